Context: an optimization exercise on an open-source flow, tuned for small area, a short achievable clock period and few clock cycles per item. The choices shown serve that exercise and are no tape-out recipe.
Where RTL was checked, it was by simulation tests only, not by an equivalence proof against the original.
Runs are listed by start time; runs that overlapped did not see each other's results, and the first one shown may already differ from the original design.
Not every run is shown, and edits may drop behaviour that the tests do not exercise.
No functional check of the RTL was part of runs 3 to 5, 8 and 9.
Power figures rest on the tool's default switching activity, not on a simulated workload.

==> flow/design.v <==
`timescale 1ns / 1ps
package itaf_pkg;
    localparam logic [6:0] MAX_CHARS = 7'd64;
    localparam logic [1:0] BSEL_OCT = 2'd0;
    localparam logic [1:0] BSEL_DEC = 2'd1;
    localparam logic [7:0] CH_SPACE = 8'h20;
    localparam logic [7:0] CH_PLUS  = 8'h2B;
    localparam logic [7:0] CH_MINUS = 8'h2D;
    localparam logic [7:0] CH_ZERO  = 8'h30;
    localparam logic [7:0] CH_X     = 8'h58;
    localparam logic [7:0] CH_NONE  = 8'h00;
    typedef logic [6:0] count_t;
    typedef enum logic [1:0] {
        BASE_OCT = 2'd0,
        BASE_DEC = 2'd1,
        BASE_HEX = 2'd2
    } base_t;
    typedef enum logic [2:0] {
        BK_IDLE,
        BK_CONV,
        BK_COUNT,
        BK_PLAN,
        BK_EMIT
    } back_state_t;
    typedef struct packed {
        base_t       base;
        logic [7:0]  sign_ch;
        logic        has_sign;
        logic [1:0]  pfx_len;
        count_t      width;
        logic [5:0]  prec;
        logic        left;
        logic        zpad;
        logic        lc;
    } desc_t;
    localparam int DESC_W = 29;
    function automatic logic [7:0] digit_char(input logic [3:0] d, input logic lc);
        digit_char = ((d < 4'd10) ? (8'h30 + {4'h0, d}) : (8'h37 + {4'h0, d})) | {2'b00, lc, 5'b00000};
    endfunction
endpackage
`timescale 1ns / 1ps
module itaf_front
#(
    parameter int VALUE_WIDTH = 64
)
(
    input  logic                   item_valid,
    input  logic [VALUE_WIDTH-1:0] value,
    input  logic [1:0]             base_select,
    input  logic [6:0]             min_width,
    input  logic [5:0]             min_digits,
    input  logic                   signed_mode,
    input  logic                   left_justify,
    input  logic                   zero_pad,
    input  logic                   plus_sign,
    input  logic                   space_sign,
    input  logic                   alt_prefix,
    input  logic                   lower_case,
    input  logic                   queue_full,
    output logic                   push,
    output itaf_pkg::desc_t                  push_desc,
    output logic [VALUE_WIDTH-1:0] push_mag
);
    logic       negative;
    itaf_pkg::base_t      base;
    logic [1:0] fixed_len;
    logic [6:0] prec_limit;
    assign negative = signed_mode && value[VALUE_WIDTH-1];
    assign push     = item_valid && !queue_full;
    assign push_mag = negative ? (~value + VALUE_WIDTH'(1)) : value;
    always_comb
    begin
        unique case (base_select)
            itaf_pkg::BSEL_OCT: base = itaf_pkg::BASE_OCT;
            itaf_pkg::BSEL_DEC: base = itaf_pkg::BASE_DEC;
            default:  base = itaf_pkg::BASE_HEX;
        endcase
    end
    always_comb
    begin
        push_desc.base = base;
        push_desc.lc   = lower_case;
        push_desc.left = left_justify;
        push_desc.zpad = zero_pad && !left_justify;
        priority if (negative)
            push_desc.sign_ch = itaf_pkg::CH_MINUS;
        else if (signed_mode && plus_sign)
            push_desc.sign_ch = itaf_pkg::CH_PLUS;
        else if (signed_mode && space_sign)
            push_desc.sign_ch = itaf_pkg::CH_SPACE;
        else
            push_desc.sign_ch = itaf_pkg::CH_NONE;
        push_desc.has_sign = (push_desc.sign_ch != itaf_pkg::CH_NONE);
        if (alt_prefix && base == itaf_pkg::BASE_HEX)
            push_desc.pfx_len = 2'd2;
        else if (alt_prefix && base == itaf_pkg::BASE_OCT)
            push_desc.pfx_len = 2'd1;
        else
            push_desc.pfx_len = 2'd0;
        push_desc.width = (min_width > itaf_pkg::MAX_CHARS) ? itaf_pkg::MAX_CHARS : min_width;
        fixed_len  = {1'b0, push_desc.has_sign} + push_desc.pfx_len;
        prec_limit = itaf_pkg::MAX_CHARS - {5'b0, fixed_len};
        push_desc.prec = ({1'b0, min_digits} > prec_limit) ? prec_limit[5:0] : min_digits;
    end
endmodule
`timescale 1ns / 1ps
module itaf_queue
#(
    parameter int DATA_W = 8
)
(
    input  logic              clk,
    input  logic              rst_n,
    input  logic              push,
    input  logic [DATA_W-1:0] push_data,
    input  logic              pop,
    output logic              full,
    output logic              not_empty,
    output logic [DATA_W-1:0] pop_data
);
    logic [DATA_W-1:0] entry_reg [2];
    logic              wr_ptr_reg, wr_ptr_next;
    logic              rd_ptr_reg, rd_ptr_next;
    logic [1:0]        count_reg, count_next;
    assign full      = (count_reg == 2'd2);
    assign not_empty = (count_reg != 2'd0);
    assign pop_data  = entry_reg[rd_ptr_reg];
    always_comb
    begin
        wr_ptr_next = push ? !wr_ptr_reg : wr_ptr_reg;
        rd_ptr_next = pop ? !rd_ptr_reg : rd_ptr_reg;
        count_next  = count_reg + {1'b0, push} - {1'b0, pop};
    end
    always_ff @(posedge clk or negedge rst_n)
    begin
        if (!rst_n)
        begin
            wr_ptr_reg <= 1'b0;
            rd_ptr_reg <= 1'b0;
            count_reg  <= 2'd0;
        end
        else
        begin
            wr_ptr_reg <= wr_ptr_next;
            rd_ptr_reg <= rd_ptr_next;
            count_reg  <= count_next;
        end
    end
    always_ff @(posedge clk)
    begin
        if (push)
        begin
            entry_reg[wr_ptr_reg] <= push_data;
        end
    end
endmodule
`timescale 1ns / 1ps
module itaf_back
#(
    parameter int VALUE_WIDTH = 64
)
(
    input  logic                   clk,
    input  logic                   rst_n,
    input  logic                   q_valid,
    input  itaf_pkg::desc_t                  q_desc,
    input  logic [VALUE_WIDTH-1:0] q_mag,
    output logic                   q_pop,
    output logic                   char_valid,
    input  logic                   char_stall,
    output logic [7:0]             out_char,
    output logic                   last_char
);
    localparam int NDIG   = (VALUE_WIDTH + 2) / 3;
    localparam int STEPS  = (VALUE_WIDTH + 3) / 4;
    localparam int BIN_W  = 4 * STEPS;
    localparam int OCT_W  = 3 * NDIG;
    localparam int HEX_W  = 4 * NDIG;
    localparam int IDX_W  = $clog2(NDIG);
    localparam int ND_W   = $clog2(NDIG + 1);
    localparam int STEP_W = $clog2(STEPS);
    itaf_pkg::back_state_t       state_reg, state_next;
    itaf_pkg::desc_t             desc_reg, desc_next;
    logic [BIN_W-1:0]  bin_reg, bin_next;
    logic [4*NDIG-1:0] digit_reg, digit_next;
    logic [STEP_W-1:0] step_reg, step_next;
    logic [ND_W-1:0]   nd_reg, nd_next;
    itaf_pkg::count_t            lead_reg, lead_next;
    itaf_pkg::count_t            pfx_start_reg, pfx_start_next;
    itaf_pkg::count_t            zero_start_reg, zero_start_next;
    itaf_pkg::count_t            dig_start_reg, dig_start_next;
    itaf_pkg::count_t            trail_start_reg, trail_start_next;
    itaf_pkg::count_t            last_pos_reg, last_pos_next;
    itaf_pkg::count_t            pos_reg, pos_next;
    logic              char_valid_reg, char_valid_next;
    logic [7:0]        out_char_reg, out_char_next;
    logic              last_char_reg, last_char_next;
    logic [OCT_W-1:0]  oct_ext;
    logic [HEX_W-1:0]  hex_ext;
    logic [4*NDIG-1:0] dab_dig;
    logic [4*NDIG-1:0] dab_adj;
    logic [BIN_W-1:0]  dab_bin;
    logic [ND_W-1:0]   nd_calc;
    itaf_pkg::count_t            nd_ext, fixed_len, prec_eff, content, pad, lead, zp, trail;
    itaf_pkg::count_t            pfx_start, zero_start, dig_start, trail_start;
    itaf_pkg::count_t            digit_pos;
    logic [7:0]        emit_char;
    logic              emit_load;
    assign oct_ext = OCT_W'(q_mag);
    assign hex_ext = HEX_W'(q_mag);
    always_comb
    begin
        dab_dig = digit_reg;
        dab_bin = bin_reg;
        dab_adj = digit_reg;
        for (int s = 0; s < 4; s++)
        begin
            for (int i = 0; i < NDIG; i++)
            begin
                dab_adj[4*i +: 4] = (dab_dig[4*i +: 4] >= 4'd5) ? dab_dig[4*i +: 4] + 4'd3 : dab_dig[4*i +: 4];
            end
            dab_dig[3:0] = {dab_adj[2:0], dab_bin[BIN_W-1]};
            for (int i = 1; i < NDIG; i++)
            begin
                dab_dig[4*i +: 4] = {dab_adj[4*i +: 3], dab_adj[4*i-1]};
            end
            dab_bin = {dab_bin[BIN_W-2:0], 1'b0};
        end
    end
    always_comb
    begin
        nd_calc = ND_W'(1);
        for (int i = 0; i < NDIG; i++)
        begin
            if (digit_reg[4*i +: 4] != 4'd0)
            begin
                nd_calc = ND_W'(i + 1);
            end
        end
    end
    always_comb
    begin
        nd_ext      = itaf_pkg::count_t'(nd_reg);
        fixed_len   = itaf_pkg::count_t'(desc_reg.has_sign) + itaf_pkg::count_t'(desc_reg.pfx_len);
        prec_eff    = (itaf_pkg::count_t'(desc_reg.prec) > nd_ext) ? itaf_pkg::count_t'(desc_reg.prec) : nd_ext;
        content     = fixed_len + prec_eff;
        pad         = (desc_reg.width > content) ? desc_reg.width - content : '0;
        lead        = (!desc_reg.left && !desc_reg.zpad) ? pad : '0;
        zp          = desc_reg.zpad ? pad : '0;
        trail       = desc_reg.left ? pad : '0;
        pfx_start   = lead + itaf_pkg::count_t'(desc_reg.has_sign);
        zero_start  = pfx_start + itaf_pkg::count_t'(desc_reg.pfx_len);
        dig_start   = zero_start + zp + (prec_eff - nd_ext);
        trail_start = dig_start + nd_ext;
    end
    always_comb
    begin
        digit_pos = trail_start_reg - itaf_pkg::count_t'(1) - pos_reg;
        priority if (pos_reg < lead_reg)
            emit_char = itaf_pkg::CH_SPACE;
        else if (pos_reg < pfx_start_reg)
            emit_char = desc_reg.sign_ch;
        else if (pos_reg < zero_start_reg)
            emit_char = (pos_reg == pfx_start_reg) ? itaf_pkg::CH_ZERO
                                                   : (itaf_pkg::CH_X | {2'b00, desc_reg.lc, 5'b00000});
        else if (pos_reg < dig_start_reg)
            emit_char = itaf_pkg::CH_ZERO;
        else if (pos_reg < trail_start_reg)
            emit_char = itaf_pkg::digit_char(digit_reg[4*digit_pos[IDX_W-1:0] +: 4], desc_reg.lc);
        else
            emit_char = itaf_pkg::CH_SPACE;
    end
    assign emit_load = (state_reg == itaf_pkg::BK_EMIT) && (!char_valid_reg || !char_stall);
    assign q_pop     = (state_reg == itaf_pkg::BK_IDLE) && q_valid;
    always_comb
    begin
        state_next       = state_reg;
        desc_next        = desc_reg;
        bin_next         = bin_reg;
        digit_next       = digit_reg;
        step_next        = step_reg;
        nd_next          = nd_reg;
        lead_next        = lead_reg;
        pfx_start_next   = pfx_start_reg;
        zero_start_next  = zero_start_reg;
        dig_start_next   = dig_start_reg;
        trail_start_next = trail_start_reg;
        last_pos_next    = last_pos_reg;
        pos_next         = pos_reg;
        out_char_next    = out_char_reg;
        last_char_next   = last_char_reg;
        char_valid_next  = char_valid_reg && char_stall;
        unique case (state_reg)
            itaf_pkg::BK_IDLE:
            begin
                if (q_valid)
                begin
                    desc_next = q_desc;
                    bin_next  = BIN_W'(q_mag);
                    step_next = STEP_W'(STEPS - 1);
                    for (int i = 0; i < NDIG; i++)
                    begin
                        unique case (q_desc.base)
                            itaf_pkg::BASE_DEC: digit_next[4*i +: 4] = 4'd0;
                            itaf_pkg::BASE_OCT: digit_next[4*i +: 4] = {1'b0, oct_ext[3*i +: 3]};
                            default:  digit_next[4*i +: 4] = hex_ext[4*i +: 4];
                        endcase
                    end
                    state_next = (q_desc.base == itaf_pkg::BASE_DEC) ? itaf_pkg::BK_CONV : itaf_pkg::BK_COUNT;
                end
            end
            itaf_pkg::BK_CONV:
            begin
                digit_next = dab_dig;
                bin_next   = dab_bin;
                step_next  = step_reg - STEP_W'(1);
                if (step_reg == '0)
                begin
                    state_next = itaf_pkg::BK_COUNT;
                end
            end
            itaf_pkg::BK_COUNT:
            begin
                nd_next    = nd_calc;
                state_next = itaf_pkg::BK_PLAN;
            end
            itaf_pkg::BK_PLAN:
            begin
                lead_next        = lead;
                pfx_start_next   = pfx_start;
                zero_start_next  = zero_start;
                dig_start_next   = dig_start;
                trail_start_next = trail_start;
                last_pos_next    = trail_start + trail - itaf_pkg::count_t'(1);
                pos_next         = '0;
                state_next       = itaf_pkg::BK_EMIT;
            end
            itaf_pkg::BK_EMIT:
            begin
                if (emit_load)
                begin
                    char_valid_next = 1'b1;
                    out_char_next   = emit_char;
                    last_char_next  = (pos_reg == last_pos_reg);
                    pos_next        = pos_reg + itaf_pkg::count_t'(1);
                    if (pos_reg == last_pos_reg)
                    begin
                        state_next = itaf_pkg::BK_IDLE;
                    end
                end
            end
            default:
            begin
                state_next = itaf_pkg::BK_IDLE;
            end
        endcase
    end
    always_ff @(posedge clk or negedge rst_n)
    begin
        if (!rst_n)
        begin
            state_reg      <= itaf_pkg::BK_IDLE;
            char_valid_reg <= 1'b0;
        end
        else
        begin
            state_reg      <= state_next;
            char_valid_reg <= char_valid_next;
        end
    end
    always_ff @(posedge clk)
    begin
        desc_reg        <= desc_next;
        bin_reg         <= bin_next;
        digit_reg       <= digit_next;
        step_reg        <= step_next;
        nd_reg          <= nd_next;
        lead_reg        <= lead_next;
        pfx_start_reg   <= pfx_start_next;
        zero_start_reg  <= zero_start_next;
        dig_start_reg   <= dig_start_next;
        trail_start_reg <= trail_start_next;
        last_pos_reg    <= last_pos_next;
        pos_reg         <= pos_next;
        out_char_reg    <= out_char_next;
        last_char_reg   <= last_char_next;
    end
    assign char_valid = char_valid_reg;
    assign out_char   = out_char_reg;
    assign last_char  = last_char_reg;
endmodule
`timescale 1ns / 1ps
module integer_to_ascii_formatter
#(
    parameter int VALUE_WIDTH = 64
)
(
    input  logic                   clk,
    input  logic                   rst_n,
    input  logic                   item_valid,
    output logic                   item_stall,
    input  logic [VALUE_WIDTH-1:0] value,
    input  logic [1:0]             base_select,
    input  logic [6:0]             min_width,
    input  logic [5:0]             min_digits,
    input  logic                   signed_mode,
    input  logic                   left_justify,
    input  logic                   zero_pad,
    input  logic                   plus_sign,
    input  logic                   space_sign,
    input  logic                   alt_prefix,
    input  logic                   lower_case,
    output logic                   char_valid,
    input  logic                   char_stall,
    output logic [7:0]             out_char,
    output logic                   last_char
);
    localparam int DATA_W = VALUE_WIDTH + itaf_pkg::DESC_W;
    logic                   queue_full;
    logic                   push;
    itaf_pkg::desc_t                  push_desc;
    logic [VALUE_WIDTH-1:0] push_mag;
    logic                   q_valid;
    logic                   q_pop;
    logic [DATA_W-1:0]      q_data;
    itaf_pkg::desc_t                  q_desc;
    logic [VALUE_WIDTH-1:0] q_mag;
    assign item_stall = queue_full;
    assign q_desc     = q_data[DATA_W-1:VALUE_WIDTH];
    assign q_mag      = q_data[VALUE_WIDTH-1:0];
    itaf_front #(
        .VALUE_WIDTH (VALUE_WIDTH)
    ) u_front (
        .item_valid   (item_valid),
        .value        (value),
        .base_select  (base_select),
        .min_width    (min_width),
        .min_digits   (min_digits),
        .signed_mode  (signed_mode),
        .left_justify (left_justify),
        .zero_pad     (zero_pad),
        .plus_sign    (plus_sign),
        .space_sign   (space_sign),
        .alt_prefix   (alt_prefix),
        .lower_case   (lower_case),
        .queue_full   (queue_full),
        .push         (push),
        .push_desc    (push_desc),
        .push_mag     (push_mag)
    );
    itaf_queue #(
        .DATA_W (DATA_W)
    ) u_queue (
        .clk       (clk),
        .rst_n     (rst_n),
        .push      (push),
        .push_data ({push_desc, push_mag}),
        .pop       (q_pop),
        .full      (queue_full),
        .not_empty (q_valid),
        .pop_data  (q_data)
    );
    itaf_back #(
        .VALUE_WIDTH (VALUE_WIDTH)
    ) u_back (
        .clk        (clk),
        .rst_n      (rst_n),
        .q_valid    (q_valid),
        .q_desc     (q_desc),
        .q_mag      (q_mag),
        .q_pop      (q_pop),
        .char_valid (char_valid),
        .char_stall (char_stall),
        .out_char   (out_char),
        .last_char  (last_char)
    );
endmodule
==> flow/run.sh <==
#!/bin/bash
# synth_recipe.tcl (not shown) runs the flow's synth.tcl, then flattens the netlist and writes it again
# the make line also repeats each setting of config.mk as NAME=value (left out here)
make -C /OpenROAD-flow-scripts/flow DESIGN_CONFIG=/design/flow/config.mk WORK_HOME=/design/flow/orfs CLKGATE_MAP_FILE= SYNTH_SCRIPT=/design/flow/synth_recipe.tcl finish
==> flow/config.mk <==
export PLATFORM = sky130hd
export DESIGN_NAME = integer_to_ascii_formatter
export DESIGN_NICKNAME = integer_to_ascii_formatter
export VERILOG_FILES = /design/flow/design.v
export SDC_FILE = /design/flow/constraint.sdc
export NUM_CORES = 4
export LEC_CHECK = 0
export CAP_MARGIN = 20
export CORE_MARGIN = 2
export CORE_UTILIZATION = 40
export SLEW_MARGIN = 20
==> flow/constraint.sdc <==
create_clock -name core_clock -period 10.0 [get_ports {clk}]
set_input_delay 2.0000 -clock core_clock [delete_from_list [all_inputs] [get_ports {clk}]]
set_output_delay 2.0000 -clock core_clock [all_outputs]
set_load 0.01 [all_outputs]
==> flow_summary.html, run 1 <==
<table>
<tr><th>Metric</th><th>Value</th></tr>
<tr><th colspan="2">Placed design</th></tr>
<tr><td>GPL Wtd Cong</td><td>0.860</td></tr>
<tr><td>Input/output buffers</td><td>99</td></tr>
<tr><td>HPWL after detailed placement</td><td>59.4 mm</td></tr>
<tr><td>Cell count after placement</td><td>4,265</td></tr>
<tr><th colspan="2">Clock tree</th></tr>
<tr><td>Cts-stage hold buffer count</td><td>0</td></tr>
<tr><td>Clock tree from TritonCTS</td><td>done</td></tr>
<tr><td>Number of levels in the clock H-tree</td><td>2</td></tr>
<tr><td>Largest buffer count on any clock path</td><td>3</td></tr>
<tr><td>Library cell used as clock root buffer</td><td>clkbuf_16</td></tr>
<tr><td>Clock transition time at the flip-flop clock pins of the worst setup and hold paths</td><td>0.06 ns</td></tr>
<tr><td>Clock sink count</td><td>427</td></tr>
<tr><td>Inserted Clock Buffers</td><td>48</td></tr>
<tr><td>Clock latency on the worst-skew pair</td><td>0.61 ns</td></tr>
<tr><th colspan="2">Drt</th></tr>
<tr><td>Total Routed Length</td><td>79.5 mm</td></tr>
<tr><td>Number of vias per cell after detailed routing</td><td>5.39</td></tr>
<tr><td>First-iteration detailed-routing DRC count</td><td>1,881</td></tr>
<tr><td>Count of TritonRoute iterations in the first routing pass</td><td>8</td></tr>
<tr><td>DRC errors left</td><td>0</td></tr>
<tr><td>Avg WL per Cell</td><td>18.2 um</td></tr>
<tr><td>DR vias</td><td>23,500</td></tr>
<tr><td>Number of nets still failing antenna checks after routing</td><td>0</td></tr>
<tr><th colspan="2">Outcome</th></tr>
<tr><td>Result of the run</td><td>timing/DRC/antenna clean</td></tr>
<tr><th colspan="2">Worst hold path</th></tr>
<tr><td>Type of the tightest min-delay check</td><td>reg -&gt; reg</td></tr>
<tr><td>Min-Delay Startpoint</td><td>u_queue.count_reg[1]</td></tr>
<tr><th colspan="2">Critical path</th></tr>
<tr><td>Start point of the critical path</td><td>u_back.nd_reg[1]</td></tr>
<tr><td>Critical Path Sink Type</td><td>flip-flop</td></tr>
<tr><td>Slowest cell on the critical path</td><td>fa_1</td></tr>
<tr><td>Endpoint of the lowest-slack register-to-register path</td><td>u_back.last_pos_reg[6]</td></tr>
<tr><td>Data required time of the critical path</td><td>10.35 ns</td></tr>
<tr><td>CP most frequent cell</td><td>ha_1</td></tr>
<tr><td>Max stage delay on crit path</td><td>0.52 ns</td></tr>
<tr><td>Critical setup path kind</td><td>reg -&gt; reg</td></tr>
<tr><td>Count of cells along the worst register-to-register path</td><td>43</td></tr>
<tr><td>Worst endpoint data arrival time</td><td>9.89 ns</td></tr>
<tr><td>Minimum setup slack among reg-to-reg paths</td><td>0.45 ns</td></tr>
<tr><td>Critical Path Source Type</td><td>flip-flop</td></tr>
<tr><td>Critical Path Sink</td><td>u_back.last_pos_reg[6]</td></tr>
<tr><td>Largest driver fanout on the critical path</td><td>6</td></tr>
<tr><td>Origin of the critical flop-to-flop path</td><td>u_back.nd_reg[1]</td></tr>
<tr><th colspan="2">Yosys</th></tr>
<tr><td>Syn_area_per_cell</td><td>10.2 um^2</td></tr>
<tr><td>Number of flip-flops and latches in the synthesized netlist</td><td>427</td></tr>
<tr><td>Share of the yosys chip area belonging to registers</td><td>39.7%</td></tr>
<tr><td>Post-Synthesis Cell Area</td><td>32,200 um^2</td></tr>
<tr><td>Cell variety after synth</td><td>96</td></tr>
<tr><td>Post-Synthesis Cells</td><td>3,156</td></tr>
<tr><td>Number of warning messages in the yosys log</td><td>3</td></tr>
<tr><td>Number of enable flip-flop cells after synthesis</td><td>419</td></tr>
<tr><td>Top FF cell, synth</td><td>edfxtp_1</td></tr>
<tr><td>Share of synthesized registers carrying an async set or reset</td><td>1.87%</td></tr>
<tr><th colspan="2">Timing</th></tr>
<tr><td>Count of final setup violators</td><td>0</td></tr>
<tr><td>Final hold viol count</td><td>0</td></tr>
<tr><td>Slew HR</td><td>20.9%</td></tr>
<tr><td>Worst slew pin tran</td><td>1.18 ns</td></tr>
<tr><td>Final clock period utilization by the worst path</td><td>95.5%</td></tr>
<tr><td>Number of max-slew violations in the final report</td><td>0</td></tr>
<tr><td>Maximum clock skew at final layout</td><td>0.0184 ns</td></tr>
<tr><td>Minimum period implied by the final worst setup slack</td><td>9.55 ns</td></tr>
<tr><td>Maximum operating frequency</td><td>0.105 GHz</td></tr>
<tr><th colspan="2">Floorplanning</th></tr>
<tr><td>Standard-cell row count</td><td>104</td></tr>
<tr><td>Number of primary I/O pins</td><td>101</td></tr>
<tr><td>Overall die area</td><td>82,800 um^2</td></tr>
<tr><td>Die height</td><td>288 um</td></tr>
<tr><td>Width of the die</td><td>288 um</td></tr>
<tr><td>Area of the core</td><td>80,200 um^2</td></tr>
<tr><td>Effective utilization at floorplan</td><td>40.2%</td></tr>
<tr><th colspan="2">Cells and area</th></tr>
<tr><td>Inserted Diodes</td><td>0</td></tr>
<tr><td>Final layout net count</td><td>3,645</td></tr>
<tr><td>Total area of multi-input combinational cells</td><td>18,100 um^2</td></tr>
<tr><td>Filler cell count</td><td>7,556</td></tr>
<tr><td>Area growth, synth to finish</td><td>12.6%</td></tr>
<tr><td>FF/Latch Area</td><td>12,800 um^2</td></tr>
<tr><td>Final instance count without filler cells</td><td>4,357</td></tr>
<tr><td>Fraction of layout instances using a drive strength above 1</td><td>9.01%</td></tr>
<tr><td>Number of flip-flops in the largest register</td><td>178</td></tr>
<tr><th colspan="2">Global route</th></tr>
<tr><td>Global-route usage over all layers</td><td>19.1%</td></tr>
<tr><td>Number of antenna violations at the first check in global routing</td><td>0</td></tr>
<tr><td>Largest net degree at the start of global routing</td><td>76</td></tr>
<tr><td>Vias in the first global route</td><td>22,200</td></tr>
<tr><td>Wire length of the first global-routing pass</td><td>124 mm</td></tr>
<tr><td>Overflow after GRT</td><td>0</td></tr>
<tr><th colspan="2">Flow run</th></tr>
<tr><td>Max Cap Viol</td><td>0</td></tr>
</table>
-- how the worst min path moves through the flow --
stage / depth (start not counted) / slack, ns / end
finish: 1 / 0.50 / u_queue.count_reg[1]
global route: 1 / 0.53 / u_queue.count_reg[1]
CTS: 1 / 0.50 / u_queue.count_reg[1]
detailed placement: 1 / 0.49 / u_queue.count_reg[1]
global placement: 1 / 0.49 / u_queue.count_reg[1]
floorplan: 1 / 0.46 / u_queue.wr_ptr_reg
-- synthesized netlist by cell type, types with 13 or more instances --
library cell	number	area share, %
xnor2_1	149	4.1
o211ai_1	21	0.49
and3_1	19	0.37
nor2b_1	54	1.0
nand2_1	188	2.2
a211oi_1	20	0.47
edfxtp_1	419	39
and2_1	15	0.29
a21o_1	68	1.6
nor3b_1	55	1.3
o31ai_1	13	0.30
a22oi_1	33	0.77
inv_1	311	3.6
nand2b_1	108	2.1
a21boi_1	13	0.30
mux4_2	24	1.7
buf_1	15	0.17
o21a_1	32	0.75
o21ai_0	114	1.8
nand3_1	41	0.64
o22ai_1	27	0.52
ha_1	281	11
nor2_1	237	2.8
nor3_1	46	0.72
a21oi_1	205	3.2
fa_1	15	0.93
clkbuf_1	48	0.56
mux2i_1	166	5.2
xor2_1	55	1.5
mux2_2	108	3.8
a21boi_0	14	0.33
-- kinds of logic (layout without fill, tap and decap cells) --
group	Yosys count	after routing	share of synthesized area (%)
adder cells (fa/ha/maj)	296	296	11.9
other	1	1	0.0116
flip-flops	427	427	39.7
AND/OR/NAND/NOR	840	840	13.3
buffers and inverters	387	528	4.56
AO/OA/AOI/OAI	701	701	14.3
XOR/XNOR	205	205	5.62
multiplexers	299	299	10.7
-- critical path: cells and delay by family (launching register included) --
family / cells / cell delay [ns]
AND/OR/NAND/NOR: 8 / 1.29
flip-flops: 1 / 0.40
XOR/XNOR: 6 / 1.02
AO/OA/AOI/OAI: 10 / 1.79
adder cells (fa/ha/maj): 12 / 3.99
buffers and inverters: 6 / 0.40
multiplexers: 1 / 0.37
-- per-layer routing --
| metal | global-route usage (%) | share of wire (%) |
|---|---|---|
| met2 | 28.8 | 43 |
| met1 | 28.6 | 49 |
| met5 | 0 | 0 |
| met3 | 2.96 | 6.3 |
| met4 | 4.51 | 2.0 |
-- cell type report --
cell class	instances	area share [%]
timing repair buffer	125	3.29
tap	1060	3.66
multi-input combinational	2342	49.9
clock buffer	60	3.49
inverter	315	3.26
sequential	427	35.3
clock inverter	28	1.14
-- cells in the final DEF, fill, tap and decap left out, types with 21 or more instances in the layout --
cell type	instances
o211ai_1	21
mux2_2	108
clkdlybuf4s50_1	99
o21a_1	32
edfxtp_1	419
clkbuf_16	48
buf_4	25
o21ai_0	114
a21o_1	68
o22ai_1	27
nand2_1	187
mux4_2	24
mux2i_1	165
nand2b_1	108
a21oi_1	201
inv_1	309
nor2_1	233
xor2_1	55
a22oi_1	33
ha_1	276
nor3_1	45
nand3_1	41
xnor2_1	146
nor3b_1	54
nor2b_1	54
-- timing repair --
action / in CTS / in global routing
endpoints found under the setup margin: 1 / 1
setup buffers: 0 / 4
gates resized for setup: 1 / 22
pin swaps: 0 / 12
cloned: 0 / 0
-- stage by stage --
stage / setup slack [ns] / instance area (um^2) / TNS, ns / util (%) / hold WS (ns)
after floorplan: 0.708 / 32200 / 0 / - / 0.461
after global routing: -0.0348 / 36200 / -0.0348 / 45.2 / 0.530
after CTS: 0.0282 / 36100 / 0 / 45.1 / 0.505
after detailed placement: -0.0690 / 34400 / -0.0690 / 43.0 / 0.493
after global placement: 0.192 / 34400 / 0 / 42.9 / 0.494
final: 0.454 / 36200 / 0 / 45.2 / 0.501
Testbench counts, summed over its fixed seeds: cycles 78,915, items 3,200.
Power of run 1 is not shown: default switching activity piles up to over one toggle a cycle in this logic, so the estimate is an artifact.
==> run 2, diff against run 1 <==
==> flow/design.v (replaced) <==
`timescale 1ns / 1ps
package itaf_pkg;
    localparam logic [6:0] MAX_CHARS = 7'd64;
endpackage
`timescale 1ns / 1ps
`timescale 1ns / 1ps
`timescale 1ns / 1ps
`timescale 1ns / 1ps
module integer_to_ascii_formatter
#(
    parameter int VALUE_WIDTH = 64
)
(
    input  logic                   clk,
    input  logic                   rst_n,
    input  logic                   item_valid,
    output logic                   item_stall,
    input  logic [VALUE_WIDTH-1:0] value,
    input  logic [1:0]             base_select,
    input  logic [6:0]             min_width,
    input  logic [5:0]             min_digits,
    input  logic                   signed_mode,
    input  logic                   left_justify,
    input  logic                   zero_pad,
    input  logic                   plus_sign,
    input  logic                   space_sign,
    input  logic                   alt_prefix,
    input  logic                   lower_case,
    output logic                   char_valid,
    input  logic                   char_stall,
    output logic [7:0]             out_char,
    output logic                   last_char
);
    localparam int NN = 22;         
    localparam int RW = 4 * NN;     
    localparam int S_LEAD  = 0;
    localparam int S_SIGN  = 1;
    localparam int S_P0    = 2;
    localparam int S_PX    = 3;
    localparam int S_ZERO  = 4;
    localparam int S_DIG   = 5;
    localparam int S_TRAIL = 6;
    localparam logic [2:0] C_EMPTY = 3'd0;
    localparam logic [2:0] C_PREP  = 3'd1;
    localparam logic [2:0] C_CONV  = 3'd2;
    localparam logic [2:0] C_PLAN1 = 3'd3;
    localparam logic [2:0] C_PLAN2 = 3'd4;
    localparam logic [2:0] C_READY = 3'd5;
    logic [2:0]    c_state;
    logic          c_busy;
    logic [RW-1:0] c_r;
    logic [4:0]    c_step;
    logic          c_started;
    logic [1:0]    f_base;
    logic [6:0]    f_w;
    logic [5:0]    f_p;
    logic          f_sm, f_lj, f_zp, f_ps, f_ss, f_alt, f_lc;
    logic [1:0]    d_sign;       
    logic          d_hs, d_p0, d_px, d_zpe;
    logic [7:0]    d_wf;         
    logic [5:0]    d_pc;         
    logic [4:0]    p_nd;
    logic [6:0]    p_apos;       
    logic [6:0]    p_q;          
    logic [6:0]    p_pad;
    logic [6:0]    p_n2;
    logic          e_act;
    logic [6:0]    e_seg;
    logic [6:0]    e_cnt;
    logic [RW-1:0] e_dig;
    logic [6:0]    e_n2;
    logic [4:0]    e_nd;
    logic [6:0]    e_n3;
    logic [1:0]    e_sign;
    logic          e_hs, e_p0, e_px, e_lc;
    logic          cv_reg;
    logic [7:0]    oc_reg;
    logic          lc_reg;
    logic          take;
    logic          handoff;
    logic          neg;
    logic [63:0]   raw, mag;
    logic [RW-1:0] lay;
    logic          is_dec, is_hex, is_oct;
    logic          skip;
    logic [RW-1:0] dab;
    logic [1:0]    fixed;
    logic [6:0]    wc;
    assign take   = !c_busy && item_valid;
    assign is_oct = (f_base == 2'd0);
    assign is_dec = (f_base == 2'd1);
    assign is_hex = f_base[1];
    assign raw    = c_r[RW-1 -: 64];
    assign neg    = f_sm && raw[63];
    assign mag    = neg ? (~raw + 64'd1) : raw;
    always_comb
    begin
        lay = '0;
        if (is_dec)
            lay[RW-1 -: 64] = mag;
        else if (is_hex)
            lay[63:0] = mag;
        else
            for (int j = 0; j < NN; j++)
                lay[4*j +: 3] = (j == NN - 1) ? {2'b00, mag[63]} : mag[3*j +: 3];
    end
    always_comb
    begin
        dab = c_r;
        for (int u = 0; u < 4; u++)
        begin
            for (int j = 0; j < NN; j++)
            begin
                if ((j <= 5 || 5'(j - 5) <= c_step) && dab[4*j +: 4] >= 4'd5)
                    dab[4*j +: 4] = dab[4*j +: 4] + 4'd3;
            end
            dab = {dab[RW-2:0], dab[RW-1]};
        end
    end
    assign skip = !c_started && (c_r[RW-1 -: 16] == 16'd0);
    logic [7:0] a_s, b_s, m_s;
    logic [4:0] nd_calc;
    logic [6:0] pad_calc, n2_calc;
    logic [7:0] q_m_nd;
    assign fixed = 2'(d_hs) + 2'(d_p0) + 2'(d_px);
    always_comb
    begin
        nd_calc = 5'd1;
        for (int j = 0; j < NN; j++)
            if (c_r[4*j +: 4] != 4'd0)
                nd_calc = 5'(j + 1);
    end
    always_comb
    begin
        a_s = d_wf - {2'b00, d_pc};
        m_s = (!d_wf[7] && (d_wf > {2'b00, d_pc})) ? d_wf : {2'b00, d_pc};
        b_s = d_wf - {3'b000, p_nd};
        if (p_nd > {1'b0, d_pc})
            pad_calc = b_s[7] ? 7'd0 : b_s[6:0];
        else
            pad_calc = p_apos;
        q_m_nd  = {1'b0, p_q} - {3'b000, p_nd};
        n2_calc = q_m_nd[7] ? 7'd0 : q_m_nd[6:0];
    end
    assign wc = f_w[6] ? 7'd64 : f_w;
    always_ff @(posedge clk or negedge rst_n)
    begin
        if (!rst_n)
        begin
            c_state <= C_EMPTY;
            c_busy  <= 1'b0;
        end
        else
        begin
            unique case (c_state)
                C_EMPTY:
                    if (item_valid)
                    begin
                        c_state <= C_PREP;
                        c_busy  <= 1'b1;
                    end
                C_PREP:
                    c_state <= is_dec ? C_CONV : C_PLAN1;
                C_CONV:
                    if ((skip && c_step == 5'd12) || (!skip && c_step == 5'd15))
                        c_state <= C_PLAN1;
                C_PLAN1:
                    c_state <= C_PLAN2;
                C_PLAN2:
                    c_state <= C_READY;
                C_READY:
                    if (handoff)
                    begin
                        c_state <= C_EMPTY;
                        c_busy  <= 1'b0;
                    end
                default:
                begin
                    c_state <= C_EMPTY;
                    c_busy  <= 1'b0;
                end
            endcase
        end
    end
    logic [1:0] sign_calc;
    logic       hs_calc, p0_calc, px_calc;
    logic [1:0] fixed_calc;
    always_comb
    begin
        if (neg)                     sign_calc = 2'd1;
        else if (f_sm && f_ps)       sign_calc = 2'd2;
        else if (f_sm && f_ss)       sign_calc = 2'd3;
        else                         sign_calc = 2'd0;
        hs_calc    = (sign_calc != 2'd0);
        p0_calc    = f_alt && !is_dec;
        px_calc    = f_alt && is_hex;
        fixed_calc = 2'(hs_calc) + 2'(p0_calc) + 2'(px_calc);
    end
    always_ff @(posedge clk)
    begin
        unique case (c_state)
            C_EMPTY:
            begin
                c_r[RW-1 -: 64] <= value;
                f_base <= base_select;
                f_w    <= min_width;
                f_p    <= min_digits;
                f_sm   <= signed_mode;
                f_lj   <= left_justify;
                f_zp   <= zero_pad;
                f_ps   <= plus_sign;
                f_ss   <= space_sign;
                f_alt  <= alt_prefix;
                f_lc   <= lower_case;
            end
            C_PREP:
            begin
                c_r       <= lay;
                c_step    <= 5'd0;
                c_started <= 1'b0;
                d_sign    <= sign_calc;
                d_hs      <= hs_calc;
                d_p0      <= p0_calc;
                d_px      <= px_calc;
                d_zpe     <= f_zp && !f_lj;
                d_wf      <= {1'b0, wc} - {6'd0, fixed_calc};
                d_pc      <= ({1'b0, f_p} > (7'd64 - {5'd0, fixed_calc})) ? 6'(7'd64 - {5'd0, fixed_calc}) : f_p;
            end
            C_CONV:
            begin
                if (skip)
                begin
                    c_r    <= {c_r[RW-17:0], 16'd0};
                    c_step <= c_step + 5'd4;
                end
                else
                begin
                    c_r       <= dab;
                    c_step    <= c_step + 5'd1;
                    c_started <= 1'b1;
                end
            end
            C_PLAN1:
            begin
                p_nd   <= nd_calc;
                p_apos <= a_s[7] ? 7'd0 : a_s[6:0];
                p_q    <= d_zpe ? m_s[6:0] : {1'b0, d_pc};
            end
            C_PLAN2:
            begin
                p_pad <= pad_calc;
                p_n2  <= n2_calc;
            end
            default: ;
        endcase
    end
    assign item_stall = c_busy;
    logic       emit;
    logic       seg_end;
    logic       is_last;
    logic [6:0] pres_cur, pres_new;
    logic [6:0] nxt_seg, first_seg;
    logic [6:0] nxt_cnt, first_cnt;
    logic [3:0] dsel;
    logic [7:0] dchar, ch;
    logic [6:0] n1_new, n3_new;
    assign emit    = e_act && (!cv_reg || !char_stall);
    assign seg_end = (e_cnt == 7'd1);
    assign is_last = seg_end && (e_seg[S_TRAIL] || (e_seg[S_DIG] && (e_n3 == 7'd0)));
    assign handoff = (c_state == C_READY) && (!e_act || (emit && is_last));
    assign pres_cur = {e_n3 != 7'd0, 1'b1, e_n2 != 7'd0, e_px, e_p0, e_hs, 1'b0};
    assign n1_new   = (!f_lj && !d_zpe) ? p_pad : 7'd0;
    assign n3_new   = f_lj ? p_pad : 7'd0;
    assign pres_new = {1'b0, 1'b1, p_n2 != 7'd0, d_px, d_p0, d_hs, n1_new != 7'd0};
    always_comb
    begin
        logic [6:0] after;
        logic       found;
        after = '0;
        for (int k = 1; k < 7; k++)
            after[k] = after[k-1] | e_seg[k-1];
        nxt_seg = '0;
        found   = 1'b0;
        for (int k = 0; k < 7; k++)
            if (!found && after[k] && pres_cur[k])
            begin
                nxt_seg[k] = 1'b1;
                found      = 1'b1;
            end
        first_seg = '0;
        found     = 1'b0;
        for (int k = 0; k < 7; k++)
            if (!found && pres_new[k])
            begin
                first_seg[k] = 1'b1;
                found        = 1'b1;
            end
    end
    always_comb
    begin
        nxt_cnt = 7'd1;
        if (nxt_seg[S_ZERO])  nxt_cnt = e_n2;
        if (nxt_seg[S_DIG])   nxt_cnt = {2'b00, e_nd};
        if (nxt_seg[S_TRAIL]) nxt_cnt = e_n3;
        first_cnt = 7'd1;
        if (first_seg[S_LEAD]) first_cnt = n1_new;
        if (first_seg[S_ZERO]) first_cnt = p_n2;
        if (first_seg[S_DIG])  first_cnt = {2'b00, p_nd};
    end
    always_comb
    begin
        dsel = 4'd0;
        for (int j = 0; j < NN; j++)
            if (e_cnt[4:0] == 5'(j + 1))
                dsel = e_dig[4*j +: 4];
        dchar = ((dsel < 4'd10) ? (8'h30 + {4'h0, dsel}) : (8'h37 + {4'h0, dsel})) | {2'b00, e_lc, 5'b00000};
    end
    always_comb
    begin
        ch = 8'h20;
        if (e_seg[S_SIGN])
            ch = (e_sign == 2'd1) ? 8'h2D : (e_sign == 2'd2) ? 8'h2B : 8'h20;
        if (e_seg[S_P0] || e_seg[S_ZERO])
            ch = 8'h30;
        if (e_seg[S_PX])
            ch = e_lc ? 8'h78 : 8'h58;
        if (e_seg[S_DIG])
            ch = dchar;
    end
    always_ff @(posedge clk or negedge rst_n)
    begin
        if (!rst_n)
        begin
            e_act  <= 1'b0;
            cv_reg <= 1'b0;
        end
        else
        begin
            if (emit)
                cv_reg <= 1'b1;
            else if (!char_stall)
                cv_reg <= 1'b0;
            if (handoff)
                e_act <= 1'b1;
            else if (emit && is_last)
                e_act <= 1'b0;
        end
    end
    always_ff @(posedge clk)
    begin
        if (emit)
        begin
            oc_reg <= ch;
            lc_reg <= is_last;
        end
        if (handoff)
        begin
            e_seg  <= first_seg;
            e_cnt  <= first_cnt;
            e_dig  <= c_r;
            e_n2   <= p_n2;
            e_nd   <= p_nd;
            e_n3   <= n3_new;
            e_sign <= d_sign;
            e_hs   <= d_hs;
            e_p0   <= d_p0;
            e_px   <= d_px;
            e_lc   <= f_lc;
        end
        else if (emit)
        begin
            if (seg_end)
            begin
                e_seg <= nxt_seg;
                e_cnt <= nxt_cnt;
            end
            else
                e_cnt <= e_cnt - 7'd1;
        end
    end
    assign char_valid = cv_reg;
    assign out_char   = oc_reg;
    assign last_char  = lc_reg;
endmodule
==> flow_summary.html, run 2 <==
<table>
<tr><th>Metric</th><th>Value</th></tr>
<tr><th colspan="2">Flow run</th></tr>
<tr><td>Max Cap Viol</td><td>0</td></tr>
<tr><th colspan="2">Drt</th></tr>
<tr><td>Number of nets still failing antenna checks after routing</td><td>0</td></tr>
<tr><td>Avg WL per Cell</td><td>23.0 um</td></tr>
<tr><td>DR vias</td><td>26,700</td></tr>
<tr><td>Count of TritonRoute iterations in the first routing pass</td><td>12</td></tr>
<tr><td>First-iteration detailed-routing DRC count</td><td>3,430</td></tr>
<tr><td>Number of vias per cell after detailed routing</td><td>6.09</td></tr>
<tr><td>DRC errors left</td><td>0</td></tr>
<tr><td>Total Routed Length</td><td>101 mm</td></tr>
<tr><th colspan="2">Placed design</th></tr>
<tr><td>HPWL after detailed placement</td><td>77.0 mm</td></tr>
<tr><td>GPL Wtd Cong</td><td>0.976</td></tr>
<tr><td>Input/output buffers</td><td>99</td></tr>
<tr><td>Post-placement setup slack</td><td>3.21 ns</td></tr>
<tr><th colspan="2">Cells and area</th></tr>
<tr><td>Final layout net count</td><td>3,726</td></tr>
<tr><td>Most frequent standard cell in the layout excluding fill and tap cells</td><td>edfxtp_1</td></tr>
<tr><td>Most used cells in the layout excluding fill and tap cells</td><td>edfxtp_1 (303), nor2_1 (252), inv_1 (238), ha_1 (238), nand2_1 (235)</td></tr>
<tr><td>Fraction of layout instances using a drive strength above 1</td><td>8.07%</td></tr>
<tr><td>Inserted Diodes</td><td>0</td></tr>
<tr><td>Filler cell count</td><td>7,230</td></tr>
<tr><td>Area growth, synth to finish</td><td>10.5%</td></tr>
<tr><th colspan="2">Clock tree</th></tr>
<tr><td>Clock transition time at the flip-flop clock pins of the worst setup and hold paths</td><td>0.07 ns</td></tr>
<tr><td>Clock latency on the worst-skew pair</td><td>0.58 ns</td></tr>
<tr><td>Inserted Clock Buffers</td><td>39</td></tr>
<tr><td>Cts-stage hold buffer count</td><td>0</td></tr>
<tr><td>Library cell used as clock root buffer</td><td>clkbuf_16</td></tr>
<tr><td>Cts repair resizes</td><td>0</td></tr>
<tr><td>Number of levels in the clock H-tree</td><td>2</td></tr>
<tr><td>Clock tree from TritonCTS</td><td>done</td></tr>
<tr><td>Buffer count from post-CTS setup fixing</td><td>0</td></tr>
<tr><td>Largest buffer count on any clock path</td><td>3</td></tr>
<tr><td>Clock sink count</td><td>310</td></tr>
<tr><th colspan="2">Timing</th></tr>
<tr><td>RSZ-0062 raised after global routing</td><td>no</td></tr>
<tr><td>Final hold viol count</td><td>0</td></tr>
<tr><td>Worst slew pin tran</td><td>1.24 ns</td></tr>
<tr><td>Sum of negative setup slack</td><td>0 ns</td></tr>
<tr><td>Minimum period implied by the final worst setup slack</td><td>6.91 ns</td></tr>
<tr><td>Count of final setup violators</td><td>0</td></tr>
<tr><td>Slew HR</td><td>17.1%</td></tr>
<tr><td>Fin worst setup slack</td><td>3.09 ns</td></tr>
<tr><td>Maximum operating frequency</td><td>0.145 GHz</td></tr>
<tr><td>Final clock period utilization by the worst path</td><td>69.1%</td></tr>
<tr><td>Number of max-slew violations in the final report</td><td>0</td></tr>
<tr><td>Maximum clock skew at final layout</td><td>0.0225 ns</td></tr>
<tr><th colspan="2">Floorplanning</th></tr>
<tr><td>Effective utilization at floorplan</td><td>40.2%</td></tr>
<tr><td>Width of the die</td><td>277 um</td></tr>
<tr><td>Area of the core</td><td>74,100 um^2</td></tr>
<tr><td>Standard-cell row count</td><td>100</td></tr>
<tr><td>Die height</td><td>277 um</td></tr>
<tr><td>Number of primary I/O pins</td><td>101</td></tr>
<tr><td>Overall die area</td><td>76,700 um^2</td></tr>
<tr><th colspan="2">Yosys</th></tr>
<tr><td>Post-Synthesis Cell Area</td><td>29,800 um^2</td></tr>
<tr><td>Post-Synthesis Cells</td><td>3,373</td></tr>
<tr><td>Share of the yosys chip area belonging to registers</td><td>31.1%</td></tr>
<tr><td>Number of warning messages in the yosys log</td><td>1</td></tr>
<tr><td>Top FF cell, synth</td><td>edfxtp_1</td></tr>
<tr><td>Syn_area_per_cell</td><td>8.83 um^2</td></tr>
<tr><td>Synth top area cells</td><td>edfxtp_1 (31%), ha_1 (10%), mux2i_1 (4.4%)</td></tr>
<tr><td>Share of synthesized registers carrying an async set or reset</td><td>1.94%</td></tr>
<tr><td>Synth top cells by count</td><td>edfxtp_1 (303), nor2_1 (256), inv_1 (240), ha_1 (238), nand2_1 (236)</td></tr>
<tr><td>Cell variety after synth</td><td>120</td></tr>
<tr><td>Number of enable flip-flop cells after synthesis</td><td>303</td></tr>
<tr><td>Number of flip-flops and latches in the synthesized netlist</td><td>310</td></tr>
<tr><td>Share of the synthesized area in the top cell type</td><td>30.5%</td></tr>
<tr><td>Most instantiated library cell after synthesis</td><td>edfxtp_1</td></tr>
<tr><td>Largest area contributor in the netlist</td><td>edfxtp_1</td></tr>
<tr><th colspan="2">Critical path</th></tr>
<tr><td>CP most frequent cell</td><td>nand2_1</td></tr>
<tr><td>Data required time of the critical path</td><td>10.41 ns</td></tr>
<tr><td>Top delay family on crit path</td><td>compound AO/OA/AOI/OAI gates</td></tr>
<tr><td>Total stage count of the critical path</td><td>25</td></tr>
<tr><td>Critical Path Source Type</td><td>flip-flop</td></tr>
<tr><td>Worst endpoint data arrival time</td><td>7.32 ns</td></tr>
<tr><td>Critical setup path kind</td><td>reg -&gt; reg</td></tr>
<tr><td>Critical Path Sink Type</td><td>flip-flop</td></tr>
<tr><td>Count of cells along the worst register-to-register path</td><td>25</td></tr>
<tr><td>Max stage delay on crit path</td><td>1.02 ns</td></tr>
<tr><td>Origin of the critical flop-to-flop path</td><td>c_step[2]</td></tr>
<tr><td>Slowest cell on the critical path</td><td>edfxtp_1</td></tr>
<tr><td>Start point of the critical path</td><td>c_step[2]</td></tr>
<tr><td>Bufs and invs on worst path</td><td>2</td></tr>
<tr><td>Largest driver fanout on the critical path</td><td>22</td></tr>
<tr><th colspan="2">Global route</th></tr>
<tr><td>Vias in the first global route</td><td>25,100</td></tr>
<tr><td>Global-route usage over all layers</td><td>25.6%</td></tr>
<tr><td>Largest net degree at the start of global routing</td><td>74</td></tr>
<tr><td>Overflow after GRT</td><td>0</td></tr>
<tr><td>Number of antenna violations at the first check in global routing</td><td>2</td></tr>
<tr><td>Wire length of the first global-routing pass</td><td>152 mm</td></tr>
<tr><th colspan="2">Worst hold path</th></tr>
<tr><td>Min-Delay Startpoint</td><td>d_sign[1]</td></tr>
<tr><td>Hold path cells</td><td>0</td></tr>
<tr><td>Type of the tightest min-delay check</td><td>reg -&gt; reg</td></tr>
<tr><th colspan="2">Outcome</th></tr>
<tr><td>Result of the run</td><td>timing/DRC/antenna clean</td></tr>
</table>
## run 2: path summary, 6_finish.rpt
path                               to  slack [ns]
max                           c_r[30]        3.09
min                         e_sign[1]        0.42
max reg2reg                   c_r[30]        3.09
min reg2reg                 e_sign[1]        0.42
max in group asynchronous      cv_reg        7.88
min in group asynchronous  c_state[1]        1.78
## run 2: cell type report
type | count | area (um^2) | share of cell area [%]
clock buffers | 48 | 1060 | 3.23
clock inverters | 22 | 250 | 0.760
inverters | 248 | 933 | 2.83
multi-input cells | 2662 | 19000 | 57.6
flip-flops and latches | 310 | 9270 | 28.1
well taps | 969 | 1210 | 3.68
repair buffers | 132 | 1240 | 3.76
## run 2: stage by stage
stage | hold slack [ns] | std cells | instance area [um^2] | utilization (%)
3_3_place_gp | 0.400 | 4321 | 31600 | 42.7
2_1_floorplan | 0.400 | 3373 | 29800 | -
6_report | 0.417 | 4391 | 32900 | 44.5
4_1_cts | 0.420 | 4391 | 32900 | 44.5
3_5_place_dp | 0.407 | 4321 | 31600 | 42.7
5_1_grt | 0.423 | 4391 | 32900 | 44.5
## run 2: cell families after synthesis
group,Yosys count,share of synthesized area [%]
AND/OR/NAND/NOR,1044,17.9
adder cells (fa/ha/maj),243,10.3
flip-flops,310,31.1
buffers and inverters,401,5.36
multiplexers,211,7.48
other,1,0.0126
XOR/XNOR,172,5.11
AO/OA/AOI/OAI,991,22.7
## run 2: per-layer routing
layer	up-vias	GRT usage (%)	part of all wire [%]
li1	12600	-	-
met1	12700	34.7	42
met2	1208	40.6	45
met3	234	4.65	9.3
met4	2	9.50	4.0
met5	-	0	0.013
Testbench counts for the RTL of run 2, summed over its fixed seeds: cycles 52,338, items 3,200.
Power of run 2 is left out for the same reason.
==> run 3, diff against run 2 <==
--- a/flow/design.v
+++ b/flow/design.v
@@ -104,6 +104,16 @@
             for (int j = 0; j < NN; j++)
                 lay[4*j +: 3] = (j == NN - 1) ? {2'b00, mag[63]} : mag[3*j +: 3];
     end
+    function automatic logic [3:0] add3(input logic [3:0] x);
+        add3[3] = x[3] | (x[2] & x[0]) | (x[2] & x[1]);
+        add3[2] = (x[3] & x[0]) | (x[2] & !x[1] & !x[0]);
+        add3[1] = (x[3] & !x[0]) | (!x[2] & x[1]) | (x[1] & x[0]);
+        add3[0] = (!x[3] & !x[2] & x[0]) | (x[2] & x[1] & !x[0]) | (x[3] & !x[0]);
+    endfunction
+    logic [NN-1:0] dmask;
+    always_comb
+        for (int j = 0; j < NN; j++)
+            dmask[j] = (j <= 5) || (c_step >= 5'(j - 5));
     always_comb
     begin
         dab = c_r;
@@ -111,8 +121,8 @@
         begin
             for (int j = 0; j < NN; j++)
             begin
-                if ((j <= 5 || 5'(j - 5) <= c_step) && dab[4*j +: 4] >= 4'd5)
-                    dab[4*j +: 4] = dab[4*j +: 4] + 4'd3;
+                if (j <= 5 || dmask[j])
+                    dab[4*j +: 4] = add3(dab[4*j +: 4]);
             end
             dab = {dab[RW-2:0], dab[RW-1]};
         end
--- a/flow/config.mk
+++ b/flow/config.mk
@@ -5,6 +5,7 @@
 export SDC_FILE = /design/flow/constraint.sdc
 export NUM_CORES = 4
 export LEC_CHECK = 0
+export ABC_AREA = 1
 export CAP_MARGIN = 20
 export CORE_MARGIN = 2
 export CORE_UTILIZATION = 40
==> flow_summary.html, run 3 <==
<table>
<tr><th>Metric</th><th>Value</th></tr>
<tr><th colspan="2">Critical path</th></tr>
<tr><td>Data required time of the critical path</td><td>10.18 ns</td></tr>
<tr><td>Origin of the critical flop-to-flop path</td><td>c_r[24]</td></tr>
<tr><td>Count of cells along the worst register-to-register path</td><td>15</td></tr>
<tr><td>Critical Path Sink</td><td>e_dig[41]</td></tr>
<tr><td>Largest driver fanout on the critical path</td><td>68</td></tr>
<tr><td>Start point of the critical path</td><td>char_stall</td></tr>
<tr><td>Endpoint of the lowest-slack register-to-register path</td><td>c_r[50]</td></tr>
<tr><td>Worst endpoint data arrival time</td><td>5.01 ns</td></tr>
<tr><td>Minimum setup slack among reg-to-reg paths</td><td>5.46 ns</td></tr>
<tr><td>Critical Path Sink Type</td><td>flip-flop</td></tr>
<tr><td>Critical Path Source Type</td><td>input port</td></tr>
<tr><td>Critical setup path kind</td><td>in -&gt; reg</td></tr>
<tr><th colspan="2">Global route</th></tr>
<tr><td>Overflow after GRT</td><td>0</td></tr>
<tr><td>Largest net degree at the start of global routing</td><td>69</td></tr>
<tr><td>Highest-utilization routing layer at the global route stage</td><td>met2</td></tr>
<tr><td>Global-route usage over all layers</td><td>27.7%</td></tr>
<tr><td>Met1 Resource Use GR</td><td>38.2%</td></tr>
<tr><td>Vias in the first global route</td><td>22,700</td></tr>
<tr><td>Met2 global-route usage</td><td>43.0%</td></tr>
<tr><td>Number of antenna violations at the first check in global routing</td><td>0</td></tr>
<tr><td>Wire length of the first global-routing pass</td><td>135 mm</td></tr>
<tr><td>Met3 track demand over resource</td><td>4.88%</td></tr>
<tr><th colspan="2">Floorplanning</th></tr>
<tr><td>Standard-cell row count</td><td>91</td></tr>
<tr><td>Die height</td><td>253 um</td></tr>
<tr><td>Overall die area</td><td>63,900 um^2</td></tr>
<tr><td>Effective utilization at floorplan</td><td>40.3%</td></tr>
<tr><td>Area of the core</td><td>61,500 um^2</td></tr>
<tr><td>Width of the die</td><td>253 um</td></tr>
<tr><td>Number of primary I/O pins</td><td>101</td></tr>
<tr><th colspan="2">Drt</th></tr>
<tr><td>Number of vias per cell after detailed routing</td><td>5.72</td></tr>
<tr><td>First-iteration detailed-routing DRC count</td><td>2,836</td></tr>
<tr><td>DRC errors left</td><td>0</td></tr>
<tr><td>Number of nets still failing antenna checks after routing</td><td>0</td></tr>
<tr><td>Total Routed Length</td><td>90.1 mm</td></tr>
<tr><td>DR vias</td><td>25,000</td></tr>
<tr><td>Count of TritonRoute iterations in the first routing pass</td><td>6</td></tr>
<tr><td>Avg WL per Cell</td><td>20.6 um</td></tr>
<tr><th colspan="2">Yosys</th></tr>
<tr><td>Share of the yosys chip area belonging to registers</td><td>37.4%</td></tr>
<tr><td>Top FF cell, synth</td><td>edfxtp_1</td></tr>
<tr><td>Syn_area_per_cell</td><td>7.12 um^2</td></tr>
<tr><td>Number of enable flip-flop cells after synthesis</td><td>303</td></tr>
<tr><td>Number of flip-flops and latches in the synthesized netlist</td><td>310</td></tr>
<tr><td>Synth top area cells</td><td>edfxtp_1 (37%), nand2_1 (12%), inv_1 (8.0%)</td></tr>
<tr><td>Share of synthesized registers carrying an async set or reset</td><td>1.94%</td></tr>
<tr><td>Post-Synthesis Cells</td><td>3,479</td></tr>
<tr><td>Largest area contributor in the netlist</td><td>edfxtp_1</td></tr>
<tr><td>Number of warning messages in the yosys log</td><td>1</td></tr>
<tr><td>Most instantiated library cell after synthesis</td><td>nand2_1</td></tr>
<tr><td>Share of the synthesized area in the top cell type</td><td>36.7%</td></tr>
<tr><td>Cell variety after synth</td><td>76</td></tr>
<tr><td>Post-Synthesis Cell Area</td><td>24,800 um^2</td></tr>
<tr><td>Synth top cells by count</td><td>nand2_1 (814), inv_1 (527), nor2_1 (395), edfxtp_1 (303), o21ai_0 (233)</td></tr>
<tr><th colspan="2">Clock tree</th></tr>
<tr><td>Clock tree from TritonCTS</td><td>done</td></tr>
<tr><td>Buffer count from post-CTS setup fixing</td><td>0</td></tr>
<tr><td>Clock sink count</td><td>310</td></tr>
<tr><td>Cts-stage hold buffer count</td><td>0</td></tr>
<tr><td>Number of levels in the clock H-tree</td><td>2</td></tr>
<tr><td>Library cell used as clock root buffer</td><td>clkbuf_16</td></tr>
<tr><td>Clock transition time at the flip-flop clock pins of the worst setup and hold paths</td><td>0.06 ns</td></tr>
<tr><td>Clock latency on the worst-skew pair</td><td>0.56 ns</td></tr>
<tr><td>Cts repair resizes</td><td>0</td></tr>
<tr><td>Largest buffer count on any clock path</td><td>3</td></tr>
<tr><td>Inserted Clock Buffers</td><td>38</td></tr>
<tr><th colspan="2">Worst hold path</th></tr>
<tr><td>Min-Delay Startpoint</td><td>d_sign[1]</td></tr>
<tr><td>Type of the tightest min-delay check</td><td>reg -&gt; reg</td></tr>
<tr><td>Hold path cells</td><td>0</td></tr>
<tr><th colspan="2">Cells and area</th></tr>
<tr><td>Final layout net count</td><td>3,698</td></tr>
<tr><td>Most frequent standard cell in the layout excluding fill and tap cells</td><td>nand2_1</td></tr>
<tr><td>Post-layout util</td><td>45.2%</td></tr>
<tr><td>Fraction of layout instances using a drive strength above 1</td><td>5.53%</td></tr>
<tr><td>Most used cells in the layout excluding fill and tap cells</td><td>nand2_1 (814), inv_1 (526), nor2_1 (392)</td></tr>
<tr><td>Area growth, synth to finish</td><td>12.2%</td></tr>
<tr><td>Post-route cell area</td><td>27,800 um^2</td></tr>
<tr><td>Inserted Diodes</td><td>0</td></tr>
<tr><th colspan="2">Timing</th></tr>
<tr><td>Maximum operating frequency</td><td>0.207 GHz</td></tr>
<tr><td>Final clock period utilization by the worst path</td><td>48.3%</td></tr>
<tr><td>Final hold viol count</td><td>0</td></tr>
<tr><td>Maximum clock skew at final layout</td><td>0.0197 ns</td></tr>
<tr><td>Minimum period implied by the final worst setup slack</td><td>4.83 ns</td></tr>
<tr><td>Count of final setup violators</td><td>0</td></tr>
<tr><td>Slew HR</td><td>29.0%</td></tr>
<tr><td>Sum of negative setup slack</td><td>0 ns</td></tr>
<tr><td>Number of max-slew violations in the final report</td><td>0</td></tr>
<tr><td>RSZ-0062 raised after global routing</td><td>no</td></tr>
<tr><td>Worst slew pin tran</td><td>1.07 ns</td></tr>
<tr><th colspan="2">Placed design</th></tr>
<tr><td>HPWL after detailed placement</td><td>68.2 mm</td></tr>
<tr><td>GPL Wtd Cong</td><td>1.01</td></tr>
<tr><td>Cell area reported after detailed placement</td><td>26,600 um^2</td></tr>
<tr><td>Input/output buffers</td><td>99</td></tr>
<tr><th colspan="2">Flow run</th></tr>
<tr><td>Max Cap Viol</td><td>0</td></tr>
<tr><th colspan="2">Outcome</th></tr>
<tr><td>Result of the run</td><td>timing/DRC/antenna clean</td></tr>
</table>
## run 3: critical path, stage by stage
cell and delay, ns:
clkdlybuf4s50_1 0.40, nand2_1 0.08, nand2_1 0.08, inv_1 0.28
nand2_1 0.12, nand2_1 0.09, nand2_1 0.38, inv_4 0.81
buf_4 0.71
## run 3: metrics by stage
step                worst slack, ns  std cells  hold WS (ns)
detailed placement             4.57       4304         0.407
CTS                            5.14       4370         0.419
global placement               4.62       4304         0.406
global route                   4.83       4370         0.424
finish                         5.17       4370         0.417
floorplan                      3.30       3479         0.400
## run 3: cell type report
class | count | area (um^2)
tap | 790 | 988
multi-input combinational | 2516 | 13000
timing repair buffer | 126 | 1190
clock buffer | 47 | 1060
inverter | 562 | 2110
clock inverter | 19 | 119
fill | 6323 | 33700
sequential | 310 | 9270
## run 3: worst min path at each step
stage                 to
4_1_cts        e_sign[1]
6_report       e_sign[1]
2_1_floorplan       e_lc
3_5_place_dp   e_sign[1]
5_1_grt        e_sign[1]
3_3_place_gp   e_sign[1]
## run 3: layer usage
metal,vias to the layer above,part of all wire (%)
li1,12000,-
met1,11500,43
met2,1235,43
met3,246,9.6
met4,0,4.7
met5,-,0
## run 3: cell families after synthesis
kind of cell | count (synthesis) | share of synthesized area, %
buffers and inverters | 653 | 10.0
AND/OR/NAND/NOR | 1591 | 27.0
AO/OA/AOI/OAI | 796 | 20.0
XOR/XNOR | 74 | 2.62
flip-flops | 310 | 37.4
other | 1 | 0.0151
adder cells (fa/ha/maj) | 54 | 2.88
Power of run 3 is left out for the same reason.
==> run 4, diff against run 3 <==
--- a/flow/design.v
+++ b/flow/design.v
@@ -41,7 +41,7 @@
     localparam int S_DIG   = 5;
     localparam int S_TRAIL = 6;
     localparam logic [2:0] C_EMPTY = 3'd0;
-    localparam logic [2:0] C_PREP  = 3'd1;
+    localparam logic [2:0] C_NEG   = 3'd1;
     localparam logic [2:0] C_CONV  = 3'd2;
     localparam logic [2:0] C_PLAN1 = 3'd3;
     localparam logic [2:0] C_PLAN2 = 3'd4;
@@ -55,13 +55,12 @@
     logic [6:0]    f_w;
     logic [5:0]    f_p;
     logic          f_sm, f_lj, f_zp, f_ps, f_ss, f_alt, f_lc;
+    logic          f_neg;
     logic [1:0]    d_sign;       
     logic          d_hs, d_p0, d_px, d_zpe;
     logic [7:0]    d_wf;         
     logic [5:0]    d_pc;         
     logic [4:0]    p_nd;
-    logic [6:0]    p_apos;       
-    logic [6:0]    p_q;          
     logic [6:0]    p_pad;
     logic [6:0]    p_n2;
     logic          e_act;
@@ -76,11 +75,14 @@
     logic          cv_reg;
     logic [7:0]    oc_reg;
     logic          lc_reg;
+    logic          sv_reg;       
+    logic [7:0]    sc_reg;
+    logic          sl_reg;
     logic          take;
     logic          handoff;
-    logic          neg;
+    logic          in_neg, in_dec;
     logic [63:0]   raw, mag;
-    logic [RW-1:0] lay;
+    logic [RW-1:0] lay, lay_in;
     logic          is_dec, is_hex, is_oct;
     logic          skip;
     logic [RW-1:0] dab;
@@ -91,19 +93,22 @@
     assign is_dec = (f_base == 2'd1);
     assign is_hex = f_base[1];
     assign raw    = c_r[RW-1 -: 64];
-    assign neg    = f_sm && raw[63];
-    assign mag    = neg ? (~raw + 64'd1) : raw;
-    always_comb
-    begin
-        lay = '0;
-        if (is_dec)
-            lay[RW-1 -: 64] = mag;
-        else if (is_hex)
-            lay[63:0] = mag;
+    assign mag    = ~raw + 64'd1;
+    assign in_neg = signed_mode && value[63];
+    assign in_dec = (base_select == 2'd1);
+    function automatic logic [RW-1:0] layout(input logic [63:0] m, input logic [1:0] b);
+        layout = '0;
+        if (b == 2'd1)
+            layout[RW-1 -: 64] = m;
+        else if (b[1])
+            layout[63:0] = m;
         else
             for (int j = 0; j < NN; j++)
-                lay[4*j +: 3] = (j == NN - 1) ? {2'b00, mag[63]} : mag[3*j +: 3];
-    end
+                layout[4*j +: 3] = (j == NN - 1) ? {2'b00, m[63]} : m[3*j +: 3];
+    endfunction
+    assign lay    = (c_state == C_NEG) ? layout(mag, f_base)
+                                       : layout(value, in_neg ? 2'd1 : base_select);
+    assign lay_in = lay;
     function automatic logic [3:0] add3(input logic [3:0] x);
         add3[3] = x[3] | (x[2] & x[0]) | (x[2] & x[1]);
         add3[2] = (x[3] & x[0]) | (x[2] & !x[1] & !x[0]);
@@ -140,16 +145,15 @@
             if (c_r[4*j +: 4] != 4'd0)
                 nd_calc = 5'(j + 1);
     end
+    logic [6:0] dmax;
     always_comb
     begin
-        a_s = d_wf - {2'b00, d_pc};
-        m_s = (!d_wf[7] && (d_wf > {2'b00, d_pc})) ? d_wf : {2'b00, d_pc};
-        b_s = d_wf - {3'b000, p_nd};
-        if (p_nd > {1'b0, d_pc})
-            pad_calc = b_s[7] ? 7'd0 : b_s[6:0];
-        else
-            pad_calc = p_apos;
-        q_m_nd  = {1'b0, p_q} - {3'b000, p_nd};
+        dmax    = ({2'b00, nd_calc} > {1'b0, d_pc}) ? {2'b00, nd_calc} : {1'b0, d_pc};
+        b_s     = d_wf - {1'b0, dmax};
+        pad_calc = b_s[7] ? 7'd0 : b_s[6:0];
+        m_s     = (!d_wf[7] && (d_wf > {2'b00, d_pc})) ? d_wf : {2'b00, d_pc};
+        a_s     = d_zpe ? m_s : {2'b00, d_pc};
+        q_m_nd  = a_s - {3'b000, nd_calc};
         n2_calc = q_m_nd[7] ? 7'd0 : q_m_nd[6:0];
     end
     assign wc = f_w[6] ? 7'd64 : f_w;
@@ -166,16 +170,16 @@
                 C_EMPTY:
                     if (item_valid)
                     begin
-                        c_state <= C_PREP;
+                        c_state <= in_neg ? C_NEG : in_dec ? C_CONV : C_PLAN1;
                         c_busy  <= 1'b1;
                     end
-                C_PREP:
+                C_NEG:
                     c_state <= is_dec ? C_CONV : C_PLAN1;
                 C_CONV:
                     if ((skip && c_step == 5'd12) || (!skip && c_step == 5'd15))
                         c_state <= C_PLAN1;
                 C_PLAN1:
-                    c_state <= C_PLAN2;
+                    c_state <= C_READY;
                 C_PLAN2:
                     c_state <= C_READY;
                 C_READY:
@@ -192,26 +196,28 @@
             endcase
         end
     end
-    logic [1:0] sign_calc;
-    logic       hs_calc, p0_calc, px_calc;
-    logic [1:0] fixed_calc;
     always_comb
     begin
-        if (neg)                     sign_calc = 2'd1;
-        else if (f_sm && f_ps)       sign_calc = 2'd2;
-        else if (f_sm && f_ss)       sign_calc = 2'd3;
-        else                         sign_calc = 2'd0;
-        hs_calc    = (sign_calc != 2'd0);
-        p0_calc    = f_alt && !is_dec;
-        px_calc    = f_alt && is_hex;
-        fixed_calc = 2'(hs_calc) + 2'(p0_calc) + 2'(px_calc);
+        if (f_neg)                   d_sign = 2'd1;
+        else if (f_sm && f_ps)       d_sign = 2'd2;
+        else if (f_sm && f_ss)       d_sign = 2'd3;
+        else                         d_sign = 2'd0;
+        d_hs  = (d_sign != 2'd0);
+        d_p0  = f_alt && !is_dec;
+        d_px  = f_alt && is_hex;
+        d_zpe = f_zp && !f_lj;
+        d_wf  = {1'b0, wc} - {6'd0, fixed};
+        d_pc  = ({1'b0, f_p} > (7'd64 - {5'd0, fixed})) ? 6'(7'd64 - {5'd0, fixed}) : f_p;
     end
     always_ff @(posedge clk)
     begin
         unique case (c_state)
             C_EMPTY:
             begin
-                c_r[RW-1 -: 64] <= value;
+                c_r       <= lay_in;
+                c_step    <= 5'd0;
+                c_started <= 1'b0;
+                f_neg  <= in_neg;
                 f_base <= base_select;
                 f_w    <= min_width;
                 f_p    <= min_digits;
@@ -223,19 +229,8 @@
                 f_alt  <= alt_prefix;
                 f_lc   <= lower_case;
             end
-            C_PREP:
-            begin
-                c_r       <= lay;
-                c_step    <= 5'd0;
-                c_started <= 1'b0;
-                d_sign    <= sign_calc;
-                d_hs      <= hs_calc;
-                d_p0      <= p0_calc;
-                d_px      <= px_calc;
-                d_zpe     <= f_zp && !f_lj;
-                d_wf      <= {1'b0, wc} - {6'd0, fixed_calc};
-                d_pc      <= ({1'b0, f_p} > (7'd64 - {5'd0, fixed_calc})) ? 6'(7'd64 - {5'd0, fixed_calc}) : f_p;
-            end
+            C_NEG:
+                c_r <= lay;
             C_CONV:
             begin
                 if (skip)
@@ -252,12 +247,7 @@
             end
             C_PLAN1:
             begin
-                p_nd   <= nd_calc;
-                p_apos <= a_s[7] ? 7'd0 : a_s[6:0];
-                p_q    <= d_zpe ? m_s[6:0] : {1'b0, d_pc};
-            end
-            C_PLAN2:
-            begin
+                p_nd  <= nd_calc;
                 p_pad <= pad_calc;
                 p_n2  <= n2_calc;
             end
@@ -266,6 +256,7 @@
     end
     assign item_stall = c_busy;
     logic       emit;
+    logic       head_ld;
     logic       seg_end;
     logic       is_last;
     logic [6:0] pres_cur, pres_new;
@@ -274,7 +265,8 @@
     logic [3:0] dsel;
     logic [7:0] dchar, ch;
     logic [6:0] n1_new, n3_new;
-    assign emit    = e_act && (!cv_reg || !char_stall);
+    assign emit    = e_act && !sv_reg;
+    assign head_ld = !cv_reg || !char_stall;
     assign seg_end = (e_cnt == 7'd1);
     assign is_last = seg_end && (e_seg[S_TRAIL] || (e_seg[S_DIG] && (e_n3 == 7'd0)));
     assign handoff = (c_state == C_READY) && (!e_act || (emit && is_last));
@@ -343,13 +335,17 @@
         begin
             e_act  <= 1'b0;
             cv_reg <= 1'b0;
+            sv_reg <= 1'b0;
         end
         else
         begin
-            if (emit)
-                cv_reg <= 1'b1;
-            else if (!char_stall)
-                cv_reg <= 1'b0;
+            if (head_ld)
+            begin
+                cv_reg <= sv_reg || emit;
+                sv_reg <= 1'b0;
+            end
+            else if (emit)
+                sv_reg <= 1'b1;
             if (handoff)
                 e_act <= 1'b1;
             else if (emit && is_last)
@@ -358,10 +354,15 @@
     end
     always_ff @(posedge clk)
     begin
-        if (emit)
+        if (head_ld)
+        begin
+            oc_reg <= sv_reg ? sc_reg : ch;
+            lc_reg <= sv_reg ? sl_reg : is_last;
+        end
+        if (!head_ld && !sv_reg)
         begin
-            oc_reg <= ch;
-            lc_reg <= is_last;
+            sc_reg <= ch;
+            sl_reg <= is_last;
         end
         if (handoff)
         begin
==> flow_summary.html, run 4 <==
<table>
<tr><th>Metric</th><th>Value</th></tr>
<tr><th colspan="2">Critical path</th></tr>
<tr><td>Critical Path Source Type</td><td>flip-flop</td></tr>
<tr><td>Max stage delay on crit path</td><td>0.52 ns</td></tr>
<tr><td>Largest driver fanout on the critical path</td><td>33</td></tr>
<tr><td>Data required time of the critical path</td><td>10.33 ns</td></tr>
<tr><td>Slowest cell on the critical path</td><td>fa_1</td></tr>
<tr><td>CP most frequent cell</td><td>nand2_1</td></tr>
<tr><td>Critical Path Sink Type</td><td>flip-flop</td></tr>
<tr><td>Critical setup path kind</td><td>reg -&gt; reg</td></tr>
<tr><td>Worst endpoint data arrival time</td><td>7.52 ns</td></tr>
<tr><th colspan="2">Yosys</th></tr>
<tr><td>Number of flip-flops and latches in the synthesized netlist</td><td>286</td></tr>
<tr><td>Number of enable flip-flop cells after synthesis</td><td>278</td></tr>
<tr><td>Synth top area cells</td><td>edfxtp_1 (33%), nand2_1 (12%), inv_1 (8.5%)</td></tr>
<tr><td>Number of warning messages in the yosys log</td><td>1</td></tr>
<tr><td>Largest area contributor in the netlist</td><td>edfxtp_1</td></tr>
<tr><td>Most instantiated library cell after synthesis</td><td>nand2_1</td></tr>
<tr><td>Cell variety after synth</td><td>83</td></tr>
<tr><td>Syn_area_per_cell</td><td>6.83 um^2</td></tr>
<tr><td>Post-Synthesis Cell Area</td><td>25,000 um^2</td></tr>
<tr><td>Post-Synthesis Cells</td><td>3,653</td></tr>
<tr><td>Synth top cells by count</td><td>nand2_1 (817), inv_1 (564), nor2_1 (438), o21ai_0 (282), edfxtp_1 (278)</td></tr>
<tr><td>Share of synthesized registers carrying an async set or reset</td><td>2.45%</td></tr>
<tr><td>Share of the synthesized area in the top cell type</td><td>33.5%</td></tr>
<tr><td>Top FF cell, synth</td><td>edfxtp_1</td></tr>
<tr><td>Share of the yosys chip area belonging to registers</td><td>34.2%</td></tr>
<tr><th colspan="2">Floorplanning</th></tr>
<tr><td>Area of the core</td><td>61,700 um^2</td></tr>
<tr><td>Number of primary I/O pins</td><td>101</td></tr>
<tr><td>Overall die area</td><td>64,400 um^2</td></tr>
<tr><td>Die height</td><td>254 um</td></tr>
<tr><td>Effective utilization at floorplan</td><td>40.4%</td></tr>
<tr><td>Standard-cell row count</td><td>91</td></tr>
<tr><td>Width of the die</td><td>254 um</td></tr>
<tr><th colspan="2">Timing</th></tr>
<tr><td>RSZ-0062 raised after global routing</td><td>no</td></tr>
<tr><td>Sum of negative setup slack</td><td>0 ns</td></tr>
<tr><td>Minimum period implied by the final worst setup slack</td><td>7.19 ns</td></tr>
<tr><td>Fin worst setup slack</td><td>2.81 ns</td></tr>
<tr><td>Number of max-slew violations in the final report</td><td>0</td></tr>
<tr><td>Final clock period utilization by the worst path</td><td>71.9%</td></tr>
<tr><td>Worst slew pin tran</td><td>1.06 ns</td></tr>
<tr><td>Maximum clock skew at final layout</td><td>0.0336 ns</td></tr>
<tr><td>Maximum operating frequency</td><td>0.139 GHz</td></tr>
<tr><td>Slew HR</td><td>28.9%</td></tr>
<tr><td>Final hold viol count</td><td>0</td></tr>
<tr><td>Count of final setup violators</td><td>0</td></tr>
<tr><th colspan="2">Flow run</th></tr>
<tr><td>Max Cap Viol</td><td>0</td></tr>
<tr><th colspan="2">Clock tree</th></tr>
<tr><td>Clock tree from TritonCTS</td><td>done</td></tr>
<tr><td>Inserted Clock Buffers</td><td>37</td></tr>
<tr><td>Library cell used as clock root buffer</td><td>clkbuf_16</td></tr>
<tr><td>Cts repair resizes</td><td>0</td></tr>
<tr><td>Clock sink count</td><td>286</td></tr>
<tr><td>Clock transition time at the flip-flop clock pins of the worst setup and hold paths</td><td>0.06 ns</td></tr>
<tr><td>Largest buffer count on any clock path</td><td>3</td></tr>
<tr><td>Buffer count from post-CTS setup fixing</td><td>0</td></tr>
<tr><td>Clock latency on the worst-skew pair</td><td>0.58 ns</td></tr>
<tr><td>Number of levels in the clock H-tree</td><td>2</td></tr>
<tr><td>Cts-stage hold buffer count</td><td>0</td></tr>
<tr><th colspan="2">Drt</th></tr>
<tr><td>Number of vias per cell after detailed routing</td><td>5.82</td></tr>
<tr><td>Avg WL per Cell</td><td>22.1 um</td></tr>
<tr><td>First-iteration detailed-routing DRC count</td><td>3,408</td></tr>
<tr><td>Total Routed Length</td><td>101 mm</td></tr>
<tr><td>DR vias</td><td>26,600</td></tr>
<tr><td>Count of TritonRoute iterations in the first routing pass</td><td>12</td></tr>
<tr><td>Number of nets still failing antenna checks after routing</td><td>0</td></tr>
<tr><td>DRC errors left</td><td>0</td></tr>
<tr><th colspan="2">Global route</th></tr>
<tr><td>Global-route usage over all layers</td><td>30.8%</td></tr>
<tr><td>Largest net degree at the start of global routing</td><td>75</td></tr>
<tr><td>Vias in the first global route</td><td>24,000</td></tr>
<tr><td>Wire length of the first global-routing pass</td><td>149 mm</td></tr>
<tr><td>Number of antenna violations at the first check in global routing</td><td>1</td></tr>
<tr><td>Overflow after GRT</td><td>0</td></tr>
<tr><th colspan="2">Placed design</th></tr>
<tr><td>GPL Wtd Cong</td><td>1.05</td></tr>
<tr><td>HPWL after detailed placement</td><td>77.8 mm</td></tr>
<tr><td>Post-placement setup slack</td><td>2.79 ns</td></tr>
<tr><td>Input/output buffers</td><td>99</td></tr>
<tr><th colspan="2">Cells and area</th></tr>
<tr><td>Most frequent standard cell in the layout excluding fill and tap cells</td><td>nand2_1</td></tr>
<tr><td>Final layout net count</td><td>3,853</td></tr>
<tr><td>Most used cells in the layout excluding fill and tap cells</td><td>nand2_1 (815), inv_1 (564), nor2_1 (432)</td></tr>
<tr><td>Fraction of layout instances using a drive strength above 1</td><td>5.72%</td></tr>
<tr><td>FF/Latch Area</td><td>8540 um^2</td></tr>
<tr><td>Inserted Diodes</td><td>0</td></tr>
<tr><td>Area growth, synth to finish</td><td>11.8%</td></tr>
<tr><td>Total area of multi-input combinational cells</td><td>13,700 um^2</td></tr>
<tr><td>Filler cell count</td><td>6,423</td></tr>
<tr><th colspan="2">Outcome</th></tr>
<tr><td>Result of the run</td><td>timing/DRC/antenna clean</td></tr>
<tr><th colspan="2">Worst hold path</th></tr>
<tr><td>Type of the tightest min-delay check</td><td>reg -&gt; reg</td></tr>
</table>
## run 4: final cells by class
type	instances	share of cell area, %
Clock buffer	46	3.44
Clock inverter	20	0.529
Timing Repair Buffer	126	4.28
Inverter	605	8.14
Tap cell	837	3.75
Multi-Input combinational cell	2657	49.3
Sequential cell	286	30.6
## run 4: cell families (layout without fill, tap and decap cells)
group	count (synthesis)	count (layout)	synth area share [%]
multiplexers	1	1	0.0401
AO/OA/AOI/OAI	911	911	22.4
XOR/XNOR	54	54	1.90
buffers and inverters	710	797	10.9
flip-flops	286	286	34.2
other	1	1	0.0150
adder cells (fa/ha/maj)	50	50	2.60
AND/OR/NAND/NOR	1640	1640	28.0
## run 4: path summary, 6_finish.rpt
kind	start	endpoint	slack, ns	cells past startpoint
max	f_base[1]	p_pad[4]	2.81	37
min	f_lc	e_lc	0.44	0
max reg2reg	f_base[1]	p_pad[4]	2.81	37
min reg2reg	f_lc	e_lc	0.44	0
max in group asynchronous	rst_n	c_busy	7.94	1
min in group asynchronous	rst_n	c_state[1]	1.74	1
## run 4: critical path, delay by kind of cell (launching register included)
kind,cells,cell delay [ns]
adder cells (fa/ha/maj),5,1.57
flip-flops,1,0.37
AO/OA/AOI/OAI,8,1.53
XOR/XNOR,1,0.44
AND/OR/NAND/NOR,14,1.89
buffers and inverters,9,1.14
## run 4: through the flow
stage	hold slack, ns	cells	util, %	area, um^2
4_1_cts	0.443	4577	45.2	27900
3_3_place_gp	0.426	4511	43.4	26800
5_1_grt	0.454	4577	45.2	27900
3_5_place_dp	0.412	4511	43.4	26800
6_report	0.436	4577	45.2	27900
2_1_floorplan	0.400	3653	-	25000
## run 4: routing by layer
layer  part of all wire (%)  up-vias  track usage, %
met1                     42    12300            42.4
met2                     42     1538            45.6
met4                    5.4        2            14.3
li1                       -    12500               -
met3                     11      322            7.41
met5                  0.012        -               0
Power of run 4 is not shown: the default activity estimate is doubtful for this run.
==> run 5, diff against run 4 <==
==> flow/flow/run.sh (new file) <==
#!/bin/bash
# Standard layout, with the timing repair aiming at a setup margin of 6.0 ns.
set -euo pipefail
bash standard.sh SETUP_SLACK_MARGIN=6.0 finish > standard.log 2>&1
==> flow/standard.sh (new file) <==
#!/bin/bash
# synth_recipe.tcl (not shown) runs the flow's synth.tcl, then flattens the netlist and writes it again
# the make line also repeats each setting of config.mk as NAME=value (left out here)
make -C /OpenROAD-flow-scripts/flow DESIGN_CONFIG=/design/flow/config.mk WORK_HOME=/design/flow/orfs CLKGATE_MAP_FILE= SYNTH_SCRIPT=/design/flow/synth_recipe.tcl "${@:-finish}"
removed: flow/run.sh
==> flow_summary.html, run 5 <==
<table>
<tr><th>Metric</th><th>Value</th></tr>
<tr><th colspan="2">Drt</th></tr>
<tr><td>Number of nets still failing antenna checks after routing</td><td>0</td></tr>
<tr><td>DR vias</td><td>27,800</td></tr>
<tr><td>Avg WL per Cell</td><td>22.8 um</td></tr>
<tr><td>Number of vias per cell after detailed routing</td><td>5.86</td></tr>
<tr><td>Total Routed Length</td><td>108 mm</td></tr>
<tr><td>First-iteration detailed-routing DRC count</td><td>3,676</td></tr>
<tr><td>Count of TritonRoute iterations in the first routing pass</td><td>8</td></tr>
<tr><td>DRC errors left</td><td>0</td></tr>
<tr><th colspan="2">Cells and area</th></tr>
<tr><td>Most frequent standard cell in the layout excluding fill and tap cells</td><td>nand2_1</td></tr>
<tr><td>Fraction of layout instances using a drive strength above 1</td><td>14.2%</td></tr>
<tr><td>Post-route cell area</td><td>30,500 um^2</td></tr>
<tr><td>Final instance count without filler cells</td><td>4,738</td></tr>
<tr><td>Area growth, synth to finish</td><td>22.1%</td></tr>
<tr><td>Final layout net count</td><td>4,014</td></tr>
<tr><td>Most used cells in the layout excluding fill and tap cells</td><td>nand2_1 (788), inv_1 (539), nor2_1 (406)</td></tr>
<tr><th colspan="2">Worst hold path</th></tr>
<tr><td>Endpoint of the worst hold path</td><td>e_lc</td></tr>
<tr><td>Type of the tightest min-delay check</td><td>reg -&gt; reg</td></tr>
<tr><td>Hold path cells</td><td>0</td></tr>
<tr><td>Min-Delay Startpoint</td><td>f_lc</td></tr>
<tr><th colspan="2">Critical path</th></tr>
<tr><td>Critical setup path kind</td><td>reg -&gt; reg</td></tr>
<tr><td>Max stage delay on crit path</td><td>0.62 ns</td></tr>
<tr><td>Data required time of the critical path</td><td>10.33 ns</td></tr>
<tr><td>Count of cells along the worst register-to-register path</td><td>38</td></tr>
<tr><td>Critical Path Source Type</td><td>flip-flop</td></tr>
<tr><td>Largest driver fanout on the critical path</td><td>7</td></tr>
<tr><td>Minimum setup slack among reg-to-reg paths</td><td>4.18 ns</td></tr>
<tr><td>Worst endpoint data arrival time</td><td>6.15 ns</td></tr>
<tr><td>Endpoint of the lowest-slack register-to-register path</td><td>p_pad[4]</td></tr>
<tr><td>Slowest cell on the critical path</td><td>fa_2</td></tr>
<tr><td>Origin of the critical flop-to-flop path</td><td>f_ps</td></tr>
<tr><td>Critical Path Sink Type</td><td>flip-flop</td></tr>
<tr><td>CP most frequent cell</td><td>nand2_1</td></tr>
<tr><th colspan="2">Clock tree</th></tr>
<tr><td>Clock sink count</td><td>286</td></tr>
<tr><td>Library cell used as clock root buffer</td><td>clkbuf_16</td></tr>
<tr><td>Number of levels in the clock H-tree</td><td>2</td></tr>
<tr><td>Clock latency on the worst-skew pair</td><td>0.58 ns</td></tr>
<tr><td>Inserted Clock Buffers</td><td>36</td></tr>
<tr><td>Largest buffer count on any clock path</td><td>3</td></tr>
<tr><td>Clock tree from TritonCTS</td><td>done</td></tr>
<tr><td>Clock transition time at the flip-flop clock pins of the worst setup and hold paths</td><td>0.06 ns</td></tr>
<tr><th colspan="2">Yosys</th></tr>
<tr><td>Synth top cells by count</td><td>nand2_1 (817), inv_1 (564), nor2_1 (438), o21ai_0 (282), edfxtp_1 (278)</td></tr>
<tr><td>Number of flip-flops and latches in the synthesized netlist</td><td>286</td></tr>
<tr><td>Post-Synthesis Cells</td><td>3,653</td></tr>
<tr><td>Cell variety after synth</td><td>83</td></tr>
<tr><td>Share of the synthesized area in the top cell type</td><td>33.5%</td></tr>
<tr><td>Top FF cell, synth</td><td>edfxtp_1</td></tr>
<tr><td>Post-Synthesis Cell Area</td><td>25,000 um^2</td></tr>
<tr><td>Most instantiated library cell after synthesis</td><td>nand2_1</td></tr>
<tr><td>Share of synthesized registers carrying an async set or reset</td><td>2.45%</td></tr>
<tr><td>Largest area contributor in the netlist</td><td>edfxtp_1</td></tr>
<tr><td>Synth top area cells</td><td>edfxtp_1 (33%), nand2_1 (12%), inv_1 (8.5%)</td></tr>
<tr><td>Number of warning messages in the yosys log</td><td>1</td></tr>
<tr><td>Share of the yosys chip area belonging to registers</td><td>34.2%</td></tr>
<tr><td>Number of enable flip-flop cells after synthesis</td><td>278</td></tr>
<tr><td>Syn_area_per_cell</td><td>6.83 um^2</td></tr>
<tr><th colspan="2">Outcome</th></tr>
<tr><td>Result of the run</td><td>timing/DRC/antenna clean</td></tr>
<tr><th colspan="2">Floorplanning</th></tr>
<tr><td>Standard-cell row count</td><td>91</td></tr>
<tr><td>Effective utilization at floorplan</td><td>40.4%</td></tr>
<tr><td>Width of the die</td><td>254 um</td></tr>
<tr><td>Overall die area</td><td>64,400 um^2</td></tr>
<tr><td>Number of primary I/O pins</td><td>101</td></tr>
<tr><td>Area of the core</td><td>61,700 um^2</td></tr>
<tr><td>Die height</td><td>254 um</td></tr>
<tr><th colspan="2">Timing</th></tr>
<tr><td>RSZ-0062 raised after global routing</td><td>yes</td></tr>
<tr><td>Final clock period utilization by the worst path</td><td>58.2%</td></tr>
<tr><td>Number of max-slew violations in the final report</td><td>0</td></tr>
<tr><td>Worst slew pin tran</td><td>1.16 ns</td></tr>
<tr><td>Count of final setup violators</td><td>0</td></tr>
<tr><td>Maximum clock skew at final layout</td><td>0.0256 ns</td></tr>
<tr><td>Sum of negative setup slack</td><td>0 ns</td></tr>
<tr><td>Slew HR</td><td>22.4%</td></tr>
<tr><td>Minimum period implied by the final worst setup slack</td><td>5.82 ns</td></tr>
<tr><td>Final hold viol count</td><td>0</td></tr>
<tr><td>Fin worst setup slack</td><td>4.18 ns</td></tr>
<tr><td>Maximum operating frequency</td><td>0.172 GHz</td></tr>
<tr><th colspan="2">Global route</th></tr>
<tr><td>Largest net degree at the start of global routing</td><td>70</td></tr>
<tr><td>Number of antenna violations at the first check in global routing</td><td>3</td></tr>
<tr><td>Vias in the first global route</td><td>25,000</td></tr>
<tr><td>Overflow after GRT</td><td>0</td></tr>
<tr><td>Wire length of the first global-routing pass</td><td>156 mm</td></tr>
<tr><td>Global-route usage over all layers</td><td>32.4%</td></tr>
<tr><th colspan="2">Placed design</th></tr>
<tr><td>GPL Wtd Cong</td><td>1.02</td></tr>
<tr><td>Post-placement setup slack</td><td>2.86 ns</td></tr>
<tr><td>Input/output buffers</td><td>99</td></tr>
<tr><td>HPWL after detailed placement</td><td>79.2 mm</td></tr>
<tr><td>Cell area reported after detailed placement</td><td>26,800 um^2</td></tr>
<tr><td>Cell count after placement</td><td>4,509</td></tr>
<tr><th colspan="2">Flow run</th></tr>
<tr><td>Max Cap Viol</td><td>0</td></tr>
</table>
run 5: cell counts after synthesis:
No cell type changed its count.
run 5: worst max-delay path: cells and delay by family (launching register included):
| kind | cells | cell delay (ns) |
|---|---|---|
| AOI/OAI and AO/OA | 9 | 0.97 |
| xor gates and xnor gates | 1 | 0.17 |
| adders and majority gates | 5 | 1.66 |
| buffers and inverters | 7 | 0.56 |
| DFF | 1 | 0.39 |
| and+or+nand+nor | 16 | 1.84 |
run 5: what timing repair did:
item	CTS	global route
resized for setup	114	174
gates cloned	3	2
hold buffers	0	0
pin swaps	43	60
setup buffers	70	89
endpoints found under the setup margin	177	216
hold endpoints to repair	0	0
run 5: through the flow:
| step | util (%) | hold WS, ns |
|---|---|---|
| 6_report | 49.4 | 0.425 |
| 5_1_grt | 49.4 | 0.455 |
| 4_1_cts | 47.1 | 0.432 |
| 3_5_place_dp | 43.5 | 0.412 |
| 3_3_place_gp | 43.5 | 0.425 |
| 2_1_floorplan | - | 0.400 |
run 5: worst max-delay path by stage:
stage	start	end	slack, ns
after detailed placement	f_base[0]	p_pad[4]	2.86
after floorplan	f_base[1]	p_pad[4]	4.53
after global placement	f_base[1]	p_pad[4]	3.00
after CTS	f_base[1]	p_pad[4]	4.15
after global routing	f_ps	p_pad[4]	3.85
final	f_ps	p_pad[4]	4.18
run 5: logic make-up (layout without fill, tap and decap cells):
family / count (synthesis) / after routing / synth area share, %
AO/OA/AOI/OAI: 911 / 911 / 22.4
XOR/XNOR: 54 / 54 / 1.90
adder cells (fa/ha/maj): 50 / 50 / 2.60
buffers and inverters: 710 / 956 / 10.9
flip-flops: 286 / 286 / 34.2
multiplexers: 1 / 1 / 0.0401
other: 1 / 3 / 0.0150
AND/OR/NAND/NOR: 1640 / 1640 / 28.0
run 5: cell type report:
type | count | area (um^2)
clock buffers | 44 | 941
well taps | 837 | 1050
multi-input cells | 2657 | 14800
fillers | 6318 | 31200
flip-flops and latches | 286 | 8540
repair inverters | 1 | 8.76
diodes | 2 | 5.00
inverters | 605 | 2350
repair buffers | 287 | 2630
clock inverters | 19 | 195
run 5: metal layers:
layer	global-route usage, %	vias to the layer above	routed length [um]
met1	44.2	12900	43500
li1	-	12900	-
met2	48.2	1682	45200
met3	7.39	360	12900
met4	15.8	4	6380
met5	0	-	67
Power of run 5 is not shown: default switching activity piles up to over one toggle a cycle in this logic, so the estimate is an artifact.
==> run 6, diff against run 5 <==
--- a/flow/design.v
+++ b/flow/design.v
@@ -48,6 +48,8 @@
     localparam logic [2:0] C_READY = 3'd5;
     logic [2:0]    c_state;
     logic          c_busy;
+    logic          c_rdy;        
+    logic          free;         
     logic [RW-1:0] c_r;
     logic [4:0]    c_step;
     logic          c_started;
@@ -61,11 +63,16 @@
     logic [7:0]    d_wf;         
     logic [5:0]    d_pc;         
     logic [4:0]    p_nd;
+    logic          p_gt;         
+    logic [7:0]    p_q;          
     logic [6:0]    p_pad;
     logic [6:0]    p_n2;
     logic          e_act;
     logic [6:0]    e_seg;
     logic [6:0]    e_cnt;
+    logic          e_one;        
+    logic          e_nt;         
+    logic          e_n2one, e_ndone, e_n3one;    
     logic [RW-1:0] e_dig;
     logic [6:0]    e_n2;
     logic [4:0]    e_nd;
@@ -88,7 +95,8 @@
     logic [RW-1:0] dab;
     logic [1:0]    fixed;
     logic [6:0]    wc;
-    assign take   = !c_busy && item_valid;
+    assign free   = !c_busy || handoff;
+    assign take   = free && item_valid;
     assign is_oct = (f_base == 2'd0);
     assign is_dec = (f_base == 2'd1);
     assign is_hex = f_base[1];
@@ -148,12 +156,12 @@
     logic [6:0] dmax;
     always_comb
     begin
-        dmax    = ({2'b00, nd_calc} > {1'b0, d_pc}) ? {2'b00, nd_calc} : {1'b0, d_pc};
-        b_s     = d_wf - {1'b0, dmax};
-        pad_calc = b_s[7] ? 7'd0 : b_s[6:0];
         m_s     = (!d_wf[7] && (d_wf > {2'b00, d_pc})) ? d_wf : {2'b00, d_pc};
         a_s     = d_zpe ? m_s : {2'b00, d_pc};
-        q_m_nd  = a_s - {3'b000, nd_calc};
+        dmax    = p_gt ? {2'b00, p_nd} : {1'b0, d_pc};
+        b_s     = d_wf - {1'b0, dmax};
+        pad_calc = b_s[7] ? 7'd0 : b_s[6:0];
+        q_m_nd  = p_q - {3'b000, p_nd};
         n2_calc = q_m_nd[7] ? 7'd0 : q_m_nd[6:0];
     end
     assign wc = f_w[6] ? 7'd64 : f_w;
@@ -163,37 +171,48 @@
         begin
             c_state <= C_EMPTY;
             c_busy  <= 1'b0;
+            c_rdy   <= 1'b0;
         end
         else
         begin
-            unique case (c_state)
-                C_EMPTY:
-                    if (item_valid)
+            c_rdy <= 1'b0;
+            if (free)
+            begin
+                if (item_valid)
+                begin
+                    c_state <= in_neg ? C_NEG : in_dec ? C_CONV : C_PLAN1;
+                    c_busy  <= 1'b1;
+                end
+                else
+                begin
+                    c_state <= C_EMPTY;
+                    c_busy  <= 1'b0;
+                end
+            end
+            else
+            begin
+                unique case (c_state)
+                    C_NEG:
+                        c_state <= is_dec ? C_CONV : C_PLAN1;
+                    C_CONV:
+                        if ((skip && c_step == 5'd12) || (!skip && c_step == 5'd15))
+                            c_state <= C_PLAN1;
+                    C_PLAN1:
+                        c_state <= C_PLAN2;
+                    C_PLAN2:
                     begin
-                        c_state <= in_neg ? C_NEG : in_dec ? C_CONV : C_PLAN1;
-                        c_busy  <= 1'b1;
+                        c_state <= C_READY;
+                        c_rdy   <= 1'b1;
                     end
-                C_NEG:
-                    c_state <= is_dec ? C_CONV : C_PLAN1;
-                C_CONV:
-                    if ((skip && c_step == 5'd12) || (!skip && c_step == 5'd15))
-                        c_state <= C_PLAN1;
-                C_PLAN1:
-                    c_state <= C_READY;
-                C_PLAN2:
-                    c_state <= C_READY;
-                C_READY:
-                    if (handoff)
+                    C_READY:
+                        c_rdy   <= 1'b1;
+                    default:
                     begin
                         c_state <= C_EMPTY;
                         c_busy  <= 1'b0;
                     end
-                default:
-                begin
-                    c_state <= C_EMPTY;
-                    c_busy  <= 1'b0;
-                end
-            endcase
+                endcase
+            end
         end
     end
     always_comb
@@ -211,8 +230,7 @@
     end
     always_ff @(posedge clk)
     begin
-        unique case (c_state)
-            C_EMPTY:
+        if (free)
             begin
                 c_r       <= lay_in;
                 c_step    <= 5'd0;
@@ -229,6 +247,8 @@
                 f_alt  <= alt_prefix;
                 f_lc   <= lower_case;
             end
+        else
+        case (c_state)
             C_NEG:
                 c_r <= lay;
             C_CONV:
@@ -248,13 +268,18 @@
             C_PLAN1:
             begin
                 p_nd  <= nd_calc;
+                p_gt  <= ({1'b0, nd_calc} > d_pc);
+                p_q   <= a_s;
+            end
+            C_PLAN2:
+            begin
                 p_pad <= pad_calc;
                 p_n2  <= n2_calc;
             end
             default: ;
         endcase
     end
-    assign item_stall = c_busy;
+    assign item_stall = !free;
     logic       emit;
     logic       head_ld;
     logic       seg_end;
@@ -267,9 +292,9 @@
     logic [6:0] n1_new, n3_new;
     assign emit    = e_act && !sv_reg;
     assign head_ld = !cv_reg || !char_stall;
-    assign seg_end = (e_cnt == 7'd1);
-    assign is_last = seg_end && (e_seg[S_TRAIL] || (e_seg[S_DIG] && (e_n3 == 7'd0)));
-    assign handoff = (c_state == C_READY) && (!e_act || (emit && is_last));
+    assign seg_end = e_one;
+    assign is_last = e_one && (e_seg[S_TRAIL] || (e_seg[S_DIG] && e_nt));
+    assign handoff = c_rdy && (!e_act || (emit && is_last));
     assign pres_cur = {e_n3 != 7'd0, 1'b1, e_n2 != 7'd0, e_px, e_p0, e_hs, 1'b0};
     assign n1_new   = (!f_lj && !d_zpe) ? p_pad : 7'd0;
     assign n3_new   = f_lj ? p_pad : 7'd0;
@@ -368,6 +393,11 @@
         begin
             e_seg  <= first_seg;
             e_cnt  <= first_cnt;
+            e_one  <= (first_cnt == 7'd1);
+            e_nt   <= (n3_new == 7'd0);
+            e_n2one <= (p_n2 == 7'd1);
+            e_ndone <= (p_nd == 5'd1);
+            e_n3one <= (n3_new == 7'd1);
             e_dig  <= c_r;
             e_n2   <= p_n2;
             e_nd   <= p_nd;
@@ -384,9 +414,14 @@
             begin
                 e_seg <= nxt_seg;
                 e_cnt <= nxt_cnt;
+                e_one <= (nxt_seg[S_ZERO] && e_n2one) || (nxt_seg[S_DIG] && e_ndone)
+                      || (nxt_seg[S_TRAIL] && e_n3one) || nxt_seg[S_SIGN] || nxt_seg[S_P0] || nxt_seg[S_PX];
             end
             else
+            begin
                 e_cnt <= e_cnt - 7'd1;
+                e_one <= (e_cnt == 7'd2);
+            end
         end
     end
     assign char_valid = cv_reg;
==> flow_summary.html, run 6 <==
<table>
<tr><th>Metric</th><th>Value</th></tr>
<tr><th colspan="2">Yosys</th></tr>
<tr><td>Number of enable flip-flop cells after synthesis</td><td>286</td></tr>
<tr><td>Share of the yosys chip area belonging to registers</td><td>34.3%</td></tr>
<tr><td>Syn_area_per_cell</td><td>6.86 um^2</td></tr>
<tr><td>Number of flip-flops and latches in the synthesized netlist</td><td>301</td></tr>
<tr><td>Share of the synthesized area in the top cell type</td><td>33.0%</td></tr>
<tr><td>Number of warning messages in the yosys log</td><td>1</td></tr>
<tr><td>Synth top cells by count</td><td>nand2_1 (764), inv_1 (551), nor2_1 (456), a21oi_1 (323), edfxtp_1 (286)</td></tr>
<tr><td>Post-Synthesis Cells</td><td>3,794</td></tr>
<tr><td>Top FF cell, synth</td><td>edfxtp_1</td></tr>
<tr><td>Share of synthesized registers carrying an async set or reset</td><td>2.66%</td></tr>
<tr><td>Largest area contributor in the netlist</td><td>edfxtp_1</td></tr>
<tr><td>Synth top area cells</td><td>edfxtp_1 (33%), nand2_1 (11%), inv_1 (8.0%)</td></tr>
<tr><td>Post-Synthesis Cell Area</td><td>26,000 um^2</td></tr>
<tr><td>Most instantiated library cell after synthesis</td><td>nand2_1</td></tr>
<tr><td>Cell variety after synth</td><td>84</td></tr>
<tr><th colspan="2">Floorplanning</th></tr>
<tr><td>Standard-cell row count</td><td>93</td></tr>
<tr><td>Effective utilization at floorplan</td><td>40.4%</td></tr>
<tr><td>Overall die area</td><td>67,100 um^2</td></tr>
<tr><td>Number of primary I/O pins</td><td>101</td></tr>
<tr><td>Die height</td><td>259 um</td></tr>
<tr><td>Width of the die</td><td>259 um</td></tr>
<tr><td>Area of the core</td><td>64,300 um^2</td></tr>
<tr><th colspan="2">Global route</th></tr>
<tr><td>Number of antenna violations at the first check in global routing</td><td>2</td></tr>
<tr><td>Vias in the first global route</td><td>25,500</td></tr>
<tr><td>Wire length of the first global-routing pass</td><td>158 mm</td></tr>
<tr><td>Global-route usage over all layers</td><td>31.3%</td></tr>
<tr><td>Largest net degree at the start of global routing</td><td>85</td></tr>
<tr><td>Overflow after GRT</td><td>0</td></tr>
<tr><th colspan="2">Clock tree</th></tr>
<tr><td>Number of levels in the clock H-tree</td><td>2</td></tr>
<tr><td>Library cell used as clock root buffer</td><td>clkbuf_16</td></tr>
<tr><td>Largest buffer count on any clock path</td><td>3</td></tr>
<tr><td>Clock sink count</td><td>301</td></tr>
<tr><td>Clock transition time at the flip-flop clock pins of the worst setup and hold paths</td><td>0.07 ns</td></tr>
<tr><td>Clock tree from TritonCTS</td><td>done</td></tr>
<tr><td>Clock latency on the worst-skew pair</td><td>0.57 ns</td></tr>
<tr><td>Inserted Clock Buffers</td><td>35</td></tr>
<tr><td>Cts-stage hold buffer count</td><td>0</td></tr>
<tr><th colspan="2">Critical path</th></tr>
<tr><td>Critical Path Source Type</td><td>flip-flop</td></tr>
<tr><td>Endpoint of the lowest-slack register-to-register path</td><td>p_pad[4]</td></tr>
<tr><td>Critical Path Sink</td><td>p_pad[4]</td></tr>
<tr><td>Max stage delay on crit path</td><td>0.63 ns</td></tr>
<tr><td>Origin of the critical flop-to-flop path</td><td>f_base[1]</td></tr>
<tr><td>Start point of the critical path</td><td>f_base[1]</td></tr>
<tr><td>Slowest cell on the critical path</td><td>fa_2</td></tr>
<tr><td>Largest driver fanout on the critical path</td><td>7</td></tr>
<tr><td>Critical Path Sink Type</td><td>flip-flop</td></tr>
<tr><td>Count of cells along the worst register-to-register path</td><td>27</td></tr>
<tr><td>Data required time of the critical path</td><td>10.30 ns</td></tr>
<tr><td>CP most frequent cell</td><td>nand2_1</td></tr>
<tr><td>Worst endpoint data arrival time</td><td>5.24 ns</td></tr>
<tr><td>Critical setup path kind</td><td>reg -&gt; reg</td></tr>
<tr><td>Minimum setup slack among reg-to-reg paths</td><td>5.05 ns</td></tr>
<tr><th colspan="2">Cells and area</th></tr>
<tr><td>Most frequent standard cell in the layout excluding fill and tap cells</td><td>nand2_1</td></tr>
<tr><td>Post-layout util</td><td>48.1%</td></tr>
<tr><td>Final layout net count</td><td>4,118</td></tr>
<tr><td>Fraction of layout instances using a drive strength above 1</td><td>13.1%</td></tr>
<tr><td>Most used cells in the layout excluding fill and tap cells</td><td>nand2_1 (741), inv_1 (530), nor2_1 (427)</td></tr>
<tr><td>Area growth, synth to finish</td><td>19.1%</td></tr>
<tr><th colspan="2">Worst hold path</th></tr>
<tr><td>Hold path cells</td><td>0</td></tr>
<tr><td>Type of the tightest min-delay check</td><td>reg -&gt; reg</td></tr>
<tr><td>Min-Delay Startpoint</td><td>f_lc</td></tr>
<tr><th colspan="2">Timing</th></tr>
<tr><td>Slew HR</td><td>31.0%</td></tr>
<tr><td>Final clock period utilization by the worst path</td><td>49.5%</td></tr>
<tr><td>Final hold slack</td><td>0.431 ns</td></tr>
<tr><td>Count of final setup violators</td><td>0</td></tr>
<tr><td>Maximum clock skew at final layout</td><td>0.0365 ns</td></tr>
<tr><td>Sum of negative setup slack</td><td>0 ns</td></tr>
<tr><td>Final hold viol count</td><td>0</td></tr>
<tr><td>Worst slew pin tran</td><td>1.03 ns</td></tr>
<tr><td>RSZ-0062 raised after global routing</td><td>yes</td></tr>
<tr><td>Maximum operating frequency</td><td>0.202 GHz</td></tr>
<tr><td>Fin worst setup slack</td><td>5.05 ns</td></tr>
<tr><td>Minimum period implied by the final worst setup slack</td><td>4.95 ns</td></tr>
<tr><td>Number of max-slew violations in the final report</td><td>0</td></tr>
<tr><th colspan="2">Drt</th></tr>
<tr><td>DR vias</td><td>28,700</td></tr>
<tr><td>Count of TritonRoute iterations in the first routing pass</td><td>7</td></tr>
<tr><td>Avg WL per Cell</td><td>22.5 um</td></tr>
<tr><td>First-iteration detailed-routing DRC count</td><td>3,961</td></tr>
<tr><td>Number of vias per cell after detailed routing</td><td>5.91</td></tr>
<tr><td>Number of nets still failing antenna checks after routing</td><td>0</td></tr>
<tr><td>Total Routed Length</td><td>109 mm</td></tr>
<tr><td>DRC errors left</td><td>0</td></tr>
<tr><th colspan="2">Placed design</th></tr>
<tr><td>GPL Wtd Cong</td><td>1.03</td></tr>
<tr><td>HPWL after detailed placement</td><td>80.8 mm</td></tr>
<tr><td>Input/output buffers</td><td>99</td></tr>
<tr><td>Post-placement setup slack</td><td>3.80 ns</td></tr>
<tr><th colspan="2">Flow run</th></tr>
<tr><td>Max Cap Viol</td><td>0</td></tr>
<tr><th colspan="2">Outcome</th></tr>
<tr><td>Result of the run</td><td>timing/DRC/antenna clean</td></tr>
</table>
run 6: cell count changes in the layout (fill, tap and decap cells not counted), moves of 14 or more:
cell | previous run | this run
o21ai_1 | 66 | 89
nor2_1 | 406 | 427
nand2_1 | 788 | 741
inv_2 | 44 | 72
buf_4 | 162 | 148
o211ai_1 | 55 | 41
o2111ai_1 | 29 | 7
a21oi_1 | 191 | 307
o21ai_0 | 253 | 223
run 6: worst min path at each step:
stage / endpoint / slack [ns]
3_5_place_dp: e_lc / 0.41
3_3_place_gp: e_lc / 0.42
2_1_floorplan: e_lc / 0.40
5_1_grt: e_lc / 0.44
4_1_cts: e_lc / 0.43
6_report: e_lc / 0.43
run 6: through the flow:
step	cells	instance area (um^2)
2_1_floorplan	3795	26100
3_3_place_gp	4646	27900
3_5_place_dp	4647	27900
4_1_cts	4776	29900
5_1_grt	4855	31000
6_report	4857	31000
run 6: kinds of logic after synthesis:
logic type	Yosys count	share of synthesized area (%)
AO/OA/AOI/OAI	1028	24.0
XOR/XNOR	51	1.72
adder cells (fa/ha/maj)	54	2.71
buffers and inverters	745	10.9
flip-flops	301	34.3
other	1	0.0144
AND/OR/NAND/NOR	1614	26.4
run 6: layout make-up:
| type | instances | area [um^2] |
|---|---|---|
| Antenna cell | 2 | 5.00 |
| Clock buffer | 47 | 1020 |
| Fill cell | 6426 | 33400 |
| Inverter | 623 | 2400 |
| Timing Repair Buffer | 256 | 2210 |
| Clock inverter | 16 | 213 |
| Sequential cell | 301 | 8930 |
| Timing Repair inverter | 3 | 21.3 |
| Tap cell | 855 | 1070 |
| Multi-Input combinational cell | 2754 | 15100 |
run 6: per-layer routing:
metal	GRT usage, %	share of wire (%)
met1	41.8	39
met2	46.2	41
met3	8.56	13
met4	16.2	6.6
met5	0	0.018
run 6: worst max-delay path, delay by kind of cell, from the launching register on:
kind,cells,cell delay (ns)
XOR/XNOR,1,0.18
buffers and inverters,8,0.65
AO/OA/AOI/OAI,3,0.46
flip-flops,1,0.44
adder cells (fa/ha/maj),4,1.46
AND/OR/NAND/NOR,11,1.48
run 6: what timing repair did:
| item | CTS | global route |
|---|---|---|
| cloned | 7 | 1 |
| endpoints found under the setup margin | 182 | 98 |
| pin swaps | 27 | 23 |
| setup buffers | 59 | 78 |
| resized for setup | 95 | 111 |
Testbench counts for the RTL of run 6, summed over its fixed seeds: cycles 50,510, items 3,200.
Power of run 6 is not shown: the default activity estimate is doubtful for this run.
==> run 7, diff against run 6 <==
==> flow/flow/run.sh (replaced) <==
#!/bin/bash
# Standard layout, with the timing repair aiming at a setup margin of 6.5 ns.
set -euo pipefail
bash standard.sh SETUP_SLACK_MARGIN=6.5 finish > standard.log 2>&1
==> flow_summary.html, run 7 <==
<table>
<tr><th>Metric</th><th>Value</th></tr>
<tr><th colspan="2">Critical path</th></tr>
<tr><td>Critical setup path kind</td><td>reg -&gt; reg</td></tr>
<tr><td>Slowest cell on the critical path</td><td>fa_2</td></tr>
<tr><td>Worst endpoint data arrival time</td><td>5.09 ns</td></tr>
<tr><td>Max stage delay on crit path</td><td>0.60 ns</td></tr>
<tr><td>Origin of the critical flop-to-flop path</td><td>f_base[1]</td></tr>
<tr><td>Start point of the critical path</td><td>f_base[1]</td></tr>
<tr><td>Largest driver fanout on the critical path</td><td>7</td></tr>
<tr><td>Count of cells along the worst register-to-register path</td><td>32</td></tr>
<tr><td>Total stage count of the critical path</td><td>32</td></tr>
<tr><td>Bufs and invs on worst path</td><td>7</td></tr>
<tr><td>Top delay family on crit path</td><td>adder cells</td></tr>
<tr><td>Critical Path Source Type</td><td>flip-flop</td></tr>
<tr><td>Critical Path Sink Type</td><td>flip-flop</td></tr>
<tr><td>Data required time of the critical path</td><td>10.30 ns</td></tr>
<tr><th colspan="2">Drt</th></tr>
<tr><td>DR vias</td><td>30,200</td></tr>
<tr><td>Total Routed Length</td><td>118 mm</td></tr>
<tr><td>Count of TritonRoute iterations in the first routing pass</td><td>10</td></tr>
<tr><td>First-iteration detailed-routing DRC count</td><td>4,280</td></tr>
<tr><td>Number of nets still failing antenna checks after routing</td><td>0</td></tr>
<tr><td>DRC errors left</td><td>0</td></tr>
<tr><td>Avg WL per Cell</td><td>23.5 um</td></tr>
<tr><td>Number of vias per cell after detailed routing</td><td>6.02</td></tr>
<tr><th colspan="2">Floorplanning</th></tr>
<tr><td>Effective utilization at floorplan</td><td>40.4%</td></tr>
<tr><td>Standard-cell row count</td><td>93</td></tr>
<tr><td>Area of the core</td><td>64,300 um^2</td></tr>
<tr><td>Number of primary I/O pins</td><td>101</td></tr>
<tr><td>Die height</td><td>259 um</td></tr>
<tr><td>Width of the die</td><td>259 um</td></tr>
<tr><td>Overall die area</td><td>67,100 um^2</td></tr>
<tr><th colspan="2">Worst hold path</th></tr>
<tr><td>Type of the tightest min-delay check</td><td>reg -&gt; reg</td></tr>
<tr><td>Hold path cells</td><td>0</td></tr>
<tr><td>Min-Delay Startpoint</td><td>f_lc</td></tr>
<tr><th colspan="2">Yosys</th></tr>
<tr><td>Share of the synthesized area in the top cell type</td><td>33.0%</td></tr>
<tr><td>Number of enable flip-flop cells after synthesis</td><td>286</td></tr>
<tr><td>Top FF cell, synth</td><td>edfxtp_1</td></tr>
<tr><td>Post-Synthesis Cells</td><td>3,794</td></tr>
<tr><td>Largest area contributor in the netlist</td><td>edfxtp_1</td></tr>
<tr><td>Post-Synthesis Cell Area</td><td>26,000 um^2</td></tr>
<tr><td>Share of synthesized registers carrying an async set or reset</td><td>2.66%</td></tr>
<tr><td>Synth top cells by count</td><td>nand2_1 (764), inv_1 (551), nor2_1 (456), a21oi_1 (323), edfxtp_1 (286)</td></tr>
<tr><td>Cell variety after synth</td><td>84</td></tr>
<tr><td>Number of flip-flops and latches in the synthesized netlist</td><td>301</td></tr>
<tr><td>Number of warning messages in the yosys log</td><td>1</td></tr>
<tr><td>Most instantiated library cell after synthesis</td><td>nand2_1</td></tr>
<tr><td>Share of the yosys chip area belonging to registers</td><td>34.3%</td></tr>
<tr><td>Synth top area cells</td><td>edfxtp_1 (33%), nand2_1 (11%), inv_1 (8.0%)</td></tr>
<tr><td>Syn_area_per_cell</td><td>6.86 um^2</td></tr>
<tr><th colspan="2">Timing</th></tr>
<tr><td>Final hold viol count</td><td>0</td></tr>
<tr><td>Slew HR</td><td>31.2%</td></tr>
<tr><td>RSZ-0062 raised after global routing</td><td>yes</td></tr>
<tr><td>Final clock period utilization by the worst path</td><td>47.9%</td></tr>
<tr><td>Maximum clock skew at final layout</td><td>0.0371 ns</td></tr>
<tr><td>Count of final setup violators</td><td>0</td></tr>
<tr><td>Number of max-slew violations in the final report</td><td>0</td></tr>
<tr><td>Maximum operating frequency</td><td>0.209 GHz</td></tr>
<tr><td>Sum of negative setup slack</td><td>0 ns</td></tr>
<tr><td>Fin worst setup slack</td><td>5.21 ns</td></tr>
<tr><td>Minimum period implied by the final worst setup slack</td><td>4.79 ns</td></tr>
<tr><td>Worst slew pin tran</td><td>1.02 ns</td></tr>
<tr><th colspan="2">Placed design</th></tr>
<tr><td>Input/output buffers</td><td>99</td></tr>
<tr><td>HPWL after detailed placement</td><td>81.1 mm</td></tr>
<tr><td>Post-placement setup slack</td><td>4.01 ns</td></tr>
<tr><td>GPL Wtd Cong</td><td>1.05</td></tr>
<tr><th colspan="2">Clock tree</th></tr>
<tr><td>Clock sink count</td><td>301</td></tr>
<tr><td>Cts-stage hold buffer count</td><td>0</td></tr>
<tr><td>Inserted Clock Buffers</td><td>36</td></tr>
<tr><td>Largest buffer count on any clock path</td><td>3</td></tr>
<tr><td>Library cell used as clock root buffer</td><td>clkbuf_16</td></tr>
<tr><td>Clock tree from TritonCTS</td><td>done</td></tr>
<tr><td>Clock latency on the worst-skew pair</td><td>0.58 ns</td></tr>
<tr><td>Number of levels in the clock H-tree</td><td>2</td></tr>
<tr><td>Clock transition time at the flip-flop clock pins of the worst setup and hold paths</td><td>0.06 ns</td></tr>
<tr><th colspan="2">Outcome</th></tr>
<tr><td>Result of the run</td><td>timing/DRC/antenna clean</td></tr>
<tr><th colspan="2">Cells and area</th></tr>
<tr><td>Post-layout util</td><td>53.4%</td></tr>
<tr><td>Most frequent standard cell in the layout excluding fill and tap cells</td><td>nand2_1</td></tr>
<tr><td>Filler cell count</td><td>6,183</td></tr>
<tr><td>Final layout net count</td><td>4,276</td></tr>
<tr><td>Total area of multi-input combinational cells</td><td>16,900 um^2</td></tr>
<tr><td>Fraction of layout instances using a drive strength above 1</td><td>23.2%</td></tr>
<tr><td>Most used cells in the layout excluding fill and tap cells</td><td>nand2_1 (689), inv_1 (510), nor2_1 (378)</td></tr>
<tr><td>Area growth, synth to finish</td><td>32.0%</td></tr>
<tr><td>FF/Latch Area</td><td>8950 um^2</td></tr>
<tr><th colspan="2">Global route</th></tr>
<tr><td>Vias in the first global route</td><td>26,600</td></tr>
<tr><td>Overflow after GRT</td><td>0</td></tr>
<tr><td>Number of antenna violations at the first check in global routing</td><td>1</td></tr>
<tr><td>Largest net degree at the start of global routing</td><td>77</td></tr>
<tr><td>Global-route usage over all layers</td><td>32.9%</td></tr>
<tr><td>Wire length of the first global-routing pass</td><td>166 mm</td></tr>
<tr><th colspan="2">Flow run</th></tr>
<tr><td>Max Cap Viol</td><td>0</td></tr>
</table>
## run 7: changes by cell type in the layout (fill, tap and decap cells not counted), sizes merged
cell / delta
buf: +153
clkdlybuf4s15: +3
clkdlybuf4s50: -2
clkinv: -2
diode: +2
nor2: +2
bufbuf: +1
bufinv: +1
clkbuf: -1
inv: +1
nand2: +1
nor3: -1
## run 7: path summary, 6_finish.rpt
| check | to | slack, ns |
|---|---|---|
| max reg2reg | p_pad[3] | 5.21 |
| min in group asynchronous | c_state[1] | 1.74 |
| max in group asynchronous | sv_reg | 7.96 |
| min reg2reg | e_lc | 0.43 |
| max | p_pad[3] | 5.21 |
| min | e_lc | 0.43 |
## run 7: area by class of cell
class / count / area share [%]
well taps: 855 / 3.11
inverters: 623 / 7.24
flip-flops and latches: 301 / 26.0
clock buffers: 45 / 2.84
repair buffers: 412 / 10.8
diodes: 4 / 0.0291
clock inverters: 17 / 0.674
multi-input cells: 2756 / 49.2
repair inverters: 2 / 0.0474
## run 7: repair_timing
action                                  4_1_cts  5_1_grt
pin swaps                                    85      197
endpoints found under the setup margin      292      180
gates resized for setup                     299      433
setup buffers                               131      160
cloned                                        9        2
## run 7: layer usage
metal,track usage (%),share of wire [%],up-vias
met2,48.7,41,2030
met4,17.2,7.3,0
met3,10.4,14,598
li1,-,-,13700
met5,0,0,-
met1,42.7,37,13900
## run 7: kinds of logic (layout without fill, tap and decap cells)
kind of cell               after synthesis  count (layout)  synth area share (%)
DFF                                    301             301                  34.3
xor gates and xnor gates                51              51                  1.72
AOI/OAI and AO/OA                     1028            1028                  24.0
other                                    1               6                0.0144
buffers and inverters                  745            1099                  10.9
and+or+nand+nor                       1614            1621                  26.4
adders and majority gates               54              54                  2.71
## run 7: through the flow
stage                     hold WS [ns]  instances  area (um^2)
after CTS                        0.438       4849        31300
after global placement           0.429       4647        27900
final                            0.435       5015        34300
after floorplan                  0.400       3795        26100
after global routing             0.449       5011        34300
after detailed placement         0.426       4647        27900
Power of run 7 is not shown: the default activity estimate is doubtful for this run.
==> run 8, diff against run 7 <==
--- a/flow/design.v
+++ b/flow/design.v
@@ -50,6 +50,7 @@
     logic          c_busy;
     logic          c_rdy;        
     logic          free;         
+    logic          free_reg;
     logic [RW-1:0] c_r;
     logic [4:0]    c_step;
     logic          c_started;
@@ -64,7 +65,10 @@
     logic [5:0]    d_pc;         
     logic [4:0]    p_nd;
     logic          p_gt;         
-    logic [7:0]    p_q;          
+    logic [7:0]    a_wf;
+    logic [5:0]    a_pc;
+    logic [6:0]    a_apos;       
+    logic          a_sel;        
     logic [6:0]    p_pad;
     logic [6:0]    p_n2;
     logic          e_act;
@@ -95,7 +99,7 @@
     logic [RW-1:0] dab;
     logic [1:0]    fixed;
     logic [6:0]    wc;
-    assign free   = !c_busy || handoff;
+    assign free   = free_reg;
     assign take   = free && item_valid;
     assign is_oct = (f_base == 2'd0);
     assign is_dec = (f_base == 2'd1);
@@ -141,7 +145,7 @@
         end
     end
     assign skip = !c_started && (c_r[RW-1 -: 16] == 16'd0);
-    logic [7:0] a_s, b_s, m_s;
+    logic [7:0] a_s;
     logic [4:0] nd_calc;
     logic [6:0] pad_calc, n2_calc;
     logic [7:0] q_m_nd;
@@ -153,16 +157,22 @@
             if (c_r[4*j +: 4] != 4'd0)
                 nd_calc = 5'(j + 1);
     end
-    logic [6:0] dmax;
+    logic [7:0] x1_s, x2_s;
     always_comb
     begin
-        m_s     = (!d_wf[7] && (d_wf > {2'b00, d_pc})) ? d_wf : {2'b00, d_pc};
-        a_s     = d_zpe ? m_s : {2'b00, d_pc};
-        dmax    = p_gt ? {2'b00, p_nd} : {1'b0, d_pc};
-        b_s     = d_wf - {1'b0, dmax};
-        pad_calc = b_s[7] ? 7'd0 : b_s[6:0];
-        q_m_nd  = p_q - {3'b000, p_nd};
-        n2_calc = q_m_nd[7] ? 7'd0 : q_m_nd[6:0];
+        a_s      = d_wf - {2'b00, d_pc};
+        x1_s     = a_wf - {3'b000, p_nd};
+        x2_s     = {2'b00, a_pc} - {3'b000, p_nd};
+        pad_calc = p_gt ? (x1_s[7] ? 7'd0 : x1_s[6:0]) : a_apos;
+        q_m_nd   = a_sel ? x1_s : x2_s;
+        n2_calc  = q_m_nd[7] ? 7'd0 : q_m_nd[6:0];
+    end
+    always_ff @(posedge clk)
+    begin
+        a_wf   <= d_wf;
+        a_pc   <= d_pc;
+        a_apos <= a_s[7] ? 7'd0 : a_s[6:0];
+        a_sel  <= d_zpe && !d_wf[7] && (d_wf[6:0] > {1'b0, d_pc});
     end
     assign wc = f_w[6] ? 7'd64 : f_w;
     always_ff @(posedge clk or negedge rst_n)
@@ -269,7 +279,6 @@
             begin
                 p_nd  <= nd_calc;
                 p_gt  <= ({1'b0, nd_calc} > d_pc);
-                p_q   <= a_s;
             end
             C_PLAN2:
             begin
@@ -294,7 +303,40 @@
     assign head_ld = !cv_reg || !char_stall;
     assign seg_end = e_one;
     assign is_last = e_one && (e_seg[S_TRAIL] || (e_seg[S_DIG] && e_nt));
-    assign handoff = c_rdy && (!e_act || (emit && is_last));
+    assign handoff = c_busy && free_reg;
+    logic [6:0] seg_nx;
+    logic       one_nx, nt_nx, act_nx, sv_nx, busy_nx, rdy_nx, free_nx;
+    always_comb
+    begin
+        seg_nx = e_seg;
+        one_nx = e_one;
+        nt_nx  = e_nt;
+        if (handoff)
+        begin
+            seg_nx = first_seg;
+            one_nx = (first_cnt == 7'd1);
+            nt_nx  = (n3_new == 7'd0);
+        end
+        else if (emit)
+        begin
+            if (seg_end)
+            begin
+                seg_nx = nxt_seg;
+                one_nx = (nxt_seg[S_ZERO] && e_n2one) || (nxt_seg[S_DIG] && e_ndone)
+                      || (nxt_seg[S_TRAIL] && e_n3one) || nxt_seg[S_SIGN] || nxt_seg[S_P0] || nxt_seg[S_PX];
+            end
+            else
+                one_nx = (e_cnt == 7'd2);
+        end
+        act_nx  = handoff || (e_act && !(emit && is_last));
+        sv_nx   = !head_ld && (emit || sv_reg);
+        busy_nx = free ? item_valid
+                       : (c_busy && (c_state == C_NEG || c_state == C_CONV || c_state == C_PLAN1
+                                     || c_state == C_PLAN2 || c_state == C_READY));
+        rdy_nx  = !free && (c_state == C_PLAN2 || c_state == C_READY);
+        free_nx = !busy_nx || (rdy_nx && (!act_nx || (!sv_nx && one_nx
+                                                      && (seg_nx[S_TRAIL] || (seg_nx[S_DIG] && nt_nx)))));
+    end
     assign pres_cur = {e_n3 != 7'd0, 1'b1, e_n2 != 7'd0, e_px, e_p0, e_hs, 1'b0};
     assign n1_new   = (!f_lj && !d_zpe) ? p_pad : 7'd0;
     assign n3_new   = f_lj ? p_pad : 7'd0;
@@ -358,12 +400,14 @@
     begin
         if (!rst_n)
         begin
-            e_act  <= 1'b0;
-            cv_reg <= 1'b0;
-            sv_reg <= 1'b0;
+            e_act    <= 1'b0;
+            cv_reg   <= 1'b0;
+            sv_reg   <= 1'b0;
+            free_reg <= 1'b1;
         end
         else
         begin
+            free_reg <= free_nx;
             if (head_ld)
             begin
                 cv_reg <= sv_reg || emit;
@@ -389,12 +433,12 @@
             sc_reg <= ch;
             sl_reg <= is_last;
         end
+        e_seg <= seg_nx;
+        e_one <= one_nx;
+        e_nt  <= nt_nx;
         if (handoff)
         begin
-            e_seg  <= first_seg;
             e_cnt  <= first_cnt;
-            e_one  <= (first_cnt == 7'd1);
-            e_nt   <= (n3_new == 7'd0);
             e_n2one <= (p_n2 == 7'd1);
             e_ndone <= (p_nd == 5'd1);
             e_n3one <= (n3_new == 7'd1);
@@ -411,17 +455,9 @@
         else if (emit)
         begin
             if (seg_end)
-            begin
-                e_seg <= nxt_seg;
                 e_cnt <= nxt_cnt;
-                e_one <= (nxt_seg[S_ZERO] && e_n2one) || (nxt_seg[S_DIG] && e_ndone)
-                      || (nxt_seg[S_TRAIL] && e_n3one) || nxt_seg[S_SIGN] || nxt_seg[S_P0] || nxt_seg[S_PX];
-            end
             else
-            begin
                 e_cnt <= e_cnt - 7'd1;
-                e_one <= (e_cnt == 7'd2);
-            end
         end
     end
     assign char_valid = cv_reg;
==> flow/flow/run.sh (replaced) <==
#!/bin/bash
# Standard layout, with the timing repair aiming at a setup margin of 6.0 ns.
set -euo pipefail
bash standard.sh SETUP_SLACK_MARGIN=6.0 finish > standard.log 2>&1
==> flow_summary.html, run 8 <==
<table>
<tr><th>Metric</th><th>Value</th></tr>
<tr><th colspan="2">Critical path</th></tr>
<tr><td>Minimum setup slack among reg-to-reg paths</td><td>5.33 ns</td></tr>
<tr><td>Slowest cell on the critical path</td><td>fa_2</td></tr>
<tr><td>Data required time of the critical path</td><td>10.45 ns</td></tr>
<tr><td>Critical setup path kind</td><td>reg -&gt; reg</td></tr>
<tr><td>Worst endpoint data arrival time</td><td>5.12 ns</td></tr>
<tr><td>Endpoint of the lowest-slack register-to-register path</td><td>a_apos[1]</td></tr>
<tr><td>Origin of the critical flop-to-flop path</td><td>f_base[1]</td></tr>
<tr><td>Max stage delay on crit path</td><td>0.60 ns</td></tr>
<tr><td>CP most frequent cell</td><td>nor2_1</td></tr>
<tr><td>Critical Path Source Type</td><td>flip-flop</td></tr>
<tr><td>Critical Path Sink Type</td><td>flip-flop</td></tr>
<tr><td>Count of cells along the worst register-to-register path</td><td>33</td></tr>
<tr><td>Largest driver fanout on the critical path</td><td>7</td></tr>
<tr><th colspan="2">Cells and area</th></tr>
<tr><td>Most frequent standard cell in the layout excluding fill and tap cells</td><td>nand2_1</td></tr>
<tr><td>FF/Latch Area</td><td>9100 um^2</td></tr>
<tr><td>Final layout net count</td><td>4,149</td></tr>
<tr><td>Total area of multi-input combinational cells</td><td>15,100 um^2</td></tr>
<tr><td>Fraction of layout instances using a drive strength above 1</td><td>10.8%</td></tr>
<tr><td>Area growth, synth to finish</td><td>18.3%</td></tr>
<tr><td>Most used cells in the layout excluding fill and tap cells</td><td>nand2_1 (817), inv_1 (590), nor2_1 (428)</td></tr>
<tr><td>Filler cell count</td><td>6,663</td></tr>
<tr><th colspan="2">Worst hold path</th></tr>
<tr><td>Type of the tightest min-delay check</td><td>reg -&gt; reg</td></tr>
<tr><td>Endpoint of the worst hold path</td><td>e_nd[2]</td></tr>
<tr><td>Min-Delay Startpoint</td><td>p_nd[2]</td></tr>
<tr><td>Hold path cells</td><td>0</td></tr>
<tr><th colspan="2">Yosys</th></tr>
<tr><td>Number of enable flip-flop cells after synthesis</td><td>275</td></tr>
<tr><td>Share of synthesized registers carrying an async set or reset</td><td>2.54%</td></tr>
<tr><td>Synth top area cells</td><td>edfxtp_1 (31%), nand2_1 (12%), inv_1 (8.7%)</td></tr>
<tr><td>Cell variety after synth</td><td>88</td></tr>
<tr><td>Synth top cells by count</td><td>nand2_1 (833), inv_1 (609), nor2_1 (446), o21ai_0 (293), edfxtp_1 (275)</td></tr>
<tr><td>Most instantiated library cell after synthesis</td><td>nand2_1</td></tr>
<tr><td>Synthesized-area fraction occupied by ao, oa, aoi and oai cells</td><td>23.2%</td></tr>
<tr><td>Arithmetic-cell share of the synthesized area counting full adders, half adders and majority gates</td><td>2.70%</td></tr>
<tr><td>Top FF cell, synth</td><td>edfxtp_1</td></tr>
<tr><td>Syn_area_per_cell</td><td>6.86 um^2</td></tr>
<tr><td>Number of flip-flops and latches in the synthesized netlist</td><td>315</td></tr>
<tr><td>Post-synthesis share of cell area spent on and, or, nand and nor gates</td><td>26.5%</td></tr>
<tr><td>Largest area contributor in the netlist</td><td>edfxtp_1</td></tr>
<tr><td>Number of warning messages in the yosys log</td><td>1</td></tr>
<tr><td>Share of the yosys chip area belonging to registers</td><td>34.4%</td></tr>
<tr><td>Post-Synthesis Cell Area</td><td>26,400 um^2</td></tr>
<tr><td>Share of synthesized area spent on multiplexers</td><td>0.0379%</td></tr>
<tr><td>Xor-xnor portion of the synthesized cell area</td><td>1.92%</td></tr>
<tr><td>Share of the synthesized area in the top cell type</td><td>31.3%</td></tr>
<tr><td>Post-Synthesis Cells</td><td>3,850</td></tr>
<tr><td>Main combinational cell family by area after synthesis</td><td>simple AND/OR/NAND/NOR gates</td></tr>
<tr><th colspan="2">Global route</th></tr>
<tr><td>Number of antenna violations at the first check in global routing</td><td>10</td></tr>
<tr><td>Vias in the first global route</td><td>26,000</td></tr>
<tr><td>Largest net degree at the start of global routing</td><td>86</td></tr>
<tr><td>Wire length of the first global-routing pass</td><td>161 mm</td></tr>
<tr><td>Overflow after GRT</td><td>0</td></tr>
<tr><td>Global-route usage over all layers</td><td>31.3%</td></tr>
<tr><th colspan="2">Clock tree</th></tr>
<tr><td>Largest buffer count on any clock path</td><td>3</td></tr>
<tr><td>Cts-stage hold buffer count</td><td>0</td></tr>
<tr><td>Clock latency on the worst-skew pair</td><td>0.59 ns</td></tr>
<tr><td>Clock tree from TritonCTS</td><td>done</td></tr>
<tr><td>Clock transition time at the flip-flop clock pins of the worst setup and hold paths</td><td>0.06 ns</td></tr>
<tr><td>Clock sink count</td><td>315</td></tr>
<tr><td>Inserted Clock Buffers</td><td>40</td></tr>
<tr><td>Library cell used as clock root buffer</td><td>clkbuf_16</td></tr>
<tr><td>Number of levels in the clock H-tree</td><td>2</td></tr>
<tr><th colspan="2">Timing</th></tr>
<tr><td>Minimum period implied by the final worst setup slack</td><td>4.67 ns</td></tr>
<tr><td>RSZ-0062 raised after global routing</td><td>yes</td></tr>
<tr><td>Maximum operating frequency</td><td>0.214 GHz</td></tr>
<tr><td>Worst slew pin tran</td><td>1.11 ns</td></tr>
<tr><td>Final hold viol count</td><td>0</td></tr>
<tr><td>Slew HR</td><td>25.8%</td></tr>
<tr><td>Count of final setup violators</td><td>0</td></tr>
<tr><td>Maximum clock skew at final layout</td><td>0.0289 ns</td></tr>
<tr><td>Number of max-slew violations in the final report</td><td>0</td></tr>
<tr><td>Sum of negative setup slack</td><td>0 ns</td></tr>
<tr><td>Final clock period utilization by the worst path</td><td>46.7%</td></tr>
<tr><td>Fin worst setup slack</td><td>5.33 ns</td></tr>
<tr><th colspan="2">Drt</th></tr>
<tr><td>DRC errors left</td><td>0</td></tr>
<tr><td>Number of nets still failing antenna checks after routing</td><td>0</td></tr>
<tr><td>First-iteration detailed-routing DRC count</td><td>3,937</td></tr>
<tr><td>Count of TritonRoute iterations in the first routing pass</td><td>10</td></tr>
<tr><td>Total Routed Length</td><td>109 mm</td></tr>
<tr><td>DR vias</td><td>28,900</td></tr>
<tr><td>Number of vias per cell after detailed routing</td><td>5.89</td></tr>
<tr><td>Avg WL per Cell</td><td>22.3 um</td></tr>
<tr><th colspan="2">Floorplanning</th></tr>
<tr><td>Effective utilization at floorplan</td><td>40.3%</td></tr>
<tr><td>Standard-cell row count</td><td>94</td></tr>
<tr><td>Number of primary I/O pins</td><td>101</td></tr>
<tr><td>Width of the die</td><td>261 um</td></tr>
<tr><td>Die height</td><td>261 um</td></tr>
<tr><td>Area of the core</td><td>65,600 um^2</td></tr>
<tr><td>Overall die area</td><td>68,100 um^2</td></tr>
<tr><th colspan="2">Placed design</th></tr>
<tr><td>Input/output buffers</td><td>99</td></tr>
<tr><td>Post-placement setup slack</td><td>3.76 ns</td></tr>
<tr><td>GPL Wtd Cong</td><td>1.05</td></tr>
<tr><td>HPWL after detailed placement</td><td>81.6 mm</td></tr>
<tr><th colspan="2">Flow run</th></tr>
<tr><td>Max Cap Viol</td><td>0</td></tr>
<tr><th colspan="2">Outcome</th></tr>
<tr><td>Result of the run</td><td>timing/DRC/antenna clean</td></tr>
</table>
## run 8: cells by family after synthesis
logic type | after synthesis
AOI/OAI and AO/OA | 997
xor gates and xnor gates | 57
adders and majority gates | 54
buffers and inverters | 769
DFF | 315
muxes | 1
other | 1
and+or+nand+nor | 1656
## run 8: worst max-delay path, delay by kind of cell (launching register included)
family	cells	cell delay, ns
AND/OR/NAND/NOR	16	1.35
buffers and inverters	8	0.60
adder cells (fa/ha/maj)	4	1.40
AO/OA/AOI/OAI	4	0.50
flip-flops	1	0.44
XOR/XNOR	1	0.25
## run 8: routing by layer
layer | share of wire (%) | global-route usage [%] | up-vias | routed length [um]
li1 | - | - | 13400 | -
met1 | 41 | 42.2 | 13300 | 44700
met2 | 41 | 46.1 | 1722 | 44800
met3 | 13 | 9.71 | 445 | 13700
met4 | 5.7 | 13.8 | 10 | 6270
met5 | 0.058 | 0 | - | 63
## run 8: cell type report
type	count	share of cell area (%)
antenna	6	0.0480
clock buffer	50	3.39
clock inverter	24	0.953
inverter	643	7.94
multi-input combinational	2770	48.4
sequential	315	29.1
tap	864	3.46
timing repair buffer	233	6.67
timing repair inverter	2	0.0440
## run 8: timing repair
action | in CTS | in global routing
setup endpoints to repair | 115 | 100
gates cloned | 8 | 0
setup buffers | 43 | 66
gates resized for setup | 88 | 91
pin swaps | 26 | 21
## run 8: how the worst max path moves through the flow
stage	slack, ns	depth (start not counted)	end	startpoint
finish	5.33	33	a_apos[1]	f_base[1]
CTS	5.30	33	a_apos[0]	f_base[1]
detailed placement	3.76	10	c_r[35]	base_select[1]
floorplan	5.69	32	a_apos[3]	f_base[1]
global route	5.13	33	a_apos[4]	f_base[1]
global placement	3.44	9	c_r[51]	base_select[1]
## run 8: per-stage QoR
stage | hold WS [ns] | utilization (%) | area, um^2 | cells
global placement | 0.437 | 43.0 | 28200 | 4709
CTS | 0.447 | 46.3 | 30400 | 4835
global route | 0.466 | 47.6 | 31200 | 4901
detailed placement | 0.428 | 43.0 | 28200 | 4710
finish | 0.447 | 47.6 | 31300 | 4907
floorplan | 0.400 | - | 26500 | 3850
Power of run 8 is not shown: the default activity estimate is doubtful for this run.
==> run 9, diff against run 8 <==
==> flow/run.sh (new file) <==
#!/bin/bash
# synth_recipe.tcl (not shown) runs the flow's synth.tcl, then flattens the netlist and writes it again
# the make line also repeats each setting of config.mk as NAME=value (left out here)
make -C /OpenROAD-flow-scripts/flow DESIGN_CONFIG=/design/flow/config.mk WORK_HOME=/design/flow/orfs CLKGATE_MAP_FILE= SYNTH_SCRIPT=/design/flow/synth_recipe.tcl finish
removed: flow/flow/run.sh
removed: flow/standard.sh
==> flow_summary.html, run 9 <==
<table>
<tr><th>Metric</th><th>Value</th></tr>
<tr><th colspan="2">Timing</th></tr>
<tr><td>Count of final setup violators</td><td>0</td></tr>
<tr><td>Sum of negative setup slack</td><td>0 ns</td></tr>
<tr><td>Maximum clock skew at final layout</td><td>0.0243 ns</td></tr>
<tr><td>RSZ-0062 raised after global routing</td><td>no</td></tr>
<tr><td>Minimum period implied by the final worst setup slack</td><td>7.75 ns</td></tr>
<tr><td>Number of max-slew violations in the final report</td><td>0</td></tr>
<tr><td>Maximum operating frequency</td><td>0.129 GHz</td></tr>
<tr><td>Final clock period utilization by the worst path</td><td>77.5%</td></tr>
<tr><td>Final hold viol count</td><td>0</td></tr>
<tr><td>Slew HR</td><td>20.7%</td></tr>
<tr><td>Worst slew pin tran</td><td>1.18 ns</td></tr>
<tr><th colspan="2">Global route</th></tr>
<tr><td>Largest net degree at the start of global routing</td><td>86</td></tr>
<tr><td>Vias in the first global route</td><td>25,400</td></tr>
<tr><td>Number of antenna violations at the first check in global routing</td><td>4</td></tr>
<tr><td>Global-route usage over all layers</td><td>31.4%</td></tr>
<tr><td>Met2 global-route usage</td><td>46.4%</td></tr>
<tr><td>Met3 track demand over resource</td><td>6.63%</td></tr>
<tr><td>Highest-utilization routing layer at the global route stage</td><td>met2</td></tr>
<tr><td>Met1 Resource Use GR</td><td>43.8%</td></tr>
<tr><td>Wire length of the first global-routing pass</td><td>160 mm</td></tr>
<tr><td>Overflow after GRT</td><td>0</td></tr>
<tr><th colspan="2">Critical path</th></tr>
<tr><td>Count of cells along the worst register-to-register path</td><td>30</td></tr>
<tr><td>Worst endpoint data arrival time</td><td>8.18 ns</td></tr>
<tr><td>Endpoint of the lowest-slack register-to-register path</td><td>a_apos[2]</td></tr>
<tr><td>Max stage delay on crit path</td><td>1.18 ns</td></tr>
<tr><td>Origin of the critical flop-to-flop path</td><td>f_base[1]</td></tr>
<tr><td>Minimum setup slack among reg-to-reg paths</td><td>2.25 ns</td></tr>
<tr><td>Slowest cell on the critical path</td><td>clkinv_1</td></tr>
<tr><td>Data required time of the critical path</td><td>10.44 ns</td></tr>
<tr><td>Largest driver fanout on the critical path</td><td>28</td></tr>
<tr><td>Critical Path Source Type</td><td>flip-flop</td></tr>
<tr><td>Critical Path Sink Type</td><td>flip-flop</td></tr>
<tr><td>Critical setup path kind</td><td>reg -&gt; reg</td></tr>
<tr><th colspan="2">Drt</th></tr>
<tr><td>Total Routed Length</td><td>109 mm</td></tr>
<tr><td>DR vias</td><td>28,100</td></tr>
<tr><td>First-iteration detailed-routing DRC count</td><td>3,435</td></tr>
<tr><td>Number of nets still failing antenna checks after routing</td><td>0</td></tr>
<tr><td>Count of TritonRoute iterations in the first routing pass</td><td>6</td></tr>
<tr><td>Number of vias per cell after detailed routing</td><td>5.87</td></tr>
<tr><td>Avg WL per Cell</td><td>22.7 um</td></tr>
<tr><td>DRC errors left</td><td>0</td></tr>
<tr><th colspan="2">Outcome</th></tr>
<tr><td>Result of the run</td><td>timing/DRC/antenna clean</td></tr>
<tr><th colspan="2">Yosys</th></tr>
<tr><td>Most instantiated library cell after synthesis</td><td>nand2_1</td></tr>
<tr><td>Share of the yosys chip area belonging to registers</td><td>34.4%</td></tr>
<tr><td>Syn_area_per_cell</td><td>6.86 um^2</td></tr>
<tr><td>Post-Synthesis Cell Area</td><td>26,400 um^2</td></tr>
<tr><td>Number of flip-flops and latches in the synthesized netlist</td><td>315</td></tr>
<tr><td>Number of warning messages in the yosys log</td><td>1</td></tr>
<tr><td>Top FF cell, synth</td><td>edfxtp_1</td></tr>
<tr><td>Cell variety after synth</td><td>88</td></tr>
<tr><td>Number of enable flip-flop cells after synthesis</td><td>275</td></tr>
<tr><td>Post-Synthesis Cells</td><td>3,850</td></tr>
<tr><td>Synth top area cells</td><td>edfxtp_1 (31%), nand2_1 (12%), inv_1 (8.7%)</td></tr>
<tr><td>Largest area contributor in the netlist</td><td>edfxtp_1</td></tr>
<tr><td>Share of synthesized registers carrying an async set or reset</td><td>2.54%</td></tr>
<tr><td>Synth top cells by count</td><td>nand2_1 (833), inv_1 (609), nor2_1 (446), o21ai_0 (293), edfxtp_1 (275)</td></tr>
<tr><td>Share of the synthesized area in the top cell type</td><td>31.3%</td></tr>
<tr><th colspan="2">Clock tree</th></tr>
<tr><td>Clock sink count</td><td>315</td></tr>
<tr><td>Largest buffer count on any clock path</td><td>3</td></tr>
<tr><td>Inserted Clock Buffers</td><td>39</td></tr>
<tr><td>Clock latency on the worst-skew pair</td><td>0.59 ns</td></tr>
<tr><td>Cts-stage hold buffer count</td><td>0</td></tr>
<tr><td>Clock transition time at the flip-flop clock pins of the worst setup and hold paths</td><td>0.06 ns</td></tr>
<tr><td>Number of levels in the clock H-tree</td><td>2</td></tr>
<tr><td>Cts repair resizes</td><td>0</td></tr>
<tr><td>Library cell used as clock root buffer</td><td>clkbuf_16</td></tr>
<tr><td>Buffer count from post-CTS setup fixing</td><td>0</td></tr>
<tr><td>Clock tree from TritonCTS</td><td>done</td></tr>
<tr><th colspan="2">Floorplanning</th></tr>
<tr><td>Width of the die</td><td>261 um</td></tr>
<tr><td>Number of primary I/O pins</td><td>101</td></tr>
<tr><td>Area of the core</td><td>65,600 um^2</td></tr>
<tr><td>Overall die area</td><td>68,100 um^2</td></tr>
<tr><td>Die height</td><td>261 um</td></tr>
<tr><td>Standard-cell row count</td><td>94</td></tr>
<tr><td>Effective utilization at floorplan</td><td>40.3%</td></tr>
<tr><th colspan="2">Worst hold path</th></tr>
<tr><td>Hold path cells</td><td>0</td></tr>
<tr><td>Type of the tightest min-delay check</td><td>reg -&gt; reg</td></tr>
<tr><td>Min-Delay Startpoint</td><td>f_lc</td></tr>
<tr><td>Endpoint of the worst hold path</td><td>e_lc</td></tr>
<tr><th colspan="2">Cells and area</th></tr>
<tr><td>Most frequent standard cell in the layout excluding fill and tap cells</td><td>nand2_1</td></tr>
<tr><td>Area growth, synth to finish</td><td>11.4%</td></tr>
<tr><td>Most used cells in the layout excluding fill and tap cells</td><td>nand2_1 (831), inv_1 (607), nor2_1 (442)</td></tr>
<tr><td>Final layout net count</td><td>4,029</td></tr>
<tr><td>Inserted Diodes</td><td>0</td></tr>
<tr><td>Fraction of layout instances using a drive strength above 1</td><td>5.29%</td></tr>
<tr><td>Filler cell count</td><td>6,894</td></tr>
<tr><th colspan="2">Placed design</th></tr>
<tr><td>GPL Wtd Cong</td><td>1.01</td></tr>
<tr><td>Input/output buffers</td><td>99</td></tr>
<tr><td>HPWL after detailed placement</td><td>84.4 mm</td></tr>
<tr><th colspan="2">Flow run</th></tr>
<tr><td>Max Cap Viol</td><td>0</td></tr>
</table>
[run 9: cell count changes in the layout (fill, tap and decap cells not counted), sizes merged, moves of 2 or more]
cell	change
buf	-111
bufbuf	-2
diode	-6
clkinvlp	-5
bufinv	-2
clkdlybuf4s50	+3
nor2	-4
inv	+3
[run 9: metal layers]
layer / share of wire [%] / wire, um
met1: 42 / 45400
met5: 0.056 / 61
met3: 11 / 12400
met2: 41 / 44800
met4: 5.3 / 5770
[run 9: through the flow]
step | hold slack, ns | instance area [um^2] | utilization [%] | cells | setup slack (ns)
2_1_floorplan | 0.400 | 26400 | - | 3850 | 5.18
6_report | 0.433 | 29400 | 44.9 | 4779 | 2.25
4_1_cts | 0.441 | 29400 | 44.8 | 4778 | 2.43
3_3_place_gp | 0.408 | 28100 | 42.9 | 4707 | 2.74
5_1_grt | 0.448 | 29400 | 44.9 | 4779 | 1.67
3_5_place_dp | 0.413 | 28100 | 42.9 | 4707 | 2.47
[run 9: cell families (layout without fill, tap and decap cells)]
group,Yosys count,after routing,synth area share [%]
other,1,1,0.0142
muxes,1,1,0.0379
AOI/OAI and AO/OA,997,997,23.2
adders and majority gates,54,54,2.70
and+or+nand+nor,1656,1656,26.5
buffers and inverters,769,834,11.2
DFF,315,315,34.4
xor gates and xnor gates,57,57,1.92
[run 9: layout make-up]
| cell class | instances | area [um^2] | share of cell area [%] |
|---|---|---|---|
| Timing Repair Buffer | 120 | 1170 | 3.97 |
| Clock inverter | 21 | 194 | 0.659 |
| Tap cell | 864 | 1080 | 3.67 |
| Inverter | 643 | 2420 | 8.22 |
| Sequential cell | 315 | 9100 | 30.9 |
| Clock buffer | 50 | 1070 | 3.63 |
| Multi-Input combinational cell | 2766 | 14400 | 48.9 |
[run 9: worst max-delay path: cells and delay by family, from the launching register on]
kind	cells	cell delay, ns
compound gates	5	0.74
xor+xnor	1	0.44
fa+ha+maj	4	1.58
buf+inv	5	1.60
flops	1	0.74
simple gates	15	2.45
[run 9: how the worst max path moves through the flow]
stage | endpoint | start | slack, ns | depth (start not counted)
CTS | a_apos[2] | f_base[1] | 2.43 | 30
floorplan | a_apos[3] | f_base[1] | 5.18 | 30
finish | a_apos[2] | f_base[1] | 2.25 | 30
global route | a_apos[3] | f_base[1] | 1.67 | 31
detailed placement | a_apos[2] | f_base[1] | 2.47 | 30
global placement | a_apos[3] | f_base[1] | 2.74 | 30
Power of run 9 is not shown: the default activity estimate is doubtful for this run.
==> run 10, diff against run 9 <==
--- a/flow/design.v
+++ b/flow/design.v
@@ -64,11 +64,8 @@
     logic [7:0]    d_wf;         
     logic [5:0]    d_pc;         
     logic [4:0]    p_nd;
-    logic          p_gt;         
     logic [7:0]    a_wf;
     logic [5:0]    a_pc;
-    logic [6:0]    a_apos;       
-    logic          a_sel;        
     logic [6:0]    p_pad;
     logic [6:0]    p_n2;
     logic          e_act;
@@ -145,7 +142,6 @@
         end
     end
     assign skip = !c_started && (c_r[RW-1 -: 16] == 16'd0);
-    logic [7:0] a_s;
     logic [4:0] nd_calc;
     logic [6:0] pad_calc, n2_calc;
     logic [7:0] q_m_nd;
@@ -157,22 +153,23 @@
             if (c_r[4*j +: 4] != 4'd0)
                 nd_calc = 5'(j + 1);
     end
-    logic [7:0] x1_s, x2_s;
+    logic [7:0] x1_s, x2_s, x3_s;
+    logic       gt, sel;
     always_comb
     begin
-        a_s      = d_wf - {2'b00, d_pc};
         x1_s     = a_wf - {3'b000, p_nd};
         x2_s     = {2'b00, a_pc} - {3'b000, p_nd};
-        pad_calc = p_gt ? (x1_s[7] ? 7'd0 : x1_s[6:0]) : a_apos;
-        q_m_nd   = a_sel ? x1_s : x2_s;
+        x3_s     = a_wf - {2'b00, a_pc};
+        gt       = ({1'b0, p_nd} > a_pc);
+        sel      = d_zpe && !a_wf[7] && (a_wf[6:0] > {1'b0, a_pc});
+        pad_calc = gt ? (x1_s[7] ? 7'd0 : x1_s[6:0]) : (x3_s[7] ? 7'd0 : x3_s[6:0]);
+        q_m_nd   = sel ? x1_s : x2_s;
         n2_calc  = q_m_nd[7] ? 7'd0 : q_m_nd[6:0];
     end
     always_ff @(posedge clk)
     begin
         a_wf   <= d_wf;
         a_pc   <= d_pc;
-        a_apos <= a_s[7] ? 7'd0 : a_s[6:0];
-        a_sel  <= d_zpe && !d_wf[7] && (d_wf[6:0] > {1'b0, d_pc});
     end
     assign wc = f_w[6] ? 7'd64 : f_w;
     always_ff @(posedge clk or negedge rst_n)
@@ -278,7 +275,6 @@
             C_PLAN1:
             begin
                 p_nd  <= nd_calc;
-                p_gt  <= ({1'b0, nd_calc} > d_pc);
             end
             C_PLAN2:
             begin
--- a/flow/config.mk
+++ b/flow/config.mk
@@ -9,4 +9,6 @@
 export CAP_MARGIN = 20
 export CORE_MARGIN = 2
 export CORE_UTILIZATION = 40
+export SETUP_SLACK_MARGIN = 5
 export SLEW_MARGIN = 20
+export TNS_END_PERCENT = 0
==> flow_summary.html, run 10 <==
<table>
<tr><th>Metric</th><th>Value</th></tr>
<tr><th colspan="2">Timing</th></tr>
<tr><td>Maximum operating frequency</td><td>0.208 GHz</td></tr>
<tr><td>Count of final setup violators</td><td>0</td></tr>
<tr><td>RSZ-0062 raised after global routing</td><td>no</td></tr>
<tr><td>Sum of negative setup slack</td><td>0 ns</td></tr>
<tr><td>Final clock period utilization by the worst path</td><td>48.0%</td></tr>
<tr><td>Final hold viol count</td><td>0</td></tr>
<tr><td>Maximum clock skew at final layout</td><td>0.0311 ns</td></tr>
<tr><td>Slew HR</td><td>25.4%</td></tr>
<tr><td>Number of max-slew violations in the final report</td><td>0</td></tr>
<tr><td>Fin worst setup slack</td><td>5.20 ns</td></tr>
<tr><td>Worst slew pin tran</td><td>1.11 ns</td></tr>
<tr><td>Minimum period implied by the final worst setup slack</td><td>4.80 ns</td></tr>
<tr><td>Final hold slack</td><td>0.465 ns</td></tr>
<tr><th colspan="2">Cells and area</th></tr>
<tr><td>Final layout net count</td><td>3,960</td></tr>
<tr><td>Filler cell count</td><td>6,734</td></tr>
<tr><td>Fraction of layout instances using a drive strength above 1</td><td>8.24%</td></tr>
<tr><td>Area growth, synth to finish</td><td>11.3%</td></tr>
<tr><td>Most used cells in the layout excluding fill and tap cells</td><td>nand2_1 (795), inv_1 (547), nor2_1 (425)</td></tr>
<tr><td>Most frequent standard cell in the layout excluding fill and tap cells</td><td>nand2_1</td></tr>
<tr><td>Post-layout util</td><td>44.9%</td></tr>
<tr><th colspan="2">Critical path</th></tr>
<tr><td>Critical Path Sink</td><td>c_r[48]</td></tr>
<tr><td>Worst endpoint data arrival time</td><td>5.07 ns</td></tr>
<tr><td>Largest driver fanout on the critical path</td><td>12</td></tr>
<tr><td>Critical Path Sink Type</td><td>flip-flop</td></tr>
<tr><td>Count of cells along the worst register-to-register path</td><td>14</td></tr>
<tr><td>Data required time of the critical path</td><td>10.27 ns</td></tr>
<tr><td>Critical Path Source Type</td><td>flip-flop</td></tr>
<tr><td>Minimum setup slack among reg-to-reg paths</td><td>5.20 ns</td></tr>
<tr><td>Critical setup path kind</td><td>reg -&gt; reg</td></tr>
<tr><td>Origin of the critical flop-to-flop path</td><td>c_r[56]</td></tr>
<tr><td>Endpoint of the lowest-slack register-to-register path</td><td>c_r[48]</td></tr>
<tr><td>Start point of the critical path</td><td>c_r[56]</td></tr>
<tr><th colspan="2">Clock tree</th></tr>
<tr><td>Clock latency on the worst-skew pair</td><td>0.56 ns</td></tr>
<tr><td>Cts-stage hold buffer count</td><td>0</td></tr>
<tr><td>Number of levels in the clock H-tree</td><td>2</td></tr>
<tr><td>Library cell used as clock root buffer</td><td>clkbuf_16</td></tr>
<tr><td>Clock sink count</td><td>306</td></tr>
<tr><td>Inserted Clock Buffers</td><td>36</td></tr>
<tr><td>Clock tree from TritonCTS</td><td>done</td></tr>
<tr><td>Clock transition time at the flip-flop clock pins of the worst setup and hold paths</td><td>0.07 ns</td></tr>
<tr><td>Largest buffer count on any clock path</td><td>3</td></tr>
<tr><th colspan="2">Outcome</th></tr>
<tr><td>Result of the run</td><td>timing/DRC/antenna clean</td></tr>
<tr><th colspan="2">Yosys</th></tr>
<tr><td>Syn_area_per_cell</td><td>6.97 um^2</td></tr>
<tr><td>Post-Synthesis Cell Area</td><td>26,400 um^2</td></tr>
<tr><td>Share of the yosys chip area belonging to registers</td><td>33.7%</td></tr>
<tr><td>Synth top area cells</td><td>edfxtp_1 (31%), nand2_1 (11%), inv_1 (7.8%)</td></tr>
<tr><td>Number of warning messages in the yosys log</td><td>1</td></tr>
<tr><td>Top FF cell, synth</td><td>edfxtp_1</td></tr>
<tr><td>Share of synthesized registers carrying an async set or reset</td><td>2.61%</td></tr>
<tr><td>Share of the synthesized area in the top cell type</td><td>31.2%</td></tr>
<tr><td>Most instantiated library cell after synthesis</td><td>nand2_1</td></tr>
<tr><td>Post-Synthesis Cells</td><td>3,786</td></tr>
<tr><td>Cell variety after synth</td><td>93</td></tr>
<tr><td>Number of flip-flops and latches in the synthesized netlist</td><td>306</td></tr>
<tr><td>Largest area contributor in the netlist</td><td>edfxtp_1</td></tr>
<tr><td>Number of enable flip-flop cells after synthesis</td><td>274</td></tr>
<tr><td>Synth top cells by count</td><td>nand2_1 (796), inv_1 (547), nor2_1 (429), a21oi_1 (276), edfxtp_1 (274)</td></tr>
<tr><th colspan="2">Worst hold path</th></tr>
<tr><td>Type of the tightest min-delay check</td><td>reg -&gt; reg</td></tr>
<tr><th colspan="2">Global route</th></tr>
<tr><td>Vias in the first global route</td><td>25,000</td></tr>
<tr><td>Global-route usage over all layers</td><td>29.9%</td></tr>
<tr><td>Overflow after GRT</td><td>0</td></tr>
<tr><td>Largest net degree at the start of global routing</td><td>89</td></tr>
<tr><td>Wire length of the first global-routing pass</td><td>154 mm</td></tr>
<tr><td>Number of antenna violations at the first check in global routing</td><td>5</td></tr>
<tr><th colspan="2">Drt</th></tr>
<tr><td>DRC errors left</td><td>0</td></tr>
<tr><td>Avg WL per Cell</td><td>22.1 um</td></tr>
<tr><td>Count of TritonRoute iterations in the first routing pass</td><td>7</td></tr>
<tr><td>Total Routed Length</td><td>104 mm</td></tr>
<tr><td>First-iteration detailed-routing DRC count</td><td>3,774</td></tr>
<tr><td>Number of nets still failing antenna checks after routing</td><td>0</td></tr>
<tr><td>DR vias</td><td>27,700</td></tr>
<tr><td>Number of vias per cell after detailed routing</td><td>5.87</td></tr>
<tr><th colspan="2">Floorplanning</th></tr>
<tr><td>Number of primary I/O pins</td><td>101</td></tr>
<tr><td>Standard-cell row count</td><td>94</td></tr>
<tr><td>Die height</td><td>261 um</td></tr>
<tr><td>Area of the core</td><td>65,500 um^2</td></tr>
<tr><td>Effective utilization at floorplan</td><td>40.3%</td></tr>
<tr><td>Overall die area</td><td>68,100 um^2</td></tr>
<tr><td>Width of the die</td><td>261 um</td></tr>
<tr><th colspan="2">Placed design</th></tr>
<tr><td>Input/output buffers</td><td>99</td></tr>
<tr><td>HPWL after detailed placement</td><td>80.0 mm</td></tr>
<tr><td>Post-placement setup slack</td><td>4.49 ns</td></tr>
<tr><td>GPL Wtd Cong</td><td>1.02</td></tr>
<tr><th colspan="2">Flow run</th></tr>
<tr><td>Max Cap Viol</td><td>0</td></tr>
</table>
-- run 10: cell types whose count changed after synthesis, sizes merged, moves of 8 or more --
| cell | previous run | this run |
|---|---|---|
| a22oi | 21 | 29 |
| buf | 24 | 34 |
| a21oi | 271 | 307 |
| a221oi | 19 | 27 |
| inv | 636 | 614 |
| dfxtp | 32 | 24 |
| nand2 | 845 | 808 |
| a31oi | 63 | 27 |
| o221ai | 33 | 41 |
| clkbuf | 102 | 93 |
| o21ai | 341 | 319 |
| o22ai | 64 | 72 |
| nand4 | 35 | 24 |
-- run 10: cell families after synthesis --
group                    count (synthesis)  synth area share, %
other                                    1               0.0142
buffers and inverters                  752                 11.1
AND/OR/NAND/NOR                       1614                 26.2
XOR/XNOR                                60                 2.02
flip-flops                             306                 33.7
multiplexers                             2               0.0758
adder cells (fa/ha/maj)                 49                 2.46
AO/OA/AOI/OAI                         1002                 24.4
-- run 10: area by class of cell --
cell class / instances / area (um^2) / share of cell area, %
diodes: 2 / 5.00 / 0.0170
flip-flops and latches: 306 / 8910 / 30.3
clock buffers: 40 / 947 / 3.22
multi-input cells: 2728 / 14600 / 49.7
repair buffers: 124 / 1170 / 3.99
inverters: 625 / 2360 / 8.05
clock inverters: 24 / 303 / 1.03
well taps: 864 / 1080 / 3.68
-- run 10: worst min path at each step --
stage               startpoint  endpoint  slack [ns]  depth (start not counted)
floorplan                 f_lc      e_lc        0.40                          0
global placement          f_lc      e_lc        0.46                          0
detailed placement        f_lc      e_lc        0.42                          0
CTS                       f_lc      e_lc        0.46                          0
global route              f_lc      e_lc        0.47                          0
finish                    f_lc      e_lc        0.47                          0
-- run 10: worst max-delay path, cell delays in order (launching register included) --
cell and delay [ns]:
edfxtp_1 0.68, nor2_1 0.37, inv_1 0.11, nor2_1 0.14
inv_1 0.11, nor3_1 0.48, nand2_1 0.29, nor2_1 0.48
nand2_1 0.33, nor2_1 0.24, nand2_1 0.13, o21ai_0 0.74
nor2_1 0.08, o21ai_0 0.20, a22oi_1 0.10
-- run 10: per-layer routing --
layer / wire length (um) / GRT usage [%] / up-vias
li1: - / - / 13000
met1: 43500 / 41.6 / 12700
met2: 42000 / 43.3 / 1635
met3: 12900 / 8.18 / 362
met4: 5610 / 13.3 / 6
met5: 46 / 0 / -
-- run 10: through the flow --
step | std cells | instance area (um^2)
finish | 4713 | 29400
detailed placement | 4647 | 28100
floorplan | 3786 | 26400
CTS | 4711 | 29400
global placement | 4647 | 28100
global route | 4711 | 29400
-- run 10: what timing repair did --
action                                  CTS  global route
setup buffers                             0             0
gates resized for setup                   0             3
endpoints found under the setup margin    0            52
endpoints found under the hold margin     0             0
Testbench counts for the RTL of run 10, summed over its fixed seeds: cycles 50,510, items 3,200.
Power of run 10 is not shown: the default activity estimate is doubtful for this run.
==> run 11, diff against run 10 <==
==> flow/flow/run.sh (new file) <==
#!/bin/bash
# Standard layout, with the timing repair aiming at a setup margin of 6.0 ns.
set -euo pipefail
bash standard.sh SETUP_SLACK_MARGIN=6.0 finish > standard.log 2>&1
==> flow/standard.sh (new file) <==
#!/bin/bash
# synth_recipe.tcl (not shown) runs the flow's synth.tcl, then flattens the netlist and writes it again
# the make line also repeats each setting of config.mk as NAME=value (left out here)
make -C /OpenROAD-flow-scripts/flow DESIGN_CONFIG=/design/flow/config.mk WORK_HOME=/design/flow/orfs CLKGATE_MAP_FILE= SYNTH_SCRIPT=/design/flow/synth_recipe.tcl "${@:-finish}"
--- a/flow/config.mk
+++ b/flow/config.mk
@@ -9,6 +9,5 @@
 export CAP_MARGIN = 20
 export CORE_MARGIN = 2
 export CORE_UTILIZATION = 40
-export SETUP_SLACK_MARGIN = 5
 export SLEW_MARGIN = 20
 export TNS_END_PERCENT = 0
removed: flow/run.sh
==> flow_summary.html, run 11 <==
<table>
<tr><th>Metric</th><th>Value</th></tr>
<tr><th colspan="2">Worst hold path</th></tr>
<tr><td>Type of the tightest min-delay check</td><td>reg -&gt; reg</td></tr>
<tr><th colspan="2">Clock tree</th></tr>
<tr><td>Number of levels in the clock H-tree</td><td>2</td></tr>
<tr><td>Clock sink count</td><td>306</td></tr>
<tr><td>Largest buffer count on any clock path</td><td>3</td></tr>
<tr><td>Inserted Clock Buffers</td><td>39</td></tr>
<tr><td>Library cell used as clock root buffer</td><td>clkbuf_16</td></tr>
<tr><td>Clock tree from TritonCTS</td><td>done</td></tr>
<tr><td>Clock transition time at the flip-flop clock pins of the worst setup and hold paths</td><td>0.06 ns</td></tr>
<tr><td>Clock latency on the worst-skew pair</td><td>0.58 ns</td></tr>
<tr><th colspan="2">Drt</th></tr>
<tr><td>Count of TritonRoute iterations in the first routing pass</td><td>9</td></tr>
<tr><td>DRC errors left</td><td>0</td></tr>
<tr><td>Number of nets still failing antenna checks after routing</td><td>0</td></tr>
<tr><td>Number of vias per cell after detailed routing</td><td>5.85</td></tr>
<tr><td>Avg WL per Cell</td><td>22.4 um</td></tr>
<tr><td>Total Routed Length</td><td>106 mm</td></tr>
<tr><td>DR vias</td><td>27,800</td></tr>
<tr><td>First-iteration detailed-routing DRC count</td><td>3,743</td></tr>
<tr><th colspan="2">Floorplanning</th></tr>
<tr><td>Effective utilization at floorplan</td><td>40.3%</td></tr>
<tr><td>Width of the die</td><td>261 um</td></tr>
<tr><td>Standard-cell row count</td><td>94</td></tr>
<tr><td>Overall die area</td><td>68,100 um^2</td></tr>
<tr><td>Number of primary I/O pins</td><td>101</td></tr>
<tr><td>Area of the core</td><td>65,500 um^2</td></tr>
<tr><td>Die height</td><td>261 um</td></tr>
<tr><th colspan="2">Yosys</th></tr>
<tr><td>Share of synthesized registers carrying an async set or reset</td><td>2.61%</td></tr>
<tr><td>Synth top cells by count</td><td>nand2_1 (796), inv_1 (547), nor2_1 (429), a21oi_1 (276), edfxtp_1 (274)</td></tr>
<tr><td>Post-Synthesis Cells</td><td>3,786</td></tr>
<tr><td>Number of flip-flops and latches in the synthesized netlist</td><td>306</td></tr>
<tr><td>Largest area contributor in the netlist</td><td>edfxtp_1</td></tr>
<tr><td>Post-Synthesis Cell Area</td><td>26,400 um^2</td></tr>
<tr><td>Number of warning messages in the yosys log</td><td>1</td></tr>
<tr><td>Number of enable flip-flop cells after synthesis</td><td>274</td></tr>
<tr><td>Most instantiated library cell after synthesis</td><td>nand2_1</td></tr>
<tr><td>Share of the synthesized area in the top cell type</td><td>31.2%</td></tr>
<tr><td>Top FF cell, synth</td><td>edfxtp_1</td></tr>
<tr><td>Synth top area cells</td><td>edfxtp_1 (31%), nand2_1 (11%), inv_1 (7.8%)</td></tr>
<tr><td>Share of the yosys chip area belonging to registers</td><td>33.7%</td></tr>
<tr><td>Cell variety after synth</td><td>93</td></tr>
<tr><td>Syn_area_per_cell</td><td>6.97 um^2</td></tr>
<tr><th colspan="2">Placed design</th></tr>
<tr><td>HPWL after detailed placement</td><td>80.6 mm</td></tr>
<tr><td>Cell count after placement</td><td>4,646</td></tr>
<tr><td>Cell area reported after detailed placement</td><td>28,100 um^2</td></tr>
<tr><td>Input/output buffers</td><td>99</td></tr>
<tr><td>GPL Wtd Cong</td><td>1.02</td></tr>
<tr><th colspan="2">Timing</th></tr>
<tr><td>Count of final setup violators</td><td>0</td></tr>
<tr><td>Final hold viol count</td><td>0</td></tr>
<tr><td>Sum of negative setup slack</td><td>0 ns</td></tr>
<tr><td>Worst slew pin tran</td><td>1.10 ns</td></tr>
<tr><td>Maximum clock skew at final layout</td><td>0.0266 ns</td></tr>
<tr><td>Final clock period utilization by the worst path</td><td>42.4%</td></tr>
<tr><td>Maximum operating frequency</td><td>0.236 GHz</td></tr>
<tr><td>RSZ-0062 raised after global routing</td><td>yes</td></tr>
<tr><td>Number of max-slew violations in the final report</td><td>0</td></tr>
<tr><td>Minimum period implied by the final worst setup slack</td><td>4.24 ns</td></tr>
<tr><td>Slew HR</td><td>26.0%</td></tr>
<tr><th colspan="2">Critical path</th></tr>
<tr><td>Data required time of the critical path</td><td>10.30 ns</td></tr>
<tr><td>Largest driver fanout on the critical path</td><td>8</td></tr>
<tr><td>Critical Path Source Type</td><td>flip-flop</td></tr>
<tr><td>Worst endpoint data arrival time</td><td>4.54 ns</td></tr>
<tr><td>Critical Path Sink Type</td><td>flip-flop</td></tr>
<tr><td>Critical setup path kind</td><td>reg -&gt; reg</td></tr>
<tr><th colspan="2">Cells and area</th></tr>
<tr><td>Area growth, synth to finish</td><td>13.2%</td></tr>
<tr><td>Post-layout util</td><td>45.6%</td></tr>
<tr><td>Post-route cell area</td><td>29,900 um^2</td></tr>
<tr><td>Final layout net count</td><td>3,991</td></tr>
<tr><td>Most frequent standard cell in the layout excluding fill and tap cells</td><td>nand2_1</td></tr>
<tr><td>Filler cell count</td><td>6,726</td></tr>
<tr><td>Fraction of layout instances using a drive strength above 1</td><td>9.95%</td></tr>
<tr><td>Most used cells in the layout excluding fill and tap cells</td><td>nand2_1 (789), inv_1 (540), nor2_1 (419)</td></tr>
<tr><td>Final instance count without filler cells</td><td>4,746</td></tr>
<tr><th colspan="2">Global route</th></tr>
<tr><td>Vias in the first global route</td><td>25,300</td></tr>
<tr><td>Overflow after GRT</td><td>0</td></tr>
<tr><td>Largest net degree at the start of global routing</td><td>83</td></tr>
<tr><td>Number of antenna violations at the first check in global routing</td><td>4</td></tr>
<tr><td>Wire length of the first global-routing pass</td><td>156 mm</td></tr>
<tr><td>Global-route usage over all layers</td><td>30.5%</td></tr>
<tr><th colspan="2">Flow run</th></tr>
<tr><td>Max Cap Viol</td><td>0</td></tr>
<tr><th colspan="2">Outcome</th></tr>
<tr><td>Result of the run</td><td>timing/DRC/antenna clean</td></tr>
</table>
==> run 11: timing repair <==
item	in CTS	in global routing
hold buffers	0	0
gates cloned	0	2
setup buffers	4	23
pin swaps	1	4
gates resized for setup	26	55
endpoints found under the setup margin	106	158
==> run 11: logic make-up (layout without fill, tap and decap cells) <==
logic type | count (synthesis) | after routing | synth area share, %
xor gates and xnor gates | 60 | 60 | 2.02
and+or+nand+nor | 1614 | 1614 | 26.2
adders and majority gates | 49 | 49 | 2.46
muxes | 2 | 2 | 0.0758
AOI/OAI and AO/OA | 1002 | 1002 | 24.4
DFF | 306 | 306 | 33.7
other | 1 | 2 | 0.0142
buffers and inverters | 752 | 847 | 11.1
==> run 11: metrics by stage <==
stage | hold WS (ns) | setup slack, ns
floorplan | 0.400 | 6.06
global placement | 0.401 | 4.53
detailed placement | 0.430 | 4.54
global route | 0.474 | 5.79
CTS | 0.446 | 5.80
finish | 0.450 | 5.76
==> run 11: worst paths after layout <==
kind	from	end	slack, ns	cells after the start
worst max-delay path	c_r[57]	c_r[56]	5.76	15
worst min-delay path	f_lc	e_lc	0.45	0
worst max register to register	c_r[57]	c_r[56]	5.76	15
max in group asynchronous	rst_n	free_reg	7.90	1
min in group asynchronous	rst_n	c_state[1]	1.75	1
worst min register to register	f_lc	e_lc	0.45	0
==> run 11: area by class of cell <==
| class | count | area (um^2) | share of cell area [%] |
|---|---|---|---|
| tap | 864 | 1080 | 3.62 |
| clock inverter | 13 | 135 | 0.452 |
| timing repair inverter | 1 | 7.51 | 0.0251 |
| inverter | 625 | 2390 | 7.98 |
| antenna | 1 | 2.50 | 0.00837 |
| timing repair buffer | 151 | 1440 | 4.81 |
| multi-input combinational | 2728 | 14800 | 49.7 |
| sequential | 306 | 8910 | 29.8 |
| clock buffer | 57 | 1080 | 3.63 |
==> run 11: critical path: stages (launching register included) <==
cell	delay [ns]
edfxtp_1	0.59
nor2_1	0.37
inv_1	0.11
nor2_1	0.14
inv_1	0.13
nor3_2	0.27
nand2_1	0.21
nor2_1	0.40
nand2_1	0.31
nor2_1	0.25
nand2_1	0.12
xor2_1	0.42
or2_2	0.19
a31oi_1	0.07
a2111oi_0	0.32
a21oi_1	0.07
==> run 11: layer usage <==
layer,share of wire [%],global-route usage (%)
met5,0.041,0
met4,5.6,15.3
met1,42,42.4
met2,40,43.7
met3,12,7.94
Power of run 11 is not shown: the default activity estimate is doubtful for this run.
==> run 12, diff against run 11 <==
--- a/flow/design.v
+++ b/flow/design.v
@@ -41,7 +41,8 @@
     localparam int S_DIG   = 5;
     localparam int S_TRAIL = 6;
     localparam logic [2:0] C_EMPTY = 3'd0;
-    localparam logic [2:0] C_NEG   = 3'd1;
+    localparam logic [2:0] C_NEG   = 3'd1;    
+    localparam logic [2:0] C_NEG2  = 3'd6;    
     localparam logic [2:0] C_CONV  = 3'd2;
     localparam logic [2:0] C_PLAN1 = 3'd3;
     localparam logic [2:0] C_PLAN2 = 3'd4;
@@ -51,6 +52,7 @@
     logic          c_rdy;        
     logic          free;         
     logic          free_reg;
+    logic          stall_reg;    
     logic [RW-1:0] c_r;
     logic [4:0]    c_step;
     logic          c_started;
@@ -59,6 +61,7 @@
     logic [5:0]    f_p;
     logic          f_sm, f_lj, f_zp, f_ps, f_ss, f_alt, f_lc;
     logic          f_neg;
+    logic          f_cy;         
     logic [1:0]    d_sign;       
     logic          d_hs, d_p0, d_px, d_zpe;
     logic [7:0]    d_wf;         
@@ -102,7 +105,7 @@
     assign is_dec = (f_base == 2'd1);
     assign is_hex = f_base[1];
     assign raw    = c_r[RW-1 -: 64];
-    assign mag    = ~raw + 64'd1;
+    assign mag    = {~raw[63:32] + {31'd0, f_cy}, raw[31:0]};
     assign in_neg = signed_mode && value[63];
     assign in_dec = (base_select == 2'd1);
     function automatic logic [RW-1:0] layout(input logic [63:0] m, input logic [1:0] b);
@@ -115,7 +118,7 @@
             for (int j = 0; j < NN; j++)
                 layout[4*j +: 3] = (j == NN - 1) ? {2'b00, m[63]} : m[3*j +: 3];
     endfunction
-    assign lay    = (c_state == C_NEG) ? layout(mag, f_base)
+    assign lay    = (c_state == C_NEG2) ? layout(mag, f_base)
                                        : layout(value, in_neg ? 2'd1 : base_select);
     assign lay_in = lay;
     function automatic logic [3:0] add3(input logic [3:0] x);
@@ -200,6 +203,8 @@
             begin
                 unique case (c_state)
                     C_NEG:
+                        c_state <= C_NEG2;
+                    C_NEG2:
                         c_state <= is_dec ? C_CONV : C_PLAN1;
                     C_CONV:
                         if ((skip && c_step == 5'd12) || (!skip && c_step == 5'd15))
@@ -257,6 +262,11 @@
         else
         case (c_state)
             C_NEG:
+            begin
+                c_r[RW-33 -: 32] <= ~raw[31:0] + 32'd1;
+                f_cy             <= (raw[31:0] == 32'd0);
+            end
+            C_NEG2:
                 c_r <= lay;
             C_CONV:
             begin
@@ -284,7 +294,7 @@
             default: ;
         endcase
     end
-    assign item_stall = !free;
+    assign item_stall = stall_reg;
     logic       emit;
     logic       head_ld;
     logic       seg_end;
@@ -327,7 +337,7 @@
         act_nx  = handoff || (e_act && !(emit && is_last));
         sv_nx   = !head_ld && (emit || sv_reg);
         busy_nx = free ? item_valid
-                       : (c_busy && (c_state == C_NEG || c_state == C_CONV || c_state == C_PLAN1
+                       : (c_busy && (c_state == C_NEG || c_state == C_NEG2 || c_state == C_CONV || c_state == C_PLAN1
                                      || c_state == C_PLAN2 || c_state == C_READY));
         rdy_nx  = !free && (c_state == C_PLAN2 || c_state == C_READY);
         free_nx = !busy_nx || (rdy_nx && (!act_nx || (!sv_nx && one_nx
@@ -399,11 +409,13 @@
             e_act    <= 1'b0;
             cv_reg   <= 1'b0;
             sv_reg   <= 1'b0;
-            free_reg <= 1'b1;
+            free_reg  <= 1'b1;
+            stall_reg <= 1'b0;
         end
         else
         begin
-            free_reg <= free_nx;
+            free_reg  <= free_nx;
+            stall_reg <= !free_nx;
             if (head_ld)
             begin
                 cv_reg <= sv_reg || emit;
==> flow_summary.html, run 12 <==
<table>
<tr><th>Metric</th><th>Value</th></tr>
<tr><th colspan="2">Cells and area</th></tr>
<tr><td>Area growth, synth to finish</td><td>12.9%</td></tr>
<tr><td>Final instance count without filler cells</td><td>4,782</td></tr>
<tr><td>Most frequent standard cell in the layout excluding fill and tap cells</td><td>nand2_1</td></tr>
<tr><td>Fraction of layout instances using a drive strength above 1</td><td>6.60%</td></tr>
<tr><td>Most used cells in the layout excluding fill and tap cells</td><td>nand2_1 (755), inv_1 (554), nor2_1 (475)</td></tr>
<tr><td>Final layout net count</td><td>4,035</td></tr>
<tr><th colspan="2">Floorplanning</th></tr>
<tr><td>Die height</td><td>260 um</td></tr>
<tr><td>Width of the die</td><td>260 um</td></tr>
<tr><td>Overall die area</td><td>67,700 um^2</td></tr>
<tr><td>Number of primary I/O pins</td><td>101</td></tr>
<tr><td>Effective utilization at floorplan</td><td>40.6%</td></tr>
<tr><td>Area of the core</td><td>64,700 um^2</td></tr>
<tr><td>Standard-cell row count</td><td>93</td></tr>
<tr><th colspan="2">Yosys</th></tr>
<tr><td>Synth top cells by count</td><td>nand2_1 (758), inv_1 (561), nor2_1 (488), o21ai_0 (308), a21oi_1 (299)</td></tr>
<tr><td>Share of synthesized registers carrying an async set or reset</td><td>2.92%</td></tr>
<tr><td>Share of the synthesized area in the top cell type</td><td>31.4%</td></tr>
<tr><td>Syn_area_per_cell</td><td>6.83 um^2</td></tr>
<tr><td>Number of flip-flops and latches in the synthesized netlist</td><td>308</td></tr>
<tr><td>Number of enable flip-flop cells after synthesis</td><td>275</td></tr>
<tr><td>Post-Synthesis Cells</td><td>3,847</td></tr>
<tr><td>Largest area contributor in the netlist</td><td>edfxtp_1</td></tr>
<tr><td>Cell variety after synth</td><td>82</td></tr>
<tr><td>Top FF cell, synth</td><td>edfxtp_1</td></tr>
<tr><td>Post-Synthesis Cell Area</td><td>26,300 um^2</td></tr>
<tr><td>Share of the yosys chip area belonging to registers</td><td>34.1%</td></tr>
<tr><td>Number of warning messages in the yosys log</td><td>1</td></tr>
<tr><td>Synth top area cells</td><td>edfxtp_1 (31%), nand2_1 (11%), inv_1 (8.0%)</td></tr>
<tr><td>Most instantiated library cell after synthesis</td><td>nand2_1</td></tr>
<tr><th colspan="2">Placed design</th></tr>
<tr><td>GPL Wtd Cong</td><td>1.01</td></tr>
<tr><td>Input/output buffers</td><td>99</td></tr>
<tr><td>HPWL after detailed placement</td><td>82.7 mm</td></tr>
<tr><td>Cell count after placement</td><td>4,686</td></tr>
<tr><th colspan="2">Timing</th></tr>
<tr><td>Final hold slack</td><td>0.446 ns</td></tr>
<tr><td>Worst slew pin tran</td><td>1.09 ns</td></tr>
<tr><td>Maximum operating frequency</td><td>0.237 GHz</td></tr>
<tr><td>RSZ-0062 raised after global routing</td><td>yes</td></tr>
<tr><td>Final hold viol count</td><td>0</td></tr>
<tr><td>Minimum period implied by the final worst setup slack</td><td>4.22 ns</td></tr>
<tr><td>Sum of negative setup slack</td><td>0 ns</td></tr>
<tr><td>Number of max-slew violations in the final report</td><td>0</td></tr>
<tr><td>Final clock period utilization by the worst path</td><td>42.2%</td></tr>
<tr><td>Count of final setup violators</td><td>0</td></tr>
<tr><td>Slew HR</td><td>26.8%</td></tr>
<tr><td>Maximum clock skew at final layout</td><td>0.0315 ns</td></tr>
<tr><th colspan="2">Clock tree</th></tr>
<tr><td>Number of levels in the clock H-tree</td><td>2</td></tr>
<tr><td>Clock sink count</td><td>308</td></tr>
<tr><td>Library cell used as clock root buffer</td><td>clkbuf_16</td></tr>
<tr><td>Clock latency on the worst-skew pair</td><td>0.58 ns</td></tr>
<tr><td>Clock tree from TritonCTS</td><td>done</td></tr>
<tr><td>Largest buffer count on any clock path</td><td>3</td></tr>
<tr><td>Inserted Clock Buffers</td><td>37</td></tr>
<tr><td>Clock transition time at the flip-flop clock pins of the worst setup and hold paths</td><td>0.07 ns</td></tr>
<tr><th colspan="2">Drt</th></tr>
<tr><td>Number of nets still failing antenna checks after routing</td><td>0</td></tr>
<tr><td>Avg WL per Cell</td><td>22.9 um</td></tr>
<tr><td>DRC errors left</td><td>0</td></tr>
<tr><td>Count of TritonRoute iterations in the first routing pass</td><td>7</td></tr>
<tr><td>DR vias</td><td>28,300</td></tr>
<tr><td>Total Routed Length</td><td>110 mm</td></tr>
<tr><td>Number of vias per cell after detailed routing</td><td>5.93</td></tr>
<tr><td>First-iteration detailed-routing DRC count</td><td>4,165</td></tr>
<tr><th colspan="2">Critical path</th></tr>
<tr><td>Largest driver fanout on the critical path</td><td>51</td></tr>
<tr><td>Critical setup path kind</td><td>reg -&gt; reg</td></tr>
<tr><td>Critical Path Sink Type</td><td>flip-flop</td></tr>
<tr><td>Data required time of the critical path</td><td>10.44 ns</td></tr>
<tr><td>Minimum setup slack among reg-to-reg paths</td><td>5.78 ns</td></tr>
<tr><td>Critical Path Source Type</td><td>flip-flop</td></tr>
<tr><td>Worst endpoint data arrival time</td><td>4.66 ns</td></tr>
<tr><th colspan="2">Global route</th></tr>
<tr><td>Highest-utilization routing layer at the global route stage</td><td>met2</td></tr>
<tr><td>Met2 global-route usage</td><td>46.5%</td></tr>
<tr><td>Met1 Resource Use GR</td><td>43.0%</td></tr>
<tr><td>Overflow after GRT</td><td>0</td></tr>
<tr><td>Global-route usage over all layers</td><td>31.6%</td></tr>
<tr><td>Vias in the first global route</td><td>25,700</td></tr>
<tr><td>Largest net degree at the start of global routing</td><td>81</td></tr>
<tr><td>Met3 track demand over resource</td><td>7.72%</td></tr>
<tr><td>Wire length of the first global-routing pass</td><td>161 mm</td></tr>
<tr><td>Number of antenna violations at the first check in global routing</td><td>6</td></tr>
<tr><th colspan="2">Outcome</th></tr>
<tr><td>Result of the run</td><td>timing/DRC/antenna clean</td></tr>
<tr><th colspan="2">Flow run</th></tr>
<tr><td>Max Cap Viol</td><td>0</td></tr>
<tr><th colspan="2">Worst hold path</th></tr>
<tr><td>Type of the tightest min-delay check</td><td>reg -&gt; reg</td></tr>
</table>
-- run 12: cell families (layout without fill, tap and decap cells) --
logic type,after synthesis,after routing,share of synthesized area [%]
buffers and inverters,744,819,10.8
AO/OA/AOI/OAI,1084,1084,25.2
adder cells (fa/ha/maj),51,51,2.57
other,1,6,0.0143
AND/OR/NAND/NOR,1601,1601,25.4
multiplexers,2,2,0.0762
flip-flops,308,308,34.1
XOR/XNOR,56,56,1.87
-- run 12: layout make-up --
cell class | instances | area, um^2
diodes | 5 | 12.5
clock buffers | 50 | 1010
clock inverters | 17 | 199
fillers | 6698 | 35000
inverters | 601 | 2270
multi-input cells | 2795 | 14700
flip-flops and latches | 308 | 8970
well taps | 855 | 1070
repair buffers | 151 | 1450
-- run 12: critical path: stages (launching register included) --
cell and delay (ns):
dfrtp_1 0.36, inv_1 0.09, nor2_2 0.11, inv_1 0.38, nor2_2 0.26, buf_6 0.38
inv_2 0.35, buf_4 0.40, nor2_2 0.41, clkinv_2 0.40, o22ai_1 0.46, a21oi_1 0.06
o311ai_0 0.12, o21ai_0 0.15, inv_1 0.07
-- run 12: path summary, 6_finish.rpt --
| kind | start | end | depth (start not counted) |
|---|---|---|---|
| max | c_state[1] | c_r[27] | 14 |
| min | f_lc | e_lc | 0 |
| max reg2reg | c_state[1] | c_r[27] | 14 |
| min reg2reg | f_lc | e_lc | 0 |
| max in group asynchronous | rst_n | free_reg | 1 |
| min in group asynchronous | rst_n | c_state[2] | 1 |
-- run 12: timing repair --
action                     CTS  global route
resized for setup           21            44
setup endpoints to repair   98           106
pin swaps                    1             5
cloned                       0             1
setup buffers                4            19
hold buffers                 0             0
hold endpoints to repair     0             0
-- run 12: layer usage --
metal | wire (um) | vias up
li1 | - | 13300
met1 | 44900 | 13100
met2 | 45000 | 1599
met3 | 12800 | 369
met4 | 6780 | 4
met5 | 26 | -
-- run 12: per-stage QoR --
step / cell area, um^2 / utilization, % / setup WS (ns)
6_report: 29700 / 45.9 / 5.78
5_1_grt: 29700 / 45.8 / 5.75
4_1_cts: 29300 / 45.3 / 5.86
3_5_place_dp: 28000 / 43.3 / 4.58
3_3_place_gp: 28000 / 43.3 / 4.58
2_1_floorplan: 26300 / - / 6.32
Testbench counts for the RTL of run 12, summed over its fixed seeds: cycles 50,561, items 3,200.
Power of run 12 is not shown: the default activity estimate is doubtful for this run.
==> run 13, diff against run 12 <==
--- a/flow/design.v
+++ b/flow/design.v
@@ -32,7 +32,8 @@
     output logic                   last_char
 );
     localparam int NN = 22;         
-    localparam int RW = 4 * NN;     
+    localparam int CW = 4 * (NN - 1);  
+    localparam int RW = CW + 1;     
     localparam int S_LEAD  = 0;
     localparam int S_SIGN  = 1;
     localparam int S_P0    = 2;
@@ -104,19 +105,22 @@
     assign is_oct = (f_base == 2'd0);
     assign is_dec = (f_base == 2'd1);
     assign is_hex = f_base[1];
-    assign raw    = c_r[RW-1 -: 64];
+    assign raw    = c_r[CW-1 -: 64];
     assign mag    = {~raw[63:32] + {31'd0, f_cy}, raw[31:0]};
     assign in_neg = signed_mode && value[63];
     assign in_dec = (base_select == 2'd1);
     function automatic logic [RW-1:0] layout(input logic [63:0] m, input logic [1:0] b);
         layout = '0;
         if (b == 2'd1)
-            layout[RW-1 -: 64] = m;
+            layout[CW-1 -: 64] = m;
         else if (b[1])
             layout[63:0] = m;
         else
-            for (int j = 0; j < NN; j++)
-                layout[4*j +: 3] = (j == NN - 1) ? {2'b00, m[63]} : m[3*j +: 3];
+        begin
+            for (int j = 0; j < NN - 1; j++)
+                layout[4*j +: 3] = m[3*j +: 3];
+            layout[CW] = m[63];
+        end
     endfunction
     assign lay    = (c_state == C_NEG2) ? layout(mag, f_base)
                                        : layout(value, in_neg ? 2'd1 : base_select);
@@ -130,21 +134,21 @@
     logic [NN-1:0] dmask;
     always_comb
         for (int j = 0; j < NN; j++)
-            dmask[j] = (j <= 5) || (c_step >= 5'(j - 5));
+            dmask[j] = (j <= 4) || (c_step >= 5'(j - 4));
     always_comb
     begin
         dab = c_r;
         for (int u = 0; u < 4; u++)
         begin
-            for (int j = 0; j < NN; j++)
+            for (int j = 0; j < NN - 1; j++)
             begin
-                if (j <= 5 || dmask[j])
+                if (j <= 4 || dmask[j])
                     dab[4*j +: 4] = add3(dab[4*j +: 4]);
             end
-            dab = {dab[RW-2:0], dab[RW-1]};
+            dab[CW-1:0] = {dab[CW-2:0], dab[CW-1]};
         end
     end
-    assign skip = !c_started && (c_r[RW-1 -: 16] == 16'd0);
+    assign skip = !c_started && (c_r[CW-1 -: 16] == 16'd0);
     logic [4:0] nd_calc;
     logic [6:0] pad_calc, n2_calc;
     logic [7:0] q_m_nd;
@@ -153,7 +157,7 @@
     begin
         nd_calc = 5'd1;
         for (int j = 0; j < NN; j++)
-            if (c_r[4*j +: 4] != 4'd0)
+            if ((j == NN - 1) ? c_r[CW] : (c_r[4*j +: 4] != 4'd0))
                 nd_calc = 5'(j + 1);
     end
     logic [7:0] x1_s, x2_s, x3_s;
@@ -263,7 +267,7 @@
         case (c_state)
             C_NEG:
             begin
-                c_r[RW-33 -: 32] <= ~raw[31:0] + 32'd1;
+                c_r[CW-33 -: 32] <= ~raw[31:0] + 32'd1;
                 f_cy             <= (raw[31:0] == 32'd0);
             end
             C_NEG2:
@@ -272,7 +276,7 @@
             begin
                 if (skip)
                 begin
-                    c_r    <= {c_r[RW-17:0], 16'd0};
+                    c_r[CW-1:0] <= {c_r[CW-17:0], 16'd0};
                     c_step <= c_step + 5'd4;
                 end
                 else
@@ -387,7 +391,7 @@
         dsel = 4'd0;
         for (int j = 0; j < NN; j++)
             if (e_cnt[4:0] == 5'(j + 1))
-                dsel = e_dig[4*j +: 4];
+                dsel = (j == NN - 1) ? {3'b000, e_dig[CW]} : e_dig[4*j +: 4];
         dchar = ((dsel < 4'd10) ? (8'h30 + {4'h0, dsel}) : (8'h37 + {4'h0, dsel})) | {2'b00, e_lc, 5'b00000};
     end
     always_comb
==> flow_summary.html, run 13 <==
<table>
<tr><th>Metric</th><th>Value</th></tr>
<tr><th colspan="2">Drt</th></tr>
<tr><td>Avg WL per Cell</td><td>21.6 um</td></tr>
<tr><td>DR vias</td><td>27,700</td></tr>
<tr><td>Count of TritonRoute iterations in the first routing pass</td><td>9</td></tr>
<tr><td>Total Routed Length</td><td>102 mm</td></tr>
<tr><td>Number of nets still failing antenna checks after routing</td><td>0</td></tr>
<tr><td>DRC errors left</td><td>0</td></tr>
<tr><td>First-iteration detailed-routing DRC count</td><td>3,631</td></tr>
<tr><td>Number of vias per cell after detailed routing</td><td>5.87</td></tr>
<tr><th colspan="2">Cells and area</th></tr>
<tr><td>Fraction of layout instances using a drive strength above 1</td><td>8.10%</td></tr>
<tr><td>Post-route cell area</td><td>29,400 um^2</td></tr>
<tr><td>Filler cell count</td><td>6,554</td></tr>
<tr><td>Area growth, synth to finish</td><td>14.3%</td></tr>
<tr><td>Final layout net count</td><td>3,988</td></tr>
<tr><td>Most frequent standard cell in the layout excluding fill and tap cells</td><td>nand2_1</td></tr>
<tr><td>Most used cells in the layout excluding fill and tap cells</td><td>nand2_1 (791), inv_1 (515), nor2_1 (423)</td></tr>
<tr><td>FF/Latch Area</td><td>8800 um^2</td></tr>
<tr><td>Final instance count without filler cells</td><td>4,722</td></tr>
<tr><td>Total area of multi-input combinational cells</td><td>14,500 um^2</td></tr>
<tr><th colspan="2">Yosys</th></tr>
<tr><td>Cell variety after synth</td><td>81</td></tr>
<tr><td>Largest area contributor in the netlist</td><td>edfxtp_1</td></tr>
<tr><td>Synthesized-area fraction occupied by ao, oa, aoi and oai cells</td><td>25.0%</td></tr>
<tr><td>Number of enable flip-flop cells after synthesis</td><td>269</td></tr>
<tr><td>Post-synthesis share of cell area spent on and, or, nand and nor gates</td><td>26.0%</td></tr>
<tr><td>Synth top cells by count</td><td>nand2_1 (803), inv_1 (526), nor2_1 (440), a21oi_1 (310), o21ai_0 (293)</td></tr>
<tr><td>Post-Synthesis Cell Area</td><td>25,700 um^2</td></tr>
<tr><td>Arithmetic-cell share of the synthesized area counting full adders, half adders and majority gates</td><td>2.63%</td></tr>
<tr><td>Most instantiated library cell after synthesis</td><td>nand2_1</td></tr>
<tr><td>Share of the synthesized area in the top cell type</td><td>31.4%</td></tr>
<tr><td>Share of the yosys chip area belonging to registers</td><td>34.2%</td></tr>
<tr><td>Syn_area_per_cell</td><td>6.81 um^2</td></tr>
<tr><td>Share of synthesized registers carrying an async set or reset</td><td>2.98%</td></tr>
<tr><td>Number of warning messages in the yosys log</td><td>1</td></tr>
<tr><td>Number of flip-flops and latches in the synthesized netlist</td><td>302</td></tr>
<tr><td>Top FF cell, synth</td><td>edfxtp_1</td></tr>
<tr><td>Post-Synthesis Cells</td><td>3,771</td></tr>
<tr><td>Share of synthesized area spent on multiplexers</td><td>0.0779%</td></tr>
<tr><td>Xor-xnor portion of the synthesized cell area</td><td>1.60%</td></tr>
<tr><td>Main combinational cell family by area after synthesis</td><td>simple AND/OR/NAND/NOR gates</td></tr>
<tr><td>Synth top area cells</td><td>edfxtp_1 (31%), nand2_1 (12%), inv_1 (7.7%)</td></tr>
<tr><th colspan="2">Clock tree</th></tr>
<tr><td>Clock latency on the worst-skew pair</td><td>0.57 ns</td></tr>
<tr><td>Number of levels in the clock H-tree</td><td>2</td></tr>
<tr><td>Clock transition time at the flip-flop clock pins of the worst setup and hold paths</td><td>0.07 ns</td></tr>
<tr><td>Largest buffer count on any clock path</td><td>3</td></tr>
<tr><td>Clock tree from TritonCTS</td><td>done</td></tr>
<tr><td>Clock sink count</td><td>302</td></tr>
<tr><td>Inserted Clock Buffers</td><td>37</td></tr>
<tr><td>Library cell used as clock root buffer</td><td>clkbuf_16</td></tr>
<tr><th colspan="2">Timing</th></tr>
<tr><td>Worst slew pin tran</td><td>1.18 ns</td></tr>
<tr><td>RSZ-0062 raised after global routing</td><td>yes</td></tr>
<tr><td>Final hold viol count</td><td>0</td></tr>
<tr><td>Final clock period utilization by the worst path</td><td>39.6%</td></tr>
<tr><td>Final hold slack</td><td>0.452 ns</td></tr>
<tr><td>Minimum period implied by the final worst setup slack</td><td>3.96 ns</td></tr>
<tr><td>Slew HR</td><td>20.5%</td></tr>
<tr><td>Maximum clock skew at final layout</td><td>0.0290 ns</td></tr>
<tr><td>Sum of negative setup slack</td><td>0 ns</td></tr>
<tr><td>Maximum operating frequency</td><td>0.253 GHz</td></tr>
<tr><td>Number of max-slew violations in the final report</td><td>0</td></tr>
<tr><td>Count of final setup violators</td><td>0</td></tr>
<tr><th colspan="2">Floorplanning</th></tr>
<tr><td>Overall die area</td><td>66,300 um^2</td></tr>
<tr><td>Number of primary I/O pins</td><td>101</td></tr>
<tr><td>Area of the core</td><td>63,300 um^2</td></tr>
<tr><td>Die height</td><td>257 um</td></tr>
<tr><td>Effective utilization at floorplan</td><td>40.6%</td></tr>
<tr><td>Standard-cell row count</td><td>92</td></tr>
<tr><td>Width of the die</td><td>257 um</td></tr>
<tr><th colspan="2">Critical path</th></tr>
<tr><td>Critical setup path kind</td><td>in -&gt; reg</td></tr>
<tr><td>Endpoint of the lowest-slack register-to-register path</td><td>c_r[57]</td></tr>
<tr><td>Count of cells along the worst register-to-register path</td><td>14</td></tr>
<tr><td>Data required time of the critical path</td><td>10.33 ns</td></tr>
<tr><td>Origin of the critical flop-to-flop path</td><td>c_state[0]</td></tr>
<tr><td>Critical Path Source Type</td><td>input port</td></tr>
<tr><td>Critical Path Sink Type</td><td>flip-flop</td></tr>
<tr><td>Minimum setup slack among reg-to-reg paths</td><td>6.06 ns</td></tr>
<tr><td>Largest driver fanout on the critical path</td><td>43</td></tr>
<tr><td>Worst endpoint data arrival time</td><td>4.29 ns</td></tr>
<tr><th colspan="2">Worst hold path</th></tr>
<tr><td>Type of the tightest min-delay check</td><td>reg -&gt; reg</td></tr>
<tr><td>Endpoint of the worst hold path</td><td>e_nd[3]</td></tr>
<tr><td>Min-Delay Startpoint</td><td>p_nd[3]</td></tr>
<tr><td>Hold path cells</td><td>0</td></tr>
<tr><th colspan="2">Power</th></tr>
<tr><td>Post-route total power</td><td>10.5 mW</td></tr>
<tr><td>Lkg Pwr</td><td>12.6 nW</td></tr>
<tr><td>Worst IR Drop VDD</td><td>0.000134 V</td></tr>
<tr><td>Power per cell area</td><td>356 nW/um^2</td></tr>
<tr><th colspan="2">Placed design</th></tr>
<tr><td>GPL Wtd Cong</td><td>1.02</td></tr>
<tr><td>HPWL after detailed placement</td><td>76.8 mm</td></tr>
<tr><td>Cell count after placement</td><td>4,605</td></tr>
<tr><td>Input/output buffers</td><td>99</td></tr>
<tr><td>Cell area reported after detailed placement</td><td>27,400 um^2</td></tr>
<tr><th colspan="2">Global route</th></tr>
<tr><td>Wire length of the first global-routing pass</td><td>153 mm</td></tr>
<tr><td>Number of antenna violations at the first check in global routing</td><td>3</td></tr>
<tr><td>Largest net degree at the start of global routing</td><td>69</td></tr>
<tr><td>Overflow after GRT</td><td>0</td></tr>
<tr><td>Vias in the first global route</td><td>25,400</td></tr>
<tr><td>Global-route usage over all layers</td><td>29.9%</td></tr>
<tr><th colspan="2">Outcome</th></tr>
<tr><td>Result of the run</td><td>timing/DRC/antenna clean</td></tr>
<tr><th colspan="2">Flow run</th></tr>
<tr><td>Max Cap Viol</td><td>0</td></tr>
</table>
run 13: logic make-up after synthesis:
family / Yosys count
xor gates and xnor gates: 47
buffers and inverters: 712
muxes: 2
adders and majority gates: 51
DFF: 302
and+or+nand+nor: 1596
other: 1
AOI/OAI and AO/OA: 1060
run 13: what timing repair did:
item,in CTS,in global routing
gates cloned,0,0
resized for setup,22,79
hold buffers,0,0
pin swaps,0,14
setup endpoints to repair,95,94
setup buffers,0,48
run 13: per-layer routing:
layer | share of wire (%) | wire [um] | vias up | GRT usage [%]
met5 | 0.018 | 18 | - | 0
met4 | 4.9 | 5030 | 4 | 12.7
met3 | 12 | 12500 | 353 | 8.48
met2 | 42 | 42900 | 1607 | 44.8
met1 | 41 | 41500 | 12700 | 40.1
li1 | - | - | 13100 | -
run 13: critical path, cell delays in order:
cell             delay [ns]
clkdlybuf4s50_1        0.54
nand2_1                0.15
nand2_1                0.12
buf_6                  0.36
inv_4                  0.18
buf_6                  0.25
o21ai_0                0.12
o21ai_0                0.10
a21oi_1                0.14
a21oi_1                0.06
o22ai_1                0.13
inv_1                  0.06
run 13: report_power, final:
group / switching, mW / total [mW] / leakage, nW / internal (mW)
combinational: 4.31 / 6.23 / 9.05 / 1.93
clock: 0.574 / 1.41 / 0.599 / 0.836
sequential: 0.736 / 2.81 / 2.95 / 2.08
run 13: how the worst max path moves through the flow:
stage / end / slack, ns / start
global route: c_r[61] / 5.92 / c_r[52]
finish: c_r[30] / 6.04 / value[63]
global placement: c_r[78] / 4.53 / base_select[1]
CTS: oc_reg[2] / 5.86 / e_cnt[0]
detailed placement: c_r[78] / 4.39 / base_select[1]
floorplan: c_r[17] / 6.45 / base_select[1]
run 13: stage by stage:
| step | util [%] | setup WS [ns] |
|---|---|---|
| 6_report | 46.4 | 6.04 |
| 5_1_grt | 46.4 | 5.92 |
| 4_1_cts | 45.4 | 5.86 |
| 3_5_place_dp | 43.3 | 4.39 |
| 3_3_place_gp | 43.3 | 4.53 |
| 2_1_floorplan | - | 6.45 |
run 13: area by class of cell:
| class | count | area share [%] |
|---|---|---|
| clock inverters | 21 | 0.839 |
| multi-input cells | 2757 | 49.3 |
| repair buffers | 174 | 5.48 |
| well taps | 846 | 3.60 |
| clock buffers | 46 | 3.37 |
| flip-flops and latches | 302 | 30.0 |
| inverters | 575 | 7.48 |
| diodes | 1 | 0.00852 |
Testbench counts for the RTL of run 13, summed over its fixed seeds: cycles 50,561, items 3,200.
==> run 14, diff against run 13 <==
--- a/flow/design.v
+++ b/flow/design.v
@@ -51,6 +51,7 @@
     logic [2:0]    c_state;
     logic          c_busy;
     logic          c_rdy;        
+    logic          c_isneg, c_isneg2, c_isconv;
     logic          free;         
     logic          free_reg;
     logic          stall_reg;    
@@ -122,7 +123,7 @@
             layout[CW] = m[63];
         end
     endfunction
-    assign lay    = (c_state == C_NEG2) ? layout(mag, f_base)
+    assign lay    = c_isneg2 ? layout(mag, f_base)
                                        : layout(value, in_neg ? 2'd1 : base_select);
     assign lay_in = lay;
     function automatic logic [3:0] add3(input logic [3:0] x);
@@ -179,56 +180,43 @@
         a_pc   <= d_pc;
     end
     assign wc = f_w[6] ? 7'd64 : f_w;
+    logic [2:0] st_nx;
+    always_comb
+    begin
+        st_nx = c_state;
+        if (free)
+            st_nx = !item_valid ? C_EMPTY : in_neg ? C_NEG : in_dec ? C_CONV : C_PLAN1;
+        else
+            unique case (c_state)
+                C_NEG:   st_nx = C_NEG2;
+                C_NEG2:  st_nx = is_dec ? C_CONV : C_PLAN1;
+                C_CONV:  if ((skip && c_step == 5'd12) || (!skip && c_step == 5'd15))
+                             st_nx = C_PLAN1;
+                C_PLAN1: st_nx = C_PLAN2;
+                C_PLAN2: st_nx = C_READY;
+                C_READY: st_nx = C_READY;
+                default: st_nx = C_EMPTY;
+            endcase
+    end
     always_ff @(posedge clk or negedge rst_n)
     begin
         if (!rst_n)
         begin
-            c_state <= C_EMPTY;
-            c_busy  <= 1'b0;
-            c_rdy   <= 1'b0;
+            c_state  <= C_EMPTY;
+            c_busy   <= 1'b0;
+            c_rdy    <= 1'b0;
+            c_isneg  <= 1'b0;
+            c_isneg2 <= 1'b0;
+            c_isconv <= 1'b0;
         end
         else
         begin
-            c_rdy <= 1'b0;
-            if (free)
-            begin
-                if (item_valid)
-                begin
-                    c_state <= in_neg ? C_NEG : in_dec ? C_CONV : C_PLAN1;
-                    c_busy  <= 1'b1;
-                end
-                else
-                begin
-                    c_state <= C_EMPTY;
-                    c_busy  <= 1'b0;
-                end
-            end
-            else
-            begin
-                unique case (c_state)
-                    C_NEG:
-                        c_state <= C_NEG2;
-                    C_NEG2:
-                        c_state <= is_dec ? C_CONV : C_PLAN1;
-                    C_CONV:
-                        if ((skip && c_step == 5'd12) || (!skip && c_step == 5'd15))
-                            c_state <= C_PLAN1;
-                    C_PLAN1:
-                        c_state <= C_PLAN2;
-                    C_PLAN2:
-                    begin
-                        c_state <= C_READY;
-                        c_rdy   <= 1'b1;
-                    end
-                    C_READY:
-                        c_rdy   <= 1'b1;
-                    default:
-                    begin
-                        c_state <= C_EMPTY;
-                        c_busy  <= 1'b0;
-                    end
-                endcase
-            end
+            c_state  <= st_nx;
+            c_busy   <= (st_nx != C_EMPTY);
+            c_rdy    <= (st_nx == C_READY);
+            c_isneg  <= (st_nx == C_NEG);
+            c_isneg2 <= (st_nx == C_NEG2);
+            c_isconv <= (st_nx == C_CONV);
         end
     end
     always_comb
@@ -242,7 +230,8 @@
         d_px  = f_alt && is_hex;
         d_zpe = f_zp && !f_lj;
         d_wf  = {1'b0, wc} - {6'd0, fixed};
-        d_pc  = ({1'b0, f_p} > (7'd64 - {5'd0, fixed})) ? 6'(7'd64 - {5'd0, fixed}) : f_p;
+        d_pc  = (fixed == 2'd3 && f_p[5:1] == 5'b11111) ? 6'd61
+              : (fixed[1] && f_p == 6'd63)             ? 6'd62 : f_p;
     end
     always_ff @(posedge clk)
     begin
@@ -264,15 +253,15 @@
                 f_lc   <= lower_case;
             end
         else
-        case (c_state)
-            C_NEG:
+        begin
+            if (c_isneg)
             begin
                 c_r[CW-33 -: 32] <= ~raw[31:0] + 32'd1;
                 f_cy             <= (raw[31:0] == 32'd0);
             end
-            C_NEG2:
+            if (c_isneg2)
                 c_r <= lay;
-            C_CONV:
+            if (c_isconv)
             begin
                 if (skip)
                 begin
@@ -286,17 +275,14 @@
                     c_started <= 1'b1;
                 end
             end
-            C_PLAN1:
-            begin
+            if (c_state == C_PLAN1)
                 p_nd  <= nd_calc;
-            end
-            C_PLAN2:
+            if (c_state == C_PLAN2)
             begin
                 p_pad <= pad_calc;
                 p_n2  <= n2_calc;
             end
-            default: ;
-        endcase
+        end
     end
     assign item_stall = stall_reg;
     logic       emit;
==> flow_summary.html, run 14 <==
<table>
<tr><th>Metric</th><th>Value</th></tr>
<tr><th colspan="2">Outcome</th></tr>
<tr><td>Result of the run</td><td>timing/DRC/antenna clean</td></tr>
<tr><th colspan="2">Clock tree</th></tr>
<tr><td>Inserted Clock Buffers</td><td>39</td></tr>
<tr><td>Largest buffer count on any clock path</td><td>3</td></tr>
<tr><td>Clock tree from TritonCTS</td><td>done</td></tr>
<tr><td>Clock sink count</td><td>305</td></tr>
<tr><td>Clock latency on the worst-skew pair</td><td>0.60 ns</td></tr>
<tr><td>Clock transition time at the flip-flop clock pins of the worst setup and hold paths</td><td>0.07 ns</td></tr>
<tr><td>Number of levels in the clock H-tree</td><td>2</td></tr>
<tr><td>Cts-stage hold buffer count</td><td>0</td></tr>
<tr><td>Library cell used as clock root buffer</td><td>clkbuf_16</td></tr>
<tr><th colspan="2">Cells and area</th></tr>
<tr><td>Most frequent standard cell in the layout excluding fill and tap cells</td><td>nand2_1</td></tr>
<tr><td>Fraction of layout instances using a drive strength above 1</td><td>8.01%</td></tr>
<tr><td>Final layout net count</td><td>3,860</td></tr>
<tr><td>Post-route cell area</td><td>29,000 um^2</td></tr>
<tr><td>Area growth, synth to finish</td><td>14.6%</td></tr>
<tr><td>Inserted Diodes</td><td>0</td></tr>
<tr><td>Filler cell count</td><td>6,499</td></tr>
<tr><td>Most used cells in the layout excluding fill and tap cells</td><td>nand2_1 (699), inv_1 (554), nor2_1 (439)</td></tr>
<tr><th colspan="2">Yosys</th></tr>
<tr><td>Top FF cell, synth</td><td>edfxtp_1</td></tr>
<tr><td>Share of the synthesized area in the top cell type</td><td>31.9%</td></tr>
<tr><td>Post-Synthesis Cells</td><td>3,646</td></tr>
<tr><td>Synth top area cells</td><td>edfxtp_1 (32%), nand2_1 (11%), inv_1 (8.4%)</td></tr>
<tr><td>Most instantiated library cell after synthesis</td><td>nand2_1</td></tr>
<tr><td>Cell variety after synth</td><td>87</td></tr>
<tr><td>Number of flip-flops and latches in the synthesized netlist</td><td>305</td></tr>
<tr><td>Largest area contributor in the netlist</td><td>edfxtp_1</td></tr>
<tr><td>Number of enable flip-flop cells after synthesis</td><td>269</td></tr>
<tr><td>Synth top cells by count</td><td>nand2_1 (710), inv_1 (565), nor2_1 (454), o21ai_0 (289), edfxtp_1 (269)</td></tr>
<tr><td>Share of the yosys chip area belonging to registers</td><td>35.0%</td></tr>
<tr><td>Syn_area_per_cell</td><td>6.95 um^2</td></tr>
<tr><td>Share of synthesized registers carrying an async set or reset</td><td>3.93%</td></tr>
<tr><td>Number of warning messages in the yosys log</td><td>1</td></tr>
<tr><td>Post-Synthesis Cell Area</td><td>25,300 um^2</td></tr>
<tr><th colspan="2">Power</th></tr>
<tr><td>Worst IR Drop VDD</td><td>0.000169 V</td></tr>
<tr><td>Switching part of the total</td><td>53.4%</td></tr>
<tr><td>Share of total power in sequential cells</td><td>27.5%</td></tr>
<tr><td>Power per cell area</td><td>364 nW/um^2</td></tr>
<tr><td>Lkg Pwr</td><td>12.3 nW</td></tr>
<tr><td>Internal power component</td><td>4.93 mW</td></tr>
<tr><td>Post-route total power</td><td>10.6 mW</td></tr>
<tr><td>Relative contribution of the clock network to total power</td><td>14.2%</td></tr>
<tr><td>Comb pwr share</td><td>58.3%</td></tr>
<tr><td>Switching pwr</td><td>5.64 mW</td></tr>
<tr><th colspan="2">Critical path</th></tr>
<tr><td>Critical Path Sink Type</td><td>flip-flop</td></tr>
<tr><td>Top delay family on crit path</td><td>buffers and inverters</td></tr>
<tr><td>Bufs and invs on worst path</td><td>5</td></tr>
<tr><td>Critical Path Source Type</td><td>flip-flop</td></tr>
<tr><td>Cells along the critical path</td><td>buf_4 &gt; nor2_1 &gt; buf_4 &gt; clkinv_1 &gt; nor2_4 &gt; clkinv_2 &gt; buf_4 &gt; a211oi_1 &gt; a221oi_1 &gt; o311ai_1</td></tr>
<tr><td>Largest driver fanout on the critical path</td><td>49</td></tr>
<tr><td>Data required time of the critical path</td><td>10.42 ns</td></tr>
<tr><td>Slowest cell on the critical path</td><td>clkinv_1</td></tr>
<tr><td>Worst endpoint data arrival time</td><td>4.55 ns</td></tr>
<tr><td>CP most frequent cell</td><td>buf_4</td></tr>
<tr><td>Max stage delay on crit path</td><td>0.54 ns</td></tr>
<tr><td>Critical setup path kind</td><td>reg -&gt; reg</td></tr>
<tr><th colspan="2">Floorplanning</th></tr>
<tr><td>Standard-cell row count</td><td>92</td></tr>
<tr><td>Overall die area</td><td>65,400 um^2</td></tr>
<tr><td>Area of the core</td><td>62,900 um^2</td></tr>
<tr><td>Die height</td><td>256 um</td></tr>
<tr><td>Width of the die</td><td>256 um</td></tr>
<tr><td>Effective utilization at floorplan</td><td>40.3%</td></tr>
<tr><td>Number of primary I/O pins</td><td>101</td></tr>
<tr><th colspan="2">Placed design</th></tr>
<tr><td>HPWL after detailed placement</td><td>77.7 mm</td></tr>
<tr><td>GPL Wtd Cong</td><td>1.03</td></tr>
<tr><td>Cell area reported after detailed placement</td><td>27,100 um^2</td></tr>
<tr><td>Input/output buffers</td><td>99</td></tr>
<tr><th colspan="2">Timing</th></tr>
<tr><td>Worst slew pin tran</td><td>1.03 ns</td></tr>
<tr><td>Final hold slack</td><td>0.380 ns</td></tr>
<tr><td>Maximum operating frequency</td><td>0.242 GHz</td></tr>
<tr><td>Final hold viol count</td><td>0</td></tr>
<tr><td>Final clock period utilization by the worst path</td><td>41.3%</td></tr>
<tr><td>Count of final setup violators</td><td>0</td></tr>
<tr><td>Maximum clock skew at final layout</td><td>0.0297 ns</td></tr>
<tr><td>RSZ-0062 raised after global routing</td><td>yes</td></tr>
<tr><td>Minimum period implied by the final worst setup slack</td><td>4.13 ns</td></tr>
<tr><td>Sum of negative setup slack</td><td>0 ns</td></tr>
<tr><td>Number of max-slew violations in the final report</td><td>0</td></tr>
<tr><td>Slew HR</td><td>31.3%</td></tr>
<tr><th colspan="2">Flow run</th></tr>
<tr><td>Max Cap Viol</td><td>0</td></tr>
<tr><th colspan="2">Drt</th></tr>
<tr><td>Count of TritonRoute iterations in the first routing pass</td><td>7</td></tr>
<tr><td>DR vias</td><td>27,400</td></tr>
<tr><td>Total Routed Length</td><td>104 mm</td></tr>
<tr><td>Number of nets still failing antenna checks after routing</td><td>0</td></tr>
<tr><td>DRC errors left</td><td>0</td></tr>
<tr><td>Number of vias per cell after detailed routing</td><td>5.94</td></tr>
<tr><td>Avg WL per Cell</td><td>22.7 um</td></tr>
<tr><td>First-iteration detailed-routing DRC count</td><td>3,767</td></tr>
<tr><th colspan="2">Global route</th></tr>
<tr><td>Largest net degree at the start of global routing</td><td>66</td></tr>
<tr><td>Overflow after GRT</td><td>0</td></tr>
<tr><td>Wire length of the first global-routing pass</td><td>154 mm</td></tr>
<tr><td>Global-route usage over all layers</td><td>30.7%</td></tr>
<tr><td>Vias in the first global route</td><td>24,800</td></tr>
<tr><td>Number of antenna violations at the first check in global routing</td><td>0</td></tr>
<tr><th colspan="2">Worst hold path</th></tr>
<tr><td>Type of the tightest min-delay check</td><td>reg -&gt; reg</td></tr>
</table>
run 14: power by group through the flow:
stage / Sequential [mW] / Clock (mW) / Combinational [mW]
after floorplan: 2.53 / 0 / 4.26
after global placement: 2.93 / 0 / 5.79
after detailed placement: 2.93 / 0 / 5.80
after CTS: 2.91 / 1.50 / 5.85
after global routing: 2.94 / 1.56 / 6.81
final: 2.91 / 1.50 / 6.17
run 14: cells by family (layout without fill, tap and decap cells):
family                   Yosys count  in the layout  share of synthesized area, %
XOR/XNOR                          50             50                          1.73
AND/OR/NAND/NOR                 1508           1508                          24.8
buffers and inverters            731            843                          11.1
multiplexers                       2              2                        0.0790
flip-flops                       305            305                          35.0
AO/OA/AOI/OAI                   1006           1006                          25.0
other                              1              1                        0.0148
adder cells (fa/ha/maj)           43             43                          2.27
run 14: worst reg2reg max path, cell delays in order, from the launching register on:
cell and delay, ns:
dfstp_2 0.43, buf_4 0.36, nor2_1 0.22, buf_4 0.28, clkinv_1 0.54, nor2_4 0.55, clkinv_2 0.49, buf_4 0.49
a211oi_1 0.38, a221oi_1 0.10, o311ai_1 0.12
run 14: per-layer routing:
layer | GRT usage (%) | up-vias | routed length [um]
met3 | 7.64 | 428 | 12300
met1 | 40.3 | 12500 | 41100
met4 | 18.1 | 0 | 7430
li1 | - | 12700 | -
met5 | 0 | - | 0
met2 | 45.9 | 1702 | 43500
run 14: final cells by class:
class | instances | area (um^2) | area share, %
sequential | 305 | 8870 | 30.5
clock buffer | 52 | 1060 | 3.67
clock inverter | 20 | 283 | 0.974
timing repair buffer | 167 | 1550 | 5.32
inverter | 602 | 2300 | 7.93
timing repair inverter | 2 | 15.0 | 0.0517
tap | 846 | 1060 | 3.65
multi-input combinational | 2610 | 13900 | 47.9
run 14: worst paths after layout:
check	cells past startpoint	end	slack, ns	startpoint
max	10	c_r[39]	5.87	free_reg
min	0	a_pc[4]	0.38	f_p[4]
max reg2reg	10	c_r[39]	5.87	free_reg
min reg2reg	0	a_pc[4]	0.38	f_p[4]
max in group asynchronous	1	c_isneg2	7.73	rst_n
min in group asynchronous	1	e_act	1.82	rst_n
run 14: per-stage QoR:
step	utilization (%)	instances	setup slack, ns
final	46.2	4604	5.87
after global routing	46.2	4604	5.83
after CTS	45.5	4572	5.87
after detailed placement	43.1	4489	3.20
after global placement	43.1	4488	2.95
after floorplan	-	3646	6.20
run 14: what timing repair did:
action                                  in CTS  in global routing
setup buffers                                9                 32
gates cloned                                 2                  0
endpoints found under the setup margin     130                 99
pin swaps                                    2                  6
gates resized for setup                     27                 55
Testbench counts for the RTL of run 14, summed over its fixed seeds: cycles 50,561, items 3,200.
==> run 15, diff against run 14 <==
--- a/flow/design.v
+++ b/flow/design.v
@@ -372,13 +372,31 @@
         if (first_seg[S_ZERO]) first_cnt = p_n2;
         if (first_seg[S_DIG])  first_cnt = {2'b00, p_nd};
     end
+    logic [127:0] dtab;
     always_comb
     begin
+        dtab = '0;
+        for (int j = 0; j < NN - 1; j++)
+            dtab[4*(j+1) +: 4] = e_dig[4*j +: 4];
+        dtab[4*NN +: 4] = {3'b000, e_dig[CW]};
         dsel = 4'd0;
         for (int j = 0; j < NN; j++)
             if (e_cnt[4:0] == 5'(j + 1))
-                dsel = (j == NN - 1) ? {3'b000, e_dig[CW]} : e_dig[4*j +: 4];
-        dchar = ((dsel < 4'd10) ? (8'h30 + {4'h0, dsel}) : (8'h37 + {4'h0, dsel})) | {2'b00, e_lc, 5'b00000};
+                dsel = dtab[4*(j+1) +: 4];
+        if (dsel[3] && (dsel[2] || dsel[1]))
+        begin
+            dchar[7:4] = e_lc ? 4'h6 : 4'h4;
+            unique case (dsel[2:0])
+                3'd2:    dchar[3:0] = 4'd1;
+                3'd3:    dchar[3:0] = 4'd2;
+                3'd4:    dchar[3:0] = 4'd3;
+                3'd5:    dchar[3:0] = 4'd4;
+                3'd6:    dchar[3:0] = 4'd5;
+                default: dchar[3:0] = 4'd6;
+            endcase
+        end
+        else
+            dchar = {4'h3, dsel};
     end
     always_comb
     begin
==> flow_summary.html, run 15 <==
<table>
<tr><th>Metric</th><th>Value</th></tr>
<tr><th colspan="2">Cells and area</th></tr>
<tr><td>Fraction of layout instances using a drive strength above 1</td><td>8.33%</td></tr>
<tr><td>Post-route cell area</td><td>29,200 um^2</td></tr>
<tr><td>Final instance count without filler cells</td><td>4,629</td></tr>
<tr><td>Most frequent standard cell in the layout excluding fill and tap cells</td><td>nand2_1</td></tr>
<tr><td>Area growth, synth to finish</td><td>15.9%</td></tr>
<tr><td>Filler cell count</td><td>6,369</td></tr>
<tr><td>Post-layout util</td><td>46.6%</td></tr>
<tr><td>Final layout net count</td><td>3,884</td></tr>
<tr><td>Most used cells in the layout excluding fill and tap cells</td><td>nand2_1 (739), inv_1 (557), nor2_1 (433)</td></tr>
<tr><th colspan="2">Timing</th></tr>
<tr><td>Fin worst setup slack</td><td>5.90 ns</td></tr>
<tr><td>Worst slew pin tran</td><td>1.09 ns</td></tr>
<tr><td>Sum of negative setup slack</td><td>0 ns</td></tr>
<tr><td>Slew HR</td><td>27.1%</td></tr>
<tr><td>Number of max-slew violations in the final report</td><td>0</td></tr>
<tr><td>Maximum clock skew at final layout</td><td>0.0395 ns</td></tr>
<tr><td>Maximum operating frequency</td><td>0.244 GHz</td></tr>
<tr><td>Count of final setup violators</td><td>0</td></tr>
<tr><td>Final clock period utilization by the worst path</td><td>41.0%</td></tr>
<tr><td>Minimum period implied by the final worst setup slack</td><td>4.10 ns</td></tr>
<tr><td>Final hold viol count</td><td>0</td></tr>
<tr><td>RSZ-0062 raised after global routing</td><td>yes</td></tr>
<tr><td>Final hold slack</td><td>0.371 ns</td></tr>
<tr><th colspan="2">Yosys</th></tr>
<tr><td>Share of the synthesized area in the top cell type</td><td>32.0%</td></tr>
<tr><td>Main combinational cell family by area after synthesis</td><td>simple AND/OR/NAND/NOR gates</td></tr>
<tr><td>Most instantiated library cell after synthesis</td><td>nand2_1</td></tr>
<tr><td>Share of the yosys chip area belonging to registers</td><td>35.1%</td></tr>
<tr><td>Arithmetic-cell share of the synthesized area counting full adders, half adders and majority gates</td><td>2.23%</td></tr>
<tr><td>Cell variety after synth</td><td>79</td></tr>
<tr><td>Syn_area_per_cell</td><td>6.88 um^2</td></tr>
<tr><td>Synth top cells by count</td><td>nand2_1 (744), inv_1 (570), nor2_1 (451), edfxtp_1 (269), o21ai_0 (265)</td></tr>
<tr><td>Top FF cell, synth</td><td>edfxtp_1</td></tr>
<tr><td>Share of synthesized registers carrying an async set or reset</td><td>3.93%</td></tr>
<tr><td>Number of enable flip-flop cells after synthesis</td><td>269</td></tr>
<tr><td>Number of warning messages in the yosys log</td><td>1</td></tr>
<tr><td>Share of synthesized area spent on multiplexers</td><td>0.0794%</td></tr>
<tr><td>Number of flip-flops and latches in the synthesized netlist</td><td>305</td></tr>
<tr><td>Synth top area cells</td><td>edfxtp_1 (32%), nand2_1 (11%), inv_1 (8.5%)</td></tr>
<tr><td>Largest area contributor in the netlist</td><td>edfxtp_1</td></tr>
<tr><td>Post-Synthesis Cell Area</td><td>25,200 um^2</td></tr>
<tr><td>Synthesized-area fraction occupied by ao, oa, aoi and oai cells</td><td>24.2%</td></tr>
<tr><td>Post-Synthesis Cells</td><td>3,664</td></tr>
<tr><td>Xor-xnor portion of the synthesized cell area</td><td>1.63%</td></tr>
<tr><td>Post-synthesis share of cell area spent on and, or, nand and nor gates</td><td>25.3%</td></tr>
<tr><th colspan="2">Flow run</th></tr>
<tr><td>Max Cap Viol</td><td>0</td></tr>
<tr><th colspan="2">Power</th></tr>
<tr><td>Lkg Pwr</td><td>12.4 nW</td></tr>
<tr><td>Post-route total power</td><td>10.7 mW</td></tr>
<tr><td>Internal power component</td><td>5.00 mW</td></tr>
<tr><td>Worst IR Drop VDD</td><td>0.000272 V</td></tr>
<tr><td>Switching pwr</td><td>5.72 mW</td></tr>
<tr><td>Power per cell area</td><td>367 nW/um^2</td></tr>
<tr><td>Comb pwr share</td><td>58.2%</td></tr>
<tr><td>Share of total power in sequential cells</td><td>27.6%</td></tr>
<tr><td>Switching part of the total</td><td>53.3%</td></tr>
<tr><td>Relative contribution of the clock network to total power</td><td>14.2%</td></tr>
<tr><th colspan="2">Floorplanning</th></tr>
<tr><td>Effective utilization at floorplan</td><td>40.2%</td></tr>
<tr><td>Area of the core</td><td>62,700 um^2</td></tr>
<tr><td>Overall die area</td><td>65,000 um^2</td></tr>
<tr><td>Width of the die</td><td>255 um</td></tr>
<tr><td>Standard-cell row count</td><td>92</td></tr>
<tr><td>Die height</td><td>255 um</td></tr>
<tr><td>Number of primary I/O pins</td><td>101</td></tr>
<tr><th colspan="2">Clock tree</th></tr>
<tr><td>Clock tree from TritonCTS</td><td>done</td></tr>
<tr><td>Library cell used as clock root buffer</td><td>clkbuf_16</td></tr>
<tr><td>Inserted Clock Buffers</td><td>38</td></tr>
<tr><td>Number of levels in the clock H-tree</td><td>2</td></tr>
<tr><td>Clock transition time at the flip-flop clock pins of the worst setup and hold paths</td><td>0.06 ns</td></tr>
<tr><td>Clock latency on the worst-skew pair</td><td>0.58 ns</td></tr>
<tr><td>Clock sink count</td><td>305</td></tr>
<tr><td>Largest buffer count on any clock path</td><td>3</td></tr>
<tr><td>Cts-stage hold buffer count</td><td>0</td></tr>
<tr><th colspan="2">Global route</th></tr>
<tr><td>Wire length of the first global-routing pass</td><td>156 mm</td></tr>
<tr><td>Vias in the first global route</td><td>25,000</td></tr>
<tr><td>Largest net degree at the start of global routing</td><td>75</td></tr>
<tr><td>Global-route usage over all layers</td><td>32.0%</td></tr>
<tr><td>Number of antenna violations at the first check in global routing</td><td>5</td></tr>
<tr><td>Overflow after GRT</td><td>0</td></tr>
<tr><th colspan="2">Placed design</th></tr>
<tr><td>Input/output buffers</td><td>99</td></tr>
<tr><td>Cell area reported after detailed placement</td><td>27,000 um^2</td></tr>
<tr><td>HPWL after detailed placement</td><td>79.2 mm</td></tr>
<tr><td>Cell count after placement</td><td>4,515</td></tr>
<tr><td>Post-placement setup slack</td><td>4.69 ns</td></tr>
<tr><td>GPL Wtd Cong</td><td>1.03</td></tr>
<tr><th colspan="2">Drt</th></tr>
<tr><td>Number of vias per cell after detailed routing</td><td>5.93</td></tr>
<tr><td>DR vias</td><td>27,400</td></tr>
<tr><td>First-iteration detailed-routing DRC count</td><td>3,918</td></tr>
<tr><td>Number of nets still failing antenna checks after routing</td><td>0</td></tr>
<tr><td>Avg WL per Cell</td><td>23.0 um</td></tr>
<tr><td>Total Routed Length</td><td>107 mm</td></tr>
<tr><td>DRC errors left</td><td>0</td></tr>
<tr><td>Count of TritonRoute iterations in the first routing pass</td><td>8</td></tr>
<tr><th colspan="2">Critical path</th></tr>
<tr><td>Cells along the critical path</td><td>clkdlybuf4s50_1 &gt; buf_12 &gt; clkinvlp_4 &gt; buf_12 &gt; a21oi_4 &gt; buf_12 &gt; clkinvlp_4 &gt; buf_6 &gt; a32o_1 &gt; a22oi_1 &gt; o21ai_0 &gt; a22oi_1 &gt; o211ai_1</td></tr>
<tr><td>Critical Path Source Type</td><td>input port</td></tr>
<tr><td>Top delay family on crit path</td><td>buffers and inverters</td></tr>
<tr><td>CP most frequent cell</td><td>buf_12</td></tr>
<tr><td>Bufs and invs on worst path</td><td>7</td></tr>
<tr><td>Origin of the critical flop-to-flop path</td><td>c_r[21]</td></tr>
<tr><td>Largest driver fanout on the critical path</td><td>13</td></tr>
<tr><td>Critical setup path kind</td><td>in -&gt; reg</td></tr>
<tr><td>Data required time of the critical path</td><td>10.32 ns</td></tr>
<tr><td>Slowest cell on the critical path</td><td>clkdlybuf4s50_1</td></tr>
<tr><td>Max stage delay on crit path</td><td>0.51 ns</td></tr>
<tr><td>Critical Path Sink Type</td><td>flip-flop</td></tr>
<tr><td>Start point of the critical path</td><td>base_select[1]</td></tr>
<tr><td>Worst endpoint data arrival time</td><td>4.42 ns</td></tr>
<tr><th colspan="2">Worst hold path</th></tr>
<tr><td>Min-Delay Startpoint</td><td>f_p[2]</td></tr>
<tr><td>Type of the tightest min-delay check</td><td>reg -&gt; reg</td></tr>
<tr><th colspan="2">Outcome</th></tr>
<tr><td>Result of the run</td><td>timing/DRC/antenna clean</td></tr>
</table>
==> run 15: cell count changes after synthesis, sizes merged, moves of 8 or more <==
cell / change
o221ai: -11
o21ai: -16
o31ai: -9
nor2: -8
nor3: +10
nand2: +29
a21oi: -10
inv: +18
a221oi: -10
nand4: +10
o22ai: +14
clkinv: +9
clkbuf: -10
==> run 15: final timing paths <==
check	to	slack (ns)	cells after the start
min in group asynchronous	cv_reg	1.87	1
worst min register to register	a_pc[2]	0.37	0
max in group asynchronous	c_state[1]	7.67	1
worst max register to register	p_nd[1]	5.97	11
worst min-delay path	a_pc[2]	0.37	0
worst max-delay path	c_r[47]	5.90	13
==> run 15: logic make-up after synthesis <==
group,count (synthesis)
simple gates,1541
compound gates,973
buf+inv,753
flops,305
xor+xnor,47
fa+ha+maj,42
mux,2
other cells,1
==> run 15: area by class of cell <==
cell class / instances / area [um^2] / area share, %
multi-input combinational: 2606 / 13800 / 47.3
sequential: 305 / 8860 / 30.3
inverter: 629 / 2390 / 8.17
timing repair buffer: 172 / 1740 / 5.94
tap: 846 / 1060 / 3.62
clock buffer: 46 / 1030 / 3.53
clock inverter: 23 / 322 / 1.10
antenna: 2 / 5.00 / 0.0171
==> run 15: routing by layer <==
metal	vias up	global-route usage (%)	share of wire [%]
met5	-	0.677	0.086
met1	12600	42.1	40
met4	6	16.9	6.4
met2	1695	48.4	42
met3	402	8.10	12
li1	12700	-	-
==> run 15: worst register-to-register path: cells and delay by family (launching register included) <==
family                     cells  cell delay (ns)
AOI/OAI and AO/OA              4             1.71
adders and majority gates      1             0.28
buffers and inverters          1             0.32
and+or+nand+nor                5             0.82
DFF                            1             0.62
==> run 15: power groups by stage <==
stage                     registers (mW)  logic (mW)  clock network, mW
after floorplan                     2.53        4.25                  0
after global placement              2.93        5.84                  0
after detailed placement            2.93        5.86                  0
after CTS                           2.91        5.91               1.52
after global routing                2.98        6.90               1.57
final                               2.96        6.24               1.52
==> run 15: repair_timing <==
| action | 4_1_cts | 5_1_grt |
|---|---|---|
| cloned | 0 | 5 |
| resized for setup | 22 | 90 |
| setup buffers | 4 | 33 |
| pin swaps | 1 | 15 |
| endpoints found under the setup margin | 90 | 96 |
Testbench counts for the RTL of run 15, summed over its fixed seeds: cycles 50,561, items 3,200.
==> run 16, diff against run 15 <==
--- a/flow/design.v
+++ b/flow/design.v
@@ -57,7 +57,7 @@
     logic          stall_reg;    
     logic [RW-1:0] c_r;
     logic [4:0]    c_step;
-    logic          c_started;
+    logic          c_skip;
     logic [1:0]    f_base;
     logic [6:0]    f_w;
     logic [5:0]    f_p;
@@ -149,7 +149,20 @@
             dab[CW-1:0] = {dab[CW-2:0], dab[CW-1]};
         end
     end
-    assign skip = !c_started && (c_r[CW-1 -: 16] == 16'd0);
+    assign skip = c_skip;
+    logic [RW-1:0] c_r_d, negl;
+    logic          c_r_en;
+    always_comb
+    begin
+        negl = c_r;
+        negl[CW-33 -: 32] = ~raw[31:0] + 32'd1;
+        c_r_d = ({RW{free}}                & lay_in)
+              | ({RW{c_isneg}}             & negl)
+              | ({RW{c_isneg2}}            & lay)
+              | ({RW{c_isconv && c_skip}}  & {c_r[CW], c_r[CW-17:0], 16'd0})
+              | ({RW{c_isconv && !c_skip}} & dab);
+        c_r_en = free || c_isneg || c_isneg2 || c_isconv;
+    end
     logic [4:0] nd_calc;
     logic [6:0] pad_calc, n2_calc;
     logic [7:0] q_m_nd;
@@ -234,12 +247,14 @@
               : (fixed[1] && f_p == 6'd63)             ? 6'd62 : f_p;
     end
     always_ff @(posedge clk)
+        if (c_r_en)
+            c_r <= c_r_d;
+    always_ff @(posedge clk)
     begin
         if (free)
             begin
-                c_r       <= lay_in;
                 c_step    <= 5'd0;
-                c_started <= 1'b0;
+                c_skip    <= in_dec && !in_neg && (value[63:48] == 16'd0);
                 f_neg  <= in_neg;
                 f_base <= base_select;
                 f_w    <= min_width;
@@ -255,26 +270,10 @@
         else
         begin
             if (c_isneg)
-            begin
-                c_r[CW-33 -: 32] <= ~raw[31:0] + 32'd1;
-                f_cy             <= (raw[31:0] == 32'd0);
-            end
-            if (c_isneg2)
-                c_r <= lay;
+                f_cy <= (raw[31:0] == 32'd0);
             if (c_isconv)
-            begin
-                if (skip)
-                begin
-                    c_r[CW-1:0] <= {c_r[CW-17:0], 16'd0};
-                    c_step <= c_step + 5'd4;
-                end
-                else
-                begin
-                    c_r       <= dab;
-                    c_step    <= c_step + 5'd1;
-                    c_started <= 1'b1;
-                end
-            end
+                c_step <= c_step + (c_skip ? 5'd4 : 5'd1);
+            c_skip <= c_isconv && c_skip && (c_r[CW-17 -: 16] == 16'd0);
             if (c_state == C_PLAN1)
                 p_nd  <= nd_calc;
             if (c_state == C_PLAN2)
==> flow_summary.html, run 16 <==
<table>
<tr><th>Metric</th><th>Value</th></tr>
<tr><th colspan="2">Critical path</th></tr>
<tr><td>Origin of the critical flop-to-flop path</td><td>c_r[52]</td></tr>
<tr><td>Critical Path Sink Type</td><td>flip-flop</td></tr>
<tr><td>Largest driver fanout on the critical path</td><td>49</td></tr>
<tr><td>Count of cells along the worst register-to-register path</td><td>17</td></tr>
<tr><td>Endpoint of the lowest-slack register-to-register path</td><td>c_r[74]</td></tr>
<tr><td>Data required time of the critical path</td><td>10.34 ns</td></tr>
<tr><td>Worst endpoint data arrival time</td><td>4.53 ns</td></tr>
<tr><td>Critical setup path kind</td><td>in -&gt; reg</td></tr>
<tr><td>Minimum setup slack among reg-to-reg paths</td><td>6.02 ns</td></tr>
<tr><td>Critical Path Source Type</td><td>input port</td></tr>
<tr><th colspan="2">Yosys</th></tr>
<tr><td>Post-Synthesis Cells</td><td>3,645</td></tr>
<tr><td>Share of the yosys chip area belonging to registers</td><td>34.9%</td></tr>
<tr><td>Share of synthesized registers carrying an async set or reset</td><td>3.93%</td></tr>
<tr><td>Post-synthesis share of cell area spent on and, or, nand and nor gates</td><td>23.9%</td></tr>
<tr><td>Syn_area_per_cell</td><td>6.97 um^2</td></tr>
<tr><td>Synth top cells by count</td><td>nand2_1 (675), inv_1 (562), nor2_1 (447), o21ai_0 (292), edfxtp_1 (269)</td></tr>
<tr><td>Xor-xnor portion of the synthesized cell area</td><td>1.31%</td></tr>
<tr><td>Cell variety after synth</td><td>86</td></tr>
<tr><td>Main combinational cell family by area after synthesis</td><td>compound AO/OA/AOI/OAI gates</td></tr>
<tr><td>Number of warning messages in the yosys log</td><td>1</td></tr>
<tr><td>Most instantiated library cell after synthesis</td><td>nand2_1</td></tr>
<tr><td>Share of the synthesized area in the top cell type</td><td>31.8%</td></tr>
<tr><td>Share of synthesized area spent on multiplexers</td><td>0.0788%</td></tr>
<tr><td>Number of enable flip-flop cells after synthesis</td><td>269</td></tr>
<tr><td>Number of flip-flops and latches in the synthesized netlist</td><td>305</td></tr>
<tr><td>Post-Synthesis Cell Area</td><td>25,400 um^2</td></tr>
<tr><td>Arithmetic-cell share of the synthesized area counting full adders, half adders and majority gates</td><td>1.97%</td></tr>
<tr><td>Largest area contributor in the netlist</td><td>edfxtp_1</td></tr>
<tr><td>Top FF cell, synth</td><td>edfxtp_1</td></tr>
<tr><td>Synth top area cells</td><td>edfxtp_1 (32%), nand2_1 (10%), inv_1 (8.3%)</td></tr>
<tr><td>Synthesized-area fraction occupied by ao, oa, aoi and oai cells</td><td>26.2%</td></tr>
<tr><th colspan="2">Drt</th></tr>
<tr><td>Number of vias per cell after detailed routing</td><td>5.97</td></tr>
<tr><td>Total Routed Length</td><td>107 mm</td></tr>
<tr><td>Count of TritonRoute iterations in the first routing pass</td><td>10</td></tr>
<tr><td>DR vias</td><td>27,300</td></tr>
<tr><td>Number of nets still failing antenna checks after routing</td><td>0</td></tr>
<tr><td>DRC errors left</td><td>0</td></tr>
<tr><td>First-iteration detailed-routing DRC count</td><td>3,777</td></tr>
<tr><td>Avg WL per Cell</td><td>23.4 um</td></tr>
<tr><th colspan="2">Timing</th></tr>
<tr><td>Final hold viol count</td><td>0</td></tr>
<tr><td>Slew HR</td><td>26.3%</td></tr>
<tr><td>Number of max-slew violations in the final report</td><td>0</td></tr>
<tr><td>Worst slew pin tran</td><td>1.09 ns</td></tr>
<tr><td>Maximum operating frequency</td><td>0.238 GHz</td></tr>
<tr><td>Maximum clock skew at final layout</td><td>0.0324 ns</td></tr>
<tr><td>Final clock period utilization by the worst path</td><td>41.9%</td></tr>
<tr><td>RSZ-0062 raised after global routing</td><td>yes</td></tr>
<tr><td>Sum of negative setup slack</td><td>0 ns</td></tr>
<tr><td>Minimum period implied by the final worst setup slack</td><td>4.19 ns</td></tr>
<tr><td>Count of final setup violators</td><td>0</td></tr>
<tr><th colspan="2">Floorplanning</th></tr>
<tr><td>Width of the die</td><td>256 um</td></tr>
<tr><td>Standard-cell row count</td><td>92</td></tr>
<tr><td>Overall die area</td><td>65,500 um^2</td></tr>
<tr><td>Number of primary I/O pins</td><td>101</td></tr>
<tr><td>Area of the core</td><td>63,000 um^2</td></tr>
<tr><td>Die height</td><td>256 um</td></tr>
<tr><td>Effective utilization at floorplan</td><td>40.3%</td></tr>
<tr><th colspan="2">Global route</th></tr>
<tr><td>Met1 Resource Use GR</td><td>42.1%</td></tr>
<tr><td>Overflow after GRT</td><td>0</td></tr>
<tr><td>Vias in the first global route</td><td>24,700</td></tr>
<tr><td>Number of antenna violations at the first check in global routing</td><td>3</td></tr>
<tr><td>Met2 global-route usage</td><td>46.1%</td></tr>
<tr><td>Highest-utilization routing layer at the global route stage</td><td>met2</td></tr>
<tr><td>Largest net degree at the start of global routing</td><td>67</td></tr>
<tr><td>Global-route usage over all layers</td><td>31.5%</td></tr>
<tr><td>Met3 track demand over resource</td><td>9.76%</td></tr>
<tr><td>Wire length of the first global-routing pass</td><td>158 mm</td></tr>
<tr><th colspan="2">Clock tree</th></tr>
<tr><td>Cts-stage hold buffer count</td><td>0</td></tr>
<tr><td>Inserted Clock Buffers</td><td>37</td></tr>
<tr><td>Library cell used as clock root buffer</td><td>clkbuf_16</td></tr>
<tr><td>Number of levels in the clock H-tree</td><td>2</td></tr>
<tr><td>Clock transition time at the flip-flop clock pins of the worst setup and hold paths</td><td>0.07 ns</td></tr>
<tr><td>Clock latency on the worst-skew pair</td><td>0.58 ns</td></tr>
<tr><td>Largest buffer count on any clock path</td><td>3</td></tr>
<tr><td>Clock tree from TritonCTS</td><td>done</td></tr>
<tr><td>Clock sink count</td><td>305</td></tr>
<tr><th colspan="2">Cells and area</th></tr>
<tr><td>Fraction of layout instances using a drive strength above 1</td><td>7.24%</td></tr>
<tr><td>Most frequent standard cell in the layout excluding fill and tap cells</td><td>nand2_1</td></tr>
<tr><td>Area growth, synth to finish</td><td>12.3%</td></tr>
<tr><td>Filler cell count</td><td>6,517</td></tr>
<tr><td>Final layout net count</td><td>3,818</td></tr>
<tr><td>Most used cells in the layout excluding fill and tap cells</td><td>nand2_1 (671), inv_1 (556), nor2_1 (439)</td></tr>
<tr><th colspan="2">Placed design</th></tr>
<tr><td>GPL Wtd Cong</td><td>1.03</td></tr>
<tr><td>HPWL after detailed placement</td><td>78.7 mm</td></tr>
<tr><td>Input/output buffers</td><td>99</td></tr>
<tr><th colspan="2">Outcome</th></tr>
<tr><td>Result of the run</td><td>timing/DRC/antenna clean</td></tr>
<tr><th colspan="2">Worst hold path</th></tr>
<tr><td>Endpoint of the worst hold path</td><td>a_pc[4]</td></tr>
<tr><td>Min-Delay Startpoint</td><td>f_p[4]</td></tr>
<tr><td>Hold path cells</td><td>0</td></tr>
<tr><td>Type of the tightest min-delay check</td><td>reg -&gt; reg</td></tr>
<tr><th colspan="2">Flow run</th></tr>
<tr><td>Max Cap Viol</td><td>0</td></tr>
</table>
run 16: final cells by class:
class | count | area [um^2] | area share [%]
multi-input cells | 2580 | 13700 | 48.1
flip-flops and latches | 305 | 8860 | 31.1
inverters | 634 | 2410 | 8.45
repair buffers | 132 | 1300 | 4.56
well taps | 846 | 1060 | 3.71
clock buffers | 50 | 1060 | 3.71
clock inverters | 15 | 97.6 | 0.342
repair inverters | 1 | 5.00 | 0.0176
diodes | 1 | 2.50 | 0.00878
run 16: logic make-up after synthesis:
group / count (synthesis)
buffers and inverters: 761
AO/OA/AOI/OAI: 1050
multiplexers: 2
adder cells (fa/ha/maj): 37
XOR/XNOR: 38
flip-flops: 305
other: 1
AND/OR/NAND/NOR: 1451
run 16: worst max path at each step:
stage / from / endpoint / slack [ns] / cells past startpoint
floorplan: value[63] / c_r[65] / 6.38 / 10
global placement: base_select[1] / c_r[48] / 4.19 / 10
detailed placement: base_select[1] / c_r[48] / 4.16 / 10
CTS: base_select[1] / c_r[36] / 5.80 / 12
global route: base_select[1] / c_r[36] / 5.78 / 12
finish: base_select[1] / c_r[36] / 5.81 / 12
run 16: worst max-delay path, cell delays in order:
cell and delay, ns:
clkdlybuf4s50_1 0.50, buf_12 0.22, clkinvlp_4 0.19, buf_4 0.18, a21oi_4 0.21, inv_1 0.09, buf_8 0.24, a21oi_1 0.16
o21ai_0 0.11, o211ai_1 0.10, o221ai_1 0.16, a311o_1 0.31
run 16: routing by layer:
metal	vias to the layer above	part of all wire, %
met3	451	13
met4	2	6.1
met5	-	0.012
met1	12400	40
li1	12600	-
met2	1767	41
run 16: what timing repair did:
action	CTS	global route
endpoints found under the setup margin	97	89
pin swaps	2	2
gates cloned	2	1
setup buffers	6	3
gates resized for setup	13	27
run 16: metrics by stage:
step	instance area, um^2	utilization [%]	hold WS (ns)	std cells	setup slack (ns)
after floorplan	25400	-	0.400	3645	6.38
after global placement	27100	43.0	0.362	4486	4.19
after detailed placement	27100	43.0	0.359	4486	4.16
after CTS	28400	45.0	0.370	4559	5.80
after global routing	28500	45.3	0.377	4564	5.78
final	28500	45.3	0.370	4564	5.81
Testbench counts for the RTL of run 16, summed over its fixed seeds: cycles 50,561, items 3,200.
Power of run 16 is not shown: the default activity estimate is doubtful for this run.
==> run 17, diff against run 16 <==
==> flow/flow/run.sh (replaced) <==
#!/bin/bash
# Standard layout, with the timing repair aiming at a setup margin of 6.5 ns.
set -euo pipefail
bash standard.sh SETUP_SLACK_MARGIN=6.5 finish > standard.log 2>&1
==> flow_summary.html, run 17 <==
<table>
<tr><th>Metric</th><th>Value</th></tr>
<tr><th colspan="2">Clock tree</th></tr>
<tr><td>Clock latency on the worst-skew pair</td><td>0.59 ns</td></tr>
<tr><td>Cts-stage hold buffer count</td><td>0</td></tr>
<tr><td>Clock tree from TritonCTS</td><td>done</td></tr>
<tr><td>Library cell used as clock root buffer</td><td>clkbuf_16</td></tr>
<tr><td>Clock sink count</td><td>305</td></tr>
<tr><td>Number of levels in the clock H-tree</td><td>2</td></tr>
<tr><td>Inserted Clock Buffers</td><td>37</td></tr>
<tr><td>Largest buffer count on any clock path</td><td>3</td></tr>
<tr><td>Clock transition time at the flip-flop clock pins of the worst setup and hold paths</td><td>0.06 ns</td></tr>
<tr><th colspan="2">Timing</th></tr>
<tr><td>Fin worst setup slack</td><td>6.35 ns</td></tr>
<tr><td>Final hold slack</td><td>0.374 ns</td></tr>
<tr><td>Slew HR</td><td>27.8%</td></tr>
<tr><td>Sum of negative setup slack</td><td>0 ns</td></tr>
<tr><td>Count of final setup violators</td><td>0</td></tr>
<tr><td>RSZ-0062 raised after global routing</td><td>yes</td></tr>
<tr><td>Minimum period implied by the final worst setup slack</td><td>3.65 ns</td></tr>
<tr><td>Final clock period utilization by the worst path</td><td>36.5%</td></tr>
<tr><td>Final hold viol count</td><td>0</td></tr>
<tr><td>Maximum operating frequency</td><td>0.274 GHz</td></tr>
<tr><td>Number of max-slew violations in the final report</td><td>0</td></tr>
<tr><td>Worst slew pin tran</td><td>1.07 ns</td></tr>
<tr><td>Maximum clock skew at final layout</td><td>0.0367 ns</td></tr>
<tr><th colspan="2">Critical path</th></tr>
<tr><td>CP most frequent cell</td><td>buf_12</td></tr>
<tr><td>Top delay family on crit path</td><td>buffers and inverters</td></tr>
<tr><td>Data required time of the critical path</td><td>10.29 ns</td></tr>
<tr><td>Max stage delay on crit path</td><td>0.33 ns</td></tr>
<tr><td>Worst endpoint data arrival time</td><td>3.94 ns</td></tr>
<tr><td>Critical Path Sink Type</td><td>flip-flop</td></tr>
<tr><td>Largest driver fanout on the critical path</td><td>23</td></tr>
<tr><td>Cells along the critical path</td><td>dlygate4sd2_1 &gt; nand2_1 &gt; inv_2 &gt; a21oi_4 &gt; buf_12 &gt; buf_12 &gt; bufbuf_16 &gt; o21ai_0 &gt; a21oi_1 &gt; a211oi_1 &gt; o221ai_1</td></tr>
<tr><td>Slowest cell on the critical path</td><td>dlygate4sd2_1</td></tr>
<tr><td>Critical setup path kind</td><td>in -&gt; reg</td></tr>
<tr><td>Critical Path Source Type</td><td>input port</td></tr>
<tr><td>Bufs and invs on worst path</td><td>5</td></tr>
<tr><th colspan="2">Yosys</th></tr>
<tr><td>Syn_area_per_cell</td><td>6.97 um^2</td></tr>
<tr><td>Post-Synthesis Cell Area</td><td>25,400 um^2</td></tr>
<tr><td>Top FF cell, synth</td><td>edfxtp_1</td></tr>
<tr><td>Post-Synthesis Cells</td><td>3,645</td></tr>
<tr><td>Most instantiated library cell after synthesis</td><td>nand2_1</td></tr>
<tr><td>Cell variety after synth</td><td>86</td></tr>
<tr><td>Share of the yosys chip area belonging to registers</td><td>34.9%</td></tr>
<tr><td>Share of synthesized registers carrying an async set or reset</td><td>3.93%</td></tr>
<tr><td>Number of warning messages in the yosys log</td><td>1</td></tr>
<tr><td>Synth top cells by count</td><td>nand2_1 (675), inv_1 (562), nor2_1 (447), o21ai_0 (292), edfxtp_1 (269)</td></tr>
<tr><td>Largest area contributor in the netlist</td><td>edfxtp_1</td></tr>
<tr><td>Number of enable flip-flop cells after synthesis</td><td>269</td></tr>
<tr><td>Share of the synthesized area in the top cell type</td><td>31.8%</td></tr>
<tr><td>Number of flip-flops and latches in the synthesized netlist</td><td>305</td></tr>
<tr><td>Synth top area cells</td><td>edfxtp_1 (32%), nand2_1 (10%), inv_1 (8.3%)</td></tr>
<tr><th colspan="2">Global route</th></tr>
<tr><td>Vias in the first global route</td><td>24,900</td></tr>
<tr><td>Largest net degree at the start of global routing</td><td>72</td></tr>
<tr><td>Wire length of the first global-routing pass</td><td>157 mm</td></tr>
<tr><td>Overflow after GRT</td><td>0</td></tr>
<tr><td>Number of antenna violations at the first check in global routing</td><td>3</td></tr>
<tr><td>Global-route usage over all layers</td><td>31.3%</td></tr>
<tr><th colspan="2">Drt</th></tr>
<tr><td>DR vias</td><td>27,700</td></tr>
<tr><td>DRC errors left</td><td>0</td></tr>
<tr><td>Number of vias per cell after detailed routing</td><td>5.98</td></tr>
<tr><td>Total Routed Length</td><td>107 mm</td></tr>
<tr><td>Avg WL per Cell</td><td>23.2 um</td></tr>
<tr><td>Count of TritonRoute iterations in the first routing pass</td><td>9</td></tr>
<tr><td>First-iteration detailed-routing DRC count</td><td>3,940</td></tr>
<tr><td>Number of nets still failing antenna checks after routing</td><td>0</td></tr>
<tr><th colspan="2">Floorplanning</th></tr>
<tr><td>Width of the die</td><td>256 um</td></tr>
<tr><td>Standard-cell row count</td><td>92</td></tr>
<tr><td>Number of primary I/O pins</td><td>101</td></tr>
<tr><td>Die height</td><td>256 um</td></tr>
<tr><td>Overall die area</td><td>65,500 um^2</td></tr>
<tr><td>Effective utilization at floorplan</td><td>40.3%</td></tr>
<tr><td>Area of the core</td><td>63,000 um^2</td></tr>
<tr><th colspan="2">Cells and area</th></tr>
<tr><td>Filler cell count</td><td>6,342</td></tr>
<tr><td>Fraction of layout instances using a drive strength above 1</td><td>10.9%</td></tr>
<tr><td>Post-layout util</td><td>47.0%</td></tr>
<tr><td>Most used cells in the layout excluding fill and tap cells</td><td>nand2_1 (653), inv_1 (547), nor2_1 (428)</td></tr>
<tr><td>Final layout net count</td><td>3,880</td></tr>
<tr><td>Most frequent standard cell in the layout excluding fill and tap cells</td><td>nand2_1</td></tr>
<tr><td>Area growth, synth to finish</td><td>16.7%</td></tr>
<tr><th colspan="2">Placed design</th></tr>
<tr><td>HPWL after detailed placement</td><td>78.4 mm</td></tr>
<tr><td>GPL Wtd Cong</td><td>1.07</td></tr>
<tr><td>Input/output buffers</td><td>99</td></tr>
<tr><td>Post-placement setup slack</td><td>4.45 ns</td></tr>
<tr><th colspan="2">Outcome</th></tr>
<tr><td>Result of the run</td><td>timing/DRC/antenna clean</td></tr>
<tr><th colspan="2">Flow run</th></tr>
<tr><td>Max Cap Viol</td><td>0</td></tr>
<tr><th colspan="2">Worst hold path</th></tr>
<tr><td>Type of the tightest min-delay check</td><td>reg -&gt; reg</td></tr>
</table>
## run 17: cell count changes in the layout (fill, tap and decap cells not counted), moves of 8 or more
cell,before,now
nand2_4,5,14
buf_4,27,81
nor2_1,439,428
inv_1,556,547
nand2_2,7,15
inv_4,5,13
nand2_1,671,653
clkinv_4,0,8
nand3_1,178,169
## run 17: cells by family (layout without fill, tap and decap cells)
kind of cell | Yosys count | count (layout) | synth area share (%)
buffers and inverters | 761 | 896 | 11.7
and+or+nand+nor | 1451 | 1452 | 23.9
DFF | 305 | 305 | 34.9
muxes | 2 | 2 | 0.0788
xor gates and xnor gates | 38 | 38 | 1.31
adders and majority gates | 37 | 37 | 1.97
AOI/OAI and AO/OA | 1050 | 1050 | 26.2
other | 1 | 5 | 0.0148
## run 17: worst paths after layout
check / start / endpoint / slack [ns] / depth (start not counted)
max: signed_mode / c_r[41] / 6.35 / 11
min: f_p[5] / a_pc[5] / 0.37 / 0
max reg2reg: c_r[20] / p_nd[0] / 6.38 / 16
min reg2reg: f_p[5] / a_pc[5] / 0.37 / 0
max in group asynchronous: rst_n / c_isconv / 7.81 / 1
min in group asynchronous: rst_n / cv_reg / 1.81 / 1
## run 17: layout make-up
type	count	area (um^2)	area share (%)
clock inverter	22	195	0.659
timing repair buffer	195	1940	6.54
sequential	305	8880	30.0
multi-input combinational	2580	14100	47.5
clock buffer	45	1050	3.55
inverter	634	2430	8.21
antenna	4	10.0	0.0338
tap	846	1060	3.57
## run 17: through the flow
stage	cells	cell area, um^2
finish	4631	29600
global route	4627	29600
CTS	4573	28800
detailed placement	4489	27100
global placement	4489	27100
floorplan	3645	25400
## run 17: layer usage
| layer | track usage, % | wire length [um] | vias up | share of wire, % |
|---|---|---|---|---|
| li1 | - | - | 12800 | - |
| met1 | 41.5 | 42900 | 12700 | 40 |
| met2 | 45.6 | 44000 | 1768 | 41 |
| met3 | 9.61 | 13700 | 488 | 13 |
| met4 | 16.3 | 6740 | 2 | 6.3 |
| met5 | 0 | 13 | - | 0.012 |
## run 17: timing repair
action / in CTS / in global routing
setup buffers: 13 / 52
gates cloned: 4 / 2
gates resized for setup: 56 / 110
endpoints found under the setup margin: 102 / 97
pin swaps: 6 / 41
## run 17: worst reg2reg max path: stages, from the launching register on
cell,delay (ns)
edfxtp_1,0.55
clkinvlp_4,0.26
ha_1,0.28
nand2_1,0.10
nor2_1,0.06
inv_1,0.18
nor2_1,0.10
o21ai_1,0.26
a21oi_1,0.13
o21ai_0,0.27
nand3_1,0.20
a21oi_1,0.35
o21ai_0,0.16
nand2_1,0.09
nand2_1,0.11
a21oi_1,0.16
nor2_1,0.07
Power of run 17 is not shown: the default activity estimate is doubtful for this run.
==> run 18, diff against run 17 <==
--- a/flow/design.v
+++ b/flow/design.v
@@ -107,7 +107,7 @@
     assign is_dec = (f_base == 2'd1);
     assign is_hex = f_base[1];
     assign raw    = c_r[CW-1 -: 64];
-    assign mag    = {~raw[63:32] + {31'd0, f_cy}, raw[31:0]};
+    assign mag    = f_neg ? {~raw[63:32] + {31'd0, f_cy}, raw[31:0]} : raw;
     assign in_neg = signed_mode && value[63];
     assign in_dec = (base_select == 2'd1);
     function automatic logic [RW-1:0] layout(input logic [63:0] m, input logic [1:0] b);
@@ -123,9 +123,8 @@
             layout[CW] = m[63];
         end
     endfunction
-    assign lay    = c_isneg2 ? layout(mag, f_base)
-                                       : layout(value, in_neg ? 2'd1 : base_select);
-    assign lay_in = lay;
+    assign lay    = layout(mag, f_base);
+    assign lay_in = {1'b0, value, 20'd0};
     function automatic logic [3:0] add3(input logic [3:0] x);
         add3[3] = x[3] | (x[2] & x[0]) | (x[2] & x[1]);
         add3[2] = (x[3] & x[0]) | (x[2] & !x[1] & !x[0]);
@@ -169,10 +168,24 @@
     assign fixed = 2'(d_hs) + 2'(d_p0) + 2'(d_px);
     always_comb
     begin
-        nd_calc = 5'd1;
-        for (int j = 0; j < NN; j++)
-            if ((j == NN - 1) ? c_r[CW] : (c_r[4*j +: 4] != 4'd0))
-                nd_calc = 5'(j + 1);
+        logic [31:0] x;
+        logic [15:0] y16;
+        logic [7:0]  y8;
+        logic [3:0]  y4;
+        logic [1:0]  y2;
+        x = '0;
+        x[1] = 1'b1;
+        for (int j = 1; j < NN; j++)
+            x[j + 1] = (j == NN - 1) ? c_r[CW] : (c_r[4*j +: 4] != 4'd0);
+        nd_calc[4] = |x[31:16];
+        y16        = nd_calc[4] ? x[31:16] : x[15:0];
+        nd_calc[3] = |y16[15:8];
+        y8         = nd_calc[3] ? y16[15:8] : y16[7:0];
+        nd_calc[2] = |y8[7:4];
+        y4         = nd_calc[2] ? y8[7:4] : y8[3:0];
+        nd_calc[1] = |y4[3:2];
+        y2         = nd_calc[1] ? y4[3:2] : y4[1:0];
+        nd_calc[0] = y2[1];
     end
     logic [7:0] x1_s, x2_s, x3_s;
     logic       gt, sel;
@@ -198,7 +211,7 @@
     begin
         st_nx = c_state;
         if (free)
-            st_nx = !item_valid ? C_EMPTY : in_neg ? C_NEG : in_dec ? C_CONV : C_PLAN1;
+            st_nx = !item_valid ? C_EMPTY : in_neg ? C_NEG : in_dec ? C_CONV : C_NEG2;
         else
             unique case (c_state)
                 C_NEG:   st_nx = C_NEG2;
==> flow/flow/run.sh (replaced) <==
#!/bin/bash
# Standard layout, with the timing repair aiming at a setup margin of 6.0 ns.
set -euo pipefail
bash standard.sh SETUP_SLACK_MARGIN=6.0 finish > standard.log 2>&1
==> flow_summary.html, run 18 <==
<table>
<tr><th>Metric</th><th>Value</th></tr>
<tr><th colspan="2">Outcome</th></tr>
<tr><td>Result of the run</td><td>timing/DRC/antenna clean</td></tr>
<tr><th colspan="2">Yosys</th></tr>
<tr><td>Number of enable flip-flop cells after synthesis</td><td>269</td></tr>
<tr><td>Cell variety after synth</td><td>86</td></tr>
<tr><td>Share of the synthesized area in the top cell type</td><td>33.4%</td></tr>
<tr><td>Top FF cell, synth</td><td>edfxtp_1</td></tr>
<tr><td>Syn_area_per_cell</td><td>7.08 um^2</td></tr>
<tr><td>Synthesized-area fraction occupied by ao, oa, aoi and oai cells</td><td>22.9%</td></tr>
<tr><td>Xor-xnor portion of the synthesized cell area</td><td>2.03%</td></tr>
<tr><td>Post-synthesis share of cell area spent on and, or, nand and nor gates</td><td>24.7%</td></tr>
<tr><td>Largest area contributor in the netlist</td><td>edfxtp_1</td></tr>
<tr><td>Number of flip-flops and latches in the synthesized netlist</td><td>305</td></tr>
<tr><td>Main combinational cell family by area after synthesis</td><td>simple AND/OR/NAND/NOR gates</td></tr>
<tr><td>Share of the yosys chip area belonging to registers</td><td>36.6%</td></tr>
<tr><td>Post-Synthesis Cell Area</td><td>24,200 um^2</td></tr>
<tr><td>Share of synthesized registers carrying an async set or reset</td><td>3.93%</td></tr>
<tr><td>Number of warning messages in the yosys log</td><td>1</td></tr>
<tr><td>Most instantiated library cell after synthesis</td><td>nand2_1</td></tr>
<tr><td>Synth top area cells</td><td>edfxtp_1 (33%), nand2_1 (10%), inv_1 (8.7%)</td></tr>
<tr><td>Share of synthesized area spent on multiplexers</td><td>0.171%</td></tr>
<tr><td>Post-Synthesis Cells</td><td>3,417</td></tr>
<tr><td>Synth top cells by count</td><td>nand2_1 (655), inv_1 (558), nor2_1 (434), edfxtp_1 (269), o21ai_0 (208)</td></tr>
<tr><td>Arithmetic-cell share of the synthesized area counting full adders, half adders and majority gates</td><td>2.07%</td></tr>
<tr><th colspan="2">Clock tree</th></tr>
<tr><td>Inserted Clock Buffers</td><td>36</td></tr>
<tr><td>Clock transition time at the flip-flop clock pins of the worst setup and hold paths</td><td>0.06 ns</td></tr>
<tr><td>Cts-stage hold buffer count</td><td>0</td></tr>
<tr><td>Largest buffer count on any clock path</td><td>3</td></tr>
<tr><td>Clock sink count</td><td>305</td></tr>
<tr><td>Library cell used as clock root buffer</td><td>clkbuf_16</td></tr>
<tr><td>Number of levels in the clock H-tree</td><td>2</td></tr>
<tr><td>Clock latency on the worst-skew pair</td><td>0.57 ns</td></tr>
<tr><td>Clock tree from TritonCTS</td><td>done</td></tr>
<tr><th colspan="2">Floorplanning</th></tr>
<tr><td>Width of the die</td><td>250 um</td></tr>
<tr><td>Die height</td><td>250 um</td></tr>
<tr><td>Number of primary I/O pins</td><td>101</td></tr>
<tr><td>Overall die area</td><td>62,400 um^2</td></tr>
<tr><td>Effective utilization at floorplan</td><td>40.3%</td></tr>
<tr><td>Area of the core</td><td>60,000 um^2</td></tr>
<tr><td>Standard-cell row count</td><td>90</td></tr>
<tr><th colspan="2">Global route</th></tr>
<tr><td>Global-route usage over all layers</td><td>27.5%</td></tr>
<tr><td>Largest net degree at the start of global routing</td><td>67</td></tr>
<tr><td>Overflow after GRT</td><td>0</td></tr>
<tr><td>Number of antenna violations at the first check in global routing</td><td>0</td></tr>
<tr><td>Vias in the first global route</td><td>22,400</td></tr>
<tr><td>Wire length of the first global-routing pass</td><td>133 mm</td></tr>
<tr><th colspan="2">Worst hold path</th></tr>
<tr><td>Type of the tightest min-delay check</td><td>reg -&gt; reg</td></tr>
<tr><th colspan="2">Timing</th></tr>
<tr><td>Maximum operating frequency</td><td>0.256 GHz</td></tr>
<tr><td>Slew HR</td><td>38.8%</td></tr>
<tr><td>Final hold viol count</td><td>0</td></tr>
<tr><td>RSZ-0062 raised after global routing</td><td>yes</td></tr>
<tr><td>Maximum clock skew at final layout</td><td>0.0241 ns</td></tr>
<tr><td>Sum of negative setup slack</td><td>0 ns</td></tr>
<tr><td>Worst slew pin tran</td><td>0.915 ns</td></tr>
<tr><td>Final clock period utilization by the worst path</td><td>39.1%</td></tr>
<tr><td>Count of final setup violators</td><td>0</td></tr>
<tr><td>Number of max-slew violations in the final report</td><td>0</td></tr>
<tr><td>Minimum period implied by the final worst setup slack</td><td>3.91 ns</td></tr>
<tr><th colspan="2">Critical path</th></tr>
<tr><td>Cells along the critical path</td><td>nor2_1 &gt; nand2_1 &gt; inv_1 &gt; nand2_1 &gt; inv_1 &gt; nand3_1 &gt; nor2_1 &gt; o21ai_0 &gt; a21oi_1 &gt; nand3_1 &gt; o21ai_0 &gt; inv_1 &gt; o21bai_1</td></tr>
<tr><td>Max stage delay on crit path</td><td>0.64 ns</td></tr>
<tr><td>Data required time of the critical path</td><td>10.35 ns</td></tr>
<tr><td>Critical Path Sink Type</td><td>flip-flop</td></tr>
<tr><td>Largest driver fanout on the critical path</td><td>10</td></tr>
<tr><td>Critical Path Source Type</td><td>flip-flop</td></tr>
<tr><td>Slowest cell on the critical path</td><td>edfxtp_1</td></tr>
<tr><td>Critical setup path kind</td><td>reg -&gt; reg</td></tr>
<tr><td>Worst endpoint data arrival time</td><td>4.26 ns</td></tr>
<tr><td>CP most frequent cell</td><td>inv_1</td></tr>
<tr><th colspan="2">Drt</th></tr>
<tr><td>Number of nets still failing antenna checks after routing</td><td>0</td></tr>
<tr><td>Met3 wirelength from detailed routing</td><td>8.26 mm</td></tr>
<tr><td>Count of TritonRoute iterations in the first routing pass</td><td>6</td></tr>
<tr><td>First-iteration detailed-routing DRC count</td><td>2,638</td></tr>
<tr><td>Topmost layer with routed signal wires</td><td>met4</td></tr>
<tr><td>Number of vias per cell after detailed routing</td><td>5.72</td></tr>
<tr><td>DRC errors left</td><td>0</td></tr>
<tr><td>DR vias</td><td>24,600</td></tr>
<tr><td>Total Routed Length</td><td>88.1 mm</td></tr>
<tr><td>Avg WL per Cell</td><td>20.5 um</td></tr>
<tr><td>Total met2 wirelength after detailed routing</td><td>38.3 mm</td></tr>
<tr><td>Routed metal-1 wire length</td><td>37.4 mm</td></tr>
<tr><th colspan="2">Cells and area</th></tr>
<tr><td>Final layout net count</td><td>3,612</td></tr>
<tr><td>Filler cell count</td><td>6,121</td></tr>
<tr><td>Most used cells in the layout excluding fill and tap cells</td><td>nand2_1 (653), inv_1 (556), nor2_1 (428)</td></tr>
<tr><td>Fraction of layout instances using a drive strength above 1</td><td>7.46%</td></tr>
<tr><td>Area growth, synth to finish</td><td>12.7%</td></tr>
<tr><td>Inserted Diodes</td><td>0</td></tr>
<tr><td>Most frequent standard cell in the layout excluding fill and tap cells</td><td>nand2_1</td></tr>
<tr><th colspan="2">Placed design</th></tr>
<tr><td>Input/output buffers</td><td>99</td></tr>
<tr><td>GPL Wtd Cong</td><td>1.01</td></tr>
<tr><td>HPWL after detailed placement</td><td>67.5 mm</td></tr>
<tr><th colspan="2">Flow run</th></tr>
<tr><td>Max Cap Viol</td><td>0</td></tr>
</table>
==> run 18: cells by family after synthesis <==
group	after synthesis
multiplexers	4
AO/OA/AOI/OAI	860
AND/OR/NAND/NOR	1426
XOR/XNOR	56
buffers and inverters	728
other	1
flip-flops	305
adder cells (fa/ha/maj)	37
==> run 18: final cells by class <==
class	instances	area [um^2]	share of cell area, %
clock buffers	44	952	3.49
multi-input cells	2384	12600	46.3
repair buffers	132	1240	4.54
inverters	626	2360	8.66
flip-flops and latches	305	8870	32.5
well taps	782	978	3.59
clock inverters	22	226	0.831
==> run 18: routing by layer <==
| layer | track usage (%) | vias up |
|---|---|---|
| met2 | 42.7 | 1193 |
| li1 | - | 11800 |
| met3 | 5.26 | 228 |
| met4 | 11.5 | 0 |
| met5 | 0 | - |
| met1 | 37.5 | 11400 |
==> run 18: metrics by stage <==
step / area, um^2 / cells / utilization, % / worst slack [ns] / hold slack, ns
after detailed placement: 25900 / 4217 / 43.2 / 5.68 / 0.358
after global routing: 27300 / 4295 / 45.4 / 5.91 / 0.377
after floorplan: 24200 / 3417 / - / 5.94 / 0.400
after CTS: 27100 / 4285 / 45.2 / 5.89 / 0.372
after global placement: 25900 / 4217 / 43.2 / 5.74 / 0.353
final: 27300 / 4295 / 45.4 / 6.09 / 0.369
==> run 18: repair_timing <==
action	in CTS	in global routing
hold endpoints to repair	0	0
gates resized for setup	1	16
setup buffers	2	10
pin swaps	1	2
endpoints found under the setup margin	34	77
==> run 18: final timing paths <==
path	end	slack, ns	cells past startpoint	from
worst max-delay path	p_nd[0]	6.09	13	c_r[64]
worst max register to register	p_nd[0]	6.09	13	c_r[64]
worst min-delay path	a_pc[2]	0.37	0	f_p[2]
worst min register to register	a_pc[2]	0.37	0	f_p[2]
min in group asynchronous	stall_reg	1.83	1	rst_n
max in group asynchronous	c_isneg	7.71	1	rst_n
==> run 18: worst max-delay path, delay by kind of cell (launching register included) <==
kind	cells	cell delay (ns)
and+or+nand+nor	6	1.92
buffers and inverters	3	0.29
DFF	1	0.64
AOI/OAI and AO/OA	4	0.85
Testbench counts for the RTL of run 18, summed over its fixed seeds: cycles 50,651, items 3,200.
Power of run 18 is not shown: the default activity estimate is doubtful for this run.
==> run 19, diff against run 18 <==
==> flow/flow/run.sh (replaced) <==
#!/bin/bash
# Standard layout, with the timing repair aiming at a setup margin of 6.5 ns.
set -euo pipefail
bash standard.sh SETUP_SLACK_MARGIN=6.5 finish > standard.log 2>&1
==> flow_summary.html, run 19 <==
<table>
<tr><th>Metric</th><th>Value</th></tr>
<tr><th colspan="2">Yosys</th></tr>
<tr><td>Cell variety after synth</td><td>86</td></tr>
<tr><td>Post-Synthesis Cell Area</td><td>24,200 um^2</td></tr>
<tr><td>Largest area contributor in the netlist</td><td>edfxtp_1</td></tr>
<tr><td>Share of the synthesized area in the top cell type</td><td>33.4%</td></tr>
<tr><td>Number of flip-flops and latches in the synthesized netlist</td><td>305</td></tr>
<tr><td>Number of warning messages in the yosys log</td><td>1</td></tr>
<tr><td>Synth top area cells</td><td>edfxtp_1 (33%), nand2_1 (10%), inv_1 (8.7%)</td></tr>
<tr><td>Most instantiated library cell after synthesis</td><td>nand2_1</td></tr>
<tr><td>Share of the yosys chip area belonging to registers</td><td>36.6%</td></tr>
<tr><td>Top FF cell, synth</td><td>edfxtp_1</td></tr>
<tr><td>Syn_area_per_cell</td><td>7.08 um^2</td></tr>
<tr><td>Number of enable flip-flop cells after synthesis</td><td>269</td></tr>
<tr><td>Share of synthesized registers carrying an async set or reset</td><td>3.93%</td></tr>
<tr><td>Post-Synthesis Cells</td><td>3,417</td></tr>
<tr><td>Synth top cells by count</td><td>nand2_1 (655), inv_1 (558), nor2_1 (434), edfxtp_1 (269), o21ai_0 (208)</td></tr>
<tr><th colspan="2">Timing</th></tr>
<tr><td>Sum of negative setup slack</td><td>0 ns</td></tr>
<tr><td>Maximum clock skew at final layout</td><td>0.0286 ns</td></tr>
<tr><td>Minimum period implied by the final worst setup slack</td><td>3.50 ns</td></tr>
<tr><td>Worst slew pin tran</td><td>0.868 ns</td></tr>
<tr><td>RSZ-0062 raised after global routing</td><td>yes</td></tr>
<tr><td>Number of max-slew violations in the final report</td><td>0</td></tr>
<tr><td>Slew HR</td><td>42.1%</td></tr>
<tr><td>Final clock period utilization by the worst path</td><td>35.0%</td></tr>
<tr><td>Count of final setup violators</td><td>0</td></tr>
<tr><td>Final hold slack</td><td>0.369 ns</td></tr>
<tr><td>Maximum operating frequency</td><td>0.286 GHz</td></tr>
<tr><td>Final hold viol count</td><td>0</td></tr>
<tr><th colspan="2">Clock tree</th></tr>
<tr><td>Largest buffer count on any clock path</td><td>3</td></tr>
<tr><td>Clock latency on the worst-skew pair</td><td>0.57 ns</td></tr>
<tr><td>Clock tree from TritonCTS</td><td>done</td></tr>
<tr><td>Cts-stage hold buffer count</td><td>0</td></tr>
<tr><td>Inserted Clock Buffers</td><td>36</td></tr>
<tr><td>Clock sink count</td><td>305</td></tr>
<tr><td>Number of levels in the clock H-tree</td><td>2</td></tr>
<tr><td>Clock transition time at the flip-flop clock pins of the worst setup and hold paths</td><td>0.06 ns</td></tr>
<tr><td>Library cell used as clock root buffer</td><td>clkbuf_16</td></tr>
<tr><th colspan="2">Critical path</th></tr>
<tr><td>Critical setup path kind</td><td>reg -&gt; reg</td></tr>
<tr><td>Slowest cell on the critical path</td><td>edfxtp_1</td></tr>
<tr><td>CP most frequent cell</td><td>inv_1</td></tr>
<tr><td>Critical Path Sink Type</td><td>flip-flop</td></tr>
<tr><td>Cells along the critical path</td><td>nor2_1 &gt; nand2_1 &gt; inv_1 &gt; nand2_1 &gt; inv_1 &gt; nand3_2 &gt; nor2_4 &gt; o21ai_0 &gt; a21oi_1 &gt; nand3_1 &gt; o21ai_0 &gt; inv_1 &gt; o21bai_1</td></tr>
<tr><td>Worst endpoint data arrival time</td><td>3.84 ns</td></tr>
<tr><td>Data required time of the critical path</td><td>10.34 ns</td></tr>
<tr><td>Bufs and invs on worst path</td><td>3</td></tr>
<tr><td>Top delay family on crit path</td><td>simple AND/OR/NAND/NOR gates</td></tr>
<tr><td>Max stage delay on crit path</td><td>0.63 ns</td></tr>
<tr><td>Critical Path Source Type</td><td>flip-flop</td></tr>
<tr><td>Largest driver fanout on the critical path</td><td>10</td></tr>
<tr><th colspan="2">Drt</th></tr>
<tr><td>Number of nets still failing antenna checks after routing</td><td>0</td></tr>
<tr><td>DRC errors left</td><td>0</td></tr>
<tr><td>Number of vias per cell after detailed routing</td><td>5.72</td></tr>
<tr><td>Total Routed Length</td><td>89.1 mm</td></tr>
<tr><td>Count of TritonRoute iterations in the first routing pass</td><td>7</td></tr>
<tr><td>DR vias</td><td>24,800</td></tr>
<tr><td>Avg WL per Cell</td><td>20.5 um</td></tr>
<tr><td>First-iteration detailed-routing DRC count</td><td>2,699</td></tr>
<tr><th colspan="2">Worst hold path</th></tr>
<tr><td>Type of the tightest min-delay check</td><td>reg -&gt; reg</td></tr>
<tr><th colspan="2">Floorplanning</th></tr>
<tr><td>Width of the die</td><td>250 um</td></tr>
<tr><td>Area of the core</td><td>60,000 um^2</td></tr>
<tr><td>Effective utilization at floorplan</td><td>40.3%</td></tr>
<tr><td>Number of primary I/O pins</td><td>101</td></tr>
<tr><td>Overall die area</td><td>62,400 um^2</td></tr>
<tr><td>Standard-cell row count</td><td>90</td></tr>
<tr><td>Die height</td><td>250 um</td></tr>
<tr><th colspan="2">Placed design</th></tr>
<tr><td>GPL Wtd Cong</td><td>1.01</td></tr>
<tr><td>Input/output buffers</td><td>99</td></tr>
<tr><td>Cell count after placement</td><td>4,217</td></tr>
<tr><td>HPWL after detailed placement</td><td>67.5 mm</td></tr>
<tr><th colspan="2">Cells and area</th></tr>
<tr><td>Final instance count without filler cells</td><td>4,345</td></tr>
<tr><td>Inserted Diodes</td><td>0</td></tr>
<tr><td>Final layout net count</td><td>3,662</td></tr>
<tr><td>Most frequent standard cell in the layout excluding fill and tap cells</td><td>nand2_1</td></tr>
<tr><td>Area growth, synth to finish</td><td>15.8%</td></tr>
<tr><td>Most used cells in the layout excluding fill and tap cells</td><td>nand2_1 (640), inv_1 (546), nor2_1 (412)</td></tr>
<tr><td>Filler cell count</td><td>6,039</td></tr>
<tr><td>Total area of multi-input combinational cells</td><td>13,000 um^2</td></tr>
<tr><td>Fraction of layout instances using a drive strength above 1</td><td>10.7%</td></tr>
<tr><td>FF/Latch Area</td><td>8870 um^2</td></tr>
<tr><th colspan="2">Global route</th></tr>
<tr><td>Overflow after GRT</td><td>0</td></tr>
<tr><td>Wire length of the first global-routing pass</td><td>134 mm</td></tr>
<tr><td>Global-route usage over all layers</td><td>27.6%</td></tr>
<tr><td>Largest net degree at the start of global routing</td><td>67</td></tr>
<tr><td>Number of antenna violations at the first check in global routing</td><td>0</td></tr>
<tr><td>Vias in the first global route</td><td>22,400</td></tr>
<tr><th colspan="2">Outcome</th></tr>
<tr><td>Result of the run</td><td>timing/DRC/antenna clean</td></tr>
<tr><th colspan="2">Flow run</th></tr>
<tr><td>Max Cap Viol</td><td>0</td></tr>
</table>
[run 19: changes by cell type in the layout (fill, tap and decap cells not counted), sizes merged]
cell	previous run	this run
buf	33	82
clkinvlp	3	4
nor2	447	448
inv	617	616
[run 19: logic make-up after synthesis]
family	count (synthesis)	synth area share, %
AOI/OAI and AO/OA	860	22.9
xor gates and xnor gates	56	2.03
adders and majority gates	37	2.07
buffers and inverters	728	11.5
DFF	305	36.6
muxes	4	0.171
other	1	0.0155
and+or+nand+nor	1426	24.7
[run 19: worst register-to-register path: stages, from the launching register on]
cell      delay (ns)
edfxtp_1        0.63
nor2_1          0.35
nand2_1         0.24
inv_1           0.12
nand2_1         0.06
inv_1           0.12
nand3_2         0.31
nor2_4          0.30
o21ai_0         0.11
a21oi_1         0.18
nand3_1         0.25
o21ai_0         0.23
inv_1           0.06
o21bai_1        0.31
[run 19: final timing paths]
| check | start | endpoint | slack [ns] | depth (start not counted) |
|---|---|---|---|---|
| worst min register to register | f_p[2] | a_pc[2] | 0.37 | 0 |
| worst max-delay path | c_r[64] | p_nd[0] | 6.50 | 13 |
| worst max register to register | c_r[64] | p_nd[0] | 6.50 | 13 |
| max in group asynchronous | rst_n | c_isneg | 7.70 | 1 |
| min in group asynchronous | rst_n | stall_reg | 1.84 | 1 |
| worst min-delay path | f_p[2] | a_pc[2] | 0.37 | 0 |
[run 19: stage by stage]
stage                     cell area [um^2]  setup slack (ns)  util, %
final                                28000              6.50     46.7
after global routing                 28000              6.32     46.7
after CTS                            27200              6.35     45.3
after detailed placement             25900              5.68     43.2
after global placement               25900              5.74     43.2
after floorplan                      24200              5.94        -
[run 19: layer usage]
| layer | global-route usage [%] | share of wire [%] | vias up |
|---|---|---|---|
| met3 | 5.06 | 9.4 | 226 |
| met2 | 42.8 | 44 | 1236 |
| li1 | - | - | 11900 |
| met1 | 37.8 | 42 | 11500 |
| met4 | 11.4 | 4.5 | 0 |
| met5 | 0 | 0 | - |
[run 19: area by class of cell]
type                    instances  area share [%]
repair buffers                181            5.80
inverters                     626            8.48
multi-input cells            2385            46.3
flip-flops and latches        305            31.7
clock buffers                  44            3.40
clock inverters                22           0.809
well taps                     782            3.49
[run 19: repair_timing]
action                                  4_1_cts  5_1_grt
resized for setup                            22      101
endpoints found under the setup margin       92      103
setup buffers                                 5       56
pin swaps                                     3       25
gates cloned                                  0        1
Power of run 19 is not shown: the default activity estimate is doubtful for this run.
==> run 20, diff against run 19 <==
==> flow/flow/run.sh (replaced) <==
#!/bin/bash
# Standard layout, with the timing repair aiming at a setup margin of 6.8 ns.
set -euo pipefail
bash standard.sh SETUP_SLACK_MARGIN=6.8 finish > standard.log 2>&1
==> flow_summary.html, run 20 <==
<table>
<tr><th>Metric</th><th>Value</th></tr>
<tr><th colspan="2">Cells and area</th></tr>
<tr><td>Inserted Diodes</td><td>0</td></tr>
<tr><td>Post-layout util</td><td>47.4%</td></tr>
<tr><td>Area growth, synth to finish</td><td>17.6%</td></tr>
<tr><td>Final layout net count</td><td>3,679</td></tr>
<tr><td>Filler cell count</td><td>6,021</td></tr>
<tr><td>Final instance count without filler cells</td><td>4,364</td></tr>
<tr><td>Most frequent standard cell in the layout excluding fill and tap cells</td><td>nand2_1</td></tr>
<tr><td>Most used cells in the layout excluding fill and tap cells</td><td>nand2_1 (635), inv_1 (541), nor2_1 (408)</td></tr>
<tr><td>FF/Latch Area</td><td>8880 um^2</td></tr>
<tr><td>Fraction of layout instances using a drive strength above 1</td><td>12.7%</td></tr>
<tr><td>Total area of multi-input combinational cells</td><td>13,200 um^2</td></tr>
<tr><th colspan="2">Critical path</th></tr>
<tr><td>Critical Path Source Type</td><td>flip-flop</td></tr>
<tr><td>Data required time of the critical path</td><td>10.33 ns</td></tr>
<tr><td>Largest driver fanout on the critical path</td><td>3</td></tr>
<tr><td>Critical Path Sink Type</td><td>flip-flop</td></tr>
<tr><td>Critical setup path kind</td><td>reg -&gt; reg</td></tr>
<tr><td>Slowest cell on the critical path</td><td>edfxtp_1</td></tr>
<tr><td>CP most frequent cell</td><td>nand2_1</td></tr>
<tr><td>Worst endpoint data arrival time</td><td>3.71 ns</td></tr>
<tr><td>Max stage delay on crit path</td><td>0.47 ns</td></tr>
<tr><th colspan="2">Clock tree</th></tr>
<tr><td>Cts-stage hold buffer count</td><td>0</td></tr>
<tr><td>Clock latency on the worst-skew pair</td><td>0.59 ns</td></tr>
<tr><td>Number of levels in the clock H-tree</td><td>2</td></tr>
<tr><td>Inserted Clock Buffers</td><td>38</td></tr>
<tr><td>Clock sink count</td><td>305</td></tr>
<tr><td>Clock tree from TritonCTS</td><td>done</td></tr>
<tr><td>Library cell used as clock root buffer</td><td>clkbuf_16</td></tr>
<tr><td>Clock transition time at the flip-flop clock pins of the worst setup and hold paths</td><td>0.06 ns</td></tr>
<tr><td>Largest buffer count on any clock path</td><td>3</td></tr>
<tr><th colspan="2">Placed design</th></tr>
<tr><td>HPWL after detailed placement</td><td>67.4 mm</td></tr>
<tr><td>Input/output buffers</td><td>99</td></tr>
<tr><td>Cell count after placement</td><td>4,214</td></tr>
<tr><td>GPL Wtd Cong</td><td>0.998</td></tr>
<tr><td>Post-placement setup slack</td><td>5.75 ns</td></tr>
<tr><th colspan="2">Floorplanning</th></tr>
<tr><td>Effective utilization at floorplan</td><td>40.3%</td></tr>
<tr><td>Number of primary I/O pins</td><td>101</td></tr>
<tr><td>Area of the core</td><td>60,000 um^2</td></tr>
<tr><td>Overall die area</td><td>62,400 um^2</td></tr>
<tr><td>Die height</td><td>250 um</td></tr>
<tr><td>Width of the die</td><td>250 um</td></tr>
<tr><td>Standard-cell row count</td><td>90</td></tr>
<tr><th colspan="2">Outcome</th></tr>
<tr><td>Result of the run</td><td>timing/DRC/antenna clean</td></tr>
<tr><th colspan="2">Yosys</th></tr>
<tr><td>Share of synthesized registers carrying an async set or reset</td><td>3.93%</td></tr>
<tr><td>Post-Synthesis Cells</td><td>3,417</td></tr>
<tr><td>Top FF cell, synth</td><td>edfxtp_1</td></tr>
<tr><td>Largest area contributor in the netlist</td><td>edfxtp_1</td></tr>
<tr><td>Syn_area_per_cell</td><td>7.08 um^2</td></tr>
<tr><td>Cell variety after synth</td><td>86</td></tr>
<tr><td>Synth top cells by count</td><td>nand2_1 (655), inv_1 (558), nor2_1 (434), edfxtp_1 (269), o21ai_0 (208)</td></tr>
<tr><td>Post-Synthesis Cell Area</td><td>24,200 um^2</td></tr>
<tr><td>Number of warning messages in the yosys log</td><td>1</td></tr>
<tr><td>Number of enable flip-flop cells after synthesis</td><td>269</td></tr>
<tr><td>Share of the synthesized area in the top cell type</td><td>33.4%</td></tr>
<tr><td>Synth top area cells</td><td>edfxtp_1 (33%), nand2_1 (10%), inv_1 (8.7%)</td></tr>
<tr><td>Number of flip-flops and latches in the synthesized netlist</td><td>305</td></tr>
<tr><td>Share of the yosys chip area belonging to registers</td><td>36.6%</td></tr>
<tr><td>Most instantiated library cell after synthesis</td><td>nand2_1</td></tr>
<tr><th colspan="2">Timing</th></tr>
<tr><td>Sum of negative setup slack</td><td>0 ns</td></tr>
<tr><td>Worst slew pin tran</td><td>1.12 ns</td></tr>
<tr><td>Slew HR</td><td>24.6%</td></tr>
<tr><td>Number of max-slew violations in the final report</td><td>0</td></tr>
<tr><td>Minimum period implied by the final worst setup slack</td><td>3.39 ns</td></tr>
<tr><td>Count of final setup violators</td><td>0</td></tr>
<tr><td>RSZ-0062 raised after global routing</td><td>yes</td></tr>
<tr><td>Final clock period utilization by the worst path</td><td>33.9%</td></tr>
<tr><td>Maximum clock skew at final layout</td><td>0.0404 ns</td></tr>
<tr><td>Final hold viol count</td><td>0</td></tr>
<tr><td>Maximum operating frequency</td><td>0.295 GHz</td></tr>
<tr><td>Fin worst setup slack</td><td>6.61 ns</td></tr>
<tr><th colspan="2">Drt</th></tr>
<tr><td>Number of vias per cell after detailed routing</td><td>5.77</td></tr>
<tr><td>DR vias</td><td>25,200</td></tr>
<tr><td>Number of nets still failing antenna checks after routing</td><td>0</td></tr>
<tr><td>Total Routed Length</td><td>90.1 mm</td></tr>
<tr><td>Count of TritonRoute iterations in the first routing pass</td><td>6</td></tr>
<tr><td>First-iteration detailed-routing DRC count</td><td>2,722</td></tr>
<tr><td>Avg WL per Cell</td><td>20.7 um</td></tr>
<tr><td>DRC errors left</td><td>0</td></tr>
<tr><th colspan="2">Global route</th></tr>
<tr><td>Number of antenna violations at the first check in global routing</td><td>2</td></tr>
<tr><td>Wire length of the first global-routing pass</td><td>135 mm</td></tr>
<tr><td>Vias in the first global route</td><td>22,600</td></tr>
<tr><td>Largest net degree at the start of global routing</td><td>73</td></tr>
<tr><td>Overflow after GRT</td><td>0</td></tr>
<tr><td>Global-route usage over all layers</td><td>27.9%</td></tr>
<tr><th colspan="2">Flow run</th></tr>
<tr><td>Max Cap Viol</td><td>0</td></tr>
<tr><th colspan="2">Worst hold path</th></tr>
<tr><td>Type of the tightest min-delay check</td><td>reg -&gt; reg</td></tr>
</table>
run 20: layout make-up:
type / instances / area share, %
timing repair buffer: 195 / 6.15
tap: 782 / 3.44
timing repair inverter: 2 / 0.0440
clock inverter: 23 / 0.717
sequential: 305 / 31.2
multi-input combinational: 2384 / 46.4
clock buffer: 47 / 3.57
inverter: 626 / 8.40
run 20: kinds of logic (layout without fill, tap and decap cells):
kind of cell	after synthesis	after routing	share of synthesized area [%]
mux	4	4	0.171
flops	305	305	36.6
other cells	1	1	0.0155
compound gates	860	860	22.9
xor+xnor	56	56	2.03
simple gates	1426	1426	24.7
fa+ha+maj	37	37	2.07
buf+inv	728	893	11.5
run 20: final timing paths:
path                       startpoint         to  slack, ns  depth (start not counted)
setup / recovery             e_cnt[1]  oc_reg[0]       6.61                         32
hold / removal                 f_p[5]    a_pc[5]       0.38                          0
setup reg to reg             e_cnt[1]  oc_reg[0]       6.61                         32
hold reg to reg                f_p[5]    a_pc[5]       0.38                          0
max in group asynchronous       rst_n    c_isneg       7.73                          1
min in group asynchronous       rst_n  stall_reg       1.81                          1
run 20: metrics by stage:
stage / hold slack, ns / instance area [um^2]
CTS: 0.360 / 27800
finish: 0.375 / 28400
global placement: 0.355 / 25900
global route: 0.390 / 28400
detailed placement: 0.363 / 25900
floorplan: 0.400 / 24200
run 20: per-layer routing:
metal | global-route usage [%] | share of wire [%] | vias to the layer above
li1 | - | - | 11900
met1 | 38.3 | 43 | 11800
met2 | 43.0 | 44 | 1260
met3 | 4.99 | 8.5 | 251
met4 | 12.0 | 4.8 | 4
met5 | 0 | 0.016 | -
run 20: what timing repair did:
action,in CTS,in global routing
endpoints found under the hold margin,0,0
pin swaps,36,46
setup endpoints to repair,196,185
setup buffers,43,35
gates resized for setup,106,87
cloned,2,0
run 20: critical path, delay by kind of cell, from the launching register on:
kind                     cells  cell delay (ns)
adder cells (fa/ha/maj)      1             0.18
flip-flops                   1             0.47
buffers and inverters        3             0.45
AO/OA/AOI/OAI                1             0.16
AND/OR/NAND/NOR             27             1.87
Power of run 20 is not shown: the default activity estimate is doubtful for this run.
==> run 21, diff against run 20 <==
==> flow/flow/run.sh (replaced) <==
#!/bin/bash
# Standard layout, with the timing repair aiming at a setup margin of 7.0 ns.
set -euo pipefail
bash standard.sh SETUP_SLACK_MARGIN=7.0 finish > standard.log 2>&1
==> flow_summary.html, run 21 <==
<table>
<tr><th>Metric</th><th>Value</th></tr>
<tr><th colspan="2">Outcome</th></tr>
<tr><td>Result of the run</td><td>timing/DRC/antenna clean</td></tr>
<tr><th colspan="2">Cells and area</th></tr>
<tr><td>Filler cell count</td><td>6,021</td></tr>
<tr><td>Most frequent standard cell in the layout excluding fill and tap cells</td><td>nand2_1</td></tr>
<tr><td>Area growth, synth to finish</td><td>17.6%</td></tr>
<tr><td>Inserted Diodes</td><td>0</td></tr>
<tr><td>Final layout net count</td><td>3,679</td></tr>
<tr><td>Fraction of layout instances using a drive strength above 1</td><td>12.7%</td></tr>
<tr><td>Most used cells in the layout excluding fill and tap cells</td><td>nand2_1 (635), inv_1 (541), nor2_1 (408)</td></tr>
<tr><th colspan="2">Clock tree</th></tr>
<tr><td>Clock sink count</td><td>305</td></tr>
<tr><td>Clock tree from TritonCTS</td><td>done</td></tr>
<tr><td>Largest buffer count on any clock path</td><td>3</td></tr>
<tr><td>Library cell used as clock root buffer</td><td>clkbuf_16</td></tr>
<tr><td>Clock transition time at the flip-flop clock pins of the worst setup and hold paths</td><td>0.06 ns</td></tr>
<tr><td>Cts-stage hold buffer count</td><td>0</td></tr>
<tr><td>Inserted Clock Buffers</td><td>38</td></tr>
<tr><td>Number of levels in the clock H-tree</td><td>2</td></tr>
<tr><td>Clock latency on the worst-skew pair</td><td>0.59 ns</td></tr>
<tr><th colspan="2">Yosys</th></tr>
<tr><td>Cell variety after synth</td><td>86</td></tr>
<tr><td>Synth top cells by count</td><td>nand2_1 (655), inv_1 (558), nor2_1 (434), edfxtp_1 (269), o21ai_0 (208)</td></tr>
<tr><td>Synth top area cells</td><td>edfxtp_1 (33%), nand2_1 (10%), inv_1 (8.7%)</td></tr>
<tr><td>Most instantiated library cell after synthesis</td><td>nand2_1</td></tr>
<tr><td>Number of flip-flops and latches in the synthesized netlist</td><td>305</td></tr>
<tr><td>Share of the synthesized area in the top cell type</td><td>33.4%</td></tr>
<tr><td>Number of warning messages in the yosys log</td><td>1</td></tr>
<tr><td>Top FF cell, synth</td><td>edfxtp_1</td></tr>
<tr><td>Share of the yosys chip area belonging to registers</td><td>36.6%</td></tr>
<tr><td>Syn_area_per_cell</td><td>7.08 um^2</td></tr>
<tr><td>Post-Synthesis Cell Area</td><td>24,200 um^2</td></tr>
<tr><td>Share of synthesized registers carrying an async set or reset</td><td>3.93%</td></tr>
<tr><td>Number of enable flip-flop cells after synthesis</td><td>269</td></tr>
<tr><td>Post-Synthesis Cells</td><td>3,417</td></tr>
<tr><td>Largest area contributor in the netlist</td><td>edfxtp_1</td></tr>
<tr><th colspan="2">Critical path</th></tr>
<tr><td>Bufs and invs on worst path</td><td>3</td></tr>
<tr><td>Total stage count of the critical path</td><td>32</td></tr>
<tr><td>Critical Path Sink Type</td><td>flip-flop</td></tr>
<tr><td>Data required time of the critical path</td><td>10.33 ns</td></tr>
<tr><td>Max stage delay on crit path</td><td>0.47 ns</td></tr>
<tr><td>CP most frequent cell</td><td>nand2_1</td></tr>
<tr><td>Critical Path Source Type</td><td>flip-flop</td></tr>
<tr><td>Worst endpoint data arrival time</td><td>3.71 ns</td></tr>
<tr><td>Largest driver fanout on the critical path</td><td>3</td></tr>
<tr><td>Critical setup path kind</td><td>reg -&gt; reg</td></tr>
<tr><td>Count of cells along the worst register-to-register path</td><td>32</td></tr>
<tr><td>Slowest cell on the critical path</td><td>edfxtp_1</td></tr>
<tr><td>Top delay family on crit path</td><td>simple AND/OR/NAND/NOR gates</td></tr>
<tr><th colspan="2">Timing</th></tr>
<tr><td>Slew HR</td><td>24.6%</td></tr>
<tr><td>Number of max-slew violations in the final report</td><td>0</td></tr>
<tr><td>Maximum clock skew at final layout</td><td>0.0404 ns</td></tr>
<tr><td>Final hold viol count</td><td>0</td></tr>
<tr><td>Final clock period utilization by the worst path</td><td>33.9%</td></tr>
<tr><td>Sum of negative setup slack</td><td>0 ns</td></tr>
<tr><td>Minimum period implied by the final worst setup slack</td><td>3.39 ns</td></tr>
<tr><td>Count of final setup violators</td><td>0</td></tr>
<tr><td>Maximum operating frequency</td><td>0.295 GHz</td></tr>
<tr><td>RSZ-0062 raised after global routing</td><td>yes</td></tr>
<tr><td>Worst slew pin tran</td><td>1.12 ns</td></tr>
<tr><th colspan="2">Placed design</th></tr>
<tr><td>GPL Wtd Cong</td><td>0.998</td></tr>
<tr><td>HPWL after detailed placement</td><td>67.4 mm</td></tr>
<tr><td>Input/output buffers</td><td>99</td></tr>
<tr><th colspan="2">Floorplanning</th></tr>
<tr><td>Overall die area</td><td>62,400 um^2</td></tr>
<tr><td>Width of the die</td><td>250 um</td></tr>
<tr><td>Number of primary I/O pins</td><td>101</td></tr>
<tr><td>Area of the core</td><td>60,000 um^2</td></tr>
<tr><td>Effective utilization at floorplan</td><td>40.3%</td></tr>
<tr><td>Die height</td><td>250 um</td></tr>
<tr><td>Standard-cell row count</td><td>90</td></tr>
<tr><th colspan="2">Global route</th></tr>
<tr><td>Number of antenna violations at the first check in global routing</td><td>2</td></tr>
<tr><td>Wire length of the first global-routing pass</td><td>135 mm</td></tr>
<tr><td>Largest net degree at the start of global routing</td><td>73</td></tr>
<tr><td>Global-route usage over all layers</td><td>27.9%</td></tr>
<tr><td>Vias in the first global route</td><td>22,600</td></tr>
<tr><td>Overflow after GRT</td><td>0</td></tr>
<tr><th colspan="2">Flow run</th></tr>
<tr><td>Max Cap Viol</td><td>0</td></tr>
<tr><th colspan="2">Drt</th></tr>
<tr><td>Total Routed Length</td><td>90.1 mm</td></tr>
<tr><td>Number of vias per cell after detailed routing</td><td>5.77</td></tr>
<tr><td>Number of nets still failing antenna checks after routing</td><td>0</td></tr>
<tr><td>DR vias</td><td>25,200</td></tr>
<tr><td>First-iteration detailed-routing DRC count</td><td>2,722</td></tr>
<tr><td>Avg WL per Cell</td><td>20.7 um</td></tr>
<tr><td>Count of TritonRoute iterations in the first routing pass</td><td>6</td></tr>
<tr><td>DRC errors left</td><td>0</td></tr>
<tr><th colspan="2">Worst hold path</th></tr>
<tr><td>Hold path cells</td><td>0</td></tr>
<tr><td>Type of the tightest min-delay check</td><td>reg -&gt; reg</td></tr>
</table>
run 21: cell counts in the layout (fill, tap and decap cells not counted):
No cell type changed its count.
run 21: final timing paths:
| kind | slack (ns) | endpoint | from |
|---|---|---|---|
| worst max register to register | 6.61 | oc_reg[0] | e_cnt[1] |
| worst min-delay path | 0.38 | a_pc[5] | f_p[5] |
| worst min register to register | 0.38 | a_pc[5] | f_p[5] |
| min in group asynchronous | 1.81 | stall_reg | rst_n |
| max in group asynchronous | 7.73 | c_isneg | rst_n |
| worst max-delay path | 6.61 | oc_reg[0] | e_cnt[1] |
run 21: cell families (layout without fill, tap and decap cells):
family,after synthesis,in the layout,share of synthesized area (%)
other,1,1,0.0155
AOI/OAI and AO/OA,860,860,22.9
adders and majority gates,37,37,2.07
xor gates and xnor gates,56,56,2.03
DFF,305,305,36.6
and+or+nand+nor,1426,1426,24.7
buffers and inverters,728,893,11.5
muxes,4,4,0.171
run 21: cell type report:
type	count	area, um^2	share of cell area (%)
Timing Repair Buffer	195	1750	6.15
Clock inverter	23	204	0.717
Inverter	626	2390	8.40
Clock buffer	47	1010	3.57
Tap cell	782	978	3.44
Multi-Input combinational cell	2384	13200	46.4
Sequential cell	305	8880	31.2
Timing Repair inverter	2	12.5	0.0440
run 21: routing by layer:
layer / up-vias / track usage, % / share of wire, %
met3: 251 / 4.99 / 8.5
li1: 11900 / - / -
met5: - / 0 / 0.016
met2: 1260 / 43.0 / 44
met1: 11800 / 38.3 / 43
met4: 4 / 12.0 / 4.8
run 21: worst register-to-register path, delay by kind of cell (launching register included):
family | cells | cell delay (ns)
buffers and inverters | 3 | 0.45
adders and majority gates | 1 | 0.18
DFF | 1 | 0.47
AOI/OAI and AO/OA | 1 | 0.16
and+or+nand+nor | 27 | 1.87
run 21: through the flow:
stage,area [um^2],utilization (%),std cells,hold slack [ns],setup slack [ns]
after floorplan,24200,-,3417,0.400,6.54
after global placement,25900,43.1,4214,0.355,5.76
after detailed placement,25900,43.1,4214,0.363,5.75
after CTS,27800,46.3,4329,0.360,6.66
after global routing,28400,47.4,4364,0.390,6.37
final,28400,47.4,4364,0.375,6.61
run 21: timing repair:
item,4_1_cts,5_1_grt
pin swaps,36,46
setup buffers,43,35
endpoints found under the setup margin,310,261
cloned,2,0
resized for setup,106,87
Power of run 21 is not shown: the default activity estimate is doubtful for this run.

[port drivers added, routing unchanged]
The flow's constraints put no driver on any port. The routed layouts listed below were extracted and timed again, unchanged, in two steps. Step 1 sets driving cells, clkbuf_16 on the clock port and buf_2 on the other inputs (assumed; they add their load-dependent delay and slew). Step 2 moves the port delays by t, midway between the first and last clock arrival at a register: inputs arrive t later, outputs are due t later. That takes back most of the time a late clock gives input paths. Three values: ideal ports, drivers, drivers and shift; two values: the first two.
run | t, ns | slack for setup (ns) | worst hold slack (ns) | worst setup path at the end
run 1 | 0.663 | 0.454 / 0.454 / 0.454 | 0.501 / 0.501 / 0.501 | register to register
run 2 | 0.621 | 3.094 / 3.094 / 3.094 | 0.417 / 0.417 / 0.417 | register to register
run 3 | 0.607 | 5.167 / 5.199 / 4.591 | 0.417 / 0.417 / 0.417 | input to register
run 4 | 0.627 | 2.807 / 2.807 / 2.807 | 0.436 / 0.436 / 0.436 | register to register
run 5 | 0.623 | 4.176 / 4.176 / 4.176 | 0.425 / 0.425 / 0.425 | register to register
run 6 | 0.605 | 5.052 / 5.052 / 5.052 | 0.431 / 0.431 / 0.431 | register to register
run 7 | 0.617 | 5.208 / 5.208 / 5.208 | 0.435 / 0.435 / 0.435 | register to register
run 8 | 0.639 | 5.330 / 5.330 / 5.330 | 0.447 / 0.447 / 0.447 | register to register
run 9 | 0.631 | 2.254 / 2.254 / 2.254 | 0.433 / 0.433 / 0.433 | register to register
run 10 | 0.597 | 5.203 / 5.203 / 4.734 | 0.465 / 0.465 / 0.465 | input to register
run 11 | 0.633 | 5.758 / 5.758 / 5.197 | 0.450 / 0.450 / 0.450 | input to register
run 12 | 0.617 | 5.781 / 5.781 / 5.264 | 0.446 / 0.446 / 0.446 | input to register
run 13 | 0.611 | 6.043 / 6.031 / 5.420 | 0.452 / 0.452 / 0.452 | input to register
run 14 | 0.633 | 5.866 / 5.866 / 5.266 | 0.380 / 0.380 / 0.380 | input to register
run 15 | 0.623 | 5.898 / 5.933 / 5.310 | 0.371 / 0.371 / 0.371 | input to register
run 16 | 0.621 | 5.805 / 5.838 / 5.217 | 0.370 / 0.370 / 0.370 | input to register
run 17 | 0.625 | 6.355 / 6.377 / 5.757 | 0.374 / 0.374 / 0.374 | input to register
run 18 | 0.609 | 6.092 / 6.092 / 6.013 | 0.369 / 0.369 / 0.369 | input to register
run 19 | 0.612 | 6.503 / 6.484 / 5.993 | 0.369 / 0.369 / 0.369 | input to register
run 20 | 0.623 | 6.613 / 6.613 / 6.235 | 0.375 / 0.375 / 0.375 | input to register
run 21 | 0.623 | 6.613 / 6.613 / 6.235 | 0.375 / 0.375 / 0.375 | input to register
After both steps setup and hold are still met in every run listed. For run 13, which loses most, drivers alone change the setup slack by -0.012 ns; drivers and shift together by -0.623 ns.
